Context: an optimization exercise on an open-source flow, tuned for small area, a short achievable clock period and few clock cycles per item. The choices shown serve that exercise and are no tape-out recipe.
Where RTL was checked, it was by simulation tests only, not by an equivalence proof against the original.
Order is by start time. A run may have started before the one above it ended, and the first run may already hold edits.
Some runs may be left out. An edit can pass the tests and still lose a function that they never use.
The RTL of runs 2, 3 and 6 was laid out without a check of its function.
No activity file was given, so power comes from the tool's default toggle rates.

===== flow/design.v =====
`default_nettype none
package sagd_pkg;
   localparam int WINDOW_DEPTH = 16;
   localparam int SUM_W        = 20;
   localparam int SQSUM_W      = 36;
   localparam logic [15:0] MID_VALUE   = 16'h7FFF;
   localparam logic [15:0] FULL_VALUE  = 16'hFFFF;
   localparam logic [15:0] EDGE_MARGIN = 16'd10;
   localparam logic [1:0] CODE_NONE = 2'd0;
   localparam logic [1:0] CODE_UP   = 2'd1;
   localparam logic [1:0] CODE_DOWN = 2'd2;
   localparam logic [SUM_W-1:0]   RST_SUM   = 20'h7FFF0;
   localparam logic [SQSUM_W-1:0] RST_SQSUM = 36'h3FFF00010;
   localparam int ADDR_W = 6;
   localparam logic [2:0] REG_RAW_LOW   = 3'd0;
   localparam logic [2:0] REG_RAW_HIGH  = 3'd1;
   localparam logic [2:0] REG_SCALE     = 3'd2;
   localparam logic [2:0] REG_THRESHOLD = 3'd3;
   localparam logic [2:0] REG_HOLD_MS   = 3'd4;
   localparam logic [15:0] RST_RAW_LOW   = 16'hFFFF;
   localparam logic [15:0] RST_RAW_HIGH  = 16'h0001;
   localparam logic [32:0] RST_SCALE     = 33'd65536;
   localparam logic [31:0] RST_THRESHOLD = 32'd0;
   localparam logic [15:0] RST_HOLD_MS   = 16'd500;
endpackage
`default_nettype wire
`default_nettype none
module sagd_clamp (
   input  wire logic signed [15:0] raw_sample,
   input  wire logic signed [15:0] raw_low,
   input  wire logic signed [15:0] raw_high,
   input  wire logic               ordered,
   input  wire logic [15:0]        span,
   output logic [15:0]             mag
);
   logic [15:0] diff;
   logic        at_zero, at_span;
   always_comb begin
      diff = ordered ? 16'(raw_sample - raw_low) : 16'(raw_low - raw_sample);
      if (ordered) begin
         at_zero = raw_sample < raw_low;
         at_span = raw_sample > raw_high;
      end else begin
         at_zero = raw_sample > raw_low;
         at_span = raw_sample < raw_high;
      end
      if (at_zero) begin
         mag = 16'd0;
      end else if (at_span) begin
         mag = span;
      end else begin
         mag = diff;
      end
   end
endmodule
module sagd_scaler (
   input  wire logic [15:0] mag,
   input  wire logic [31:0] scale_low,
   input  wire logic        flip,
   input  wire logic        zero,
   output logic [15:0]      scaled
);
   logic [47:0] prod;
   sagd_scale_mul u_mul (
      .mag  (mag),
      .f    (scale_low),
      .flip (flip),
      .prod (prod)
   );
   always_comb begin
      if (zero) begin
         scaled = 16'd0;
      end else if (|prod[47:32]) begin
         scaled = sagd_pkg::FULL_VALUE;
      end else begin
         scaled = prod[31:16];
      end
   end
endmodule
`default_nettype wire
`default_nettype none
module sagd_scale_mul (
   input  wire logic [15:0] mag,
   input  wire logic [31:0] f,
   input  wire logic        flip,
   output logic [47:0]      prod
);
   wire [31:0] g;
   assign g = f ^ {32{flip}};
   wire t1, t2, t3, t4, t5, t6, t7, t8, t9, t10, t11, t12, t13, t14, t15, t16, t17, t18, t19, t20, t21, t22, t23, t24, t25, t26, t27, t28, t29, t30, t31, t32, t33, t34, t35, t36, t37, t38, t39, t40, t41, t42, t43, t44, t45, t46, t47, t48, t49, t50, t51, t52, t53, t54, t55, t56, t57, t58, t59, t60, t61, t62, t63, t64, t65, t66, t67, t68, t69, t70, t71, t72, t73, t74, t75, t76, t77, t78, t79, t80, t81, t82, t83, t84, t85, t86, t87, t88, t89, t90, t91, t92, t93, t94, t95, t96, t97, t98, t99, t100, t101, t102, t103, t104, t105, t106, t107, t108, t109, t110, t111, t112, t113, t114, t115, t116, t117, t118, t119, t120, t121, t122, t123, t124, t125, t126, t127, t128, t129, t130, t131, t132, t133, t134, t135, t136, t137, t138, t139, t140, t141, t142, t143, t144, t145, t146, t147, t148, t149, t150, t151, t152, t153, t154, t155, t156, t157, t158, t159, t160, t161, t162, t163, t164, t165, t166, t167, t168, t169, t170, t171, t172, t173, t174, t175, t176, t177, t178, t179, t180, t181, t182, t183, t184, t185, t186, t187, t188, t189, t190, t191, t192, t193, t194, t195, t196, t197, t198, t199, t200, t201, t202, t203, t204, t205, t206, t207, t208, t209, t210, t211, t212, t213, t214, t215, t216, t217, t218, t219, t220, t221, t222, t223, t224, t225, t226, t227, t228, t229, t230, t231, t232, t233, t234, t235, t236, t237, t238, t239, t240, t241, t242, t243, t244, t245, t246, t247, t248, t249, t250, t251, t252, t253, t254, t255, t256, t257, t258, t259, t260, t261, t262, t263, t264, t265, t266, t267, t268, t269, t270, t271, t272, t273, t274, t275, t276, t277, t278, t279, t280, t281, t282, t283, t284, t285, t286, t287, t288, t289, t290, t291, t292, t293, t294, t295, t296, t297, t298, t299, t300, t301, t302, t303, t304, t305, t306, t307, t308, t309, t310, t311, t312, t313, t314, t315, t316, t317, t318, t319, t320, t321, t322, t323, t324, t325, t326, t327, t328, t329, t330, t331, t332, t333, t334, t335, t336, t337, t338, t339, t340, t341, t342, t343, t344, t345, t346, t347, t348, t349, t350, t351, t352, t353, t354, t355, t356, t357, t358, t359, t360, t361, t362, t363, t364, t365, t366, t367, t368, t369, t370, t371, t372, t373, t374, t375, t376, t377, t378, t379, t380, t381, t382, t383, t384, t385, t386, t387, t388, t389, t390, t391, t392, t393, t394, t395, t396, t397, t398, t399, t400, t401, t402, t403, t404, t405, t406, t407, t408, t409, t410, t411, t412, t413, t414, t415, t416, t417, t418, t419, t420, t421, t422, t423, t424, t425, t426, t427, t428, t429, t430, t431, t432, t433, t434, t435, t436, t437, t438, t439, t440, t441, t442, t443, t444, t445, t446, t447, t448, t449, t450, t451, t452, t453, t454, t455, t456, t457, t458, t459, t460, t461, t462, t463, t464, t465, t466, t467, t468, t469, t470, t471, t472, t473, t474, t475, t476, t477, t478, t479, t480, t481, t482, t483, t484, t485, t486, t487, t488, t489, t490, t491, t492, t493, t494, t495, t496, t497, t498, t499, t500, t501, t502, t503, t504, t505, t506, t507, t508, t509, t510, t511, t512, t513, t514, t515, t516, t517, t518, t519, t520, t521, t522, t523, t524, t525, t526, t527, t528, t529, t530, t531, t532, t533, t534, t535, t536, t537, t538, t539, t540, t541, t542, t543, t544, t545, t546, t547, t548, t549, t550, t551, t552, t553, t554, t555, t556, t557, t558, t559, t560, t561, t562, t563, t564, t565, t566, t567, t568, t569, t570, t571, t572, t573, t574, t575, t576, t577, t578, t579, t580, t581, t582, t583, t584, t585, t586, t587, t588, t589, t590, t591, t592, t593, t594, t595, t596, t597, t598, t599, t600, t601, t602, t603, t604, t605, t606, t607, t608, t609, t610, t611, t612, t613, t614, t615, t616, t617, t618, t619, t620, t621, t622, t623, t624, t625, t626, t627, t628, t629, t630, t631, t632, t633, t634, t635, t636, t637, t638, t639, t640, t641, t642, t643, t644, t645, t646, t647, t648, t649, t650, t651, t652, t653, t654, t655, t656, t657, t658, t659, t660, t661, t662, t663, t664, t665, t666, t667, t668, t669, t670, t671, t672, t673, t674, t675, t676, t677, t678, t679, t680, t681, t682, t683, t684, t685, t686, t687, t688, t689, t690, t691, t692, t693, t694, t695, t696, t697, t698, t699, t700, t701, t702, t703, t704, t705, t706, t707, t708, t709, t710, t711, t712, t713, t714, t715, t716, t717, t718, t719, t720, t721, t722, t723, t724, t725, t726, t727, t728, t729, t730, t731, t732, t733, t734, t735, t736, t737, t738, t739, t740, t741, t742, t743, t744, t745, t746, t747, t748, t749, t750, t751, t752, t753, t754, t755, t756, t757, t758, t759, t760, t761, t762, t763, t764, t765, t766, t767, t768, t769, t770, t771, t772, t773, t774, t775, t776, t777, t778, t779, t780, t781, t782, t783, t784, t785, t786, t787, t788, t789, t790, t791, t792, t793, t794, t795, t796, t797, t798, t799, t800, t801, t802, t803, t804, t805, t806, t807, t808, t809, t810, t811, t812, t813, t814, t815, t816, t817, t818, t819, t820, t821, t822, t823, t824, t825, t826, t827, t828, t829, t830, t831, t832, t833, t834, t835, t836, t837, t838, t839, t840, t841, t842, t843, t844, t845, t846, t847, t848, t849, t850, t851, t852, t853, t854, t855, t856, t857, t858, t859, t860, t861, t862, t863, t864, t865, t866, t867, t868, t869, t870, t871, t872, t873, t874, t875, t876, t877, t878, t879, t880, t881, t882, t883, t884, t885, t886, t887, t888, t889, t890, t891, t892, t893, t894, t895, t896, t897, t898, t899, t900, t901, t902, t903, t904, t905, t906, t907, t908, t909, t910, t911, t912, t913, t914, t915, t916, t917, t918, t919, t920, t921, t922, t923, t924, t925, t926, t927, t928, t929, t930;
   wire [47:0] row0, row1;
   assign t1 = (mag[0] & g[12]) ^ (mag[1] & g[11]);
   assign t2 = (mag[0] & g[12]) & (mag[1] & g[11]);
   assign t3 = (mag[0] & g[13]) ^ (mag[1] & g[12]) ^ (mag[2] & g[11]);
   assign t4 = ((mag[0] & g[13]) & (mag[1] & g[12])) | ((mag[0] & g[13]) & (mag[2] & g[11])) | ((mag[1] & g[12]) & (mag[2] & g[11]));
   assign t5 = (mag[3] & g[10]) ^ (mag[4] & g[9]);
   assign t6 = (mag[3] & g[10]) & (mag[4] & g[9]);
   assign t7 = (mag[0] & g[14]) ^ (mag[1] & g[13]) ^ (mag[2] & g[12]);
   assign t8 = ((mag[0] & g[14]) & (mag[1] & g[13])) | ((mag[0] & g[14]) & (mag[2] & g[12])) | ((mag[1] & g[13]) & (mag[2] & g[12]));
   assign t9 = (mag[3] & g[11]) ^ (mag[4] & g[10]) ^ (mag[5] & g[9]);
   assign t10 = ((mag[3] & g[11]) & (mag[4] & g[10])) | ((mag[3] & g[11]) & (mag[5] & g[9])) | ((mag[4] & g[10]) & (mag[5] & g[9]));
   assign t11 = (mag[6] & g[8]) ^ (mag[7] & g[7]);
   assign t12 = (mag[6] & g[8]) & (mag[7] & g[7]);
   assign t13 = (mag[0] & g[15]) ^ (mag[1] & g[14]) ^ (mag[2] & g[13]);
   assign t14 = ((mag[0] & g[15]) & (mag[1] & g[14])) | ((mag[0] & g[15]) & (mag[2] & g[13])) | ((mag[1] & g[14]) & (mag[2] & g[13]));
   assign t15 = (mag[3] & g[12]) ^ (mag[4] & g[11]) ^ (mag[5] & g[10]);
   assign t16 = ((mag[3] & g[12]) & (mag[4] & g[11])) | ((mag[3] & g[12]) & (mag[5] & g[10])) | ((mag[4] & g[11]) & (mag[5] & g[10]));
   assign t17 = (mag[6] & g[9]) ^ (mag[7] & g[8]) ^ (mag[8] & g[7]);
   assign t18 = ((mag[6] & g[9]) & (mag[7] & g[8])) | ((mag[6] & g[9]) & (mag[8] & g[7])) | ((mag[7] & g[8]) & (mag[8] & g[7]));
   assign t19 = (mag[9] & g[6]) ^ (mag[10] & g[5]);
   assign t20 = (mag[9] & g[6]) & (mag[10] & g[5]);
   assign t21 = (mag[0] & g[16]) ^ (mag[1] & g[15]) ^ (mag[2] & g[14]);
   assign t22 = ((mag[0] & g[16]) & (mag[1] & g[15])) | ((mag[0] & g[16]) & (mag[2] & g[14])) | ((mag[1] & g[15]) & (mag[2] & g[14]));
   assign t23 = (mag[3] & g[13]) ^ (mag[4] & g[12]) ^ (mag[5] & g[11]);
   assign t24 = ((mag[3] & g[13]) & (mag[4] & g[12])) | ((mag[3] & g[13]) & (mag[5] & g[11])) | ((mag[4] & g[12]) & (mag[5] & g[11]));
   assign t25 = (mag[6] & g[10]) ^ (mag[7] & g[9]) ^ (mag[8] & g[8]);
   assign t26 = ((mag[6] & g[10]) & (mag[7] & g[9])) | ((mag[6] & g[10]) & (mag[8] & g[8])) | ((mag[7] & g[9]) & (mag[8] & g[8]));
   assign t27 = (mag[9] & g[7]) ^ (mag[10] & g[6]);
   assign t28 = (mag[9] & g[7]) & (mag[10] & g[6]);
   assign t29 = (mag[0] & g[17]) ^ (mag[1] & g[16]) ^ (mag[2] & g[15]);
   assign t30 = ((mag[0] & g[17]) & (mag[1] & g[16])) | ((mag[0] & g[17]) & (mag[2] & g[15])) | ((mag[1] & g[16]) & (mag[2] & g[15]));
   assign t31 = (mag[3] & g[14]) ^ (mag[4] & g[13]) ^ (mag[5] & g[12]);
   assign t32 = ((mag[3] & g[14]) & (mag[4] & g[13])) | ((mag[3] & g[14]) & (mag[5] & g[12])) | ((mag[4] & g[13]) & (mag[5] & g[12]));
   assign t33 = (mag[6] & g[11]) ^ (mag[7] & g[10]) ^ (mag[8] & g[9]);
   assign t34 = ((mag[6] & g[11]) & (mag[7] & g[10])) | ((mag[6] & g[11]) & (mag[8] & g[9])) | ((mag[7] & g[10]) & (mag[8] & g[9]));
   assign t35 = (mag[9] & g[8]) ^ (mag[10] & g[7]);
   assign t36 = (mag[9] & g[8]) & (mag[10] & g[7]);
   assign t37 = (mag[0] & g[18]) ^ (mag[1] & g[17]) ^ (mag[2] & g[16]);
   assign t38 = ((mag[0] & g[18]) & (mag[1] & g[17])) | ((mag[0] & g[18]) & (mag[2] & g[16])) | ((mag[1] & g[17]) & (mag[2] & g[16]));
   assign t39 = (mag[3] & g[15]) ^ (mag[4] & g[14]) ^ (mag[5] & g[13]);
   assign t40 = ((mag[3] & g[15]) & (mag[4] & g[14])) | ((mag[3] & g[15]) & (mag[5] & g[13])) | ((mag[4] & g[14]) & (mag[5] & g[13]));
   assign t41 = (mag[6] & g[12]) ^ (mag[7] & g[11]) ^ (mag[8] & g[10]);
   assign t42 = ((mag[6] & g[12]) & (mag[7] & g[11])) | ((mag[6] & g[12]) & (mag[8] & g[10])) | ((mag[7] & g[11]) & (mag[8] & g[10]));
   assign t43 = (mag[9] & g[9]) ^ (mag[10] & g[8]);
   assign t44 = (mag[9] & g[9]) & (mag[10] & g[8]);
   assign t45 = (mag[0] & g[19]) ^ (mag[1] & g[18]) ^ (mag[2] & g[17]);
   assign t46 = ((mag[0] & g[19]) & (mag[1] & g[18])) | ((mag[0] & g[19]) & (mag[2] & g[17])) | ((mag[1] & g[18]) & (mag[2] & g[17]));
   assign t47 = (mag[3] & g[16]) ^ (mag[4] & g[15]) ^ (mag[5] & g[14]);
   assign t48 = ((mag[3] & g[16]) & (mag[4] & g[15])) | ((mag[3] & g[16]) & (mag[5] & g[14])) | ((mag[4] & g[15]) & (mag[5] & g[14]));
   assign t49 = (mag[6] & g[13]) ^ (mag[7] & g[12]) ^ (mag[8] & g[11]);
   assign t50 = ((mag[6] & g[13]) & (mag[7] & g[12])) | ((mag[6] & g[13]) & (mag[8] & g[11])) | ((mag[7] & g[12]) & (mag[8] & g[11]));
   assign t51 = (mag[9] & g[10]) ^ (mag[10] & g[9]);
   assign t52 = (mag[9] & g[10]) & (mag[10] & g[9]);
   assign t53 = (mag[0] & g[20]) ^ (mag[1] & g[19]) ^ (mag[2] & g[18]);
   assign t54 = ((mag[0] & g[20]) & (mag[1] & g[19])) | ((mag[0] & g[20]) & (mag[2] & g[18])) | ((mag[1] & g[19]) & (mag[2] & g[18]));
   assign t55 = (mag[3] & g[17]) ^ (mag[4] & g[16]) ^ (mag[5] & g[15]);
   assign t56 = ((mag[3] & g[17]) & (mag[4] & g[16])) | ((mag[3] & g[17]) & (mag[5] & g[15])) | ((mag[4] & g[16]) & (mag[5] & g[15]));
   assign t57 = (mag[6] & g[14]) ^ (mag[7] & g[13]) ^ (mag[8] & g[12]);
   assign t58 = ((mag[6] & g[14]) & (mag[7] & g[13])) | ((mag[6] & g[14]) & (mag[8] & g[12])) | ((mag[7] & g[13]) & (mag[8] & g[12]));
   assign t59 = (mag[9] & g[11]) ^ (mag[10] & g[10]);
   assign t60 = (mag[9] & g[11]) & (mag[10] & g[10]);
   assign t61 = (mag[0] & g[21]) ^ (mag[1] & g[20]) ^ (mag[2] & g[19]);
   assign t62 = ((mag[0] & g[21]) & (mag[1] & g[20])) | ((mag[0] & g[21]) & (mag[2] & g[19])) | ((mag[1] & g[20]) & (mag[2] & g[19]));
   assign t63 = (mag[3] & g[18]) ^ (mag[4] & g[17]) ^ (mag[5] & g[16]);
   assign t64 = ((mag[3] & g[18]) & (mag[4] & g[17])) | ((mag[3] & g[18]) & (mag[5] & g[16])) | ((mag[4] & g[17]) & (mag[5] & g[16]));
   assign t65 = (mag[6] & g[15]) ^ (mag[7] & g[14]) ^ (mag[8] & g[13]);
   assign t66 = ((mag[6] & g[15]) & (mag[7] & g[14])) | ((mag[6] & g[15]) & (mag[8] & g[13])) | ((mag[7] & g[14]) & (mag[8] & g[13]));
   assign t67 = (mag[9] & g[12]) ^ (mag[10] & g[11]);
   assign t68 = (mag[9] & g[12]) & (mag[10] & g[11]);
   assign t69 = (mag[0] & g[22]) ^ (mag[1] & g[21]) ^ (mag[2] & g[20]);
   assign t70 = ((mag[0] & g[22]) & (mag[1] & g[21])) | ((mag[0] & g[22]) & (mag[2] & g[20])) | ((mag[1] & g[21]) & (mag[2] & g[20]));
   assign t71 = (mag[3] & g[19]) ^ (mag[4] & g[18]) ^ (mag[5] & g[17]);
   assign t72 = ((mag[3] & g[19]) & (mag[4] & g[18])) | ((mag[3] & g[19]) & (mag[5] & g[17])) | ((mag[4] & g[18]) & (mag[5] & g[17]));
   assign t73 = (mag[6] & g[16]) ^ (mag[7] & g[15]) ^ (mag[8] & g[14]);
   assign t74 = ((mag[6] & g[16]) & (mag[7] & g[15])) | ((mag[6] & g[16]) & (mag[8] & g[14])) | ((mag[7] & g[15]) & (mag[8] & g[14]));
   assign t75 = (mag[9] & g[13]) ^ (mag[10] & g[12]);
   assign t76 = (mag[9] & g[13]) & (mag[10] & g[12]);
   assign t77 = (mag[0] & g[23]) ^ (mag[1] & g[22]) ^ (mag[2] & g[21]);
   assign t78 = ((mag[0] & g[23]) & (mag[1] & g[22])) | ((mag[0] & g[23]) & (mag[2] & g[21])) | ((mag[1] & g[22]) & (mag[2] & g[21]));
   assign t79 = (mag[3] & g[20]) ^ (mag[4] & g[19]) ^ (mag[5] & g[18]);
   assign t80 = ((mag[3] & g[20]) & (mag[4] & g[19])) | ((mag[3] & g[20]) & (mag[5] & g[18])) | ((mag[4] & g[19]) & (mag[5] & g[18]));
   assign t81 = (mag[6] & g[17]) ^ (mag[7] & g[16]) ^ (mag[8] & g[15]);
   assign t82 = ((mag[6] & g[17]) & (mag[7] & g[16])) | ((mag[6] & g[17]) & (mag[8] & g[15])) | ((mag[7] & g[16]) & (mag[8] & g[15]));
   assign t83 = (mag[9] & g[14]) ^ (mag[10] & g[13]);
   assign t84 = (mag[9] & g[14]) & (mag[10] & g[13]);
   assign t85 = (mag[0] & g[24]) ^ (mag[1] & g[23]) ^ (mag[2] & g[22]);
   assign t86 = ((mag[0] & g[24]) & (mag[1] & g[23])) | ((mag[0] & g[24]) & (mag[2] & g[22])) | ((mag[1] & g[23]) & (mag[2] & g[22]));
   assign t87 = (mag[3] & g[21]) ^ (mag[4] & g[20]) ^ (mag[5] & g[19]);
   assign t88 = ((mag[3] & g[21]) & (mag[4] & g[20])) | ((mag[3] & g[21]) & (mag[5] & g[19])) | ((mag[4] & g[20]) & (mag[5] & g[19]));
   assign t89 = (mag[6] & g[18]) ^ (mag[7] & g[17]) ^ (mag[8] & g[16]);
   assign t90 = ((mag[6] & g[18]) & (mag[7] & g[17])) | ((mag[6] & g[18]) & (mag[8] & g[16])) | ((mag[7] & g[17]) & (mag[8] & g[16]));
   assign t91 = (mag[9] & g[15]) ^ (mag[10] & g[14]);
   assign t92 = (mag[9] & g[15]) & (mag[10] & g[14]);
   assign t93 = (mag[0] & g[25]) ^ (mag[1] & g[24]) ^ (mag[2] & g[23]);
   assign t94 = ((mag[0] & g[25]) & (mag[1] & g[24])) | ((mag[0] & g[25]) & (mag[2] & g[23])) | ((mag[1] & g[24]) & (mag[2] & g[23]));
   assign t95 = (mag[3] & g[22]) ^ (mag[4] & g[21]) ^ (mag[5] & g[20]);
   assign t96 = ((mag[3] & g[22]) & (mag[4] & g[21])) | ((mag[3] & g[22]) & (mag[5] & g[20])) | ((mag[4] & g[21]) & (mag[5] & g[20]));
   assign t97 = (mag[6] & g[19]) ^ (mag[7] & g[18]) ^ (mag[8] & g[17]);
   assign t98 = ((mag[6] & g[19]) & (mag[7] & g[18])) | ((mag[6] & g[19]) & (mag[8] & g[17])) | ((mag[7] & g[18]) & (mag[8] & g[17]));
   assign t99 = (mag[9] & g[16]) ^ (mag[10] & g[15]);
   assign t100 = (mag[9] & g[16]) & (mag[10] & g[15]);
   assign t101 = (mag[0] & g[26]) ^ (mag[1] & g[25]) ^ (mag[2] & g[24]);
   assign t102 = ((mag[0] & g[26]) & (mag[1] & g[25])) | ((mag[0] & g[26]) & (mag[2] & g[24])) | ((mag[1] & g[25]) & (mag[2] & g[24]));
   assign t103 = (mag[3] & g[23]) ^ (mag[4] & g[22]) ^ (mag[5] & g[21]);
   assign t104 = ((mag[3] & g[23]) & (mag[4] & g[22])) | ((mag[3] & g[23]) & (mag[5] & g[21])) | ((mag[4] & g[22]) & (mag[5] & g[21]));
   assign t105 = (mag[6] & g[20]) ^ (mag[7] & g[19]) ^ (mag[8] & g[18]);
   assign t106 = ((mag[6] & g[20]) & (mag[7] & g[19])) | ((mag[6] & g[20]) & (mag[8] & g[18])) | ((mag[7] & g[19]) & (mag[8] & g[18]));
   assign t107 = (mag[9] & g[17]) ^ (mag[10] & g[16]);
   assign t108 = (mag[9] & g[17]) & (mag[10] & g[16]);
   assign t109 = (mag[0] & g[27]) ^ (mag[1] & g[26]) ^ (mag[2] & g[25]);
   assign t110 = ((mag[0] & g[27]) & (mag[1] & g[26])) | ((mag[0] & g[27]) & (mag[2] & g[25])) | ((mag[1] & g[26]) & (mag[2] & g[25]));
   assign t111 = (mag[3] & g[24]) ^ (mag[4] & g[23]) ^ (mag[5] & g[22]);
   assign t112 = ((mag[3] & g[24]) & (mag[4] & g[23])) | ((mag[3] & g[24]) & (mag[5] & g[22])) | ((mag[4] & g[23]) & (mag[5] & g[22]));
   assign t113 = (mag[6] & g[21]) ^ (mag[7] & g[20]) ^ (mag[8] & g[19]);
   assign t114 = ((mag[6] & g[21]) & (mag[7] & g[20])) | ((mag[6] & g[21]) & (mag[8] & g[19])) | ((mag[7] & g[20]) & (mag[8] & g[19]));
   assign t115 = (mag[9] & g[18]) ^ (mag[10] & g[17]);
   assign t116 = (mag[9] & g[18]) & (mag[10] & g[17]);
   assign t117 = (mag[0] & g[28]) ^ (mag[1] & g[27]) ^ (mag[2] & g[26]);
   assign t118 = ((mag[0] & g[28]) & (mag[1] & g[27])) | ((mag[0] & g[28]) & (mag[2] & g[26])) | ((mag[1] & g[27]) & (mag[2] & g[26]));
   assign t119 = (mag[3] & g[25]) ^ (mag[4] & g[24]) ^ (mag[5] & g[23]);
   assign t120 = ((mag[3] & g[25]) & (mag[4] & g[24])) | ((mag[3] & g[25]) & (mag[5] & g[23])) | ((mag[4] & g[24]) & (mag[5] & g[23]));
   assign t121 = (mag[6] & g[22]) ^ (mag[7] & g[21]) ^ (mag[8] & g[20]);
   assign t122 = ((mag[6] & g[22]) & (mag[7] & g[21])) | ((mag[6] & g[22]) & (mag[8] & g[20])) | ((mag[7] & g[21]) & (mag[8] & g[20]));
   assign t123 = (mag[9] & g[19]) ^ (mag[10] & g[18]);
   assign t124 = (mag[9] & g[19]) & (mag[10] & g[18]);
   assign t125 = (mag[0] & g[29]) ^ (mag[1] & g[28]) ^ (mag[2] & g[27]);
   assign t126 = ((mag[0] & g[29]) & (mag[1] & g[28])) | ((mag[0] & g[29]) & (mag[2] & g[27])) | ((mag[1] & g[28]) & (mag[2] & g[27]));
   assign t127 = (mag[3] & g[26]) ^ (mag[4] & g[25]) ^ (mag[5] & g[24]);
   assign t128 = ((mag[3] & g[26]) & (mag[4] & g[25])) | ((mag[3] & g[26]) & (mag[5] & g[24])) | ((mag[4] & g[25]) & (mag[5] & g[24]));
   assign t129 = (mag[6] & g[23]) ^ (mag[7] & g[22]) ^ (mag[8] & g[21]);
   assign t130 = ((mag[6] & g[23]) & (mag[7] & g[22])) | ((mag[6] & g[23]) & (mag[8] & g[21])) | ((mag[7] & g[22]) & (mag[8] & g[21]));
   assign t131 = (mag[9] & g[20]) ^ (mag[10] & g[19]);
   assign t132 = (mag[9] & g[20]) & (mag[10] & g[19]);
   assign t133 = (mag[0] & g[30]) ^ (mag[1] & g[29]) ^ (mag[2] & g[28]);
   assign t134 = ((mag[0] & g[30]) & (mag[1] & g[29])) | ((mag[0] & g[30]) & (mag[2] & g[28])) | ((mag[1] & g[29]) & (mag[2] & g[28]));
   assign t135 = (mag[3] & g[27]) ^ (mag[4] & g[26]) ^ (mag[5] & g[25]);
   assign t136 = ((mag[3] & g[27]) & (mag[4] & g[26])) | ((mag[3] & g[27]) & (mag[5] & g[25])) | ((mag[4] & g[26]) & (mag[5] & g[25]));
   assign t137 = (mag[6] & g[24]) ^ (mag[7] & g[23]) ^ (mag[8] & g[22]);
   assign t138 = ((mag[6] & g[24]) & (mag[7] & g[23])) | ((mag[6] & g[24]) & (mag[8] & g[22])) | ((mag[7] & g[23]) & (mag[8] & g[22]));
   assign t139 = (mag[9] & g[21]) ^ (mag[10] & g[20]);
   assign t140 = (mag[9] & g[21]) & (mag[10] & g[20]);
   assign t141 = (mag[0] & g[31]) ^ (mag[1] & g[30]) ^ (mag[2] & g[29]);
   assign t142 = ((mag[0] & g[31]) & (mag[1] & g[30])) | ((mag[0] & g[31]) & (mag[2] & g[29])) | ((mag[1] & g[30]) & (mag[2] & g[29]));
   assign t143 = (mag[3] & g[28]) ^ (mag[4] & g[27]) ^ (mag[5] & g[26]);
   assign t144 = ((mag[3] & g[28]) & (mag[4] & g[27])) | ((mag[3] & g[28]) & (mag[5] & g[26])) | ((mag[4] & g[27]) & (mag[5] & g[26]));
   assign t145 = (mag[6] & g[25]) ^ (mag[7] & g[24]) ^ (mag[8] & g[23]);
   assign t146 = ((mag[6] & g[25]) & (mag[7] & g[24])) | ((mag[6] & g[25]) & (mag[8] & g[23])) | ((mag[7] & g[24]) & (mag[8] & g[23]));
   assign t147 = (mag[9] & g[22]) ^ (mag[10] & g[21]);
   assign t148 = (mag[9] & g[22]) & (mag[10] & g[21]);
   assign t149 = (mag[1] & g[31]) ^ (mag[2] & g[30]) ^ (mag[3] & g[29]);
   assign t150 = ((mag[1] & g[31]) & (mag[2] & g[30])) | ((mag[1] & g[31]) & (mag[3] & g[29])) | ((mag[2] & g[30]) & (mag[3] & g[29]));
   assign t151 = (mag[4] & g[28]) ^ (mag[5] & g[27]) ^ (mag[6] & g[26]);
   assign t152 = ((mag[4] & g[28]) & (mag[5] & g[27])) | ((mag[4] & g[28]) & (mag[6] & g[26])) | ((mag[5] & g[27]) & (mag[6] & g[26]));
   assign t153 = (mag[7] & g[25]) ^ (mag[8] & g[24]) ^ (mag[9] & g[23]);
   assign t154 = ((mag[7] & g[25]) & (mag[8] & g[24])) | ((mag[7] & g[25]) & (mag[9] & g[23])) | ((mag[8] & g[24]) & (mag[9] & g[23]));
   assign t155 = (mag[2] & g[31]) ^ (mag[3] & g[30]) ^ (mag[4] & g[29]);
   assign t156 = ((mag[2] & g[31]) & (mag[3] & g[30])) | ((mag[2] & g[31]) & (mag[4] & g[29])) | ((mag[3] & g[30]) & (mag[4] & g[29]));
   assign t157 = (mag[5] & g[28]) ^ (mag[6] & g[27]) ^ (mag[7] & g[26]);
   assign t158 = ((mag[5] & g[28]) & (mag[6] & g[27])) | ((mag[5] & g[28]) & (mag[7] & g[26])) | ((mag[6] & g[27]) & (mag[7] & g[26]));
   assign t159 = (mag[3] & g[31]) ^ (mag[4] & g[30]) ^ (mag[5] & g[29]);
   assign t160 = ((mag[3] & g[31]) & (mag[4] & g[30])) | ((mag[3] & g[31]) & (mag[5] & g[29])) | ((mag[4] & g[30]) & (mag[5] & g[29]));
   assign t161 = (mag[0] & g[8]) ^ (mag[1] & g[7]);
   assign t162 = (mag[0] & g[8]) & (mag[1] & g[7]);
   assign t163 = (mag[0] & g[9]) ^ (mag[1] & g[8]) ^ (mag[2] & g[7]);
   assign t164 = ((mag[0] & g[9]) & (mag[1] & g[8])) | ((mag[0] & g[9]) & (mag[2] & g[7])) | ((mag[1] & g[8]) & (mag[2] & g[7]));
   assign t165 = (mag[3] & g[6]) ^ (mag[4] & g[5]);
   assign t166 = (mag[3] & g[6]) & (mag[4] & g[5]);
   assign t167 = (mag[0] & g[10]) ^ (mag[1] & g[9]) ^ (mag[2] & g[8]);
   assign t168 = ((mag[0] & g[10]) & (mag[1] & g[9])) | ((mag[0] & g[10]) & (mag[2] & g[8])) | ((mag[1] & g[9]) & (mag[2] & g[8]));
   assign t169 = (mag[3] & g[7]) ^ (mag[4] & g[6]) ^ (mag[5] & g[5]);
   assign t170 = ((mag[3] & g[7]) & (mag[4] & g[6])) | ((mag[3] & g[7]) & (mag[5] & g[5])) | ((mag[4] & g[6]) & (mag[5] & g[5]));
   assign t171 = (mag[6] & g[4]) ^ (mag[7] & g[3]);
   assign t172 = (mag[6] & g[4]) & (mag[7] & g[3]);
   assign t173 = (mag[0] & g[11]) ^ (mag[1] & g[10]) ^ (mag[2] & g[9]);
   assign t174 = ((mag[0] & g[11]) & (mag[1] & g[10])) | ((mag[0] & g[11]) & (mag[2] & g[9])) | ((mag[1] & g[10]) & (mag[2] & g[9]));
   assign t175 = (mag[3] & g[8]) ^ (mag[4] & g[7]) ^ (mag[5] & g[6]);
   assign t176 = ((mag[3] & g[8]) & (mag[4] & g[7])) | ((mag[3] & g[8]) & (mag[5] & g[6])) | ((mag[4] & g[7]) & (mag[5] & g[6]));
   assign t177 = (mag[6] & g[5]) ^ (mag[7] & g[4]) ^ (mag[8] & g[3]);
   assign t178 = ((mag[6] & g[5]) & (mag[7] & g[4])) | ((mag[6] & g[5]) & (mag[8] & g[3])) | ((mag[7] & g[4]) & (mag[8] & g[3]));
   assign t179 = (mag[9] & g[2]) ^ (mag[10] & g[1]);
   assign t180 = (mag[9] & g[2]) & (mag[10] & g[1]);
   assign t181 = (mag[2] & g[10]) ^ (mag[3] & g[9]) ^ (mag[4] & g[8]);
   assign t182 = ((mag[2] & g[10]) & (mag[3] & g[9])) | ((mag[2] & g[10]) & (mag[4] & g[8])) | ((mag[3] & g[9]) & (mag[4] & g[8]));
   assign t183 = (mag[5] & g[7]) ^ (mag[6] & g[6]) ^ (mag[7] & g[5]);
   assign t184 = ((mag[5] & g[7]) & (mag[6] & g[6])) | ((mag[5] & g[7]) & (mag[7] & g[5])) | ((mag[6] & g[6]) & (mag[7] & g[5]));
   assign t185 = (mag[8] & g[4]) ^ (mag[9] & g[3]) ^ (mag[10] & g[2]);
   assign t186 = ((mag[8] & g[4]) & (mag[9] & g[3])) | ((mag[8] & g[4]) & (mag[10] & g[2])) | ((mag[9] & g[3]) & (mag[10] & g[2]));
   assign t187 = (mag[11] & g[1]) ^ (mag[12] & g[0]) ^ (mag[12] & flip);
   assign t188 = ((mag[11] & g[1]) & (mag[12] & g[0])) | ((mag[11] & g[1]) & (mag[12] & flip)) | ((mag[12] & g[0]) & (mag[12] & flip));
   assign t189 = (mag[5] & g[8]) ^ (mag[6] & g[7]) ^ (mag[7] & g[6]);
   assign t190 = ((mag[5] & g[8]) & (mag[6] & g[7])) | ((mag[5] & g[8]) & (mag[7] & g[6])) | ((mag[6] & g[7]) & (mag[7] & g[6]));
   assign t191 = (mag[8] & g[5]) ^ (mag[9] & g[4]) ^ (mag[10] & g[3]);
   assign t192 = ((mag[8] & g[5]) & (mag[9] & g[4])) | ((mag[8] & g[5]) & (mag[10] & g[3])) | ((mag[9] & g[4]) & (mag[10] & g[3]));
   assign t193 = (mag[11] & g[2]) ^ (mag[12] & g[1]) ^ (mag[13] & g[0]);
   assign t194 = ((mag[11] & g[2]) & (mag[12] & g[1])) | ((mag[11] & g[2]) & (mag[13] & g[0])) | ((mag[12] & g[1]) & (mag[13] & g[0]));
   assign t195 = (mag[13] & flip) ^ t2 ^ t3;
   assign t196 = ((mag[13] & flip) & t2) | ((mag[13] & flip) & t3) | (t2 & t3);
   assign t197 = (mag[8] & g[6]) ^ (mag[9] & g[5]) ^ (mag[10] & g[4]);
   assign t198 = ((mag[8] & g[6]) & (mag[9] & g[5])) | ((mag[8] & g[6]) & (mag[10] & g[4])) | ((mag[9] & g[5]) & (mag[10] & g[4]));
   assign t199 = (mag[11] & g[3]) ^ (mag[12] & g[2]) ^ (mag[13] & g[1]);
   assign t200 = ((mag[11] & g[3]) & (mag[12] & g[2])) | ((mag[11] & g[3]) & (mag[13] & g[1])) | ((mag[12] & g[2]) & (mag[13] & g[1]));
   assign t201 = (mag[14] & g[0]) ^ (mag[14] & flip) ^ t4;
   assign t202 = ((mag[14] & g[0]) & (mag[14] & flip)) | ((mag[14] & g[0]) & t4) | ((mag[14] & flip) & t4);
   assign t203 = t6 ^ t7 ^ t9;
   assign t204 = (t6 & t7) | (t6 & t9) | (t7 & t9);
   assign t205 = (mag[11] & g[4]) ^ (mag[12] & g[3]) ^ (mag[13] & g[2]);
   assign t206 = ((mag[11] & g[4]) & (mag[12] & g[3])) | ((mag[11] & g[4]) & (mag[13] & g[2])) | ((mag[12] & g[3]) & (mag[13] & g[2]));
   assign t207 = (mag[14] & g[1]) ^ (mag[15] & g[0]) ^ (mag[15] & flip);
   assign t208 = ((mag[14] & g[1]) & (mag[15] & g[0])) | ((mag[14] & g[1]) & (mag[15] & flip)) | ((mag[15] & g[0]) & (mag[15] & flip));
   assign t209 = t8 ^ t10 ^ t12;
   assign t210 = (t8 & t10) | (t8 & t12) | (t10 & t12);
   assign t211 = t13 ^ t15 ^ t17;
   assign t212 = (t13 & t15) | (t13 & t17) | (t15 & t17);
   assign t213 = (mag[11] & g[5]) ^ (mag[12] & g[4]) ^ (mag[13] & g[3]);
   assign t214 = ((mag[11] & g[5]) & (mag[12] & g[4])) | ((mag[11] & g[5]) & (mag[13] & g[3])) | ((mag[12] & g[4]) & (mag[13] & g[3]));
   assign t215 = (mag[14] & g[2]) ^ (mag[15] & g[1]) ^ t14;
   assign t216 = ((mag[14] & g[2]) & (mag[15] & g[1])) | ((mag[14] & g[2]) & t14) | ((mag[15] & g[1]) & t14);
   assign t217 = t16 ^ t18 ^ t20;
   assign t218 = (t16 & t18) | (t16 & t20) | (t18 & t20);
   assign t219 = t21 ^ t23 ^ t25;
   assign t220 = (t21 & t23) | (t21 & t25) | (t23 & t25);
   assign t221 = (mag[11] & g[6]) ^ (mag[12] & g[5]) ^ (mag[13] & g[4]);
   assign t222 = ((mag[11] & g[6]) & (mag[12] & g[5])) | ((mag[11] & g[6]) & (mag[13] & g[4])) | ((mag[12] & g[5]) & (mag[13] & g[4]));
   assign t223 = (mag[14] & g[3]) ^ (mag[15] & g[2]) ^ t22;
   assign t224 = ((mag[14] & g[3]) & (mag[15] & g[2])) | ((mag[14] & g[3]) & t22) | ((mag[15] & g[2]) & t22);
   assign t225 = t24 ^ t26 ^ t28;
   assign t226 = (t24 & t26) | (t24 & t28) | (t26 & t28);
   assign t227 = t29 ^ t31 ^ t33;
   assign t228 = (t29 & t31) | (t29 & t33) | (t31 & t33);
   assign t229 = (mag[11] & g[7]) ^ (mag[12] & g[6]) ^ (mag[13] & g[5]);
   assign t230 = ((mag[11] & g[7]) & (mag[12] & g[6])) | ((mag[11] & g[7]) & (mag[13] & g[5])) | ((mag[12] & g[6]) & (mag[13] & g[5]));
   assign t231 = (mag[14] & g[4]) ^ (mag[15] & g[3]) ^ t30;
   assign t232 = ((mag[14] & g[4]) & (mag[15] & g[3])) | ((mag[14] & g[4]) & t30) | ((mag[15] & g[3]) & t30);
   assign t233 = t32 ^ t34 ^ t36;
   assign t234 = (t32 & t34) | (t32 & t36) | (t34 & t36);
   assign t235 = t37 ^ t39 ^ t41;
   assign t236 = (t37 & t39) | (t37 & t41) | (t39 & t41);
   assign t237 = (mag[11] & g[8]) ^ (mag[12] & g[7]) ^ (mag[13] & g[6]);
   assign t238 = ((mag[11] & g[8]) & (mag[12] & g[7])) | ((mag[11] & g[8]) & (mag[13] & g[6])) | ((mag[12] & g[7]) & (mag[13] & g[6]));
   assign t239 = (mag[14] & g[5]) ^ (mag[15] & g[4]) ^ t38;
   assign t240 = ((mag[14] & g[5]) & (mag[15] & g[4])) | ((mag[14] & g[5]) & t38) | ((mag[15] & g[4]) & t38);
   assign t241 = t40 ^ t42 ^ t44;
   assign t242 = (t40 & t42) | (t40 & t44) | (t42 & t44);
   assign t243 = t45 ^ t47 ^ t49;
   assign t244 = (t45 & t47) | (t45 & t49) | (t47 & t49);
   assign t245 = (mag[11] & g[9]) ^ (mag[12] & g[8]) ^ (mag[13] & g[7]);
   assign t246 = ((mag[11] & g[9]) & (mag[12] & g[8])) | ((mag[11] & g[9]) & (mag[13] & g[7])) | ((mag[12] & g[8]) & (mag[13] & g[7]));
   assign t247 = (mag[14] & g[6]) ^ (mag[15] & g[5]) ^ t46;
   assign t248 = ((mag[14] & g[6]) & (mag[15] & g[5])) | ((mag[14] & g[6]) & t46) | ((mag[15] & g[5]) & t46);
   assign t249 = t48 ^ t50 ^ t52;
   assign t250 = (t48 & t50) | (t48 & t52) | (t50 & t52);
   assign t251 = t53 ^ t55 ^ t57;
   assign t252 = (t53 & t55) | (t53 & t57) | (t55 & t57);
   assign t253 = (mag[11] & g[10]) ^ (mag[12] & g[9]) ^ (mag[13] & g[8]);
   assign t254 = ((mag[11] & g[10]) & (mag[12] & g[9])) | ((mag[11] & g[10]) & (mag[13] & g[8])) | ((mag[12] & g[9]) & (mag[13] & g[8]));
   assign t255 = (mag[14] & g[7]) ^ (mag[15] & g[6]) ^ t54;
   assign t256 = ((mag[14] & g[7]) & (mag[15] & g[6])) | ((mag[14] & g[7]) & t54) | ((mag[15] & g[6]) & t54);
   assign t257 = t56 ^ t58 ^ t60;
   assign t258 = (t56 & t58) | (t56 & t60) | (t58 & t60);
   assign t259 = t61 ^ t63 ^ t65;
   assign t260 = (t61 & t63) | (t61 & t65) | (t63 & t65);
   assign t261 = (mag[11] & g[11]) ^ (mag[12] & g[10]) ^ (mag[13] & g[9]);
   assign t262 = ((mag[11] & g[11]) & (mag[12] & g[10])) | ((mag[11] & g[11]) & (mag[13] & g[9])) | ((mag[12] & g[10]) & (mag[13] & g[9]));
   assign t263 = (mag[14] & g[8]) ^ (mag[15] & g[7]) ^ t62;
   assign t264 = ((mag[14] & g[8]) & (mag[15] & g[7])) | ((mag[14] & g[8]) & t62) | ((mag[15] & g[7]) & t62);
   assign t265 = t64 ^ t66 ^ t68;
   assign t266 = (t64 & t66) | (t64 & t68) | (t66 & t68);
   assign t267 = t69 ^ t71 ^ t73;
   assign t268 = (t69 & t71) | (t69 & t73) | (t71 & t73);
   assign t269 = (mag[11] & g[12]) ^ (mag[12] & g[11]) ^ (mag[13] & g[10]);
   assign t270 = ((mag[11] & g[12]) & (mag[12] & g[11])) | ((mag[11] & g[12]) & (mag[13] & g[10])) | ((mag[12] & g[11]) & (mag[13] & g[10]));
   assign t271 = (mag[14] & g[9]) ^ (mag[15] & g[8]) ^ t70;
   assign t272 = ((mag[14] & g[9]) & (mag[15] & g[8])) | ((mag[14] & g[9]) & t70) | ((mag[15] & g[8]) & t70);
   assign t273 = t72 ^ t74 ^ t76;
   assign t274 = (t72 & t74) | (t72 & t76) | (t74 & t76);
   assign t275 = t77 ^ t79 ^ t81;
   assign t276 = (t77 & t79) | (t77 & t81) | (t79 & t81);
   assign t277 = (mag[11] & g[13]) ^ (mag[12] & g[12]) ^ (mag[13] & g[11]);
   assign t278 = ((mag[11] & g[13]) & (mag[12] & g[12])) | ((mag[11] & g[13]) & (mag[13] & g[11])) | ((mag[12] & g[12]) & (mag[13] & g[11]));
   assign t279 = (mag[14] & g[10]) ^ (mag[15] & g[9]) ^ t78;
   assign t280 = ((mag[14] & g[10]) & (mag[15] & g[9])) | ((mag[14] & g[10]) & t78) | ((mag[15] & g[9]) & t78);
   assign t281 = t80 ^ t82 ^ t84;
   assign t282 = (t80 & t82) | (t80 & t84) | (t82 & t84);
   assign t283 = t85 ^ t87 ^ t89;
   assign t284 = (t85 & t87) | (t85 & t89) | (t87 & t89);
   assign t285 = (mag[11] & g[14]) ^ (mag[12] & g[13]) ^ (mag[13] & g[12]);
   assign t286 = ((mag[11] & g[14]) & (mag[12] & g[13])) | ((mag[11] & g[14]) & (mag[13] & g[12])) | ((mag[12] & g[13]) & (mag[13] & g[12]));
   assign t287 = (mag[14] & g[11]) ^ (mag[15] & g[10]) ^ t86;
   assign t288 = ((mag[14] & g[11]) & (mag[15] & g[10])) | ((mag[14] & g[11]) & t86) | ((mag[15] & g[10]) & t86);
   assign t289 = t88 ^ t90 ^ t92;
   assign t290 = (t88 & t90) | (t88 & t92) | (t90 & t92);
   assign t291 = t93 ^ t95 ^ t97;
   assign t292 = (t93 & t95) | (t93 & t97) | (t95 & t97);
   assign t293 = (mag[11] & g[15]) ^ (mag[12] & g[14]) ^ (mag[13] & g[13]);
   assign t294 = ((mag[11] & g[15]) & (mag[12] & g[14])) | ((mag[11] & g[15]) & (mag[13] & g[13])) | ((mag[12] & g[14]) & (mag[13] & g[13]));
   assign t295 = (mag[14] & g[12]) ^ (mag[15] & g[11]) ^ t94;
   assign t296 = ((mag[14] & g[12]) & (mag[15] & g[11])) | ((mag[14] & g[12]) & t94) | ((mag[15] & g[11]) & t94);
   assign t297 = t96 ^ t98 ^ t100;
   assign t298 = (t96 & t98) | (t96 & t100) | (t98 & t100);
   assign t299 = t101 ^ t103 ^ t105;
   assign t300 = (t101 & t103) | (t101 & t105) | (t103 & t105);
   assign t301 = (mag[11] & g[16]) ^ (mag[12] & g[15]) ^ (mag[13] & g[14]);
   assign t302 = ((mag[11] & g[16]) & (mag[12] & g[15])) | ((mag[11] & g[16]) & (mag[13] & g[14])) | ((mag[12] & g[15]) & (mag[13] & g[14]));
   assign t303 = (mag[14] & g[13]) ^ (mag[15] & g[12]) ^ t102;
   assign t304 = ((mag[14] & g[13]) & (mag[15] & g[12])) | ((mag[14] & g[13]) & t102) | ((mag[15] & g[12]) & t102);
   assign t305 = t104 ^ t106 ^ t108;
   assign t306 = (t104 & t106) | (t104 & t108) | (t106 & t108);
   assign t307 = t109 ^ t111 ^ t113;
   assign t308 = (t109 & t111) | (t109 & t113) | (t111 & t113);
   assign t309 = (mag[11] & g[17]) ^ (mag[12] & g[16]) ^ (mag[13] & g[15]);
   assign t310 = ((mag[11] & g[17]) & (mag[12] & g[16])) | ((mag[11] & g[17]) & (mag[13] & g[15])) | ((mag[12] & g[16]) & (mag[13] & g[15]));
   assign t311 = (mag[14] & g[14]) ^ (mag[15] & g[13]) ^ t110;
   assign t312 = ((mag[14] & g[14]) & (mag[15] & g[13])) | ((mag[14] & g[14]) & t110) | ((mag[15] & g[13]) & t110);
   assign t313 = t112 ^ t114 ^ t116;
   assign t314 = (t112 & t114) | (t112 & t116) | (t114 & t116);
   assign t315 = t117 ^ t119 ^ t121;
   assign t316 = (t117 & t119) | (t117 & t121) | (t119 & t121);
   assign t317 = (mag[11] & g[18]) ^ (mag[12] & g[17]) ^ (mag[13] & g[16]);
   assign t318 = ((mag[11] & g[18]) & (mag[12] & g[17])) | ((mag[11] & g[18]) & (mag[13] & g[16])) | ((mag[12] & g[17]) & (mag[13] & g[16]));
   assign t319 = (mag[14] & g[15]) ^ (mag[15] & g[14]) ^ t118;
   assign t320 = ((mag[14] & g[15]) & (mag[15] & g[14])) | ((mag[14] & g[15]) & t118) | ((mag[15] & g[14]) & t118);
   assign t321 = t120 ^ t122 ^ t124;
   assign t322 = (t120 & t122) | (t120 & t124) | (t122 & t124);
   assign t323 = t125 ^ t127 ^ t129;
   assign t324 = (t125 & t127) | (t125 & t129) | (t127 & t129);
   assign t325 = (mag[11] & g[19]) ^ (mag[12] & g[18]) ^ (mag[13] & g[17]);
   assign t326 = ((mag[11] & g[19]) & (mag[12] & g[18])) | ((mag[11] & g[19]) & (mag[13] & g[17])) | ((mag[12] & g[18]) & (mag[13] & g[17]));
   assign t327 = (mag[14] & g[16]) ^ (mag[15] & g[15]) ^ t126;
   assign t328 = ((mag[14] & g[16]) & (mag[15] & g[15])) | ((mag[14] & g[16]) & t126) | ((mag[15] & g[15]) & t126);
   assign t329 = t128 ^ t130 ^ t132;
   assign t330 = (t128 & t130) | (t128 & t132) | (t130 & t132);
   assign t331 = t133 ^ t135 ^ t137;
   assign t332 = (t133 & t135) | (t133 & t137) | (t135 & t137);
   assign t333 = (mag[11] & g[20]) ^ (mag[12] & g[19]) ^ (mag[13] & g[18]);
   assign t334 = ((mag[11] & g[20]) & (mag[12] & g[19])) | ((mag[11] & g[20]) & (mag[13] & g[18])) | ((mag[12] & g[19]) & (mag[13] & g[18]));
   assign t335 = (mag[14] & g[17]) ^ (mag[15] & g[16]) ^ t134;
   assign t336 = ((mag[14] & g[17]) & (mag[15] & g[16])) | ((mag[14] & g[17]) & t134) | ((mag[15] & g[16]) & t134);
   assign t337 = t136 ^ t138 ^ t140;
   assign t338 = (t136 & t138) | (t136 & t140) | (t138 & t140);
   assign t339 = t141 ^ t143 ^ t145;
   assign t340 = (t141 & t143) | (t141 & t145) | (t143 & t145);
   assign t341 = (mag[10] & g[22]) ^ (mag[11] & g[21]) ^ (mag[12] & g[20]);
   assign t342 = ((mag[10] & g[22]) & (mag[11] & g[21])) | ((mag[10] & g[22]) & (mag[12] & g[20])) | ((mag[11] & g[21]) & (mag[12] & g[20]));
   assign t343 = (mag[13] & g[19]) ^ (mag[14] & g[18]) ^ (mag[15] & g[17]);
   assign t344 = ((mag[13] & g[19]) & (mag[14] & g[18])) | ((mag[13] & g[19]) & (mag[15] & g[17])) | ((mag[14] & g[18]) & (mag[15] & g[17]));
   assign t345 = t142 ^ t144 ^ t146;
   assign t346 = (t142 & t144) | (t142 & t146) | (t144 & t146);
   assign t347 = t148 ^ t149 ^ t151;
   assign t348 = (t148 & t149) | (t148 & t151) | (t149 & t151);
   assign t349 = (mag[8] & g[25]) ^ (mag[9] & g[24]) ^ (mag[10] & g[23]);
   assign t350 = ((mag[8] & g[25]) & (mag[9] & g[24])) | ((mag[8] & g[25]) & (mag[10] & g[23])) | ((mag[9] & g[24]) & (mag[10] & g[23]));
   assign t351 = (mag[11] & g[22]) ^ (mag[12] & g[21]) ^ (mag[13] & g[20]);
   assign t352 = ((mag[11] & g[22]) & (mag[12] & g[21])) | ((mag[11] & g[22]) & (mag[13] & g[20])) | ((mag[12] & g[21]) & (mag[13] & g[20]));
   assign t353 = (mag[14] & g[19]) ^ (mag[15] & g[18]) ^ t150;
   assign t354 = ((mag[14] & g[19]) & (mag[15] & g[18])) | ((mag[14] & g[19]) & t150) | ((mag[15] & g[18]) & t150);
   assign t355 = t152 ^ t154 ^ t155;
   assign t356 = (t152 & t154) | (t152 & t155) | (t154 & t155);
   assign t357 = (mag[6] & g[28]) ^ (mag[7] & g[27]) ^ (mag[8] & g[26]);
   assign t358 = ((mag[6] & g[28]) & (mag[7] & g[27])) | ((mag[6] & g[28]) & (mag[8] & g[26])) | ((mag[7] & g[27]) & (mag[8] & g[26]));
   assign t359 = (mag[9] & g[25]) ^ (mag[10] & g[24]) ^ (mag[11] & g[23]);
   assign t360 = ((mag[9] & g[25]) & (mag[10] & g[24])) | ((mag[9] & g[25]) & (mag[11] & g[23])) | ((mag[10] & g[24]) & (mag[11] & g[23]));
   assign t361 = (mag[12] & g[22]) ^ (mag[13] & g[21]) ^ (mag[14] & g[20]);
   assign t362 = ((mag[12] & g[22]) & (mag[13] & g[21])) | ((mag[12] & g[22]) & (mag[14] & g[20])) | ((mag[13] & g[21]) & (mag[14] & g[20]));
   assign t363 = (mag[15] & g[19]) ^ t156 ^ t158;
   assign t364 = ((mag[15] & g[19]) & t156) | ((mag[15] & g[19]) & t158) | (t156 & t158);
   assign t365 = (mag[4] & g[31]) ^ (mag[5] & g[30]) ^ (mag[6] & g[29]);
   assign t366 = ((mag[4] & g[31]) & (mag[5] & g[30])) | ((mag[4] & g[31]) & (mag[6] & g[29])) | ((mag[5] & g[30]) & (mag[6] & g[29]));
   assign t367 = (mag[7] & g[28]) ^ (mag[8] & g[27]) ^ (mag[9] & g[26]);
   assign t368 = ((mag[7] & g[28]) & (mag[8] & g[27])) | ((mag[7] & g[28]) & (mag[9] & g[26])) | ((mag[8] & g[27]) & (mag[9] & g[26]));
   assign t369 = (mag[10] & g[25]) ^ (mag[11] & g[24]) ^ (mag[12] & g[23]);
   assign t370 = ((mag[10] & g[25]) & (mag[11] & g[24])) | ((mag[10] & g[25]) & (mag[12] & g[23])) | ((mag[11] & g[24]) & (mag[12] & g[23]));
   assign t371 = (mag[13] & g[22]) ^ (mag[14] & g[21]) ^ (mag[15] & g[20]);
   assign t372 = ((mag[13] & g[22]) & (mag[14] & g[21])) | ((mag[13] & g[22]) & (mag[15] & g[20])) | ((mag[14] & g[21]) & (mag[15] & g[20]));
   assign t373 = (mag[5] & g[31]) ^ (mag[6] & g[30]) ^ (mag[7] & g[29]);
   assign t374 = ((mag[5] & g[31]) & (mag[6] & g[30])) | ((mag[5] & g[31]) & (mag[7] & g[29])) | ((mag[6] & g[30]) & (mag[7] & g[29]));
   assign t375 = (mag[8] & g[28]) ^ (mag[9] & g[27]) ^ (mag[10] & g[26]);
   assign t376 = ((mag[8] & g[28]) & (mag[9] & g[27])) | ((mag[8] & g[28]) & (mag[10] & g[26])) | ((mag[9] & g[27]) & (mag[10] & g[26]));
   assign t377 = (mag[11] & g[25]) ^ (mag[12] & g[24]) ^ (mag[13] & g[23]);
   assign t378 = ((mag[11] & g[25]) & (mag[12] & g[24])) | ((mag[11] & g[25]) & (mag[13] & g[23])) | ((mag[12] & g[24]) & (mag[13] & g[23]));
   assign t379 = (mag[6] & g[31]) ^ (mag[7] & g[30]) ^ (mag[8] & g[29]);
   assign t380 = ((mag[6] & g[31]) & (mag[7] & g[30])) | ((mag[6] & g[31]) & (mag[8] & g[29])) | ((mag[7] & g[30]) & (mag[8] & g[29]));
   assign t381 = (mag[9] & g[28]) ^ (mag[10] & g[27]) ^ (mag[11] & g[26]);
   assign t382 = ((mag[9] & g[28]) & (mag[10] & g[27])) | ((mag[9] & g[28]) & (mag[11] & g[26])) | ((mag[10] & g[27]) & (mag[11] & g[26]));
   assign t383 = (mag[7] & g[31]) ^ (mag[8] & g[30]) ^ (mag[9] & g[29]);
   assign t384 = ((mag[7] & g[31]) & (mag[8] & g[30])) | ((mag[7] & g[31]) & (mag[9] & g[29])) | ((mag[8] & g[30]) & (mag[9] & g[29]));
   assign t385 = (mag[0] & g[5]) ^ (mag[1] & g[4]);
   assign t386 = (mag[0] & g[5]) & (mag[1] & g[4]);
   assign t387 = (mag[0] & g[6]) ^ (mag[1] & g[5]) ^ (mag[2] & g[4]);
   assign t388 = ((mag[0] & g[6]) & (mag[1] & g[5])) | ((mag[0] & g[6]) & (mag[2] & g[4])) | ((mag[1] & g[5]) & (mag[2] & g[4]));
   assign t389 = (mag[3] & g[3]) ^ (mag[4] & g[2]);
   assign t390 = (mag[3] & g[3]) & (mag[4] & g[2]);
   assign t391 = (mag[0] & g[7]) ^ (mag[1] & g[6]) ^ (mag[2] & g[5]);
   assign t392 = ((mag[0] & g[7]) & (mag[1] & g[6])) | ((mag[0] & g[7]) & (mag[2] & g[5])) | ((mag[1] & g[6]) & (mag[2] & g[5]));
   assign t393 = (mag[3] & g[4]) ^ (mag[4] & g[3]) ^ (mag[5] & g[2]);
   assign t394 = ((mag[3] & g[4]) & (mag[4] & g[3])) | ((mag[3] & g[4]) & (mag[5] & g[2])) | ((mag[4] & g[3]) & (mag[5] & g[2]));
   assign t395 = (mag[6] & g[1]) ^ (mag[7] & g[0]);
   assign t396 = (mag[6] & g[1]) & (mag[7] & g[0]);
   assign t397 = (mag[2] & g[6]) ^ (mag[3] & g[5]) ^ (mag[4] & g[4]);
   assign t398 = ((mag[2] & g[6]) & (mag[3] & g[5])) | ((mag[2] & g[6]) & (mag[4] & g[4])) | ((mag[3] & g[5]) & (mag[4] & g[4]));
   assign t399 = (mag[5] & g[3]) ^ (mag[6] & g[2]) ^ (mag[7] & g[1]);
   assign t400 = ((mag[5] & g[3]) & (mag[6] & g[2])) | ((mag[5] & g[3]) & (mag[7] & g[1])) | ((mag[6] & g[2]) & (mag[7] & g[1]));
   assign t401 = (mag[8] & g[0]) ^ (mag[8] & flip) ^ t161;
   assign t402 = ((mag[8] & g[0]) & (mag[8] & flip)) | ((mag[8] & g[0]) & t161) | ((mag[8] & flip) & t161);
   assign t403 = (mag[5] & g[4]) ^ (mag[6] & g[3]) ^ (mag[7] & g[2]);
   assign t404 = ((mag[5] & g[4]) & (mag[6] & g[3])) | ((mag[5] & g[4]) & (mag[7] & g[2])) | ((mag[6] & g[3]) & (mag[7] & g[2]));
   assign t405 = (mag[8] & g[1]) ^ (mag[9] & g[0]) ^ (mag[9] & flip);
   assign t406 = ((mag[8] & g[1]) & (mag[9] & g[0])) | ((mag[8] & g[1]) & (mag[9] & flip)) | ((mag[9] & g[0]) & (mag[9] & flip));
   assign t407 = t162 ^ t163 ^ t165;
   assign t408 = (t162 & t163) | (t162 & t165) | (t163 & t165);
   assign t409 = (mag[8] & g[2]) ^ (mag[9] & g[1]) ^ (mag[10] & g[0]);
   assign t410 = ((mag[8] & g[2]) & (mag[9] & g[1])) | ((mag[8] & g[2]) & (mag[10] & g[0])) | ((mag[9] & g[1]) & (mag[10] & g[0]));
   assign t411 = (mag[10] & flip) ^ t164 ^ t166;
   assign t412 = ((mag[10] & flip) & t164) | ((mag[10] & flip) & t166) | (t164 & t166);
   assign t413 = t167 ^ t169 ^ t171;
   assign t414 = (t167 & t169) | (t167 & t171) | (t169 & t171);
   assign t415 = (mag[11] & g[0]) ^ (mag[11] & flip) ^ t168;
   assign t416 = ((mag[11] & g[0]) & (mag[11] & flip)) | ((mag[11] & g[0]) & t168) | ((mag[11] & flip) & t168);
   assign t417 = t170 ^ t172 ^ t173;
   assign t418 = (t170 & t172) | (t170 & t173) | (t172 & t173);
   assign t419 = t175 ^ t177 ^ t179;
   assign t420 = (t175 & t177) | (t175 & t179) | (t177 & t179);
   assign t421 = t1 ^ t174 ^ t176;
   assign t422 = (t1 & t174) | (t1 & t176) | (t174 & t176);
   assign t423 = t178 ^ t180 ^ t181;
   assign t424 = (t178 & t180) | (t178 & t181) | (t180 & t181);
   assign t425 = t183 ^ t185 ^ t187;
   assign t426 = (t183 & t185) | (t183 & t187) | (t185 & t187);
   assign t427 = t5 ^ t182 ^ t184;
   assign t428 = (t5 & t182) | (t5 & t184) | (t182 & t184);
   assign t429 = t186 ^ t188 ^ t189;
   assign t430 = (t186 & t188) | (t186 & t189) | (t188 & t189);
   assign t431 = t191 ^ t193 ^ t195;
   assign t432 = (t191 & t193) | (t191 & t195) | (t193 & t195);
   assign t433 = t11 ^ t190 ^ t192;
   assign t434 = (t11 & t190) | (t11 & t192) | (t190 & t192);
   assign t435 = t194 ^ t196 ^ t197;
   assign t436 = (t194 & t196) | (t194 & t197) | (t196 & t197);
   assign t437 = t199 ^ t201 ^ t203;
   assign t438 = (t199 & t201) | (t199 & t203) | (t201 & t203);
   assign t439 = t19 ^ t198 ^ t200;
   assign t440 = (t19 & t198) | (t19 & t200) | (t198 & t200);
   assign t441 = t202 ^ t204 ^ t205;
   assign t442 = (t202 & t204) | (t202 & t205) | (t204 & t205);
   assign t443 = t207 ^ t209 ^ t211;
   assign t444 = (t207 & t209) | (t207 & t211) | (t209 & t211);
   assign t445 = t27 ^ t206 ^ t208;
   assign t446 = (t27 & t206) | (t27 & t208) | (t206 & t208);
   assign t447 = t210 ^ t212 ^ t213;
   assign t448 = (t210 & t212) | (t210 & t213) | (t212 & t213);
   assign t449 = t215 ^ t217 ^ t219;
   assign t450 = (t215 & t217) | (t215 & t219) | (t217 & t219);
   assign t451 = t35 ^ t214 ^ t216;
   assign t452 = (t35 & t214) | (t35 & t216) | (t214 & t216);
   assign t453 = t218 ^ t220 ^ t221;
   assign t454 = (t218 & t220) | (t218 & t221) | (t220 & t221);
   assign t455 = t223 ^ t225 ^ t227;
   assign t456 = (t223 & t225) | (t223 & t227) | (t225 & t227);
   assign t457 = t43 ^ t222 ^ t224;
   assign t458 = (t43 & t222) | (t43 & t224) | (t222 & t224);
   assign t459 = t226 ^ t228 ^ t229;
   assign t460 = (t226 & t228) | (t226 & t229) | (t228 & t229);
   assign t461 = t231 ^ t233 ^ t235;
   assign t462 = (t231 & t233) | (t231 & t235) | (t233 & t235);
   assign t463 = t51 ^ t230 ^ t232;
   assign t464 = (t51 & t230) | (t51 & t232) | (t230 & t232);
   assign t465 = t234 ^ t236 ^ t237;
   assign t466 = (t234 & t236) | (t234 & t237) | (t236 & t237);
   assign t467 = t239 ^ t241 ^ t243;
   assign t468 = (t239 & t241) | (t239 & t243) | (t241 & t243);
   assign t469 = t59 ^ t238 ^ t240;
   assign t470 = (t59 & t238) | (t59 & t240) | (t238 & t240);
   assign t471 = t242 ^ t244 ^ t245;
   assign t472 = (t242 & t244) | (t242 & t245) | (t244 & t245);
   assign t473 = t247 ^ t249 ^ t251;
   assign t474 = (t247 & t249) | (t247 & t251) | (t249 & t251);
   assign t475 = t67 ^ t246 ^ t248;
   assign t476 = (t67 & t246) | (t67 & t248) | (t246 & t248);
   assign t477 = t250 ^ t252 ^ t253;
   assign t478 = (t250 & t252) | (t250 & t253) | (t252 & t253);
   assign t479 = t255 ^ t257 ^ t259;
   assign t480 = (t255 & t257) | (t255 & t259) | (t257 & t259);
   assign t481 = t75 ^ t254 ^ t256;
   assign t482 = (t75 & t254) | (t75 & t256) | (t254 & t256);
   assign t483 = t258 ^ t260 ^ t261;
   assign t484 = (t258 & t260) | (t258 & t261) | (t260 & t261);
   assign t485 = t263 ^ t265 ^ t267;
   assign t486 = (t263 & t265) | (t263 & t267) | (t265 & t267);
   assign t487 = t83 ^ t262 ^ t264;
   assign t488 = (t83 & t262) | (t83 & t264) | (t262 & t264);
   assign t489 = t266 ^ t268 ^ t269;
   assign t490 = (t266 & t268) | (t266 & t269) | (t268 & t269);
   assign t491 = t271 ^ t273 ^ t275;
   assign t492 = (t271 & t273) | (t271 & t275) | (t273 & t275);
   assign t493 = t91 ^ t270 ^ t272;
   assign t494 = (t91 & t270) | (t91 & t272) | (t270 & t272);
   assign t495 = t274 ^ t276 ^ t277;
   assign t496 = (t274 & t276) | (t274 & t277) | (t276 & t277);
   assign t497 = t279 ^ t281 ^ t283;
   assign t498 = (t279 & t281) | (t279 & t283) | (t281 & t283);
   assign t499 = t99 ^ t278 ^ t280;
   assign t500 = (t99 & t278) | (t99 & t280) | (t278 & t280);
   assign t501 = t282 ^ t284 ^ t285;
   assign t502 = (t282 & t284) | (t282 & t285) | (t284 & t285);
   assign t503 = t287 ^ t289 ^ t291;
   assign t504 = (t287 & t289) | (t287 & t291) | (t289 & t291);
   assign t505 = t107 ^ t286 ^ t288;
   assign t506 = (t107 & t286) | (t107 & t288) | (t286 & t288);
   assign t507 = t290 ^ t292 ^ t293;
   assign t508 = (t290 & t292) | (t290 & t293) | (t292 & t293);
   assign t509 = t295 ^ t297 ^ t299;
   assign t510 = (t295 & t297) | (t295 & t299) | (t297 & t299);
   assign t511 = t115 ^ t294 ^ t296;
   assign t512 = (t115 & t294) | (t115 & t296) | (t294 & t296);
   assign t513 = t298 ^ t300 ^ t301;
   assign t514 = (t298 & t300) | (t298 & t301) | (t300 & t301);
   assign t515 = t303 ^ t305 ^ t307;
   assign t516 = (t303 & t305) | (t303 & t307) | (t305 & t307);
   assign t517 = t123 ^ t302 ^ t304;
   assign t518 = (t123 & t302) | (t123 & t304) | (t302 & t304);
   assign t519 = t306 ^ t308 ^ t309;
   assign t520 = (t306 & t308) | (t306 & t309) | (t308 & t309);
   assign t521 = t311 ^ t313 ^ t315;
   assign t522 = (t311 & t313) | (t311 & t315) | (t313 & t315);
   assign t523 = t131 ^ t310 ^ t312;
   assign t524 = (t131 & t310) | (t131 & t312) | (t310 & t312);
   assign t525 = t314 ^ t316 ^ t317;
   assign t526 = (t314 & t316) | (t314 & t317) | (t316 & t317);
   assign t527 = t319 ^ t321 ^ t323;
   assign t528 = (t319 & t321) | (t319 & t323) | (t321 & t323);
   assign t529 = t139 ^ t318 ^ t320;
   assign t530 = (t139 & t318) | (t139 & t320) | (t318 & t320);
   assign t531 = t322 ^ t324 ^ t325;
   assign t532 = (t322 & t324) | (t322 & t325) | (t324 & t325);
   assign t533 = t327 ^ t329 ^ t331;
   assign t534 = (t327 & t329) | (t327 & t331) | (t329 & t331);
   assign t535 = t147 ^ t326 ^ t328;
   assign t536 = (t147 & t326) | (t147 & t328) | (t326 & t328);
   assign t537 = t330 ^ t332 ^ t333;
   assign t538 = (t330 & t332) | (t330 & t333) | (t332 & t333);
   assign t539 = t335 ^ t337 ^ t339;
   assign t540 = (t335 & t337) | (t335 & t339) | (t337 & t339);
   assign t541 = t153 ^ t334 ^ t336;
   assign t542 = (t153 & t334) | (t153 & t336) | (t334 & t336);
   assign t543 = t338 ^ t340 ^ t341;
   assign t544 = (t338 & t340) | (t338 & t341) | (t340 & t341);
   assign t545 = t343 ^ t345 ^ t347;
   assign t546 = (t343 & t345) | (t343 & t347) | (t345 & t347);
   assign t547 = t157 ^ t342 ^ t344;
   assign t548 = (t157 & t342) | (t157 & t344) | (t342 & t344);
   assign t549 = t346 ^ t348 ^ t349;
   assign t550 = (t346 & t348) | (t346 & t349) | (t348 & t349);
   assign t551 = t351 ^ t353 ^ t355;
   assign t552 = (t351 & t353) | (t351 & t355) | (t353 & t355);
   assign t553 = t159 ^ t350 ^ t352;
   assign t554 = (t159 & t350) | (t159 & t352) | (t350 & t352);
   assign t555 = t354 ^ t356 ^ t357;
   assign t556 = (t354 & t356) | (t354 & t357) | (t356 & t357);
   assign t557 = t359 ^ t361 ^ t363;
   assign t558 = (t359 & t361) | (t359 & t363) | (t361 & t363);
   assign t559 = t160 ^ t358 ^ t360;
   assign t560 = (t160 & t358) | (t160 & t360) | (t358 & t360);
   assign t561 = t362 ^ t364 ^ t365;
   assign t562 = (t362 & t364) | (t362 & t365) | (t364 & t365);
   assign t563 = t367 ^ t369 ^ t371;
   assign t564 = (t367 & t369) | (t367 & t371) | (t369 & t371);
   assign t565 = (mag[14] & g[22]) ^ (mag[15] & g[21]) ^ t366;
   assign t566 = ((mag[14] & g[22]) & (mag[15] & g[21])) | ((mag[14] & g[22]) & t366) | ((mag[15] & g[21]) & t366);
   assign t567 = t368 ^ t370 ^ t372;
   assign t568 = (t368 & t370) | (t368 & t372) | (t370 & t372);
   assign t569 = t373 ^ t375 ^ t377;
   assign t570 = (t373 & t375) | (t373 & t377) | (t375 & t377);
   assign t571 = (mag[12] & g[25]) ^ (mag[13] & g[24]) ^ (mag[14] & g[23]);
   assign t572 = ((mag[12] & g[25]) & (mag[13] & g[24])) | ((mag[12] & g[25]) & (mag[14] & g[23])) | ((mag[13] & g[24]) & (mag[14] & g[23]));
   assign t573 = (mag[15] & g[22]) ^ t374 ^ t376;
   assign t574 = ((mag[15] & g[22]) & t374) | ((mag[15] & g[22]) & t376) | (t374 & t376);
   assign t575 = t378 ^ t379 ^ t381;
   assign t576 = (t378 & t379) | (t378 & t381) | (t379 & t381);
   assign t577 = (mag[10] & g[28]) ^ (mag[11] & g[27]) ^ (mag[12] & g[26]);
   assign t578 = ((mag[10] & g[28]) & (mag[11] & g[27])) | ((mag[10] & g[28]) & (mag[12] & g[26])) | ((mag[11] & g[27]) & (mag[12] & g[26]));
   assign t579 = (mag[13] & g[25]) ^ (mag[14] & g[24]) ^ (mag[15] & g[23]);
   assign t580 = ((mag[13] & g[25]) & (mag[14] & g[24])) | ((mag[13] & g[25]) & (mag[15] & g[23])) | ((mag[14] & g[24]) & (mag[15] & g[23]));
   assign t581 = t380 ^ t382 ^ t383;
   assign t582 = (t380 & t382) | (t380 & t383) | (t382 & t383);
   assign t583 = (mag[8] & g[31]) ^ (mag[9] & g[30]) ^ (mag[10] & g[29]);
   assign t584 = ((mag[8] & g[31]) & (mag[9] & g[30])) | ((mag[8] & g[31]) & (mag[10] & g[29])) | ((mag[9] & g[30]) & (mag[10] & g[29]));
   assign t585 = (mag[11] & g[28]) ^ (mag[12] & g[27]) ^ (mag[13] & g[26]);
   assign t586 = ((mag[11] & g[28]) & (mag[12] & g[27])) | ((mag[11] & g[28]) & (mag[13] & g[26])) | ((mag[12] & g[27]) & (mag[13] & g[26]));
   assign t587 = (mag[14] & g[25]) ^ (mag[15] & g[24]) ^ t384;
   assign t588 = ((mag[14] & g[25]) & (mag[15] & g[24])) | ((mag[14] & g[25]) & t384) | ((mag[15] & g[24]) & t384);
   assign t589 = (mag[9] & g[31]) ^ (mag[10] & g[30]) ^ (mag[11] & g[29]);
   assign t590 = ((mag[9] & g[31]) & (mag[10] & g[30])) | ((mag[9] & g[31]) & (mag[11] & g[29])) | ((mag[10] & g[30]) & (mag[11] & g[29]));
   assign t591 = (mag[12] & g[28]) ^ (mag[13] & g[27]) ^ (mag[14] & g[26]);
   assign t592 = ((mag[12] & g[28]) & (mag[13] & g[27])) | ((mag[12] & g[28]) & (mag[14] & g[26])) | ((mag[13] & g[27]) & (mag[14] & g[26]));
   assign t593 = (mag[10] & g[31]) ^ (mag[11] & g[30]) ^ (mag[12] & g[29]);
   assign t594 = ((mag[10] & g[31]) & (mag[11] & g[30])) | ((mag[10] & g[31]) & (mag[12] & g[29])) | ((mag[11] & g[30]) & (mag[12] & g[29]));
   assign t595 = (mag[0] & g[3]) ^ (mag[1] & g[2]);
   assign t596 = (mag[0] & g[3]) & (mag[1] & g[2]);
   assign t597 = (mag[0] & g[4]) ^ (mag[1] & g[3]) ^ (mag[2] & g[2]);
   assign t598 = ((mag[0] & g[4]) & (mag[1] & g[3])) | ((mag[0] & g[4]) & (mag[2] & g[2])) | ((mag[1] & g[3]) & (mag[2] & g[2]));
   assign t599 = (mag[3] & g[1]) ^ (mag[4] & g[0]);
   assign t600 = (mag[3] & g[1]) & (mag[4] & g[0]);
   assign t601 = (mag[2] & g[3]) ^ (mag[3] & g[2]) ^ (mag[4] & g[1]);
   assign t602 = ((mag[2] & g[3]) & (mag[3] & g[2])) | ((mag[2] & g[3]) & (mag[4] & g[1])) | ((mag[3] & g[2]) & (mag[4] & g[1]));
   assign t603 = (mag[5] & g[0]) ^ (mag[5] & flip) ^ t385;
   assign t604 = ((mag[5] & g[0]) & (mag[5] & flip)) | ((mag[5] & g[0]) & t385) | ((mag[5] & flip) & t385);
   assign t605 = (mag[5] & g[1]) ^ (mag[6] & g[0]) ^ (mag[6] & flip);
   assign t606 = ((mag[5] & g[1]) & (mag[6] & g[0])) | ((mag[5] & g[1]) & (mag[6] & flip)) | ((mag[6] & g[0]) & (mag[6] & flip));
   assign t607 = t386 ^ t387 ^ t389;
   assign t608 = (t386 & t387) | (t386 & t389) | (t387 & t389);
   assign t609 = (mag[7] & flip) ^ t388 ^ t390;
   assign t610 = ((mag[7] & flip) & t388) | ((mag[7] & flip) & t390) | (t388 & t390);
   assign t611 = t391 ^ t393 ^ t395;
   assign t612 = (t391 & t393) | (t391 & t395) | (t393 & t395);
   assign t613 = t392 ^ t394 ^ t396;
   assign t614 = (t392 & t394) | (t392 & t396) | (t394 & t396);
   assign t615 = t397 ^ t399 ^ t401;
   assign t616 = (t397 & t399) | (t397 & t401) | (t399 & t401);
   assign t617 = t398 ^ t400 ^ t402;
   assign t618 = (t398 & t400) | (t398 & t402) | (t400 & t402);
   assign t619 = t403 ^ t405 ^ t407;
   assign t620 = (t403 & t405) | (t403 & t407) | (t405 & t407);
   assign t621 = t404 ^ t406 ^ t408;
   assign t622 = (t404 & t406) | (t404 & t408) | (t406 & t408);
   assign t623 = t409 ^ t411 ^ t413;
   assign t624 = (t409 & t411) | (t409 & t413) | (t411 & t413);
   assign t625 = t410 ^ t412 ^ t414;
   assign t626 = (t410 & t412) | (t410 & t414) | (t412 & t414);
   assign t627 = t415 ^ t417 ^ t419;
   assign t628 = (t415 & t417) | (t415 & t419) | (t417 & t419);
   assign t629 = t416 ^ t418 ^ t420;
   assign t630 = (t416 & t418) | (t416 & t420) | (t418 & t420);
   assign t631 = t421 ^ t423 ^ t425;
   assign t632 = (t421 & t423) | (t421 & t425) | (t423 & t425);
   assign t633 = t422 ^ t424 ^ t426;
   assign t634 = (t422 & t424) | (t422 & t426) | (t424 & t426);
   assign t635 = t427 ^ t429 ^ t431;
   assign t636 = (t427 & t429) | (t427 & t431) | (t429 & t431);
   assign t637 = t428 ^ t430 ^ t432;
   assign t638 = (t428 & t430) | (t428 & t432) | (t430 & t432);
   assign t639 = t433 ^ t435 ^ t437;
   assign t640 = (t433 & t435) | (t433 & t437) | (t435 & t437);
   assign t641 = t434 ^ t436 ^ t438;
   assign t642 = (t434 & t436) | (t434 & t438) | (t436 & t438);
   assign t643 = t439 ^ t441 ^ t443;
   assign t644 = (t439 & t441) | (t439 & t443) | (t441 & t443);
   assign t645 = t440 ^ t442 ^ t444;
   assign t646 = (t440 & t442) | (t440 & t444) | (t442 & t444);
   assign t647 = t445 ^ t447 ^ t449;
   assign t648 = (t445 & t447) | (t445 & t449) | (t447 & t449);
   assign t649 = t446 ^ t448 ^ t450;
   assign t650 = (t446 & t448) | (t446 & t450) | (t448 & t450);
   assign t651 = t451 ^ t453 ^ t455;
   assign t652 = (t451 & t453) | (t451 & t455) | (t453 & t455);
   assign t653 = t452 ^ t454 ^ t456;
   assign t654 = (t452 & t454) | (t452 & t456) | (t454 & t456);
   assign t655 = t457 ^ t459 ^ t461;
   assign t656 = (t457 & t459) | (t457 & t461) | (t459 & t461);
   assign t657 = t458 ^ t460 ^ t462;
   assign t658 = (t458 & t460) | (t458 & t462) | (t460 & t462);
   assign t659 = t463 ^ t465 ^ t467;
   assign t660 = (t463 & t465) | (t463 & t467) | (t465 & t467);
   assign t661 = t464 ^ t466 ^ t468;
   assign t662 = (t464 & t466) | (t464 & t468) | (t466 & t468);
   assign t663 = t469 ^ t471 ^ t473;
   assign t664 = (t469 & t471) | (t469 & t473) | (t471 & t473);
   assign t665 = t470 ^ t472 ^ t474;
   assign t666 = (t470 & t472) | (t470 & t474) | (t472 & t474);
   assign t667 = t475 ^ t477 ^ t479;
   assign t668 = (t475 & t477) | (t475 & t479) | (t477 & t479);
   assign t669 = t476 ^ t478 ^ t480;
   assign t670 = (t476 & t478) | (t476 & t480) | (t478 & t480);
   assign t671 = t481 ^ t483 ^ t485;
   assign t672 = (t481 & t483) | (t481 & t485) | (t483 & t485);
   assign t673 = t482 ^ t484 ^ t486;
   assign t674 = (t482 & t484) | (t482 & t486) | (t484 & t486);
   assign t675 = t487 ^ t489 ^ t491;
   assign t676 = (t487 & t489) | (t487 & t491) | (t489 & t491);
   assign t677 = t488 ^ t490 ^ t492;
   assign t678 = (t488 & t490) | (t488 & t492) | (t490 & t492);
   assign t679 = t493 ^ t495 ^ t497;
   assign t680 = (t493 & t495) | (t493 & t497) | (t495 & t497);
   assign t681 = t494 ^ t496 ^ t498;
   assign t682 = (t494 & t496) | (t494 & t498) | (t496 & t498);
   assign t683 = t499 ^ t501 ^ t503;
   assign t684 = (t499 & t501) | (t499 & t503) | (t501 & t503);
   assign t685 = t500 ^ t502 ^ t504;
   assign t686 = (t500 & t502) | (t500 & t504) | (t502 & t504);
   assign t687 = t505 ^ t507 ^ t509;
   assign t688 = (t505 & t507) | (t505 & t509) | (t507 & t509);
   assign t689 = t506 ^ t508 ^ t510;
   assign t690 = (t506 & t508) | (t506 & t510) | (t508 & t510);
   assign t691 = t511 ^ t513 ^ t515;
   assign t692 = (t511 & t513) | (t511 & t515) | (t513 & t515);
   assign t693 = t512 ^ t514 ^ t516;
   assign t694 = (t512 & t514) | (t512 & t516) | (t514 & t516);
   assign t695 = t517 ^ t519 ^ t521;
   assign t696 = (t517 & t519) | (t517 & t521) | (t519 & t521);
   assign t697 = t518 ^ t520 ^ t522;
   assign t698 = (t518 & t520) | (t518 & t522) | (t520 & t522);
   assign t699 = t523 ^ t525 ^ t527;
   assign t700 = (t523 & t525) | (t523 & t527) | (t525 & t527);
   assign t701 = t524 ^ t526 ^ t528;
   assign t702 = (t524 & t526) | (t524 & t528) | (t526 & t528);
   assign t703 = t529 ^ t531 ^ t533;
   assign t704 = (t529 & t531) | (t529 & t533) | (t531 & t533);
   assign t705 = t530 ^ t532 ^ t534;
   assign t706 = (t530 & t532) | (t530 & t534) | (t532 & t534);
   assign t707 = t535 ^ t537 ^ t539;
   assign t708 = (t535 & t537) | (t535 & t539) | (t537 & t539);
   assign t709 = t536 ^ t538 ^ t540;
   assign t710 = (t536 & t538) | (t536 & t540) | (t538 & t540);
   assign t711 = t541 ^ t543 ^ t545;
   assign t712 = (t541 & t543) | (t541 & t545) | (t543 & t545);
   assign t713 = t542 ^ t544 ^ t546;
   assign t714 = (t542 & t544) | (t542 & t546) | (t544 & t546);
   assign t715 = t547 ^ t549 ^ t551;
   assign t716 = (t547 & t549) | (t547 & t551) | (t549 & t551);
   assign t717 = t548 ^ t550 ^ t552;
   assign t718 = (t548 & t550) | (t548 & t552) | (t550 & t552);
   assign t719 = t553 ^ t555 ^ t557;
   assign t720 = (t553 & t555) | (t553 & t557) | (t555 & t557);
   assign t721 = t554 ^ t556 ^ t558;
   assign t722 = (t554 & t556) | (t554 & t558) | (t556 & t558);
   assign t723 = t559 ^ t561 ^ t563;
   assign t724 = (t559 & t561) | (t559 & t563) | (t561 & t563);
   assign t725 = t560 ^ t562 ^ t564;
   assign t726 = (t560 & t562) | (t560 & t564) | (t562 & t564);
   assign t727 = t565 ^ t567 ^ t569;
   assign t728 = (t565 & t567) | (t565 & t569) | (t567 & t569);
   assign t729 = t566 ^ t568 ^ t570;
   assign t730 = (t566 & t568) | (t566 & t570) | (t568 & t570);
   assign t731 = t571 ^ t573 ^ t575;
   assign t732 = (t571 & t573) | (t571 & t575) | (t573 & t575);
   assign t733 = t572 ^ t574 ^ t576;
   assign t734 = (t572 & t574) | (t572 & t576) | (t574 & t576);
   assign t735 = t577 ^ t579 ^ t581;
   assign t736 = (t577 & t579) | (t577 & t581) | (t579 & t581);
   assign t737 = t578 ^ t580 ^ t582;
   assign t738 = (t578 & t580) | (t578 & t582) | (t580 & t582);
   assign t739 = t583 ^ t585 ^ t587;
   assign t740 = (t583 & t585) | (t583 & t587) | (t585 & t587);
   assign t741 = (mag[15] & g[25]) ^ t584 ^ t586;
   assign t742 = ((mag[15] & g[25]) & t584) | ((mag[15] & g[25]) & t586) | (t584 & t586);
   assign t743 = t588 ^ t589 ^ t591;
   assign t744 = (t588 & t589) | (t588 & t591) | (t589 & t591);
   assign t745 = (mag[13] & g[28]) ^ (mag[14] & g[27]) ^ (mag[15] & g[26]);
   assign t746 = ((mag[13] & g[28]) & (mag[14] & g[27])) | ((mag[13] & g[28]) & (mag[15] & g[26])) | ((mag[14] & g[27]) & (mag[15] & g[26]));
   assign t747 = t590 ^ t592 ^ t593;
   assign t748 = (t590 & t592) | (t590 & t593) | (t592 & t593);
   assign t749 = (mag[11] & g[31]) ^ (mag[12] & g[30]) ^ (mag[13] & g[29]);
   assign t750 = ((mag[11] & g[31]) & (mag[12] & g[30])) | ((mag[11] & g[31]) & (mag[13] & g[29])) | ((mag[12] & g[30]) & (mag[13] & g[29]));
   assign t751 = (mag[14] & g[28]) ^ (mag[15] & g[27]) ^ t594;
   assign t752 = ((mag[14] & g[28]) & (mag[15] & g[27])) | ((mag[14] & g[28]) & t594) | ((mag[15] & g[27]) & t594);
   assign t753 = (mag[12] & g[31]) ^ (mag[13] & g[30]) ^ (mag[14] & g[29]);
   assign t754 = ((mag[12] & g[31]) & (mag[13] & g[30])) | ((mag[12] & g[31]) & (mag[14] & g[29])) | ((mag[13] & g[30]) & (mag[14] & g[29]));
   assign t755 = (mag[0] & g[2]) ^ (mag[1] & g[1]);
   assign t756 = (mag[0] & g[2]) & (mag[1] & g[1]);
   assign t757 = (mag[2] & g[1]) ^ (mag[3] & g[0]) ^ (mag[3] & flip);
   assign t758 = ((mag[2] & g[1]) & (mag[3] & g[0])) | ((mag[2] & g[1]) & (mag[3] & flip)) | ((mag[3] & g[0]) & (mag[3] & flip));
   assign t759 = (mag[4] & flip) ^ t596 ^ t597;
   assign t760 = ((mag[4] & flip) & t596) | ((mag[4] & flip) & t597) | (t596 & t597);
   assign t761 = t598 ^ t600 ^ t601;
   assign t762 = (t598 & t600) | (t598 & t601) | (t600 & t601);
   assign t763 = t602 ^ t604 ^ t605;
   assign t764 = (t602 & t604) | (t602 & t605) | (t604 & t605);
   assign t765 = t606 ^ t608 ^ t609;
   assign t766 = (t606 & t608) | (t606 & t609) | (t608 & t609);
   assign t767 = t610 ^ t612 ^ t613;
   assign t768 = (t610 & t612) | (t610 & t613) | (t612 & t613);
   assign t769 = t614 ^ t616 ^ t617;
   assign t770 = (t614 & t616) | (t614 & t617) | (t616 & t617);
   assign t771 = t618 ^ t620 ^ t621;
   assign t772 = (t618 & t620) | (t618 & t621) | (t620 & t621);
   assign t773 = t622 ^ t624 ^ t625;
   assign t774 = (t622 & t624) | (t622 & t625) | (t624 & t625);
   assign t775 = t626 ^ t628 ^ t629;
   assign t776 = (t626 & t628) | (t626 & t629) | (t628 & t629);
   assign t777 = t630 ^ t632 ^ t633;
   assign t778 = (t630 & t632) | (t630 & t633) | (t632 & t633);
   assign t779 = t634 ^ t636 ^ t637;
   assign t780 = (t634 & t636) | (t634 & t637) | (t636 & t637);
   assign t781 = t638 ^ t640 ^ t641;
   assign t782 = (t638 & t640) | (t638 & t641) | (t640 & t641);
   assign t783 = t642 ^ t644 ^ t645;
   assign t784 = (t642 & t644) | (t642 & t645) | (t644 & t645);
   assign t785 = t646 ^ t648 ^ t649;
   assign t786 = (t646 & t648) | (t646 & t649) | (t648 & t649);
   assign t787 = t650 ^ t652 ^ t653;
   assign t788 = (t650 & t652) | (t650 & t653) | (t652 & t653);
   assign t789 = t654 ^ t656 ^ t657;
   assign t790 = (t654 & t656) | (t654 & t657) | (t656 & t657);
   assign t791 = t658 ^ t660 ^ t661;
   assign t792 = (t658 & t660) | (t658 & t661) | (t660 & t661);
   assign t793 = t662 ^ t664 ^ t665;
   assign t794 = (t662 & t664) | (t662 & t665) | (t664 & t665);
   assign t795 = t666 ^ t668 ^ t669;
   assign t796 = (t666 & t668) | (t666 & t669) | (t668 & t669);
   assign t797 = t670 ^ t672 ^ t673;
   assign t798 = (t670 & t672) | (t670 & t673) | (t672 & t673);
   assign t799 = t674 ^ t676 ^ t677;
   assign t800 = (t674 & t676) | (t674 & t677) | (t676 & t677);
   assign t801 = t678 ^ t680 ^ t681;
   assign t802 = (t678 & t680) | (t678 & t681) | (t680 & t681);
   assign t803 = t682 ^ t684 ^ t685;
   assign t804 = (t682 & t684) | (t682 & t685) | (t684 & t685);
   assign t805 = t686 ^ t688 ^ t689;
   assign t806 = (t686 & t688) | (t686 & t689) | (t688 & t689);
   assign t807 = t690 ^ t692 ^ t693;
   assign t808 = (t690 & t692) | (t690 & t693) | (t692 & t693);
   assign t809 = t694 ^ t696 ^ t697;
   assign t810 = (t694 & t696) | (t694 & t697) | (t696 & t697);
   assign t811 = t698 ^ t700 ^ t701;
   assign t812 = (t698 & t700) | (t698 & t701) | (t700 & t701);
   assign t813 = t702 ^ t704 ^ t705;
   assign t814 = (t702 & t704) | (t702 & t705) | (t704 & t705);
   assign t815 = t706 ^ t708 ^ t709;
   assign t816 = (t706 & t708) | (t706 & t709) | (t708 & t709);
   assign t817 = t710 ^ t712 ^ t713;
   assign t818 = (t710 & t712) | (t710 & t713) | (t712 & t713);
   assign t819 = t714 ^ t716 ^ t717;
   assign t820 = (t714 & t716) | (t714 & t717) | (t716 & t717);
   assign t821 = t718 ^ t720 ^ t721;
   assign t822 = (t718 & t720) | (t718 & t721) | (t720 & t721);
   assign t823 = t722 ^ t724 ^ t725;
   assign t824 = (t722 & t724) | (t722 & t725) | (t724 & t725);
   assign t825 = t726 ^ t728 ^ t729;
   assign t826 = (t726 & t728) | (t726 & t729) | (t728 & t729);
   assign t827 = t730 ^ t732 ^ t733;
   assign t828 = (t730 & t732) | (t730 & t733) | (t732 & t733);
   assign t829 = t734 ^ t736 ^ t737;
   assign t830 = (t734 & t736) | (t734 & t737) | (t736 & t737);
   assign t831 = t738 ^ t740 ^ t741;
   assign t832 = (t738 & t740) | (t738 & t741) | (t740 & t741);
   assign t833 = t742 ^ t744 ^ t745;
   assign t834 = (t742 & t744) | (t742 & t745) | (t744 & t745);
   assign t835 = t746 ^ t748 ^ t749;
   assign t836 = (t746 & t748) | (t746 & t749) | (t748 & t749);
   assign t837 = (mag[15] & g[28]) ^ t750 ^ t752;
   assign t838 = ((mag[15] & g[28]) & t750) | ((mag[15] & g[28]) & t752) | (t750 & t752);
   assign t839 = (mag[13] & g[31]) ^ (mag[14] & g[30]) ^ (mag[15] & g[29]);
   assign t840 = ((mag[13] & g[31]) & (mag[14] & g[30])) | ((mag[13] & g[31]) & (mag[15] & g[29])) | ((mag[14] & g[30]) & (mag[15] & g[29]));
   assign t841 = (mag[0] & g[1]) ^ (mag[1] & g[0]);
   assign t842 = (mag[0] & g[1]) & (mag[1] & g[0]);
   assign t843 = (mag[2] & g[0]) ^ (mag[2] & flip) ^ t755;
   assign t844 = ((mag[2] & g[0]) & (mag[2] & flip)) | ((mag[2] & g[0]) & t755) | ((mag[2] & flip) & t755);
   assign t845 = t595 ^ t756 ^ t757;
   assign t846 = (t595 & t756) | (t595 & t757) | (t756 & t757);
   assign t847 = t599 ^ t758 ^ t759;
   assign t848 = (t599 & t758) | (t599 & t759) | (t758 & t759);
   assign t849 = t603 ^ t760 ^ t761;
   assign t850 = (t603 & t760) | (t603 & t761) | (t760 & t761);
   assign t851 = t607 ^ t762 ^ t763;
   assign t852 = (t607 & t762) | (t607 & t763) | (t762 & t763);
   assign t853 = t611 ^ t764 ^ t765;
   assign t854 = (t611 & t764) | (t611 & t765) | (t764 & t765);
   assign t855 = t615 ^ t766 ^ t767;
   assign t856 = (t615 & t766) | (t615 & t767) | (t766 & t767);
   assign t857 = t619 ^ t768 ^ t769;
   assign t858 = (t619 & t768) | (t619 & t769) | (t768 & t769);
   assign t859 = t623 ^ t770 ^ t771;
   assign t860 = (t623 & t770) | (t623 & t771) | (t770 & t771);
   assign t861 = t627 ^ t772 ^ t773;
   assign t862 = (t627 & t772) | (t627 & t773) | (t772 & t773);
   assign t863 = t631 ^ t774 ^ t775;
   assign t864 = (t631 & t774) | (t631 & t775) | (t774 & t775);
   assign t865 = t635 ^ t776 ^ t777;
   assign t866 = (t635 & t776) | (t635 & t777) | (t776 & t777);
   assign t867 = t639 ^ t778 ^ t779;
   assign t868 = (t639 & t778) | (t639 & t779) | (t778 & t779);
   assign t869 = t643 ^ t780 ^ t781;
   assign t870 = (t643 & t780) | (t643 & t781) | (t780 & t781);
   assign t871 = t647 ^ t782 ^ t783;
   assign t872 = (t647 & t782) | (t647 & t783) | (t782 & t783);
   assign t873 = t651 ^ t784 ^ t785;
   assign t874 = (t651 & t784) | (t651 & t785) | (t784 & t785);
   assign t875 = t655 ^ t786 ^ t787;
   assign t876 = (t655 & t786) | (t655 & t787) | (t786 & t787);
   assign t877 = t659 ^ t788 ^ t789;
   assign t878 = (t659 & t788) | (t659 & t789) | (t788 & t789);
   assign t879 = t663 ^ t790 ^ t791;
   assign t880 = (t663 & t790) | (t663 & t791) | (t790 & t791);
   assign t881 = t667 ^ t792 ^ t793;
   assign t882 = (t667 & t792) | (t667 & t793) | (t792 & t793);
   assign t883 = t671 ^ t794 ^ t795;
   assign t884 = (t671 & t794) | (t671 & t795) | (t794 & t795);
   assign t885 = t675 ^ t796 ^ t797;
   assign t886 = (t675 & t796) | (t675 & t797) | (t796 & t797);
   assign t887 = t679 ^ t798 ^ t799;
   assign t888 = (t679 & t798) | (t679 & t799) | (t798 & t799);
   assign t889 = t683 ^ t800 ^ t801;
   assign t890 = (t683 & t800) | (t683 & t801) | (t800 & t801);
   assign t891 = t687 ^ t802 ^ t803;
   assign t892 = (t687 & t802) | (t687 & t803) | (t802 & t803);
   assign t893 = t691 ^ t804 ^ t805;
   assign t894 = (t691 & t804) | (t691 & t805) | (t804 & t805);
   assign t895 = t695 ^ t806 ^ t807;
   assign t896 = (t695 & t806) | (t695 & t807) | (t806 & t807);
   assign t897 = t699 ^ t808 ^ t809;
   assign t898 = (t699 & t808) | (t699 & t809) | (t808 & t809);
   assign t899 = t703 ^ t810 ^ t811;
   assign t900 = (t703 & t810) | (t703 & t811) | (t810 & t811);
   assign t901 = t707 ^ t812 ^ t813;
   assign t902 = (t707 & t812) | (t707 & t813) | (t812 & t813);
   assign t903 = t711 ^ t814 ^ t815;
   assign t904 = (t711 & t814) | (t711 & t815) | (t814 & t815);
   assign t905 = t715 ^ t816 ^ t817;
   assign t906 = (t715 & t816) | (t715 & t817) | (t816 & t817);
   assign t907 = t719 ^ t818 ^ t819;
   assign t908 = (t719 & t818) | (t719 & t819) | (t818 & t819);
   assign t909 = t723 ^ t820 ^ t821;
   assign t910 = (t723 & t820) | (t723 & t821) | (t820 & t821);
   assign t911 = t727 ^ t822 ^ t823;
   assign t912 = (t727 & t822) | (t727 & t823) | (t822 & t823);
   assign t913 = t731 ^ t824 ^ t825;
   assign t914 = (t731 & t824) | (t731 & t825) | (t824 & t825);
   assign t915 = t735 ^ t826 ^ t827;
   assign t916 = (t735 & t826) | (t735 & t827) | (t826 & t827);
   assign t917 = t739 ^ t828 ^ t829;
   assign t918 = (t739 & t828) | (t739 & t829) | (t828 & t829);
   assign t919 = t743 ^ t830 ^ t831;
   assign t920 = (t743 & t830) | (t743 & t831) | (t830 & t831);
   assign t921 = t747 ^ t832 ^ t833;
   assign t922 = (t747 & t832) | (t747 & t833) | (t832 & t833);
   assign t923 = t751 ^ t834 ^ t835;
   assign t924 = (t751 & t834) | (t751 & t835) | (t834 & t835);
   assign t925 = t753 ^ t836 ^ t837;
   assign t926 = (t753 & t836) | (t753 & t837) | (t836 & t837);
   assign t927 = t754 ^ t838 ^ t839;
   assign t928 = (t754 & t838) | (t754 & t839) | (t838 & t839);
   assign t929 = (mag[14] & g[31]) ^ (mag[15] & g[30]) ^ t840;
   assign t930 = ((mag[14] & g[31]) & (mag[15] & g[30])) | ((mag[14] & g[31]) & t840) | ((mag[15] & g[30]) & t840);
   assign row0 = {1'b0, (mag[15] & g[31]), t928, t926, t924, t922, t920, t918, t916, t914, t912, t910, t908, t906, t904, t902, t900, t898, t896, t894, t892, t890, t888, t886, t884, t882, t880, t878, t876, t874, t872, t870, t868, t866, t864, t862, t860, t858, t856, t854, t852, t850, t848, t846, t844, t842, (mag[1] & flip), (mag[0] & g[0])};
   assign row1 = {1'b0, t930, t929, t927, t925, t923, t921, t919, t917, t915, t913, t911, t909, t907, t905, t903, t901, t899, t897, t895, t893, t891, t889, t887, t885, t883, t881, t879, t877, t875, t873, t871, t869, t867, t865, t863, t861, t859, t857, t855, t853, t851, t849, t847, t845, t843, t841, (mag[0] & flip)};
   assign prod = row0 + row1;
endmodule
module sagd_sqsum (
   input  wire logic [35:0] q,
   input  wire logic [15:0] cur,
   input  wire logic [15:0] old,
   output logic [35:0]      q_next
);
   wire t1, t2, t3, t4, t5, t6, t7, t8, t9, t10, t11, t12, t13, t14, t15, t16, t17, t18, t19, t20, t21, t22, t23, t24, t25, t26, t27, t28, t29, t30, t31, t32, t33, t34, t35, t36, t37, t38, t39, t40, t41, t42, t43, t44, t45, t46, t47, t48, t49, t50, t51, t52, t53, t54, t55, t56, t57, t58, t59, t60, t61, t62, t63, t64, t65, t66, t67, t68, t69, t70, t71, t72, t73, t74, t75, t76, t77, t78, t79, t80, t81, t82, t83, t84, t85, t86, t87, t88, t89, t90, t91, t92, t93, t94, t95, t96, t97, t98, t99, t100, t101, t102, t103, t104, t105, t106, t107, t108, t109, t110, t111, t112, t113, t114, t115, t116, t117, t118, t119, t120, t121, t122, t123, t124, t125, t126, t127, t128, t129, t130, t131, t132, t133, t134, t135, t136, t137, t138, t139, t140, t141, t142, t143, t144, t145, t146, t147, t148, t149, t150, t151, t152, t153, t154, t155, t156, t157, t158, t159, t160, t161, t162, t163, t164, t165, t166, t167, t168, t169, t170, t171, t172, t173, t174, t175, t176, t177, t178, t179, t180, t181, t182, t183, t184, t185, t186, t187, t188, t189, t190, t191, t192, t193, t194, t195, t196, t197, t198, t199, t200, t201, t202, t203, t204, t205, t206, t207, t208, t209, t210, t211, t212, t213, t214, t215, t216, t217, t218, t219, t220, t221, t222, t223, t224, t225, t226, t227, t228, t229, t230, t231, t232, t233, t234, t235, t236, t237, t238, t239, t240, t241, t242, t243, t244, t245, t246, t247, t248, t249, t250, t251, t252, t253, t254, t255, t256, t257, t258, t259, t260, t261, t262, t263, t264, t265, t266, t267, t268, t269, t270, t271, t272, t273, t274, t275, t276, t277, t278, t279, t280, t281, t282, t283, t284, t285, t286, t287, t288, t289, t290, t291, t292, t293, t294, t295, t296, t297, t298, t299, t300, t301, t302, t303, t304, t305, t306, t307, t308, t309, t310, t311, t312, t313, t314, t315, t316, t317, t318, t319, t320, t321, t322, t323, t324, t325, t326, t327, t328, t329, t330, t331, t332, t333, t334, t335, t336, t337, t338, t339, t340, t341, t342, t343, t344, t345, t346, t347, t348, t349, t350, t351, t352, t353, t354, t355, t356, t357, t358, t359, t360, t361, t362, t363, t364, t365, t366, t367, t368, t369, t370, t371, t372, t373, t374, t375, t376, t377, t378, t379, t380, t381, t382, t383, t384, t385, t386, t387, t388, t389, t390, t391, t392, t393, t394, t395, t396, t397, t398, t399, t400, t401, t402, t403, t404, t405, t406, t407, t408, t409, t410, t411, t412, t413, t414, t415, t416, t417, t418, t419, t420, t421, t422, t423, t424, t425, t426, t427, t428, t429, t430, t431, t432, t433, t434, t435, t436, t437, t438, t439, t440, t441, t442, t443, t444, t445, t446, t447, t448, t449, t450, t451, t452, t453, t454, t455, t456, t457, t458, t459, t460, t461, t462, t463, t464, t465, t466, t467, t468, t469, t470, t471, t472, t473, t474, t475, t476, t477, t478, t479, t480, t481, t482, t483, t484, t485, t486, t487, t488, t489, t490, t491, t492, t493, t494, t495, t496, t497, t498, t499, t500, t501, t502, t503, t504, t505, t506, t507, t508, t509, t510, t511, t512, t513, t514, t515, t516, t517, t518, t519, t520, t521, t522, t523, t524, t525, t526, t527, t528, t529, t530, t531, t532, t533, t534, t535, t536, t537, t538, t539, t540, t541, t542, t543, t544, t545, t546, t547, t548, t549, t550, t551, t552, t553, t554;
   wire [35:0] row0, row1;
   assign t1 = q[16] ^ (cur[0] & cur[15]);
   assign t2 = q[16] & (cur[0] & cur[15]);
   assign t3 = q[10] ^ (cur[0] & cur[9]);
   assign t4 = q[10] & (cur[0] & cur[9]);
   assign t5 = q[12] ^ (cur[0] & cur[11]) ^ (cur[1] & cur[10]);
   assign t6 = (q[12] & (cur[0] & cur[11])) | (q[12] & (cur[1] & cur[10])) | ((cur[0] & cur[11]) & (cur[1] & cur[10]));
   assign t7 = (cur[2] & cur[9]) ^ (cur[3] & cur[8]);
   assign t8 = (cur[2] & cur[9]) & (cur[3] & cur[8]);
   assign t9 = q[13] ^ (cur[0] & cur[12]) ^ (cur[1] & cur[11]);
   assign t10 = (q[13] & (cur[0] & cur[12])) | (q[13] & (cur[1] & cur[11])) | ((cur[0] & cur[12]) & (cur[1] & cur[11]));
   assign t11 = (cur[2] & cur[10]) ^ (cur[3] & cur[9]);
   assign t12 = (cur[2] & cur[10]) & (cur[3] & cur[9]);
   assign t13 = q[14] ^ (cur[0] & cur[13]) ^ (cur[1] & cur[12]);
   assign t14 = (q[14] & (cur[0] & cur[13])) | (q[14] & (cur[1] & cur[12])) | ((cur[0] & cur[13]) & (cur[1] & cur[12]));
   assign t15 = (cur[2] & cur[11]) ^ (cur[3] & cur[10]) ^ (cur[4] & cur[9]);
   assign t16 = ((cur[2] & cur[11]) & (cur[3] & cur[10])) | ((cur[2] & cur[11]) & (cur[4] & cur[9])) | ((cur[3] & cur[10]) & (cur[4] & cur[9]));
   assign t17 = (cur[5] & cur[8]) ^ (cur[6] & cur[7]) ^ cur[7];
   assign t18 = ((cur[5] & cur[8]) & (cur[6] & cur[7])) | ((cur[5] & cur[8]) & cur[7]) | ((cur[6] & cur[7]) & cur[7]);
   assign t19 = ~(old[0] & old[13]) ^ ~(old[1] & old[12]);
   assign t20 = ~(old[0] & old[13]) & ~(old[1] & old[12]);
   assign t21 = q[15] ^ (cur[0] & cur[14]) ^ (cur[1] & cur[13]);
   assign t22 = (q[15] & (cur[0] & cur[14])) | (q[15] & (cur[1] & cur[13])) | ((cur[0] & cur[14]) & (cur[1] & cur[13]));
   assign t23 = (cur[2] & cur[12]) ^ (cur[3] & cur[11]) ^ (cur[4] & cur[10]);
   assign t24 = ((cur[2] & cur[12]) & (cur[3] & cur[11])) | ((cur[2] & cur[12]) & (cur[4] & cur[10])) | ((cur[3] & cur[11]) & (cur[4] & cur[10]));
   assign t25 = (cur[5] & cur[9]) ^ (cur[6] & cur[8]) ^ ~(old[0] & old[14]);
   assign t26 = ((cur[5] & cur[9]) & (cur[6] & cur[8])) | ((cur[5] & cur[9]) & ~(old[0] & old[14])) | ((cur[6] & cur[8]) & ~(old[0] & old[14]));
   assign t27 = ~(old[1] & old[13]) ^ ~(old[2] & old[12]);
   assign t28 = ~(old[1] & old[13]) & ~(old[2] & old[12]);
   assign t29 = (cur[1] & cur[14]) ^ (cur[2] & cur[13]) ^ (cur[3] & cur[12]);
   assign t30 = ((cur[1] & cur[14]) & (cur[2] & cur[13])) | ((cur[1] & cur[14]) & (cur[3] & cur[12])) | ((cur[2] & cur[13]) & (cur[3] & cur[12]));
   assign t31 = (cur[4] & cur[11]) ^ (cur[5] & cur[10]) ^ (cur[6] & cur[9]);
   assign t32 = ((cur[4] & cur[11]) & (cur[5] & cur[10])) | ((cur[4] & cur[11]) & (cur[6] & cur[9])) | ((cur[5] & cur[10]) & (cur[6] & cur[9]));
   assign t33 = (cur[7] & cur[8]) ^ cur[8] ^ ~(old[0] & old[15]);
   assign t34 = ((cur[7] & cur[8]) & cur[8]) | ((cur[7] & cur[8]) & ~(old[0] & old[15])) | (cur[8] & ~(old[0] & old[15]));
   assign t35 = ~(old[1] & old[14]) ^ ~(old[2] & old[13]) ^ ~(old[3] & old[12]);
   assign t36 = (~(old[1] & old[14]) & ~(old[2] & old[13])) | (~(old[1] & old[14]) & ~(old[3] & old[12])) | (~(old[2] & old[13]) & ~(old[3] & old[12]));
   assign t37 = ~(old[4] & old[11]) ^ ~(old[5] & old[10]) ^ ~(old[6] & old[9]);
   assign t38 = (~(old[4] & old[11]) & ~(old[5] & old[10])) | (~(old[4] & old[11]) & ~(old[6] & old[9])) | (~(old[5] & old[10]) & ~(old[6] & old[9]));
   assign t39 = q[17] ^ (cur[1] & cur[15]) ^ (cur[2] & cur[14]);
   assign t40 = (q[17] & (cur[1] & cur[15])) | (q[17] & (cur[2] & cur[14])) | ((cur[1] & cur[15]) & (cur[2] & cur[14]));
   assign t41 = (cur[3] & cur[13]) ^ (cur[4] & cur[12]) ^ (cur[5] & cur[11]);
   assign t42 = ((cur[3] & cur[13]) & (cur[4] & cur[12])) | ((cur[3] & cur[13]) & (cur[5] & cur[11])) | ((cur[4] & cur[12]) & (cur[5] & cur[11]));
   assign t43 = (cur[6] & cur[10]) ^ (cur[7] & cur[9]) ^ ~(old[1] & old[15]);
   assign t44 = ((cur[6] & cur[10]) & (cur[7] & cur[9])) | ((cur[6] & cur[10]) & ~(old[1] & old[15])) | ((cur[7] & cur[9]) & ~(old[1] & old[15]));
   assign t45 = ~(old[2] & old[14]) ^ ~(old[3] & old[13]) ^ ~(old[4] & old[12]);
   assign t46 = (~(old[2] & old[14]) & ~(old[3] & old[13])) | (~(old[2] & old[14]) & ~(old[4] & old[12])) | (~(old[3] & old[13]) & ~(old[4] & old[12]));
   assign t47 = q[18] ^ (cur[2] & cur[15]) ^ (cur[3] & cur[14]);
   assign t48 = (q[18] & (cur[2] & cur[15])) | (q[18] & (cur[3] & cur[14])) | ((cur[2] & cur[15]) & (cur[3] & cur[14]));
   assign t49 = (cur[4] & cur[13]) ^ (cur[5] & cur[12]) ^ (cur[6] & cur[11]);
   assign t50 = ((cur[4] & cur[13]) & (cur[5] & cur[12])) | ((cur[4] & cur[13]) & (cur[6] & cur[11])) | ((cur[5] & cur[12]) & (cur[6] & cur[11]));
   assign t51 = (cur[7] & cur[10]) ^ (cur[8] & cur[9]) ^ cur[9];
   assign t52 = ((cur[7] & cur[10]) & (cur[8] & cur[9])) | ((cur[7] & cur[10]) & cur[9]) | ((cur[8] & cur[9]) & cur[9]);
   assign t53 = ~(old[2] & old[15]) ^ ~(old[3] & old[14]) ^ ~(old[4] & old[13]);
   assign t54 = (~(old[2] & old[15]) & ~(old[3] & old[14])) | (~(old[2] & old[15]) & ~(old[4] & old[13])) | (~(old[3] & old[14]) & ~(old[4] & old[13]));
   assign t55 = q[19] ^ (cur[3] & cur[15]) ^ (cur[4] & cur[14]);
   assign t56 = (q[19] & (cur[3] & cur[15])) | (q[19] & (cur[4] & cur[14])) | ((cur[3] & cur[15]) & (cur[4] & cur[14]));
   assign t57 = (cur[5] & cur[13]) ^ (cur[6] & cur[12]) ^ (cur[7] & cur[11]);
   assign t58 = ((cur[5] & cur[13]) & (cur[6] & cur[12])) | ((cur[5] & cur[13]) & (cur[7] & cur[11])) | ((cur[6] & cur[12]) & (cur[7] & cur[11]));
   assign t59 = q[20] ^ (cur[4] & cur[15]) ^ (cur[5] & cur[14]);
   assign t60 = (q[20] & (cur[4] & cur[15])) | (q[20] & (cur[5] & cur[14])) | ((cur[4] & cur[15]) & (cur[5] & cur[14]));
   assign t61 = (cur[6] & cur[13]) ^ (cur[7] & cur[12]) ^ (cur[8] & cur[11]);
   assign t62 = ((cur[6] & cur[13]) & (cur[7] & cur[12])) | ((cur[6] & cur[13]) & (cur[8] & cur[11])) | ((cur[7] & cur[12]) & (cur[8] & cur[11]));
   assign t63 = q[6] ^ (cur[0] & cur[5]);
   assign t64 = q[6] & (cur[0] & cur[5]);
   assign t65 = q[8] ^ (cur[0] & cur[7]) ^ (cur[1] & cur[6]);
   assign t66 = (q[8] & (cur[0] & cur[7])) | (q[8] & (cur[1] & cur[6])) | ((cur[0] & cur[7]) & (cur[1] & cur[6]));
   assign t67 = (cur[2] & cur[5]) ^ (cur[3] & cur[4]);
   assign t68 = (cur[2] & cur[5]) & (cur[3] & cur[4]);
   assign t69 = q[9] ^ (cur[0] & cur[8]) ^ (cur[1] & cur[7]);
   assign t70 = (q[9] & (cur[0] & cur[8])) | (q[9] & (cur[1] & cur[7])) | ((cur[0] & cur[8]) & (cur[1] & cur[7]));
   assign t71 = (cur[2] & cur[6]) ^ (cur[3] & cur[5]);
   assign t72 = (cur[2] & cur[6]) & (cur[3] & cur[5]);
   assign t73 = (cur[1] & cur[8]) ^ (cur[2] & cur[7]) ^ (cur[3] & cur[6]);
   assign t74 = ((cur[1] & cur[8]) & (cur[2] & cur[7])) | ((cur[1] & cur[8]) & (cur[3] & cur[6])) | ((cur[2] & cur[7]) & (cur[3] & cur[6]));
   assign t75 = (cur[4] & cur[5]) ^ cur[5] ^ ~(old[0] & old[9]);
   assign t76 = ((cur[4] & cur[5]) & cur[5]) | ((cur[4] & cur[5]) & ~(old[0] & old[9])) | (cur[5] & ~(old[0] & old[9]));
   assign t77 = ~(old[1] & old[8]) ^ ~(old[2] & old[7]) ^ ~(old[3] & old[6]);
   assign t78 = (~(old[1] & old[8]) & ~(old[2] & old[7])) | (~(old[1] & old[8]) & ~(old[3] & old[6])) | (~(old[2] & old[7]) & ~(old[3] & old[6]));
   assign t79 = q[11] ^ (cur[0] & cur[10]) ^ (cur[1] & cur[9]);
   assign t80 = (q[11] & (cur[0] & cur[10])) | (q[11] & (cur[1] & cur[9])) | ((cur[0] & cur[10]) & (cur[1] & cur[9]));
   assign t81 = (cur[2] & cur[8]) ^ (cur[3] & cur[7]) ^ (cur[4] & cur[6]);
   assign t82 = ((cur[2] & cur[8]) & (cur[3] & cur[7])) | ((cur[2] & cur[8]) & (cur[4] & cur[6])) | ((cur[3] & cur[7]) & (cur[4] & cur[6]));
   assign t83 = ~(old[0] & old[10]) ^ ~(old[1] & old[9]) ^ ~(old[2] & old[8]);
   assign t84 = (~(old[0] & old[10]) & ~(old[1] & old[9])) | (~(old[0] & old[10]) & ~(old[2] & old[8])) | (~(old[1] & old[9]) & ~(old[2] & old[8]));
   assign t85 = ~(old[3] & old[7]) ^ ~(old[4] & old[6]);
   assign t86 = ~(old[3] & old[7]) & ~(old[4] & old[6]);
   assign t87 = (cur[4] & cur[7]) ^ (cur[5] & cur[6]) ^ cur[6];
   assign t88 = ((cur[4] & cur[7]) & (cur[5] & cur[6])) | ((cur[4] & cur[7]) & cur[6]) | ((cur[5] & cur[6]) & cur[6]);
   assign t89 = ~(old[0] & old[11]) ^ ~(old[1] & old[10]) ^ ~(old[2] & old[9]);
   assign t90 = (~(old[0] & old[11]) & ~(old[1] & old[10])) | (~(old[0] & old[11]) & ~(old[2] & old[9])) | (~(old[1] & old[10]) & ~(old[2] & old[9]));
   assign t91 = ~(old[3] & old[8]) ^ ~(old[4] & old[7]) ^ ~(old[5] & old[6]);
   assign t92 = (~(old[3] & old[8]) & ~(old[4] & old[7])) | (~(old[3] & old[8]) & ~(old[5] & old[6])) | (~(old[4] & old[7]) & ~(old[5] & old[6]));
   assign t93 = ~old[6] ^ 1'b1 ^ t5;
   assign t94 = (~old[6] & 1'b1) | (~old[6] & t5) | (1'b1 & t5);
   assign t95 = (cur[4] & cur[8]) ^ (cur[5] & cur[7]) ^ ~(old[0] & old[12]);
   assign t96 = ((cur[4] & cur[8]) & (cur[5] & cur[7])) | ((cur[4] & cur[8]) & ~(old[0] & old[12])) | ((cur[5] & cur[7]) & ~(old[0] & old[12]));
   assign t97 = ~(old[1] & old[11]) ^ ~(old[2] & old[10]) ^ ~(old[3] & old[9]);
   assign t98 = (~(old[1] & old[11]) & ~(old[2] & old[10])) | (~(old[1] & old[11]) & ~(old[3] & old[9])) | (~(old[2] & old[10]) & ~(old[3] & old[9]));
   assign t99 = ~(old[4] & old[8]) ^ ~(old[5] & old[7]) ^ 1'b1;
   assign t100 = (~(old[4] & old[8]) & ~(old[5] & old[7])) | (~(old[4] & old[8]) & 1'b1) | (~(old[5] & old[7]) & 1'b1);
   assign t101 = t6 ^ t8 ^ t9;
   assign t102 = (t6 & t8) | (t6 & t9) | (t8 & t9);
   assign t103 = ~(old[2] & old[11]) ^ ~(old[3] & old[10]) ^ ~(old[4] & old[9]);
   assign t104 = (~(old[2] & old[11]) & ~(old[3] & old[10])) | (~(old[2] & old[11]) & ~(old[4] & old[9])) | (~(old[3] & old[10]) & ~(old[4] & old[9]));
   assign t105 = ~(old[5] & old[8]) ^ ~(old[6] & old[7]) ^ ~old[7];
   assign t106 = (~(old[5] & old[8]) & ~(old[6] & old[7])) | (~(old[5] & old[8]) & ~old[7]) | (~(old[6] & old[7]) & ~old[7]);
   assign t107 = 1'b1 ^ t10 ^ t12;
   assign t108 = (1'b1 & t10) | (1'b1 & t12) | (t10 & t12);
   assign t109 = t13 ^ t15 ^ t17;
   assign t110 = (t13 & t15) | (t13 & t17) | (t15 & t17);
   assign t111 = ~(old[3] & old[11]) ^ ~(old[4] & old[10]) ^ ~(old[5] & old[9]);
   assign t112 = (~(old[3] & old[11]) & ~(old[4] & old[10])) | (~(old[3] & old[11]) & ~(old[5] & old[9])) | (~(old[4] & old[10]) & ~(old[5] & old[9]));
   assign t113 = ~(old[6] & old[8]) ^ 1'b1 ^ t14;
   assign t114 = (~(old[6] & old[8]) & 1'b1) | (~(old[6] & old[8]) & t14) | (1'b1 & t14);
   assign t115 = t16 ^ t18 ^ t20;
   assign t116 = (t16 & t18) | (t16 & t20) | (t18 & t20);
   assign t117 = t21 ^ t23 ^ t25;
   assign t118 = (t21 & t23) | (t21 & t25) | (t23 & t25);
   assign t119 = ~(old[7] & old[8]) ^ ~old[8] ^ 1'b1;
   assign t120 = (~(old[7] & old[8]) & ~old[8]) | (~(old[7] & old[8]) & 1'b1) | (~old[8] & 1'b1);
   assign t121 = t1 ^ t22 ^ t24;
   assign t122 = (t1 & t22) | (t1 & t24) | (t22 & t24);
   assign t123 = t26 ^ t28 ^ t29;
   assign t124 = (t26 & t28) | (t26 & t29) | (t28 & t29);
   assign t125 = t31 ^ t33 ^ t35;
   assign t126 = (t31 & t33) | (t31 & t35) | (t33 & t35);
   assign t127 = ~(old[5] & old[11]) ^ ~(old[6] & old[10]) ^ ~(old[7] & old[9]);
   assign t128 = (~(old[5] & old[11]) & ~(old[6] & old[10])) | (~(old[5] & old[11]) & ~(old[7] & old[9])) | (~(old[6] & old[10]) & ~(old[7] & old[9]));
   assign t129 = t2 ^ t30 ^ t32;
   assign t130 = (t2 & t30) | (t2 & t32) | (t30 & t32);
   assign t131 = t34 ^ t36 ^ t38;
   assign t132 = (t34 & t36) | (t34 & t38) | (t36 & t38);
   assign t133 = t39 ^ t41 ^ t43;
   assign t134 = (t39 & t41) | (t39 & t43) | (t41 & t43);
   assign t135 = ~(old[5] & old[12]) ^ ~(old[6] & old[11]) ^ ~(old[7] & old[10]);
   assign t136 = (~(old[5] & old[12]) & ~(old[6] & old[11])) | (~(old[5] & old[12]) & ~(old[7] & old[10])) | (~(old[6] & old[11]) & ~(old[7] & old[10]));
   assign t137 = ~(old[8] & old[9]) ^ ~old[9] ^ t40;
   assign t138 = (~(old[8] & old[9]) & ~old[9]) | (~(old[8] & old[9]) & t40) | (~old[9] & t40);
   assign t139 = t42 ^ t44 ^ t46;
   assign t140 = (t42 & t44) | (t42 & t46) | (t44 & t46);
   assign t141 = t47 ^ t49 ^ t51;
   assign t142 = (t47 & t49) | (t47 & t51) | (t49 & t51);
   assign t143 = (cur[8] & cur[10]) ^ ~(old[3] & old[15]) ^ ~(old[4] & old[14]);
   assign t144 = ((cur[8] & cur[10]) & ~(old[3] & old[15])) | ((cur[8] & cur[10]) & ~(old[4] & old[14])) | (~(old[3] & old[15]) & ~(old[4] & old[14]));
   assign t145 = ~(old[5] & old[13]) ^ ~(old[6] & old[12]) ^ ~(old[7] & old[11]);
   assign t146 = (~(old[5] & old[13]) & ~(old[6] & old[12])) | (~(old[5] & old[13]) & ~(old[7] & old[11])) | (~(old[6] & old[12]) & ~(old[7] & old[11]));
   assign t147 = ~(old[8] & old[10]) ^ t48 ^ t50;
   assign t148 = (~(old[8] & old[10]) & t48) | (~(old[8] & old[10]) & t50) | (t48 & t50);
   assign t149 = t52 ^ t54 ^ t55;
   assign t150 = (t52 & t54) | (t52 & t55) | (t54 & t55);
   assign t151 = (cur[9] & cur[10]) ^ cur[10] ^ ~(old[4] & old[15]);
   assign t152 = ((cur[9] & cur[10]) & cur[10]) | ((cur[9] & cur[10]) & ~(old[4] & old[15])) | (cur[10] & ~(old[4] & old[15]));
   assign t153 = ~(old[5] & old[14]) ^ ~(old[6] & old[13]) ^ ~(old[7] & old[12]);
   assign t154 = (~(old[5] & old[14]) & ~(old[6] & old[13])) | (~(old[5] & old[14]) & ~(old[7] & old[12])) | (~(old[6] & old[13]) & ~(old[7] & old[12]));
   assign t155 = ~(old[8] & old[11]) ^ ~(old[9] & old[10]) ^ ~old[10];
   assign t156 = (~(old[8] & old[11]) & ~(old[9] & old[10])) | (~(old[8] & old[11]) & ~old[10]) | (~(old[9] & old[10]) & ~old[10]);
   assign t157 = t56 ^ t58 ^ t59;
   assign t158 = (t56 & t58) | (t56 & t59) | (t58 & t59);
   assign t159 = q[21] ^ (cur[5] & cur[15]) ^ (cur[6] & cur[14]);
   assign t160 = (q[21] & (cur[5] & cur[15])) | (q[21] & (cur[6] & cur[14])) | ((cur[5] & cur[15]) & (cur[6] & cur[14]));
   assign t161 = (cur[7] & cur[13]) ^ (cur[8] & cur[12]) ^ (cur[9] & cur[11]);
   assign t162 = ((cur[7] & cur[13]) & (cur[8] & cur[12])) | ((cur[7] & cur[13]) & (cur[9] & cur[11])) | ((cur[8] & cur[12]) & (cur[9] & cur[11]));
   assign t163 = ~(old[5] & old[15]) ^ ~(old[6] & old[14]) ^ ~(old[7] & old[13]);
   assign t164 = (~(old[5] & old[15]) & ~(old[6] & old[14])) | (~(old[5] & old[15]) & ~(old[7] & old[13])) | (~(old[6] & old[14]) & ~(old[7] & old[13]));
   assign t165 = ~(old[8] & old[12]) ^ ~(old[9] & old[11]) ^ t60;
   assign t166 = (~(old[8] & old[12]) & ~(old[9] & old[11])) | (~(old[8] & old[12]) & t60) | (~(old[9] & old[11]) & t60);
   assign t167 = q[22] ^ (cur[6] & cur[15]) ^ (cur[7] & cur[14]);
   assign t168 = (q[22] & (cur[6] & cur[15])) | (q[22] & (cur[7] & cur[14])) | ((cur[6] & cur[15]) & (cur[7] & cur[14]));
   assign t169 = (cur[8] & cur[13]) ^ (cur[9] & cur[12]) ^ (cur[10] & cur[11]);
   assign t170 = ((cur[8] & cur[13]) & (cur[9] & cur[12])) | ((cur[8] & cur[13]) & (cur[10] & cur[11])) | ((cur[9] & cur[12]) & (cur[10] & cur[11]));
   assign t171 = cur[11] ^ ~(old[6] & old[15]) ^ ~(old[7] & old[14]);
   assign t172 = (cur[11] & ~(old[6] & old[15])) | (cur[11] & ~(old[7] & old[14])) | (~(old[6] & old[15]) & ~(old[7] & old[14]));
   assign t173 = ~(old[8] & old[13]) ^ ~(old[9] & old[12]) ^ ~(old[10] & old[11]);
   assign t174 = (~(old[8] & old[13]) & ~(old[9] & old[12])) | (~(old[8] & old[13]) & ~(old[10] & old[11])) | (~(old[9] & old[12]) & ~(old[10] & old[11]));
   assign t175 = q[23] ^ (cur[7] & cur[15]) ^ (cur[8] & cur[14]);
   assign t176 = (q[23] & (cur[7] & cur[15])) | (q[23] & (cur[8] & cur[14])) | ((cur[7] & cur[15]) & (cur[8] & cur[14]));
   assign t177 = (cur[9] & cur[13]) ^ (cur[10] & cur[12]) ^ ~(old[7] & old[15]);
   assign t178 = ((cur[9] & cur[13]) & (cur[10] & cur[12])) | ((cur[9] & cur[13]) & ~(old[7] & old[15])) | ((cur[10] & cur[12]) & ~(old[7] & old[15]));
   assign t179 = q[24] ^ (cur[8] & cur[15]) ^ (cur[9] & cur[14]);
   assign t180 = (q[24] & (cur[8] & cur[15])) | (q[24] & (cur[9] & cur[14])) | ((cur[8] & cur[15]) & (cur[9] & cur[14]));
   assign t181 = (cur[10] & cur[13]) ^ (cur[11] & cur[12]) ^ cur[12];
   assign t182 = ((cur[10] & cur[13]) & (cur[11] & cur[12])) | ((cur[10] & cur[13]) & cur[12]) | ((cur[11] & cur[12]) & cur[12]);
   assign t183 = q[4] ^ (cur[0] & cur[3]) ^ (cur[1] & cur[2]);
   assign t184 = (q[4] & (cur[0] & cur[3])) | (q[4] & (cur[1] & cur[2])) | ((cur[0] & cur[3]) & (cur[1] & cur[2]));
   assign t185 = q[5] ^ (cur[0] & cur[4]);
   assign t186 = q[5] & (cur[0] & cur[4]);
   assign t187 = (cur[1] & cur[4]) ^ (cur[2] & cur[3]) ^ cur[3];
   assign t188 = ((cur[1] & cur[4]) & (cur[2] & cur[3])) | ((cur[1] & cur[4]) & cur[3]) | ((cur[2] & cur[3]) & cur[3]);
   assign t189 = ~(old[0] & old[5]) ^ ~(old[1] & old[4]) ^ ~(old[2] & old[3]);
   assign t190 = (~(old[0] & old[5]) & ~(old[1] & old[4])) | (~(old[0] & old[5]) & ~(old[2] & old[3])) | (~(old[1] & old[4]) & ~(old[2] & old[3]));
   assign t191 = q[7] ^ (cur[0] & cur[6]) ^ (cur[1] & cur[5]);
   assign t192 = (q[7] & (cur[0] & cur[6])) | (q[7] & (cur[1] & cur[5])) | ((cur[0] & cur[6]) & (cur[1] & cur[5]));
   assign t193 = (cur[2] & cur[4]) ^ ~(old[0] & old[6]) ^ ~(old[1] & old[5]);
   assign t194 = ((cur[2] & cur[4]) & ~(old[0] & old[6])) | ((cur[2] & cur[4]) & ~(old[1] & old[5])) | (~(old[0] & old[6]) & ~(old[1] & old[5]));
   assign t195 = ~(old[2] & old[4]) ^ 1'b1;
   assign t196 = ~(old[2] & old[4]) & 1'b1;
   assign t197 = cur[4] ^ ~(old[0] & old[7]) ^ ~(old[1] & old[6]);
   assign t198 = (cur[4] & ~(old[0] & old[7])) | (cur[4] & ~(old[1] & old[6])) | (~(old[0] & old[7]) & ~(old[1] & old[6]));
   assign t199 = ~(old[2] & old[5]) ^ ~(old[3] & old[4]) ^ ~old[4];
   assign t200 = (~(old[2] & old[5]) & ~(old[3] & old[4])) | (~(old[2] & old[5]) & ~old[4]) | (~(old[3] & old[4]) & ~old[4]);
   assign t201 = 1'b1 ^ t65 ^ t67;
   assign t202 = (1'b1 & t65) | (1'b1 & t67) | (t65 & t67);
   assign t203 = ~(old[0] & old[8]) ^ ~(old[1] & old[7]) ^ ~(old[2] & old[6]);
   assign t204 = (~(old[0] & old[8]) & ~(old[1] & old[7])) | (~(old[0] & old[8]) & ~(old[2] & old[6])) | (~(old[1] & old[7]) & ~(old[2] & old[6]));
   assign t205 = ~(old[3] & old[5]) ^ 1'b1 ^ t66;
   assign t206 = (~(old[3] & old[5]) & 1'b1) | (~(old[3] & old[5]) & t66) | (1'b1 & t66);
   assign t207 = t68 ^ t69 ^ t71;
   assign t208 = (t68 & t69) | (t68 & t71) | (t69 & t71);
   assign t209 = ~(old[4] & old[5]) ^ ~old[5] ^ 1'b1;
   assign t210 = (~(old[4] & old[5]) & ~old[5]) | (~(old[4] & old[5]) & 1'b1) | (~old[5] & 1'b1);
   assign t211 = t3 ^ t70 ^ t72;
   assign t212 = (t3 & t70) | (t3 & t72) | (t70 & t72);
   assign t213 = t73 ^ t75 ^ t77;
   assign t214 = (t73 & t75) | (t73 & t77) | (t75 & t77);
   assign t215 = 1'b1 ^ t4 ^ t74;
   assign t216 = (1'b1 & t4) | (1'b1 & t74) | (t4 & t74);
   assign t217 = t76 ^ t78 ^ t79;
   assign t218 = (t76 & t78) | (t76 & t79) | (t78 & t79);
   assign t219 = t81 ^ t83 ^ t85;
   assign t220 = (t81 & t83) | (t81 & t85) | (t83 & t85);
   assign t221 = t7 ^ t80 ^ t82;
   assign t222 = (t7 & t80) | (t7 & t82) | (t80 & t82);
   assign t223 = t84 ^ t86 ^ t87;
   assign t224 = (t84 & t86) | (t84 & t87) | (t86 & t87);
   assign t225 = t89 ^ t91 ^ t93;
   assign t226 = (t89 & t91) | (t89 & t93) | (t91 & t93);
   assign t227 = t11 ^ t88 ^ t90;
   assign t228 = (t11 & t88) | (t11 & t90) | (t88 & t90);
   assign t229 = t92 ^ t94 ^ t95;
   assign t230 = (t92 & t94) | (t92 & t95) | (t94 & t95);
   assign t231 = t97 ^ t99 ^ t101;
   assign t232 = (t97 & t99) | (t97 & t101) | (t99 & t101);
   assign t233 = t19 ^ t96 ^ t98;
   assign t234 = (t19 & t96) | (t19 & t98) | (t96 & t98);
   assign t235 = t100 ^ t102 ^ t103;
   assign t236 = (t100 & t102) | (t100 & t103) | (t102 & t103);
   assign t237 = t105 ^ t107 ^ t109;
   assign t238 = (t105 & t107) | (t105 & t109) | (t107 & t109);
   assign t239 = t27 ^ t104 ^ t106;
   assign t240 = (t27 & t104) | (t27 & t106) | (t104 & t106);
   assign t241 = t108 ^ t110 ^ t111;
   assign t242 = (t108 & t110) | (t108 & t111) | (t110 & t111);
   assign t243 = t113 ^ t115 ^ t117;
   assign t244 = (t113 & t115) | (t113 & t117) | (t115 & t117);
   assign t245 = t37 ^ t112 ^ t114;
   assign t246 = (t37 & t112) | (t37 & t114) | (t112 & t114);
   assign t247 = t116 ^ t118 ^ t119;
   assign t248 = (t116 & t118) | (t116 & t119) | (t118 & t119);
   assign t249 = t121 ^ t123 ^ t125;
   assign t250 = (t121 & t123) | (t121 & t125) | (t123 & t125);
   assign t251 = t45 ^ t120 ^ t122;
   assign t252 = (t45 & t120) | (t45 & t122) | (t120 & t122);
   assign t253 = t124 ^ t126 ^ t127;
   assign t254 = (t124 & t126) | (t124 & t127) | (t126 & t127);
   assign t255 = t129 ^ t131 ^ t133;
   assign t256 = (t129 & t131) | (t129 & t133) | (t131 & t133);
   assign t257 = t53 ^ t128 ^ t130;
   assign t258 = (t53 & t128) | (t53 & t130) | (t128 & t130);
   assign t259 = t132 ^ t134 ^ t135;
   assign t260 = (t132 & t134) | (t132 & t135) | (t134 & t135);
   assign t261 = t137 ^ t139 ^ t141;
   assign t262 = (t137 & t139) | (t137 & t141) | (t139 & t141);
   assign t263 = t57 ^ t136 ^ t138;
   assign t264 = (t57 & t136) | (t57 & t138) | (t136 & t138);
   assign t265 = t140 ^ t142 ^ t143;
   assign t266 = (t140 & t142) | (t140 & t143) | (t142 & t143);
   assign t267 = t145 ^ t147 ^ t149;
   assign t268 = (t145 & t147) | (t145 & t149) | (t147 & t149);
   assign t269 = t61 ^ t144 ^ t146;
   assign t270 = (t61 & t144) | (t61 & t146) | (t144 & t146);
   assign t271 = t148 ^ t150 ^ t151;
   assign t272 = (t148 & t150) | (t148 & t151) | (t150 & t151);
   assign t273 = t153 ^ t155 ^ t157;
   assign t274 = (t153 & t155) | (t153 & t157) | (t155 & t157);
   assign t275 = t62 ^ t152 ^ t154;
   assign t276 = (t62 & t152) | (t62 & t154) | (t152 & t154);
   assign t277 = t156 ^ t158 ^ t159;
   assign t278 = (t156 & t158) | (t156 & t159) | (t158 & t159);
   assign t279 = t161 ^ t163 ^ t165;
   assign t280 = (t161 & t163) | (t161 & t165) | (t163 & t165);
   assign t281 = ~old[11] ^ t160 ^ t162;
   assign t282 = (~old[11] & t160) | (~old[11] & t162) | (t160 & t162);
   assign t283 = t164 ^ t166 ^ t167;
   assign t284 = (t164 & t166) | (t164 & t167) | (t166 & t167);
   assign t285 = t169 ^ t171 ^ t173;
   assign t286 = (t169 & t171) | (t169 & t173) | (t171 & t173);
   assign t287 = ~(old[8] & old[14]) ^ ~(old[9] & old[13]) ^ ~(old[10] & old[12]);
   assign t288 = (~(old[8] & old[14]) & ~(old[9] & old[13])) | (~(old[8] & old[14]) & ~(old[10] & old[12])) | (~(old[9] & old[13]) & ~(old[10] & old[12]));
   assign t289 = t168 ^ t170 ^ t172;
   assign t290 = (t168 & t170) | (t168 & t172) | (t170 & t172);
   assign t291 = t174 ^ t175 ^ t177;
   assign t292 = (t174 & t175) | (t174 & t177) | (t175 & t177);
   assign t293 = ~(old[8] & old[15]) ^ ~(old[9] & old[14]) ^ ~(old[10] & old[13]);
   assign t294 = (~(old[8] & old[15]) & ~(old[9] & old[14])) | (~(old[8] & old[15]) & ~(old[10] & old[13])) | (~(old[9] & old[14]) & ~(old[10] & old[13]));
   assign t295 = ~(old[11] & old[12]) ^ ~old[12] ^ t176;
   assign t296 = (~(old[11] & old[12]) & ~old[12]) | (~(old[11] & old[12]) & t176) | (~old[12] & t176);
   assign t297 = t178 ^ t179 ^ t181;
   assign t298 = (t178 & t179) | (t178 & t181) | (t179 & t181);
   assign t299 = q[25] ^ (cur[9] & cur[15]) ^ (cur[10] & cur[14]);
   assign t300 = (q[25] & (cur[9] & cur[15])) | (q[25] & (cur[10] & cur[14])) | ((cur[9] & cur[15]) & (cur[10] & cur[14]));
   assign t301 = (cur[11] & cur[13]) ^ ~(old[9] & old[15]) ^ ~(old[10] & old[14]);
   assign t302 = ((cur[11] & cur[13]) & ~(old[9] & old[15])) | ((cur[11] & cur[13]) & ~(old[10] & old[14])) | (~(old[9] & old[15]) & ~(old[10] & old[14]));
   assign t303 = ~(old[11] & old[13]) ^ t180 ^ t182;
   assign t304 = (~(old[11] & old[13]) & t180) | (~(old[11] & old[13]) & t182) | (t180 & t182);
   assign t305 = q[26] ^ (cur[10] & cur[15]) ^ (cur[11] & cur[14]);
   assign t306 = (q[26] & (cur[10] & cur[15])) | (q[26] & (cur[11] & cur[14])) | ((cur[10] & cur[15]) & (cur[11] & cur[14]));
   assign t307 = (cur[12] & cur[13]) ^ cur[13] ^ ~(old[10] & old[15]);
   assign t308 = ((cur[12] & cur[13]) & cur[13]) | ((cur[12] & cur[13]) & ~(old[10] & old[15])) | (cur[13] & ~(old[10] & old[15]));
   assign t309 = ~(old[11] & old[14]) ^ ~(old[12] & old[13]) ^ ~old[13];
   assign t310 = (~(old[11] & old[14]) & ~(old[12] & old[13])) | (~(old[11] & old[14]) & ~old[13]) | (~(old[12] & old[13]) & ~old[13]);
   assign t311 = q[27] ^ (cur[11] & cur[15]) ^ (cur[12] & cur[14]);
   assign t312 = (q[27] & (cur[11] & cur[15])) | (q[27] & (cur[12] & cur[14])) | ((cur[11] & cur[15]) & (cur[12] & cur[14]));
   assign t313 = q[28] ^ (cur[12] & cur[15]) ^ (cur[13] & cur[14]);
   assign t314 = (q[28] & (cur[12] & cur[15])) | (q[28] & (cur[13] & cur[14])) | ((cur[12] & cur[15]) & (cur[13] & cur[14]));
   assign t315 = q[2] ^ (cur[0] & cur[1]) ^ cur[1];
   assign t316 = (q[2] & (cur[0] & cur[1])) | (q[2] & cur[1]) | ((cur[0] & cur[1]) & cur[1]);
   assign t317 = q[3] ^ (cur[0] & cur[2]);
   assign t318 = q[3] & (cur[0] & cur[2]);
   assign t319 = cur[2] ^ ~(old[0] & old[3]) ^ ~(old[1] & old[2]);
   assign t320 = (cur[2] & ~(old[0] & old[3])) | (cur[2] & ~(old[1] & old[2])) | (~(old[0] & old[3]) & ~(old[1] & old[2]));
   assign t321 = ~old[2] ^ 1'b1;
   assign t322 = ~old[2] & 1'b1;
   assign t323 = (cur[1] & cur[3]) ^ ~(old[0] & old[4]) ^ ~(old[1] & old[3]);
   assign t324 = ((cur[1] & cur[3]) & ~(old[0] & old[4])) | ((cur[1] & cur[3]) & ~(old[1] & old[3])) | (~(old[0] & old[4]) & ~(old[1] & old[3]));
   assign t325 = 1'b1 ^ t184 ^ t185;
   assign t326 = (1'b1 & t184) | (1'b1 & t185) | (t184 & t185);
   assign t327 = ~old[3] ^ 1'b1 ^ t63;
   assign t328 = (~old[3] & 1'b1) | (~old[3] & t63) | (1'b1 & t63);
   assign t329 = t186 ^ t187 ^ t189;
   assign t330 = (t186 & t187) | (t186 & t189) | (t187 & t189);
   assign t331 = t64 ^ t188 ^ t190;
   assign t332 = (t64 & t188) | (t64 & t190) | (t188 & t190);
   assign t333 = t191 ^ t193 ^ t195;
   assign t334 = (t191 & t193) | (t191 & t195) | (t193 & t195);
   assign t335 = t192 ^ t194 ^ t196;
   assign t336 = (t192 & t194) | (t192 & t196) | (t194 & t196);
   assign t337 = t197 ^ t199 ^ t201;
   assign t338 = (t197 & t199) | (t197 & t201) | (t199 & t201);
   assign t339 = t198 ^ t200 ^ t202;
   assign t340 = (t198 & t200) | (t198 & t202) | (t200 & t202);
   assign t341 = t203 ^ t205 ^ t207;
   assign t342 = (t203 & t205) | (t203 & t207) | (t205 & t207);
   assign t343 = t204 ^ t206 ^ t208;
   assign t344 = (t204 & t206) | (t204 & t208) | (t206 & t208);
   assign t345 = t209 ^ t211 ^ t213;
   assign t346 = (t209 & t211) | (t209 & t213) | (t211 & t213);
   assign t347 = t210 ^ t212 ^ t214;
   assign t348 = (t210 & t212) | (t210 & t214) | (t212 & t214);
   assign t349 = t215 ^ t217 ^ t219;
   assign t350 = (t215 & t217) | (t215 & t219) | (t217 & t219);
   assign t351 = t216 ^ t218 ^ t220;
   assign t352 = (t216 & t218) | (t216 & t220) | (t218 & t220);
   assign t353 = t221 ^ t223 ^ t225;
   assign t354 = (t221 & t223) | (t221 & t225) | (t223 & t225);
   assign t355 = t222 ^ t224 ^ t226;
   assign t356 = (t222 & t224) | (t222 & t226) | (t224 & t226);
   assign t357 = t227 ^ t229 ^ t231;
   assign t358 = (t227 & t229) | (t227 & t231) | (t229 & t231);
   assign t359 = t228 ^ t230 ^ t232;
   assign t360 = (t228 & t230) | (t228 & t232) | (t230 & t232);
   assign t361 = t233 ^ t235 ^ t237;
   assign t362 = (t233 & t235) | (t233 & t237) | (t235 & t237);
   assign t363 = t234 ^ t236 ^ t238;
   assign t364 = (t234 & t236) | (t234 & t238) | (t236 & t238);
   assign t365 = t239 ^ t241 ^ t243;
   assign t366 = (t239 & t241) | (t239 & t243) | (t241 & t243);
   assign t367 = t240 ^ t242 ^ t244;
   assign t368 = (t240 & t242) | (t240 & t244) | (t242 & t244);
   assign t369 = t245 ^ t247 ^ t249;
   assign t370 = (t245 & t247) | (t245 & t249) | (t247 & t249);
   assign t371 = t246 ^ t248 ^ t250;
   assign t372 = (t246 & t248) | (t246 & t250) | (t248 & t250);
   assign t373 = t251 ^ t253 ^ t255;
   assign t374 = (t251 & t253) | (t251 & t255) | (t253 & t255);
   assign t375 = t252 ^ t254 ^ t256;
   assign t376 = (t252 & t254) | (t252 & t256) | (t254 & t256);
   assign t377 = t257 ^ t259 ^ t261;
   assign t378 = (t257 & t259) | (t257 & t261) | (t259 & t261);
   assign t379 = t258 ^ t260 ^ t262;
   assign t380 = (t258 & t260) | (t258 & t262) | (t260 & t262);
   assign t381 = t263 ^ t265 ^ t267;
   assign t382 = (t263 & t265) | (t263 & t267) | (t265 & t267);
   assign t383 = t264 ^ t266 ^ t268;
   assign t384 = (t264 & t266) | (t264 & t268) | (t266 & t268);
   assign t385 = t269 ^ t271 ^ t273;
   assign t386 = (t269 & t271) | (t269 & t273) | (t271 & t273);
   assign t387 = t270 ^ t272 ^ t274;
   assign t388 = (t270 & t272) | (t270 & t274) | (t272 & t274);
   assign t389 = t275 ^ t277 ^ t279;
   assign t390 = (t275 & t277) | (t275 & t279) | (t277 & t279);
   assign t391 = t276 ^ t278 ^ t280;
   assign t392 = (t276 & t278) | (t276 & t280) | (t278 & t280);
   assign t393 = t281 ^ t283 ^ t285;
   assign t394 = (t281 & t283) | (t281 & t285) | (t283 & t285);
   assign t395 = t282 ^ t284 ^ t286;
   assign t396 = (t282 & t284) | (t282 & t286) | (t284 & t286);
   assign t397 = t287 ^ t289 ^ t291;
   assign t398 = (t287 & t289) | (t287 & t291) | (t289 & t291);
   assign t399 = t288 ^ t290 ^ t292;
   assign t400 = (t288 & t290) | (t288 & t292) | (t290 & t292);
   assign t401 = t293 ^ t295 ^ t297;
   assign t402 = (t293 & t295) | (t293 & t297) | (t295 & t297);
   assign t403 = t294 ^ t296 ^ t298;
   assign t404 = (t294 & t296) | (t294 & t298) | (t296 & t298);
   assign t405 = t299 ^ t301 ^ t303;
   assign t406 = (t299 & t301) | (t299 & t303) | (t301 & t303);
   assign t407 = t300 ^ t302 ^ t304;
   assign t408 = (t300 & t302) | (t300 & t304) | (t302 & t304);
   assign t409 = t305 ^ t307 ^ t309;
   assign t410 = (t305 & t307) | (t305 & t309) | (t307 & t309);
   assign t411 = ~(old[11] & old[15]) ^ ~(old[12] & old[14]) ^ t306;
   assign t412 = (~(old[11] & old[15]) & ~(old[12] & old[14])) | (~(old[11] & old[15]) & t306) | (~(old[12] & old[14]) & t306);
   assign t413 = t308 ^ t310 ^ t311;
   assign t414 = (t308 & t310) | (t308 & t311) | (t310 & t311);
   assign t415 = cur[14] ^ ~(old[12] & old[15]) ^ ~(old[13] & old[14]);
   assign t416 = (cur[14] & ~(old[12] & old[15])) | (cur[14] & ~(old[13] & old[14])) | (~(old[12] & old[15]) & ~(old[13] & old[14]));
   assign t417 = ~old[14] ^ t312 ^ t313;
   assign t418 = (~old[14] & t312) | (~old[14] & t313) | (t312 & t313);
   assign t419 = q[29] ^ (cur[13] & cur[15]) ^ ~(old[13] & old[15]);
   assign t420 = (q[29] & (cur[13] & cur[15])) | (q[29] & ~(old[13] & old[15])) | ((cur[13] & cur[15]) & ~(old[13] & old[15]));
   assign t421 = q[30] ^ (cur[14] & cur[15]) ^ cur[15];
   assign t422 = (q[30] & (cur[14] & cur[15])) | (q[30] & cur[15]) | ((cur[14] & cur[15]) & cur[15]);
   assign t423 = q[0] ^ cur[0];
   assign t424 = q[0] & cur[0];
   assign t425 = ~(old[0] & old[1]) ^ ~old[1];
   assign t426 = ~(old[0] & old[1]) & ~old[1];
   assign t427 = ~(old[0] & old[2]) ^ 1'b1 ^ t316;
   assign t428 = (~(old[0] & old[2]) & 1'b1) | (~(old[0] & old[2]) & t316) | (1'b1 & t316);
   assign t429 = t183 ^ t318 ^ t319;
   assign t430 = (t183 & t318) | (t183 & t319) | (t318 & t319);
   assign t431 = t320 ^ t322 ^ t323;
   assign t432 = (t320 & t322) | (t320 & t323) | (t322 & t323);
   assign t433 = t324 ^ t326 ^ t327;
   assign t434 = (t324 & t326) | (t324 & t327) | (t326 & t327);
   assign t435 = t328 ^ t330 ^ t331;
   assign t436 = (t328 & t330) | (t328 & t331) | (t330 & t331);
   assign t437 = t332 ^ t334 ^ t335;
   assign t438 = (t332 & t334) | (t332 & t335) | (t334 & t335);
   assign t439 = t336 ^ t338 ^ t339;
   assign t440 = (t336 & t338) | (t336 & t339) | (t338 & t339);
   assign t441 = t340 ^ t342 ^ t343;
   assign t442 = (t340 & t342) | (t340 & t343) | (t342 & t343);
   assign t443 = t344 ^ t346 ^ t347;
   assign t444 = (t344 & t346) | (t344 & t347) | (t346 & t347);
   assign t445 = t348 ^ t350 ^ t351;
   assign t446 = (t348 & t350) | (t348 & t351) | (t350 & t351);
   assign t447 = t352 ^ t354 ^ t355;
   assign t448 = (t352 & t354) | (t352 & t355) | (t354 & t355);
   assign t449 = t356 ^ t358 ^ t359;
   assign t450 = (t356 & t358) | (t356 & t359) | (t358 & t359);
   assign t451 = t360 ^ t362 ^ t363;
   assign t452 = (t360 & t362) | (t360 & t363) | (t362 & t363);
   assign t453 = t364 ^ t366 ^ t367;
   assign t454 = (t364 & t366) | (t364 & t367) | (t366 & t367);
   assign t455 = t368 ^ t370 ^ t371;
   assign t456 = (t368 & t370) | (t368 & t371) | (t370 & t371);
   assign t457 = t372 ^ t374 ^ t375;
   assign t458 = (t372 & t374) | (t372 & t375) | (t374 & t375);
   assign t459 = t376 ^ t378 ^ t379;
   assign t460 = (t376 & t378) | (t376 & t379) | (t378 & t379);
   assign t461 = t380 ^ t382 ^ t383;
   assign t462 = (t380 & t382) | (t380 & t383) | (t382 & t383);
   assign t463 = t384 ^ t386 ^ t387;
   assign t464 = (t384 & t386) | (t384 & t387) | (t386 & t387);
   assign t465 = t388 ^ t390 ^ t391;
   assign t466 = (t388 & t390) | (t388 & t391) | (t390 & t391);
   assign t467 = t392 ^ t394 ^ t395;
   assign t468 = (t392 & t394) | (t392 & t395) | (t394 & t395);
   assign t469 = t396 ^ t398 ^ t399;
   assign t470 = (t396 & t398) | (t396 & t399) | (t398 & t399);
   assign t471 = t400 ^ t402 ^ t403;
   assign t472 = (t400 & t402) | (t400 & t403) | (t402 & t403);
   assign t473 = t404 ^ t406 ^ t407;
   assign t474 = (t404 & t406) | (t404 & t407) | (t406 & t407);
   assign t475 = t408 ^ t410 ^ t411;
   assign t476 = (t408 & t410) | (t408 & t411) | (t410 & t411);
   assign t477 = t412 ^ t414 ^ t415;
   assign t478 = (t412 & t414) | (t412 & t415) | (t414 & t415);
   assign t479 = t314 ^ t416 ^ t418;
   assign t480 = (t314 & t416) | (t314 & t418) | (t416 & t418);
   assign t481 = ~(old[14] & old[15]) ^ ~old[15] ^ t420;
   assign t482 = (~(old[14] & old[15]) & ~old[15]) | (~(old[14] & old[15]) & t420) | (~old[15] & t420);
   assign t483 = ~old[0] ^ 1'b1;
   assign t484 = ~old[0] & 1'b1;
   assign t485 = q[1] ^ 1'b1 ^ t424;
   assign t486 = (q[1] & 1'b1) | (q[1] & t424) | (1'b1 & t424);
   assign t487 = 1'b1 ^ t315 ^ t425;
   assign t488 = (1'b1 & t315) | (1'b1 & t425) | (t315 & t425);
   assign t489 = t317 ^ t426 ^ t427;
   assign t490 = (t317 & t426) | (t317 & t427) | (t426 & t427);
   assign t491 = t321 ^ t428 ^ t429;
   assign t492 = (t321 & t428) | (t321 & t429) | (t428 & t429);
   assign t493 = t325 ^ t430 ^ t431;
   assign t494 = (t325 & t430) | (t325 & t431) | (t430 & t431);
   assign t495 = t329 ^ t432 ^ t433;
   assign t496 = (t329 & t432) | (t329 & t433) | (t432 & t433);
   assign t497 = t333 ^ t434 ^ t435;
   assign t498 = (t333 & t434) | (t333 & t435) | (t434 & t435);
   assign t499 = t337 ^ t436 ^ t437;
   assign t500 = (t337 & t436) | (t337 & t437) | (t436 & t437);
   assign t501 = t341 ^ t438 ^ t439;
   assign t502 = (t341 & t438) | (t341 & t439) | (t438 & t439);
   assign t503 = t345 ^ t440 ^ t441;
   assign t504 = (t345 & t440) | (t345 & t441) | (t440 & t441);
   assign t505 = t349 ^ t442 ^ t443;
   assign t506 = (t349 & t442) | (t349 & t443) | (t442 & t443);
   assign t507 = t353 ^ t444 ^ t445;
   assign t508 = (t353 & t444) | (t353 & t445) | (t444 & t445);
   assign t509 = t357 ^ t446 ^ t447;
   assign t510 = (t357 & t446) | (t357 & t447) | (t446 & t447);
   assign t511 = t361 ^ t448 ^ t449;
   assign t512 = (t361 & t448) | (t361 & t449) | (t448 & t449);
   assign t513 = t365 ^ t450 ^ t451;
   assign t514 = (t365 & t450) | (t365 & t451) | (t450 & t451);
   assign t515 = t369 ^ t452 ^ t453;
   assign t516 = (t369 & t452) | (t369 & t453) | (t452 & t453);
   assign t517 = t373 ^ t454 ^ t455;
   assign t518 = (t373 & t454) | (t373 & t455) | (t454 & t455);
   assign t519 = t377 ^ t456 ^ t457;
   assign t520 = (t377 & t456) | (t377 & t457) | (t456 & t457);
   assign t521 = t381 ^ t458 ^ t459;
   assign t522 = (t381 & t458) | (t381 & t459) | (t458 & t459);
   assign t523 = t385 ^ t460 ^ t461;
   assign t524 = (t385 & t460) | (t385 & t461) | (t460 & t461);
   assign t525 = t389 ^ t462 ^ t463;
   assign t526 = (t389 & t462) | (t389 & t463) | (t462 & t463);
   assign t527 = t393 ^ t464 ^ t465;
   assign t528 = (t393 & t464) | (t393 & t465) | (t464 & t465);
   assign t529 = t397 ^ t466 ^ t467;
   assign t530 = (t397 & t466) | (t397 & t467) | (t466 & t467);
   assign t531 = t401 ^ t468 ^ t469;
   assign t532 = (t401 & t468) | (t401 & t469) | (t468 & t469);
   assign t533 = t405 ^ t470 ^ t471;
   assign t534 = (t405 & t470) | (t405 & t471) | (t470 & t471);
   assign t535 = t409 ^ t472 ^ t473;
   assign t536 = (t409 & t472) | (t409 & t473) | (t472 & t473);
   assign t537 = t413 ^ t474 ^ t475;
   assign t538 = (t413 & t474) | (t413 & t475) | (t474 & t475);
   assign t539 = t417 ^ t476 ^ t477;
   assign t540 = (t417 & t476) | (t417 & t477) | (t476 & t477);
   assign t541 = t419 ^ t478 ^ t479;
   assign t542 = (t419 & t478) | (t419 & t479) | (t478 & t479);
   assign t543 = t421 ^ t480 ^ t481;
   assign t544 = (t421 & t480) | (t421 & t481) | (t480 & t481);
   assign t545 = q[31] ^ t422 ^ t482;
   assign t546 = (q[31] & t422) | (q[31] & t482) | (t422 & t482);
   assign t547 = q[32] ^ 1'b1;
   assign t548 = q[32] & 1'b1;
   assign t549 = q[33] ^ 1'b1;
   assign t550 = q[33] & 1'b1;
   assign t551 = q[34] ^ 1'b1;
   assign t552 = q[34] & 1'b1;
   assign t553 = q[35] ^ 1'b1;
   assign t554 = q[35] & 1'b1;
   assign row0 = {t552, t550, t548, t546, t544, t542, t540, t538, t536, t534, t532, t530, t528, t526, t524, t522, t520, t518, t516, t514, t512, t510, t508, t506, t504, t502, t500, t498, t496, t494, t492, t490, t488, t486, t484, t423};
   assign row1 = {t553, t551, t549, t547, t545, t543, t541, t539, t537, t535, t533, t531, t529, t527, t525, t523, t521, t519, t517, t515, t513, t511, t509, t507, t505, t503, t501, t499, t497, t495, t493, t491, t489, t487, t485, t483};
   assign q_next = row0 + row1;
endmodule
module sagd_spread (
   input  wire logic [31:0] qd,
   input  wire logic [31:0] th,
   input  wire logic [15:0] mean,
   output logic             active
);
   wire [33:0] x;
   wire t1, t2, t3, t4, t5, t6, t7, t8, t9, t10, t11, t12, t13, t14, t15, t16, t17, t18, t19, t20, t21, t22, t23, t24, t25, t26, t27, t28, t29, t30, t31, t32, t33, t34, t35, t36, t37, t38, t39, t40, t41, t42, t43, t44, t45, t46, t47, t48, t49, t50, t51, t52, t53, t54, t55, t56, t57, t58, t59, t60, t61, t62, t63, t64, t65, t66, t67, t68, t69, t70, t71, t72, t73, t74, t75, t76, t77, t78, t79, t80, t81, t82, t83, t84, t85, t86, t87, t88, t89, t90, t91, t92, t93, t94, t95, t96, t97, t98, t99, t100, t101, t102, t103, t104, t105, t106, t107, t108, t109, t110, t111, t112, t113, t114, t115, t116, t117, t118, t119, t120, t121, t122, t123, t124, t125, t126, t127, t128, t129, t130, t131, t132, t133, t134, t135, t136, t137, t138, t139, t140, t141, t142, t143, t144, t145, t146, t147, t148, t149, t150, t151, t152, t153, t154, t155, t156, t157, t158, t159, t160, t161, t162, t163, t164, t165, t166, t167, t168, t169, t170, t171, t172, t173, t174, t175, t176, t177, t178, t179, t180, t181, t182, t183, t184, t185, t186, t187, t188, t189, t190, t191, t192, t193, t194, t195, t196, t197, t198, t199, t200, t201, t202, t203, t204, t205, t206, t207, t208, t209, t210, t211, t212, t213, t214, t215, t216, t217, t218, t219, t220, t221, t222, t223, t224, t225, t226, t227, t228, t229, t230, t231, t232, t233, t234, t235, t236, t237, t238, t239, t240, t241, t242, t243, t244, t245, t246, t247, t248, t249, t250, t251, t252, t253, t254, t255, t256, t257, t258, t259, t260, t261, t262, t263, t264, t265, t266, t267, t268, t269, t270, t271, t272, t273, t274, t275, t276, t277, t278, t279, t280, t281, t282, t283, t284, t285, t286, t287, t288, t289, t290, t291, t292, t293, t294, t295, t296, t297, t298, t299, t300, t301, t302, t303, t304, t305, t306, t307, t308, t309, t310, t311, t312, t313, t314, t315, t316, t317, t318, t319, t320, t321, t322, t323, t324, t325, t326, t327, t328, t329, t330, t331, t332, t333, t334, t335, t336, t337, t338, t339, t340, t341, t342, t343, t344, t345, t346, t347, t348, t349, t350, t351, t352, t353, t354, t355, t356, t357, t358, t359, t360, t361, t362, t363, t364, t365, t366, t367, t368, t369, t370, t371, t372;
   wire [33:0] row0, row1;
   assign t1 = qd[12] ^ ~th[12];
   assign t2 = qd[12] & ~th[12];
   assign t3 = qd[13] ^ ~th[13];
   assign t4 = qd[13] & ~th[13];
   assign t5 = qd[14] ^ ~th[14] ^ ~(mean[0] & mean[13]);
   assign t6 = (qd[14] & ~th[14]) | (qd[14] & ~(mean[0] & mean[13])) | (~th[14] & ~(mean[0] & mean[13]));
   assign t7 = ~(mean[1] & mean[12]) ^ ~(mean[2] & mean[11]);
   assign t8 = ~(mean[1] & mean[12]) & ~(mean[2] & mean[11]);
   assign t9 = qd[15] ^ ~th[15] ^ ~(mean[0] & mean[14]);
   assign t10 = (qd[15] & ~th[15]) | (qd[15] & ~(mean[0] & mean[14])) | (~th[15] & ~(mean[0] & mean[14]));
   assign t11 = ~(mean[1] & mean[13]) ^ ~(mean[2] & mean[12]);
   assign t12 = ~(mean[1] & mean[13]) & ~(mean[2] & mean[12]);
   assign t13 = qd[16] ^ ~th[16] ^ ~(mean[0] & mean[15]);
   assign t14 = (qd[16] & ~th[16]) | (qd[16] & ~(mean[0] & mean[15])) | (~th[16] & ~(mean[0] & mean[15]));
   assign t15 = ~(mean[1] & mean[14]) ^ ~(mean[2] & mean[13]) ^ ~(mean[3] & mean[12]);
   assign t16 = (~(mean[1] & mean[14]) & ~(mean[2] & mean[13])) | (~(mean[1] & mean[14]) & ~(mean[3] & mean[12])) | (~(mean[2] & mean[13]) & ~(mean[3] & mean[12]));
   assign t17 = ~(mean[4] & mean[11]) ^ ~(mean[5] & mean[10]);
   assign t18 = ~(mean[4] & mean[11]) & ~(mean[5] & mean[10]);
   assign t19 = qd[17] ^ ~th[17] ^ ~(mean[1] & mean[15]);
   assign t20 = (qd[17] & ~th[17]) | (qd[17] & ~(mean[1] & mean[15])) | (~th[17] & ~(mean[1] & mean[15]));
   assign t21 = ~(mean[2] & mean[14]) ^ ~(mean[3] & mean[13]);
   assign t22 = ~(mean[2] & mean[14]) & ~(mean[3] & mean[13]);
   assign t23 = qd[18] ^ ~th[18] ^ ~(mean[2] & mean[15]);
   assign t24 = (qd[18] & ~th[18]) | (qd[18] & ~(mean[2] & mean[15])) | (~th[18] & ~(mean[2] & mean[15]));
   assign t25 = ~(mean[3] & mean[14]) ^ ~(mean[4] & mean[13]);
   assign t26 = ~(mean[3] & mean[14]) & ~(mean[4] & mean[13]);
   assign t27 = qd[19] ^ ~th[19];
   assign t28 = qd[19] & ~th[19];
   assign t29 = qd[20] ^ ~th[20];
   assign t30 = qd[20] & ~th[20];
   assign t31 = qd[6] ^ ~th[6];
   assign t32 = qd[6] & ~th[6];
   assign t33 = qd[7] ^ ~th[7];
   assign t34 = qd[7] & ~th[7];
   assign t35 = qd[8] ^ ~th[8] ^ ~(mean[0] & mean[7]);
   assign t36 = (qd[8] & ~th[8]) | (qd[8] & ~(mean[0] & mean[7])) | (~th[8] & ~(mean[0] & mean[7]));
   assign t37 = ~(mean[1] & mean[6]) ^ ~(mean[2] & mean[5]);
   assign t38 = ~(mean[1] & mean[6]) & ~(mean[2] & mean[5]);
   assign t39 = qd[9] ^ ~th[9] ^ ~(mean[0] & mean[8]);
   assign t40 = (qd[9] & ~th[9]) | (qd[9] & ~(mean[0] & mean[8])) | (~th[9] & ~(mean[0] & mean[8]));
   assign t41 = ~(mean[1] & mean[7]) ^ ~(mean[2] & mean[6]);
   assign t42 = ~(mean[1] & mean[7]) & ~(mean[2] & mean[6]);
   assign t43 = qd[10] ^ ~th[10] ^ ~(mean[0] & mean[9]);
   assign t44 = (qd[10] & ~th[10]) | (qd[10] & ~(mean[0] & mean[9])) | (~th[10] & ~(mean[0] & mean[9]));
   assign t45 = ~(mean[1] & mean[8]) ^ ~(mean[2] & mean[7]) ^ ~(mean[3] & mean[6]);
   assign t46 = (~(mean[1] & mean[8]) & ~(mean[2] & mean[7])) | (~(mean[1] & mean[8]) & ~(mean[3] & mean[6])) | (~(mean[2] & mean[7]) & ~(mean[3] & mean[6]));
   assign t47 = ~(mean[4] & mean[5]) ^ ~mean[5];
   assign t48 = ~(mean[4] & mean[5]) & ~mean[5];
   assign t49 = qd[11] ^ ~th[11] ^ ~(mean[0] & mean[10]);
   assign t50 = (qd[11] & ~th[11]) | (qd[11] & ~(mean[0] & mean[10])) | (~th[11] & ~(mean[0] & mean[10]));
   assign t51 = ~(mean[1] & mean[9]) ^ ~(mean[2] & mean[8]) ^ ~(mean[3] & mean[7]);
   assign t52 = (~(mean[1] & mean[9]) & ~(mean[2] & mean[8])) | (~(mean[1] & mean[9]) & ~(mean[3] & mean[7])) | (~(mean[2] & mean[8]) & ~(mean[3] & mean[7]));
   assign t53 = ~(mean[4] & mean[6]) ^ 1'b1;
   assign t54 = ~(mean[4] & mean[6]) & 1'b1;
   assign t55 = ~(mean[0] & mean[11]) ^ ~(mean[1] & mean[10]) ^ ~(mean[2] & mean[9]);
   assign t56 = (~(mean[0] & mean[11]) & ~(mean[1] & mean[10])) | (~(mean[0] & mean[11]) & ~(mean[2] & mean[9])) | (~(mean[1] & mean[10]) & ~(mean[2] & mean[9]));
   assign t57 = ~(mean[3] & mean[8]) ^ ~(mean[4] & mean[7]) ^ ~(mean[5] & mean[6]);
   assign t58 = (~(mean[3] & mean[8]) & ~(mean[4] & mean[7])) | (~(mean[3] & mean[8]) & ~(mean[5] & mean[6])) | (~(mean[4] & mean[7]) & ~(mean[5] & mean[6]));
   assign t59 = ~mean[6] ^ 1'b1 ^ t1;
   assign t60 = (~mean[6] & 1'b1) | (~mean[6] & t1) | (1'b1 & t1);
   assign t61 = ~(mean[0] & mean[12]) ^ ~(mean[1] & mean[11]) ^ ~(mean[2] & mean[10]);
   assign t62 = (~(mean[0] & mean[12]) & ~(mean[1] & mean[11])) | (~(mean[0] & mean[12]) & ~(mean[2] & mean[10])) | (~(mean[1] & mean[11]) & ~(mean[2] & mean[10]));
   assign t63 = ~(mean[3] & mean[9]) ^ ~(mean[4] & mean[8]) ^ ~(mean[5] & mean[7]);
   assign t64 = (~(mean[3] & mean[9]) & ~(mean[4] & mean[8])) | (~(mean[3] & mean[9]) & ~(mean[5] & mean[7])) | (~(mean[4] & mean[8]) & ~(mean[5] & mean[7]));
   assign t65 = 1'b1 ^ t2 ^ t3;
   assign t66 = (1'b1 & t2) | (1'b1 & t3) | (t2 & t3);
   assign t67 = ~(mean[3] & mean[10]) ^ ~(mean[4] & mean[9]) ^ ~(mean[5] & mean[8]);
   assign t68 = (~(mean[3] & mean[10]) & ~(mean[4] & mean[9])) | (~(mean[3] & mean[10]) & ~(mean[5] & mean[8])) | (~(mean[4] & mean[9]) & ~(mean[5] & mean[8]));
   assign t69 = ~(mean[6] & mean[7]) ^ ~mean[7] ^ 1'b1;
   assign t70 = (~(mean[6] & mean[7]) & ~mean[7]) | (~(mean[6] & mean[7]) & 1'b1) | (~mean[7] & 1'b1);
   assign t71 = t4 ^ t5 ^ t7;
   assign t72 = (t4 & t5) | (t4 & t7) | (t5 & t7);
   assign t73 = ~(mean[3] & mean[11]) ^ ~(mean[4] & mean[10]) ^ ~(mean[5] & mean[9]);
   assign t74 = (~(mean[3] & mean[11]) & ~(mean[4] & mean[10])) | (~(mean[3] & mean[11]) & ~(mean[5] & mean[9])) | (~(mean[4] & mean[10]) & ~(mean[5] & mean[9]));
   assign t75 = ~(mean[6] & mean[8]) ^ 1'b1 ^ t6;
   assign t76 = (~(mean[6] & mean[8]) & 1'b1) | (~(mean[6] & mean[8]) & t6) | (1'b1 & t6);
   assign t77 = t8 ^ t9 ^ t11;
   assign t78 = (t8 & t9) | (t8 & t11) | (t9 & t11);
   assign t79 = ~(mean[6] & mean[9]) ^ ~(mean[7] & mean[8]) ^ ~mean[8];
   assign t80 = (~(mean[6] & mean[9]) & ~(mean[7] & mean[8])) | (~(mean[6] & mean[9]) & ~mean[8]) | (~(mean[7] & mean[8]) & ~mean[8]);
   assign t81 = 1'b1 ^ t10 ^ t12;
   assign t82 = (1'b1 & t10) | (1'b1 & t12) | (t10 & t12);
   assign t83 = t13 ^ t15 ^ t17;
   assign t84 = (t13 & t15) | (t13 & t17) | (t15 & t17);
   assign t85 = ~(mean[4] & mean[12]) ^ ~(mean[5] & mean[11]) ^ ~(mean[6] & mean[10]);
   assign t86 = (~(mean[4] & mean[12]) & ~(mean[5] & mean[11])) | (~(mean[4] & mean[12]) & ~(mean[6] & mean[10])) | (~(mean[5] & mean[11]) & ~(mean[6] & mean[10]));
   assign t87 = ~(mean[7] & mean[9]) ^ t14 ^ t16;
   assign t88 = (~(mean[7] & mean[9]) & t14) | (~(mean[7] & mean[9]) & t16) | (t14 & t16);
   assign t89 = t18 ^ t19 ^ t21;
   assign t90 = (t18 & t19) | (t18 & t21) | (t19 & t21);
   assign t91 = ~(mean[5] & mean[12]) ^ ~(mean[6] & mean[11]) ^ ~(mean[7] & mean[10]);
   assign t92 = (~(mean[5] & mean[12]) & ~(mean[6] & mean[11])) | (~(mean[5] & mean[12]) & ~(mean[7] & mean[10])) | (~(mean[6] & mean[11]) & ~(mean[7] & mean[10]));
   assign t93 = ~(mean[8] & mean[9]) ^ ~mean[9] ^ t20;
   assign t94 = (~(mean[8] & mean[9]) & ~mean[9]) | (~(mean[8] & mean[9]) & t20) | (~mean[9] & t20);
   assign t95 = t22 ^ t23 ^ t25;
   assign t96 = (t22 & t23) | (t22 & t25) | (t23 & t25);
   assign t97 = ~(mean[3] & mean[15]) ^ ~(mean[4] & mean[14]) ^ ~(mean[5] & mean[13]);
   assign t98 = (~(mean[3] & mean[15]) & ~(mean[4] & mean[14])) | (~(mean[3] & mean[15]) & ~(mean[5] & mean[13])) | (~(mean[4] & mean[14]) & ~(mean[5] & mean[13]));
   assign t99 = ~(mean[6] & mean[12]) ^ ~(mean[7] & mean[11]) ^ ~(mean[8] & mean[10]);
   assign t100 = (~(mean[6] & mean[12]) & ~(mean[7] & mean[11])) | (~(mean[6] & mean[12]) & ~(mean[8] & mean[10])) | (~(mean[7] & mean[11]) & ~(mean[8] & mean[10]));
   assign t101 = t24 ^ t26 ^ t27;
   assign t102 = (t24 & t26) | (t24 & t27) | (t26 & t27);
   assign t103 = ~(mean[4] & mean[15]) ^ ~(mean[5] & mean[14]) ^ ~(mean[6] & mean[13]);
   assign t104 = (~(mean[4] & mean[15]) & ~(mean[5] & mean[14])) | (~(mean[4] & mean[15]) & ~(mean[6] & mean[13])) | (~(mean[5] & mean[14]) & ~(mean[6] & mean[13]));
   assign t105 = ~(mean[7] & mean[12]) ^ ~(mean[8] & mean[11]) ^ ~(mean[9] & mean[10]);
   assign t106 = (~(mean[7] & mean[12]) & ~(mean[8] & mean[11])) | (~(mean[7] & mean[12]) & ~(mean[9] & mean[10])) | (~(mean[8] & mean[11]) & ~(mean[9] & mean[10]));
   assign t107 = ~mean[10] ^ t28 ^ t29;
   assign t108 = (~mean[10] & t28) | (~mean[10] & t29) | (t28 & t29);
   assign t109 = qd[21] ^ ~th[21] ^ ~(mean[5] & mean[15]);
   assign t110 = (qd[21] & ~th[21]) | (qd[21] & ~(mean[5] & mean[15])) | (~th[21] & ~(mean[5] & mean[15]));
   assign t111 = ~(mean[6] & mean[14]) ^ ~(mean[7] & mean[13]) ^ ~(mean[8] & mean[12]);
   assign t112 = (~(mean[6] & mean[14]) & ~(mean[7] & mean[13])) | (~(mean[6] & mean[14]) & ~(mean[8] & mean[12])) | (~(mean[7] & mean[13]) & ~(mean[8] & mean[12]));
   assign t113 = ~(mean[9] & mean[11]) ^ t30;
   assign t114 = ~(mean[9] & mean[11]) & t30;
   assign t115 = qd[22] ^ ~th[22] ^ ~(mean[6] & mean[15]);
   assign t116 = (qd[22] & ~th[22]) | (qd[22] & ~(mean[6] & mean[15])) | (~th[22] & ~(mean[6] & mean[15]));
   assign t117 = ~(mean[7] & mean[14]) ^ ~(mean[8] & mean[13]) ^ ~(mean[9] & mean[12]);
   assign t118 = (~(mean[7] & mean[14]) & ~(mean[8] & mean[13])) | (~(mean[7] & mean[14]) & ~(mean[9] & mean[12])) | (~(mean[8] & mean[13]) & ~(mean[9] & mean[12]));
   assign t119 = ~(mean[10] & mean[11]) ^ ~mean[11];
   assign t120 = ~(mean[10] & mean[11]) & ~mean[11];
   assign t121 = qd[23] ^ ~th[23] ^ ~(mean[7] & mean[15]);
   assign t122 = (qd[23] & ~th[23]) | (qd[23] & ~(mean[7] & mean[15])) | (~th[23] & ~(mean[7] & mean[15]));
   assign t123 = ~(mean[8] & mean[14]) ^ ~(mean[9] & mean[13]);
   assign t124 = ~(mean[8] & mean[14]) & ~(mean[9] & mean[13]);
   assign t125 = qd[24] ^ ~th[24] ^ ~(mean[8] & mean[15]);
   assign t126 = (qd[24] & ~th[24]) | (qd[24] & ~(mean[8] & mean[15])) | (~th[24] & ~(mean[8] & mean[15]));
   assign t127 = ~(mean[9] & mean[14]) ^ ~(mean[10] & mean[13]);
   assign t128 = ~(mean[9] & mean[14]) & ~(mean[10] & mean[13]);
   assign t129 = qd[25] ^ ~th[25];
   assign t130 = qd[25] & ~th[25];
   assign t131 = qd[26] ^ ~th[26];
   assign t132 = qd[26] & ~th[26];
   assign t133 = qd[2] ^ ~th[2];
   assign t134 = qd[2] & ~th[2];
   assign t135 = qd[3] ^ ~th[3];
   assign t136 = qd[3] & ~th[3];
   assign t137 = qd[4] ^ ~th[4] ^ ~(mean[0] & mean[3]);
   assign t138 = (qd[4] & ~th[4]) | (qd[4] & ~(mean[0] & mean[3])) | (~th[4] & ~(mean[0] & mean[3]));
   assign t139 = ~(mean[1] & mean[2]) ^ ~mean[2];
   assign t140 = ~(mean[1] & mean[2]) & ~mean[2];
   assign t141 = qd[5] ^ ~th[5] ^ ~(mean[0] & mean[4]);
   assign t142 = (qd[5] & ~th[5]) | (qd[5] & ~(mean[0] & mean[4])) | (~th[5] & ~(mean[0] & mean[4]));
   assign t143 = ~(mean[1] & mean[3]) ^ 1'b1;
   assign t144 = ~(mean[1] & mean[3]) & 1'b1;
   assign t145 = ~(mean[0] & mean[5]) ^ ~(mean[1] & mean[4]) ^ ~(mean[2] & mean[3]);
   assign t146 = (~(mean[0] & mean[5]) & ~(mean[1] & mean[4])) | (~(mean[0] & mean[5]) & ~(mean[2] & mean[3])) | (~(mean[1] & mean[4]) & ~(mean[2] & mean[3]));
   assign t147 = ~mean[3] ^ 1'b1 ^ t31;
   assign t148 = (~mean[3] & 1'b1) | (~mean[3] & t31) | (1'b1 & t31);
   assign t149 = ~(mean[0] & mean[6]) ^ ~(mean[1] & mean[5]) ^ ~(mean[2] & mean[4]);
   assign t150 = (~(mean[0] & mean[6]) & ~(mean[1] & mean[5])) | (~(mean[0] & mean[6]) & ~(mean[2] & mean[4])) | (~(mean[1] & mean[5]) & ~(mean[2] & mean[4]));
   assign t151 = 1'b1 ^ t32 ^ t33;
   assign t152 = (1'b1 & t32) | (1'b1 & t33) | (t32 & t33);
   assign t153 = ~(mean[3] & mean[4]) ^ ~mean[4] ^ 1'b1;
   assign t154 = (~(mean[3] & mean[4]) & ~mean[4]) | (~(mean[3] & mean[4]) & 1'b1) | (~mean[4] & 1'b1);
   assign t155 = t34 ^ t35 ^ t37;
   assign t156 = (t34 & t35) | (t34 & t37) | (t35 & t37);
   assign t157 = ~(mean[3] & mean[5]) ^ 1'b1 ^ t36;
   assign t158 = (~(mean[3] & mean[5]) & 1'b1) | (~(mean[3] & mean[5]) & t36) | (1'b1 & t36);
   assign t159 = t38 ^ t39 ^ t41;
   assign t160 = (t38 & t39) | (t38 & t41) | (t39 & t41);
   assign t161 = 1'b1 ^ t40 ^ t42;
   assign t162 = (1'b1 & t40) | (1'b1 & t42) | (t40 & t42);
   assign t163 = t43 ^ t45 ^ t47;
   assign t164 = (t43 & t45) | (t43 & t47) | (t45 & t47);
   assign t165 = t44 ^ t46 ^ t48;
   assign t166 = (t44 & t46) | (t44 & t48) | (t46 & t48);
   assign t167 = t49 ^ t51 ^ t53;
   assign t168 = (t49 & t51) | (t49 & t53) | (t51 & t53);
   assign t169 = t50 ^ t52 ^ t54;
   assign t170 = (t50 & t52) | (t50 & t54) | (t52 & t54);
   assign t171 = t55 ^ t57 ^ t59;
   assign t172 = (t55 & t57) | (t55 & t59) | (t57 & t59);
   assign t173 = t56 ^ t58 ^ t60;
   assign t174 = (t56 & t58) | (t56 & t60) | (t58 & t60);
   assign t175 = t61 ^ t63 ^ t65;
   assign t176 = (t61 & t63) | (t61 & t65) | (t63 & t65);
   assign t177 = t62 ^ t64 ^ t66;
   assign t178 = (t62 & t64) | (t62 & t66) | (t64 & t66);
   assign t179 = t67 ^ t69 ^ t71;
   assign t180 = (t67 & t69) | (t67 & t71) | (t69 & t71);
   assign t181 = t68 ^ t70 ^ t72;
   assign t182 = (t68 & t70) | (t68 & t72) | (t70 & t72);
   assign t183 = t73 ^ t75 ^ t77;
   assign t184 = (t73 & t75) | (t73 & t77) | (t75 & t77);
   assign t185 = t74 ^ t76 ^ t78;
   assign t186 = (t74 & t76) | (t74 & t78) | (t76 & t78);
   assign t187 = t79 ^ t81 ^ t83;
   assign t188 = (t79 & t81) | (t79 & t83) | (t81 & t83);
   assign t189 = t80 ^ t82 ^ t84;
   assign t190 = (t80 & t82) | (t80 & t84) | (t82 & t84);
   assign t191 = t85 ^ t87 ^ t89;
   assign t192 = (t85 & t87) | (t85 & t89) | (t87 & t89);
   assign t193 = t86 ^ t88 ^ t90;
   assign t194 = (t86 & t88) | (t86 & t90) | (t88 & t90);
   assign t195 = t91 ^ t93 ^ t95;
   assign t196 = (t91 & t93) | (t91 & t95) | (t93 & t95);
   assign t197 = t92 ^ t94 ^ t96;
   assign t198 = (t92 & t94) | (t92 & t96) | (t94 & t96);
   assign t199 = t97 ^ t99 ^ t101;
   assign t200 = (t97 & t99) | (t97 & t101) | (t99 & t101);
   assign t201 = t98 ^ t100 ^ t102;
   assign t202 = (t98 & t100) | (t98 & t102) | (t100 & t102);
   assign t203 = t103 ^ t105 ^ t107;
   assign t204 = (t103 & t105) | (t103 & t107) | (t105 & t107);
   assign t205 = t104 ^ t106 ^ t108;
   assign t206 = (t104 & t106) | (t104 & t108) | (t106 & t108);
   assign t207 = t109 ^ t111 ^ t113;
   assign t208 = (t109 & t111) | (t109 & t113) | (t111 & t113);
   assign t209 = t110 ^ t112 ^ t114;
   assign t210 = (t110 & t112) | (t110 & t114) | (t112 & t114);
   assign t211 = t115 ^ t117 ^ t119;
   assign t212 = (t115 & t117) | (t115 & t119) | (t117 & t119);
   assign t213 = ~(mean[10] & mean[12]) ^ t116 ^ t118;
   assign t214 = (~(mean[10] & mean[12]) & t116) | (~(mean[10] & mean[12]) & t118) | (t116 & t118);
   assign t215 = t120 ^ t121 ^ t123;
   assign t216 = (t120 & t121) | (t120 & t123) | (t121 & t123);
   assign t217 = ~(mean[11] & mean[12]) ^ ~mean[12] ^ t122;
   assign t218 = (~(mean[11] & mean[12]) & ~mean[12]) | (~(mean[11] & mean[12]) & t122) | (~mean[12] & t122);
   assign t219 = t124 ^ t125 ^ t127;
   assign t220 = (t124 & t125) | (t124 & t127) | (t125 & t127);
   assign t221 = ~(mean[9] & mean[15]) ^ ~(mean[10] & mean[14]) ^ ~(mean[11] & mean[13]);
   assign t222 = (~(mean[9] & mean[15]) & ~(mean[10] & mean[14])) | (~(mean[9] & mean[15]) & ~(mean[11] & mean[13])) | (~(mean[10] & mean[14]) & ~(mean[11] & mean[13]));
   assign t223 = t126 ^ t128 ^ t129;
   assign t224 = (t126 & t128) | (t126 & t129) | (t128 & t129);
   assign t225 = ~(mean[10] & mean[15]) ^ ~(mean[11] & mean[14]) ^ ~(mean[12] & mean[13]);
   assign t226 = (~(mean[10] & mean[15]) & ~(mean[11] & mean[14])) | (~(mean[10] & mean[15]) & ~(mean[12] & mean[13])) | (~(mean[11] & mean[14]) & ~(mean[12] & mean[13]));
   assign t227 = ~mean[13] ^ t130 ^ t131;
   assign t228 = (~mean[13] & t130) | (~mean[13] & t131) | (t130 & t131);
   assign t229 = qd[27] ^ ~th[27] ^ ~(mean[11] & mean[15]);
   assign t230 = (qd[27] & ~th[27]) | (qd[27] & ~(mean[11] & mean[15])) | (~th[27] & ~(mean[11] & mean[15]));
   assign t231 = ~(mean[12] & mean[14]) ^ t132;
   assign t232 = ~(mean[12] & mean[14]) & t132;
   assign t233 = qd[28] ^ ~th[28] ^ ~(mean[12] & mean[15]);
   assign t234 = (qd[28] & ~th[28]) | (qd[28] & ~(mean[12] & mean[15])) | (~th[28] & ~(mean[12] & mean[15]));
   assign t235 = ~(mean[13] & mean[14]) ^ ~mean[14];
   assign t236 = ~(mean[13] & mean[14]) & ~mean[14];
   assign t237 = qd[29] ^ ~th[29];
   assign t238 = qd[29] & ~th[29];
   assign t239 = qd[30] ^ ~th[30];
   assign t240 = qd[30] & ~th[30];
   assign t241 = qd[0] ^ ~th[0];
   assign t242 = qd[0] & ~th[0];
   assign t243 = qd[1] ^ ~th[1];
   assign t244 = qd[1] & ~th[1];
   assign t245 = ~(mean[0] & mean[1]) ^ ~mean[1] ^ 1'b1;
   assign t246 = (~(mean[0] & mean[1]) & ~mean[1]) | (~(mean[0] & mean[1]) & 1'b1) | (~mean[1] & 1'b1);
   assign t247 = ~(mean[0] & mean[2]) ^ 1'b1 ^ t134;
   assign t248 = (~(mean[0] & mean[2]) & 1'b1) | (~(mean[0] & mean[2]) & t134) | (1'b1 & t134);
   assign t249 = 1'b1 ^ t136 ^ t137;
   assign t250 = (1'b1 & t136) | (1'b1 & t137) | (t136 & t137);
   assign t251 = t138 ^ t140 ^ t141;
   assign t252 = (t138 & t140) | (t138 & t141) | (t140 & t141);
   assign t253 = t142 ^ t144 ^ t145;
   assign t254 = (t142 & t144) | (t142 & t145) | (t144 & t145);
   assign t255 = t146 ^ t148 ^ t149;
   assign t256 = (t146 & t148) | (t146 & t149) | (t148 & t149);
   assign t257 = t150 ^ t152 ^ t153;
   assign t258 = (t150 & t152) | (t150 & t153) | (t152 & t153);
   assign t259 = t154 ^ t156 ^ t157;
   assign t260 = (t154 & t156) | (t154 & t157) | (t156 & t157);
   assign t261 = t158 ^ t160 ^ t161;
   assign t262 = (t158 & t160) | (t158 & t161) | (t160 & t161);
   assign t263 = t162 ^ t164 ^ t165;
   assign t264 = (t162 & t164) | (t162 & t165) | (t164 & t165);
   assign t265 = t166 ^ t168 ^ t169;
   assign t266 = (t166 & t168) | (t166 & t169) | (t168 & t169);
   assign t267 = t170 ^ t172 ^ t173;
   assign t268 = (t170 & t172) | (t170 & t173) | (t172 & t173);
   assign t269 = t174 ^ t176 ^ t177;
   assign t270 = (t174 & t176) | (t174 & t177) | (t176 & t177);
   assign t271 = t178 ^ t180 ^ t181;
   assign t272 = (t178 & t180) | (t178 & t181) | (t180 & t181);
   assign t273 = t182 ^ t184 ^ t185;
   assign t274 = (t182 & t184) | (t182 & t185) | (t184 & t185);
   assign t275 = t186 ^ t188 ^ t189;
   assign t276 = (t186 & t188) | (t186 & t189) | (t188 & t189);
   assign t277 = t190 ^ t192 ^ t193;
   assign t278 = (t190 & t192) | (t190 & t193) | (t192 & t193);
   assign t279 = t194 ^ t196 ^ t197;
   assign t280 = (t194 & t196) | (t194 & t197) | (t196 & t197);
   assign t281 = t198 ^ t200 ^ t201;
   assign t282 = (t198 & t200) | (t198 & t201) | (t200 & t201);
   assign t283 = t202 ^ t204 ^ t205;
   assign t284 = (t202 & t204) | (t202 & t205) | (t204 & t205);
   assign t285 = t206 ^ t208 ^ t209;
   assign t286 = (t206 & t208) | (t206 & t209) | (t208 & t209);
   assign t287 = t210 ^ t212 ^ t213;
   assign t288 = (t210 & t212) | (t210 & t213) | (t212 & t213);
   assign t289 = t214 ^ t216 ^ t217;
   assign t290 = (t214 & t216) | (t214 & t217) | (t216 & t217);
   assign t291 = t218 ^ t220 ^ t221;
   assign t292 = (t218 & t220) | (t218 & t221) | (t220 & t221);
   assign t293 = t222 ^ t224 ^ t225;
   assign t294 = (t222 & t224) | (t222 & t225) | (t224 & t225);
   assign t295 = t226 ^ t228 ^ t229;
   assign t296 = (t226 & t228) | (t226 & t229) | (t228 & t229);
   assign t297 = t230 ^ t232 ^ t233;
   assign t298 = (t230 & t232) | (t230 & t233) | (t232 & t233);
   assign t299 = ~(mean[13] & mean[15]) ^ t234 ^ t236;
   assign t300 = (~(mean[13] & mean[15]) & t234) | (~(mean[13] & mean[15]) & t236) | (t234 & t236);
   assign t301 = ~(mean[14] & mean[15]) ^ ~mean[15] ^ t238;
   assign t302 = (~(mean[14] & mean[15]) & ~mean[15]) | (~(mean[14] & mean[15]) & t238) | (~mean[15] & t238);
   assign t303 = qd[31] ^ ~th[31];
   assign t304 = qd[31] & ~th[31];
   assign t305 = ~mean[0] ^ 1'b1;
   assign t306 = ~mean[0] & 1'b1;
   assign t307 = 1'b1 ^ t242 ^ t243;
   assign t308 = (1'b1 & t242) | (1'b1 & t243) | (t242 & t243);
   assign t309 = t133 ^ t244 ^ t245;
   assign t310 = (t133 & t244) | (t133 & t245) | (t244 & t245);
   assign t311 = t135 ^ t246 ^ t247;
   assign t312 = (t135 & t246) | (t135 & t247) | (t246 & t247);
   assign t313 = t139 ^ t248 ^ t249;
   assign t314 = (t139 & t248) | (t139 & t249) | (t248 & t249);
   assign t315 = t143 ^ t250 ^ t251;
   assign t316 = (t143 & t250) | (t143 & t251) | (t250 & t251);
   assign t317 = t147 ^ t252 ^ t253;
   assign t318 = (t147 & t252) | (t147 & t253) | (t252 & t253);
   assign t319 = t151 ^ t254 ^ t255;
   assign t320 = (t151 & t254) | (t151 & t255) | (t254 & t255);
   assign t321 = t155 ^ t256 ^ t257;
   assign t322 = (t155 & t256) | (t155 & t257) | (t256 & t257);
   assign t323 = t159 ^ t258 ^ t259;
   assign t324 = (t159 & t258) | (t159 & t259) | (t258 & t259);
   assign t325 = t163 ^ t260 ^ t261;
   assign t326 = (t163 & t260) | (t163 & t261) | (t260 & t261);
   assign t327 = t167 ^ t262 ^ t263;
   assign t328 = (t167 & t262) | (t167 & t263) | (t262 & t263);
   assign t329 = t171 ^ t264 ^ t265;
   assign t330 = (t171 & t264) | (t171 & t265) | (t264 & t265);
   assign t331 = t175 ^ t266 ^ t267;
   assign t332 = (t175 & t266) | (t175 & t267) | (t266 & t267);
   assign t333 = t179 ^ t268 ^ t269;
   assign t334 = (t179 & t268) | (t179 & t269) | (t268 & t269);
   assign t335 = t183 ^ t270 ^ t271;
   assign t336 = (t183 & t270) | (t183 & t271) | (t270 & t271);
   assign t337 = t187 ^ t272 ^ t273;
   assign t338 = (t187 & t272) | (t187 & t273) | (t272 & t273);
   assign t339 = t191 ^ t274 ^ t275;
   assign t340 = (t191 & t274) | (t191 & t275) | (t274 & t275);
   assign t341 = t195 ^ t276 ^ t277;
   assign t342 = (t195 & t276) | (t195 & t277) | (t276 & t277);
   assign t343 = t199 ^ t278 ^ t279;
   assign t344 = (t199 & t278) | (t199 & t279) | (t278 & t279);
   assign t345 = t203 ^ t280 ^ t281;
   assign t346 = (t203 & t280) | (t203 & t281) | (t280 & t281);
   assign t347 = t207 ^ t282 ^ t283;
   assign t348 = (t207 & t282) | (t207 & t283) | (t282 & t283);
   assign t349 = t211 ^ t284 ^ t285;
   assign t350 = (t211 & t284) | (t211 & t285) | (t284 & t285);
   assign t351 = t215 ^ t286 ^ t287;
   assign t352 = (t215 & t286) | (t215 & t287) | (t286 & t287);
   assign t353 = t219 ^ t288 ^ t289;
   assign t354 = (t219 & t288) | (t219 & t289) | (t288 & t289);
   assign t355 = t223 ^ t290 ^ t291;
   assign t356 = (t223 & t290) | (t223 & t291) | (t290 & t291);
   assign t357 = t227 ^ t292 ^ t293;
   assign t358 = (t227 & t292) | (t227 & t293) | (t292 & t293);
   assign t359 = t231 ^ t294 ^ t295;
   assign t360 = (t231 & t294) | (t231 & t295) | (t294 & t295);
   assign t361 = t235 ^ t296 ^ t297;
   assign t362 = (t235 & t296) | (t235 & t297) | (t296 & t297);
   assign t363 = t237 ^ t298 ^ t299;
   assign t364 = (t237 & t298) | (t237 & t299) | (t298 & t299);
   assign t365 = t239 ^ t300 ^ t301;
   assign t366 = (t239 & t300) | (t239 & t301) | (t300 & t301);
   assign t367 = t240 ^ t302 ^ t303;
   assign t368 = (t240 & t302) | (t240 & t303) | (t302 & t303);
   assign t369 = 1'b1 ^ 1'b1 ^ t304;
   assign t370 = (1'b1 & 1'b1) | (1'b1 & t304) | (1'b1 & t304);
   assign t371 = 1'b1 ^ 1'b1;
   assign t372 = 1'b1 & 1'b1;
   assign row0 = {t370, t368, t366, t364, t362, t360, t358, t356, t354, t352, t350, t348, t346, t344, t342, t340, t338, t336, t334, t332, t330, t328, t326, t324, t322, t320, t318, t316, t314, t312, t310, t308, t306, t241};
   assign row1 = {t371, t369, t367, t365, t363, t361, t359, t357, t355, t353, t351, t349, t347, t345, t343, t341, t339, t337, t335, t333, t331, t329, t327, t325, t323, t321, t319, t317, t315, t313, t311, t309, t307, t305};
   assign x = row0 + row1;
   assign active = ~x[33];
endmodule
`default_nettype wire
`default_nettype none
module sagd_gesture (
   input  wire logic        clock,
   input  wire logic        reset,
   input  wire logic        commit,
   input  wire logic        active,
   input  wire logic [15:0] cur,
   input  wire logic [31:0] now,
   input  wire logic [15:0] hold_ms,
   output logic [15:0]      level,
   output logic             active_out,
   output logic [1:0]       gesture_code,
   output logic [15:0]      window_min,
   output logic [15:0]      window_max
);
   logic [15:0] held_ff,   held_in;
   logic [1:0]  gest_ff,   gest_in;
   logic [31:0] until_ff,  until_in;
   logic [15:0] low_ff,    low_in;
   logic [15:0] high_ff,   high_in;
   logic [31:0] low_t_ff,  low_t_in;
   logic [31:0] high_t_ff, high_t_in;
   logic        act_ff;
   logic        in_hold;
   logic        new_low, new_high;
   logic        cur_low, cur_high, old_low, old_high;
   logic        now_lt_ht, lt_lt_now, lt_lt_ht;
   logic        low_edge, high_edge, time_up;
   logic [31:0] hold_end;
   always_comb begin
      in_hold   = now < until_ff;
      new_low   = cur < low_ff;
      new_high  = high_ff < cur;
      cur_low   = cur < sagd_pkg::EDGE_MARGIN;
      cur_high  = cur > (sagd_pkg::FULL_VALUE - sagd_pkg::EDGE_MARGIN);
      old_low   = low_ff < sagd_pkg::EDGE_MARGIN;
      old_high  = high_ff > (sagd_pkg::FULL_VALUE - sagd_pkg::EDGE_MARGIN);
      now_lt_ht = now < high_t_ff;
      lt_lt_now = low_t_ff < now;
      lt_lt_ht  = low_t_ff < high_t_ff;
      hold_end  = now + {16'd0, hold_ms};
      low_edge  = new_low ? cur_low : old_low;
      high_edge = new_high ? cur_high : old_high;
      unique case ({new_low, new_high})
         2'b10:   time_up = now_lt_ht;
         2'b01:   time_up = lt_lt_now;
         2'b11:   time_up = 1'b0;
         default: time_up = lt_lt_ht;
      endcase
      held_in   = held_ff;
      gest_in   = gest_ff;
      until_in  = until_ff;
      low_in    = low_ff;
      high_in   = high_ff;
      low_t_in  = low_t_ff;
      high_t_in = high_t_ff;
      if (!active) begin
         gest_in  = sagd_pkg::CODE_NONE;
         until_in = 32'd0;
      end else begin
         held_in = cur;
         if (!in_hold) begin
            if (gest_ff != sagd_pkg::CODE_NONE) begin
               gest_in   = sagd_pkg::CODE_NONE;
               low_in    = cur;
               high_in   = cur;
               low_t_in  = now;
               high_t_in = now;
            end else begin
               if (new_low) begin
                  low_in   = cur;
                  low_t_in = now;
               end
               if (new_high) begin
                  high_in   = cur;
                  high_t_in = now;
               end
               if (low_edge && high_edge) begin
                  gest_in  = time_up ? sagd_pkg::CODE_UP : sagd_pkg::CODE_DOWN;
                  until_in = hold_end;
               end
            end
         end
      end
   end
   always_ff @(posedge clock) begin
      if (reset) begin
         held_ff   <= sagd_pkg::MID_VALUE;
         gest_ff   <= sagd_pkg::CODE_NONE;
         until_ff  <= 32'd0;
         low_ff    <= 16'd0;
         high_ff   <= sagd_pkg::FULL_VALUE;
         low_t_ff  <= 32'd0;
         high_t_ff <= 32'd0;
      end else if (commit) begin
         held_ff   <= held_in;
         gest_ff   <= gest_in;
         until_ff  <= until_in;
         low_ff    <= low_in;
         high_ff   <= high_in;
         low_t_ff  <= low_t_in;
         high_t_ff <= high_t_in;
      end
   end
   always_ff @(posedge clock) begin
      if (commit) act_ff <= active;
   end
   assign level        = held_ff;
   assign active_out   = act_ff;
   assign gesture_code = gest_ff;
   assign window_min   = low_ff;
   assign window_max   = high_ff;
endmodule
`default_nettype wire
`default_nettype none
module sensor_activity_gesture_detector (
   input  wire logic              clock,
   input  wire logic              reset,
   input  wire logic              req_valid,
   output logic                   req_ready,
   input  wire logic [31:0]       req_sample_time,
   input  wire logic [15:0]       req_raw_sample,
   output logic                   rsp_valid,
   input  wire logic              rsp_ready,
   output logic [15:0]            rsp_level,
   output logic                   rsp_active,
   output logic [1:0]             rsp_gesture_code,
   output logic [15:0]            rsp_window_min,
   output logic [15:0]            rsp_window_max,
   input  wire logic              csr_psel,
   input  wire logic              csr_penable,
   input  wire logic              csr_pwrite,
   input  wire logic [sagd_pkg::ADDR_W-1:0] csr_paddr,
   input  wire logic [63:0]       csr_pwdata,
   output logic [63:0]            csr_prdata,
   output logic                   csr_pready
);
   logic signed [15:0] raw_low_ff;
   logic signed [15:0] raw_high_ff;
   logic signed [32:0] scale_ff;
   logic [31:0]        thresh_ff;
   logic [15:0]        hold_ff;
   logic               csr_write;
   logic [32:0]        prdata_ff;
   assign csr_write  = csr_psel && csr_penable && csr_pwrite;
   assign csr_pready = 1'b1;
   always_ff @(posedge clock) begin
      if (reset) begin
         raw_low_ff  <= sagd_pkg::RST_RAW_LOW;
         raw_high_ff <= sagd_pkg::RST_RAW_HIGH;
         scale_ff    <= sagd_pkg::RST_SCALE;
         thresh_ff   <= sagd_pkg::RST_THRESHOLD;
         hold_ff     <= sagd_pkg::RST_HOLD_MS;
      end else if (csr_write) begin
         unique case (csr_paddr[5:3])
            sagd_pkg::REG_RAW_LOW:   raw_low_ff  <= csr_pwdata[15:0];
            sagd_pkg::REG_RAW_HIGH:  raw_high_ff <= csr_pwdata[15:0];
            sagd_pkg::REG_SCALE:     scale_ff    <= csr_pwdata[32:0];
            sagd_pkg::REG_THRESHOLD: thresh_ff   <= csr_pwdata[31:0];
            sagd_pkg::REG_HOLD_MS:   hold_ff     <= csr_pwdata[15:0];
            default: ;
         endcase
      end
   end
   always_ff @(posedge clock) begin
      unique case (csr_paddr[5:3])
         sagd_pkg::REG_RAW_LOW:   prdata_ff <= {17'd0, raw_low_ff};
         sagd_pkg::REG_RAW_HIGH:  prdata_ff <= {17'd0, raw_high_ff};
         sagd_pkg::REG_SCALE:     prdata_ff <= scale_ff;
         sagd_pkg::REG_THRESHOLD: prdata_ff <= {1'b0, thresh_ff};
         sagd_pkg::REG_HOLD_MS:   prdata_ff <= {17'd0, hold_ff};
         default:                 prdata_ff <= 33'd0;
      endcase
   end
   assign csr_prdata = {31'd0, prdata_ff};
   logic        ordered;
   logic [15:0] span;
   logic        flip;
   logic        zero_out;
   assign ordered  = raw_low_ff < raw_high_ff;
   assign span     = ordered ? 16'(raw_high_ff - raw_low_ff) : 16'(raw_low_ff - raw_high_ff);
   assign flip     = !ordered;
   assign zero_out = ordered ? (scale_ff[32] || scale_ff == 33'd0) : !scale_ff[32];
   logic        advance;
   logic        v0_ff, v1_ff, v2_ff;
   logic        rsp_valid_ff;
   logic        accept;
   logic        commit;
   assign advance   = !rsp_valid_ff || rsp_ready;
   assign req_ready = advance || !v0_ff;
   assign accept    = req_valid && req_ready;
   assign commit    = v2_ff && advance;
   always_ff @(posedge clock) begin
      if (reset) begin
         v0_ff        <= 1'b0;
         v1_ff        <= 1'b0;
         v2_ff        <= 1'b0;
         rsp_valid_ff <= 1'b0;
      end else begin
         if (req_ready) v0_ff <= req_valid;
         if (advance) begin
            v1_ff <= v0_ff;
            v2_ff <= v1_ff;
         end
         if (commit) begin
            rsp_valid_ff <= 1'b1;
         end else if (rsp_ready) begin
            rsp_valid_ff <= 1'b0;
         end
      end
   end
   logic [15:0] mag;
   logic [15:0] mag0_ff;
   logic [31:0] now0_ff;
   sagd_clamp u_clamp (
      .raw_sample (req_raw_sample),
      .raw_low    (raw_low_ff),
      .raw_high   (raw_high_ff),
      .ordered    (ordered),
      .span       (span),
      .mag        (mag)
   );
   always_ff @(posedge clock) begin
      if (req_ready) begin
         mag0_ff <= mag;
         now0_ff <= req_sample_time;
      end
   end
   logic [15:0] scaled;
   logic [15:0] cur1_ff;
   logic [31:0] now1_ff;
   sagd_scaler u_scaler (
      .mag       (mag0_ff),
      .scale_low (scale_ff[31:0]),
      .flip      (flip),
      .zero      (zero_out),
      .scaled    (scaled)
   );
   always_ff @(posedge clock) begin
      if (advance) begin
         cur1_ff <= scaled;
         now1_ff <= now0_ff;
      end
   end
   logic                         shift;
   logic [15:0]                  win_ff [sagd_pkg::WINDOW_DEPTH];
   logic [4:0]                   fill_ff;
   logic [15:0]                  oldest;
   logic [sagd_pkg::SUM_W-1:0]   sum_ff, sum_in;
   logic [sagd_pkg::SQSUM_W-1:0] sqsum_ff, sqsum_in;
   logic [15:0]                  cur2;
   logic [31:0]                  now2_ff;
   assign shift  = v1_ff && advance;
   assign oldest = fill_ff[4] ? win_ff[sagd_pkg::WINDOW_DEPTH-1] : sagd_pkg::MID_VALUE;
   assign cur2   = win_ff[0];
   always_ff @(posedge clock) begin
      if (shift) begin
         win_ff[0] <= cur1_ff;
         for (int i = 1; i < sagd_pkg::WINDOW_DEPTH; i++) win_ff[i] <= win_ff[i-1];
      end
   end
   sagd_sqsum u_sqsum (
      .q      (sqsum_ff),
      .cur    (cur1_ff),
      .old    (oldest),
      .q_next (sqsum_in)
   );
   assign sum_in = sum_ff + sagd_pkg::SUM_W'(cur1_ff) - sagd_pkg::SUM_W'(oldest);
   always_ff @(posedge clock) begin
      if (reset) begin
         fill_ff  <= 5'd0;
         sum_ff   <= sagd_pkg::RST_SUM;
         sqsum_ff <= sagd_pkg::RST_SQSUM;
      end else if (shift) begin
         if (!fill_ff[4]) fill_ff <= fill_ff + 5'd1;
         sum_ff   <= sum_in;
         sqsum_ff <= sqsum_in;
      end
   end
   always_ff @(posedge clock) begin
      if (advance) now2_ff <= now1_ff;
   end
   logic active;
   sagd_spread u_spread (
      .qd     (sqsum_ff[35:4]),
      .th     (thresh_ff),
      .mean   (sum_ff[19:4]),
      .active (active)
   );
   sagd_gesture u_gesture (
      .clock        (clock),
      .reset        (reset),
      .commit       (commit),
      .active       (active),
      .cur          (cur2),
      .now          (now2_ff),
      .hold_ms      (hold_ff),
      .level        (rsp_level),
      .active_out   (rsp_active),
      .gesture_code (rsp_gesture_code),
      .window_min   (rsp_window_min),
      .window_max   (rsp_window_max)
   );
   assign rsp_valid = rsp_valid_ff;
endmodule
`default_nettype wire

===== flow/run.sh =====
#!/bin/bash
# synth_recipe.tcl (not shown) runs the flow's synth.tcl, then flattens the netlist and writes it again
# the make line also repeats each setting of config.mk as NAME=value (left out here)
make -C /OpenROAD-flow-scripts/flow DESIGN_CONFIG=/design/flow/config.mk WORK_HOME=/design/flow/orfs CLKGATE_MAP_FILE= SYNTH_SCRIPT=/design/flow/synth_recipe.tcl finish

===== flow/config.mk =====
export PLATFORM = sky130hd
export DESIGN_NAME = sensor_activity_gesture_detector
export DESIGN_NICKNAME = sensor_activity_gesture_detector
export VERILOG_FILES = /design/flow/design.v
export SDC_FILE = /design/flow/constraint.sdc
export NUM_CORES = 4
export LEC_CHECK = 0
export CAP_MARGIN = 20
export CORE_MARGIN = 2
export CORE_UTILIZATION = 40
export SLEW_MARGIN = 20

===== flow/constraint.sdc =====
create_clock -name core_clock -period 10.0 [get_ports {clock}]
set_input_delay 2.0000 -clock core_clock [delete_from_list [all_inputs] [get_ports {clock}]]
set_output_delay 2.0000 -clock core_clock [all_outputs]
set_load 0.01 [all_outputs]

==> results of run 1 <==
-- sequential cells by signal (all words and copies together) (netlist names), 33 cells and up --
register / flops
prdata_ff: 33
scale_ff: 33
sqsum_ff: 36
win_ff: 256
-- placed cells by master (no fill, tap or decap), types with 30 or more instances in the layout --
cell type	n
nor2b_1	70
ha_1	490
nand2b_1	47
fa_1	809
a22oi_1	33
nor2_1	313
xor2_1	39
edfxtp_1	385
clkbuf_16	80
inv_1	1129
o21a_1	30
nand4_1	57
nand3_1	71
dfxtp_1	357
conb_1	32
nand2_1	737
o21ai_1	43
and3_1	30
o211ai_1	65
a211oi_1	39
a21oi_1	318
xnor2_1	130
buf_4	111
and2_1	492
nor3_1	52
clkdlybuf4s50_1	175
mux2i_1	102
o21ai_0	124
a21o_1	165
-- path summary, 6_finish.rpt --
kind / depth (start not counted) / startpoint / slack, ns / end
max reg2reg: 32 / raw_low_ff[0] / 0.43 / cur1_ff[10]
min: 0 / win_ff[14][14] / 0.41 / win_ff[15][14]
max: 32 / raw_low_ff[0] / 0.43 / cur1_ff[10]
min reg2reg: 0 / win_ff[14][14] / 0.41 / win_ff[15][14]
-- routing by layer --
metal	vias up	wire, um
met3	237	12400
li1	22100	-
met5	-	8
met2	1504	84800
met4	2	4080
met1	24100	84800
-- area by class of cell --
class | instances | area, sq um
Inverter | 1141 | 4290
Clock inverter | 49 | 691
Multi-Input combinational cell | 4635 | 41800
Clock buffer | 100 | 2160
Antenna cell | 1 | 2.50
Sequential cell | 742 | 18700
Tap cell | 2175 | 2720
Fill cell | 15500 | 89900
Timing Repair Buffer | 305 | 2930
-- cell families after synthesis --
logic type,synth area share
AOI/OAI and AO/OA,0.102
and+or+nand+nor,0.147
xor gates and xnor gates,0.0230
buffers and inverters,0.0864
adders and majority gates,0.339
muxes,0.0187
other,0.000114
DFF,0.284
-- per-stage QoR --
stage               utilization  instances  setup slack [ns]
global placement          0.431       8995             0.146
floorplan                     -       6838             0.229
CTS                       0.448       9145            0.0547
detailed placement        0.431       8996             0.152
finish                    0.449       9148             0.429
global route              0.449       9148            0.0138
-- repair_timing --
item | 4_1_cts | 5_1_grt
hold buffers | 0 | 0
resized for setup | 0 | 14
setup buffers | 0 | 0
endpoints found under the setup margin | 0 | 16
endpoints found under the hold margin | 0 | 0
-- worst max-delay path: cells and delay by family (launching register included) --
| family | cells | cell delay [ns] |
|---|---|---|
| simple gates | 8 | 2.18 |
| xor+xnor | 1 | 0.25 |
| compound gates | 7 | 1.61 |
| flops | 1 | 0.44 |
| mux | 1 | 0.18 |
| buf+inv | 6 | 0.87 |
| fa+ha+maj | 9 | 3.74 |
==> out/results.tsv, run 1 <==
stage	metric	value	unit
global_routing	GR Util met2	0.353	
critical_path	Crit-path slowest cell	fa_1	
outcome	status	finished clean	
timing	Worst slew margin	0.225	
routing	DRT Pass-1 Iters	6	
routing	vias per cell	5.24	
global_routing	largest net degree at the start of global routing	89	
layout	share of layout cells above drive strength 1	0.0513	
cts	clock transition at the registers of the reported paths	0.06	ns
place	gpl congestion	0.916	
yosys	number of synthesized flops with an enable pin	385	
critical_path	Max stage delay on crit path	0.53	ns
cts	latest clock arrival within the worst-skew pair	0.70	ns
floorplanning	die area	0.168	sq mm
floorplanning	die width	410	um
timing	unrepaired setup endpoints after global routing	false	
timing	Hold Violations, Final	0	
layout	Net count, final	8330	
floorplanning	I/O Pins	243	
flow_run	max_cap viols	0	
floorplanning	Initial Util	0.404	
yosys	warnings from Yosys	6	
routing	vias	48000	
routing	Initial DRC Count	3544	
cts	Bufs on Longest Clock Path	3	
yosys	area share of the largest cell type after synthesis	0.246	
routing	DRC Markers	0	
yosys	flops & latches, synth	742	
critical_path	Critical Path RT	10.42	ns
yosys	unique cell type count in the Yosys netlist	107	
cts	H-Tree Depth	3	
cts	CTS tree	built	
yosys	async set-reset flop share out of synthesis	0	
critical_path	Crit path arrival time	9.99	ns
yosys	Mapped Cells	6808	
floorplanning	Die H	410	um
timing	sum of negative setup slack	0	ns
cts	CTS sink cnt	742	
yosys	ys flop type	edfxtp_1	
routing	Routed Wire Length	186000	um
yosys	Post-synth top cells	inv_1, fa_1, nand2_1	
global_routing	met1 usage	0.319	
global_routing	M3 GR Usage	0.0344	
routing	Routed wire per std cell	20.3	um
global_routing	Tot GR Track Use	0.222	
place	Post-DP Area	0.0703	sq mm
yosys	most common cell in the netlist	inv_1	
critical_path	Setup crit end kind	flip-flop	
yosys	mean area per synthesized cell	9.68	sq um
timing	Pins Over Slew Limit	0	
yosys	Post-Syn Area	0.0659	sq mm
global_routing	vias in the first global route	49200	
timing	Period minus WS final	9.57	ns
yosys	largest area contributor in the netlist	fa_1	
timing	hold slack	0.405	ns
yosys	Seq/Total Area, Yosys	0.284	
global_routing	initial antenna violation count	8	
timing	Clock Skews	0.0550	ns
floorplanning	Core ar.	0.163	sq mm
routing	antenna-violating nets left	0	
yosys	main area contributors after synthesis	fa_1, edfxtp_1, dfxtp_1, ha_1, inv_1	
timing	FMAX	104	MHz
global_routing	busiest metal layer after global routing	met2	
timing	slew at the pin closest to its max-slew limit	1.16	ns
cts	Clk Tree Root Cell	clkbuf_16	
hold_path	HP Class	reg -> reg	
critical_path	Crit Path Class	reg -> reg	
critical_path	crit-path most repeated cell	fa_1	
layout	area grow syn2layout	11.2	%
place	IO Port Bufs	176	
critical_path	CP Max Fanout	16	
timing	Finish-stage setup viols	0	
critical_path	Critical Path Start Type	flip-flop	
layout	post-route cell area	0.0733	sq mm
timing	fin crit share	0.957	
floorplanning	num rows	148	
global_routing	first-pass GRT wire length	289000	um
place	hpwl dp	140000	um
global_routing	grt total ovfl	0	
cts	Num CTS Buffers	80	
Testbench counts, summed over its fixed seeds: cycles 10,192, items 9,600.
Power of run 1 is left out: the tool's default activity adds up to more than one toggle a clock period on the data nets, which glitch-free logic cannot reach.
==> run 2: too many edits to list; what changed since run 1 <==
flow/design.v: 2284 -> 1359 lines; modules unchanged: 2
  sagd_fa: new, 10 lines
  sagd_ha: new, 9 lines
  sagd_scale_mul: edited, 944 -> 367 lines, shown in part
  sagd_sqsum: edited, 566 -> 333 lines, not shown
  sagd_spread: edited, 386 -> 229 lines
  sagd_gesture: edited, 112 -> 87 lines
  sensor_activity_gesture_detector: edited, 190 -> 238 lines
==> module sagd_fa as of run 2 <==
module sagd_fa (
   input  wire logic a,
   input  wire logic b,
   input  wire logic c,
   output logic      s,
   output logic      co
);
   assign s  = a ^ b ^ c;
   assign co = (a & b) | (a & c) | (b & c);
endmodule
==> module sagd_ha as of run 2 <==
module sagd_ha (
   input  wire logic a,
   input  wire logic b,
   output logic      s,
   output logic      c
);
   assign s = a ^ b;
   assign c = a & b;
endmodule
==> module sagd_scale_mul as of run 2, first 38 of 367 lines <==
module sagd_scale_mul (
   input  wire logic [15:0] mag,
   input  wire logic [31:0] f,
   input  wire logic        flip,
   output logic [47:0]      prod
);
   logic [31:0] g;
   assign g = f ^ {32{flip}};
   logic m_b0_one, m_b0_two, m_b0_neg;
   assign m_b0_one = mag[0] ^ 1'b0;
   assign m_b0_two = (mag[1] & ~mag[0] & ~1'b0) | (~mag[1] & mag[0] & 1'b0);
   assign m_b0_neg = mag[1] & ~(mag[0] & 1'b0);
   logic m_b1_one, m_b1_two, m_b1_neg;
   assign m_b1_one = mag[2] ^ mag[1];
   assign m_b1_two = (mag[3] & ~mag[2] & ~mag[1]) | (~mag[3] & mag[2] & mag[1]);
   assign m_b1_neg = mag[3] & ~(mag[2] & mag[1]);
   logic m_b2_one, m_b2_two, m_b2_neg;
   assign m_b2_one = mag[4] ^ mag[3];
   assign m_b2_two = (mag[5] & ~mag[4] & ~mag[3]) | (~mag[5] & mag[4] & mag[3]);
   assign m_b2_neg = mag[5] & ~(mag[4] & mag[3]);
   logic m_b3_one, m_b3_two, m_b3_neg;
   assign m_b3_one = mag[6] ^ mag[5];
   assign m_b3_two = (mag[7] & ~mag[6] & ~mag[5]) | (~mag[7] & mag[6] & mag[5]);
   assign m_b3_neg = mag[7] & ~(mag[6] & mag[5]);
   logic m_b4_one, m_b4_two, m_b4_neg;
   assign m_b4_one = mag[8] ^ mag[7];
   assign m_b4_two = (mag[9] & ~mag[8] & ~mag[7]) | (~mag[9] & mag[8] & mag[7]);
   assign m_b4_neg = mag[9] & ~(mag[8] & mag[7]);
   logic m_b5_one, m_b5_two, m_b5_neg;
   assign m_b5_one = mag[10] ^ mag[9];
   assign m_b5_two = (mag[11] & ~mag[10] & ~mag[9]) | (~mag[11] & mag[10] & mag[9]);
   assign m_b5_neg = mag[11] & ~(mag[10] & mag[9]);
   logic m_b6_one, m_b6_two, m_b6_neg;
   assign m_b6_one = mag[12] ^ mag[11];
   assign m_b6_two = (mag[13] & ~mag[12] & ~mag[11]) | (~mag[13] & mag[12] & mag[11]);
   assign m_b6_neg = mag[13] & ~(mag[12] & mag[11]);
   logic m_b7_one, m_b7_two, m_b7_neg;
   assign m_b7_one = mag[14] ^ mag[13];
==> module sagd_spread as of run 2 <==
module sagd_spread (
   input  wire logic [31:0] qd,
   input  wire logic [31:0] th,
   input  wire logic [15:0] mean,
   output logic             active
);
   logic [33:0] x;
   logic s1, s2, s3, s4, s5, s6, s7, s8, s9, s10, s11, s12, s13, s14, s15, s16;
   logic s17, s18, s19, s20, s21, s22, s23, s24, s25, s26, s27, s28, s29, s30, s31, s32;
   logic s33, s34, s35, s36, s37, s38, s39, s40, s41, s42, s43, s44, s45, s46, s47, s48;
   logic s49, s50, s51, s52, s53, s54, s55, s56, s57, s58, s59, s60, s61, s62, s63, s64;
   logic s65, s66, s67, s68, s69, s70, s71, s72, s73, s74, s75, s76, s77, s78, s79, s80;
   logic s81, s82, s83, s84, s85, s86, s87, s88, s89, s90, s91, s92, s93, s94, s95, s96;
   logic s97, s98, s99, s100, s101, s102, s103, s104, s105, s106, s107, s108, s109, s110, s111, s112;
   logic s113, s114, s115, s116, s117, s118, s119, s120, s121, s122, s123, s124, s125, s126, s127, s128;
   logic s129, s130, s131, s132, s133, s134, s135, s136, s137, s138, s139, s140, s141, s142, s143, s144;
   logic s145, s146, s147, s148, s149, s150, s151, s152, s153, s154, s155, s156, s157, s158, s159, s160;
   logic s161, s162, s163, s164, s165, s166, s167, s168, s169, s170, s171, s172, s173, s174, s175, s176;
   logic s177, s178, s179, s180, s181, s182, s183, s184, s185, s186, s187, s188, s189, s190, s191, s192;
   logic s193, s194, s195, s196, s197, s198, s199, s200, s201, s202, s203, s204, s205, s206, s207, s208;
   logic s209, s210, s211, s212, s213, s214, s215, s216, s217, s218, s219, s220, s221, s222, s223, s224;
   logic s225, s226, s227, s228, s229, s230, s231, s232, s233, s234, s235, s236, s237, s238, s239, s240;
   logic s241, s242, s243, s244, s245, s246, s247, s248, s249, s250, s251, s252, s253, s254, s255, s256;
   logic s257, s258, s259, s260, s261, s262, s263, s264, s265, s266, s267, s268, s269, s270, s271, s272;
   logic s273, s274, s275, s276, s277, s278, s279, s280, s281, s282, s283, s284, s285, s286, s287, s288;
   logic s289, s290, s291, s292, s293, s294, s295, s296, s297, s298, s299, s300, s301, s302, s303, s304;
   logic s305, s306, s307, s308, s309, s310, s311, s312, s313, s314, s315, s316, s317, s318, s319, s320;
   logic s321, s322, s323, s324, s325, s326, s327, s328, s329, s330, s331, s332, s333, s334, s335, s336;
   logic s337, s338, s339, s340, s341, s342, s343, s344, s345, s346, s347, s348, s349, s350, s351, s352;
   logic s353, s354, s355, s356, s357, s358, s359, s360;
   logic [33:0] s_r0, s_r1;
   assign s1 = ~(qd[12]);
   assign s2 = ~(qd[13]);
   assign s3 = ~(qd[14] ^ ~th[14]);
   assign s4 = qd[14] | ~th[14];
   sagd_ha u_s5 (.a(~(mean[0] & mean[13])), .b(~(mean[1] & mean[12])), .s(s5), .c(s6));
   assign s7 = ~(qd[15] ^ ~th[15]);
   assign s8 = qd[15] | ~th[15];
   sagd_ha u_s9 (.a(~(mean[0] & mean[14])), .b(~(mean[1] & mean[13])), .s(s9), .c(s10));
   assign s11 = ~(qd[16] ^ ~th[16]);
   assign s12 = qd[16] | ~th[16];
   sagd_fa u_s13 (.a(~(mean[0] & mean[15])), .b(~(mean[1] & mean[14])), .c(~(mean[2] & mean[13])), .s(s13), .co(s14));
   sagd_ha u_s15 (.a(~(mean[3] & mean[12])), .b(~(mean[4] & mean[11])), .s(s15), .c(s16));
   sagd_fa u_s17 (.a(qd[17]), .b(~th[17]), .c(~(mean[1] & mean[15])), .s(s17), .co(s18));
   sagd_ha u_s19 (.a(~(mean[2] & mean[14])), .b(~(mean[3] & mean[13])), .s(s19), .c(s20));
   sagd_fa u_s21 (.a(qd[18]), .b(~th[18]), .c(~(mean[2] & mean[15])), .s(s21), .co(s22));
   sagd_ha u_s23 (.a(~(mean[3] & mean[14])), .b(~(mean[4] & mean[13])), .s(s23), .c(s24));
   sagd_ha u_s25 (.a(qd[19]), .b(~th[19]), .s(s25), .c(s26));
   sagd_ha u_s27 (.a(qd[20]), .b(~th[20]), .s(s27), .c(s28));
   assign s29 = ~(qd[6]);
   assign s30 = ~(qd[7]);
   assign s31 = ~(qd[8] ^ ~th[8]);
   assign s32 = qd[8] | ~th[8];
   sagd_ha u_s33 (.a(~(mean[0] & mean[7])), .b(~(mean[1] & mean[6])), .s(s33), .c(s34));
   assign s35 = ~(qd[9] ^ ~th[9]);
   assign s36 = qd[9] | ~th[9];
   sagd_ha u_s37 (.a(~(mean[0] & mean[8])), .b(~(mean[1] & mean[7])), .s(s37), .c(s38));
   assign s39 = ~(qd[10] ^ ~th[10]);
   assign s40 = qd[10] | ~th[10];
   sagd_fa u_s41 (.a(~(mean[0] & mean[9])), .b(~(mean[1] & mean[8])), .c(~(mean[2] & mean[7])), .s(s41), .co(s42));
   sagd_ha u_s43 (.a(~(mean[3] & mean[6])), .b(~(mean[4] & mean[5])), .s(s43), .c(s44));
   assign s45 = ~(qd[11] ^ ~th[11]);
   assign s46 = qd[11] | ~th[11];
   sagd_fa u_s47 (.a(~(mean[0] & mean[10])), .b(~(mean[1] & mean[9])), .c(~(mean[2] & mean[8])), .s(s47), .co(s48));
   sagd_ha u_s49 (.a(~(mean[3] & mean[7])), .b(~(mean[4] & mean[6])), .s(s49), .c(s50));
   sagd_fa u_s51 (.a(s1), .b(~th[12]), .c(~(mean[0] & mean[11])), .s(s51), .co(s52));
   sagd_fa u_s53 (.a(~(mean[1] & mean[10])), .b(~(mean[2] & mean[9])), .c(~(mean[3] & mean[8])), .s(s53), .co(s54));
   sagd_fa u_s55 (.a(~(mean[4] & mean[7])), .b(~(mean[5] & mean[6])), .c(~mean[6]), .s(s55), .co(s56));
   sagd_fa u_s57 (.a(qd[12]), .b(s2), .c(~th[13]), .s(s57), .co(s58));
   sagd_fa u_s59 (.a(~(mean[0] & mean[12])), .b(~(mean[1] & mean[11])), .c(~(mean[2] & mean[10])), .s(s59), .co(s60));
   sagd_fa u_s61 (.a(~(mean[3] & mean[9])), .b(~(mean[4] & mean[8])), .c(~(mean[5] & mean[7])), .s(s61), .co(s62));
   sagd_fa u_s63 (.a(qd[13]), .b(s3), .c(s5), .s(s63), .co(s64));
   sagd_fa u_s65 (.a(~(mean[2] & mean[11])), .b(~(mean[3] & mean[10])), .c(~(mean[4] & mean[9])), .s(s65), .co(s66));
   sagd_fa u_s67 (.a(~(mean[5] & mean[8])), .b(~(mean[6] & mean[7])), .c(~mean[7]), .s(s67), .co(s68));
   sagd_fa u_s69 (.a(s4), .b(s6), .c(s7), .s(s69), .co(s70));
   sagd_fa u_s71 (.a(s9), .b(~(mean[2] & mean[12])), .c(~(mean[3] & mean[11])), .s(s71), .co(s72));
   sagd_fa u_s73 (.a(~(mean[4] & mean[10])), .b(~(mean[5] & mean[9])), .c(~(mean[6] & mean[8])), .s(s73), .co(s74));
   sagd_fa u_s75 (.a(s8), .b(s10), .c(s11), .s(s75), .co(s76));
   sagd_fa u_s77 (.a(s13), .b(s15), .c(~(mean[5] & mean[10])), .s(s77), .co(s78));
   sagd_fa u_s79 (.a(~(mean[6] & mean[9])), .b(~(mean[7] & mean[8])), .c(~mean[8]), .s(s79), .co(s80));
   sagd_fa u_s81 (.a(s12), .b(s14), .c(s16), .s(s81), .co(s82));
   sagd_fa u_s83 (.a(s17), .b(s19), .c(~(mean[4] & mean[12])), .s(s83), .co(s84));
   sagd_fa u_s85 (.a(~(mean[5] & mean[11])), .b(~(mean[6] & mean[10])), .c(~(mean[7] & mean[9])), .s(s85), .co(s86));
   sagd_fa u_s87 (.a(s18), .b(s20), .c(s21), .s(s87), .co(s88));
   sagd_fa u_s89 (.a(s23), .b(~(mean[5] & mean[12])), .c(~(mean[6] & mean[11])), .s(s89), .co(s90));
   sagd_fa u_s91 (.a(~(mean[7] & mean[10])), .b(~(mean[8] & mean[9])), .c(~mean[9]), .s(s91), .co(s92));
   sagd_fa u_s93 (.a(s22), .b(s24), .c(s25), .s(s93), .co(s94));
   sagd_fa u_s95 (.a(~(mean[3] & mean[15])), .b(~(mean[4] & mean[14])), .c(~(mean[5] & mean[13])), .s(s95), .co(s96));
   sagd_fa u_s97 (.a(~(mean[6] & mean[12])), .b(~(mean[7] & mean[11])), .c(~(mean[8] & mean[10])), .s(s97), .co(s98));
   sagd_fa u_s99 (.a(s26), .b(s27), .c(~(mean[4] & mean[15])), .s(s99), .co(s100));
   sagd_fa u_s101 (.a(~(mean[5] & mean[14])), .b(~(mean[6] & mean[13])), .c(~(mean[7] & mean[12])), .s(s101), .co(s102));
   sagd_fa u_s103 (.a(~(mean[8] & mean[11])), .b(~(mean[9] & mean[10])), .c(~mean[10]), .s(s103), .co(s104));
   sagd_fa u_s105 (.a(s28), .b(qd[21]), .c(~th[21]), .s(s105), .co(s106));
   sagd_fa u_s107 (.a(~(mean[5] & mean[15])), .b(~(mean[6] & mean[14])), .c(~(mean[7] & mean[13])), .s(s107), .co(s108));
   sagd_ha u_s109 (.a(~(mean[8] & mean[12])), .b(~(mean[9] & mean[11])), .s(s109), .c(s110));
   sagd_fa u_s111 (.a(qd[22]), .b(~th[22]), .c(~(mean[6] & mean[15])), .s(s111), .co(s112));
   sagd_fa u_s113 (.a(~(mean[7] & mean[14])), .b(~(mean[8] & mean[13])), .c(~(mean[9] & mean[12])), .s(s113), .co(s114));
   sagd_ha u_s115 (.a(~(mean[10] & mean[11])), .b(~mean[11]), .s(s115), .c(s116));
   sagd_fa u_s117 (.a(qd[23]), .b(~th[23]), .c(~(mean[7] & mean[15])), .s(s117), .co(s118));
   sagd_ha u_s119 (.a(~(mean[8] & mean[14])), .b(~(mean[9] & mean[13])), .s(s119), .c(s120));
   sagd_fa u_s121 (.a(qd[24]), .b(~th[24]), .c(~(mean[8] & mean[15])), .s(s121), .co(s122));
   sagd_ha u_s123 (.a(~(mean[9] & mean[14])), .b(~(mean[10] & mean[13])), .s(s123), .c(s124));
   sagd_ha u_s125 (.a(qd[25]), .b(~th[25]), .s(s125), .c(s126));
   sagd_ha u_s127 (.a(qd[26]), .b(~th[26]), .s(s127), .c(s128));
   assign s129 = ~(qd[2]);
   assign s130 = ~(qd[3]);
   assign s131 = ~(qd[4] ^ ~th[4]);
   assign s132 = qd[4] | ~th[4];
   sagd_ha u_s133 (.a(~(mean[0] & mean[3])), .b(~(mean[1] & mean[2])), .s(s133), .c(s134));
   assign s135 = ~(qd[5] ^ ~th[5]);
   assign s136 = qd[5] | ~th[5];
   sagd_ha u_s137 (.a(~(mean[0] & mean[4])), .b(~(mean[1] & mean[3])), .s(s137), .c(s138));
   sagd_fa u_s139 (.a(s29), .b(~th[6]), .c(~(mean[0] & mean[5])), .s(s139), .co(s140));
   sagd_fa u_s141 (.a(~(mean[1] & mean[4])), .b(~(mean[2] & mean[3])), .c(~mean[3]), .s(s141), .co(s142));
   sagd_fa u_s143 (.a(qd[6]), .b(s30), .c(~th[7]), .s(s143), .co(s144));
   sagd_fa u_s145 (.a(~(mean[0] & mean[6])), .b(~(mean[1] & mean[5])), .c(~(mean[2] & mean[4])), .s(s145), .co(s146));
   sagd_fa u_s147 (.a(qd[7]), .b(s31), .c(s33), .s(s147), .co(s148));
   sagd_fa u_s149 (.a(~(mean[2] & mean[5])), .b(~(mean[3] & mean[4])), .c(~mean[4]), .s(s149), .co(s150));
   sagd_fa u_s151 (.a(s32), .b(s34), .c(s35), .s(s151), .co(s152));
   sagd_fa u_s153 (.a(s37), .b(~(mean[2] & mean[6])), .c(~(mean[3] & mean[5])), .s(s153), .co(s154));
   sagd_fa u_s155 (.a(s36), .b(s38), .c(s39), .s(s155), .co(s156));
   sagd_fa u_s157 (.a(s41), .b(s43), .c(~mean[5]), .s(s157), .co(s158));
   sagd_fa u_s159 (.a(s40), .b(s42), .c(s44), .s(s159), .co(s160));
   sagd_fa u_s161 (.a(s45), .b(s47), .c(s49), .s(s161), .co(s162));
   sagd_fa u_s163 (.a(s46), .b(s48), .c(s50), .s(s163), .co(s164));
   sagd_fa u_s165 (.a(s51), .b(s53), .c(s55), .s(s165), .co(s166));
   sagd_fa u_s167 (.a(s52), .b(s54), .c(s56), .s(s167), .co(s168));
   sagd_fa u_s169 (.a(s57), .b(s59), .c(s61), .s(s169), .co(s170));
   sagd_fa u_s171 (.a(s58), .b(s60), .c(s62), .s(s171), .co(s172));
   sagd_fa u_s173 (.a(s63), .b(s65), .c(s67), .s(s173), .co(s174));
   sagd_fa u_s175 (.a(s64), .b(s66), .c(s68), .s(s175), .co(s176));
   sagd_fa u_s177 (.a(s69), .b(s71), .c(s73), .s(s177), .co(s178));
   sagd_fa u_s179 (.a(s70), .b(s72), .c(s74), .s(s179), .co(s180));
   sagd_fa u_s181 (.a(s75), .b(s77), .c(s79), .s(s181), .co(s182));
   sagd_fa u_s183 (.a(s76), .b(s78), .c(s80), .s(s183), .co(s184));
   sagd_fa u_s185 (.a(s81), .b(s83), .c(s85), .s(s185), .co(s186));
   sagd_fa u_s187 (.a(s82), .b(s84), .c(s86), .s(s187), .co(s188));
   sagd_fa u_s189 (.a(s87), .b(s89), .c(s91), .s(s189), .co(s190));
   sagd_fa u_s191 (.a(s88), .b(s90), .c(s92), .s(s191), .co(s192));
   sagd_fa u_s193 (.a(s93), .b(s95), .c(s97), .s(s193), .co(s194));
   sagd_fa u_s195 (.a(s94), .b(s96), .c(s98), .s(s195), .co(s196));
   sagd_fa u_s197 (.a(s99), .b(s101), .c(s103), .s(s197), .co(s198));
   sagd_fa u_s199 (.a(s100), .b(s102), .c(s104), .s(s199), .co(s200));
   sagd_fa u_s201 (.a(s105), .b(s107), .c(s109), .s(s201), .co(s202));
   sagd_fa u_s203 (.a(s106), .b(s108), .c(s110), .s(s203), .co(s204));
   sagd_fa u_s205 (.a(s111), .b(s113), .c(s115), .s(s205), .co(s206));
   sagd_fa u_s207 (.a(s112), .b(s114), .c(s116), .s(s207), .co(s208));
   sagd_fa u_s209 (.a(s117), .b(s119), .c(~(mean[10] & mean[12])), .s(s209), .co(s210));
   sagd_fa u_s211 (.a(s118), .b(s120), .c(s121), .s(s211), .co(s212));
   sagd_fa u_s213 (.a(s123), .b(~(mean[11] & mean[12])), .c(~mean[12]), .s(s213), .co(s214));
   sagd_fa u_s215 (.a(s122), .b(s124), .c(s125), .s(s215), .co(s216));
   sagd_fa u_s217 (.a(~(mean[9] & mean[15])), .b(~(mean[10] & mean[14])), .c(~(mean[11] & mean[13])), .s(s217), .co(s218));
   sagd_fa u_s219 (.a(s126), .b(s127), .c(~(mean[10] & mean[15])), .s(s219), .co(s220));
   sagd_fa u_s221 (.a(~(mean[11] & mean[14])), .b(~(mean[12] & mean[13])), .c(~mean[13]), .s(s221), .co(s222));
   sagd_fa u_s223 (.a(s128), .b(qd[27]), .c(~th[27]), .s(s223), .co(s224));
   sagd_ha u_s225 (.a(~(mean[11] & mean[15])), .b(~(mean[12] & mean[14])), .s(s225), .c(s226));
   sagd_fa u_s227 (.a(qd[28]), .b(~th[28]), .c(~(mean[12] & mean[15])), .s(s227), .co(s228));
   sagd_ha u_s229 (.a(~(mean[13] & mean[14])), .b(~mean[14]), .s(s229), .c(s230));
   sagd_ha u_s231 (.a(qd[29]), .b(~th[29]), .s(s231), .c(s232));
   sagd_ha u_s233 (.a(qd[30]), .b(~th[30]), .s(s233), .c(s234));
   assign s235 = ~(qd[0]);
   assign s236 = ~(qd[1]);
   sagd_fa u_s237 (.a(s129), .b(~th[2]), .c(~(mean[0] & mean[1])), .s(s237), .co(s238));
   sagd_fa u_s239 (.a(qd[2]), .b(s130), .c(~th[3]), .s(s239), .co(s240));
   sagd_fa u_s241 (.a(qd[3]), .b(s131), .c(s133), .s(s241), .co(s242));
   sagd_fa u_s243 (.a(s132), .b(s134), .c(s135), .s(s243), .co(s244));
   sagd_fa u_s245 (.a(s136), .b(s138), .c(s139), .s(s245), .co(s246));
   sagd_fa u_s247 (.a(s140), .b(s142), .c(s143), .s(s247), .co(s248));
   sagd_fa u_s249 (.a(s144), .b(s146), .c(s147), .s(s249), .co(s250));
   sagd_fa u_s251 (.a(s148), .b(s150), .c(s151), .s(s251), .co(s252));
   sagd_fa u_s253 (.a(s152), .b(s154), .c(s155), .s(s253), .co(s254));
   sagd_fa u_s255 (.a(s156), .b(s158), .c(s159), .s(s255), .co(s256));
   sagd_fa u_s257 (.a(s160), .b(s162), .c(s163), .s(s257), .co(s258));
   sagd_fa u_s259 (.a(s164), .b(s166), .c(s167), .s(s259), .co(s260));
   sagd_fa u_s261 (.a(s168), .b(s170), .c(s171), .s(s261), .co(s262));
   sagd_fa u_s263 (.a(s172), .b(s174), .c(s175), .s(s263), .co(s264));
   sagd_fa u_s265 (.a(s176), .b(s178), .c(s179), .s(s265), .co(s266));
   sagd_fa u_s267 (.a(s180), .b(s182), .c(s183), .s(s267), .co(s268));
   sagd_fa u_s269 (.a(s184), .b(s186), .c(s187), .s(s269), .co(s270));
   sagd_fa u_s271 (.a(s188), .b(s190), .c(s191), .s(s271), .co(s272));
   sagd_fa u_s273 (.a(s192), .b(s194), .c(s195), .s(s273), .co(s274));
   sagd_fa u_s275 (.a(s196), .b(s198), .c(s199), .s(s275), .co(s276));
   sagd_fa u_s277 (.a(s200), .b(s202), .c(s203), .s(s277), .co(s278));
   sagd_fa u_s279 (.a(s204), .b(s206), .c(s207), .s(s279), .co(s280));
   sagd_fa u_s281 (.a(s208), .b(s210), .c(s211), .s(s281), .co(s282));
   sagd_fa u_s283 (.a(s212), .b(s214), .c(s215), .s(s283), .co(s284));
   sagd_fa u_s285 (.a(s216), .b(s218), .c(s219), .s(s285), .co(s286));
   sagd_fa u_s287 (.a(s220), .b(s222), .c(s223), .s(s287), .co(s288));
   sagd_fa u_s289 (.a(s224), .b(s226), .c(s227), .s(s289), .co(s290));
   sagd_fa u_s291 (.a(s228), .b(s230), .c(s231), .s(s291), .co(s292));
   sagd_fa u_s293 (.a(s232), .b(s233), .c(~(mean[14] & mean[15])), .s(s293), .co(s294));
   sagd_ha u_s295 (.a(s234), .b(qd[31]), .s(s295), .c(s296));
   sagd_ha u_s297 (.a(s235), .b(~th[0]), .s(s297), .c(s298));
   sagd_fa u_s299 (.a(qd[0]), .b(s236), .c(~th[1]), .s(s299), .co(s300));
   sagd_fa u_s301 (.a(qd[1]), .b(s237), .c(~mean[1]), .s(s301), .co(s302));
   sagd_fa u_s303 (.a(s238), .b(s239), .c(~(mean[0] & mean[2])), .s(s303), .co(s304));
   sagd_fa u_s305 (.a(s240), .b(s241), .c(~mean[2]), .s(s305), .co(s306));
   sagd_fa u_s307 (.a(s242), .b(s243), .c(s137), .s(s307), .co(s308));
   sagd_fa u_s309 (.a(s244), .b(s245), .c(s141), .s(s309), .co(s310));
   sagd_fa u_s311 (.a(s246), .b(s247), .c(s145), .s(s311), .co(s312));
   sagd_fa u_s313 (.a(s248), .b(s249), .c(s149), .s(s313), .co(s314));
   sagd_fa u_s315 (.a(s250), .b(s251), .c(s153), .s(s315), .co(s316));
   sagd_fa u_s317 (.a(s252), .b(s253), .c(s157), .s(s317), .co(s318));
   sagd_fa u_s319 (.a(s254), .b(s255), .c(s161), .s(s319), .co(s320));
   sagd_fa u_s321 (.a(s256), .b(s257), .c(s165), .s(s321), .co(s322));
   sagd_fa u_s323 (.a(s258), .b(s259), .c(s169), .s(s323), .co(s324));
   sagd_fa u_s325 (.a(s260), .b(s261), .c(s173), .s(s325), .co(s326));
   sagd_fa u_s327 (.a(s262), .b(s263), .c(s177), .s(s327), .co(s328));
   sagd_fa u_s329 (.a(s264), .b(s265), .c(s181), .s(s329), .co(s330));
   sagd_fa u_s331 (.a(s266), .b(s267), .c(s185), .s(s331), .co(s332));
   sagd_fa u_s333 (.a(s268), .b(s269), .c(s189), .s(s333), .co(s334));
   sagd_fa u_s335 (.a(s270), .b(s271), .c(s193), .s(s335), .co(s336));
   sagd_fa u_s337 (.a(s272), .b(s273), .c(s197), .s(s337), .co(s338));
   sagd_fa u_s339 (.a(s274), .b(s275), .c(s201), .s(s339), .co(s340));
   sagd_fa u_s341 (.a(s276), .b(s277), .c(s205), .s(s341), .co(s342));
   sagd_fa u_s343 (.a(s278), .b(s279), .c(s209), .s(s343), .co(s344));
   sagd_fa u_s345 (.a(s280), .b(s281), .c(s213), .s(s345), .co(s346));
   sagd_fa u_s347 (.a(s282), .b(s283), .c(s217), .s(s347), .co(s348));
   sagd_fa u_s349 (.a(s284), .b(s285), .c(s221), .s(s349), .co(s350));
   sagd_fa u_s351 (.a(s286), .b(s287), .c(s225), .s(s351), .co(s352));
   sagd_fa u_s353 (.a(s288), .b(s289), .c(s229), .s(s353), .co(s354));
   sagd_fa u_s355 (.a(s290), .b(s291), .c(~(mean[13] & mean[15])), .s(s355), .co(s356));
   sagd_fa u_s357 (.a(s292), .b(s293), .c(~mean[15]), .s(s357), .co(s358));
   sagd_fa u_s359 (.a(s294), .b(s295), .c(~th[31]), .s(s359), .co(s360));
   assign s_r0 = {1'b1, s360, s358, s356, s354, s352, s350, s348, s346, s344, s342, s340, s338, s336, s334, s332, s330, s328, s326, s324, s322, s320, s318, s316, s314, s312, s310, s308, s306, s304, s302, s300, s298, s297};
   assign s_r1 = {1'b0, s296, s359, s357, s355, s353, s351, s349, s347, s345, s343, s341, s339, s337, s335, s333, s331, s329, s327, s325, s323, s321, s319, s317, s315, s313, s311, s309, s307, s305, s303, s301, s299, ~mean[0]};
   assign x = s_r0 + s_r1;
   assign active = ~x[33];
endmodule
==> module sagd_gesture as of run 2 <==
module sagd_gesture (
   input  wire logic        active,
   input  wire logic [15:0] cur,
   input  wire logic [31:0] now,
   input  wire logic [15:0] hold_ms,
   input  wire logic [15:0] held,
   input  wire logic [1:0]  gest,
   input  wire logic [31:0] hold_until,
   input  wire logic [15:0] low,
   input  wire logic [15:0] high,
   input  wire logic [31:0] low_t,
   input  wire logic [31:0] high_t,
   input  wire logic        up_order,
   output logic [15:0]      held_in,
   output logic [1:0]       gest_in,
   output logic [31:0]      until_in,
   output logic [15:0]      low_in,
   output logic [15:0]      high_in,
   output logic [31:0]      low_t_in,
   output logic [31:0]      high_t_in,
   output logic             up_order_in
);
   logic        in_hold;
   logic        new_low, new_high;
   logic        cur_low, cur_high, old_low, old_high;
   logic        now_lt_ht, lt_lt_now;
   logic        low_edge, high_edge, time_up;
   logic [31:0] hold_end;
   always_comb begin
      in_hold   = now < hold_until;
      new_low   = cur < low;
      new_high  = high < cur;
      cur_low   = cur < sagd_pkg::EDGE_MARGIN;
      cur_high  = cur > (sagd_pkg::FULL_VALUE - sagd_pkg::EDGE_MARGIN);
      old_low   = low < sagd_pkg::EDGE_MARGIN;
      old_high  = high > (sagd_pkg::FULL_VALUE - sagd_pkg::EDGE_MARGIN);
      now_lt_ht = now < high_t;
      lt_lt_now = low_t < now;
      hold_end  = now + {16'd0, hold_ms};
      low_edge  = new_low ? cur_low : old_low;
      high_edge = new_high ? cur_high : old_high;
      unique case ({new_low, new_high})
         2'b10:   time_up = now_lt_ht;
         2'b01:   time_up = lt_lt_now;
         2'b11:   time_up = 1'b0;
         default: time_up = up_order;
      endcase
      held_in   = held;
      gest_in   = gest;
      until_in  = hold_until;
      low_in    = low;
      high_in   = high;
      low_t_in  = low_t;
      high_t_in = high_t;
      up_order_in = up_order;
      if (!active) begin
         gest_in  = sagd_pkg::CODE_NONE;
         until_in = 32'd0;
      end else begin
         held_in = cur;
         if (!in_hold) begin
            if (gest != sagd_pkg::CODE_NONE) begin
               gest_in   = sagd_pkg::CODE_NONE;
               low_in    = cur;
               high_in   = cur;
               low_t_in  = now;
               high_t_in = now;
               up_order_in = 1'b0;
            end else begin
               if (new_low) begin
                  low_in   = cur;
                  low_t_in = now;
               end
               if (new_high) begin
                  high_in   = cur;
                  high_t_in = now;
               end
               up_order_in = time_up;
               if (low_edge && high_edge) begin
                  gest_in  = time_up ? sagd_pkg::CODE_UP : sagd_pkg::CODE_DOWN;
                  until_in = hold_end;
               end
            end
         end
      end
   end
endmodule
==> module sensor_activity_gesture_detector, changes in run 2 <==
@@ -61,10 +61,12 @@
    logic        ordered;
    logic [15:0] span;
-   logic        flip;
-   logic        zero_out;
-   assign ordered  = raw_low_ff < raw_high_ff;
-   assign span     = ordered ? 16'(raw_high_ff - raw_low_ff) : 16'(raw_low_ff - raw_high_ff);
-   assign flip     = !ordered;
-   assign zero_out = ordered ? (scale_ff[32] || scale_ff == 33'd0) : !scale_ff[32];
+   logic        flip_ff;
+   logic        zero_ff;
+   assign ordered = raw_low_ff < raw_high_ff;
+   assign span    = ordered ? 16'(raw_high_ff - raw_low_ff) : 16'(raw_low_ff - raw_high_ff);
+   always_ff @(posedge clock) begin
+      flip_ff <= !ordered;
+      zero_ff <= ordered ? (scale_ff[32] || scale_ff == 33'd0) : !scale_ff[32];
+   end
    logic        advance;
    logic        v0_ff, v1_ff, v2_ff;
@@ -118,6 +120,6 @@
       .mag       (mag0_ff),
       .scale_low (scale_ff[31:0]),
-      .flip      (flip),
-      .zero      (zero_out),
+      .flip      (flip_ff),
+      .zero      (zero_ff),
       .scaled    (scaled)
    );
@@ -166,5 +168,14 @@
       if (advance) now2_ff <= now1_ff;
    end
-   logic active;
+   logic        active;
+   logic [15:0] held_ff,   held_in;
+   logic [1:0]  gest_ff,   gest_in;
+   logic [31:0] until_ff,  until_in;
+   logic [15:0] low_ff,    low_in;
+   logic [15:0] high_ff,   high_in;
+   logic [31:0] low_t_ff,  low_t_in;
+   logic [31:0] high_t_ff, high_t_in;
+   logic        act_ff;
+   logic        order_ff,  order_in;
    sagd_spread u_spread (
       .qd     (sqsum_ff[35:4]),
@@ -174,17 +185,54 @@
    );
    sagd_gesture u_gesture (
-      .clock        (clock),
-      .reset        (reset),
-      .commit       (commit),
-      .active       (active),
-      .cur          (cur2),
-      .now          (now2_ff),
-      .hold_ms      (hold_ff),
-      .level        (rsp_level),
-      .active_out   (rsp_active),
-      .gesture_code (rsp_gesture_code),
-      .window_min   (rsp_window_min),
-      .window_max   (rsp_window_max)
-   );
+      .active    (active),
+      .cur       (cur2),
+      .now       (now2_ff),
+      .hold_ms   (hold_ff),
+      .held      (held_ff),
+      .gest      (gest_ff),
+      .hold_until (until_ff),
+      .low       (low_ff),
+      .high      (high_ff),
+      .low_t     (low_t_ff),
+      .high_t    (high_t_ff),
+      .up_order  (order_ff),
+      .held_in   (held_in),
+      .gest_in   (gest_in),
+      .until_in  (until_in),
+      .low_in    (low_in),
+      .high_in   (high_in),
+      .low_t_in  (low_t_in),
+      .high_t_in (high_t_in),
+      .up_order_in (order_in)
+   );
+   always_ff @(posedge clock) begin
+      if (reset) begin
+         held_ff   <= sagd_pkg::MID_VALUE;
+         gest_ff   <= sagd_pkg::CODE_NONE;
+         until_ff  <= 32'd0;
+         low_ff    <= 16'd0;
+         high_ff   <= sagd_pkg::FULL_VALUE;
+         low_t_ff  <= 32'd0;
+         high_t_ff <= 32'd0;
+         order_ff  <= 1'b0;
+      end else if (commit) begin
+         held_ff   <= held_in;
+         gest_ff   <= gest_in;
+         until_ff  <= until_in;
+         low_ff    <= low_in;
+         high_ff   <= high_in;
+         low_t_ff  <= low_t_in;
+         high_t_ff <= high_t_in;
+         order_ff  <= order_in;
+      end
+   end
+   always_ff @(posedge clock) begin
+      if (commit) act_ff <= active;
+   end
+   assign rsp_level        = held_ff;
+   assign rsp_active       = act_ff;
+   assign rsp_gesture_code = gest_ff;
+   assign rsp_window_min   = low_ff;
+   assign rsp_window_max   = high_ff;
    assign rsp_valid = rsp_valid_ff;
 endmodule
--- a/flow/config.mk
+++ b/flow/config.mk
@@ -10,2 +10,3 @@
 export CORE_UTILIZATION = 40
 export SLEW_MARGIN = 20
+export SYNTH_HIERARCHICAL = 1
==> run 2 against run 1 <==
Setup slack better by 0.73 ns. Clock-buffer cell count is 12 higher. Sequential cell count is 3 higher. First-iteration DRC count is 13% higher. Still clean. Non-clock buffer count down 16.
==> out/results.tsv, run 2 <==
stage	metric	value	unit	change
outcome	status	finished clean		unchanged
cts	Post-CTS Setup Bufs	0		unchanged
place	hpwl dp	135000	um	was 140000 um
layout	post-route cell area	0.0696	sq mm	was 0.0733 sq mm
critical_path	crit path cell chain	xor2_2, xnor2_1, o22ai_1, ha_1, fa_1, fa_1, fa_1, fa_1, ha_1, nand2_1, nor3_1, inv_1, a311oi_1, o21ai_1, a21o_1, nand2_1, a21o_1, a31oi_1, xnor2_1, nor4_1, and4_1, a21oi_1		
routing	antenna-violating nets left	0		unchanged
routing	Routed Wire Length	185000	um	was 186000 um
cts	CTS sink cnt	745		was 742
timing	Worst slew margin	0.227		was 0.225
floorplanning	num rows	146		was 148
critical_path	WP buf/inv	1		was 6
layout	largest registers	win_ff: 256 flops, sqsum_ff: 36 flops		unchanged
global_routing	met1 usage	0.313		was 0.319
yosys	warnings from Yosys	12		was 6
floorplanning	die area	0.162	sq mm	was 0.168 sq mm
timing	sum of negative setup slack	0	ns	unchanged
critical_path	Register-to-Register Path Depth	22		was 32
critical_path	RR Endpoint	cur1_ff[7]		was cur1_ff[10]
routing	Routed wire per std cell	21.6	um	was 20.3 um
layout	most flop-heavy register	win_ff		unchanged
timing	slew at the pin closest to its max-slew limit	1.16	ns	about the same
critical_path	r2r startpoint	flip_ff		was raw_low_ff[0]
routing	Initial DRC Count	4003		was 3544
layout	Net count, final	7682		was 8330
critical_path	Critical Path Start Type	flip-flop		unchanged
global_routing	Tot GR Track Use	0.226		was 0.222
cts	Bufs on Longest Clock Path	3		unchanged
timing	fin crit share	0.884		was 0.957
yosys	mean area per synthesized cell	9.77	sq um	was 9.68 sq um
critical_path	Crit path arrival time	9.26	ns	was 9.99 ns
critical_path	Max stage delay on crit path	1.02	ns	was 0.53 ns
cts	Clk Tree Root Cell	clkbuf_16		unchanged
global_routing	GR Util met2	0.357		was 0.353
floorplanning	Die H	402	um	was 410 um
critical_path	Critical Path RT	10.42	ns	about the same
global_routing	largest net degree at the start of global routing	127		was 89
global_routing	vias in the first global route	48200		was 49200
cts	Num CTS Buffers	83		was 80
yosys	Post-Syn Area	0.0634	sq mm	was 0.0659 sq mm
timing	Pins Over Slew Limit	0		unchanged
routing	vias	48300		was 48000
layout	area grow syn2layout	9.92	%	was 11.2%
global_routing	first-pass GRT wire length	286000	um	was 289000 um
critical_path	Setup crit end kind	flip-flop		unchanged
layout	share of layout cells above drive strength 1	0.0605		was 0.0513
timing	Clock Skews	0.0443	ns	was 0.0550 ns
hold_path	HP Class	reg -> reg		unchanged
timing	Period minus WS final	8.84	ns	was 9.57 ns
layout	Core Util, Final	0.441		was 0.449
place	gpl congestion	0.902		was 0.916
layout	Largest register FFs	256		unchanged
critical_path	Crit Path Class	reg -> reg		unchanged
place	IO Port Bufs	176		unchanged
flow_run	max_cap viols	0		unchanged
cts	clock transition at the registers of the reported paths	0.08	ns	was 0.06 ns
layout	commonest cells after routing, fill and taps aside	nand2_1, fa_1, a21oi_1, inv_1, ha_1		was inv_1, fa_1, nand2_1, and2_1, ha_1
cts	H-Tree Depth	3		unchanged
timing	hold slack	0.397	ns	was 0.405 ns
cts	latest clock arrival within the worst-skew pair	0.71	ns	was 0.70 ns
cts	CTS hold repair buffers	0		unchanged
critical_path	crit-path most repeated cell	fa_1		unchanged
cts	Post-CTS Resized	0		unchanged
global_routing	M3 GR Usage	0.0449		was 0.0344
routing	vias per cell	5.61		was 5.24
hold_path	Worst Hold Path Cells	0		unchanged
routing	DRT Pass-1 Iters	6		unchanged
floorplanning	I/O Pins	243		unchanged
critical_path	Crit-path slowest cell	dfxtp_2		was fa_1
floorplanning	die width	402	um	was 410 um
critical_path	CP top delay family	adder cells		unchanged
timing	Finish-stage setup viols	0		unchanged
timing	unrepaired setup endpoints after global routing	false		unchanged
timing	Hold Violations, Final	0		unchanged
cts	CTS tree	built		unchanged
place	Post-DP Area	0.0670	sq mm	was 0.0703 sq mm
global_routing	grt total ovfl	0		unchanged
hold_path	Hold EP	now1_ff[13]		was win_ff[15][14]
critical_path	FF-to-FF setup slack	1.16	ns	was 0.43 ns
floorplanning	Initial Util	0.401		was 0.404
critical_path	CP Max Fanout	30		was 16
hold_path	hold path startpoint	now0_ff[13]		was win_ff[14][14]
global_routing	initial antenna violation count	15		was 8
routing	DRC Markers	0		unchanged
floorplanning	Core ar.	0.158	sq mm	was 0.163 sq mm
yosys	Mapped Cells	6482		was 6808
global_routing	busiest metal layer after global routing	met2		unchanged
layout	commonest non-fill, non-tap cell in the layout	nand2_1		was inv_1
timing	FMAX	113	MHz	was 104 MHz
-- run 2: routing by layer --
metal  routed length (um)  vias to the layer above
met5                   86                        -
met1                82200                    24300
met3                13900                      280
met4                 4970                       12
li1                     -                    22000
met2                84300                     1696
-- run 2: how the worst max path moves through the flow --
stage          startpoint      endpoint  slack [ns]  cells after the start
4_1_cts           flip_ff    cur1_ff[7]        1.22                     22
6_report          flip_ff    cur1_ff[7]        1.16                     22
3_3_place_gp      flip_ff    cur1_ff[0]        1.34                     22
3_5_place_dp      flip_ff    cur1_ff[7]        1.27                     22
5_1_grt           flip_ff    cur1_ff[5]        0.64                     22
2_1_floorplan   rsp_ready  win_ff[0][0]        2.03                      5
-- run 2: per-stage QoR --
stage | worst slack (ns) | instances
floorplan | 2.03 | 6512
global placement | 1.34 | 8443
detailed placement | 1.27 | 8443
CTS | 1.22 | 8596
global route | 0.643 | 8597
finish | 1.16 | 8600
-- run 2: area by class of cell --
type / count / area [sq um]
Antenna cell: 3 / 7.51
Clock buffer: 112 / 2270
Clock inverter: 41 / 362
Fill cell: 15100 / 88200
Inverter: 483 / 1830
Multi-Input combinational cell: 4855 / 41200
Sequential cell: 745 / 18800
Tap cell: 2072 / 2590
Timing Repair Buffer: 289 / 2650
-- run 2: worst register-to-register path, cell delays in order (launching register included) --
cell and delay (ns):
dfxtp_2 1.02, xor2_2 0.84, xnor2_1 0.21, o22ai_1 0.13, ha_1 0.34, fa_1 0.50, fa_1 0.46, fa_1 0.56
fa_1 0.42, ha_1 0.37, nand2_1 0.18, nor3_1 0.50, inv_1 0.08, a311oi_1 0.74, o21ai_1 0.32, a21o_1 0.27
nand2_1 0.07, a21o_1 0.14, a31oi_1 0.10, xnor2_1 0.15, nor4_1 0.17, and4_1 0.78, a21oi_1 0.18
Power of run 2 is not shown: the default activity estimate is doubtful for this run.
==> run 3: changes to the inputs <==
--- a/flow/config.mk
+++ b/flow/config.mk
@@ -6,7 +6,9 @@
 export NUM_CORES = 4
 export LEC_CHECK = 0
+export ABC_CLOCK_PERIOD_IN_PS = 5000
 export CAP_MARGIN = 20
 export CORE_MARGIN = 2
 export CORE_UTILIZATION = 40
+export SETUP_SLACK_MARGIN = 5
 export SLEW_MARGIN = 20
 export SYNTH_HIERARCHICAL = 1
==> run 3 against run 2 <==
Critical path type unchanged. Final area increased by 11%. Fmax up 20%. Non-clock buffer count rose by 324. Still clean on timing, DRC and antenna. Synthesized cell count unchanged. Highest routed layer unchanged. Global-route usage up 1.6 points. Sequential cell count unchanged. Area after synthesis did not move. Largest cell class unchanged.
==> out/results.tsv, run 3 <==
stage	metric	value	unit	change
place	hpwl dp	134000	um	was 135000 um
layout	area grow syn2layout	21.8	%	was 9.92%
layout	Fillers	14400		was 15100
routing	DRC Markers	0		unchanged
routing	Initial DRC Count	4254		was 4003
floorplanning	num rows	146		unchanged
timing	Worst slew margin	0.279		was 0.227
cts	latest clock arrival within the worst-skew pair	0.74	ns	was 0.71 ns
global_routing	largest net degree at the start of global routing	126		was 127
yosys	Post-Syn Area	0.0634	sq mm	unchanged
layout	commonest cells after routing, fill and taps aside	nand2_1, fa_1, inv_1, a21oi_1, ha_1		was nand2_1, fa_1, a21oi_1, inv_1, ha_1
routing	antenna-violating nets left	0		unchanged
global_routing	vias in the first global route	50200		was 48200
timing	Finish-stage setup viols	0		unchanged
yosys	Mapped Cells	6482		unchanged
hold_path	Hold EP	now2_ff[22]		was now1_ff[13]
global_routing	first-pass GRT wire length	303000	um	was 286000 um
critical_path	CP Max Fanout	20		was 30
timing	FMAX	136	MHz	was 113 MHz
critical_path	Crit Path Class	reg -> reg		unchanged
floorplanning	Die H	402	um	unchanged
routing	vias per cell	5.64		was 5.61
cts	Clk Tree Root Cell	clkbuf_16		unchanged
critical_path	r2r startpoint	mag0_ff[7]		was flip_ff
timing	Pins Over Slew Limit	0		unchanged
timing	unrepaired setup endpoints after global routing	true		was false
critical_path	Register-to-Register Path Depth	25		was 22
floorplanning	Core ar.	0.158	sq mm	unchanged
outcome	status	finished clean		unchanged
routing	routed length on met2	91800	um	was 84300 um
cts	H-Tree Depth	3		unchanged
layout	Core Util, Final	0.489		was 0.441
critical_path	Setup crit end kind	flip-flop		unchanged
floorplanning	die width	402	um	unchanged
timing	slew at the pin closest to its max-slew limit	1.08	ns	was 1.16 ns
timing	Period minus WS final	7.34	ns	was 8.84 ns
floorplanning	die area	0.162	sq mm	unchanged
cts	CTS tree	built		unchanged
cts	clock transition at the registers of the reported paths	0.06	ns	was 0.08 ns
place	IO Port Bufs	176		unchanged
timing	sum of negative setup slack	0	ns	unchanged
place	Place WS	1.52	ns	was 1.27 ns
routing	Metal-1 WL	85900	um	was 82200 um
routing	top layer in use	met5		unchanged
layout	share of layout cells above drive strength 1	0.180		was 0.0605
timing	fin crit share	0.734		was 0.884
yosys	mean area per synthesized cell	9.77	sq um	unchanged
critical_path	FF-to-FF setup slack	2.66	ns	was 1.16 ns
timing	Hold Violations, Final	0		unchanged
floorplanning	I/O Pins	243		unchanged
routing	vias	50500		was 48300
critical_path	RR Endpoint	cur1_ff[9]		was cur1_ff[7]
global_routing	grt total ovfl	0		unchanged
flow_run	max_cap viols	0		unchanged
layout	commonest non-fill, non-tap cell in the layout	nand2_1		unchanged
layout	Largest register FFs	256		unchanged
routing	met3 wire len	16800	um	was 13900 um
timing	final worst-path setup slack	2.66	ns	was 1.16 ns
critical_path	Crit path arrival time	7.72	ns	was 9.26 ns
routing	Routed Wire Length	201000	um	was 185000 um
place	gpl congestion	0.935		was 0.902
cts	Num CTS Buffers	85		was 83
routing	DRT Pass-1 Iters	6		unchanged
yosys	warnings from Yosys	12		unchanged
hold_path	hold path startpoint	now1_ff[22]		was now0_ff[13]
hold_path	HP Class	reg -> reg		unchanged
global_routing	initial antenna violation count	12		was 15
cts	CTS sink cnt	745		unchanged
layout	Net count, final	8023		was 7682
cts	Bufs on Longest Clock Path	3		unchanged
timing	Clock Skews	0.101	ns	was 0.0443 ns
layout	most flop-heavy register	win_ff		unchanged
critical_path	Critical Path Start Type	flip-flop		unchanged
global_routing	Tot GR Track Use	0.242		was 0.226
floorplanning	Initial Util	0.401		unchanged
routing	Routed wire per std cell	22.5	um	was 21.6 um
critical_path	Critical Path RT	10.38	ns	was 10.42 ns
layout	largest registers	win_ff: 256 flops, sqsum_ff: 36 flops		unchanged
hold_path	Worst Hold Path Cells	0		unchanged
[run 3: changes by cell type in the layout (fill, tap and decap cells not counted), moves of 50 or more]
cell / before / now
a21oi_1: 487 / 419
fa_1: 646 / 543
a21oi_2: 7 / 72
fa_2: 0 / 103
nand2_1: 999 / 947
o21ai_2: 5 / 63
buf_4: 110 / 285
o21ai_0: 179 / 127
buf_12: 1 / 51
buf_6: 1 / 63
[run 3: critical path, cell delays in order (launching register included)]
cell	delay [ns]
edfxtp_1	0.46
buf_4	0.20
ha_4	0.14
nand2b_2	0.31
bufinv_16	0.37
xnor2_1	0.12
fa_1	0.44
fa_1	0.49
fa_1	0.51
fa_1	0.58
ha_4	0.24
a21oi_4	0.19
o21ai_2	0.08
a221o_1	0.32
a211o_1	0.29
a31oi_4	0.29
o21ai_4	0.10
a211o_4	0.38
a221oi_4	0.27
buf_6	0.15
o21bai_4	0.06
xor2_2	0.16
nor4_4	0.24
buf_4	0.17
and4_4	0.34
a21oi_2	0.08
[run 3: repair_timing]
action                                  in CTS  in global routing
gates resized for setup                    479                266
hold buffers                                 0                  0
endpoints found under the setup margin     277                185
setup buffers                              241                 73
pin swaps                                  216                224
cloned                                      35                  3
[run 3: metrics by stage]
step                cells  cell area (sq um)  hold WS (ns)
floorplan            6512              64700         0.400
global placement     8430              67500         0.400
detailed placement   8430              67500         0.405
CTS                  8865              75400         0.395
global route         8942              77100         0.411
finish               8945              77100         0.388
[run 3: area by class of cell]
| class | instances | area, sq um | share of cell area |
|---|---|---|---|
| Timing Repair inverter | 7 | 83.8 | 0.00109 |
| Antenna cell | 3 | 7.51 | 0.0000973 |
| Timing Repair Buffer | 613 | 6530 | 0.0846 |
| Sequential cell | 745 | 18900 | 0.244 |
| Tap cell | 2072 | 2590 | 0.0336 |
| Inverter | 483 | 1990 | 0.0258 |
| Multi-Input combinational cell | 4863 | 44100 | 0.572 |
| Clock buffer | 109 | 2270 | 0.0294 |
| Clock inverter | 50 | 714 | 0.00926 |
[run 3: how the worst max path moves through the flow]
| stage | start | to | slack [ns] | cells after the start |
|---|---|---|---|---|
| final | mag0_ff[7] | cur1_ff[9] | 2.66 | 25 |
| after global routing | mag0_ff[2] | cur1_ff[9] | 2.47 | 25 |
| after CTS | mag0_ff[1] | cur1_ff[10] | 2.67 | 25 |
| after detailed placement | flip_ff | cur1_ff[1] | 1.52 | 21 |
| after global placement | flip_ff | cur1_ff[2] | 1.58 | 20 |
| after floorplan | flip_ff | cur1_ff[10] | 3.17 | 27 |
[run 3: metal layers]
| layer | vias to the layer above | global-route usage |
|---|---|---|
| li1 | 22800 | - |
| met1 | 25300 | 0.333 |
| met2 | 2057 | 0.378 |
| met3 | 387 | 0.0509 |
| met4 | 12 | 0.0805 |
| met5 | - | 0 |
Power of run 3 is not shown: the default activity estimate is doubtful for this run.
==> run 4: too many edits to list; what changed since run 3 <==
flow/design.v: 1359 -> 1383 lines; modules unchanged: 5
  sagd_booth_enc: new, 34 lines
  sagd_scale_mul: edited, 367 -> 366 lines, shown in part
  sagd_gesture: edited, 87 -> 48 lines
  sensor_activity_gesture_detector: edited, 238 -> 292 lines
  removed: sagd_scaler
==> module sagd_booth_enc as of run 4 <==
module sagd_booth_enc (
   input  wire logic [15:0] mag,
   output logic [8:0]       one,
   output logic [8:0]       two,
   output logic [8:0]       neg
);
   assign one[0] = mag[0] ^ 1'b0;
   assign two[0] = (mag[1] & ~mag[0] & ~1'b0) | (~mag[1] & mag[0] & 1'b0);
   assign neg[0] = mag[1] & ~(mag[0] & 1'b0);
   assign one[1] = mag[2] ^ mag[1];
   assign two[1] = (mag[3] & ~mag[2] & ~mag[1]) | (~mag[3] & mag[2] & mag[1]);
   assign neg[1] = mag[3] & ~(mag[2] & mag[1]);
   assign one[2] = mag[4] ^ mag[3];
   assign two[2] = (mag[5] & ~mag[4] & ~mag[3]) | (~mag[5] & mag[4] & mag[3]);
   assign neg[2] = mag[5] & ~(mag[4] & mag[3]);
   assign one[3] = mag[6] ^ mag[5];
   assign two[3] = (mag[7] & ~mag[6] & ~mag[5]) | (~mag[7] & mag[6] & mag[5]);
   assign neg[3] = mag[7] & ~(mag[6] & mag[5]);
   assign one[4] = mag[8] ^ mag[7];
   assign two[4] = (mag[9] & ~mag[8] & ~mag[7]) | (~mag[9] & mag[8] & mag[7]);
   assign neg[4] = mag[9] & ~(mag[8] & mag[7]);
   assign one[5] = mag[10] ^ mag[9];
   assign two[5] = (mag[11] & ~mag[10] & ~mag[9]) | (~mag[11] & mag[10] & mag[9]);
   assign neg[5] = mag[11] & ~(mag[10] & mag[9]);
   assign one[6] = mag[12] ^ mag[11];
   assign two[6] = (mag[13] & ~mag[12] & ~mag[11]) | (~mag[13] & mag[12] & mag[11]);
   assign neg[6] = mag[13] & ~(mag[12] & mag[11]);
   assign one[7] = mag[14] ^ mag[13];
   assign two[7] = (mag[15] & ~mag[14] & ~mag[13]) | (~mag[15] & mag[14] & mag[13]);
   assign neg[7] = mag[15] & ~(mag[14] & mag[13]);
   assign one[8] = 1'b0 ^ mag[15];
   assign two[8] = (1'b0 & ~1'b0 & ~mag[15]) | (~1'b0 & 1'b0 & mag[15]);
   assign neg[8] = 1'b0 & ~(1'b0 & mag[15]);
endmodule
==> module sagd_scale_mul, changes in run 4, first 46 of 660 lines <==
@@ -1,46 +1,46 @@
 module sagd_scale_mul (
-   input  wire logic [15:0] mag,
-   input  wire logic [31:0] f,
-   input  wire logic        flip,
-   output logic [47:0]      prod
+   input  wire logic [8:0]  one,
+   input  wire logic [8:0]  two,
+   input  wire logic [8:0]  neg,
+   input  wire logic [32:0] h,
+   input  wire logic        zero,
+   output logic [15:0]      scaled
 );
-   logic [31:0] g;
-   assign g = f ^ {32{flip}};
    logic m_b0_one, m_b0_two, m_b0_neg;
-   assign m_b0_one = mag[0] ^ 1'b0;
-   assign m_b0_two = (mag[1] & ~mag[0] & ~1'b0) | (~mag[1] & mag[0] & 1'b0);
-   assign m_b0_neg = mag[1] & ~(mag[0] & 1'b0);
+   assign m_b0_one = one[0];
+   assign m_b0_two = two[0];
+   assign m_b0_neg = neg[0];
    logic m_b1_one, m_b1_two, m_b1_neg;
-   assign m_b1_one = mag[2] ^ mag[1];
-   assign m_b1_two = (mag[3] & ~mag[2] & ~mag[1]) | (~mag[3] & mag[2] & mag[1]);
-   assign m_b1_neg = mag[3] & ~(mag[2] & mag[1]);
+   assign m_b1_one = one[1];
+   assign m_b1_two = two[1];
+   assign m_b1_neg = neg[1];
    logic m_b2_one, m_b2_two, m_b2_neg;
-   assign m_b2_one = mag[4] ^ mag[3];
-   assign m_b2_two = (mag[5] & ~mag[4] & ~mag[3]) | (~mag[5] & mag[4] & mag[3]);
-   assign m_b2_neg = mag[5] & ~(mag[4] & mag[3]);
+   assign m_b2_one = one[2];
+   assign m_b2_two = two[2];
+   assign m_b2_neg = neg[2];
    logic m_b3_one, m_b3_two, m_b3_neg;
-   assign m_b3_one = mag[6] ^ mag[5];
-   assign m_b3_two = (mag[7] & ~mag[6] & ~mag[5]) | (~mag[7] & mag[6] & mag[5]);
-   assign m_b3_neg = mag[7] & ~(mag[6] & mag[5]);
+   assign m_b3_one = one[3];
+   assign m_b3_two = two[3];
+   assign m_b3_neg = neg[3];
    logic m_b4_one, m_b4_two, m_b4_neg;
-   assign m_b4_one = mag[8] ^ mag[7];
-   assign m_b4_two = (mag[9] & ~mag[8] & ~mag[7]) | (~mag[9] & mag[8] & mag[7]);
==> module sagd_gesture as of run 4 <==
module sagd_gesture (
   input  wire logic [15:0] cur,
   input  wire logic [31:0] now,
   input  wire logic [15:0] hold_ms,
   input  wire logic [1:0]  gest,
   input  wire logic        hold_valid,
   input  wire logic [31:0] hold_until,
   input  wire logic [15:0] low,
   input  wire logic [15:0] high,
   input  wire logic [31:0] low_t,
   input  wire logic [31:0] high_t,
   input  wire logic        up_order,
   output logic             in_hold,
   output logic             rearm,
   output logic             take_low,
   output logic             take_high,
   output logic             trigger,
   output logic             order_in,
   output logic [1:0]       code,
   output logic [31:0]      hold_end
);
   logic new_low, new_high;
   logic low_edge, high_edge, time_up;
   logic now_lt_ht, lt_lt_now;
   always_comb begin
      in_hold   = hold_valid && (now < hold_until);
      rearm     = gest != sagd_pkg::CODE_NONE;
      new_low   = cur < low;
      new_high  = high < cur;
      now_lt_ht = now < high_t;
      lt_lt_now = low_t < now;
      hold_end  = now + {16'd0, hold_ms};
      low_edge  = new_low ? (cur < sagd_pkg::EDGE_MARGIN) : (low < sagd_pkg::EDGE_MARGIN);
      high_edge = new_high ? (cur > (sagd_pkg::FULL_VALUE - sagd_pkg::EDGE_MARGIN))
                           : (high > (sagd_pkg::FULL_VALUE - sagd_pkg::EDGE_MARGIN));
      unique case ({new_low, new_high})
         2'b10:   time_up = now_lt_ht;
         2'b01:   time_up = lt_lt_now;
         2'b11:   time_up = 1'b0;
         default: time_up = up_order;
      endcase
      take_low  = rearm || new_low;
      take_high = rearm || new_high;
      order_in  = !rearm && time_up;
      trigger   = !rearm && low_edge && high_edge;
      code      = time_up ? sagd_pkg::CODE_UP : sagd_pkg::CODE_DOWN;
   end
endmodule
==> module sensor_activity_gesture_detector as of run 4 <==
module sensor_activity_gesture_detector (
   input  wire logic              clock,
   input  wire logic              reset,
   input  wire logic              req_valid,
   output logic                   req_ready,
   input  wire logic [31:0]       req_sample_time,
   input  wire logic [15:0]       req_raw_sample,
   output logic                   rsp_valid,
   input  wire logic              rsp_ready,
   output logic [15:0]            rsp_level,
   output logic                   rsp_active,
   output logic [1:0]             rsp_gesture_code,
   output logic [15:0]            rsp_window_min,
   output logic [15:0]            rsp_window_max,
   input  wire logic              csr_psel,
   input  wire logic              csr_penable,
   input  wire logic              csr_pwrite,
   input  wire logic [sagd_pkg::ADDR_W-1:0] csr_paddr,
   input  wire logic [63:0]       csr_pwdata,
   output logic [63:0]            csr_prdata,
   output logic                   csr_pready
);
   logic signed [15:0] raw_low_ff;
   logic signed [15:0] raw_high_ff;
   logic signed [32:0] scale_ff;
   logic [31:0]        thresh_ff;
   logic [15:0]        hold_ff;
   logic               csr_write;
   logic [32:0]        prdata_ff;
   assign csr_write  = csr_psel && csr_penable && csr_pwrite;
   assign csr_pready = 1'b1;
   always_ff @(posedge clock) begin
      if (reset) begin
         raw_low_ff  <= sagd_pkg::RST_RAW_LOW;
         raw_high_ff <= sagd_pkg::RST_RAW_HIGH;
         scale_ff    <= sagd_pkg::RST_SCALE;
         thresh_ff   <= sagd_pkg::RST_THRESHOLD;
         hold_ff     <= sagd_pkg::RST_HOLD_MS;
      end else if (csr_write) begin
         unique case (csr_paddr[5:3])
            sagd_pkg::REG_RAW_LOW:   raw_low_ff  <= csr_pwdata[15:0];
            sagd_pkg::REG_RAW_HIGH:  raw_high_ff <= csr_pwdata[15:0];
            sagd_pkg::REG_SCALE:     scale_ff    <= csr_pwdata[32:0];
            sagd_pkg::REG_THRESHOLD: thresh_ff   <= csr_pwdata[31:0];
            sagd_pkg::REG_HOLD_MS:   hold_ff     <= csr_pwdata[15:0];
            default: ;
         endcase
      end
   end
   always_ff @(posedge clock) begin
      unique case (csr_paddr[5:3])
         sagd_pkg::REG_RAW_LOW:   prdata_ff <= {17'd0, raw_low_ff};
         sagd_pkg::REG_RAW_HIGH:  prdata_ff <= {17'd0, raw_high_ff};
         sagd_pkg::REG_SCALE:     prdata_ff <= scale_ff;
         sagd_pkg::REG_THRESHOLD: prdata_ff <= {1'b0, thresh_ff};
         sagd_pkg::REG_HOLD_MS:   prdata_ff <= {17'd0, hold_ff};
         default:                 prdata_ff <= 33'd0;
      endcase
   end
   assign csr_prdata = {31'd0, prdata_ff};
   logic        ordered;
   logic [15:0] span;
   logic        zero_ff;
   logic [32:0] h_ff;
   assign ordered = raw_low_ff < raw_high_ff;
   assign span    = ordered ? 16'(raw_high_ff - raw_low_ff) : 16'(raw_low_ff - raw_high_ff);
   always_ff @(posedge clock) begin
      zero_ff <= ordered ? (scale_ff[32] || scale_ff == 33'd0) : !scale_ff[32];
      h_ff    <= ordered ? scale_ff : (33'd0 - scale_ff);
   end
   logic        advance;
   logic        free0;
   logic        v0_ff, v1_ff, v2_ff;
   logic        rsp_valid_ff;
   logic        skid_v_ff;
   logic [15:0] skid_raw_ff;
   logic [31:0] skid_now_ff;
   logic        accept;
   logic        commit;
   assign advance   = !rsp_valid_ff || rsp_ready;
   assign free0     = advance || !v0_ff;
   assign req_ready = !skid_v_ff;
   assign accept    = req_valid && !skid_v_ff;
   assign commit    = v2_ff && advance;
   always_ff @(posedge clock) begin
      if (reset) begin
         skid_v_ff    <= 1'b0;
         v0_ff        <= 1'b0;
         v1_ff        <= 1'b0;
         v2_ff        <= 1'b0;
         rsp_valid_ff <= 1'b0;
      end else begin
         if (free0) begin
            skid_v_ff <= 1'b0;
            v0_ff     <= skid_v_ff || accept;
         end else if (accept) begin
            skid_v_ff <= 1'b1;
         end
         if (advance) begin
            v1_ff <= v0_ff;
            v2_ff <= v1_ff;
         end
         if (commit) begin
            rsp_valid_ff <= 1'b1;
         end else if (rsp_ready) begin
            rsp_valid_ff <= 1'b0;
         end
      end
   end
   always_ff @(posedge clock) begin
      if (!skid_v_ff) begin
         skid_raw_ff <= req_raw_sample;
         skid_now_ff <= req_sample_time;
      end
   end
   logic [15:0] raw_in;
   logic [31:0] now_in;
   logic [15:0] mag;
   logic [8:0]  one, two, neg;
   logic [8:0]  one0_ff, two0_ff, neg0_ff;
   logic [31:0] now0_ff;
   assign raw_in = skid_v_ff ? skid_raw_ff : req_raw_sample;
   assign now_in = skid_v_ff ? skid_now_ff : req_sample_time;
   sagd_clamp u_clamp (
      .raw_sample (raw_in),
      .raw_low    (raw_low_ff),
      .raw_high   (raw_high_ff),
      .ordered    (ordered),
      .span       (span),
      .mag        (mag)
   );
   sagd_booth_enc u_booth (
      .mag (mag),
      .one (one),
      .two (two),
      .neg (neg)
   );
   always_ff @(posedge clock) begin
      if (free0) begin
         one0_ff <= one;
         two0_ff <= two;
         neg0_ff <= neg;
         now0_ff <= now_in;
      end
   end
   logic [15:0] scaled;
   logic [15:0] cur1_ff;
   logic [31:0] now1_ff;
   sagd_scale_mul u_scaler (
      .one    (one0_ff),
      .two    (two0_ff),
      .neg    (neg0_ff),
      .h      (h_ff),
      .zero   (zero_ff),
      .scaled (scaled)
   );
   always_ff @(posedge clock) begin
      if (advance) begin
         cur1_ff <= scaled;
         now1_ff <= now0_ff;
      end
   end
   logic                         shift;
   logic [15:0]                  win_ff [sagd_pkg::WINDOW_DEPTH];
   logic [3:0]                   fill_ff;
   logic                         full_ff;
   logic [15:0]                  oldest;
   logic [sagd_pkg::SUM_W-1:0]   sum_ff, sum_in;
   logic [sagd_pkg::SQSUM_W-1:0] sqsum_ff, sqsum_in;
   logic [15:0]                  cur2;
   logic [31:0]                  now2_ff;
   assign shift  = v1_ff && advance;
   assign oldest = win_ff[sagd_pkg::WINDOW_DEPTH-1];
   assign cur2   = win_ff[0];
   always_ff @(posedge clock) begin
      if (shift) begin
         win_ff[0] <= cur1_ff;
         for (int i = 1; i < sagd_pkg::WINDOW_DEPTH - 1; i++) win_ff[i] <= win_ff[i-1];
      end
   end
   always_ff @(posedge clock) begin
      if (reset) begin
         win_ff[sagd_pkg::WINDOW_DEPTH-1] <= sagd_pkg::MID_VALUE;
         fill_ff <= 4'd0;
         full_ff <= 1'b0;
      end else if (shift) begin
         if (full_ff) win_ff[sagd_pkg::WINDOW_DEPTH-1] <= win_ff[sagd_pkg::WINDOW_DEPTH-2];
         fill_ff <= fill_ff + 4'd1;
         if (fill_ff == 4'd14) full_ff <= 1'b1;
      end
   end
   sagd_sqsum u_sqsum (
      .q      (sqsum_ff),
      .cur    (cur1_ff),
      .old    (oldest),
      .q_next (sqsum_in)
   );
   assign sum_in = sum_ff + sagd_pkg::SUM_W'(cur1_ff) - sagd_pkg::SUM_W'(oldest);
   always_ff @(posedge clock) begin
      if (reset) begin
         sum_ff   <= sagd_pkg::RST_SUM;
         sqsum_ff <= sagd_pkg::RST_SQSUM;
      end else if (shift) begin
         sum_ff   <= sum_in;
         sqsum_ff <= sqsum_in;
      end
   end
   always_ff @(posedge clock) begin
      if (advance) now2_ff <= now1_ff;
   end
   logic        active;
   logic        in_hold, rearm, take_low, take_high, trigger, order_in;
   logic [1:0]  code;
   logic [31:0] hold_end;
   logic        update;
   logic [15:0] held_ff;
   logic [1:0]  gest_ff;
   logic        hold_v_ff;
   logic [31:0] until_ff;
   logic [15:0] low_ff;
   logic [15:0] high_ff;
   logic [31:0] low_t_ff;
   logic [31:0] high_t_ff;
   logic        order_ff;
   logic        act_ff;
   sagd_spread u_spread (
      .qd     (sqsum_ff[35:4]),
      .th     (thresh_ff),
      .mean   (sum_ff[19:4]),
      .active (active)
   );
   sagd_gesture u_gesture (
      .cur        (cur2),
      .now        (now2_ff),
      .hold_ms    (hold_ff),
      .gest       (gest_ff),
      .hold_valid (hold_v_ff),
      .hold_until (until_ff),
      .low        (low_ff),
      .high       (high_ff),
      .low_t      (low_t_ff),
      .high_t     (high_t_ff),
      .up_order   (order_ff),
      .in_hold    (in_hold),
      .rearm      (rearm),
      .take_low   (take_low),
      .take_high  (take_high),
      .trigger    (trigger),
      .order_in   (order_in),
      .code       (code),
      .hold_end   (hold_end)
   );
   assign update = active && !in_hold;
   always_ff @(posedge clock) begin
      if (reset) begin
         held_ff   <= sagd_pkg::MID_VALUE;
         gest_ff   <= sagd_pkg::CODE_NONE;
         hold_v_ff <= 1'b0;
         until_ff  <= 32'd0;
         low_ff    <= 16'd0;
         high_ff   <= sagd_pkg::FULL_VALUE;
         low_t_ff  <= 32'd0;
         high_t_ff <= 32'd0;
         order_ff  <= 1'b0;
      end else if (commit) begin
         if (active) held_ff <= cur2;
         if (!active || (update && (rearm || trigger))) begin
            gest_ff <= (active && trigger) ? code : sagd_pkg::CODE_NONE;
         end
         if (!active || (update && trigger)) hold_v_ff <= active;
         if (update && trigger) until_ff <= hold_end;
         if (update && take_low) begin
            low_ff   <= cur2;
            low_t_ff <= now2_ff;
         end
         if (update && take_high) begin
            high_ff   <= cur2;
            high_t_ff <= now2_ff;
         end
         if (update) order_ff <= order_in;
      end
   end
   always_ff @(posedge clock) begin
      if (commit) act_ff <= active;
   end
   assign rsp_level        = held_ff;
   assign rsp_active       = act_ff;
   assign rsp_gesture_code = gest_ff;
   assign rsp_window_min   = low_ff;
   assign rsp_window_max   = high_ff;
   assign rsp_valid = rsp_valid_ff;
endmodule
--- a/flow/config.mk
+++ b/flow/config.mk
@@ -6,6 +6,5 @@
 export NUM_CORES = 4
 export LEC_CHECK = 0
-export ABC_CLOCK_PERIOD_IN_PS = 5000
-export CAP_MARGIN = 20
+export CAP_MARGIN = 30
 export CORE_MARGIN = 2
 export CORE_UTILIZATION = 40
==> run 4 against run 3 <==
Clock skew shrank 0.010 ns. Register-to-register slack gained 1.7 ns. Still clean on timing, DRC and antenna. Largest cell class unchanged. Core utilization shrank 0.87 points. Clock-buffer cell count shrank 2. Area after synthesis grew 0.82%. First-iteration DRC count shrank 4.3%. Worst hold slack lost 0.0071 ns. Final area shrank 1.3%. Setup slack gained 1.7 ns. Sequential share of layout area grew 2.8 points. Global-route usage shrank 2.0 points.
==> out/results.tsv, run 4 <==
stage	metric	value	unit	change
critical_path	Crit-path slowest cell	fa_2		was fa_1
timing	Hold Violations, Final	0		unchanged
floorplanning	Die H	404	um	was 402 um
floorplanning	Core ar.	0.159	sq mm	was 0.158 sq mm
place	hpwl dp	122000	um	was 134000 um
yosys	most common cell in the netlist	nand2_1		
yosys	post-synthesis mux area share	0.0136		
yosys	mean area per synthesized cell	10.1	sq um	was 9.77 sq um
cts	CTS hold repair buffers	0		unchanged
timing	Worst slew margin	0.340		was 0.279
critical_path	crit path cell chain	buf_4, bufbuf_16, a22oi_1, xnor2_1, ha_1, fa_1, fa_2, fa_2, fa_2, ha_2, nand2_1, nor4_4, a221o_1, or3_4, o211ai_4, a31oi_1		
yosys	Post-synth top cells	nand2_1, fa_1, inv_1		
critical_path	Setup crit end kind	flip-flop		unchanged
timing	Period minus WS final	5.61	ns	was 7.34 ns
critical_path	Worst Setup SP	one0_ff[1]		was mag0_ff[7]
layout	largest registers	win_ff: 256 flops, sqsum_ff: 36 flops		unchanged
timing	unrepaired setup endpoints after global routing	true		unchanged
place	IO Port Bufs	176		unchanged
global_routing	vias in the first global route	48600		was 50200
cts	clock transition at the registers of the reported paths	0.06	ns	about the same
cts	CTS sink cnt	838		was 745
critical_path	crit-path most repeated cell	fa_2		was fa_1
timing	slew at the pin closest to its max-slew limit	0.990	ns	was 1.08 ns
layout	share of layout cells above drive strength 1	0.184		was 0.180
yosys	unique cell type count in the Yosys netlist	102		
yosys	flops & latches, synth	838		
yosys	async set-reset flop share out of synthesis	0		
timing	Pins Over Slew Limit	0		unchanged
yosys	complex-gate fraction of the synthesized area	0.135		
yosys	adder-cell share of the synthesized area	0.288		
floorplanning	I/O Pins	243		unchanged
timing	sum of negative setup slack	0	ns	unchanged
layout	Largest register FFs	256		unchanged
outcome	status	finished clean		unchanged
yosys	Seq/Total Area, Yosys	0.322		
cts	Bufs on Longest Clock Path	3		unchanged
routing	vias	48200		was 50500
yosys	ys flop type	dfxtp_1		
routing	DRC Markers	0		unchanged
routing	antenna-violating nets left	0		unchanged
hold_path	HP Class	reg -> reg		unchanged
cts	Num CTS Buffers	89		was 85
critical_path	FF-to-FF setup slack	4.39	ns	was 2.66 ns
critical_path	Crit path arrival time	5.99	ns	was 7.72 ns
cts	CTS tree	built		unchanged
routing	Routed Wire Length	185000	um	was 201000 um
layout	ANT cells	0		was 3
timing	Clock Skews	0.0912	ns	was 0.101 ns
floorplanning	Initial Util	0.403		was 0.401
critical_path	r2r startpoint	one0_ff[1]		was mag0_ff[7]
yosys	largest area contributor in the netlist	fa_1		
floorplanning	die area	0.163	sq mm	was 0.162 sq mm
timing	FMAX	178	MHz	was 136 MHz
yosys	Mapped Cells	6355		was 6482
yosys	main area contributors after synthesis	fa_1, edfxtp_1, dfxtp_1, ha_1, nand2_1		
global_routing	largest net degree at the start of global routing	173		was 126
yosys	number of synthesized flops with an enable pin	380		
cts	latest clock arrival within the worst-skew pair	0.76	ns	was 0.74 ns
routing	Routed wire per std cell	21.5	um	was 22.5 um
floorplanning	die width	404	um	was 402 um
layout	commonest non-fill, non-tap cell in the layout	nand2_1		unchanged
timing	hold slack	0.381	ns	was 0.388 ns
hold_path	hold path startpoint	now1_ff[15]		was now1_ff[22]
timing	fin crit share	0.561		was 0.734
yosys	warnings from Yosys	10		was 12
critical_path	Critical Path Start Type	flip-flop		unchanged
cts	H-Tree Depth	3		unchanged
global_routing	initial antenna violation count	3		was 12
yosys	XOR/XNOR share of the synthesized area	0.0631		
layout	Net count, final	7694		was 8023
global_routing	Tot GR Track Use	0.222		was 0.242
routing	vias per cell	5.59		was 5.64
layout	most flop-heavy register	win_ff		unchanged
global_routing	grt total ovfl	0		unchanged
yosys	post-synthesis simple-gate area fraction	0.118		
global_routing	first-pass GRT wire length	284000	um	was 303000 um
timing	Finish-stage setup viols	0		unchanged
layout	commonest cells after routing, fill and taps aside	nand2_1, fa_1, inv_1, ha_1, xnor2_1		was nand2_1, fa_1, inv_1, a21oi_1, ha_1
flow_run	max_cap viols	0		unchanged
yosys	Post-Syn Area	0.0639	sq mm	was 0.0634 sq mm
critical_path	Max stage delay on crit path	0.61	ns	was 0.58 ns
yosys	area share of the largest cell type after synthesis	0.199		
floorplanning	num rows	146		unchanged
yosys	largest family of logic cells by synthesized area	adder cells		
place	gpl congestion	0.899		was 0.935
routing	DRT Pass-1 Iters	8		was 6
critical_path	CP Max Fanout	16		was 20
routing	Initial DRC Count	4069		was 4254
layout	area grow syn2layout	19.2	%	was 21.8%
critical_path	Critical Path RT	10.38	ns	about the same
cts	Clk Tree Root Cell	clkbuf_16		unchanged
critical_path	Crit Path Class	reg -> reg		unchanged
run 4: final cells by class:
class	count	area, sq um
tap	2072	2590
clock buffer	107	2380
fill	14400	82400
multi-input combinational	4608	42800
sequential	838	20700
inverter	496	1880
timing repair buffer	445	4910
clock inverter	61	827
run 4: logic make-up (layout without fill, tap and decap cells):
| group | after synthesis | in the layout |
|---|---|---|
| AND/OR/NAND/NOR | 1618 | 1640 |
| AO/OA/AOI/OAI | 1304 | 1305 |
| adder cells (fa/ha/maj) | 1091 | 1091 |
| buffers and inverters | 963 | 1109 |
| flip-flops | 838 | 838 |
| XOR/XNOR | 460 | 460 |
| multiplexers | 78 | 78 |
| other | 3 | 34 |
run 4: Yosys stat by module (local to each module, per instance):
| module | cells | flip-flops and latches | cell area [sq um] |
|---|---|---|---|
| sagd_booth_enc | 42 | 0 | 305 |
| sagd_clamp | 341 | 0 | 2270 |
| sagd_fa | 1 | 0 | 20.0 |
| sagd_gesture | 588 | 0 | 4260 |
| sagd_ha | 1 | 0 | 12.5 |
| sagd_scale_mul | 1049 | 0 | 7420 |
| sagd_spread | 316 | 0 | 1650 |
| sagd_sqsum | 659 | 0 | 3890 |
| sensor_activity_gesture_detector | 2675 | 838 | 30900 |
run 4: metrics by stage:
stage / setup WS, ns / instances / utilization / area (sq um)
2_1_floorplan: 4.62 / 6386 / - / 64700
3_3_place_gp: 3.13 / 8246 / 0.425 / 67400
3_5_place_dp: 3.11 / 8252 / 0.426 / 67500
4_1_cts: 4.43 / 8573 / 0.466 / 73900
5_1_grt: 4.18 / 8627 / 0.480 / 76100
6_report: 4.39 / 8627 / 0.480 / 76100
run 4: final timing paths:
| kind | end | cells past startpoint |
|---|---|---|
| setup / recovery | cur1_ff[10] | 16 |
| hold / removal | now2_ff[15] | 0 |
| setup reg to reg | cur1_ff[10] | 16 |
| hold reg to reg | now2_ff[15] | 0 |
run 4: layer usage:
layer | vias to the layer above | share of wire | track usage | wire length [um]
met5 | - | 0.00022 | 0 | 41
met1 | 24200 | 0.42 | 0.296 | 77900
met3 | 378 | 0.077 | 0.0470 | 14200
met2 | 1822 | 0.47 | 0.359 | 87200
met4 | 6 | 0.033 | 0.0744 | 6150
li1 | 21800 | - | - | -
run 4: what timing repair did:
action / CTS / global route
setup endpoints to repair: 212 / 399
gates resized for setup: 441 / 427
setup buffers: 116 / 46
cloned: 37 / 5
pin swaps: 169 / 235
run 4: worst max-delay path, delay by kind of cell (launching register included):
family,cells,cell delay [ns]
AND/OR/NAND/NOR,3,0.68
buffers and inverters,2,0.48
adder cells (fa/ha/maj),6,2.64
XOR/XNOR,1,0.16
flip-flops,1,0.44
AO/OA/AOI/OAI,4,0.90
Testbench counts for the RTL of run 4, summed over its fixed seeds: cycles 10,192, items 9,600.
Power of run 4 is not shown: the default activity estimate is doubtful for this run.
==> run 5: changes to the inputs <==
--- a/flow/config.mk
+++ b/flow/config.mk
@@ -9,5 +9,5 @@
 export CORE_MARGIN = 2
 export CORE_UTILIZATION = 40
-export SETUP_SLACK_MARGIN = 5
+export SETUP_SLACK_MARGIN = 3.5
 export SLEW_MARGIN = 20
 export SYNTH_HIERARCHICAL = 1
==> run 5 against run 4 <==
Sequential share of layout area grew 1.9 points. Worst hold slack gained 0.028 ns. Fmax shrank 12%. Global-route usage shrank 1.2 points. Clock skew shrank 0.012 ns. Critical path type unchanged. Register-to-register slack lost 0.74 ns.
==> out/results.tsv, run 5 <==
stage	metric	value	unit	change
outcome	status	finished clean		unchanged
timing	slew at the pin closest to its max-slew limit	1.02	ns	was 0.990 ns
timing	Clock Skews	0.0791	ns	was 0.0912 ns
flow_run	max_cap viols	0		unchanged
timing	Worst slew margin	0.322		was 0.340
routing	DRC Markers	0		unchanged
place	IO Port Bufs	176		unchanged
floorplanning	I/O Pins	243		unchanged
critical_path	Critical Path RT	10.42	ns	was 10.38 ns
cts	Num CTS Buffers	89		unchanged
yosys	async set-reset flop share out of synthesis	0		unchanged
critical_path	Critical Path Start Type	flip-flop		unchanged
yosys	most common cell in the netlist	nand2_1		unchanged
yosys	unique cell type count in the Yosys netlist	102		unchanged
layout	largest registers	win_ff: 256 flops, sqsum_ff: 36 flops		unchanged
yosys	Post-Syn Area	0.0639	sq mm	unchanged
global_routing	grt total ovfl	0		unchanged
floorplanning	die width	404	um	unchanged
cts	CTS tree	built		unchanged
critical_path	CP Max Fanout	18		was 16
routing	Initial DRC Count	3739		was 4069
routing	Routed wire per std cell	20.4	um	was 21.5 um
yosys	main area contributors after synthesis	fa_1, edfxtp_1, dfxtp_1, ha_1, nand2_1		unchanged
floorplanning	Initial Util	0.403		unchanged
routing	vias	46300		was 48200
timing	FMAX	157	MHz	was 178 MHz
timing	fin crit share	0.635		was 0.561
timing	Pins Over Slew Limit	0		unchanged
yosys	ys flop type	dfxtp_1		unchanged
routing	antenna-violating nets left	0		unchanged
critical_path	Crit Path Class	reg -> reg		unchanged
layout	share of layout cells above drive strength 1	0.0665		was 0.184
global_routing	first-pass GRT wire length	270000	um	was 284000 um
yosys	largest area contributor in the netlist	fa_1		unchanged
yosys	Mapped Cells	6355		unchanged
cts	H-Tree Depth	3		unchanged
global_routing	Tot GR Track Use	0.210		was 0.222
cts	Bufs on Longest Clock Path	3		unchanged
cts	latest clock arrival within the worst-skew pair	0.74	ns	was 0.76 ns
yosys	area share of the largest cell type after synthesis	0.199		unchanged
routing	DRT Pass-1 Iters	6		was 8
floorplanning	num rows	146		unchanged
cts	Clk Tree Root Cell	clkbuf_16		unchanged
layout	commonest cells after routing, fill and taps aside	nand2_1, fa_1, inv_1, a21oi_1, ha_1		was nand2_1, fa_1, inv_1, ha_1, xnor2_1
timing	Hold Violations, Final	0		unchanged
routing	vias per cell	5.49		was 5.59
floorplanning	Core ar.	0.159	sq mm	unchanged
yosys	mean area per synthesized cell	10.1	sq um	unchanged
timing	Period minus WS final	6.35	ns	was 5.61 ns
cts	clock transition at the registers of the reported paths	0.07	ns	was 0.06 ns
yosys	Post-synth top cells	nand2_1, fa_1, inv_1		unchanged
cts	CTS sink cnt	838		unchanged
yosys	warnings from Yosys	10		unchanged
place	hpwl dp	122000	um	about the same
yosys	flops & latches, synth	838		unchanged
critical_path	Setup crit end kind	flip-flop		unchanged
floorplanning	die area	0.163	sq mm	unchanged
layout	commonest non-fill, non-tap cell in the layout	nand2_1		unchanged
timing	Finish-stage setup viols	0		unchanged
yosys	number of synthesized flops with an enable pin	380		unchanged
timing	sum of negative setup slack	0	ns	unchanged
hold_path	HP Class	reg -> reg		unchanged
layout	most flop-heavy register	win_ff		unchanged
global_routing	initial antenna violation count	6		was 3
global_routing	vias in the first global route	46800		was 48600
layout	Largest register FFs	256		unchanged
yosys	Seq/Total Area, Yosys	0.322		unchanged
global_routing	largest net degree at the start of global routing	133		was 173
layout	Net count, final	7505		was 7694
place	gpl congestion	0.866		was 0.899
critical_path	Crit path arrival time	6.77	ns	was 5.99 ns
floorplanning	Die H	404	um	unchanged
timing	unrepaired setup endpoints after global routing	false		was true
routing	Routed Wire Length	172000	um	was 185000 um
layout	area grow syn2layout	10.8	%	was 19.2%
==> run 5: cell count changes in the layout (fill, tap and decap cells not counted), moves of 44 or more <==
cell	delta
fa_1	+128
nand2_2	-78
a21oi_2	-132
nand2_4	-80
buf_4	-70
buf_6	-44
nand2_1	+163
fa_2	-128
ha_1	+45
a21oi_1	+139
==> run 5: what timing repair did <==
action | in CTS | in global routing
setup buffers | 0 | 14
gates resized for setup | 24 | 27
setup endpoints to repair | 145 | 137
pin swaps | 0 | 0
hold buffers | 0 | 0
==> run 5: final timing paths <==
path               start  slack, ns          end  depth (start not counted)
max             h_ff[19]       3.65  cur1_ff[14]                         15
min          now0_ff[17]       0.41  now1_ff[17]                          0
max reg2reg     h_ff[19]       3.65  cur1_ff[14]                         15
min reg2reg  now0_ff[17]       0.41  now1_ff[17]                          0
==> run 5: metal layers <==
| metal | wire length, um | global-route usage | share of wire | up-vias |
|---|---|---|---|---|
| li1 | - | - | - | 21400 |
| met1 | 76000 | 0.289 | 0.44 | 23200 |
| met2 | 80500 | 0.337 | 0.47 | 1429 |
| met3 | 11600 | 0.0387 | 0.067 | 264 |
| met4 | 4370 | 0.0611 | 0.025 | 8 |
| met5 | 49 | 0 | 0.00028 | - |
==> run 5: worst max-delay path, stage by stage (launching register included) <==
cell and delay [ns]:
dfxtp_1 0.93, a22oi_1 0.24, xnor2_1 0.18, ha_1 0.31
fa_1 0.44, fa_1 0.46, fa_1 0.48, fa_1 0.43
ha_1 0.40, nand2_1 0.15, nor4_1 0.68, nand3_1 0.14
a21oi_1 0.48, o21ai_0 0.24, o211ai_4 0.27, o22ai_1 0.26
==> run 5: per-module statistics from Yosys (local to each module, per instance) <==
module | cells | area (sq um) | copies in the design | flops+latches
sagd_booth_enc | 42 | 305 | 1 | 0
sagd_clamp | 341 | 2270 | 1 | 0
sagd_fa | 1 | 20.0 | 614 | 0
sagd_gesture | 588 | 4260 | 1 | 0
sagd_ha | 1 | 12.5 | 71 | 0
sagd_scale_mul | 1049 | 7420 | 1 | 0
sagd_spread | 316 | 1650 | 1 | 0
sagd_sqsum | 659 | 3890 | 1 | 0
sensor_activity_gesture_detector | 2675 | 30900 | 1 | 838
==> run 5: kinds of logic after synthesis <==
kind of cell,after synthesis,share of synthesized area
adder cells (fa/ha/maj),1091,0.288
AND/OR/NAND/NOR,1618,0.118
buffers and inverters,963,0.0595
other,3,0.000176
multiplexers,78,0.0136
AO/OA/AOI/OAI,1304,0.135
XOR/XNOR,460,0.0631
flip-flops,838,0.322
==> run 5: area by class of cell <==
class	instances	area (sq um)
fillers	15100	87800
clock inverters	50	777
flip-flops and latches	838	20600
clock buffers	116	2480
repair buffers	279	2740
diodes	2	5.00
well taps	2072	2590
multi-input cells	4585	39700
inverters	496	1870
==> run 5: metrics by stage <==
step | area [sq um] | utilization | cells | hold WS [ns] | setup WS (ns)
2_1_floorplan | 64000 | - | 6386 | 0.376 | 3.77
3_3_place_gp | 67000 | 0.423 | 8243 | 0.400 | 2.51
3_5_place_dp | 67100 | 0.423 | 8246 | 0.405 | 2.37
4_1_cts | 70400 | 0.444 | 8412 | 0.415 | 3.49
5_1_grt | 70800 | 0.446 | 8436 | 0.417 | 3.50
6_report | 70800 | 0.446 | 8438 | 0.408 | 3.65
Power of run 5 is not shown: the default activity estimate is doubtful for this run.
==> run 6: changes to the inputs <==
--- a/flow/design.v
+++ b/flow/design.v
@@ -1117,5 +1117,4 @@
    logic [15:0]        hold_ff;
    logic               csr_write;
-   logic [32:0]        prdata_ff;
    assign csr_write  = csr_psel && csr_penable && csr_pwrite;
    assign csr_pready = 1'b1;
@@ -1138,15 +1137,14 @@
       end
    end
-   always_ff @(posedge clock) begin
+   always_comb begin
       unique case (csr_paddr[5:3])
-         sagd_pkg::REG_RAW_LOW:   prdata_ff <= {17'd0, raw_low_ff};
-         sagd_pkg::REG_RAW_HIGH:  prdata_ff <= {17'd0, raw_high_ff};
-         sagd_pkg::REG_SCALE:     prdata_ff <= scale_ff;
-         sagd_pkg::REG_THRESHOLD: prdata_ff <= {1'b0, thresh_ff};
-         sagd_pkg::REG_HOLD_MS:   prdata_ff <= {17'd0, hold_ff};
-         default:                 prdata_ff <= 33'd0;
+         sagd_pkg::REG_RAW_LOW:   csr_prdata = {48'd0, raw_low_ff};
+         sagd_pkg::REG_RAW_HIGH:  csr_prdata = {48'd0, raw_high_ff};
+         sagd_pkg::REG_SCALE:     csr_prdata = {31'd0, scale_ff};
+         sagd_pkg::REG_THRESHOLD: csr_prdata = {32'd0, thresh_ff};
+         sagd_pkg::REG_HOLD_MS:   csr_prdata = {48'd0, hold_ff};
+         default:                 csr_prdata = 64'd0;
       endcase
    end
-   assign csr_prdata = {31'd0, prdata_ff};
    logic        ordered;
    logic [15:0] span;
@@ -1163,17 +1161,13 @@
    logic        v0_ff, v1_ff, v2_ff;
    logic        rsp_valid_ff;
-   logic        skid_v_ff;
-   logic [15:0] skid_raw_ff;
-   logic [31:0] skid_now_ff;
    logic        accept;
    logic        commit;
    assign advance   = !rsp_valid_ff || rsp_ready;
    assign free0     = advance || !v0_ff;
-   assign req_ready = !skid_v_ff;
-   assign accept    = req_valid && !skid_v_ff;
+   assign req_ready = free0;
+   assign accept    = req_valid && free0;
    assign commit    = v2_ff && advance;
    always_ff @(posedge clock) begin
       if (reset) begin
-         skid_v_ff    <= 1'b0;
          v0_ff        <= 1'b0;
          v1_ff        <= 1'b0;
@@ -1181,10 +1175,5 @@
          rsp_valid_ff <= 1'b0;
       end else begin
-         if (free0) begin
-            skid_v_ff <= 1'b0;
-            v0_ff     <= skid_v_ff || accept;
-         end else if (accept) begin
-            skid_v_ff <= 1'b1;
-         end
+         if (free0) v0_ff <= req_valid;
          if (advance) begin
             v1_ff <= v0_ff;
@@ -1198,10 +1187,4 @@
       end
    end
-   always_ff @(posedge clock) begin
-      if (!skid_v_ff) begin
-         skid_raw_ff <= req_raw_sample;
-         skid_now_ff <= req_sample_time;
-      end
-   end
    logic [15:0] raw_in;
    logic [31:0] now_in;
@@ -1210,6 +1193,6 @@
    logic [8:0]  one0_ff, two0_ff, neg0_ff;
    logic [31:0] now0_ff;
-   assign raw_in = skid_v_ff ? skid_raw_ff : req_raw_sample;
-   assign now_in = skid_v_ff ? skid_now_ff : req_sample_time;
+   assign raw_in = req_raw_sample;
+   assign now_in = req_sample_time;
    sagd_clamp u_clamp (
       .raw_sample (raw_in),
--- a/flow/config.mk
+++ b/flow/config.mk
@@ -9,5 +9,5 @@
 export CORE_MARGIN = 2
 export CORE_UTILIZATION = 40
-export SETUP_SLACK_MARGIN = 3.5
+export SETUP_SLACK_MARGIN = 5
 export SLEW_MARGIN = 20
 export SYNTH_HIERARCHICAL = 1
==> run 6 against run 5 <==
The layout now fails its checks (max-capacitance violations, max-slew violations). Critical path depth up 5. Via count is 4.7% higher. Routed wire length grew 11%. Final area grew 6.5%. Sequential share of layout area down 3.8 points. Non-clock buffer count rose by 275. Critical path type unchanged.
==> out/results.tsv, run 6 <==
stage	metric	value	unit	change
timing	FMAX	174	MHz	was 157 MHz
layout	commonest cells after routing, fill and taps aside	nand2_1, fa_1, inv_1, ha_1, xnor2_1		was nand2_1, fa_1, inv_1, a21oi_1, ha_1
routing	Routed wire per std cell	22.2	um	was 20.4 um
cts	Num CTS Buffers	86		was 89
routing	DRT Pass-1 Iters	6		unchanged
timing	slew at the pin closest to its max-slew limit	1.52	ns	was 1.02 ns
yosys	flops & latches, synth	756		was 838
routing	antenna-violating nets left	0		unchanged
yosys	Seq/Total Area, Yosys	0.307		was 0.322
floorplanning	die width	397	um	was 404 um
layout	commonest non-fill, non-tap cell in the layout	nand2_1		unchanged
timing	Clock Skews	0.0533	ns	was 0.0791 ns
timing	sum of negative setup slack	0	ns	unchanged
global_routing	vias in the first global route	48600		was 46800
hold_path	Hold EP	win_ff[14][12]		was now1_ff[17]
critical_path	Max stage delay on crit path	0.56	ns	was 0.93 ns
critical_path	r2r startpoint	cur1_ff[12]		was h_ff[19]
timing	unrepaired setup endpoints after global routing	true		was false
floorplanning	I/O Pins	243		unchanged
yosys	mean area per synthesized cell	9.86	sq um	was 10.1 sq um
critical_path	Setup crit end kind	flip-flop		unchanged
critical_path	CP Max Fanout	5		was 18
hold_path	HP Class	reg -> reg		unchanged
yosys	Post-Syn Area	0.0617	sq mm	was 0.0639 sq mm
critical_path	Crit path arrival time	6.38	ns	was 6.77 ns
yosys	warnings from Yosys	10		unchanged
timing	Period minus WS final	5.74	ns	was 6.35 ns
global_routing	initial antenna violation count	4		was 6
cts	CTS tree	built		unchanged
layout	most flop-heavy register	win_ff		unchanged
yosys	main area contributors after synthesis	fa_1, edfxtp_1, dfxtp_1, ha_1, nand2_1		unchanged
layout	Largest register FFs	256		unchanged
yosys	number of synthesized flops with an enable pin	380		unchanged
timing	fin crit share	0.574		was 0.635
hold_path	hold path startpoint	win_ff[13][12]		was now0_ff[17]
global_routing	first-pass GRT wire length	288000	um	was 270000 um
floorplanning	Die H	397	um	was 404 um
critical_path	Critical Path Start Type	flip-flop		unchanged
cts	clock transition at the registers of the reported paths	0.06	ns	was 0.07 ns
yosys	async set-reset flop share out of synthesis	0		unchanged
timing	Worst slew margin	-0.0145		was 0.322
timing	Pins Over Slew Limit	17		was 0
floorplanning	Initial Util	0.402		was 0.403
layout	area grow syn2layout	22.1	%	was 10.8%
place	IO Port Bufs	176		unchanged
place	gpl congestion	0.901		was 0.866
routing	vias per cell	5.63		was 5.49
critical_path	crit path cell chain	buf_6, clkbuf_16, and2_1, fa_2, fa_2, fa_2, fa_2, fa_1, fa_1, ha_4, nand4_1, nor3_4, o31ai_2, o211ai_1, a41oi_4, buf_12, o41ai_4, xor2_1, nand2_1, a21oi_1		was a22oi_1, xnor2_1, ha_1, fa_1, fa_1, fa_1, fa_1, ha_1, nand2_1, nor4_1, nand3_1, a21oi_1, o21ai_0, o211ai_4, o22ai_1
critical_path	crit-path most repeated cell	fa_2		was fa_1
routing	DRC Markers	0		unchanged
yosys	ys flop type	edfxtp_1		was dfxtp_1
critical_path	Crit-path slowest cell	fa_2		was dfxtp_1
timing	Finish-stage setup viols	0		unchanged
critical_path	FF-to-FF setup slack	4.26	ns	was 3.65 ns
critical_path	Crit Path Class	reg -> reg		unchanged
yosys	Mapped Cells	6260		was 6355
cts	Bufs on Longest Clock Path	3		unchanged
layout	Net count, final	7708		was 7505
critical_path	Register-to-Register Path Depth	20		was 15
floorplanning	die area	0.157	sq mm	was 0.163 sq mm
place	hpwl dp	123000	um	was 122000 um
yosys	unique cell type count in the Yosys netlist	110		was 102
floorplanning	num rows	144		was 146
routing	Initial DRC Count	4401		was 3739
cts	Clk Tree Root Cell	clkbuf_16		unchanged
cts	latest clock arrival within the worst-skew pair	0.72	ns	was 0.74 ns
critical_path	Critical Path RT	10.64	ns	was 10.42 ns
cts	CTS sink cnt	756		was 838
outcome	status	failed layout checks		was finished clean
layout	share of layout cells above drive strength 1	0.215		was 0.0665
cts	H-Tree Depth	3		unchanged
yosys	area share of the largest cell type after synthesis	0.206		was 0.199
yosys	largest area contributor in the netlist	fa_1		unchanged
routing	vias	48500		was 46300
global_routing	largest net degree at the start of global routing	212		was 133
critical_path	RR Endpoint	sqsum_ff[34]		was cur1_ff[14]
layout	largest registers	win_ff: 256 flops, sqsum_ff: 36 flops		unchanged
outcome	layout violations	max-capacitance violations, max-slew violations		
timing	Hold Violations, Final	0		unchanged
yosys	Post-synth top cells	nand2_1, fa_1, inv_1		unchanged
routing	Routed Wire Length	192000	um	was 172000 um
hold_path	Worst Hold Path Cells	0		unchanged
cts	CTS hold repair buffers	0		unchanged
flow_run	max_cap viols	1		was 0
floorplanning	Core ar.	0.154	sq mm	was 0.159 sq mm
global_routing	Tot GR Track Use	0.236		was 0.210
critical_path	Worst Setup SP	cur1_ff[12]		was h_ff[19]
global_routing	grt total ovfl	0		unchanged
yosys	most common cell in the netlist	nand2_1		unchanged
==> run 6: Yosys stat by module (local to each module, per instance) <==
module / area (sq um) / cells / flip-flops and latches / times used
sagd_scale_mul: 7420 / 1049 / 0 / 1
sagd_clamp: 2270 / 341 / 0 / 1
sagd_fa: 20.0 / 1 / 0 / 614
sagd_ha: 12.5 / 1 / 0 / 71
sensor_activity_gesture_detector: 28700 / 2580 / 756 / 1
sagd_spread: 1650 / 316 / 0 / 1
sagd_gesture: 4260 / 588 / 0 / 1
sagd_booth_enc: 305 / 42 / 0 / 1
sagd_sqsum: 3890 / 659 / 0 / 1
==> run 6: routing by layer <==
metal / vias up / routed length [um] / track usage
met4: 6 / 6780 / 0.0852
met2: 2039 / 87600 / 0.372
met1: 24300 / 81700 / 0.322
met5: - / 41 / 0
met3: 412 / 15400 / 0.0462
li1: 21700 / - / -
==> run 6: critical path, delay by kind of cell (launching register included) <==
family / cells / cell delay, ns
and+or+nand+nor: 4 / 0.78
AOI/OAI and AO/OA: 5 / 0.72
DFF: 1 / 0.44
xor gates and xnor gates: 1 / 0.17
adders and majority gates: 7 / 3.07
buffers and inverters: 3 / 0.50
==> run 6: stage by stage <==
| stage | hold WS, ns | utilization | setup slack [ns] | cell area, sq um | instances |
|---|---|---|---|---|---|
| 2_1_floorplan | 0.376 | - | 4.62 | 62700 | 6291 |
| 3_3_place_gp | 0.400 | 0.424 | 3.02 | 65200 | 8118 |
| 3_5_place_dp | 0.405 | 0.424 | 3.08 | 65200 | 8123 |
| 4_1_cts | 0.405 | 0.476 | 4.34 | 73100 | 8542 |
| 5_1_grt | 0.416 | 0.490 | 4.12 | 75400 | 8610 |
| 6_report | 0.400 | 0.490 | 4.26 | 75400 | 8611 |
==> run 6: layout make-up <==
type                            count  area (sq um)
Tap cell                         2044          2560
Clock buffer                      109          2320
Fill cell                       13600         78300
Multi-Input combinational cell   4593         42700
Timing Repair Buffer              554          6100
Inverter                          501          1910
Sequential cell                   756         19100
Clock inverter                     53           651
Antenna cell                        1          2.50
==> run 6: kinds of logic (layout without fill, tap and decap cells) <==
kind of cell	count (synthesis)	count (layout)	synth area share
simple gates	1663	1686	0.123
compound gates	1291	1291	0.138
fa+ha+maj	1091	1091	0.299
buf+inv	965	1217	0.0625
flops	756	756	0.307
xor+xnor	458	458	0.0650
mux	33	33	0.00574
other cells	3	35	0.000182
==> run 6: worst max path at each step <==
stage / cells past startpoint / to / slack [ns]
detailed placement: 6 / csr_prdata[21] / 3.08
finish: 20 / sqsum_ff[34] / 4.26
global route: 20 / cur1_ff[11] / 4.12
CTS: 20 / cur1_ff[11] / 4.34
global placement: 4 / csr_prdata[21] / 3.02
floorplan: 19 / sqsum_ff[34] / 4.62
==> run 6: what timing repair did <==
action                                  4_1_cts  5_1_grt
endpoints found under the setup margin      241      244
resized for setup                           792      415
pin swaps                                   272      234
gates cloned                                 40       10
setup buffers                               217       54
hold endpoints to repair                      0        0
Power of run 6 is not shown: the default activity estimate is doubtful for this run.
==> run 7: changes to the inputs <==
==> flow/design.v: back to that of run 4 <==
--- a/flow/config.mk
+++ b/flow/config.mk
@@ -8,5 +8,6 @@
 export CAP_MARGIN = 30
 export CORE_MARGIN = 2
-export CORE_UTILIZATION = 40
+export CORE_UTILIZATION = 55
+export CTS_BUF_LIST = sky130_fd_sc_hd__clkbuf_4 sky130_fd_sc_hd__clkbuf_8
 export SETUP_SLACK_MARGIN = 5
 export SLEW_MARGIN = 20
==> run 7 against run 6 <==
Synthesized cell count up 1.5%. Fails layout checks on max-slew violations. Largest cell class unchanged. Clock skew down 0.0096 ns. Worst hold slack worse by 0.0018 ns. Sequential cell count up 82. Clock-buffer cell count up 81. Register-to-register slack better by 0.02 ns.
==> out/results.tsv, run 7 <==
stage	metric	value	unit	change
critical_path	CP top delay family	adder cells		unchanged
place	gpl congestion	0.893		was 0.901
layout	area grow syn2layout	18.5	%	was 22.1%
cts	latest clock arrival within the worst-skew pair	0.90	ns	was 0.72 ns
timing	Pins Over Slew Limit	103		was 17
timing	slew at the pin closest to its max-slew limit	1.68	ns	was 1.52 ns
critical_path	Crit Path Class	reg -> reg		unchanged
place	hpwl dp	120000	um	was 123000 um
critical_path	crit path cell chain	buf_6, clkbuf_16, a22oi_1, xnor2_1, ha_1, fa_2, fa_1, fa_1, fa_1, ha_4, a21oi_1, o21ai_0, a21o_1, a221o_1, or3_4, o211ai_4, buf_12, a31oi_1		was buf_6, clkbuf_16, and2_1, fa_2, fa_2, fa_2, fa_2, fa_1, fa_1, ha_4, nand4_1, nor3_4, o31ai_2, o211ai_1, a41oi_4, buf_12, o41ai_4, xor2_1, nand2_1, a21oi_1
layout	share of layout cells above drive strength 1	0.201		was 0.215
timing	unrepaired setup endpoints after global routing	true		unchanged
hold_path	HP Class	reg -> reg		unchanged
routing	Initial DRC Count	4249		was 4401
layout	commonest cells after routing, fill and taps aside	nand2_1, fa_1, inv_1, ha_1, dfxtp_1		was nand2_1, fa_1, inv_1, ha_1, xnor2_1
critical_path	crit-path most repeated cell	fa_1		was fa_2
timing	Finish-stage setup viols	0		unchanged
timing	Worst slew margin	-0.117		was -0.0145
cts	Num CTS Buffers	143		was 86
floorplanning	num rows	125		was 144
yosys	mean area per synthesized cell	10.1	sq um	was 9.86 sq um
critical_path	Max stage delay on crit path	0.56	ns	about the same
yosys	Post-Syn Area	0.0639	sq mm	was 0.0617 sq mm
layout	largest registers	win_ff: 256 flops, sqsum_ff: 36 flops		unchanged
place	IO Port Bufs	176		unchanged
yosys	area share of the largest cell type after synthesis	0.199		was 0.206
cts	Bufs on Longest Clock Path	3		unchanged
routing	Routed wire per std cell	22.7	um	was 22.2 um
layout	Net count, final	7763		was 7708
critical_path	Critical Path Start Type	flip-flop		unchanged
yosys	largest area contributor in the netlist	fa_1		unchanged
routing	DRC Markers	0		unchanged
hold_path	hold path startpoint	win_ff[12][13]		was win_ff[13][12]
yosys	Seq/Total Area, Yosys	0.322		was 0.307
critical_path	Critical Path RT	10.57	ns	was 10.64 ns
critical_path	Crit-path slowest cell	fa_1		was fa_2
cts	Clk Tree Root Cell	clkbuf_8		was clkbuf_16
timing	fin crit share	0.572		was 0.574
cts	CTS tree	built		unchanged
global_routing	vias in the first global route	47900		was 48600
outcome	status	failed layout checks		unchanged
critical_path	Setup crit end kind	flip-flop		unchanged
layout	commonest non-fill, non-tap cell in the layout	nand2_1		unchanged
floorplanning	Initial Util	0.552		was 0.402
floorplanning	Die H	345	um	was 397 um
timing	sum of negative setup slack	0	ns	unchanged
routing	antenna-violating nets left	0		unchanged
critical_path	CP Max Fanout	8		was 5
global_routing	first-pass GRT wire length	280000	um	was 288000 um
flow_run	max_cap viols	0		was 1
routing	vias	48400		was 48500
critical_path	Register-to-Register Path Depth	18		was 20
timing	FMAX	175	MHz	was 174 MHz
routing	DRT Pass-1 Iters	6		unchanged
critical_path	Critical Path Stages	18		was 20
cts	H-Tree Depth	4		was 3
timing	Period minus WS final	5.72	ns	was 5.74 ns
place	Place WS	3.43	ns	was 3.08 ns
cts	CTS sink cnt	838		was 756
critical_path	r2r startpoint	two0_ff[0]		was cur1_ff[12]
layout	Finished Layout Cells	8186		was 8611
floorplanning	Core ar.	0.116	sq mm	was 0.154 sq mm
timing	Hold Violations, Final	0		unchanged
floorplanning	I/O Pins	243		unchanged
critical_path	Worst Setup SP	two0_ff[0]		was cur1_ff[12]
yosys	main area contributors after synthesis	fa_1, edfxtp_1, dfxtp_1, ha_1, nand2_1		unchanged
timing	final worst-path setup slack	4.28	ns	was 4.26 ns
yosys	Mapped Cells	6355		was 6260
yosys	async set-reset flop share out of synthesis	0		unchanged
timing	Clock Skews	0.0438	ns	was 0.0533 ns
floorplanning	die width	345	um	was 397 um
routing	vias per cell	5.91		was 5.63
yosys	Post-synth top cells	nand2_1, fa_1, inv_1		unchanged
place	placed insts	7706		was 8123
outcome	layout violations	max-slew violations		was max-capacitance violations, max-slew violations
global_routing	largest net degree at the start of global routing	205		was 212
critical_path	WP buf/inv	3		unchanged
yosys	most common cell in the netlist	nand2_1		unchanged
yosys	unique cell type count in the Yosys netlist	102		was 110
cts	clock transition at the registers of the reported paths	0.06	ns	about the same
yosys	ys flop type	dfxtp_1		was edfxtp_1
yosys	number of synthesized flops with an enable pin	380		unchanged
yosys	flops & latches, synth	838		was 756
layout	most flop-heavy register	win_ff		unchanged
global_routing	Tot GR Track Use	0.308		was 0.236
global_routing	initial antenna violation count	6		was 4
layout	Largest register FFs	256		unchanged
global_routing	grt total ovfl	0		unchanged
floorplanning	die area	0.119	sq mm	was 0.157 sq mm
routing	Routed Wire Length	186000	um	was 192000 um
yosys	warnings from Yosys	10		unchanged
hold_path	Worst Hold Path Cells	0		unchanged
critical_path	Crit path arrival time	6.29	ns	was 6.38 ns
run 7: cell count changes in the layout (fill, tap and decap cells not counted), moves of 30 or more:
cell / change
nand2_4: +30
clkbuf_4: +33
mux2_2: +59
buf_4: -41
clkbuf_16: -87
clkbuf_8: +150
clkdlybuf4s50_1: +38
nand3b_1: +56
nand3_1: -72
nand2_1: -53
a211o_1: +37
buf_6: -52
dfxtp_1: +95
run 7: final timing paths:
| path | end | slack (ns) |
|---|---|---|
| setup / recovery | cur1_ff[10] | 4.28 |
| hold reg to reg | win_ff[13][13] | 0.40 |
| setup reg to reg | cur1_ff[10] | 4.28 |
| hold / removal | win_ff[13][13] | 0.40 |
run 7: metal layers:
metal	up-vias	share of wire	global-route usage
li1	22000	-	-
met2	1959	0.46	0.479
met4	2	0.031	0.0977
met3	343	0.084	0.0640
met1	24100	0.43	0.432
met5	-	0.00010	0
run 7: layout make-up:
type | count | area [sq um]
multi-input combinational | 4602 | 42800
fill | 9416 | 40000
sequential | 838 | 20700
timing repair buffer | 466 | 5250
clock buffer | 190 | 2410
tap | 1524 | 1910
inverter | 496 | 1880
clock inverter | 66 | 728
antenna | 4 | 10.0
run 7: worst register-to-register path, stage by stage (launching register included):
cell and delay, ns:
edfxtp_1 0.50, buf_6 0.18, clkbuf_16 0.16, a22oi_1 0.22, xnor2_1 0.17, ha_1 0.30
fa_2 0.42, fa_1 0.56, fa_1 0.43, fa_1 0.55, ha_4 0.23, a21oi_1 0.15
o21ai_0 0.12, a21o_1 0.24, a221o_1 0.35, or3_4 0.41, o211ai_4 0.16, buf_12 0.19
a31oi_1 0.08
run 7: Yosys stat by module, one instance, submodules excluded, excerpt:
module                            area [sq um]  flops+latches  copies in the design  cells inside
sagd_sqsum                                3890              0                     1           659
sagd_spread                               1650              0                     1           316
sagd_scale_mul                            7420              0                     1          1049
sagd_clamp                                2270              0                     1           341
sagd_ha                                   12.5              0                    71             1
sensor_activity_gesture_detector         30900            838                     1          2675
run 7: per-stage QoR:
step	instance area (sq um)	util	hold slack, ns
global route	75700	0.654	0.394
global placement	66800	0.577	0.400
CTS	73200	0.633	0.391
finish	75700	0.654	0.398
detailed placement	66800	0.577	0.405
floorplan	64700	-	0.376
run 7: cells by family (layout without fill, tap and decap cells):
family | Yosys count | after routing | synth area share
AND/OR/NAND/NOR | 1618 | 1635 | 0.118
AO/OA/AOI/OAI | 1304 | 1304 | 0.135
adder cells (fa/ha/maj) | 1091 | 1091 | 0.288
buffers and inverters | 963 | 1218 | 0.0595
flip-flops | 838 | 838 | 0.322
XOR/XNOR | 460 | 460 | 0.0631
multiplexers | 78 | 78 | 0.0136
other | 3 | 38 | 0.000176
run 7: what timing repair did:
| item | 4_1_cts | 5_1_grt |
|---|---|---|
| gates cloned | 37 | 7 |
| setup buffers | 119 | 53 |
| hold buffers | 0 | 0 |
| gates resized for setup | 427 | 471 |
| setup endpoints to repair | 211 | 209 |
| endpoints found under the hold margin | 0 | 0 |
| pin swaps | 187 | 212 |
Testbench counts for the RTL of run 7, summed over its fixed seeds: cycles 10,192, items 9,600.
Power of run 7 is not shown: the default activity estimate is doubtful for this run.
## Run 8: large edit since run 7, in outline
flow/design.v: 1383 -> 1413 lines; modules unchanged: 6
  sagd_scale_mul: edited, 366 -> 405 lines, shown in part
  sagd_square: new, 112 lines
  sagd_sqsum: edited, 333 -> 188 lines
  sensor_activity_gesture_detector: edited, 292 -> 316 lines
==> module sagd_scale_mul, changes in run 8, first 53 of 294 lines <==
@@ -3,4 +3,7 @@
    input  wire logic [8:0]  two,
    input  wire logic [8:0]  neg,
+   input  wire logic [8:0]  one_h,
+   input  wire logic [8:0]  two_h,
+   input  wire logic [8:0]  neg_h,
    input  wire logic [32:0] h,
    input  wire logic        zero,
@@ -11,36 +14,72 @@
    assign m_b0_two = two[0];
    assign m_b0_neg = neg[0];
+   logic m_b0_oneh, m_b0_twoh, m_b0_negh;
+   assign m_b0_oneh = one_h[0];
+   assign m_b0_twoh = two_h[0];
+   assign m_b0_negh = neg_h[0];
    logic m_b1_one, m_b1_two, m_b1_neg;
    assign m_b1_one = one[1];
    assign m_b1_two = two[1];
    assign m_b1_neg = neg[1];
+   logic m_b1_oneh, m_b1_twoh, m_b1_negh;
+   assign m_b1_oneh = one_h[1];
+   assign m_b1_twoh = two_h[1];
+   assign m_b1_negh = neg_h[1];
    logic m_b2_one, m_b2_two, m_b2_neg;
    assign m_b2_one = one[2];
    assign m_b2_two = two[2];
    assign m_b2_neg = neg[2];
+   logic m_b2_oneh, m_b2_twoh, m_b2_negh;
+   assign m_b2_oneh = one_h[2];
+   assign m_b2_twoh = two_h[2];
+   assign m_b2_negh = neg_h[2];
    logic m_b3_one, m_b3_two, m_b3_neg;
    assign m_b3_one = one[3];
    assign m_b3_two = two[3];
    assign m_b3_neg = neg[3];
+   logic m_b3_oneh, m_b3_twoh, m_b3_negh;
+   assign m_b3_oneh = one_h[3];
+   assign m_b3_twoh = two_h[3];
+   assign m_b3_negh = neg_h[3];
    logic m_b4_one, m_b4_two, m_b4_neg;
    assign m_b4_one = one[4];
    assign m_b4_two = two[4];
    assign m_b4_neg = neg[4];
+   logic m_b4_oneh, m_b4_twoh, m_b4_negh;
+   assign m_b4_oneh = one_h[4];
+   assign m_b4_twoh = two_h[4];
+   assign m_b4_negh = neg_h[4];
    logic m_b5_one, m_b5_two, m_b5_neg;
    assign m_b5_one = one[5];
    assign m_b5_two = two[5];
    assign m_b5_neg = neg[5];
+   logic m_b5_oneh, m_b5_twoh, m_b5_negh;
+   assign m_b5_oneh = one_h[5];
==> module sagd_square as of run 8 <==
module sagd_square (
   input  wire logic [15:0] x,
   output logic [31:0]      y
);
   logic o1, o2, o3, o4, o5, o6, o7, o8, o9, o10, o11, o12, o13, o14, o15, o16;
   logic o17, o18, o19, o20, o21, o22, o23, o24, o25, o26, o27, o28, o29, o30, o31, o32;
   logic o33, o34, o35, o36, o37, o38, o39, o40, o41, o42, o43, o44, o45, o46, o47, o48;
   logic o49, o50, o51, o52, o53, o54, o55, o56, o57, o58, o59, o60, o61, o62, o63, o64;
   logic o65, o66, o67, o68, o69, o70, o71, o72, o73, o74, o75, o76, o77, o78, o79, o80;
   logic o81, o82, o83, o84, o85, o86, o87, o88, o89, o90, o91, o92, o93, o94, o95, o96;
   logic o97, o98, o99, o100, o101, o102, o103, o104, o105, o106, o107, o108, o109, o110, o111, o112;
   logic o113, o114, o115, o116, o117, o118, o119, o120, o121, o122, o123, o124, o125, o126, o127, o128;
   logic o129, o130, o131, o132, o133, o134, o135, o136, o137, o138, o139, o140, o141, o142, o143, o144;
   logic o145, o146, o147, o148, o149, o150, o151, o152, o153, o154, o155, o156, o157, o158, o159, o160;
   logic o161, o162, o163, o164, o165, o166, o167, o168, o169, o170, o171, o172, o173, o174, o175, o176;
   logic o177, o178, o179, o180, o181, o182;
   logic [31:0] o_r0, o_r1;
   sagd_ha u_o1 (.a((x[0] & x[11])), .b((x[1] & x[10])), .s(o1), .c(o2));
   sagd_ha u_o3 (.a((x[0] & x[12])), .b((x[1] & x[11])), .s(o3), .c(o4));
   sagd_fa u_o5 (.a((x[0] & x[13])), .b((x[1] & x[12])), .c((x[2] & x[11])), .s(o5), .co(o6));
   sagd_ha u_o7 (.a((x[3] & x[10])), .b((x[4] & x[9])), .s(o7), .c(o8));
   sagd_fa u_o9 (.a((x[0] & x[14])), .b((x[1] & x[13])), .c((x[2] & x[12])), .s(o9), .co(o10));
   sagd_ha u_o11 (.a((x[3] & x[11])), .b((x[4] & x[10])), .s(o11), .c(o12));
   sagd_fa u_o13 (.a((x[0] & x[15])), .b((x[1] & x[14])), .c((x[2] & x[13])), .s(o13), .co(o14));
   sagd_fa u_o15 (.a((x[3] & x[12])), .b((x[4] & x[11])), .c((x[5] & x[10])), .s(o15), .co(o16));
   sagd_ha u_o17 (.a((x[6] & x[9])), .b((x[7] & x[8])), .s(o17), .c(o18));
   sagd_fa u_o19 (.a((x[1] & x[15])), .b((x[2] & x[14])), .c((x[3] & x[13])), .s(o19), .co(o20));
   sagd_fa u_o21 (.a((x[4] & x[12])), .b((x[5] & x[11])), .c((x[6] & x[10])), .s(o21), .co(o22));
   sagd_fa u_o23 (.a((x[2] & x[15])), .b((x[3] & x[14])), .c((x[4] & x[13])), .s(o23), .co(o24));
   sagd_fa u_o25 (.a((x[5] & x[12])), .b((x[6] & x[11])), .c((x[7] & x[10])), .s(o25), .co(o26));
   sagd_fa u_o27 (.a((x[3] & x[15])), .b((x[4] & x[14])), .c((x[5] & x[13])), .s(o27), .co(o28));
   sagd_fa u_o29 (.a((x[4] & x[15])), .b((x[5] & x[14])), .c((x[6] & x[13])), .s(o29), .co(o30));
   sagd_ha u_o31 (.a((x[0] & x[7])), .b((x[1] & x[6])), .s(o31), .c(o32));
   sagd_ha u_o33 (.a((x[0] & x[8])), .b((x[1] & x[7])), .s(o33), .c(o34));
   sagd_fa u_o35 (.a((x[0] & x[9])), .b((x[1] & x[8])), .c((x[2] & x[7])), .s(o35), .co(o36));
   sagd_ha u_o37 (.a((x[3] & x[6])), .b((x[4] & x[5])), .s(o37), .c(o38));
   sagd_fa u_o39 (.a((x[0] & x[10])), .b((x[1] & x[9])), .c((x[2] & x[8])), .s(o39), .co(o40));
   sagd_ha u_o41 (.a((x[3] & x[7])), .b((x[4] & x[6])), .s(o41), .c(o42));
   sagd_fa u_o43 (.a(o1), .b((x[2] & x[9])), .c((x[3] & x[8])), .s(o43), .co(o44));
   sagd_fa u_o45 (.a((x[4] & x[7])), .b((x[5] & x[6])), .c(x[6]), .s(o45), .co(o46));
   sagd_fa u_o47 (.a(o2), .b(o3), .c((x[2] & x[10])), .s(o47), .co(o48));
   sagd_fa u_o49 (.a((x[3] & x[9])), .b((x[4] & x[8])), .c((x[5] & x[7])), .s(o49), .co(o50));
   sagd_fa u_o51 (.a(o4), .b(o5), .c(o7), .s(o51), .co(o52));
   sagd_fa u_o53 (.a((x[5] & x[8])), .b((x[6] & x[7])), .c(x[7]), .s(o53), .co(o54));
   sagd_fa u_o55 (.a(o6), .b(o8), .c(o9), .s(o55), .co(o56));
   sagd_fa u_o57 (.a(o11), .b((x[5] & x[9])), .c((x[6] & x[8])), .s(o57), .co(o58));
   sagd_fa u_o59 (.a(o10), .b(o12), .c(o13), .s(o59), .co(o60));
   sagd_fa u_o61 (.a(o15), .b(o17), .c(x[8]), .s(o61), .co(o62));
   sagd_fa u_o63 (.a(o14), .b(o16), .c(o18), .s(o63), .co(o64));
   sagd_fa u_o65 (.a(o19), .b(o21), .c((x[7] & x[9])), .s(o65), .co(o66));
   sagd_fa u_o67 (.a(o20), .b(o22), .c(o23), .s(o67), .co(o68));
   sagd_fa u_o69 (.a(o25), .b((x[8] & x[9])), .c(x[9]), .s(o69), .co(o70));
   sagd_fa u_o71 (.a(o24), .b(o26), .c(o27), .s(o71), .co(o72));
   sagd_fa u_o73 (.a((x[6] & x[12])), .b((x[7] & x[11])), .c((x[8] & x[10])), .s(o73), .co(o74));
   sagd_fa u_o75 (.a(o28), .b(o29), .c((x[7] & x[12])), .s(o75), .co(o76));
   sagd_fa u_o77 (.a((x[8] & x[11])), .b((x[9] & x[10])), .c(x[10]), .s(o77), .co(o78));
   sagd_fa u_o79 (.a(o30), .b((x[5] & x[15])), .c((x[6] & x[14])), .s(o79), .co(o80));
   sagd_fa u_o81 (.a((x[7] & x[13])), .b((x[8] & x[12])), .c((x[9] & x[11])), .s(o81), .co(o82));
   sagd_fa u_o83 (.a((x[6] & x[15])), .b((x[7] & x[14])), .c((x[8] & x[13])), .s(o83), .co(o84));
   sagd_fa u_o85 (.a((x[9] & x[12])), .b((x[10] & x[11])), .c(x[11]), .s(o85), .co(o86));
   sagd_fa u_o87 (.a((x[7] & x[15])), .b((x[8] & x[14])), .c((x[9] & x[13])), .s(o87), .co(o88));
   sagd_fa u_o89 (.a((x[8] & x[15])), .b((x[9] & x[14])), .c((x[10] & x[13])), .s(o89), .co(o90));
   sagd_ha u_o91 (.a((x[0] & x[5])), .b((x[1] & x[4])), .s(o91), .c(o92));
   sagd_ha u_o93 (.a((x[0] & x[6])), .b((x[1] & x[5])), .s(o93), .c(o94));
   sagd_fa u_o95 (.a(o31), .b((x[2] & x[5])), .c((x[3] & x[4])), .s(o95), .co(o96));
   sagd_fa u_o97 (.a(o32), .b(o33), .c((x[2] & x[6])), .s(o97), .co(o98));
   sagd_fa u_o99 (.a(o34), .b(o35), .c(o37), .s(o99), .co(o100));
   sagd_fa u_o101 (.a(o36), .b(o38), .c(o39), .s(o101), .co(o102));
   sagd_fa u_o103 (.a(o40), .b(o42), .c(o43), .s(o103), .co(o104));
   sagd_fa u_o105 (.a(o44), .b(o46), .c(o47), .s(o105), .co(o106));
   sagd_fa u_o107 (.a(o48), .b(o50), .c(o51), .s(o107), .co(o108));
   sagd_fa u_o109 (.a(o52), .b(o54), .c(o55), .s(o109), .co(o110));
   sagd_fa u_o111 (.a(o56), .b(o58), .c(o59), .s(o111), .co(o112));
   sagd_fa u_o113 (.a(o60), .b(o62), .c(o63), .s(o113), .co(o114));
   sagd_fa u_o115 (.a(o64), .b(o66), .c(o67), .s(o115), .co(o116));
   sagd_fa u_o117 (.a(o68), .b(o70), .c(o71), .s(o117), .co(o118));
   sagd_fa u_o119 (.a(o72), .b(o74), .c(o75), .s(o119), .co(o120));
   sagd_fa u_o121 (.a(o76), .b(o78), .c(o79), .s(o121), .co(o122));
   sagd_fa u_o123 (.a(o80), .b(o82), .c(o83), .s(o123), .co(o124));
   sagd_fa u_o125 (.a(o84), .b(o86), .c(o87), .s(o125), .co(o126));
   sagd_fa u_o127 (.a(o88), .b(o89), .c((x[11] & x[12])), .s(o127), .co(o128));
   sagd_fa u_o129 (.a(o90), .b((x[9] & x[15])), .c((x[10] & x[14])), .s(o129), .co(o130));
   sagd_fa u_o131 (.a((x[10] & x[15])), .b((x[11] & x[14])), .c((x[12] & x[13])), .s(o131), .co(o132));
   sagd_ha u_o133 (.a((x[0] & x[3])), .b((x[1] & x[2])), .s(o133), .c(o134));
   sagd_ha u_o135 (.a((x[0] & x[4])), .b((x[1] & x[3])), .s(o135), .c(o136));
   sagd_fa u_o137 (.a(o91), .b((x[2] & x[3])), .c(x[3]), .s(o137), .co(o138));
   sagd_fa u_o139 (.a(o92), .b(o93), .c((x[2] & x[4])), .s(o139), .co(o140));
   sagd_fa u_o141 (.a(o94), .b(o95), .c(x[4]), .s(o141), .co(o142));
   sagd_fa u_o143 (.a(o96), .b(o97), .c((x[3] & x[5])), .s(o143), .co(o144));
   sagd_fa u_o145 (.a(o98), .b(o99), .c(x[5]), .s(o145), .co(o146));
   sagd_fa u_o147 (.a(o100), .b(o101), .c(o41), .s(o147), .co(o148));
   sagd_fa u_o149 (.a(o102), .b(o103), .c(o45), .s(o149), .co(o150));
   sagd_fa u_o151 (.a(o104), .b(o105), .c(o49), .s(o151), .co(o152));
   sagd_fa u_o153 (.a(o106), .b(o107), .c(o53), .s(o153), .co(o154));
   sagd_fa u_o155 (.a(o108), .b(o109), .c(o57), .s(o155), .co(o156));
   sagd_fa u_o157 (.a(o110), .b(o111), .c(o61), .s(o157), .co(o158));
   sagd_fa u_o159 (.a(o112), .b(o113), .c(o65), .s(o159), .co(o160));
   sagd_fa u_o161 (.a(o114), .b(o115), .c(o69), .s(o161), .co(o162));
   sagd_fa u_o163 (.a(o116), .b(o117), .c(o73), .s(o163), .co(o164));
   sagd_fa u_o165 (.a(o118), .b(o119), .c(o77), .s(o165), .co(o166));
   sagd_fa u_o167 (.a(o120), .b(o121), .c(o81), .s(o167), .co(o168));
   sagd_fa u_o169 (.a(o122), .b(o123), .c(o85), .s(o169), .co(o170));
   sagd_fa u_o171 (.a(o124), .b(o125), .c((x[10] & x[12])), .s(o171), .co(o172));
   sagd_fa u_o173 (.a(o126), .b(o127), .c(x[12]), .s(o173), .co(o174));
   sagd_fa u_o175 (.a(o128), .b(o129), .c((x[11] & x[13])), .s(o175), .co(o176));
   sagd_fa u_o177 (.a(o130), .b(o131), .c(x[13]), .s(o177), .co(o178));
   sagd_fa u_o179 (.a(o132), .b((x[11] & x[15])), .c((x[12] & x[14])), .s(o179), .co(o180));
   sagd_fa u_o181 (.a((x[12] & x[15])), .b((x[13] & x[14])), .c(x[14]), .s(o181), .co(o182));
   assign o_r0 = {1'b0, (x[14] & x[15]), o182, o180, o178, o176, o174, o172, o170, o168, o166, o164, o162, o160, o158, o156, o154, o152, o150, o148, o146, o144, o142, o140, o138, o136, o134, o133, (x[0] & x[2]), (x[0] & x[1]), 1'b0, x[0]};
   assign o_r1 = {1'b0, x[15], (x[13] & x[15]), o181, o179, o177, o175, o173, o171, o169, o167, o165, o163, o161, o159, o157, o155, o153, o151, o149, o147, o145, o143, o141, o139, o137, o135, x[2], 1'b0, x[1], 1'b0, 1'b0};
   assign y = o_r0 + o_r1;
endmodule
==> module sagd_sqsum as of run 8 <==
module sagd_sqsum (
   input  wire logic [35:0] q,
   input  wire logic [15:0] cur,
   input  wire logic [31:0] oldsq,
   output logic [35:0]      q_next
);
   logic q1, q2, q3, q4, q5, q6, q7, q8, q9, q10, q11, q12, q13, q14, q15, q16;
   logic q17, q18, q19, q20, q21, q22, q23, q24, q25, q26, q27, q28, q29, q30, q31, q32;
   logic q33, q34, q35, q36, q37, q38, q39, q40, q41, q42, q43, q44, q45, q46, q47, q48;
   logic q49, q50, q51, q52, q53, q54, q55, q56, q57, q58, q59, q60, q61, q62, q63, q64;
   logic q65, q66, q67, q68, q69, q70, q71, q72, q73, q74, q75, q76, q77, q78, q79, q80;
   logic q81, q82, q83, q84, q85, q86, q87, q88, q89, q90, q91, q92, q93, q94, q95, q96;
   logic q97, q98, q99, q100, q101, q102, q103, q104, q105, q106, q107, q108, q109, q110, q111, q112;
   logic q113, q114, q115, q116, q117, q118, q119, q120, q121, q122, q123, q124, q125, q126, q127, q128;
   logic q129, q130, q131, q132, q133, q134, q135, q136, q137, q138, q139, q140, q141, q142, q143, q144;
   logic q145, q146, q147, q148, q149, q150, q151, q152, q153, q154, q155, q156, q157, q158, q159, q160;
   logic q161, q162, q163, q164, q165, q166, q167, q168, q169, q170, q171, q172, q173, q174, q175, q176;
   logic q177, q178, q179, q180, q181, q182, q183, q184, q185, q186, q187, q188, q189, q190, q191, q192;
   logic q193, q194, q195, q196, q197, q198, q199, q200, q201, q202, q203, q204, q205, q206, q207, q208;
   logic q209, q210, q211, q212, q213, q214, q215, q216, q217, q218, q219, q220, q221, q222, q223, q224;
   logic q225, q226, q227, q228, q229, q230, q231, q232, q233, q234, q235, q236, q237, q238, q239, q240;
   logic q241, q242, q243, q244, q245, q246, q247, q248, q249, q250, q251, q252, q253, q254, q255, q256;
   logic q257, q258, q259, q260, q261, q262, q263, q264, q265, q266, q267, q268, q269, q270, q271, q272;
   logic q273, q274, q275, q276, q277, q278, q279, q280, q281, q282, q283, q284, q285, q286, q287, q288;
   logic q289, q290, q291, q292, q293, q294, q295, q296, q297, q298, q299, q300, q301, q302, q303, q304;
   logic q305, q306, q307, q308, q309;
   logic [35:0] q_r0, q_r1;
   sagd_ha u_q1 (.a(q[14]), .b((cur[0] & cur[13])), .s(q1), .c(q2));
   sagd_ha u_q3 (.a(q[15]), .b((cur[0] & cur[14])), .s(q3), .c(q4));
   sagd_fa u_q5 (.a(q[16]), .b((cur[0] & cur[15])), .c((cur[1] & cur[14])), .s(q5), .co(q6));
   sagd_ha u_q7 (.a((cur[2] & cur[13])), .b((cur[3] & cur[12])), .s(q7), .c(q8));
   sagd_fa u_q9 (.a(q[17]), .b((cur[1] & cur[15])), .c((cur[2] & cur[14])), .s(q9), .co(q10));
   sagd_fa u_q11 (.a(q[18]), .b((cur[2] & cur[15])), .c((cur[3] & cur[14])), .s(q11), .co(q12));
   sagd_ha u_q13 (.a(q[8]), .b((cur[0] & cur[7])), .s(q13), .c(q14));
   sagd_ha u_q15 (.a(q[9]), .b((cur[0] & cur[8])), .s(q15), .c(q16));
   sagd_fa u_q17 (.a(q[10]), .b((cur[0] & cur[9])), .c((cur[1] & cur[8])), .s(q17), .co(q18));
   sagd_ha u_q19 (.a((cur[2] & cur[7])), .b((cur[3] & cur[6])), .s(q19), .c(q20));
   sagd_fa u_q21 (.a(q[11]), .b((cur[0] & cur[10])), .c((cur[1] & cur[9])), .s(q21), .co(q22));
   sagd_ha u_q23 (.a((cur[2] & cur[8])), .b((cur[3] & cur[7])), .s(q23), .c(q24));
   sagd_fa u_q25 (.a(q[12]), .b((cur[0] & cur[11])), .c((cur[1] & cur[10])), .s(q25), .co(q26));
   sagd_fa u_q27 (.a((cur[2] & cur[9])), .b((cur[3] & cur[8])), .c((cur[4] & cur[7])), .s(q27), .co(q28));
   sagd_ha u_q29 (.a((cur[5] & cur[6])), .b(cur[6]), .s(q29), .c(q30));
   sagd_fa u_q31 (.a(q[13]), .b((cur[0] & cur[12])), .c((cur[1] & cur[11])), .s(q31), .co(q32));
   sagd_fa u_q33 (.a((cur[2] & cur[10])), .b((cur[3] & cur[9])), .c((cur[4] & cur[8])), .s(q33), .co(q34));
   sagd_ha u_q35 (.a((cur[5] & cur[7])), .b(~oldsq[13]), .s(q35), .c(q36));
   sagd_fa u_q37 (.a(q1), .b((cur[1] & cur[12])), .c((cur[2] & cur[11])), .s(q37), .co(q38));
   sagd_fa u_q39 (.a((cur[3] & cur[10])), .b((cur[4] & cur[9])), .c((cur[5] & cur[8])), .s(q39), .co(q40));
   sagd_fa u_q41 (.a((cur[6] & cur[7])), .b(cur[7]), .c(~oldsq[14]), .s(q41), .co(q42));
   sagd_fa u_q43 (.a(q2), .b(q3), .c((cur[1] & cur[13])), .s(q43), .co(q44));
   sagd_fa u_q45 (.a((cur[2] & cur[12])), .b((cur[3] & cur[11])), .c((cur[4] & cur[10])), .s(q45), .co(q46));
   sagd_fa u_q47 (.a((cur[5] & cur[9])), .b((cur[6] & cur[8])), .c(~oldsq[15]), .s(q47), .co(q48));
   sagd_fa u_q49 (.a(q4), .b(q5), .c(q7), .s(q49), .co(q50));
   sagd_fa u_q51 (.a((cur[4] & cur[11])), .b((cur[5] & cur[10])), .c((cur[6] & cur[9])), .s(q51), .co(q52));
   sagd_fa u_q53 (.a((cur[7] & cur[8])), .b(cur[8]), .c(~oldsq[16]), .s(q53), .co(q54));
   sagd_fa u_q55 (.a(q6), .b(q8), .c(q9), .s(q55), .co(q56));
   sagd_fa u_q57 (.a((cur[3] & cur[13])), .b((cur[4] & cur[12])), .c((cur[5] & cur[11])), .s(q57), .co(q58));
   sagd_fa u_q59 (.a((cur[6] & cur[10])), .b((cur[7] & cur[9])), .c(~oldsq[17]), .s(q59), .co(q60));
   sagd_fa u_q61 (.a(q10), .b(q11), .c((cur[4] & cur[13])), .s(q61), .co(q62));
   sagd_fa u_q63 (.a((cur[5] & cur[12])), .b((cur[6] & cur[11])), .c((cur[7] & cur[10])), .s(q63), .co(q64));
   sagd_fa u_q65 (.a((cur[8] & cur[9])), .b(cur[9]), .c(~oldsq[18]), .s(q65), .co(q66));
   sagd_fa u_q67 (.a(q12), .b(q[19]), .c((cur[3] & cur[15])), .s(q67), .co(q68));
   sagd_fa u_q69 (.a((cur[4] & cur[14])), .b((cur[5] & cur[13])), .c((cur[6] & cur[12])), .s(q69), .co(q70));
   sagd_fa u_q71 (.a((cur[7] & cur[11])), .b((cur[8] & cur[10])), .c(~oldsq[19]), .s(q71), .co(q72));
   sagd_fa u_q73 (.a(q[20]), .b((cur[4] & cur[15])), .c((cur[5] & cur[14])), .s(q73), .co(q74));
   sagd_fa u_q75 (.a((cur[6] & cur[13])), .b((cur[7] & cur[12])), .c((cur[8] & cur[11])), .s(q75), .co(q76));
   sagd_fa u_q77 (.a((cur[9] & cur[10])), .b(cur[10]), .c(~oldsq[20]), .s(q77), .co(q78));
   sagd_fa u_q79 (.a(q[21]), .b((cur[5] & cur[15])), .c((cur[6] & cur[14])), .s(q79), .co(q80));
   sagd_fa u_q81 (.a((cur[7] & cur[13])), .b((cur[8] & cur[12])), .c((cur[9] & cur[11])), .s(q81), .co(q82));
   sagd_fa u_q83 (.a(q[22]), .b((cur[6] & cur[15])), .c((cur[7] & cur[14])), .s(q83), .co(q84));
   sagd_fa u_q85 (.a((cur[8] & cur[13])), .b((cur[9] & cur[12])), .c((cur[10] & cur[11])), .s(q85), .co(q86));
   sagd_fa u_q87 (.a(q[23]), .b((cur[7] & cur[15])), .c((cur[8] & cur[14])), .s(q87), .co(q88));
   sagd_fa u_q89 (.a(q[24]), .b((cur[8] & cur[15])), .c((cur[9] & cur[14])), .s(q89), .co(q90));
   sagd_ha u_q91 (.a(q[4]), .b((cur[0] & cur[3])), .s(q91), .c(q92));
   sagd_ha u_q93 (.a(q[5]), .b((cur[0] & cur[4])), .s(q93), .c(q94));
   sagd_fa u_q95 (.a(q[6]), .b((cur[0] & cur[5])), .c((cur[1] & cur[4])), .s(q95), .co(q96));
   sagd_ha u_q97 (.a((cur[2] & cur[3])), .b(cur[3]), .s(q97), .c(q98));
   sagd_fa u_q99 (.a(q[7]), .b((cur[0] & cur[6])), .c((cur[1] & cur[5])), .s(q99), .co(q100));
   sagd_ha u_q101 (.a((cur[2] & cur[4])), .b(~oldsq[7]), .s(q101), .c(q102));
   sagd_fa u_q103 (.a(q13), .b((cur[1] & cur[6])), .c((cur[2] & cur[5])), .s(q103), .co(q104));
   sagd_fa u_q105 (.a((cur[3] & cur[4])), .b(cur[4]), .c(~oldsq[8]), .s(q105), .co(q106));
   sagd_fa u_q107 (.a(q14), .b(q15), .c((cur[1] & cur[7])), .s(q107), .co(q108));
   sagd_fa u_q109 (.a((cur[2] & cur[6])), .b((cur[3] & cur[5])), .c(~oldsq[9]), .s(q109), .co(q110));
   sagd_fa u_q111 (.a(q16), .b(q17), .c(q19), .s(q111), .co(q112));
   sagd_fa u_q113 (.a((cur[4] & cur[5])), .b(cur[5]), .c(~oldsq[10]), .s(q113), .co(q114));
   sagd_fa u_q115 (.a(q18), .b(q20), .c(q21), .s(q115), .co(q116));
   sagd_fa u_q117 (.a(q23), .b((cur[4] & cur[6])), .c(~oldsq[11]), .s(q117), .co(q118));
   sagd_fa u_q119 (.a(q22), .b(q24), .c(q25), .s(q119), .co(q120));
   sagd_fa u_q121 (.a(q27), .b(q29), .c(~oldsq[12]), .s(q121), .co(q122));
   sagd_fa u_q123 (.a(q26), .b(q28), .c(q30), .s(q123), .co(q124));
   sagd_fa u_q125 (.a(q31), .b(q33), .c(q35), .s(q125), .co(q126));
   sagd_fa u_q127 (.a(q32), .b(q34), .c(q36), .s(q127), .co(q128));
   sagd_fa u_q129 (.a(q37), .b(q39), .c(q41), .s(q129), .co(q130));
   sagd_fa u_q131 (.a(q38), .b(q40), .c(q42), .s(q131), .co(q132));
   sagd_fa u_q133 (.a(q43), .b(q45), .c(q47), .s(q133), .co(q134));
   sagd_fa u_q135 (.a(q44), .b(q46), .c(q48), .s(q135), .co(q136));
   sagd_fa u_q137 (.a(q49), .b(q51), .c(q53), .s(q137), .co(q138));
   sagd_fa u_q139 (.a(q50), .b(q52), .c(q54), .s(q139), .co(q140));
   sagd_fa u_q141 (.a(q55), .b(q57), .c(q59), .s(q141), .co(q142));
   sagd_fa u_q143 (.a(q56), .b(q58), .c(q60), .s(q143), .co(q144));
   sagd_fa u_q145 (.a(q61), .b(q63), .c(q65), .s(q145), .co(q146));
   sagd_fa u_q147 (.a(q62), .b(q64), .c(q66), .s(q147), .co(q148));
   sagd_fa u_q149 (.a(q67), .b(q69), .c(q71), .s(q149), .co(q150));
   sagd_fa u_q151 (.a(q68), .b(q70), .c(q72), .s(q151), .co(q152));
   sagd_fa u_q153 (.a(q73), .b(q75), .c(q77), .s(q153), .co(q154));
   sagd_fa u_q155 (.a(q74), .b(q76), .c(q78), .s(q155), .co(q156));
   sagd_fa u_q157 (.a(q79), .b(q81), .c(~oldsq[21]), .s(q157), .co(q158));
   sagd_fa u_q159 (.a(q80), .b(q82), .c(q83), .s(q159), .co(q160));
   sagd_fa u_q161 (.a(q85), .b(cur[11]), .c(~oldsq[22]), .s(q161), .co(q162));
   sagd_fa u_q163 (.a(q84), .b(q86), .c(q87), .s(q163), .co(q164));
   sagd_fa u_q165 (.a((cur[9] & cur[13])), .b((cur[10] & cur[12])), .c(~oldsq[23]), .s(q165), .co(q166));
   sagd_fa u_q167 (.a(q88), .b(q89), .c((cur[10] & cur[13])), .s(q167), .co(q168));
   sagd_fa u_q169 (.a((cur[11] & cur[12])), .b(cur[12]), .c(~oldsq[24]), .s(q169), .co(q170));
   sagd_fa u_q171 (.a(q90), .b(q[25]), .c((cur[9] & cur[15])), .s(q171), .co(q172));
   sagd_fa u_q173 (.a((cur[10] & cur[14])), .b((cur[11] & cur[13])), .c(~oldsq[25]), .s(q173), .co(q174));
   sagd_fa u_q175 (.a(q[26]), .b((cur[10] & cur[15])), .c((cur[11] & cur[14])), .s(q175), .co(q176));
   sagd_fa u_q177 (.a((cur[12] & cur[13])), .b(cur[13]), .c(~oldsq[26]), .s(q177), .co(q178));
   sagd_fa u_q179 (.a(q[27]), .b((cur[11] & cur[15])), .c((cur[12] & cur[14])), .s(q179), .co(q180));
   sagd_fa u_q181 (.a(q[28]), .b((cur[12] & cur[15])), .c((cur[13] & cur[14])), .s(q181), .co(q182));
   assign q183 = ~(q[0]);
   sagd_ha u_q184 (.a(q[2]), .b((cur[0] & cur[1])), .s(q184), .c(q185));
   sagd_ha u_q186 (.a(q[3]), .b((cur[0] & cur[2])), .s(q186), .c(q187));
   sagd_fa u_q188 (.a(q91), .b((cur[1] & cur[2])), .c(cur[2]), .s(q188), .co(q189));
   sagd_fa u_q190 (.a(q92), .b(q93), .c((cur[1] & cur[3])), .s(q190), .co(q191));
   sagd_fa u_q192 (.a(q94), .b(q95), .c(q97), .s(q192), .co(q193));
   sagd_fa u_q194 (.a(q96), .b(q98), .c(q99), .s(q194), .co(q195));
   sagd_fa u_q196 (.a(q100), .b(q102), .c(q103), .s(q196), .co(q197));
   sagd_fa u_q198 (.a(q104), .b(q106), .c(q107), .s(q198), .co(q199));
   sagd_fa u_q200 (.a(q108), .b(q110), .c(q111), .s(q200), .co(q201));
   sagd_fa u_q202 (.a(q112), .b(q114), .c(q115), .s(q202), .co(q203));
   sagd_fa u_q204 (.a(q116), .b(q118), .c(q119), .s(q204), .co(q205));
   sagd_fa u_q206 (.a(q120), .b(q122), .c(q123), .s(q206), .co(q207));
   sagd_fa u_q208 (.a(q124), .b(q126), .c(q127), .s(q208), .co(q209));
   sagd_fa u_q210 (.a(q128), .b(q130), .c(q131), .s(q210), .co(q211));
   sagd_fa u_q212 (.a(q132), .b(q134), .c(q135), .s(q212), .co(q213));
   sagd_fa u_q214 (.a(q136), .b(q138), .c(q139), .s(q214), .co(q215));
   sagd_fa u_q216 (.a(q140), .b(q142), .c(q143), .s(q216), .co(q217));
   sagd_fa u_q218 (.a(q144), .b(q146), .c(q147), .s(q218), .co(q219));
   sagd_fa u_q220 (.a(q148), .b(q150), .c(q151), .s(q220), .co(q221));
   sagd_fa u_q222 (.a(q152), .b(q154), .c(q155), .s(q222), .co(q223));
   sagd_fa u_q224 (.a(q156), .b(q158), .c(q159), .s(q224), .co(q225));
   sagd_fa u_q226 (.a(q160), .b(q162), .c(q163), .s(q226), .co(q227));
   sagd_fa u_q228 (.a(q164), .b(q166), .c(q167), .s(q228), .co(q229));
   sagd_fa u_q230 (.a(q168), .b(q170), .c(q171), .s(q230), .co(q231));
   sagd_fa u_q232 (.a(q172), .b(q174), .c(q175), .s(q232), .co(q233));
   sagd_fa u_q234 (.a(q176), .b(q178), .c(q179), .s(q234), .co(q235));
   sagd_fa u_q236 (.a(q180), .b(q181), .c(cur[14]), .s(q236), .co(q237));
   sagd_fa u_q238 (.a(q182), .b(q[29]), .c((cur[13] & cur[15])), .s(q238), .co(q239));
   sagd_fa u_q240 (.a(q[30]), .b((cur[14] & cur[15])), .c(cur[15]), .s(q240), .co(q241));
   sagd_ha u_q242 (.a(q183), .b(cur[0]), .s(q242), .c(q243));
   sagd_fa u_q244 (.a(q[0]), .b(q[1]), .c(~oldsq[1]), .s(q244), .co(q245));
   sagd_fa u_q246 (.a(q184), .b(cur[1]), .c(~oldsq[2]), .s(q246), .co(q247));
   sagd_fa u_q248 (.a(q185), .b(q186), .c(~oldsq[3]), .s(q248), .co(q249));
   sagd_fa u_q250 (.a(q187), .b(q188), .c(~oldsq[4]), .s(q250), .co(q251));
   sagd_fa u_q252 (.a(q189), .b(q190), .c(~oldsq[5]), .s(q252), .co(q253));
   sagd_fa u_q254 (.a(q191), .b(q192), .c(~oldsq[6]), .s(q254), .co(q255));
   sagd_fa u_q256 (.a(q193), .b(q194), .c(q101), .s(q256), .co(q257));
   sagd_fa u_q258 (.a(q195), .b(q196), .c(q105), .s(q258), .co(q259));
   sagd_fa u_q260 (.a(q197), .b(q198), .c(q109), .s(q260), .co(q261));
   sagd_fa u_q262 (.a(q199), .b(q200), .c(q113), .s(q262), .co(q263));
   sagd_fa u_q264 (.a(q201), .b(q202), .c(q117), .s(q264), .co(q265));
   sagd_fa u_q266 (.a(q203), .b(q204), .c(q121), .s(q266), .co(q267));
   sagd_fa u_q268 (.a(q205), .b(q206), .c(q125), .s(q268), .co(q269));
   sagd_fa u_q270 (.a(q207), .b(q208), .c(q129), .s(q270), .co(q271));
   sagd_fa u_q272 (.a(q209), .b(q210), .c(q133), .s(q272), .co(q273));
   sagd_fa u_q274 (.a(q211), .b(q212), .c(q137), .s(q274), .co(q275));
   sagd_fa u_q276 (.a(q213), .b(q214), .c(q141), .s(q276), .co(q277));
   sagd_fa u_q278 (.a(q215), .b(q216), .c(q145), .s(q278), .co(q279));
   sagd_fa u_q280 (.a(q217), .b(q218), .c(q149), .s(q280), .co(q281));
   sagd_fa u_q282 (.a(q219), .b(q220), .c(q153), .s(q282), .co(q283));
   sagd_fa u_q284 (.a(q221), .b(q222), .c(q157), .s(q284), .co(q285));
   sagd_fa u_q286 (.a(q223), .b(q224), .c(q161), .s(q286), .co(q287));
   sagd_fa u_q288 (.a(q225), .b(q226), .c(q165), .s(q288), .co(q289));
   sagd_fa u_q290 (.a(q227), .b(q228), .c(q169), .s(q290), .co(q291));
   sagd_fa u_q292 (.a(q229), .b(q230), .c(q173), .s(q292), .co(q293));
   sagd_fa u_q294 (.a(q231), .b(q232), .c(q177), .s(q294), .co(q295));
   sagd_fa u_q296 (.a(q233), .b(q234), .c(~oldsq[27]), .s(q296), .co(q297));
   sagd_fa u_q298 (.a(q235), .b(q236), .c(~oldsq[28]), .s(q298), .co(q299));
   sagd_fa u_q300 (.a(q237), .b(q238), .c(~oldsq[29]), .s(q300), .co(q301));
   sagd_fa u_q302 (.a(q239), .b(q240), .c(~oldsq[30]), .s(q302), .co(q303));
   sagd_fa u_q304 (.a(q241), .b(q[31]), .c(~oldsq[31]), .s(q304), .co(q305));
   assign q306 = ~(q[32]);
   assign q307 = ~(q[33]);
   assign q308 = ~(q[34]);
   assign q309 = ~(q[35]);
   assign q_r0 = {q[34], q[33], q[32], q305, q303, q301, q299, q297, q295, q293, q291, q289, q287, q285, q283, q281, q279, q277, q275, q273, q271, q269, q267, q265, q263, q261, q259, q257, q255, q253, q251, q249, q247, q245, q243, q242};
   assign q_r1 = {q309, q308, q307, q306, q304, q302, q300, q298, q296, q294, q292, q290, q288, q286, q284, q282, q280, q278, q276, q274, q272, q270, q268, q266, q264, q262, q260, q258, q256, q254, q252, q250, q248, q246, q244, ~oldsq[0]};
   assign q_next = q_r0 + q_r1;
endmodule
==> module sensor_activity_gesture_detector, changes in run 8 <==
@@ -118,5 +118,7 @@
    logic [15:0] mag;
    logic [8:0]  one, two, neg;
+   logic [8:0]  one_h, two_h, neg_h;
    logic [8:0]  one0_ff, two0_ff, neg0_ff;
+   logic [8:0]  one0h_ff, two0h_ff, neg0h_ff;
    logic [31:0] now0_ff;
    assign raw_in = skid_v_ff ? skid_raw_ff : req_raw_sample;
@@ -136,4 +138,10 @@
       .neg (neg)
    );
+   sagd_booth_enc u_booth_h (
+      .mag (mag),
+      .one (one_h),
+      .two (two_h),
+      .neg (neg_h)
+   );
    always_ff @(posedge clock) begin
       if (free0) begin
@@ -141,4 +149,7 @@
          two0_ff <= two;
          neg0_ff <= neg;
+         one0h_ff <= one_h;
+         two0h_ff <= two_h;
+         neg0h_ff <= neg_h;
          now0_ff <= now_in;
       end
@@ -151,10 +162,25 @@
       .two    (two0_ff),
       .neg    (neg0_ff),
+      .one_h  (one0h_ff),
+      .two_h  (two0h_ff),
+      .neg_h  (neg0h_ff),
       .h      (h_ff),
       .zero   (zero_ff),
       .scaled (scaled)
    );
+   logic [15:0] win_ff [sagd_pkg::WINDOW_DEPTH];
+   logic        full_ff;
+   logic [15:0] old_next;
+   logic [31:0] oldsq;
+   logic [31:0] oldsq1_ff;
+   assign old_next = (v1_ff && full_ff) ? win_ff[sagd_pkg::WINDOW_DEPTH-2]
+                                        : win_ff[sagd_pkg::WINDOW_DEPTH-1];
+   sagd_square u_oldsq (
+      .x (old_next),
+      .y (oldsq)
+   );
    always_ff @(posedge clock) begin
       if (advance) begin
+         oldsq1_ff <= oldsq;
          cur1_ff <= scaled;
          now1_ff <= now0_ff;
@@ -162,7 +188,5 @@
    end
    logic                         shift;
-   logic [15:0]                  win_ff [sagd_pkg::WINDOW_DEPTH];
    logic [3:0]                   fill_ff;
-   logic                         full_ff;
    logic [15:0]                  oldest;
    logic [sagd_pkg::SUM_W-1:0]   sum_ff, sum_in;
@@ -193,5 +217,5 @@
       .q      (sqsum_ff),
       .cur    (cur1_ff),
-      .old    (oldest),
+      .oldsq  (oldsq1_ff),
       .q_next (sqsum_in)
    );
--- a/flow/config.mk
+++ b/flow/config.mk
@@ -8,6 +8,5 @@
 export CAP_MARGIN = 30
 export CORE_MARGIN = 2
-export CORE_UTILIZATION = 55
-export CTS_BUF_LIST = sky130_fd_sc_hd__clkbuf_4 sky130_fd_sc_hd__clkbuf_8
+export CORE_UTILIZATION = 40
 export SETUP_SLACK_MARGIN = 5
 export SLEW_MARGIN = 20
==> run 8 against run 7 <==
The run now finishes clean. Critical path depth rose by 1. Synthesized cell count rose by 4.0%. Via count rose by 5.5%. Sequential share of layout area rose by 0.31 points. First-iteration DRC count fell by 3.6%. Global-route usage fell by 8.0 points. Sequential cell count rose by 59. Die area rose by 44%. Final area rose by 7.5%. Worst hold slack got worse by 0.0022 ns.
==> out/results.tsv, run 8 <==
stage	metric	value	unit	change
yosys	most common cell in the netlist	nand2_1		unchanged
critical_path	Crit Path Class	reg -> reg		unchanged
timing	fin crit share	0.545		was 0.572
global_routing	GR Util met2	0.369		was 0.479
timing	unrepaired setup endpoints after global routing	true		unchanged
yosys	largest area contributor in the netlist	edfxtp_1		was fa_1
cts	clock transition at the registers of the reported paths	0.06	ns	about the same
cts	H-Tree Depth	3		was 4
floorplanning	Core ar.	0.167	sq mm	was 0.116 sq mm
timing	Clock Skews	0.0401	ns	was 0.0438 ns
floorplanning	Initial Util	0.403		was 0.552
hold_path	HP Class	reg -> reg		unchanged
floorplanning	I/O Pins	243		unchanged
layout	Largest register FFs	256		unchanged
timing	sum of negative setup slack	0	ns	unchanged
yosys	ys flop type	dfxtp_1		unchanged
layout	largest registers	win_ff: 256 flops, sqsum_ff: 36 flops		unchanged
critical_path	Crit-path slowest cell	fa_2		was fa_1
cts	Bufs on Longest Clock Path	3		unchanged
global_routing	Tot GR Track Use	0.228		was 0.308
layout	share of layout cells above drive strength 1	0.187		was 0.201
global_routing	M3 GR Usage	0.0301		was 0.0640
cts	CTS hold repair buffers	0		unchanged
yosys	number of synthesized flops with an enable pin	439		was 380
hold_path	Worst Hold Path Cells	0		unchanged
critical_path	Setup crit end kind	flip-flop		unchanged
cts	Num CTS Buffers	97		was 143
critical_path	Register-to-Register Path Depth	19		was 18
layout	most flop-heavy register	win_ff		unchanged
yosys	area share of the largest cell type after synthesis	0.196		was 0.199
global_routing	vias in the first global route	50900		was 47900
critical_path	crit-path most repeated cell	fa_2		was fa_1
floorplanning	die area	0.172	sq mm	was 0.119 sq mm
floorplanning	die width	414	um	was 345 um
global_routing	initial antenna violation count	2		was 6
timing	hold slack	0.396	ns	was 0.398 ns
routing	Routed Wire Length	202000	um	was 186000 um
flow_run	max_cap viols	0		unchanged
critical_path	Critical Path RT	10.57	ns	about the same
timing	slew at the pin closest to its max-slew limit	1.02	ns	was 1.68 ns
timing	Period minus WS final	5.45	ns	was 5.72 ns
layout	area grow syn2layout	20.8	%	was 18.5%
routing	vias per cell	5.55		was 5.91
critical_path	crit path cell chain	nand2_2, fa_2, fa_2, fa_2, fa_1, fa_1, ha_4, nand4_4, nor4_4, o31ai_4, and3_4, o21ai_4, nand3_4, nor2_4, buf_6, nand2_8, bufbuf_16, nand2_1, a21oi_1		was buf_6, clkbuf_16, a22oi_1, xnor2_1, ha_1, fa_2, fa_1, fa_1, fa_1, ha_4, a21oi_1, o21ai_0, a21o_1, a221o_1, or3_4, o211ai_4, buf_12, a31oi_1
yosys	flops & latches, synth	897		was 838
layout	commonest non-fill, non-tap cell in the layout	nand2_1		unchanged
floorplanning	Die H	414	um	was 345 um
yosys	async set-reset flop share out of synthesis	0		unchanged
outcome	status	finished clean		was failed layout checks
yosys	Post-synth top cells	nand2_1, fa_1, ha_1		was nand2_1, fa_1, inv_1
routing	antenna-violating nets left	0		unchanged
global_routing	busiest metal layer after global routing	met2		unchanged
place	Post-DP Area	0.0709	sq mm	was 0.0668 sq mm
global_routing	first-pass GRT wire length	305000	um	was 280000 um
yosys	main area contributors after synthesis	edfxtp_1, fa_1, dfxtp_1, ha_1, xnor2_1		was fa_1, edfxtp_1, dfxtp_1, ha_1, nand2_1
place	hpwl dp	137000	um	was 120000 um
timing	FMAX	183	MHz	was 175 MHz
critical_path	Critical Path Stages	19		was 18
floorplanning	num rows	150		was 125
yosys	Seq/Total Area, Yosys	0.332		was 0.322
critical_path	Max stage delay on crit path	0.57	ns	was 0.56 ns
routing	Initial DRC Count	4097		was 4249
power	leakage power total	0.0315	uW	
global_routing	largest net degree at the start of global routing	179		was 205
yosys	warnings from Yosys	10		unchanged
yosys	unique cell type count in the Yosys netlist	111		was 102
timing	Finish-stage setup viols	0		unchanged
cts	Clk Tree Root Cell	clkbuf_16		was clkbuf_8
cts	latest clock arrival within the worst-skew pair	0.74	ns	was 0.90 ns
layout	Fillers	15000		was 9416
power	Worst VDD drop	911	uV	
yosys	Mapped Cells	6609		was 6355
power	Pwr Density	335	mW/mm^2	
layout	Net count, final	8132		was 7763
place	IO Port Bufs	176		unchanged
place	gpl congestion	0.923		was 0.893
critical_path	Crit path arrival time	6.02	ns	was 6.29 ns
cts	CTS tree	built		unchanged
critical_path	WP buf/inv	2		was 3
layout	post-route cell area	0.0813	sq mm	was 0.0757 sq mm
timing	Hold Violations, Final	0		unchanged
layout	commonest cells after routing, fill and taps aside	nand2_1, fa_1, inv_1, edfxtp_1, ha_1		was nand2_1, fa_1, inv_1, ha_1, dfxtp_1
routing	DRT Pass-1 Iters	6		unchanged
timing	Worst slew margin	0.314		was -0.117
global_routing	grt total ovfl	0		unchanged
critical_path	CP Max Fanout	8		unchanged
routing	DRC Markers	0		unchanged
yosys	mean area per synthesized cell	10.2	sq um	was 10.1 sq um
global_routing	met1 usage	0.308		was 0.432
critical_path	Critical Path Start Type	flip-flop		unchanged
timing	Pins Over Slew Limit	0		was 103
routing	Routed wire per std cell	22.0	um	was 22.7 um
yosys	Post-Syn Area	0.0673	sq mm	was 0.0639 sq mm
routing	vias	51000		was 48400
cts	CTS sink cnt	897		was 838
critical_path	CP top delay family	adder cells		unchanged
[run 8: cell count changes after synthesis, sizes merged, moves of 51 or more]
| cell | change |
|---|---|
| nand2 | -96 |
| edfxtp | +59 |
| nand3 | +63 |
| nand3b | -51 |
| and2 | +134 |
[run 8: modules after synthesis, one instance, submodules excluded]
module	cells	area, sq um
sensor_activity_gesture_detector	2744	32800
sagd_booth_enc	42	305
sagd_gesture	588	4260
sagd_ha	1	12.5
sagd_sqsum	465	2980
sagd_square	333	2310
sagd_fa	1	20.0
sagd_spread	316	1650
sagd_scale_mul	1066	7690
sagd_clamp	341	2270
[run 8: metal layers]
metal | vias up | part of all wire
met4 | 2 | 0.041
met2 | 1747 | 0.47
met1 | 25600 | 0.43
met5 | - | 0.000054
li1 | 23300 | -
met3 | 369 | 0.060
[run 8: cells by family after synthesis]
family | count (synthesis) | share of synthesized area
AND/OR/NAND/NOR | 1665 | 0.118
AO/OA/AOI/OAI | 1394 | 0.138
adder cells (fa/ha/maj) | 1101 | 0.272
buffers and inverters | 939 | 0.0569
flip-flops | 897 | 0.332
XOR/XNOR | 494 | 0.0643
multiplexers | 114 | 0.0185
other | 5 | 0.000279
[run 8: area by class of cell]
cell class | count | area [sq um] | share of cell area
multi-input cells | 4825 | 44300 | 0.545
flip-flops and latches | 897 | 22500 | 0.277
repair buffers | 617 | 6510 | 0.0800
well taps | 2204 | 2760 | 0.0339
clock buffers | 126 | 2700 | 0.0332
inverters | 468 | 1780 | 0.0219
clock inverters | 57 | 748 | 0.00920
diodes | 4 | 10.0 | 0.000123
[run 8: repair_timing]
item,4_1_cts,5_1_grt
gates resized for setup,483,247
setup endpoints to repair,248,243
pin swaps,195,210
setup buffers,252,111
cloned,26,6
[run 8: through the flow]
| stage | cells | worst slack, ns | power (uW) | utilization |
|---|---|---|---|---|
| 2_1_floorplan | 6641 | 4.87 | 14800 | - |
| 4_1_cts | 9074 | 4.60 | 25400 | 0.473 |
| 3_5_place_dp | 8613 | 3.44 | 18000 | 0.424 |
| 3_3_place_gp | 8604 | 3.33 | 17800 | 0.423 |
| 6_report | 9198 | 4.55 | 27200 | 0.486 |
| 5_1_grt | 9194 | 4.39 | 29000 | 0.486 |
[run 8: worst paths after layout]
path	from	to	slack, ns
setup / recovery	sum_ff[4]	low_t_ff[25]	4.55
hold / removal	win_ff[5][11]	win_ff[6][11]	0.40
setup reg to reg	sum_ff[4]	low_t_ff[25]	4.55
hold reg to reg	win_ff[5][11]	win_ff[6][11]	0.40
[run 8: power breakdown]
part / internal [uW] / leakage [uW] / total [uW] / switching [uW]
clock: 2310 / 0.00168 / 3890 / 1580
combinational: 8950 / 0.0218 / 19100 / 10200
sequential: 4030 / 0.00802 / 4230 / 205
Testbench counts for the RTL of run 8, summed over its fixed seeds: cycles 10,192, items 9,600.
==> run 9: changes to the inputs <==
==> flow/design.v: back to that of run 4 <==
--- a/flow/config.mk
+++ b/flow/config.mk
@@ -6,4 +6,5 @@
 export NUM_CORES = 4
 export LEC_CHECK = 0
+export ABC_AREA = 1
 export CAP_MARGIN = 30
 export CORE_MARGIN = 2
==> run 9 against run 8 <==
Still clean. Critical path type unchanged. Worst hold slack got worse by 0.016 ns. Critical path depth rose by 2. Register-to-register slack improved by 0.05 ns. Synthesized cell count rose by 18%. Via count rose by 6.7%. Global-route usage rose by 1.4 points. Largest cell class unchanged. Highest routed layer unchanged. Core utilization fell by 1.0 points. Final area fell by 3.2%. Die area fell by 0.86%. Non-clock buffer count fell by 192.
==> out/results.tsv, run 9 <==
stage	metric	value	unit	change
yosys	number of synthesized flops with an enable pin	380		was 439
outcome	status	finished clean		unchanged
yosys	Mapped Cells	7804		was 6609
layout	area grow syn2layout	18.0	%	was 20.8%
routing	vias	54400		was 51000
timing	Pins Over Slew Limit	0		unchanged
layout	Finished Layout Cells	10200		was 9198
layout	Core Util, Final	0.476		was 0.486
cts	CTS tree	built		unchanged
critical_path	Crit path arrival time	5.84	ns	was 6.02 ns
yosys	mean area per synthesized cell	8.55	sq um	was 10.2 sq um
floorplanning	num rows	149		was 150
timing	Hold Violations, Final	0		unchanged
critical_path	Max stage delay on crit path	0.55	ns	was 0.57 ns
cts	Num CTS Buffers	90		was 97
cts	clock transition at the registers of the reported paths	0.06	ns	about the same
cts	Clk Tree Root Cell	clkbuf_16		unchanged
cts	latest clock arrival within the worst-skew pair	0.73	ns	was 0.74 ns
cts	Bufs on Longest Clock Path	3		unchanged
timing	Worst slew margin	0.365		was 0.314
hold_path	HP Class	reg -> reg		unchanged
floorplanning	die width	412	um	was 414 um
global_routing	initial antenna violation count	13		was 2
timing	Finish-stage setup viols	0		unchanged
routing	Routed wire per std cell	20.4	um	was 22.0 um
critical_path	Critical Path Start Type	flip-flop		unchanged
timing	FMAX	185	MHz	was 183 MHz
global_routing	first-pass GRT wire length	320000	um	was 305000 um
flow_run	max_cap viols	0		unchanged
global_routing	grt total ovfl	0		unchanged
floorplanning	Die H	412	um	was 414 um
floorplanning	Core ar.	0.165	sq mm	was 0.167 sq mm
yosys	most common cell in the netlist	nand2_1		unchanged
timing	slew at the pin closest to its max-slew limit	0.953	ns	was 1.02 ns
routing	antenna-violating nets left	0		unchanged
place	gpl congestion	0.950		was 0.923
critical_path	crit-path most repeated cell	fa_2		unchanged
critical_path	Setup crit end kind	flip-flop		unchanged
critical_path	CP Max Fanout	8		unchanged
layout	commonest non-fill, non-tap cell in the layout	nand2_1		unchanged
timing	sum of negative setup slack	0	ns	unchanged
routing	DRC Markers	0		unchanged
yosys	area share of the largest cell type after synthesis	0.191		was 0.196
timing	Clock Skews	0.0440	ns	was 0.0401 ns
layout	Net count, final	9187		was 8132
layout	most flop-heavy register	win_ff		unchanged
critical_path	Crit Path Class	reg -> reg		unchanged
timing	Period minus WS final	5.40	ns	was 5.45 ns
global_routing	largest net degree at the start of global routing	156		was 179
cts	CTS sink cnt	838		was 897
floorplanning	Initial Util	0.404		was 0.403
layout	share of layout cells above drive strength 1	0.149		was 0.187
global_routing	vias in the first global route	54500		was 50900
critical_path	Crit-path slowest cell	fa_2		unchanged
yosys	Post-Syn Area	0.0667	sq mm	was 0.0673 sq mm
yosys	largest area contributor in the netlist	fa_1		was edfxtp_1
yosys	unique cell type count in the Yosys netlist	65		was 111
yosys	main area contributors after synthesis	fa_1, edfxtp_1, dfxtp_1, nand2_1, ha_1		was edfxtp_1, fa_1, dfxtp_1, ha_1, xnor2_1
yosys	async set-reset flop share out of synthesis	0		unchanged
routing	Routed Wire Length	209000	um	was 202000 um
timing	unrepaired setup endpoints after global routing	true		unchanged
critical_path	FF-to-FF setup slack	4.60	ns	was 4.55 ns
global_routing	Tot GR Track Use	0.242		was 0.228
yosys	Post-synth top cells	nand2_1, inv_1, nor2_1		was nand2_1, fa_1, ha_1
place	placed insts	9883		was 8613
floorplanning	die area	0.170	sq mm	was 0.172 sq mm
routing	vias per cell	5.32		was 5.55
timing	fin crit share	0.540		was 0.545
place	hpwl dp	148000	um	was 137000 um
routing	DRT Pass-1 Iters	8		was 6
layout	largest registers	win_ff: 256 flops, sqsum_ff: 36 flops		unchanged
critical_path	crit path cell chain	clkinvlp_4, buf_12, buf_12, o22ai_2, xor2_1, ha_1, fa_2, fa_2, fa_2, fa_1, ha_4, nand2_1, nand2_2, a21oi_4, a21oi_4, nor2_4, nand2_2, nand2_4, nand3_4, o21ai_2, inv_2		was nand2_2, fa_2, fa_2, fa_2, fa_1, fa_1, ha_4, nand4_4, nor4_4, o31ai_4, and3_4, o21ai_4, nand3_4, nor2_4, buf_6, nand2_8, bufbuf_16, nand2_1, a21oi_1
cts	H-Tree Depth	3		unchanged
yosys	Seq/Total Area, Yosys	0.308		was 0.332
routing	Initial DRC Count	4667		was 4097
place	IO Port Bufs	176		unchanged
critical_path	Critical Path RT	10.44	ns	was 10.57 ns
floorplanning	I/O Pins	243		unchanged
yosys	flops & latches, synth	838		was 897
cts	CTS hold repair buffers	0		unchanged
yosys	warnings from Yosys	10		unchanged
layout	Largest register FFs	256		unchanged
layout	commonest cells after routing, fill and taps aside	nand2_1, inv_1, nor2_1, fa_1, dfxtp_1		was nand2_1, fa_1, inv_1, edfxtp_1, ha_1
yosys	ys flop type	dfxtp_1		unchanged
==> run 9: worst paths after layout <==
check         startpoint    endpoint  depth (start not counted)
max           one0_ff[0]  cur1_ff[2]                         21
min          scale_ff[0]     h_ff[0]                          0
max reg2reg   one0_ff[0]  cur1_ff[2]                         21
min reg2reg  scale_ff[0]     h_ff[0]                          0
==> run 9: metrics by stage <==
step / hold slack, ns / area (sq um) / setup slack, ns
after CTS: 0.379 / 77700 / 4.69
after floorplan: 0.362 / 67000 / 5.00
after global placement: 0.373 / 70200 / 2.41
after detailed placement: 0.370 / 70300 / 2.64
after global routing: 0.394 / 78800 / 4.46
final: 0.380 / 78800 / 4.60
==> run 9: per-module statistics from Yosys, one instance, submodules excluded, a selection <==
module,flops+latches,cells,times used
sensor_activity_gesture_detector,838,3096,1
sagd_scale_mul,0,1366,1
sagd_booth_enc,0,57,1
sagd_ha,0,1,71
sagd_fa,0,1,614
sagd_clamp,0,516,1
sagd_spread,0,359,1
sagd_sqsum,0,972,1
==> run 9: logic make-up after synthesis <==
| kind of cell | after synthesis | synth area share |
|---|---|---|
| AO/OA/AOI/OAI | 1167 | 0.0990 |
| XOR/XNOR | 420 | 0.0551 |
| adder cells (fa/ha/maj) | 1091 | 0.276 |
| buffers and inverters | 1456 | 0.0867 |
| flip-flops | 838 | 0.308 |
| multiplexers | 2 | 0.000300 |
| other | 3 | 0.000169 |
| AND/OR/NAND/NOR | 2827 | 0.174 |
==> run 9: layer usage <==
metal | vias up | share of wire | GRT usage | wire, um
li1 | 25300 | - | - | -
met1 | 26400 | 0.45 | 0.343 | 93100
met2 | 2262 | 0.43 | 0.364 | 90700
met3 | 405 | 0.086 | 0.0524 | 18100
met4 | 8 | 0.035 | 0.0807 | 7250
met5 | - | 0.00022 | 0 | 46
==> run 9: worst max-delay path, delay by kind of cell (launching register included) <==
kind	cells	cell delay, ns
and+or+nand+nor	6	0.74
AOI/OAI and AO/OA	4	0.65
xor gates and xnor gates	1	0.22
DFF	1	0.46
buffers and inverters	4	0.59
adders and majority gates	6	2.47
==> run 9: area by class of cell <==
class	count	area (sq um)
Timing Repair inverter	5	71.3
Sequential cell	838	20700
Tap cell	2189	2740
Clock inverter	43	502
Clock buffer	121	2510
Antenna cell	3	7.51
Inverter	1066	4200
Timing Repair Buffer	425	4870
Fill cell	15500	86600
Multi-Input combinational cell	5545	43200
==> run 9: timing repair <==
| item | CTS | global route |
|---|---|---|
| endpoints found under the setup margin | 210 | 210 |
| gates cloned | 25 | 3 |
| pin swaps | 283 | 158 |
| resized for setup | 829 | 209 |
| setup buffers | 132 | 20 |
Testbench counts for the RTL of run 9, summed over its fixed seeds: cycles 10,192, items 9,600.
Power of run 9 is left out: the tool's default activity adds up to more than one toggle a clock period on the data nets, which glitch-free logic cannot reach.
==> run 10: changes to the inputs <==
==> flow/design.v: back to that of run 8 <==
--- a/flow/config.mk
+++ b/flow/config.mk
@@ -6,9 +6,8 @@
 export NUM_CORES = 4
 export LEC_CHECK = 0
-export ABC_AREA = 1
 export CAP_MARGIN = 30
 export CORE_MARGIN = 2
 export CORE_UTILIZATION = 40
-export SETUP_SLACK_MARGIN = 5
+export SETUP_SLACK_MARGIN = 4.5
 export SLEW_MARGIN = 20
 export SYNTH_HIERARCHICAL = 1
==> run 10 against run 9 <==
First-iteration DRC count decreased by 9.7%. Clock skew is 0.0099 ns lower. Synthesized cell count is 15% lower. Die area up 0.86%. Final area down 1.9%. Still clean. Sequential cell count up 59. Routed wire length shrank 8.6%. Register-to-register slack is essentially flat. Setup slack worse by 0.0045 ns. Critical path depth down 1.
==> out/results.tsv, run 10 <==
stage	metric	value	unit	change
routing	antenna-violating nets left	0		unchanged
timing	final worst-path setup slack	4.59	ns	was 4.60 ns
timing	slew at the pin closest to its max-slew limit	1.06	ns	was 0.953 ns
place	IO Port Bufs	176		unchanged
floorplanning	num rows	150		was 149
critical_path	Setup crit end kind	flip-flop		unchanged
routing	Routed wire per std cell	21.3	um	was 20.4 um
place	gpl congestion	0.874		was 0.950
yosys	area share of the largest cell type after synthesis	0.196		was 0.191
global_routing	largest net degree at the start of global routing	111		was 156
critical_path	Register-to-Register Path Depth	20		was 21
layout	ANT cells	0		was 3
cts	Num CTS Buffers	93		was 90
yosys	most common cell in the netlist	nand2_1		unchanged
layout	largest registers	win_ff: 256 flops, sqsum_ff: 36 flops		unchanged
power	leakage power total	0.0301	uW	
floorplanning	Die H	414	um	was 412 um
power	Power Total	23700	uW	
global_routing	initial antenna violation count	5		was 13
yosys	Post-synth top cells	nand2_1, fa_1, ha_1		was nand2_1, inv_1, nor2_1
place	hpwl dp	136000	um	was 148000 um
timing	unrepaired setup endpoints after global routing	true		unchanged
yosys	ys flop type	dfxtp_1		unchanged
yosys	Post-Syn Area	0.0673	sq mm	was 0.0667 sq mm
routing	DRT Pass-1 Iters	6		was 8
timing	Pins Over Slew Limit	0		unchanged
routing	Initial DRC Count	4213		was 4667
flow_run	max_cap viols	0		unchanged
place	Post-DP Area	0.0705	sq mm	was 0.0703 sq mm
global_routing	first-pass GRT wire length	291000	um	was 320000 um
timing	Clock Skews	0.0341	ns	was 0.0440 ns
critical_path	Crit path arrival time	6.00	ns	was 5.84 ns
floorplanning	die area	0.172	sq mm	was 0.170 sq mm
cts	clock transition at the registers of the reported paths	0.06	ns	about the same
timing	sum of negative setup slack	0	ns	unchanged
yosys	main area contributors after synthesis	edfxtp_1, fa_1, dfxtp_1, ha_1, xnor2_1		was fa_1, edfxtp_1, dfxtp_1, nand2_1, ha_1
timing	Period minus WS final	5.41	ns	was 5.40 ns
layout	Core Util, Final	0.462		was 0.476
critical_path	Critical Path RT	10.59	ns	was 10.44 ns
global_routing	grt total ovfl	0		unchanged
layout	most flop-heavy register	win_ff		unchanged
routing	vias	49700		was 54400
global_routing	vias in the first global route	49500		was 54500
hold_path	Worst Hold Path Cells	0		unchanged
critical_path	CP Max Fanout	32		was 8
layout	Fillers	15400		was 15500
layout	share of layout cells above drive strength 1	0.117		was 0.149
layout	post-route cell area	0.0773	sq mm	was 0.0788 sq mm
critical_path	Critical Path Start Type	flip-flop		unchanged
cts	latest clock arrival within the worst-skew pair	0.74	ns	was 0.73 ns
yosys	warnings from Yosys	10		unchanged
routing	Routed Wire Length	191000	um	was 209000 um
outcome	status	finished clean		unchanged
power	Pwr Density	307	mW/mm^2	
hold_path	HP Class	reg -> reg		unchanged
cts	Clk Tree Root Cell	clkbuf_16		unchanged
cts	CTS tree	built		unchanged
layout	Net count, final	7920		was 9187
timing	fin crit share	0.541		was 0.540
timing	Hold Violations, Final	0		unchanged
floorplanning	I/O Pins	243		unchanged
critical_path	Crit Path Class	reg -> reg		unchanged
hold_path	hold path startpoint	win_ff[9][3]		was scale_ff[0]
hold_path	Hold EP	win_ff[10][3]		was h_ff[0]
place	Place WS	2.46	ns	was 2.64 ns
yosys	mean area per synthesized cell	10.2	sq um	was 8.55 sq um
yosys	number of synthesized flops with an enable pin	439		was 380
yosys	Seq/Total Area, Yosys	0.332		was 0.308
critical_path	r2r startpoint	sum_ff[4]		was one0_ff[0]
critical_path	RR Endpoint	high_t_ff[20]		was cur1_ff[2]
yosys	flops & latches, synth	897		was 838
yosys	largest area contributor in the netlist	edfxtp_1		was fa_1
yosys	async set-reset flop share out of synthesis	0		unchanged
cts	Bufs on Longest Clock Path	3		unchanged
yosys	unique cell type count in the Yosys netlist	111		was 65
layout	area grow syn2layout	14.8	%	was 18.0%
floorplanning	Core ar.	0.167	sq mm	was 0.165 sq mm
floorplanning	die width	414	um	was 412 um
layout	commonest cells after routing, fill and taps aside	nand2_1, fa_1, ha_1, inv_1, a21oi_1		was nand2_1, inv_1, nor2_1, fa_1, dfxtp_1
global_routing	Tot GR Track Use	0.215		was 0.242
floorplanning	Initial Util	0.403		was 0.404
timing	FMAX	185	MHz	about the same
routing	DRC Markers	0		unchanged
yosys	Mapped Cells	6609		was 7804
timing	Worst slew margin	0.292		was 0.365
timing	Finish-stage setup viols	0		unchanged
layout	Largest register FFs	256		unchanged
cts	CTS sink cnt	897		was 838
critical_path	FF-to-FF setup slack	4.59	ns	was 4.60 ns
routing	vias per cell	5.53		was 5.32
cts	H-Tree Depth	3		unchanged
layout	commonest non-fill, non-tap cell in the layout	nand2_1		unchanged
power	Worst VDD drop	600	uV	
==> run 10: cell types whose count changed after synthesis, sizes merged, moves of 128 or more <==
cell,previous run,this run
nand2,1705,871
nor2,713,113
inv,1030,468
xnor2,20,407
a22oi,0,324
xor2,400,87
o21ai,439,149
o22ai,300,28
and2,7,261
a21oi,329,490
nand3,250,122
==> run 10: Yosys stat by module, one instance, submodules excluded, excerpt <==
| module | cells inside | copies in the design | area [sq um] | flops+latches |
|---|---|---|---|---|
| sagd_scale_mul | 1066 | 1 | 7690 | 0 |
| sagd_spread | 316 | 1 | 1650 | 0 |
| sagd_clamp | 341 | 1 | 2270 | 0 |
| sagd_gesture | 588 | 1 | 4260 | 0 |
| sagd_square | 333 | 1 | 2310 | 0 |
| sensor_activity_gesture_detector | 2744 | 1 | 32800 | 897 |
| sagd_sqsum | 465 | 1 | 2980 | 0 |
==> run 10: how the worst max path moves through the flow <==
stage,startpoint,end,slack (ns)
2_1_floorplan,req_raw_sample[11],one0_ff[7],4.53
3_3_place_gp,sum_ff[4],high_t_ff[2],2.64
3_5_place_dp,sum_ff[4],low_ff[6],2.46
4_1_cts,thresh_ff[17],low_ff[5],4.49
5_1_grt,cur1_ff[15],sqsum_ff[29],4.42
6_report,sum_ff[4],high_t_ff[20],4.59
==> run 10: metrics by stage <==
step	std cells	hold WS, ns
2_1_floorplan	6641	0.388
5_1_grt	8979	0.413
4_1_cts	8920	0.406
3_3_place_gp	8607	0.400
3_5_place_dp	8614	0.405
6_report	8979	0.411
==> run 10: final cells by class <==
cell class              count  area [sq um]  area share
clock buffers             115          2500      0.0324
flip-flops and latches    897         22500       0.291
clock inverters            61           785      0.0102
inverters                 468          1770      0.0229
multi-input cells        4813         42400       0.548
repair buffers            421          4620      0.0598
well taps                2204          2760      0.0357
==> run 10: logic make-up after synthesis <==
group / synth area share
AOI/OAI and AO/OA: 0.138
xor gates and xnor gates: 0.0643
adders and majority gates: 0.272
buffers and inverters: 0.0569
DFF: 0.332
muxes: 0.0185
other: 0.000279
and+or+nand+nor: 0.118
==> run 10: routing by layer <==
metal	share of wire	track usage	up-vias	routed length, um
li1	-	-	22800	-
met1	0.44	0.296	24900	83800
met5	0.00013	0	-	25
met4	0.030	0.0635	4	5830
met3	0.061	0.0300	324	11700
met2	0.47	0.351	1694	89900
==> run 10: repair_timing <==
| item | CTS | global route |
|---|---|---|
| endpoints found under the setup margin | 224 | 206 |
| cloned | 5 | 15 |
| endpoints found under the hold margin | 0 | 0 |
| setup buffers | 125 | 41 |
| pin swaps | 11 | 60 |
| hold buffers | 0 | 0 |
| resized for setup | 102 | 198 |
==> run 10: worst max-delay path, stage by stage, from the launching register on <==
cell and delay, ns:
dfxtp_4 0.36, buf_4 0.12, buf_4 0.14, nand2_1 0.08, fa_1 0.53, fa_1 0.47
fa_1 0.56, fa_1 0.44, ha_1 0.31, nand4_1 0.21, nor4_4 0.44, o31ai_2 0.14
and3_4 0.21, o21ai_4 0.23, nand3_4 0.17, nor2_4 0.21, buf_12 0.15, nand2_8 0.11
buf_12 0.21, nand2_1 0.08, a21oi_1 0.07
==> run 10: report_power, final <==
| part | switching, uW | internal, uW | leakage [uW] |
|---|---|---|---|
| clock network | 1620 | 2080 | 0.00162 |
| registers | 197 | 4030 | 0.00803 |
| logic | 8830 | 6960 | 0.0204 |
Testbench counts for the RTL of run 10, summed over its fixed seeds: cycles 10,192, items 9,600.
==> run 11: changes to the inputs <==
--- a/flow/config.mk
+++ b/flow/config.mk
@@ -9,5 +9,5 @@
 export CORE_MARGIN = 2
 export CORE_UTILIZATION = 40
-export SETUP_SLACK_MARGIN = 4.5
+export SETUP_SLACK_MARGIN = 4
 export SLEW_MARGIN = 20
 export SYNTH_HIERARCHICAL = 1
==> run 11 against run 10 <==
Combinational power is 15% lower. Core utilization down 1.6 points. Area after synthesis did not move. Clock power is 1% lower. Sequential power up 2%. Via count fell by 2.1%. Clock skew rose by 0.0071 ns. Critical path type unchanged. Highest routed layer unchanged.
==> out/results.tsv, run 11 <==
stage	metric	value	unit	change
outcome	status	finished clean		unchanged
layout	area grow syn2layout	10.8	%	was 14.8%
timing	Hold Violations, Final	0		unchanged
floorplanning	Core ar.	0.167	sq mm	unchanged
routing	vias	48700		was 49700
yosys	largest area contributor in the netlist	edfxtp_1		unchanged
timing	sum of negative setup slack	0	ns	unchanged
power	Switching Fraction	0.453		was 0.449
yosys	flops & latches, synth	897		unchanged
timing	slew at the pin closest to its max-slew limit	1.02	ns	was 1.06 ns
hold_path	HP Class	reg -> reg		unchanged
timing	unrepaired setup endpoints after global routing	true		unchanged
layout	FF/Latch Area	0.0224	sq mm	was 0.0225 sq mm
global_routing	first-pass GRT wire length	287000	um	was 291000 um
yosys	warnings from Yosys	10		unchanged
yosys	ys flop type	dfxtp_1		unchanged
power	Net Sw Power	9700	uW	was 10600 uW
timing	FMAX	169	MHz	was 185 MHz
power	Internal Dissipation	11700	uW	was 13100 uW
timing	final worst-path setup slack	4.07	ns	was 4.59 ns
layout	Net count, final	7796		was 7920
layout	Fillers	15700		was 15400
routing	Routed wire per std cell	21.0	um	was 21.3 um
power	Clk pwr share	0.171		was 0.156
routing	Initial DRC Count	3855		was 4213
critical_path	CP Max Fanout	16		was 32
yosys	most common cell in the netlist	nand2_1		unchanged
routing	Routed Wire Length	186000	um	was 191000 um
timing	fin crit share	0.593		was 0.541
global_routing	Tot GR Track Use	0.212		was 0.215
timing	Pins Over Slew Limit	0		unchanged
power	leakage power total	0.0291	uW	was 0.0301 uW
layout	commonest non-fill, non-tap cell in the layout	nand2_1		unchanged
place	hpwl dp	136000	um	about the same
global_routing	initial antenna violation count	4		was 5
yosys	async set-reset flop share out of synthesis	0		unchanged
cts	Clk Tree Root Cell	clkbuf_16		unchanged
cts	latest clock arrival within the worst-skew pair	0.74	ns	about the same
floorplanning	num rows	150		unchanged
yosys	unique cell type count in the Yosys netlist	111		unchanged
critical_path	Crit Path Class	reg -> reg		unchanged
yosys	Post-Syn Area	0.0673	sq mm	unchanged
layout	multi-input combinational cell area	0.0414	sq mm	was 0.0424 sq mm
layout	commonest cells after routing, fill and taps aside	nand2_1, fa_1, ha_1, a21oi_1, inv_1		was nand2_1, fa_1, ha_1, inv_1, a21oi_1
routing	DRT Pass-1 Iters	6		unchanged
timing	Period minus WS final	5.93	ns	was 5.41 ns
timing	hold slack	0.402	ns	was 0.411 ns
yosys	Post-synth top cells	nand2_1, fa_1, ha_1		unchanged
routing	DRC Markers	0		unchanged
power	Worst VDD drop	490	uV	was 600 uV
routing	antenna-violating nets left	0		unchanged
cts	Num CTS Buffers	92		was 93
floorplanning	die width	414	um	unchanged
floorplanning	die area	0.172	sq mm	unchanged
yosys	main area contributors after synthesis	edfxtp_1, fa_1, dfxtp_1, ha_1, xnor2_1		unchanged
routing	vias per cell	5.50		was 5.53
global_routing	grt total ovfl	0		unchanged
critical_path	Critical Path Start Type	flip-flop		unchanged
timing	Finish-stage setup viols	0		unchanged
cts	CTS tree	built		unchanged
yosys	Seq/Total Area, Yosys	0.332		unchanged
timing	Clock Skews	0.0412	ns	was 0.0341 ns
hold_path	Worst Hold Path Cells	0		unchanged
cts	Bufs on Longest Clock Path	3		unchanged
floorplanning	Die H	414	um	unchanged
power	sequential power share	0.201		was 0.178
layout	share of layout cells above drive strength 1	0.0760		was 0.117
cts	H-Tree Depth	3		unchanged
yosys	mean area per synthesized cell	10.2	sq um	unchanged
cts	clock transition at the registers of the reported paths	0.06	ns	about the same
yosys	number of synthesized flops with an enable pin	439		unchanged
floorplanning	Initial Util	0.403		unchanged
power	combinational fraction of design power	0.628		was 0.666
yosys	Mapped Cells	6609		unchanged
critical_path	Register-to-Register Path Depth	14		was 20
place	Place WS	1.91	ns	was 2.46 ns
critical_path	Crit path arrival time	6.36	ns	was 6.00 ns
power	Pwr Density	287	mW/mm^2	was 307 mW/mm^2
timing	Worst slew margin	0.318		was 0.292
layout	Largest register FFs	256		unchanged
yosys	area share of the largest cell type after synthesis	0.196		unchanged
flow_run	max_cap viols	0		unchanged
cts	CTS hold repair buffers	0		unchanged
critical_path	Setup crit end kind	flip-flop		unchanged
layout	most flop-heavy register	win_ff		unchanged
cts	CTS sink cnt	897		unchanged
global_routing	vias in the first global route	48400		was 49500
place	IO Port Bufs	176		unchanged
layout	largest registers	win_ff: 256 flops, sqsum_ff: 36 flops		unchanged
place	gpl congestion	0.885		was 0.874
critical_path	Critical Path RT	10.43	ns	was 10.59 ns
global_routing	largest net degree at the start of global routing	177		was 111
floorplanning	I/O Pins	243		unchanged
==> run 11: metrics by stage <==
step	power, uW	std cells	utilization	area, sq um
6_report	21400	8855	0.446	74600
5_1_grt	23200	8853	0.446	74600
4_1_cts	21300	8806	0.443	74000
3_5_place_dp	17400	8618	0.422	70500
3_3_place_gp	17200	8607	0.421	70400
2_1_floorplan	14300	6641	-	67500
==> run 11: kinds of logic after synthesis <==
kind of cell,share of synthesized area
other,0.000279
xor gates and xnor gates,0.0643
DFF,0.332
and+or+nand+nor,0.118
adders and majority gates,0.272
AOI/OAI and AO/OA,0.138
buffers and inverters,0.0569
muxes,0.0185
==> run 11: cell type report <==
type                       instances  share of cell area
antenna                            3            0.000101
clock buffer                     126              0.0340
clock inverter                    46             0.00920
inverter                         468              0.0237
multi-input combinational       4807               0.555
sequential                       897               0.300
tap                             2204              0.0370
timing repair buffer             304              0.0409
==> run 11: routing by layer <==
layer  vias to the layer above  global-route usage  share of wire
met4                         2              0.0670          0.031
met1                     24300               0.294           0.44
li1                      22500                   -              -
met5                         -                   0       0.000070
met2                      1546               0.342           0.46
met3                       264              0.0288          0.061
==> run 11: timing repair <==
item	in CTS	in global routing
pin swaps	6	4
resized for setup	40	27
setup buffers	14	40
hold endpoints to repair	0	0
setup endpoints to repair	162	165
cloned	2	0
==> run 11: power by group through the flow <==
stage,Combinational [uW],Sequential (uW),Clock [uW]
floorplan,10100,4200,0
global placement,12800,4450,0
detailed placement,13000,4450,0
CTS,13200,4360,3750
global route,14900,4330,3890
finish,13500,4310,3660
==> run 11: modules after synthesis (local to each module, per instance) <==
module | area (sq um) | cells | flip-flops and latches
sagd_square | 2310 | 333 | 0
sagd_clamp | 2270 | 341 | 0
sagd_sqsum | 2980 | 465 | 0
sagd_gesture | 4260 | 588 | 0
sagd_ha | 12.5 | 1 | 0
sagd_booth_enc | 305 | 42 | 0
sagd_fa | 20.0 | 1 | 0
sagd_spread | 1650 | 316 | 0
sagd_scale_mul | 7690 | 1066 | 0
sensor_activity_gesture_detector | 32800 | 2744 | 897
==> run 11: worst paths after layout <==
check	slack (ns)	startpoint	end
setup reg to reg	4.07	two0_ff[3]	cur1_ff[1]
setup / recovery	4.07	two0_ff[3]	cur1_ff[1]
hold reg to reg	0.40	now0_ff[14]	now1_ff[14]
hold / removal	0.40	now0_ff[14]	now1_ff[14]
==> run 11: critical path, stage by stage (launching register included) <==
cell      delay, ns
edfxtp_1       0.90
a22oi_1        0.21
xnor2_1        0.30
fa_1           0.46
fa_1           0.47
fa_1           0.56
fa_1           0.43
ha_1           0.35
nand4_1        0.26
nor3_1         0.46
and3_1         0.28
a211oi_4       0.10
or3_4          0.41
nand4_4        0.25
a21oi_1        0.20
==> run 12: changes to the inputs <==
--- a/flow/config.mk
+++ b/flow/config.mk
@@ -6,8 +6,9 @@
 export NUM_CORES = 4
 export LEC_CHECK = 0
+export ABC_AREA = 1
 export CAP_MARGIN = 30
 export CORE_MARGIN = 2
 export CORE_UTILIZATION = 40
-export SETUP_SLACK_MARGIN = 4
+export SETUP_SLACK_MARGIN = 4.5
 export SLEW_MARGIN = 20
 export SYNTH_HIERARCHICAL = 1
==> run 12 against run 11 <==
Core utilization increased by 0.72 points. Critical path depth is 10 higher. Clock-buffer cell count is 2 higher. Routed wire length increased by 16%. Setup slack improved by 0.49 ns. Critical path type unchanged. Still clean on timing, DRC and antenna. Via count is 16% higher. Die area increased by 5.2%. Non-clock buffer count shrank 8.
==> out/results.tsv, run 12 <==
stage	metric	value	unit	change
yosys	largest area contributor in the netlist	edfxtp_1		unchanged
hold_path	HP Class	reg -> reg		unchanged
place	gpl congestion	0.965		was 0.885
critical_path	Crit-path slowest cell	fa_2		was edfxtp_1
floorplanning	Initial Util	0.402		was 0.403
layout	largest registers	win_ff: 256 flops, sqsum_ff: 36 flops		unchanged
yosys	area share of the largest cell type after synthesis	0.186		was 0.196
routing	Initial DRC Count	4432		was 3855
timing	final worst-path setup slack	4.56	ns	was 4.07 ns
cts	CTS hold repair buffers	0		unchanged
global_routing	grt total ovfl	0		unchanged
yosys	ys flop type	dfxtp_1		unchanged
critical_path	RR Endpoint	until_ff[0]		was cur1_ff[1]
global_routing	initial antenna violation count	14		was 4
critical_path	Critical Path Stages	24		was 14
yosys	flops & latches, synth	897		unchanged
cts	latest clock arrival within the worst-skew pair	0.78	ns	was 0.74 ns
outcome	status	finished clean		unchanged
layout	Fillers	17200		was 15700
routing	antenna-violating nets left	0		unchanged
yosys	warnings from Yosys	10		unchanged
floorplanning	Die H	425	um	was 414 um
yosys	Seq/Total Area, Yosys	0.315		was 0.332
layout	Net count, final	9753		was 7796
critical_path	Critical Path RT	10.62	ns	was 10.43 ns
critical_path	CP Max Fanout	6		was 16
floorplanning	die area	0.181	sq mm	was 0.172 sq mm
floorplanning	num rows	154		was 150
critical_path	Register-to-Register Path Depth	24		was 14
layout	commonest cells after routing, fill and taps aside	nand2_1, inv_1, nor2_1, fa_1, ha_1		was nand2_1, fa_1, ha_1, a21oi_1, inv_1
critical_path	Max stage delay on crit path	0.54	ns	was 0.90 ns
yosys	most common cell in the netlist	nand2_1		unchanged
routing	DRT Pass-1 Iters	5		was 6
flow_run	max_cap viols	0		unchanged
yosys	Post-synth top cells	nand2_1, inv_1, nor2_1		was nand2_1, fa_1, ha_1
yosys	mean area per synthesized cell	8.37	sq um	was 10.2 sq um
timing	FMAX	184	MHz	was 169 MHz
timing	fin crit share	0.544		was 0.593
timing	slew at the pin closest to its max-slew limit	0.980	ns	was 1.02 ns
critical_path	r2r startpoint	sum_ff[5]		was two0_ff[3]
cts	Clk Tree Root Cell	clkbuf_16		unchanged
cts	clock transition at the registers of the reported paths	0.06	ns	about the same
routing	Routed wire per std cell	19.6	um	was 21.0 um
timing	sum of negative setup slack	0	ns	unchanged
cts	CTS tree	built		unchanged
layout	commonest non-fill, non-tap cell in the layout	nand2_1		unchanged
yosys	main area contributors after synthesis	edfxtp_1, fa_1, dfxtp_1, nand2_1, ha_1		was edfxtp_1, fa_1, dfxtp_1, ha_1, xnor2_1
global_routing	Tot GR Track Use	0.234		was 0.212
critical_path	crit path cell chain	nand2_2, fa_2, fa_2, fa_2, fa_1, fa_1, ha_4, nand2_1, nor2_1, nand2_1, nor2_4, nand3_2, nand2_2, nor2_2, nand2_4, inv_2, or2_4, nor2_4, inv_4, nor2_4, clkinvlp_4, clkbuf_16, nor2_4, nor2_1		was a22oi_1, xnor2_1, fa_1, fa_1, fa_1, fa_1, ha_1, nand4_1, nor3_1, and3_1, a211oi_4, or3_4, nand4_4, a21oi_1
critical_path	crit-path most repeated cell	nor2_4		was fa_1
routing	DRC Markers	0		unchanged
layout	share of layout cells above drive strength 1	0.0748		was 0.0760
timing	Clock Skews	0.0966	ns	was 0.0412 ns
layout	Largest register FFs	256		unchanged
floorplanning	die width	425	um	was 414 um
critical_path	FF-to-FF setup slack	4.56	ns	was 4.07 ns
global_routing	vias in the first global route	55900		was 48400
critical_path	Crit Path Class	reg -> reg		unchanged
critical_path	WP buf/inv	4		was 0
critical_path	Worst Setup SP	sum_ff[5]		was two0_ff[3]
layout	Core Util, Final	0.454		was 0.446
layout	most flop-heavy register	win_ff		unchanged
cts	H-Tree Depth	3		unchanged
timing	hold slack	0.350	ns	was 0.402 ns
timing	Hold Violations, Final	0		unchanged
routing	vias per cell	5.17		was 5.50
place	Place WS	2.96	ns	was 1.91 ns
global_routing	largest net degree at the start of global routing	138		was 177
timing	unrepaired setup endpoints after global routing	true		unchanged
place	hpwl dp	165000	um	was 136000 um
cts	Num CTS Buffers	98		was 92
critical_path	end point of the critical path	until_ff[0]		was cur1_ff[1]
layout	area grow syn2layout	12.7	%	was 10.8%
yosys	number of synthesized flops with an enable pin	439		unchanged
timing	Period minus WS final	5.44	ns	was 5.93 ns
critical_path	Critical Path Start Type	flip-flop		unchanged
routing	Routed Wire Length	215000	um	was 186000 um
floorplanning	I/O Pins	243		unchanged
timing	Worst slew margin	0.347		was 0.318
routing	vias	56600		was 48700
yosys	async set-reset flop share out of synthesis	0		unchanged
critical_path	Setup crit end kind	flip-flop		unchanged
place	IO Port Bufs	176		unchanged
floorplanning	Core ar.	0.176	sq mm	was 0.167 sq mm
cts	CTS sink cnt	897		unchanged
yosys	Mapped Cells	8464		was 6609
yosys	unique cell type count in the Yosys netlist	63		was 111
timing	Pins Over Slew Limit	0		unchanged
critical_path	Crit path arrival time	6.06	ns	was 6.36 ns
timing	Finish-stage setup viols	0		unchanged
critical_path	CP top delay family	adder cells		unchanged
cts	Bufs on Longest Clock Path	3		unchanged
global_routing	first-pass GRT wire length	328000	um	was 287000 um
yosys	Post-Syn Area	0.0709	sq mm	was 0.0673 sq mm
==> run 12: per-stage QoR <==
stage | cells | instance area (sq um)
3_3_place_gp | 10700 | 74300
6_report | 11000 | 79900
3_5_place_dp | 10700 | 74400
2_1_floorplan | 8496 | 71000
4_1_cts | 10900 | 78400
5_1_grt | 11000 | 79900
==> run 12: cell families (layout without fill, tap and decap cells) <==
| group | after synthesis | after routing | share of synthesized area |
|---|---|---|---|
| AOI/OAI and AO/OA | 1220 | 1220 | 0.0962 |
| xor gates and xnor gates | 439 | 439 | 0.0542 |
| adders and majority gates | 1101 | 1101 | 0.258 |
| buffers and inverters | 1679 | 1794 | 0.0938 |
| DFF | 897 | 897 | 0.315 |
| muxes | 2 | 2 | 0.000282 |
| other | 5 | 44 | 0.000265 |
| and+or+nand+nor | 3121 | 3122 | 0.181 |
==> run 12: repair_timing <==
item | in CTS | in global routing
resized for setup | 72 | 210
gates cloned | 1 | 6
setup buffers | 25 | 35
endpoints found under the setup margin | 199 | 207
pin swaps | 1 | 37
==> run 12: metal layers <==
layer | track usage | wire, um
met4 | 0.103 | 9760
met3 | 0.0325 | 13700
met1 | 0.309 | 91500
met5 | 0 | 8
met2 | 0.382 | 100000
==> run 12: how the worst min path moves through the flow <==
stage                     start  endpoint  slack [ns]  cells after the start
finish              scale_ff[0]   h_ff[0]        0.35                      0
global route        scale_ff[0]   h_ff[0]        0.36                      0
CTS                 scale_ff[0]   h_ff[0]        0.35                      0
detailed placement  scale_ff[0]   h_ff[0]        0.34                      0
global placement    scale_ff[0]   h_ff[0]        0.34                      0
floorplan           scale_ff[0]   h_ff[0]        0.33                      0
==> run 12: modules after synthesis, one instance, submodules excluded <==
module,flip-flops and latches,cells inside
sagd_sqsum,0,795
sagd_booth_enc,0,57
sagd_spread,0,359
sagd_square,0,706
sagd_ha,0,1
sagd_fa,0,1
sensor_activity_gesture_detector,897,3205
sagd_scale_mul,0,1344
sagd_gesture,0,753
sagd_clamp,0,516
==> run 12: cell type report <==
type	instances	area, sq um	share of cell area
multi-input combinational	5921	42600	0.534
sequential	897	22400	0.281
inverter	1311	5120	0.0641
timing repair buffer	296	3050	0.0382
tap	2340	2930	0.0367
clock buffer	128	2740	0.0343
clock inverter	57	942	0.0118
antenna	7	17.5	0.000219
timing repair inverter	2	15.0	0.000188
==> run 12: worst register-to-register path, cell delays in order (launching register included) <==
cell and delay, ns:
dfxtp_4 0.39, nand2_2 0.08, fa_2 0.55, fa_2 0.44
fa_2 0.36, fa_1 0.48, fa_1 0.53, ha_4 0.29
nand2_1 0.04, nor2_1 0.13, nand2_1 0.12, nor2_4 0.16
nand3_2 0.08, nand2_2 0.08, nor2_2 0.04, nand2_4 0.15
inv_2 0.06, or2_4 0.23, nor2_4 0.13, inv_4 0.06
nor2_4 0.16, clkinvlp_4 0.32, clkbuf_16 0.30, nor2_4 0.09
nor2_1 0.05
Power of run 12 is not shown: the default activity estimate is doubtful for this run.

static timing again, ports no longer ideal:
No port has a modelled driver above. Below, the same layouts with a new extraction and two added sets of constraints. Step 1 sets driving cells, clkbuf_16 on the clock port and buf_2 on the other inputs (assumed; they add their load-dependent delay and slew). Step 2, shift: input delay + t, output delay - t, t = (earliest + latest rising clock arrival at the registers) / 2. This alone moves slack from input paths to output paths. Three values: ideal, step 1, step 2; two values: the first two.
run | shift t [ns] | slack for setup (ns) | latest minus earliest clock arrival (ns) | pins driven straight from the clock port
run 1 | 0.752 | 0.429 / 0.429 / 0.429 | 0.055 / 0.055 | 1
run 2 | 0.769 | 1.157 / 1.157 / 1.157 | 0.051 / 0.052 | 1
run 3 | 0.776 | 2.658 / 2.658 / 2.658 | 0.102 / 0.101 | 1
run 4 | 0.791 | 4.388 / 4.388 / 4.294 | 0.091 / 0.092 | 1
run 5 | 0.782 | 3.649 / 3.649 / 3.649 | 0.080 / 0.079 | 1
run 6 | 0.774 | 4.256 / 4.256 / 4.256 | 0.054 / 0.053 | 1
run 7 | 0.961 | 4.279 / 4.279 / 4.167 | 0.056 / 0.056 | 1
run 8 | 0.802 | 4.548 / 4.548 / 4.288 | 0.045 / 0.045 | 1
run 9 | 0.780 | 4.597 / 4.597 / 4.416 | 0.045 / 0.045 | 1
run 10 | 0.805 | 4.592 / 4.592 / 3.964 | 0.035 / 0.035 | 1
run 11 | 0.790 | 4.066 / 4.066 / 3.629 | 0.046 / 0.047 | 1
run 12 | 0.802 | 4.557 / 4.557 / 4.108 | 0.100 / 0.100 | 1
The setup slack of run 10, which loses most, moves by 0.000 ns with the drivers and by -0.628 ns with both steps.
